From an optimization exercise on the open Yosys and OpenROAD flow, aimed at small area, a short achievable clock period and few clock cycles per item; shortcuts taken in it are not production practice.
Where RTL was checked, it was by simulation tests only, not by an equivalence proof against the original.
Runs are listed by start time; runs that overlapped did not see each other's results, and the first one shown may already differ from the original design.
The series may have gaps, and a smaller design here may also do less where the tests do not look.
For runs 2 to 6, 9 and 10, only the layout was checked, not whether the RTL still works.
No activity file was given, so power comes from the tool's default toggle rates.

==> flow/design.v <==
`timescale 1ns/1ps
module rda_prefix_stage #(
	parameter int FIRST_DIST = 1
) (
	input  logic         clk,
	input  logic         rst,
	input  logic         in_valid,
	input  logic [129:0] in_sym,
	input  logic [63:0]  in_prop,
	output logic         out_valid,
	output logic [129:0] out_sym,
	output logic [63:0]  out_prop
);
	localparam int NUM_SYMBOLS = 65;
	localparam int SECOND_DIST = 2 * FIRST_DIST;
	function automatic logic [1:0] kgp_combine(input logic [1:0] hi, input logic [1:0] lo);
		if (hi[1] != hi[0])
			kgp_combine = lo;
		else
			kgp_combine = hi;
	endfunction
	logic [129:0] lvl1;
	logic [129:0] lvl2;
	for (genvar i = 0; i < NUM_SYMBOLS; i++) begin : g_lvl1
		if (i >= FIRST_DIST) begin : g_comb
			assign lvl1[2*i +: 2] = kgp_combine(in_sym[2*i +: 2], in_sym[2*(i-FIRST_DIST) +: 2]);
		end else begin : g_pass
			assign lvl1[2*i +: 2] = in_sym[2*i +: 2];
		end
	end
	for (genvar i = 0; i < NUM_SYMBOLS; i++) begin : g_lvl2
		if (i >= SECOND_DIST) begin : g_comb
			assign lvl2[2*i +: 2] = kgp_combine(lvl1[2*i +: 2], lvl1[2*(i-SECOND_DIST) +: 2]);
		end else begin : g_pass
			assign lvl2[2*i +: 2] = lvl1[2*i +: 2];
		end
	end
	always_ff @(posedge clk) begin
		if (rst)
			out_valid <= 1'b0;
		else
			out_valid <= in_valid;
		out_sym <= lvl2;
		out_prop <= in_prop;
	end
endmodule
`timescale 1ns/1ps
module rda_core (
	input  logic        clk,
	input  logic        rst,
	input  logic [63:0] req_a,
	input  logic [63:0] req_b,
	input  logic        req_cin,
	input  logic        req_valid,
	output logic [64:0] rsp_sum,
	output logic        rsp_valid
);
	localparam int DATA_WIDTH = 64;
	localparam int PREFIX_STAGES = 3;
	localparam logic [1:0] KGP_KILL = 2'b00;
	localparam logic [1:0] KGP_PROP = 2'b01;
	localparam logic [1:0] KGP_GEN = 2'b11;
	function automatic logic [1:0] kgp_combine(input logic [1:0] hi, input logic [1:0] lo);
		if (hi[1] != hi[0])
			kgp_combine = lo;
		else
			kgp_combine = hi;
	endfunction
	logic [129:0] enc_sym;
	logic         enc_valid;
	logic [129:0] enc_sym_q;
	logic [63:0]  enc_prop_q;
	logic         stage_valid [0:PREFIX_STAGES];
	logic [129:0] stage_sym [0:PREFIX_STAGES];
	logic [63:0]  stage_prop [0:PREFIX_STAGES];
	logic [DATA_WIDTH-1:0] carry;
	logic [1:0]            top_sym;
	logic                  carry_out;
	always_comb begin
		enc_sym[1:0] = req_cin ? KGP_GEN : KGP_KILL;
		for (int i = 0; i < DATA_WIDTH; i++) begin
			if (req_a[i] ^ req_b[i])
				enc_sym[2*(i+1) +: 2] = KGP_PROP;
			else if (req_a[i])
				enc_sym[2*(i+1) +: 2] = KGP_GEN;
			else
				enc_sym[2*(i+1) +: 2] = KGP_KILL;
		end
	end
	always_ff @(posedge clk) begin
		if (rst)
			enc_valid <= 1'b0;
		else
			enc_valid <= req_valid;
		enc_sym_q <= enc_sym;
		enc_prop_q <= req_a ^ req_b;
	end
	assign stage_valid[0] = enc_valid;
	assign stage_sym[0] = enc_sym_q;
	assign stage_prop[0] = enc_prop_q;
	for (genvar s = 0; s < PREFIX_STAGES; s++) begin : g_stage
		rda_prefix_stage #(
			.FIRST_DIST(1 << (2 * s))
		) u_stage (
			.clk       (clk),
			.rst       (rst),
			.in_valid  (stage_valid[s]),
			.in_sym    (stage_sym[s]),
			.in_prop   (stage_prop[s]),
			.out_valid (stage_valid[s+1]),
			.out_sym   (stage_sym[s+1]),
			.out_prop  (stage_prop[s+1])
		);
	end
	always_comb begin
		for (int i = 0; i < DATA_WIDTH; i++) begin
			carry[i] = stage_sym[PREFIX_STAGES][2*i+1];
		end
	end
	assign top_sym = kgp_combine(stage_sym[PREFIX_STAGES][129:128], stage_sym[PREFIX_STAGES][1:0]);
	assign carry_out = top_sym[1];
	always_ff @(posedge clk) begin
		if (rst)
			rsp_valid <= 1'b0;
		else
			rsp_valid <= stage_valid[PREFIX_STAGES];
		rsp_sum <= {carry_out, stage_prop[PREFIX_STAGES] ^ carry};
	end
endmodule
`timescale 1ns/1ps
module rda_result_buffer (
	input  logic        clk,
	input  logic        rst,
	input  logic [64:0] push_data,
	input  logic        push,
	output logic [64:0] rsp_sum,
	output logic        rsp_valid,
	input  logic        rsp_credit,
	output logic        req_credit
);
	localparam int RESULT_DEPTH = 8;
	localparam int OUT_CREDIT_INIT = 4;
	localparam int PTR_WIDTH = 3;
	localparam int COUNT_WIDTH = 4;
	localparam int CREDIT_WIDTH = 3;
	logic [64:0]             mem [0:RESULT_DEPTH-1];
	logic [PTR_WIDTH-1:0]    wr_ptr;
	logic [PTR_WIDTH-1:0]    rd_ptr;
	logic [COUNT_WIDTH-1:0]  count;
	logic [CREDIT_WIDTH-1:0] credits;
	logic                    pop;
	function automatic logic [PTR_WIDTH-1:0] ptr_next(input logic [PTR_WIDTH-1:0] ptr);
		if (ptr == PTR_WIDTH'(RESULT_DEPTH - 1))
			ptr_next = '0;
		else
			ptr_next = ptr + 1'b1;
	endfunction
	assign pop = (count != '0) && (credits != '0);
	assign rsp_valid = pop;
	assign rsp_sum = mem[rd_ptr];
	assign req_credit = pop;
	always_ff @(posedge clk) begin
		if (push)
			mem[wr_ptr] <= push_data;
	end
	always_ff @(posedge clk) begin
		if (rst) begin
			wr_ptr <= '0;
			rd_ptr <= '0;
			count <= '0;
		end else begin
			if (push)
				wr_ptr <= ptr_next(wr_ptr);
			if (pop)
				rd_ptr <= ptr_next(rd_ptr);
			case ({push, pop})
				2'b10: count <= count + 1'b1;
				2'b01: count <= count - 1'b1;
				default: count <= count;
			endcase
		end
	end
	always_ff @(posedge clk) begin
		if (rst) begin
			credits <= CREDIT_WIDTH'(OUT_CREDIT_INIT);
		end else begin
			case ({rsp_credit, pop})
				2'b10: credits <= credits + 1'b1;
				2'b01: credits <= credits - 1'b1;
				default: credits <= credits;
			endcase
		end
	end
endmodule
`timescale 1ns/1ps
module rda_top (
	input  logic        clk,
	input  logic        rst,
	input  logic [63:0] req_a,
	input  logic [63:0] req_b,
	input  logic        req_cin,
	input  logic        req_valid,
	output logic        req_credit,
	output logic [64:0] rsp_sum,
	output logic        rsp_valid,
	input  logic        rsp_credit
);
	logic [64:0] core_sum;
	logic        core_valid;
	rda_core u_core (
		.clk       (clk),
		.rst       (rst),
		.req_a     (req_a),
		.req_b     (req_b),
		.req_cin   (req_cin),
		.req_valid (req_valid),
		.rsp_sum   (core_sum),
		.rsp_valid (core_valid)
	);
	rda_result_buffer u_buffer (
		.clk        (clk),
		.rst        (rst),
		.push_data  (core_sum),
		.push       (core_valid),
		.rsp_sum    (rsp_sum),
		.rsp_valid  (rsp_valid),
		.rsp_credit (rsp_credit),
		.req_credit (req_credit)
	);
endmodule
==> flow/run.sh <==
#!/bin/bash
# synth_recipe.tcl (not shown) runs the flow's synth.tcl, then flattens the netlist and writes it again
# the make line also repeats each setting of config.mk as NAME=value (left out here)
make -C /OpenROAD-flow-scripts/flow DESIGN_CONFIG=/design/flow/config.mk WORK_HOME=/design/flow/orfs CLKGATE_MAP_FILE= SYNTH_SCRIPT=/design/flow/synth_recipe.tcl finish
==> flow/config.mk <==
export PLATFORM = sky130hd
export DESIGN_NAME = rda_top
export DESIGN_NICKNAME = rda_top
export VERILOG_FILES = /design/flow/design.v
export SDC_FILE = /design/flow/constraint.sdc
export NUM_CORES = 4
export LEC_CHECK = 0
export CAP_MARGIN = 20
export CORE_MARGIN = 2
export CORE_UTILIZATION = 40
export SLEW_MARGIN = 20
==> flow/constraint.sdc <==
create_clock -name core_clock -period 3.6 [get_ports {clk}]
set_input_delay 0.7200 -clock core_clock [delete_from_list [all_inputs] [get_ports {clk}]]
set_output_delay 0.7200 -clock core_clock [all_outputs]
set_load 0.01 [all_outputs]
==> run summary, run 1 <==
CTS tree = done
Routed Antenna Nets = 0
CP max FO = 17
Final #Nets = 3,209
Pwr Density = 727 nW/um2
Storage cell area = 31,200 um2
Die Area = 116,000 um2
Util after Layout = 0.474
placed wire-length estimate = 62,600 um
Netlist Area Pre-Place = 45,400 um2
Residual DRC = 0
status = no timing/DRC/antenna violations
Worst slew margin = 0.400
Via density = 4.79
via count = 22,400
worst slew pin tran = 0.899 ns
CTS Buffer Depth = 3
placed cell area = 48,700 um2
Final Power = 38.8 mW
Iteration-0 DRC Markers = 1,069
final RePlAce weighted congestion = 0.758
CP arrival = 2.78 ns
Setup WS post-layout = 0.102 ns
Worst Reg-to-Reg Cells = 8
register area share after synthesis = 0.686
Max Slew Vio Count = 0
VDD IR max = 0.000447 V
worst hold path type = register to register
Finished Layout Cells = 4,680
post-layout minimum cycle time = 3.50 ns
Setup crit end kind = output pin
Yosys warning count = 11
Setup WS pre-CTS = 0.526 ns
count leader, synth = dfxtp_1
Syn Nets = 3,047
row count = 123
CP required = 2.88 ns
critical path type = register to output pin
grt ovf = 0
placed cell count = 4,426
worst-skew pair later-pin latency = 0.72 ns
Seq cells post-synth = 1,297
wire length per cell = 19.7 um
footprint of the multi-input gates = 13,300 um2
most common library cells after synthesis = dfxtp_1 (777), edfxtp_1 (520), maj3_1 (422)
hold slack = 0.304 ns
share of cells above drive strength 1 = 0.200
largest net degree at the start of global routing = 52
clk sink count = 1,297
antenna violations before repair = 6
root buffer cell = clkbuf_16
Post-Route WL = 92,100 um
CTS H-Tree Depth = 4
TNS Setup = 0 ns
Fillers = 9,499
vias in the first global route = 23,400
gr usage total = 0.159
post-route cell area = 53,300 um2
Num CTS Buffers = 133
fin crit share = 0.972
Initial Util = 0.404
Mapped Cells = 2,905
Die H = 341 um
P_leak = 18.4 nW
Top FF cell, synth = dfxtp_1
Area Overhead vs Synth = 17.3%
CORE AREA = 112,000 um2
type of origin of the critical path = register
# setup viols final = 0
IO Pins = 200
Achievable Freq = 286 MHz
Area contributors post-synth = edfxtp_1 (34%), dfxtp_1 (34%), maj3_1 (9.3%)
FFs w/ async S/R, synth = 0
max-cap violation count = 0
Yosys top cell by area = edfxtp_1
Worst Hold Path Cells = 0
Yosys top cell area share = 0.344
hold bufs inserted after CTS = 0
Final Hold Fails = 0
Clock Pin Slew Worst Setup and Hold Paths = 0.06 ns
global-route wire length before repair = 139,000 um
unrepaired setup endpoints after global routing = yes
Mean Syn Cell Area = 15.6 um2
EDFF count, synth = 520
port bufs = 199
Die X = 341 um
Distinct cells, synth = 37
iteration count of the initial detailed-routing pass = 5
Setup Skew = 0.0245 ns
## worst paths after layout
check | from | end | slack [ns]
max | register | rsp_sum[12] | 0.10
min | u_core.enc_prop_q[9] | u_core.g_stage[0].u_stage.out_prop[9] | 0.30
max reg2reg | u_buffer.count[1] | u_buffer.credits[2] | 0.86
min reg2reg | u_core.enc_prop_q[9] | u_core.g_stage[0].u_stage.out_prop[9] | 0.30
## layer usage
layer  up-vias  track usage  part of all wire
met5         -            0                 0
met4         0       0.0534             0.022
met3       134       0.0322             0.046
met2       413        0.267              0.49
met1     11000        0.204              0.44
li1      10800            -                 -
## layout by cell type, fill, tap and decap left out, types with 12 or more instances in the layout
master / n
clkinv_2: 27
o21ai_0: 61
xnor2_1: 15
a21oi_1: 82
maj3_2: 114
edfxtp_1: 520
a31oi_1: 16
nand2_1: 57
nor2_1: 101
clkbuf_8: 12
and2_1: 64
mux4_2: 130
xor2_1: 133
or2_2: 64
maj3_1: 422
o22ai_1: 17
clkdlybuf4s50_1: 170
clkbuf_16: 142
mux2_2: 66
dlygate4sd2_1: 20
clkbuf_1: 26
dfxtp_1: 774
buf_4: 19
## report_power, final
part           internal [mW]  total, mW  switching (mW)
logic                   3.27       5.92            2.64
clock network           8.10       13.7            5.60
registers               17.6       19.1            1.56
total                   29.0       38.8            9.80
## timing repair
| action | in CTS | in global routing |
|---|---|---|
| setup endpoints to repair | 59 | 11 |
| gates resized for setup | 32 | 11 |
| setup buffers | 4 | 0 |
| gates cloned | 1 | 1 |
## cells by family after synthesis
| group | after synthesis | synth area share |
|---|---|---|
| AO/OA/AOI/OAI | 194 | 0.0237 |
| XOR/XNOR | 148 | 0.0285 |
| adder cells (fa/ha/maj) | 545 | 0.124 |
| buffers and inverters | 211 | 0.0224 |
| flip-flops | 1297 | 0.686 |
| multiplexers | 200 | 0.0817 |
| AND/OR/NAND/NOR | 310 | 0.0336 |
## critical path, stage by stage, from the launching register on
cell and delay [ns]:
dfxtp_4 0.37, buf_12 0.16, buf_12 0.20, mux4_2 0.51
mux2_2 0.31, clkdlybuf4s50_1 0.49
## state kept, by name, indices dropped and copies added, names as in the netlist, named ones only
signal / flops
u_core.enc_sym_q: 129
u_buffer.count: 4
u_core.rsp_valid: 1
u_core.g_stage.u_stage.out_sym: 306
u_core.g_stage.u_stage.out_prop: 192
u_core.enc_valid: 1
u_core.enc_prop_q: 64
u_core.g_stage.u_stage.out_valid: 3
u_core.rsp_sum: 65
u_buffer.rd_ptr: 3
u_buffer.mem: 520
u_buffer.wr_ptr: 3
u_buffer.credits: 3
## layout make-up
type,count,share of cell area
antenna,4,0.000188
multi-input combinational,1397,0.250
clock buffer,179,0.0711
tap,1500,0.0352
inverter,5,0.000352
clock inverter,65,0.0125
sequential,1297,0.585
timing repair buffer,233,0.0461
Testbench counts, summed over its fixed seeds: cycles 16,048, items 16,000.
==> run 2: changes to the inputs <==
==> flow/design.v (replaced) <==
`timescale 1ns/1ps
module rda_g_nand2 (input logic a, b, output logic y);
	assign y = ~(a & b);
endmodule
module rda_g_nor2 (input logic a, b, output logic y);
	assign y = ~(a | b);
endmodule
module rda_g_xor2 (input logic a, b, output logic y);
	assign y = a ^ b;
endmodule
module rda_g_xnor2 (input logic a, b, output logic y);
	assign y = ~(a ^ b);
endmodule
module rda_g_inv (input logic a, output logic y);
	assign y = ~a;
endmodule
module rda_g_majn (input logic a, b, c, output logic y);
	assign y = ~((a & b) | (c & (a | b)));
endmodule
module rda_g_aoi21 (input logic g, p, c, output logic y);
	assign y = ~(g | (p & c));
endmodule
module rda_g_oai21 (input logic gn, pn, cn, output logic y);
	assign y = ~(gn & (pn | cn));
endmodule
module rda_prefix_stage (
	input  logic [63:0] a,
	input  logic [63:0] b,
	input  logic        cin,
	output logic [63:0] sum,
	output logic [3:0]  cout
);
	logic gn0_0;
	logic x_0;
	logic gn0_1;
	logic pn0_1;
	logic x_1;
	logic gn0_2;
	logic pn0_2;
	logic x_2;
	logic gn0_3;
	logic pn0_3;
	logic x_3;
	logic gn0_4;
	logic pn0_4;
	logic x_4;
	logic gn0_5;
	logic pn0_5;
	logic x_5;
	logic gn0_6;
	logic pn0_6;
	logic x_6;
	logic gn0_7;
	logic pn0_7;
	logic x_7;
	logic gn0_8;
	logic pn0_8;
	logic x_8;
	logic gn0_9;
	logic pn0_9;
	logic x_9;
	logic gn0_10;
	logic pn0_10;
	logic x_10;
	logic gn0_11;
	logic pn0_11;
	logic x_11;
	logic gn0_12;
	logic pn0_12;
	logic x_12;
	logic gn0_13;
	logic pn0_13;
	logic x_13;
	logic gn0_14;
	logic pn0_14;
	logic x_14;
	logic gn0_15;
	logic pn0_15;
	logic x_15;
	logic g1_1;
	logic g1_2;
	logic p1_2;
	logic g1_3;
	logic p1_3;
	logic g1_4;
	logic p1_4;
	logic g1_5;
	logic p1_5;
	logic g1_6;
	logic p1_6;
	logic g1_7;
	logic p1_7;
	logic g1_8;
	logic p1_8;
	logic g1_9;
	logic p1_9;
	logic g1_10;
	logic p1_10;
	logic g1_11;
	logic p1_11;
	logic g1_12;
	logic p1_12;
	logic g1_13;
	logic p1_13;
	logic g1_14;
	logic p1_14;
	logic g1_15;
	logic p1_15;
	logic gn0_0_i;
	logic g2_2;
	logic g2_3;
	logic g2_4;
	logic p2_4;
	logic g2_5;
	logic p2_5;
	logic g2_6;
	logic p2_6;
	logic g2_7;
	logic p2_7;
	logic g2_8;
	logic p2_8;
	logic g2_9;
	logic p2_9;
	logic g2_10;
	logic p2_10;
	logic g2_11;
	logic p2_11;
	logic g2_12;
	logic p2_12;
	logic g2_13;
	logic p2_13;
	logic g2_14;
	logic p2_14;
	logic g2_15;
	logic p2_15;
	logic g3_4;
	logic g1_1_i;
	logic g3_5;
	logic g3_6;
	logic g3_7;
	logic g3_8;
	logic p3_8;
	logic g3_9;
	logic p3_9;
	logic g3_10;
	logic p3_10;
	logic g3_11;
	logic p3_11;
	logic g3_12;
	logic p3_12;
	logic g3_13;
	logic p3_13;
	logic g3_14;
	logic p3_14;
	logic g3_15;
	logic p3_15;
	logic g4_8;
	logic g4_9;
	logic g2_2_i;
	logic g4_10;
	logic g2_3_i;
	logic g4_11;
	logic g4_12;
	logic g4_13;
	logic g4_14;
	logic g4_15;
	logic gn0_16;
	logic x_16;
	logic gn0_17;
	logic pn0_17;
	logic x_17;
	logic gn0_18;
	logic pn0_18;
	logic x_18;
	logic gn0_19;
	logic pn0_19;
	logic x_19;
	logic gn0_20;
	logic pn0_20;
	logic x_20;
	logic gn0_21;
	logic pn0_21;
	logic x_21;
	logic gn0_22;
	logic pn0_22;
	logic x_22;
	logic gn0_23;
	logic pn0_23;
	logic x_23;
	logic gn0_24;
	logic pn0_24;
	logic x_24;
	logic gn0_25;
	logic pn0_25;
	logic x_25;
	logic gn0_26;
	logic pn0_26;
	logic x_26;
	logic gn0_27;
	logic pn0_27;
	logic x_27;
	logic gn0_28;
	logic pn0_28;
	logic x_28;
	logic gn0_29;
	logic pn0_29;
	logic x_29;
	logic gn0_30;
	logic pn0_30;
	logic x_30;
	logic gn0_31;
	logic pn0_31;
	logic x_31;
	logic g1_17;
	logic g1_18;
	logic p1_18;
	logic g1_19;
	logic p1_19;
	logic g1_20;
	logic p1_20;
	logic g1_21;
	logic p1_21;
	logic g1_22;
	logic p1_22;
	logic g1_23;
	logic p1_23;
	logic g1_24;
	logic p1_24;
	logic g1_25;
	logic p1_25;
	logic g1_26;
	logic p1_26;
	logic g1_27;
	logic p1_27;
	logic g1_28;
	logic p1_28;
	logic g1_29;
	logic p1_29;
	logic g1_30;
	logic p1_30;
	logic g1_31;
	logic p1_31;
	logic gn0_16_i;
	logic g2_18;
	logic g2_19;
	logic g2_20;
	logic p2_20;
	logic g2_21;
	logic p2_21;
	logic g2_22;
	logic p2_22;
	logic g2_23;
	logic p2_23;
	logic g2_24;
	logic p2_24;
	logic g2_25;
	logic p2_25;
	logic g2_26;
	logic p2_26;
	logic g2_27;
	logic p2_27;
	logic g2_28;
	logic p2_28;
	logic g2_29;
	logic p2_29;
	logic g2_30;
	logic p2_30;
	logic g2_31;
	logic p2_31;
	logic g3_20;
	logic g1_17_i;
	logic g3_21;
	logic g3_22;
	logic g3_23;
	logic g3_24;
	logic p3_24;
	logic g3_25;
	logic p3_25;
	logic g3_26;
	logic p3_26;
	logic g3_27;
	logic p3_27;
	logic g3_28;
	logic p3_28;
	logic g3_29;
	logic p3_29;
	logic g3_30;
	logic p3_30;
	logic g3_31;
	logic p3_31;
	logic g4_24;
	logic g4_25;
	logic g2_18_i;
	logic g4_26;
	logic g2_19_i;
	logic g4_27;
	logic g4_28;
	logic g4_29;
	logic g4_30;
	logic g4_31;
	logic gn0_32;
	logic x_32;
	logic gn0_33;
	logic pn0_33;
	logic x_33;
	logic gn0_34;
	logic pn0_34;
	logic x_34;
	logic gn0_35;
	logic pn0_35;
	logic x_35;
	logic gn0_36;
	logic pn0_36;
	logic x_36;
	logic gn0_37;
	logic pn0_37;
	logic x_37;
	logic gn0_38;
	logic pn0_38;
	logic x_38;
	logic gn0_39;
	logic pn0_39;
	logic x_39;
	logic gn0_40;
	logic pn0_40;
	logic x_40;
	logic gn0_41;
	logic pn0_41;
	logic x_41;
	logic gn0_42;
	logic pn0_42;
	logic x_42;
	logic gn0_43;
	logic pn0_43;
	logic x_43;
	logic gn0_44;
	logic pn0_44;
	logic x_44;
	logic gn0_45;
	logic pn0_45;
	logic x_45;
	logic gn0_46;
	logic pn0_46;
	logic x_46;
	logic gn0_47;
	logic pn0_47;
	logic x_47;
	logic g1_33;
	logic g1_34;
	logic p1_34;
	logic g1_35;
	logic p1_35;
	logic g1_36;
	logic p1_36;
	logic g1_37;
	logic p1_37;
	logic g1_38;
	logic p1_38;
	logic g1_39;
	logic p1_39;
	logic g1_40;
	logic p1_40;
	logic g1_41;
	logic p1_41;
	logic g1_42;
	logic p1_42;
	logic g1_43;
	logic p1_43;
	logic g1_44;
	logic p1_44;
	logic g1_45;
	logic p1_45;
	logic g1_46;
	logic p1_46;
	logic g1_47;
	logic p1_47;
	logic gn0_32_i;
	logic g2_34;
	logic g2_35;
	logic g2_36;
	logic p2_36;
	logic g2_37;
	logic p2_37;
	logic g2_38;
	logic p2_38;
	logic g2_39;
	logic p2_39;
	logic g2_40;
	logic p2_40;
	logic g2_41;
	logic p2_41;
	logic g2_42;
	logic p2_42;
	logic g2_43;
	logic p2_43;
	logic g2_44;
	logic p2_44;
	logic g2_45;
	logic p2_45;
	logic g2_46;
	logic p2_46;
	logic g2_47;
	logic p2_47;
	logic g3_36;
	logic g1_33_i;
	logic g3_37;
	logic g3_38;
	logic g3_39;
	logic g3_40;
	logic p3_40;
	logic g3_41;
	logic p3_41;
	logic g3_42;
	logic p3_42;
	logic g3_43;
	logic p3_43;
	logic g3_44;
	logic p3_44;
	logic g3_45;
	logic p3_45;
	logic g3_46;
	logic p3_46;
	logic g3_47;
	logic p3_47;
	logic g4_40;
	logic g4_41;
	logic g2_34_i;
	logic g4_42;
	logic g2_35_i;
	logic g4_43;
	logic g4_44;
	logic g4_45;
	logic g4_46;
	logic g4_47;
	logic gn0_48;
	logic x_48;
	logic gn0_49;
	logic pn0_49;
	logic x_49;
	logic gn0_50;
	logic pn0_50;
	logic x_50;
	logic gn0_51;
	logic pn0_51;
	logic x_51;
	logic gn0_52;
	logic pn0_52;
	logic x_52;
	logic gn0_53;
	logic pn0_53;
	logic x_53;
	logic gn0_54;
	logic pn0_54;
	logic x_54;
	logic gn0_55;
	logic pn0_55;
	logic x_55;
	logic gn0_56;
	logic pn0_56;
	logic x_56;
	logic gn0_57;
	logic pn0_57;
	logic x_57;
	logic gn0_58;
	logic pn0_58;
	logic x_58;
	logic gn0_59;
	logic pn0_59;
	logic x_59;
	logic gn0_60;
	logic pn0_60;
	logic x_60;
	logic gn0_61;
	logic pn0_61;
	logic x_61;
	logic gn0_62;
	logic pn0_62;
	logic x_62;
	logic gn0_63;
	logic pn0_63;
	logic x_63;
	logic g1_49;
	logic g1_50;
	logic p1_50;
	logic g1_51;
	logic p1_51;
	logic g1_52;
	logic p1_52;
	logic g1_53;
	logic p1_53;
	logic g1_54;
	logic p1_54;
	logic g1_55;
	logic p1_55;
	logic g1_56;
	logic p1_56;
	logic g1_57;
	logic p1_57;
	logic g1_58;
	logic p1_58;
	logic g1_59;
	logic p1_59;
	logic g1_60;
	logic p1_60;
	logic g1_61;
	logic p1_61;
	logic g1_62;
	logic p1_62;
	logic g1_63;
	logic p1_63;
	logic gn0_48_i;
	logic g2_50;
	logic g2_51;
	logic g2_52;
	logic p2_52;
	logic g2_53;
	logic p2_53;
	logic g2_54;
	logic p2_54;
	logic g2_55;
	logic p2_55;
	logic g2_56;
	logic p2_56;
	logic g2_57;
	logic p2_57;
	logic g2_58;
	logic p2_58;
	logic g2_59;
	logic p2_59;
	logic g2_60;
	logic p2_60;
	logic g2_61;
	logic p2_61;
	logic g2_62;
	logic p2_62;
	logic g2_63;
	logic p2_63;
	logic g3_52;
	logic g1_49_i;
	logic g3_53;
	logic g3_54;
	logic g3_55;
	logic g3_56;
	logic p3_56;
	logic g3_57;
	logic p3_57;
	logic g3_58;
	logic p3_58;
	logic g3_59;
	logic p3_59;
	logic g3_60;
	logic p3_60;
	logic g3_61;
	logic p3_61;
	logic g3_62;
	logic p3_62;
	logic g3_63;
	logic p3_63;
	logic g4_56;
	logic g4_57;
	logic g2_50_i;
	logic g4_58;
	logic g2_51_i;
	logic g4_59;
	logic g4_60;
	logic g4_61;
	logic g4_62;
	logic g4_63;
	rda_g_majn u1 (.a(a[0]), .b(b[0]), .c(cin), .y(gn0_0));
	rda_g_xor2 u2 (.a(a[0]), .b(b[0]), .y(x_0));
	rda_g_nand2 u3 (.a(a[1]), .b(b[1]), .y(gn0_1));
	rda_g_nor2 u4 (.a(a[1]), .b(b[1]), .y(pn0_1));
	rda_g_xor2 u5 (.a(a[1]), .b(b[1]), .y(x_1));
	rda_g_nand2 u6 (.a(a[2]), .b(b[2]), .y(gn0_2));
	rda_g_nor2 u7 (.a(a[2]), .b(b[2]), .y(pn0_2));
	rda_g_xor2 u8 (.a(a[2]), .b(b[2]), .y(x_2));
	rda_g_nand2 u9 (.a(a[3]), .b(b[3]), .y(gn0_3));
	rda_g_nor2 u10 (.a(a[3]), .b(b[3]), .y(pn0_3));
	rda_g_xor2 u11 (.a(a[3]), .b(b[3]), .y(x_3));
	rda_g_nand2 u12 (.a(a[4]), .b(b[4]), .y(gn0_4));
	rda_g_nor2 u13 (.a(a[4]), .b(b[4]), .y(pn0_4));
	rda_g_xor2 u14 (.a(a[4]), .b(b[4]), .y(x_4));
	rda_g_nand2 u15 (.a(a[5]), .b(b[5]), .y(gn0_5));
	rda_g_nor2 u16 (.a(a[5]), .b(b[5]), .y(pn0_5));
	rda_g_xor2 u17 (.a(a[5]), .b(b[5]), .y(x_5));
	rda_g_nand2 u18 (.a(a[6]), .b(b[6]), .y(gn0_6));
	rda_g_nor2 u19 (.a(a[6]), .b(b[6]), .y(pn0_6));
	rda_g_xor2 u20 (.a(a[6]), .b(b[6]), .y(x_6));
	rda_g_nand2 u21 (.a(a[7]), .b(b[7]), .y(gn0_7));
	rda_g_nor2 u22 (.a(a[7]), .b(b[7]), .y(pn0_7));
	rda_g_xor2 u23 (.a(a[7]), .b(b[7]), .y(x_7));
	rda_g_nand2 u24 (.a(a[8]), .b(b[8]), .y(gn0_8));
	rda_g_nor2 u25 (.a(a[8]), .b(b[8]), .y(pn0_8));
	rda_g_xor2 u26 (.a(a[8]), .b(b[8]), .y(x_8));
	rda_g_nand2 u27 (.a(a[9]), .b(b[9]), .y(gn0_9));
	rda_g_nor2 u28 (.a(a[9]), .b(b[9]), .y(pn0_9));
	rda_g_xor2 u29 (.a(a[9]), .b(b[9]), .y(x_9));
	rda_g_nand2 u30 (.a(a[10]), .b(b[10]), .y(gn0_10));
	rda_g_nor2 u31 (.a(a[10]), .b(b[10]), .y(pn0_10));
	rda_g_xor2 u32 (.a(a[10]), .b(b[10]), .y(x_10));
	rda_g_nand2 u33 (.a(a[11]), .b(b[11]), .y(gn0_11));
	rda_g_nor2 u34 (.a(a[11]), .b(b[11]), .y(pn0_11));
	rda_g_xor2 u35 (.a(a[11]), .b(b[11]), .y(x_11));
	rda_g_nand2 u36 (.a(a[12]), .b(b[12]), .y(gn0_12));
	rda_g_nor2 u37 (.a(a[12]), .b(b[12]), .y(pn0_12));
	rda_g_xor2 u38 (.a(a[12]), .b(b[12]), .y(x_12));
	rda_g_nand2 u39 (.a(a[13]), .b(b[13]), .y(gn0_13));
	rda_g_nor2 u40 (.a(a[13]), .b(b[13]), .y(pn0_13));
	rda_g_xor2 u41 (.a(a[13]), .b(b[13]), .y(x_13));
	rda_g_nand2 u42 (.a(a[14]), .b(b[14]), .y(gn0_14));
	rda_g_nor2 u43 (.a(a[14]), .b(b[14]), .y(pn0_14));
	rda_g_xor2 u44 (.a(a[14]), .b(b[14]), .y(x_14));
	rda_g_nand2 u45 (.a(a[15]), .b(b[15]), .y(gn0_15));
	rda_g_nor2 u46 (.a(a[15]), .b(b[15]), .y(pn0_15));
	rda_g_xor2 u47 (.a(a[15]), .b(b[15]), .y(x_15));
	rda_g_oai21 u48 (.gn(gn0_1), .pn(pn0_1), .cn(gn0_0), .y(g1_1));
	rda_g_oai21 u49 (.gn(gn0_2), .pn(pn0_2), .cn(gn0_1), .y(g1_2));
	rda_g_nor2 u50 (.a(pn0_2), .b(pn0_1), .y(p1_2));
	rda_g_oai21 u51 (.gn(gn0_3), .pn(pn0_3), .cn(gn0_2), .y(g1_3));
	rda_g_nor2 u52 (.a(pn0_3), .b(pn0_2), .y(p1_3));
	rda_g_oai21 u53 (.gn(gn0_4), .pn(pn0_4), .cn(gn0_3), .y(g1_4));
	rda_g_nor2 u54 (.a(pn0_4), .b(pn0_3), .y(p1_4));
	rda_g_oai21 u55 (.gn(gn0_5), .pn(pn0_5), .cn(gn0_4), .y(g1_5));
	rda_g_nor2 u56 (.a(pn0_5), .b(pn0_4), .y(p1_5));
	rda_g_oai21 u57 (.gn(gn0_6), .pn(pn0_6), .cn(gn0_5), .y(g1_6));
	rda_g_nor2 u58 (.a(pn0_6), .b(pn0_5), .y(p1_6));
	rda_g_oai21 u59 (.gn(gn0_7), .pn(pn0_7), .cn(gn0_6), .y(g1_7));
	rda_g_nor2 u60 (.a(pn0_7), .b(pn0_6), .y(p1_7));
	rda_g_oai21 u61 (.gn(gn0_8), .pn(pn0_8), .cn(gn0_7), .y(g1_8));
	rda_g_nor2 u62 (.a(pn0_8), .b(pn0_7), .y(p1_8));
	rda_g_oai21 u63 (.gn(gn0_9), .pn(pn0_9), .cn(gn0_8), .y(g1_9));
	rda_g_nor2 u64 (.a(pn0_9), .b(pn0_8), .y(p1_9));
	rda_g_oai21 u65 (.gn(gn0_10), .pn(pn0_10), .cn(gn0_9), .y(g1_10));
	rda_g_nor2 u66 (.a(pn0_10), .b(pn0_9), .y(p1_10));
	rda_g_oai21 u67 (.gn(gn0_11), .pn(pn0_11), .cn(gn0_10), .y(g1_11));
	rda_g_nor2 u68 (.a(pn0_11), .b(pn0_10), .y(p1_11));
	rda_g_oai21 u69 (.gn(gn0_12), .pn(pn0_12), .cn(gn0_11), .y(g1_12));
	rda_g_nor2 u70 (.a(pn0_12), .b(pn0_11), .y(p1_12));
	rda_g_oai21 u71 (.gn(gn0_13), .pn(pn0_13), .cn(gn0_12), .y(g1_13));
	rda_g_nor2 u72 (.a(pn0_13), .b(pn0_12), .y(p1_13));
	rda_g_oai21 u73 (.gn(gn0_14), .pn(pn0_14), .cn(gn0_13), .y(g1_14));
	rda_g_nor2 u74 (.a(pn0_14), .b(pn0_13), .y(p1_14));
	rda_g_oai21 u75 (.gn(gn0_15), .pn(pn0_15), .cn(gn0_14), .y(g1_15));
	rda_g_nor2 u76 (.a(pn0_15), .b(pn0_14), .y(p1_15));
	rda_g_inv u77 (.a(gn0_0), .y(gn0_0_i));
	rda_g_aoi21 u78 (.g(g1_2), .p(p1_2), .c(gn0_0_i), .y(g2_2));
	rda_g_aoi21 u79 (.g(g1_3), .p(p1_3), .c(g1_1), .y(g2_3));
	rda_g_aoi21 u80 (.g(g1_4), .p(p1_4), .c(g1_2), .y(g2_4));
	rda_g_nand2 u81 (.a(p1_4), .b(p1_2), .y(p2_4));
	rda_g_aoi21 u82 (.g(g1_5), .p(p1_5), .c(g1_3), .y(g2_5));
	rda_g_nand2 u83 (.a(p1_5), .b(p1_3), .y(p2_5));
	rda_g_aoi21 u84 (.g(g1_6), .p(p1_6), .c(g1_4), .y(g2_6));
	rda_g_nand2 u85 (.a(p1_6), .b(p1_4), .y(p2_6));
	rda_g_aoi21 u86 (.g(g1_7), .p(p1_7), .c(g1_5), .y(g2_7));
	rda_g_nand2 u87 (.a(p1_7), .b(p1_5), .y(p2_7));
	rda_g_aoi21 u88 (.g(g1_8), .p(p1_8), .c(g1_6), .y(g2_8));
	rda_g_nand2 u89 (.a(p1_8), .b(p1_6), .y(p2_8));
	rda_g_aoi21 u90 (.g(g1_9), .p(p1_9), .c(g1_7), .y(g2_9));
	rda_g_nand2 u91 (.a(p1_9), .b(p1_7), .y(p2_9));
	rda_g_aoi21 u92 (.g(g1_10), .p(p1_10), .c(g1_8), .y(g2_10));
	rda_g_nand2 u93 (.a(p1_10), .b(p1_8), .y(p2_10));
	rda_g_aoi21 u94 (.g(g1_11), .p(p1_11), .c(g1_9), .y(g2_11));
	rda_g_nand2 u95 (.a(p1_11), .b(p1_9), .y(p2_11));
	rda_g_aoi21 u96 (.g(g1_12), .p(p1_12), .c(g1_10), .y(g2_12));
	rda_g_nand2 u97 (.a(p1_12), .b(p1_10), .y(p2_12));
	rda_g_aoi21 u98 (.g(g1_13), .p(p1_13), .c(g1_11), .y(g2_13));
	rda_g_nand2 u99 (.a(p1_13), .b(p1_11), .y(p2_13));
	rda_g_aoi21 u100 (.g(g1_14), .p(p1_14), .c(g1_12), .y(g2_14));
	rda_g_nand2 u101 (.a(p1_14), .b(p1_12), .y(p2_14));
	rda_g_aoi21 u102 (.g(g1_15), .p(p1_15), .c(g1_13), .y(g2_15));
	rda_g_nand2 u103 (.a(p1_15), .b(p1_13), .y(p2_15));
	rda_g_oai21 u104 (.gn(g2_4), .pn(p2_4), .cn(gn0_0), .y(g3_4));
	rda_g_inv u105 (.a(g1_1), .y(g1_1_i));
	rda_g_oai21 u106 (.gn(g2_5), .pn(p2_5), .cn(g1_1_i), .y(g3_5));
	rda_g_oai21 u107 (.gn(g2_6), .pn(p2_6), .cn(g2_2), .y(g3_6));
	rda_g_oai21 u108 (.gn(g2_7), .pn(p2_7), .cn(g2_3), .y(g3_7));
	rda_g_oai21 u109 (.gn(g2_8), .pn(p2_8), .cn(g2_4), .y(g3_8));
	rda_g_nor2 u110 (.a(p2_8), .b(p2_4), .y(p3_8));
	rda_g_oai21 u111 (.gn(g2_9), .pn(p2_9), .cn(g2_5), .y(g3_9));
	rda_g_nor2 u112 (.a(p2_9), .b(p2_5), .y(p3_9));
	rda_g_oai21 u113 (.gn(g2_10), .pn(p2_10), .cn(g2_6), .y(g3_10));
	rda_g_nor2 u114 (.a(p2_10), .b(p2_6), .y(p3_10));
	rda_g_oai21 u115 (.gn(g2_11), .pn(p2_11), .cn(g2_7), .y(g3_11));
	rda_g_nor2 u116 (.a(p2_11), .b(p2_7), .y(p3_11));
	rda_g_oai21 u117 (.gn(g2_12), .pn(p2_12), .cn(g2_8), .y(g3_12));
	rda_g_nor2 u118 (.a(p2_12), .b(p2_8), .y(p3_12));
	rda_g_oai21 u119 (.gn(g2_13), .pn(p2_13), .cn(g2_9), .y(g3_13));
	rda_g_nor2 u120 (.a(p2_13), .b(p2_9), .y(p3_13));
	rda_g_oai21 u121 (.gn(g2_14), .pn(p2_14), .cn(g2_10), .y(g3_14));
	rda_g_nor2 u122 (.a(p2_14), .b(p2_10), .y(p3_14));
	rda_g_oai21 u123 (.gn(g2_15), .pn(p2_15), .cn(g2_11), .y(g3_15));
	rda_g_nor2 u124 (.a(p2_15), .b(p2_11), .y(p3_15));
	rda_g_aoi21 u125 (.g(g3_8), .p(p3_8), .c(gn0_0_i), .y(g4_8));
	rda_g_aoi21 u126 (.g(g3_9), .p(p3_9), .c(g1_1), .y(g4_9));
	rda_g_inv u127 (.a(g2_2), .y(g2_2_i));
	rda_g_aoi21 u128 (.g(g3_10), .p(p3_10), .c(g2_2_i), .y(g4_10));
	rda_g_inv u129 (.a(g2_3), .y(g2_3_i));
	rda_g_aoi21 u130 (.g(g3_11), .p(p3_11), .c(g2_3_i), .y(g4_11));
	rda_g_aoi21 u131 (.g(g3_12), .p(p3_12), .c(g3_4), .y(g4_12));
	rda_g_aoi21 u132 (.g(g3_13), .p(p3_13), .c(g3_5), .y(g4_13));
	rda_g_aoi21 u133 (.g(g3_14), .p(p3_14), .c(g3_6), .y(g4_14));
	rda_g_aoi21 u134 (.g(g3_15), .p(p3_15), .c(g3_7), .y(g4_15));
	rda_g_xor2 u135 (.a(x_0), .b(cin), .y(sum[0]));
	rda_g_xnor2 u136 (.a(x_1), .b(gn0_0), .y(sum[1]));
	rda_g_xor2 u137 (.a(x_2), .b(g1_1), .y(sum[2]));
	rda_g_xnor2 u138 (.a(x_3), .b(g2_2), .y(sum[3]));
	rda_g_xnor2 u139 (.a(x_4), .b(g2_3), .y(sum[4]));
	rda_g_xor2 u140 (.a(x_5), .b(g3_4), .y(sum[5]));
	rda_g_xor2 u141 (.a(x_6), .b(g3_5), .y(sum[6]));
	rda_g_xor2 u142 (.a(x_7), .b(g3_6), .y(sum[7]));
	rda_g_xor2 u143 (.a(x_8), .b(g3_7), .y(sum[8]));
	rda_g_xnor2 u144 (.a(x_9), .b(g4_8), .y(sum[9]));
	rda_g_xnor2 u145 (.a(x_10), .b(g4_9), .y(sum[10]));
	rda_g_xnor2 u146 (.a(x_11), .b(g4_10), .y(sum[11]));
	rda_g_xnor2 u147 (.a(x_12), .b(g4_11), .y(sum[12]));
	rda_g_xnor2 u148 (.a(x_13), .b(g4_12), .y(sum[13]));
	rda_g_xnor2 u149 (.a(x_14), .b(g4_13), .y(sum[14]));
	rda_g_xnor2 u150 (.a(x_15), .b(g4_14), .y(sum[15]));
	rda_g_inv u151 (.a(g4_15), .y(cout[0]));
	rda_g_nand2 u152 (.a(a[16]), .b(b[16]), .y(gn0_16));
	rda_g_xor2 u153 (.a(a[16]), .b(b[16]), .y(x_16));
	rda_g_nand2 u154 (.a(a[17]), .b(b[17]), .y(gn0_17));
	rda_g_nor2 u155 (.a(a[17]), .b(b[17]), .y(pn0_17));
	rda_g_xor2 u156 (.a(a[17]), .b(b[17]), .y(x_17));
	rda_g_nand2 u157 (.a(a[18]), .b(b[18]), .y(gn0_18));
	rda_g_nor2 u158 (.a(a[18]), .b(b[18]), .y(pn0_18));
	rda_g_xor2 u159 (.a(a[18]), .b(b[18]), .y(x_18));
	rda_g_nand2 u160 (.a(a[19]), .b(b[19]), .y(gn0_19));
	rda_g_nor2 u161 (.a(a[19]), .b(b[19]), .y(pn0_19));
	rda_g_xor2 u162 (.a(a[19]), .b(b[19]), .y(x_19));
	rda_g_nand2 u163 (.a(a[20]), .b(b[20]), .y(gn0_20));
	rda_g_nor2 u164 (.a(a[20]), .b(b[20]), .y(pn0_20));
	rda_g_xor2 u165 (.a(a[20]), .b(b[20]), .y(x_20));
	rda_g_nand2 u166 (.a(a[21]), .b(b[21]), .y(gn0_21));
	rda_g_nor2 u167 (.a(a[21]), .b(b[21]), .y(pn0_21));
	rda_g_xor2 u168 (.a(a[21]), .b(b[21]), .y(x_21));
	rda_g_nand2 u169 (.a(a[22]), .b(b[22]), .y(gn0_22));
	rda_g_nor2 u170 (.a(a[22]), .b(b[22]), .y(pn0_22));
	rda_g_xor2 u171 (.a(a[22]), .b(b[22]), .y(x_22));
	rda_g_nand2 u172 (.a(a[23]), .b(b[23]), .y(gn0_23));
	rda_g_nor2 u173 (.a(a[23]), .b(b[23]), .y(pn0_23));
	rda_g_xor2 u174 (.a(a[23]), .b(b[23]), .y(x_23));
	rda_g_nand2 u175 (.a(a[24]), .b(b[24]), .y(gn0_24));
	rda_g_nor2 u176 (.a(a[24]), .b(b[24]), .y(pn0_24));
	rda_g_xor2 u177 (.a(a[24]), .b(b[24]), .y(x_24));
	rda_g_nand2 u178 (.a(a[25]), .b(b[25]), .y(gn0_25));
	rda_g_nor2 u179 (.a(a[25]), .b(b[25]), .y(pn0_25));
	rda_g_xor2 u180 (.a(a[25]), .b(b[25]), .y(x_25));
	rda_g_nand2 u181 (.a(a[26]), .b(b[26]), .y(gn0_26));
	rda_g_nor2 u182 (.a(a[26]), .b(b[26]), .y(pn0_26));
	rda_g_xor2 u183 (.a(a[26]), .b(b[26]), .y(x_26));
	rda_g_nand2 u184 (.a(a[27]), .b(b[27]), .y(gn0_27));
	rda_g_nor2 u185 (.a(a[27]), .b(b[27]), .y(pn0_27));
	rda_g_xor2 u186 (.a(a[27]), .b(b[27]), .y(x_27));
	rda_g_nand2 u187 (.a(a[28]), .b(b[28]), .y(gn0_28));
	rda_g_nor2 u188 (.a(a[28]), .b(b[28]), .y(pn0_28));
	rda_g_xor2 u189 (.a(a[28]), .b(b[28]), .y(x_28));
	rda_g_nand2 u190 (.a(a[29]), .b(b[29]), .y(gn0_29));
	rda_g_nor2 u191 (.a(a[29]), .b(b[29]), .y(pn0_29));
	rda_g_xor2 u192 (.a(a[29]), .b(b[29]), .y(x_29));
	rda_g_nand2 u193 (.a(a[30]), .b(b[30]), .y(gn0_30));
	rda_g_nor2 u194 (.a(a[30]), .b(b[30]), .y(pn0_30));
	rda_g_xor2 u195 (.a(a[30]), .b(b[30]), .y(x_30));
	rda_g_nand2 u196 (.a(a[31]), .b(b[31]), .y(gn0_31));
	rda_g_nor2 u197 (.a(a[31]), .b(b[31]), .y(pn0_31));
	rda_g_xor2 u198 (.a(a[31]), .b(b[31]), .y(x_31));
	rda_g_oai21 u199 (.gn(gn0_17), .pn(pn0_17), .cn(gn0_16), .y(g1_17));
	rda_g_oai21 u200 (.gn(gn0_18), .pn(pn0_18), .cn(gn0_17), .y(g1_18));
	rda_g_nor2 u201 (.a(pn0_18), .b(pn0_17), .y(p1_18));
	rda_g_oai21 u202 (.gn(gn0_19), .pn(pn0_19), .cn(gn0_18), .y(g1_19));
	rda_g_nor2 u203 (.a(pn0_19), .b(pn0_18), .y(p1_19));
	rda_g_oai21 u204 (.gn(gn0_20), .pn(pn0_20), .cn(gn0_19), .y(g1_20));
	rda_g_nor2 u205 (.a(pn0_20), .b(pn0_19), .y(p1_20));
	rda_g_oai21 u206 (.gn(gn0_21), .pn(pn0_21), .cn(gn0_20), .y(g1_21));
	rda_g_nor2 u207 (.a(pn0_21), .b(pn0_20), .y(p1_21));
	rda_g_oai21 u208 (.gn(gn0_22), .pn(pn0_22), .cn(gn0_21), .y(g1_22));
	rda_g_nor2 u209 (.a(pn0_22), .b(pn0_21), .y(p1_22));
	rda_g_oai21 u210 (.gn(gn0_23), .pn(pn0_23), .cn(gn0_22), .y(g1_23));
	rda_g_nor2 u211 (.a(pn0_23), .b(pn0_22), .y(p1_23));
	rda_g_oai21 u212 (.gn(gn0_24), .pn(pn0_24), .cn(gn0_23), .y(g1_24));
	rda_g_nor2 u213 (.a(pn0_24), .b(pn0_23), .y(p1_24));
	rda_g_oai21 u214 (.gn(gn0_25), .pn(pn0_25), .cn(gn0_24), .y(g1_25));
	rda_g_nor2 u215 (.a(pn0_25), .b(pn0_24), .y(p1_25));
	rda_g_oai21 u216 (.gn(gn0_26), .pn(pn0_26), .cn(gn0_25), .y(g1_26));
	rda_g_nor2 u217 (.a(pn0_26), .b(pn0_25), .y(p1_26));
	rda_g_oai21 u218 (.gn(gn0_27), .pn(pn0_27), .cn(gn0_26), .y(g1_27));
	rda_g_nor2 u219 (.a(pn0_27), .b(pn0_26), .y(p1_27));
	rda_g_oai21 u220 (.gn(gn0_28), .pn(pn0_28), .cn(gn0_27), .y(g1_28));
	rda_g_nor2 u221 (.a(pn0_28), .b(pn0_27), .y(p1_28));
	rda_g_oai21 u222 (.gn(gn0_29), .pn(pn0_29), .cn(gn0_28), .y(g1_29));
	rda_g_nor2 u223 (.a(pn0_29), .b(pn0_28), .y(p1_29));
	rda_g_oai21 u224 (.gn(gn0_30), .pn(pn0_30), .cn(gn0_29), .y(g1_30));
	rda_g_nor2 u225 (.a(pn0_30), .b(pn0_29), .y(p1_30));
	rda_g_oai21 u226 (.gn(gn0_31), .pn(pn0_31), .cn(gn0_30), .y(g1_31));
	rda_g_nor2 u227 (.a(pn0_31), .b(pn0_30), .y(p1_31));
	rda_g_inv u228 (.a(gn0_16), .y(gn0_16_i));
	rda_g_aoi21 u229 (.g(g1_18), .p(p1_18), .c(gn0_16_i), .y(g2_18));
	rda_g_aoi21 u230 (.g(g1_19), .p(p1_19), .c(g1_17), .y(g2_19));
	rda_g_aoi21 u231 (.g(g1_20), .p(p1_20), .c(g1_18), .y(g2_20));
	rda_g_nand2 u232 (.a(p1_20), .b(p1_18), .y(p2_20));
	rda_g_aoi21 u233 (.g(g1_21), .p(p1_21), .c(g1_19), .y(g2_21));
	rda_g_nand2 u234 (.a(p1_21), .b(p1_19), .y(p2_21));
	rda_g_aoi21 u235 (.g(g1_22), .p(p1_22), .c(g1_20), .y(g2_22));
	rda_g_nand2 u236 (.a(p1_22), .b(p1_20), .y(p2_22));
	rda_g_aoi21 u237 (.g(g1_23), .p(p1_23), .c(g1_21), .y(g2_23));
	rda_g_nand2 u238 (.a(p1_23), .b(p1_21), .y(p2_23));
	rda_g_aoi21 u239 (.g(g1_24), .p(p1_24), .c(g1_22), .y(g2_24));
	rda_g_nand2 u240 (.a(p1_24), .b(p1_22), .y(p2_24));
	rda_g_aoi21 u241 (.g(g1_25), .p(p1_25), .c(g1_23), .y(g2_25));
	rda_g_nand2 u242 (.a(p1_25), .b(p1_23), .y(p2_25));
	rda_g_aoi21 u243 (.g(g1_26), .p(p1_26), .c(g1_24), .y(g2_26));
	rda_g_nand2 u244 (.a(p1_26), .b(p1_24), .y(p2_26));
	rda_g_aoi21 u245 (.g(g1_27), .p(p1_27), .c(g1_25), .y(g2_27));
	rda_g_nand2 u246 (.a(p1_27), .b(p1_25), .y(p2_27));
	rda_g_aoi21 u247 (.g(g1_28), .p(p1_28), .c(g1_26), .y(g2_28));
	rda_g_nand2 u248 (.a(p1_28), .b(p1_26), .y(p2_28));
	rda_g_aoi21 u249 (.g(g1_29), .p(p1_29), .c(g1_27), .y(g2_29));
	rda_g_nand2 u250 (.a(p1_29), .b(p1_27), .y(p2_29));
	rda_g_aoi21 u251 (.g(g1_30), .p(p1_30), .c(g1_28), .y(g2_30));
	rda_g_nand2 u252 (.a(p1_30), .b(p1_28), .y(p2_30));
	rda_g_aoi21 u253 (.g(g1_31), .p(p1_31), .c(g1_29), .y(g2_31));
	rda_g_nand2 u254 (.a(p1_31), .b(p1_29), .y(p2_31));
	rda_g_oai21 u255 (.gn(g2_20), .pn(p2_20), .cn(gn0_16), .y(g3_20));
	rda_g_inv u256 (.a(g1_17), .y(g1_17_i));
	rda_g_oai21 u257 (.gn(g2_21), .pn(p2_21), .cn(g1_17_i), .y(g3_21));
	rda_g_oai21 u258 (.gn(g2_22), .pn(p2_22), .cn(g2_18), .y(g3_22));
	rda_g_oai21 u259 (.gn(g2_23), .pn(p2_23), .cn(g2_19), .y(g3_23));
	rda_g_oai21 u260 (.gn(g2_24), .pn(p2_24), .cn(g2_20), .y(g3_24));
	rda_g_nor2 u261 (.a(p2_24), .b(p2_20), .y(p3_24));
	rda_g_oai21 u262 (.gn(g2_25), .pn(p2_25), .cn(g2_21), .y(g3_25));
	rda_g_nor2 u263 (.a(p2_25), .b(p2_21), .y(p3_25));
	rda_g_oai21 u264 (.gn(g2_26), .pn(p2_26), .cn(g2_22), .y(g3_26));
	rda_g_nor2 u265 (.a(p2_26), .b(p2_22), .y(p3_26));
	rda_g_oai21 u266 (.gn(g2_27), .pn(p2_27), .cn(g2_23), .y(g3_27));
	rda_g_nor2 u267 (.a(p2_27), .b(p2_23), .y(p3_27));
	rda_g_oai21 u268 (.gn(g2_28), .pn(p2_28), .cn(g2_24), .y(g3_28));
	rda_g_nor2 u269 (.a(p2_28), .b(p2_24), .y(p3_28));
	rda_g_oai21 u270 (.gn(g2_29), .pn(p2_29), .cn(g2_25), .y(g3_29));
	rda_g_nor2 u271 (.a(p2_29), .b(p2_25), .y(p3_29));
	rda_g_oai21 u272 (.gn(g2_30), .pn(p2_30), .cn(g2_26), .y(g3_30));
	rda_g_nor2 u273 (.a(p2_30), .b(p2_26), .y(p3_30));
	rda_g_oai21 u274 (.gn(g2_31), .pn(p2_31), .cn(g2_27), .y(g3_31));
	rda_g_nor2 u275 (.a(p2_31), .b(p2_27), .y(p3_31));
	rda_g_aoi21 u276 (.g(g3_24), .p(p3_24), .c(gn0_16_i), .y(g4_24));
	rda_g_aoi21 u277 (.g(g3_25), .p(p3_25), .c(g1_17), .y(g4_25));
	rda_g_inv u278 (.a(g2_18), .y(g2_18_i));
	rda_g_aoi21 u279 (.g(g3_26), .p(p3_26), .c(g2_18_i), .y(g4_26));
	rda_g_inv u280 (.a(g2_19), .y(g2_19_i));
	rda_g_aoi21 u281 (.g(g3_27), .p(p3_27), .c(g2_19_i), .y(g4_27));
	rda_g_aoi21 u282 (.g(g3_28), .p(p3_28), .c(g3_20), .y(g4_28));
	rda_g_aoi21 u283 (.g(g3_29), .p(p3_29), .c(g3_21), .y(g4_29));
	rda_g_aoi21 u284 (.g(g3_30), .p(p3_30), .c(g3_22), .y(g4_30));
	rda_g_aoi21 u285 (.g(g3_31), .p(p3_31), .c(g3_23), .y(g4_31));
	assign sum[16] = x_16;
	rda_g_xnor2 u286 (.a(x_17), .b(gn0_16), .y(sum[17]));
	rda_g_xor2 u287 (.a(x_18), .b(g1_17), .y(sum[18]));
	rda_g_xnor2 u288 (.a(x_19), .b(g2_18), .y(sum[19]));
	rda_g_xnor2 u289 (.a(x_20), .b(g2_19), .y(sum[20]));
	rda_g_xor2 u290 (.a(x_21), .b(g3_20), .y(sum[21]));
	rda_g_xor2 u291 (.a(x_22), .b(g3_21), .y(sum[22]));
	rda_g_xor2 u292 (.a(x_23), .b(g3_22), .y(sum[23]));
	rda_g_xor2 u293 (.a(x_24), .b(g3_23), .y(sum[24]));
	rda_g_xnor2 u294 (.a(x_25), .b(g4_24), .y(sum[25]));
	rda_g_xnor2 u295 (.a(x_26), .b(g4_25), .y(sum[26]));
	rda_g_xnor2 u296 (.a(x_27), .b(g4_26), .y(sum[27]));
	rda_g_xnor2 u297 (.a(x_28), .b(g4_27), .y(sum[28]));
	rda_g_xnor2 u298 (.a(x_29), .b(g4_28), .y(sum[29]));
	rda_g_xnor2 u299 (.a(x_30), .b(g4_29), .y(sum[30]));
	rda_g_xnor2 u300 (.a(x_31), .b(g4_30), .y(sum[31]));
	rda_g_inv u301 (.a(g4_31), .y(cout[1]));
	rda_g_nand2 u302 (.a(a[32]), .b(b[32]), .y(gn0_32));
	rda_g_xor2 u303 (.a(a[32]), .b(b[32]), .y(x_32));
	rda_g_nand2 u304 (.a(a[33]), .b(b[33]), .y(gn0_33));
	rda_g_nor2 u305 (.a(a[33]), .b(b[33]), .y(pn0_33));
	rda_g_xor2 u306 (.a(a[33]), .b(b[33]), .y(x_33));
	rda_g_nand2 u307 (.a(a[34]), .b(b[34]), .y(gn0_34));
	rda_g_nor2 u308 (.a(a[34]), .b(b[34]), .y(pn0_34));
	rda_g_xor2 u309 (.a(a[34]), .b(b[34]), .y(x_34));
	rda_g_nand2 u310 (.a(a[35]), .b(b[35]), .y(gn0_35));
	rda_g_nor2 u311 (.a(a[35]), .b(b[35]), .y(pn0_35));
	rda_g_xor2 u312 (.a(a[35]), .b(b[35]), .y(x_35));
	rda_g_nand2 u313 (.a(a[36]), .b(b[36]), .y(gn0_36));
	rda_g_nor2 u314 (.a(a[36]), .b(b[36]), .y(pn0_36));
	rda_g_xor2 u315 (.a(a[36]), .b(b[36]), .y(x_36));
	rda_g_nand2 u316 (.a(a[37]), .b(b[37]), .y(gn0_37));
	rda_g_nor2 u317 (.a(a[37]), .b(b[37]), .y(pn0_37));
	rda_g_xor2 u318 (.a(a[37]), .b(b[37]), .y(x_37));
	rda_g_nand2 u319 (.a(a[38]), .b(b[38]), .y(gn0_38));
	rda_g_nor2 u320 (.a(a[38]), .b(b[38]), .y(pn0_38));
	rda_g_xor2 u321 (.a(a[38]), .b(b[38]), .y(x_38));
	rda_g_nand2 u322 (.a(a[39]), .b(b[39]), .y(gn0_39));
	rda_g_nor2 u323 (.a(a[39]), .b(b[39]), .y(pn0_39));
	rda_g_xor2 u324 (.a(a[39]), .b(b[39]), .y(x_39));
	rda_g_nand2 u325 (.a(a[40]), .b(b[40]), .y(gn0_40));
	rda_g_nor2 u326 (.a(a[40]), .b(b[40]), .y(pn0_40));
	rda_g_xor2 u327 (.a(a[40]), .b(b[40]), .y(x_40));
	rda_g_nand2 u328 (.a(a[41]), .b(b[41]), .y(gn0_41));
	rda_g_nor2 u329 (.a(a[41]), .b(b[41]), .y(pn0_41));
	rda_g_xor2 u330 (.a(a[41]), .b(b[41]), .y(x_41));
	rda_g_nand2 u331 (.a(a[42]), .b(b[42]), .y(gn0_42));
	rda_g_nor2 u332 (.a(a[42]), .b(b[42]), .y(pn0_42));
	rda_g_xor2 u333 (.a(a[42]), .b(b[42]), .y(x_42));
	rda_g_nand2 u334 (.a(a[43]), .b(b[43]), .y(gn0_43));
	rda_g_nor2 u335 (.a(a[43]), .b(b[43]), .y(pn0_43));
	rda_g_xor2 u336 (.a(a[43]), .b(b[43]), .y(x_43));
	rda_g_nand2 u337 (.a(a[44]), .b(b[44]), .y(gn0_44));
	rda_g_nor2 u338 (.a(a[44]), .b(b[44]), .y(pn0_44));
	rda_g_xor2 u339 (.a(a[44]), .b(b[44]), .y(x_44));
	rda_g_nand2 u340 (.a(a[45]), .b(b[45]), .y(gn0_45));
	rda_g_nor2 u341 (.a(a[45]), .b(b[45]), .y(pn0_45));
	rda_g_xor2 u342 (.a(a[45]), .b(b[45]), .y(x_45));
	rda_g_nand2 u343 (.a(a[46]), .b(b[46]), .y(gn0_46));
	rda_g_nor2 u344 (.a(a[46]), .b(b[46]), .y(pn0_46));
	rda_g_xor2 u345 (.a(a[46]), .b(b[46]), .y(x_46));
	rda_g_nand2 u346 (.a(a[47]), .b(b[47]), .y(gn0_47));
	rda_g_nor2 u347 (.a(a[47]), .b(b[47]), .y(pn0_47));
	rda_g_xor2 u348 (.a(a[47]), .b(b[47]), .y(x_47));
	rda_g_oai21 u349 (.gn(gn0_33), .pn(pn0_33), .cn(gn0_32), .y(g1_33));
	rda_g_oai21 u350 (.gn(gn0_34), .pn(pn0_34), .cn(gn0_33), .y(g1_34));
	rda_g_nor2 u351 (.a(pn0_34), .b(pn0_33), .y(p1_34));
	rda_g_oai21 u352 (.gn(gn0_35), .pn(pn0_35), .cn(gn0_34), .y(g1_35));
	rda_g_nor2 u353 (.a(pn0_35), .b(pn0_34), .y(p1_35));
	rda_g_oai21 u354 (.gn(gn0_36), .pn(pn0_36), .cn(gn0_35), .y(g1_36));
	rda_g_nor2 u355 (.a(pn0_36), .b(pn0_35), .y(p1_36));
	rda_g_oai21 u356 (.gn(gn0_37), .pn(pn0_37), .cn(gn0_36), .y(g1_37));
	rda_g_nor2 u357 (.a(pn0_37), .b(pn0_36), .y(p1_37));
	rda_g_oai21 u358 (.gn(gn0_38), .pn(pn0_38), .cn(gn0_37), .y(g1_38));
	rda_g_nor2 u359 (.a(pn0_38), .b(pn0_37), .y(p1_38));
	rda_g_oai21 u360 (.gn(gn0_39), .pn(pn0_39), .cn(gn0_38), .y(g1_39));
	rda_g_nor2 u361 (.a(pn0_39), .b(pn0_38), .y(p1_39));
	rda_g_oai21 u362 (.gn(gn0_40), .pn(pn0_40), .cn(gn0_39), .y(g1_40));
	rda_g_nor2 u363 (.a(pn0_40), .b(pn0_39), .y(p1_40));
	rda_g_oai21 u364 (.gn(gn0_41), .pn(pn0_41), .cn(gn0_40), .y(g1_41));
	rda_g_nor2 u365 (.a(pn0_41), .b(pn0_40), .y(p1_41));
	rda_g_oai21 u366 (.gn(gn0_42), .pn(pn0_42), .cn(gn0_41), .y(g1_42));
	rda_g_nor2 u367 (.a(pn0_42), .b(pn0_41), .y(p1_42));
	rda_g_oai21 u368 (.gn(gn0_43), .pn(pn0_43), .cn(gn0_42), .y(g1_43));
	rda_g_nor2 u369 (.a(pn0_43), .b(pn0_42), .y(p1_43));
	rda_g_oai21 u370 (.gn(gn0_44), .pn(pn0_44), .cn(gn0_43), .y(g1_44));
	rda_g_nor2 u371 (.a(pn0_44), .b(pn0_43), .y(p1_44));
	rda_g_oai21 u372 (.gn(gn0_45), .pn(pn0_45), .cn(gn0_44), .y(g1_45));
	rda_g_nor2 u373 (.a(pn0_45), .b(pn0_44), .y(p1_45));
	rda_g_oai21 u374 (.gn(gn0_46), .pn(pn0_46), .cn(gn0_45), .y(g1_46));
	rda_g_nor2 u375 (.a(pn0_46), .b(pn0_45), .y(p1_46));
	rda_g_oai21 u376 (.gn(gn0_47), .pn(pn0_47), .cn(gn0_46), .y(g1_47));
	rda_g_nor2 u377 (.a(pn0_47), .b(pn0_46), .y(p1_47));
	rda_g_inv u378 (.a(gn0_32), .y(gn0_32_i));
	rda_g_aoi21 u379 (.g(g1_34), .p(p1_34), .c(gn0_32_i), .y(g2_34));
	rda_g_aoi21 u380 (.g(g1_35), .p(p1_35), .c(g1_33), .y(g2_35));
	rda_g_aoi21 u381 (.g(g1_36), .p(p1_36), .c(g1_34), .y(g2_36));
	rda_g_nand2 u382 (.a(p1_36), .b(p1_34), .y(p2_36));
	rda_g_aoi21 u383 (.g(g1_37), .p(p1_37), .c(g1_35), .y(g2_37));
	rda_g_nand2 u384 (.a(p1_37), .b(p1_35), .y(p2_37));
	rda_g_aoi21 u385 (.g(g1_38), .p(p1_38), .c(g1_36), .y(g2_38));
	rda_g_nand2 u386 (.a(p1_38), .b(p1_36), .y(p2_38));
	rda_g_aoi21 u387 (.g(g1_39), .p(p1_39), .c(g1_37), .y(g2_39));
	rda_g_nand2 u388 (.a(p1_39), .b(p1_37), .y(p2_39));
	rda_g_aoi21 u389 (.g(g1_40), .p(p1_40), .c(g1_38), .y(g2_40));
	rda_g_nand2 u390 (.a(p1_40), .b(p1_38), .y(p2_40));
	rda_g_aoi21 u391 (.g(g1_41), .p(p1_41), .c(g1_39), .y(g2_41));
	rda_g_nand2 u392 (.a(p1_41), .b(p1_39), .y(p2_41));
	rda_g_aoi21 u393 (.g(g1_42), .p(p1_42), .c(g1_40), .y(g2_42));
	rda_g_nand2 u394 (.a(p1_42), .b(p1_40), .y(p2_42));
	rda_g_aoi21 u395 (.g(g1_43), .p(p1_43), .c(g1_41), .y(g2_43));
	rda_g_nand2 u396 (.a(p1_43), .b(p1_41), .y(p2_43));
	rda_g_aoi21 u397 (.g(g1_44), .p(p1_44), .c(g1_42), .y(g2_44));
	rda_g_nand2 u398 (.a(p1_44), .b(p1_42), .y(p2_44));
	rda_g_aoi21 u399 (.g(g1_45), .p(p1_45), .c(g1_43), .y(g2_45));
	rda_g_nand2 u400 (.a(p1_45), .b(p1_43), .y(p2_45));
	rda_g_aoi21 u401 (.g(g1_46), .p(p1_46), .c(g1_44), .y(g2_46));
	rda_g_nand2 u402 (.a(p1_46), .b(p1_44), .y(p2_46));
	rda_g_aoi21 u403 (.g(g1_47), .p(p1_47), .c(g1_45), .y(g2_47));
	rda_g_nand2 u404 (.a(p1_47), .b(p1_45), .y(p2_47));
	rda_g_oai21 u405 (.gn(g2_36), .pn(p2_36), .cn(gn0_32), .y(g3_36));
	rda_g_inv u406 (.a(g1_33), .y(g1_33_i));
	rda_g_oai21 u407 (.gn(g2_37), .pn(p2_37), .cn(g1_33_i), .y(g3_37));
	rda_g_oai21 u408 (.gn(g2_38), .pn(p2_38), .cn(g2_34), .y(g3_38));
	rda_g_oai21 u409 (.gn(g2_39), .pn(p2_39), .cn(g2_35), .y(g3_39));
	rda_g_oai21 u410 (.gn(g2_40), .pn(p2_40), .cn(g2_36), .y(g3_40));
	rda_g_nor2 u411 (.a(p2_40), .b(p2_36), .y(p3_40));
	rda_g_oai21 u412 (.gn(g2_41), .pn(p2_41), .cn(g2_37), .y(g3_41));
	rda_g_nor2 u413 (.a(p2_41), .b(p2_37), .y(p3_41));
	rda_g_oai21 u414 (.gn(g2_42), .pn(p2_42), .cn(g2_38), .y(g3_42));
	rda_g_nor2 u415 (.a(p2_42), .b(p2_38), .y(p3_42));
	rda_g_oai21 u416 (.gn(g2_43), .pn(p2_43), .cn(g2_39), .y(g3_43));
	rda_g_nor2 u417 (.a(p2_43), .b(p2_39), .y(p3_43));
	rda_g_oai21 u418 (.gn(g2_44), .pn(p2_44), .cn(g2_40), .y(g3_44));
	rda_g_nor2 u419 (.a(p2_44), .b(p2_40), .y(p3_44));
	rda_g_oai21 u420 (.gn(g2_45), .pn(p2_45), .cn(g2_41), .y(g3_45));
	rda_g_nor2 u421 (.a(p2_45), .b(p2_41), .y(p3_45));
	rda_g_oai21 u422 (.gn(g2_46), .pn(p2_46), .cn(g2_42), .y(g3_46));
	rda_g_nor2 u423 (.a(p2_46), .b(p2_42), .y(p3_46));
	rda_g_oai21 u424 (.gn(g2_47), .pn(p2_47), .cn(g2_43), .y(g3_47));
	rda_g_nor2 u425 (.a(p2_47), .b(p2_43), .y(p3_47));
	rda_g_aoi21 u426 (.g(g3_40), .p(p3_40), .c(gn0_32_i), .y(g4_40));
	rda_g_aoi21 u427 (.g(g3_41), .p(p3_41), .c(g1_33), .y(g4_41));
	rda_g_inv u428 (.a(g2_34), .y(g2_34_i));
	rda_g_aoi21 u429 (.g(g3_42), .p(p3_42), .c(g2_34_i), .y(g4_42));
	rda_g_inv u430 (.a(g2_35), .y(g2_35_i));
	rda_g_aoi21 u431 (.g(g3_43), .p(p3_43), .c(g2_35_i), .y(g4_43));
	rda_g_aoi21 u432 (.g(g3_44), .p(p3_44), .c(g3_36), .y(g4_44));
	rda_g_aoi21 u433 (.g(g3_45), .p(p3_45), .c(g3_37), .y(g4_45));
	rda_g_aoi21 u434 (.g(g3_46), .p(p3_46), .c(g3_38), .y(g4_46));
	rda_g_aoi21 u435 (.g(g3_47), .p(p3_47), .c(g3_39), .y(g4_47));
	assign sum[32] = x_32;
	rda_g_xnor2 u436 (.a(x_33), .b(gn0_32), .y(sum[33]));
	rda_g_xor2 u437 (.a(x_34), .b(g1_33), .y(sum[34]));
	rda_g_xnor2 u438 (.a(x_35), .b(g2_34), .y(sum[35]));
	rda_g_xnor2 u439 (.a(x_36), .b(g2_35), .y(sum[36]));
	rda_g_xor2 u440 (.a(x_37), .b(g3_36), .y(sum[37]));
	rda_g_xor2 u441 (.a(x_38), .b(g3_37), .y(sum[38]));
	rda_g_xor2 u442 (.a(x_39), .b(g3_38), .y(sum[39]));
	rda_g_xor2 u443 (.a(x_40), .b(g3_39), .y(sum[40]));
	rda_g_xnor2 u444 (.a(x_41), .b(g4_40), .y(sum[41]));
	rda_g_xnor2 u445 (.a(x_42), .b(g4_41), .y(sum[42]));
	rda_g_xnor2 u446 (.a(x_43), .b(g4_42), .y(sum[43]));
	rda_g_xnor2 u447 (.a(x_44), .b(g4_43), .y(sum[44]));
	rda_g_xnor2 u448 (.a(x_45), .b(g4_44), .y(sum[45]));
	rda_g_xnor2 u449 (.a(x_46), .b(g4_45), .y(sum[46]));
	rda_g_xnor2 u450 (.a(x_47), .b(g4_46), .y(sum[47]));
	rda_g_inv u451 (.a(g4_47), .y(cout[2]));
	rda_g_nand2 u452 (.a(a[48]), .b(b[48]), .y(gn0_48));
	rda_g_xor2 u453 (.a(a[48]), .b(b[48]), .y(x_48));
	rda_g_nand2 u454 (.a(a[49]), .b(b[49]), .y(gn0_49));
	rda_g_nor2 u455 (.a(a[49]), .b(b[49]), .y(pn0_49));
	rda_g_xor2 u456 (.a(a[49]), .b(b[49]), .y(x_49));
	rda_g_nand2 u457 (.a(a[50]), .b(b[50]), .y(gn0_50));
	rda_g_nor2 u458 (.a(a[50]), .b(b[50]), .y(pn0_50));
	rda_g_xor2 u459 (.a(a[50]), .b(b[50]), .y(x_50));
	rda_g_nand2 u460 (.a(a[51]), .b(b[51]), .y(gn0_51));
	rda_g_nor2 u461 (.a(a[51]), .b(b[51]), .y(pn0_51));
	rda_g_xor2 u462 (.a(a[51]), .b(b[51]), .y(x_51));
	rda_g_nand2 u463 (.a(a[52]), .b(b[52]), .y(gn0_52));
	rda_g_nor2 u464 (.a(a[52]), .b(b[52]), .y(pn0_52));
	rda_g_xor2 u465 (.a(a[52]), .b(b[52]), .y(x_52));
	rda_g_nand2 u466 (.a(a[53]), .b(b[53]), .y(gn0_53));
	rda_g_nor2 u467 (.a(a[53]), .b(b[53]), .y(pn0_53));
	rda_g_xor2 u468 (.a(a[53]), .b(b[53]), .y(x_53));
	rda_g_nand2 u469 (.a(a[54]), .b(b[54]), .y(gn0_54));
	rda_g_nor2 u470 (.a(a[54]), .b(b[54]), .y(pn0_54));
	rda_g_xor2 u471 (.a(a[54]), .b(b[54]), .y(x_54));
	rda_g_nand2 u472 (.a(a[55]), .b(b[55]), .y(gn0_55));
	rda_g_nor2 u473 (.a(a[55]), .b(b[55]), .y(pn0_55));
	rda_g_xor2 u474 (.a(a[55]), .b(b[55]), .y(x_55));
	rda_g_nand2 u475 (.a(a[56]), .b(b[56]), .y(gn0_56));
	rda_g_nor2 u476 (.a(a[56]), .b(b[56]), .y(pn0_56));
	rda_g_xor2 u477 (.a(a[56]), .b(b[56]), .y(x_56));
	rda_g_nand2 u478 (.a(a[57]), .b(b[57]), .y(gn0_57));
	rda_g_nor2 u479 (.a(a[57]), .b(b[57]), .y(pn0_57));
	rda_g_xor2 u480 (.a(a[57]), .b(b[57]), .y(x_57));
	rda_g_nand2 u481 (.a(a[58]), .b(b[58]), .y(gn0_58));
	rda_g_nor2 u482 (.a(a[58]), .b(b[58]), .y(pn0_58));
	rda_g_xor2 u483 (.a(a[58]), .b(b[58]), .y(x_58));
	rda_g_nand2 u484 (.a(a[59]), .b(b[59]), .y(gn0_59));
	rda_g_nor2 u485 (.a(a[59]), .b(b[59]), .y(pn0_59));
	rda_g_xor2 u486 (.a(a[59]), .b(b[59]), .y(x_59));
	rda_g_nand2 u487 (.a(a[60]), .b(b[60]), .y(gn0_60));
	rda_g_nor2 u488 (.a(a[60]), .b(b[60]), .y(pn0_60));
	rda_g_xor2 u489 (.a(a[60]), .b(b[60]), .y(x_60));
	rda_g_nand2 u490 (.a(a[61]), .b(b[61]), .y(gn0_61));
	rda_g_nor2 u491 (.a(a[61]), .b(b[61]), .y(pn0_61));
	rda_g_xor2 u492 (.a(a[61]), .b(b[61]), .y(x_61));
	rda_g_nand2 u493 (.a(a[62]), .b(b[62]), .y(gn0_62));
	rda_g_nor2 u494 (.a(a[62]), .b(b[62]), .y(pn0_62));
	rda_g_xor2 u495 (.a(a[62]), .b(b[62]), .y(x_62));
	rda_g_nand2 u496 (.a(a[63]), .b(b[63]), .y(gn0_63));
	rda_g_nor2 u497 (.a(a[63]), .b(b[63]), .y(pn0_63));
	rda_g_xor2 u498 (.a(a[63]), .b(b[63]), .y(x_63));
	rda_g_oai21 u499 (.gn(gn0_49), .pn(pn0_49), .cn(gn0_48), .y(g1_49));
	rda_g_oai21 u500 (.gn(gn0_50), .pn(pn0_50), .cn(gn0_49), .y(g1_50));
	rda_g_nor2 u501 (.a(pn0_50), .b(pn0_49), .y(p1_50));
	rda_g_oai21 u502 (.gn(gn0_51), .pn(pn0_51), .cn(gn0_50), .y(g1_51));
	rda_g_nor2 u503 (.a(pn0_51), .b(pn0_50), .y(p1_51));
	rda_g_oai21 u504 (.gn(gn0_52), .pn(pn0_52), .cn(gn0_51), .y(g1_52));
	rda_g_nor2 u505 (.a(pn0_52), .b(pn0_51), .y(p1_52));
	rda_g_oai21 u506 (.gn(gn0_53), .pn(pn0_53), .cn(gn0_52), .y(g1_53));
	rda_g_nor2 u507 (.a(pn0_53), .b(pn0_52), .y(p1_53));
	rda_g_oai21 u508 (.gn(gn0_54), .pn(pn0_54), .cn(gn0_53), .y(g1_54));
	rda_g_nor2 u509 (.a(pn0_54), .b(pn0_53), .y(p1_54));
	rda_g_oai21 u510 (.gn(gn0_55), .pn(pn0_55), .cn(gn0_54), .y(g1_55));
	rda_g_nor2 u511 (.a(pn0_55), .b(pn0_54), .y(p1_55));
	rda_g_oai21 u512 (.gn(gn0_56), .pn(pn0_56), .cn(gn0_55), .y(g1_56));
	rda_g_nor2 u513 (.a(pn0_56), .b(pn0_55), .y(p1_56));
	rda_g_oai21 u514 (.gn(gn0_57), .pn(pn0_57), .cn(gn0_56), .y(g1_57));
	rda_g_nor2 u515 (.a(pn0_57), .b(pn0_56), .y(p1_57));
	rda_g_oai21 u516 (.gn(gn0_58), .pn(pn0_58), .cn(gn0_57), .y(g1_58));
	rda_g_nor2 u517 (.a(pn0_58), .b(pn0_57), .y(p1_58));
	rda_g_oai21 u518 (.gn(gn0_59), .pn(pn0_59), .cn(gn0_58), .y(g1_59));
	rda_g_nor2 u519 (.a(pn0_59), .b(pn0_58), .y(p1_59));
	rda_g_oai21 u520 (.gn(gn0_60), .pn(pn0_60), .cn(gn0_59), .y(g1_60));
	rda_g_nor2 u521 (.a(pn0_60), .b(pn0_59), .y(p1_60));
	rda_g_oai21 u522 (.gn(gn0_61), .pn(pn0_61), .cn(gn0_60), .y(g1_61));
	rda_g_nor2 u523 (.a(pn0_61), .b(pn0_60), .y(p1_61));
	rda_g_oai21 u524 (.gn(gn0_62), .pn(pn0_62), .cn(gn0_61), .y(g1_62));
	rda_g_nor2 u525 (.a(pn0_62), .b(pn0_61), .y(p1_62));
	rda_g_oai21 u526 (.gn(gn0_63), .pn(pn0_63), .cn(gn0_62), .y(g1_63));
	rda_g_nor2 u527 (.a(pn0_63), .b(pn0_62), .y(p1_63));
	rda_g_inv u528 (.a(gn0_48), .y(gn0_48_i));
	rda_g_aoi21 u529 (.g(g1_50), .p(p1_50), .c(gn0_48_i), .y(g2_50));
	rda_g_aoi21 u530 (.g(g1_51), .p(p1_51), .c(g1_49), .y(g2_51));
	rda_g_aoi21 u531 (.g(g1_52), .p(p1_52), .c(g1_50), .y(g2_52));
	rda_g_nand2 u532 (.a(p1_52), .b(p1_50), .y(p2_52));
	rda_g_aoi21 u533 (.g(g1_53), .p(p1_53), .c(g1_51), .y(g2_53));
	rda_g_nand2 u534 (.a(p1_53), .b(p1_51), .y(p2_53));
	rda_g_aoi21 u535 (.g(g1_54), .p(p1_54), .c(g1_52), .y(g2_54));
	rda_g_nand2 u536 (.a(p1_54), .b(p1_52), .y(p2_54));
	rda_g_aoi21 u537 (.g(g1_55), .p(p1_55), .c(g1_53), .y(g2_55));
	rda_g_nand2 u538 (.a(p1_55), .b(p1_53), .y(p2_55));
	rda_g_aoi21 u539 (.g(g1_56), .p(p1_56), .c(g1_54), .y(g2_56));
	rda_g_nand2 u540 (.a(p1_56), .b(p1_54), .y(p2_56));
	rda_g_aoi21 u541 (.g(g1_57), .p(p1_57), .c(g1_55), .y(g2_57));
	rda_g_nand2 u542 (.a(p1_57), .b(p1_55), .y(p2_57));
	rda_g_aoi21 u543 (.g(g1_58), .p(p1_58), .c(g1_56), .y(g2_58));
	rda_g_nand2 u544 (.a(p1_58), .b(p1_56), .y(p2_58));
	rda_g_aoi21 u545 (.g(g1_59), .p(p1_59), .c(g1_57), .y(g2_59));
	rda_g_nand2 u546 (.a(p1_59), .b(p1_57), .y(p2_59));
	rda_g_aoi21 u547 (.g(g1_60), .p(p1_60), .c(g1_58), .y(g2_60));
	rda_g_nand2 u548 (.a(p1_60), .b(p1_58), .y(p2_60));
	rda_g_aoi21 u549 (.g(g1_61), .p(p1_61), .c(g1_59), .y(g2_61));
	rda_g_nand2 u550 (.a(p1_61), .b(p1_59), .y(p2_61));
	rda_g_aoi21 u551 (.g(g1_62), .p(p1_62), .c(g1_60), .y(g2_62));
	rda_g_nand2 u552 (.a(p1_62), .b(p1_60), .y(p2_62));
	rda_g_aoi21 u553 (.g(g1_63), .p(p1_63), .c(g1_61), .y(g2_63));
	rda_g_nand2 u554 (.a(p1_63), .b(p1_61), .y(p2_63));
	rda_g_oai21 u555 (.gn(g2_52), .pn(p2_52), .cn(gn0_48), .y(g3_52));
	rda_g_inv u556 (.a(g1_49), .y(g1_49_i));
	rda_g_oai21 u557 (.gn(g2_53), .pn(p2_53), .cn(g1_49_i), .y(g3_53));
	rda_g_oai21 u558 (.gn(g2_54), .pn(p2_54), .cn(g2_50), .y(g3_54));
	rda_g_oai21 u559 (.gn(g2_55), .pn(p2_55), .cn(g2_51), .y(g3_55));
	rda_g_oai21 u560 (.gn(g2_56), .pn(p2_56), .cn(g2_52), .y(g3_56));
	rda_g_nor2 u561 (.a(p2_56), .b(p2_52), .y(p3_56));
	rda_g_oai21 u562 (.gn(g2_57), .pn(p2_57), .cn(g2_53), .y(g3_57));
	rda_g_nor2 u563 (.a(p2_57), .b(p2_53), .y(p3_57));
	rda_g_oai21 u564 (.gn(g2_58), .pn(p2_58), .cn(g2_54), .y(g3_58));
	rda_g_nor2 u565 (.a(p2_58), .b(p2_54), .y(p3_58));
	rda_g_oai21 u566 (.gn(g2_59), .pn(p2_59), .cn(g2_55), .y(g3_59));
	rda_g_nor2 u567 (.a(p2_59), .b(p2_55), .y(p3_59));
	rda_g_oai21 u568 (.gn(g2_60), .pn(p2_60), .cn(g2_56), .y(g3_60));
	rda_g_nor2 u569 (.a(p2_60), .b(p2_56), .y(p3_60));
	rda_g_oai21 u570 (.gn(g2_61), .pn(p2_61), .cn(g2_57), .y(g3_61));
	rda_g_nor2 u571 (.a(p2_61), .b(p2_57), .y(p3_61));
	rda_g_oai21 u572 (.gn(g2_62), .pn(p2_62), .cn(g2_58), .y(g3_62));
	rda_g_nor2 u573 (.a(p2_62), .b(p2_58), .y(p3_62));
	rda_g_oai21 u574 (.gn(g2_63), .pn(p2_63), .cn(g2_59), .y(g3_63));
	rda_g_nor2 u575 (.a(p2_63), .b(p2_59), .y(p3_63));
	rda_g_aoi21 u576 (.g(g3_56), .p(p3_56), .c(gn0_48_i), .y(g4_56));
	rda_g_aoi21 u577 (.g(g3_57), .p(p3_57), .c(g1_49), .y(g4_57));
	rda_g_inv u578 (.a(g2_50), .y(g2_50_i));
	rda_g_aoi21 u579 (.g(g3_58), .p(p3_58), .c(g2_50_i), .y(g4_58));
	rda_g_inv u580 (.a(g2_51), .y(g2_51_i));
	rda_g_aoi21 u581 (.g(g3_59), .p(p3_59), .c(g2_51_i), .y(g4_59));
	rda_g_aoi21 u582 (.g(g3_60), .p(p3_60), .c(g3_52), .y(g4_60));
	rda_g_aoi21 u583 (.g(g3_61), .p(p3_61), .c(g3_53), .y(g4_61));
	rda_g_aoi21 u584 (.g(g3_62), .p(p3_62), .c(g3_54), .y(g4_62));
	rda_g_aoi21 u585 (.g(g3_63), .p(p3_63), .c(g3_55), .y(g4_63));
	assign sum[48] = x_48;
	rda_g_xnor2 u586 (.a(x_49), .b(gn0_48), .y(sum[49]));
	rda_g_xor2 u587 (.a(x_50), .b(g1_49), .y(sum[50]));
	rda_g_xnor2 u588 (.a(x_51), .b(g2_50), .y(sum[51]));
	rda_g_xnor2 u589 (.a(x_52), .b(g2_51), .y(sum[52]));
	rda_g_xor2 u590 (.a(x_53), .b(g3_52), .y(sum[53]));
	rda_g_xor2 u591 (.a(x_54), .b(g3_53), .y(sum[54]));
	rda_g_xor2 u592 (.a(x_55), .b(g3_54), .y(sum[55]));
	rda_g_xor2 u593 (.a(x_56), .b(g3_55), .y(sum[56]));
	rda_g_xnor2 u594 (.a(x_57), .b(g4_56), .y(sum[57]));
	rda_g_xnor2 u595 (.a(x_58), .b(g4_57), .y(sum[58]));
	rda_g_xnor2 u596 (.a(x_59), .b(g4_58), .y(sum[59]));
	rda_g_xnor2 u597 (.a(x_60), .b(g4_59), .y(sum[60]));
	rda_g_xnor2 u598 (.a(x_61), .b(g4_60), .y(sum[61]));
	rda_g_xnor2 u599 (.a(x_62), .b(g4_61), .y(sum[62]));
	rda_g_xnor2 u600 (.a(x_63), .b(g4_62), .y(sum[63]));
	rda_g_inv u601 (.a(g4_63), .y(cout[3]));
endmodule
`timescale 1ns/1ps
module rda_core (
	input  logic        clk,
	input  logic        rst,
	input  logic [63:0] req_a,
	input  logic [63:0] req_b,
	input  logic        req_cin,
	input  logic        req_valid,
	input  logic        take,
	output logic [64:0] sum_out,
	output logic        sum_valid
);
	localparam int BLOCK = 16;
	localparam int NB = 64 / BLOCK;
	logic [63:0]   bsum;
	logic [NB-1:0] bcout;
	logic [63:0]   bsum_q;
	logic [NB-1:0] bcout_q;
	rda_prefix_stage u_add (
		.a    (req_a),
		.b    (req_b),
		.cin  (req_cin),
		.sum  (bsum),
		.cout (bcout)
	);
	always_ff @(posedge clk) begin
		if (rst)
			sum_valid <= 1'b0;
		else
			sum_valid <= req_valid | (sum_valid & ~take);
		if (req_valid) begin
			bsum_q <= bsum;
			bcout_q <= bcout;
		end
	end
	rda_carry_resolve #(.BLOCK(BLOCK)) u_resolve (
		.bsum  (bsum_q),
		.bcout (bcout_q),
		.sum   (sum_out)
	);
endmodule
module rda_carry_resolve #(
	parameter int BLOCK = 16
) (
	input  logic [63:0]          bsum,
	input  logic [64/BLOCK-1:0]  bcout,
	output logic [64:0]          sum
);
	localparam int NB = 64 / BLOCK;
	logic [NB:0] cin_blk;
	always_comb begin
		cin_blk[0] = 1'b0;
		for (int k = 0; k < NB; k++)
			cin_blk[k+1] = bcout[k] | ((k == 0) ? 1'b0 : (&bsum[BLOCK*k +: BLOCK]) & cin_blk[k]);
	end
	for (genvar k = 0; k < NB; k++) begin : g_blk
		assign sum[BLOCK*k] = bsum[BLOCK*k] ^ cin_blk[k];
		for (genvar j = 1; j < BLOCK; j++) begin : g_bit
			assign sum[BLOCK*k + j] = bsum[BLOCK*k + j] ^ (cin_blk[k] & (&bsum[BLOCK*k +: j]));
		end
	end
	assign sum[64] = cin_blk[NB];
endmodule
`timescale 1ns/1ps
module rda_result_buffer (
	input  logic        clk,
	input  logic        rst,
	input  logic [64:0] push_data,
	input  logic        push_valid,
	output logic        push_take,
	output logic [64:0] rsp_sum,
	output logic        rsp_valid,
	input  logic        rsp_credit,
	output logic        req_credit
);
	localparam int DEPTH = 6;
	logic [64:0]      mem [0:DEPTH-1];
	logic [DEPTH-1:0] wr_oh;
	logic [DEPTH-1:0] rd_oh;
	logic [DEPTH-1:0] full_v;
	logic             head_v;
	logic             tail_v;
	logic [3:0]       credits;
	logic             out_v;
	logic             valid_q;
	logic             pop;
	logic             f_pop;
	logic             f_push;
	logic             out_v_next;
	logic [3:0]       credits_next;
	logic [DEPTH:0]   out_sel;
	logic [65*DEPTH-1:0] out_src;
	assign pop = valid_q;
	assign head_v = |(full_v & rd_oh);
	assign tail_v = |(full_v & wr_oh);
	assign f_pop = (~out_v | pop) & head_v;
	assign f_push = push_valid & ~tail_v;
	assign push_take = f_push;
	assign out_v_next = f_pop | (out_v & ~pop);
	always_comb begin
		case ({rsp_credit, pop})
			2'b10: credits_next = {credits[2:0], 1'b1};
			2'b01: credits_next = {1'b0, credits[3:1]};
			default: credits_next = credits;
		endcase
	end
	always_ff @(posedge clk) begin
		for (int k = 0; k < DEPTH; k++)
			if (f_push & wr_oh[k])
				mem[k] <= push_data;
	end
	always_ff @(posedge clk) begin
		if (rst) begin
			wr_oh <= DEPTH'(1);
			rd_oh <= DEPTH'(1);
			full_v <= '0;
			out_v <= 1'b0;
			credits <= 4'b1111;
			valid_q <= 1'b0;
		end else begin
			if (f_push)
				wr_oh <= {wr_oh[DEPTH-2:0], wr_oh[DEPTH-1]};
			if (f_pop)
				rd_oh <= {rd_oh[DEPTH-2:0], rd_oh[DEPTH-1]};
			full_v <= (full_v & ~({DEPTH{f_pop}} & rd_oh)) | ({DEPTH{f_push}} & wr_oh);
			out_v <= out_v_next;
			credits <= credits_next;
			valid_q <= out_v_next & credits_next[0];
		end
	end
	for (genvar k = 0; k < DEPTH; k++) begin : g_sel
		assign out_sel[k] = f_pop & rd_oh[k];
		assign out_src[65*k +: 65] = mem[k];
	end
	assign out_sel[DEPTH] = ~f_pop;
	rda_out_reg #(.N(DEPTH + 1)) u_out (
		.clk       (clk),
		.rst       (rst),
		.sel       (out_sel),
		.src       (out_src),
		.valid_d   (out_v_next & credits_next[0]),
		.rsp_sum   (rsp_sum),
		.rsp_valid (rsp_valid),
		.req_credit(req_credit)
	);
endmodule
module rda_out_reg #(
	parameter int N = 7
) (
	input  logic        clk,
	input  logic        rst,
	input  logic [N-1:0] sel,
	input  logic [65*(N-1)-1:0] src,
	input  logic        valid_d,
	output logic [64:0] rsp_sum,
	output logic        rsp_valid,
	output logic        req_credit
);
	logic [64:0] out_d;
	rda_out_mux #(.N(N)) u_mux (
		.sel  (sel),
		.src  (src),
		.hold (rsp_sum),
		.d    (out_d)
	);
	always_ff @(posedge clk) begin
		if (rst)
			rsp_valid <= 1'b0;
		else
			rsp_valid <= valid_d;
		rsp_sum <= out_d;
	end
	assign req_credit = rsp_valid;
endmodule
module rda_out_mux #(
	parameter int N = 7
) (
	input  logic [N-1:0] sel,
	input  logic [65*(N-1)-1:0] src,
	input  logic [64:0] hold,
	output logic [64:0] d
);
	always_comb begin
		d = sel[N-1] ? hold : '0;
		for (int k = 0; k < N - 1; k++)
			d = d | ({65{sel[k]}} & src[65*k +: 65]);
	end
endmodule
`timescale 1ns/1ps
module rda_top (
	input  logic        clk,
	input  logic        rst,
	input  logic [63:0] req_a,
	input  logic [63:0] req_b,
	input  logic        req_cin,
	input  logic        req_valid,
	output logic        req_credit,
	output logic [64:0] rsp_sum,
	output logic        rsp_valid,
	input  logic        rsp_credit
);
	logic [64:0] core_sum;
	logic        core_valid;
	logic        core_take;
	rda_core u_core (
		.clk       (clk),
		.rst       (rst),
		.req_a     (req_a),
		.req_b     (req_b),
		.req_cin   (req_cin),
		.req_valid (req_valid),
		.take      (core_take),
		.sum_out   (core_sum),
		.sum_valid (core_valid)
	);
	rda_result_buffer u_buffer (
		.clk        (clk),
		.rst        (rst),
		.push_data  (core_sum),
		.push_valid (core_valid),
		.push_take  (core_take),
		.rsp_sum    (rsp_sum),
		.rsp_valid  (rsp_valid),
		.rsp_credit (rsp_credit),
		.req_credit (req_credit)
	);
endmodule
--- a/flow/config.mk
+++ b/flow/config.mk
@@ -8,4 +8,8 @@
 export CAP_MARGIN = 20
 export CORE_MARGIN = 2
 export CORE_UTILIZATION = 40
+export CTS_CLUSTER_DIAMETER = 80
+export CTS_CLUSTER_SIZE = 30
+export SETUP_SLACK_MARGIN = 1.5
 export SLEW_MARGIN = 20
+export SYNTH_HIERARCHICAL = 1
==> run summary, run 2 <==
status = no timing/DRC/antenna violations
post-layout minimum cycle time = 2.23 ns
Final Hold Fails = 0
iteration count of the initial detailed-routing pass = 6
hold slack = 0.475 ns
IO Pins = 200
Post-Route M1 WL = 23,700 um
Clock Pin Slew Worst Setup and Hold Paths = 0.11 ns
critical path type = register to register
FFs w/ async S/R, synth = 0
Via density = 5.41
P_leak = 9.46 nW
flop2flop setup slack = 1.37 ns
Final Power = 14.6 mW
placed wire-length estimate = 33,600 um
switch share = 0.277
Initial Util = 0.402
# setup viols final = 0
Mapped Cells = 1,710
Most flops, register = u_buffer.mem
Achievable Freq = 449 MHz
Worst slew margin = 0.336
EDFF count, synth = 458
Yosys top cell area share = 0.596
port bufs = 199
CTS Buffer Depth = 3
Num CTS Buffers = 25
CTS tree = done
commonest non-fill, non-tap cells in the layout = edfxtp_1 (458), nor2_1 (150), a22oi_1 (133)
Clk network pwr share = 0.232
Switch Pwr = 4.05 mW
Finished Layout Cells = 2,720
CP required = 4.01 ns
Area contributors post-synth = edfxtp_1 (60%), dfxtp_1 (7.9%), a22oi_1 (4.4%)
Netlist Area Pre-Place = 23,100 um2
clk sink count = 549
Setup crit end kind = register
Flop pwr share = 0.569
vias in the first global route = 14,300
Yosys warning count = 12
Gate power share = 0.198
count leader, synth = edfxtp_1
grt ovf = 0
Yosys top cell by area = edfxtp_1
Largest regs = u_buffer.mem x390, u_buffer.u_out.rsp_sum x65, u_core.bsum_q x64
Final #Nets = 2,074
Top Metal Used = met4
Die X = 244 um
row count = 88
Die Area = 59,600 um2
max-cap violation count = 0
met2 wire length = 27,600 um
TNS Setup = 0 ns
unrepaired setup endpoints after global routing = yes
Int Pwr = 10.6 mW
CP arrival = 2.64 ns
final RePlAce weighted congestion = 0.887
worst hold path type = register to register
CP max FO = 6
placed cell count = 2,626
CORE AREA = 57,400 um2
max reg flops = 390
Max Slew Vio Count = 0
antenna violations before repair = 0
Fillers = 4,923
Seq cells post-synth = 549
Area Overhead vs Synth = 20.6%
worst slew pin tran = 0.996 ns
Setup Skew = 0.0225 ns
CTS H-Tree Depth = 1
root buffer cell = clkbuf_16
Distinct cells, synth = 52
largest net degree at the start of global routing = 70
Die H = 244 um
wire length per cell = 20.1 um
most common library cells after synthesis = edfxtp_1 (458), nor2_1 (157), a22oi_1 (136)
Syn Nets = 1,848
Pwr Density = 526 nW/um2
Routed Antenna Nets = 0
share of cells above drive strength 1 = 0.162
Post-Route WL = 54,600 um
DR WL met3 = 2440 um
register area share after synthesis = 0.675
worst-skew pair later-pin latency = 0.58 ns
Top FF cell, synth = edfxtp_1
Mean Syn Cell Area = 13.5 um2
Iteration-0 DRC Markers = 1,309
VDD IR max = 0.000369 V
type of origin of the critical path = register
Residual DRC = 0
fin crit share = 0.619
via count = 14,700
gr usage total = 0.176
global-route wire length before repair = 81,900 um
commonest non-fill, non-tap cell in the layout = edfxtp_1
[run 2: metal layers]
metal  track usage  up-vias
met5             0        -
met4        0.0359        0
met3        0.0205       44
met2         0.310      348
met1         0.235     7354
li1              -     6973
[run 2: cells by family after synthesis]
| family | synth area share |
|---|---|
| fa+ha+maj | 0.00271 |
| xor+xnor | 0.0646 |
| buf+inv | 0.0292 |
| mux | 0.00130 |
| flops | 0.675 |
| simple gates | 0.0817 |
| compound gates | 0.145 |
[run 2: critical path: stages (launching register included)]
cell and delay (ns):
edfxtp_1 0.55, and3_1 0.29, and3_1 0.28, and3_1 0.34
nand4_1 0.23, buf_4 0.21, o21bai_4 0.17
[run 2: worst paths after layout]
check / from / to / cells after the start
hold reg to reg: u_buffer.mem[5][54] / u_buffer.u_out.rsp_sum[54] / 2
setup reg to reg: u_core.bsum_q[53] / u_buffer.mem[4][64] / 6
hold / removal: u_buffer.mem[5][54] / u_buffer.u_out.rsp_sum[54] / 2
setup / recovery: u_core.bsum_q[53] / u_buffer.mem[4][64] / 6
[run 2: power groups by stage]
stage	logic, mW	registers [mW]	clock network, mW
floorplan	1.41	8.37	0
global placement	2.91	8.42	0
detailed placement	2.95	8.43	0
CTS	2.84	8.31	3.50
global route	3.17	8.40	3.69
finish	2.90	8.32	3.40
[run 2: final cells by class]
cell class | instances | area (um2) | area share
flip-flops and latches | 549 | 15600 | 0.561
multi-input cells | 1041 | 7550 | 0.272
repair buffers | 275 | 2680 | 0.0965
well taps | 765 | 957 | 0.0344
clock buffers | 33 | 687 | 0.0247
inverters | 44 | 186 | 0.00671
clock inverters | 12 | 134 | 0.00482
diodes | 1 | 2.50 | 0.0000900
[run 2: what timing repair did]
item | 4_1_cts | 5_1_grt
setup buffers | 24 | 22
endpoints found under the setup margin | 471 | 400
resized for setup | 158 | 56
hold buffers | 0 | 0
pin swaps | 22 | 30
gates cloned | 2 | 0
[run 2: through the flow]
stage / utilization / cell area (um2) / setup slack [ns]
floorplan: - / 23100 / 1.38
global placement: 0.451 / 25900 / 0.760
detailed placement: 0.451 / 25900 / 0.734
CTS: 0.476 / 27300 / 1.38
global route: 0.485 / 27800 / 1.26
finish: 0.485 / 27800 / 1.37
[run 2: Yosys stat by module (local to each module, per instance), a selection]
module | cells | copies in the design
rda_core | 72 | 1
rda_g_nor2 | 1 | 148
rda_g_nand2 | 1 | 111
rda_g_inv | 1 | 20
rda_result_buffer | 518 | 1
rda_g_aoi21 | 1 | 88
rda_g_majn | 2 | 1
rda_g_xor2 | 1 | 85
rda_prefix_stage | 3 | 1
rda_g_xnor2 | 1 | 40
rda_g_oai21 | 1 | 108
==> run 3: changes to the inputs <==
--- a/flow/config.mk
+++ b/flow/config.mk
@@ -10,6 +10,6 @@
 export CORE_UTILIZATION = 40
 export CTS_CLUSTER_DIAMETER = 80
 export CTS_CLUSTER_SIZE = 30
-export SETUP_SLACK_MARGIN = 1.5
+export SETUP_SLACK_MARGIN = 1.7
 export SLEW_MARGIN = 20
 export SYNTH_HIERARCHICAL = 1
==> run summary, run 3 <==
placed cell count = 2,626
Yosys warning count = 12
CTS Buffer Depth = 3
Area contributors post-synth = edfxtp_1 (60%), dfxtp_1 (7.9%), a22oi_1 (4.4%)
max-cap violation count = 0
via count = 16,100
Setup WS post-layout = 1.36 ns
M2 GR Usage = 0.355
type of origin of the critical path = register
Setup WS pre-CTS = 0.803 ns
Area Overhead vs Synth = 31.7%
worst slew pin tran = 0.978 ns
wire length per cell = 23.8 um
root buffer cell = clkbuf_16
Clock Pin Slew Worst Setup and Hold Paths = 0.12 ns
Iteration-0 DRC Markers = 1,810
antenna violations before repair = 0
Top FF cell, synth = edfxtp_1
Final Hold Fails = 0
Most flops, register = u_buffer.mem
Die Area = 59,600 um2
final RePlAce weighted congestion = 0.877
Residual DRC = 0
iteration count of the initial detailed-routing pass = 6
port bufs = 199
Final #Nets = 2,211
CP required = 4.06 ns
Netlist Area Pre-Place = 23,100 um2
Largest regs = u_buffer.mem x390, u_buffer.u_out.rsp_sum x65, u_core.bsum_q x64
fin crit share = 0.622
CP max FO = 7
CTS tree = done
Util after Layout = 0.529
Num CTS Buffers = 25
Distinct cells, synth = 52
Yosys top cell area share = 0.596
VDD IR max = 0.000357 V
Achievable Freq = 447 MHz
Pwr Density = 496 nW/um2
global-route wire length before repair = 91,700 um
hold bufs inserted after CTS = 0
largest net degree at the start of global routing = 70
FFs w/ async S/R, synth = 0
Storage cell area = 15,700 um2
commonest non-fill, non-tap cell in the layout = edfxtp_1
Mapped Cells = 1,710
Die X = 244 um
Seq cells post-synth = 549
Mean Syn Cell Area = 13.5 um2
Yosys top cell by area = edfxtp_1
TNS Setup = 0 ns
clk sink count = 549
unrepaired setup endpoints after global routing = yes
Via density = 5.62
worst hold path type = register to register
register area share after synthesis = 0.675
CP arrival = 2.69 ns
P_leak = 10.5 nW
vias in the first global route = 15,400
most common library cells after synthesis = edfxtp_1 (458), nor2_1 (157), a22oi_1 (136)
IO Pins = 200
Syn Nets = 1,848
row count = 88
worst-skew pair later-pin latency = 0.59 ns
Post-Route WL = 68,000 um
placed wire-length estimate = 35,800 um
gr usage total = 0.201
count leader, synth = edfxtp_1
max reg flops = 390
Setup crit end kind = register
hold slack = 0.460 ns
Fillers = 4,687
Most Crowded Layer GR = met2
Initial Util = 0.402
met3 usage in global routing = 0.0284
CTS H-Tree Depth = 1
Finished Layout Cells = 2,857
Routed Antenna Nets = 0
# setup viols final = 0
commonest non-fill, non-tap cells in the layout = edfxtp_1 (458), nor2_1 (133), nand2_1 (131)
Worst slew margin = 0.348
Max Slew Vio Count = 0
footprint of the multi-input gates = 7870 um2
status = no timing/DRC/antenna violations
Die H = 244 um
met1 Usage GRT = 0.264
post-layout minimum cycle time = 2.24 ns
grt ovf = 0
share of cells above drive strength 1 = 0.290
CORE AREA = 57,400 um2
EDFF count, synth = 458
critical path type = register to register
Setup Skew = 0.0348 ns
run 3: worst paths after layout:
check,from,endpoint,slack (ns),cells past startpoint
setup / recovery,u_buffer.full_v[2],u_buffer.u_out.rsp_sum[50],1.36,7
hold / removal,u_buffer.mem[1][6],u_buffer.u_out.rsp_sum[6],0.46,2
setup reg to reg,u_buffer.full_v[2],u_buffer.u_out.rsp_sum[50],1.36,7
hold reg to reg,u_buffer.mem[1][6],u_buffer.u_out.rsp_sum[6],0.46,2
run 3: worst max-delay path: stages, from the launching register on:
cell      delay, ns
dfxtp_1        0.39
a22o_4         0.26
o311ai_4       0.37
clkinv_4       0.25
buf_6          0.20
buf_16         0.14
a222oi_1       0.34
nand3_1        0.16
run 3: cells by family after synthesis:
| group | after synthesis | share of synthesized area |
|---|---|---|
| muxes | 3 | 0.00130 |
| xor gates and xnor gates | 170 | 0.0646 |
| buffers and inverters | 121 | 0.0292 |
| and+or+nand+nor | 416 | 0.0817 |
| adders and majority gates | 5 | 0.00271 |
| DFF | 549 | 0.675 |
| AOI/OAI and AO/OA | 446 | 0.145 |
run 3: final cells by class:
cell class              instances  share of cell area
multi-input cells            1042               0.259
diodes                          1           0.0000824
inverters                      44             0.00647
repair buffers                410               0.159
repair inverters                1            0.000206
clock buffers                  35              0.0218
flip-flops and latches        549               0.517
well taps                     765              0.0315
clock inverters                10             0.00523
run 3: metal layers:
metal / up-vias / share of wire
met2: 653 / 0.49
met1: 8068 / 0.41
met3: 96 / 0.076
met4: 0 / 0.024
met5: - / 0
li1: 7249 / -
run 3: power breakdown:
group          switching (mW)  leakage (nW)  internal, mW
Combinational            1.73          5.13          1.46
Sequential              0.535          4.97          7.85
Clock                    2.04         0.395          1.45
run 3: what timing repair did:
item / CTS / global route
cloned: 23 / 31
setup endpoints to repair: 690 / 678
setup buffers: 84 / 47
gates resized for setup: 439 / 146
pin swaps: 104 / 65
run 3: modules after synthesis, one instance, submodules excluded, excerpt:
module	flops+latches	area, um2	copies in the design
rda_g_xor2	0	8.76	85
rda_g_nand2	0	3.75	111
rda_g_xnor2	0	8.76	40
rda_g_nor2	0	3.75	148
rda_g_aoi21	0	8.76	88
rda_core	69	2080	1
rda_prefix_stage	0	22.5	1
rda_g_inv	0	3.75	20
run 3: per-stage QoR:
step	power (mW)	instance area [um2]
final	15.1	30400
after global routing	15.7	30400
after CTS	14.9	28900
after detailed placement	11.5	26100
after global placement	11.4	26100
after floorplan	9.82	23300
==> run 4: too many edits to list; what changed since run 3 <==
flow/design.v: 1400 -> 1960 lines; modules unchanged: 12
  rda_prefix_stage: edited, 1148 -> 1243 lines, shown in part
  rda_carry_resolve: edited, 22 -> 472 lines
  rda_core: edited, 40 -> 45 lines
  rda_hold_mux: new, 10 lines
==> module rda_prefix_stage, changes in run 4, first 82 of 732 lines <==
@@ -3,7 +3,8 @@
 	input  logic [63:0] b,
 	input  logic        cin,
 	output logic [63:0] sum,
-	output logic [3:0]  cout
+	output logic [3:0]  cout,
+	output logic [3:0]  prop
 );
 	logic gn0_0;
 	logic x_0;
@@ -273,6 +274,21 @@
 	logic g4_29;
 	logic g4_30;
 	logic g4_31;
+	logic bp1_t1_0;
+	logic bp1_t1_2;
+	logic bp1_t1_4;
+	logic bp1_t1_6;
+	logic bp1_t1_8;
+	logic bp1_t1_10;
+	logic bp1_t1_12;
+	logic bp1_t1_14;
+	logic bp1_t2_0;
+	logic bp1_t2_2;
+	logic bp1_t2_4;
+	logic bp1_t2_6;
+	logic bp1_t3_0;
+	logic bp1_t3_2;
+	logic bp1_t4_0;
 	logic gn0_32;
 	logic x_32;
 	logic gn0_33;
@@ -407,6 +423,21 @@
 	logic g4_45;
 	logic g4_46;
 	logic g4_47;
+	logic bp2_t1_0;
+	logic bp2_t1_2;
+	logic bp2_t1_4;
+	logic bp2_t1_6;
+	logic bp2_t1_8;
+	logic bp2_t1_10;
+	logic bp2_t1_12;
+	logic bp2_t1_14;
+	logic bp2_t2_0;
+	logic bp2_t2_2;
+	logic bp2_t2_4;
+	logic bp2_t2_6;
+	logic bp2_t3_0;
+	logic bp2_t3_2;
+	logic bp2_t4_0;
 	logic gn0_48;
 	logic x_48;
 	logic gn0_49;
@@ -541,6 +572,21 @@
 	logic g4_61;
 	logic g4_62;
 	logic g4_63;
+	logic bp3_t1_0;
+	logic bp3_t1_2;
+	logic bp3_t1_4;
+	logic bp3_t1_6;
+	logic bp3_t1_8;
+	logic bp3_t1_10;
+	logic bp3_t1_12;
+	logic bp3_t1_14;
+	logic bp3_t2_0;
+	logic bp3_t2_2;
+	logic bp3_t2_4;
+	logic bp3_t2_6;
+	logic bp3_t3_0;
+	logic bp3_t3_2;
+	logic bp3_t4_0;
 	rda_g_majn u1 (.a(a[0]), .b(b[0]), .c(cin), .y(gn0_0));
 	rda_g_xor2 u2 (.a(a[0]), .b(b[0]), .y(x_0));
 	rda_g_nand2 u3 (.a(a[1]), .b(b[1]), .y(gn0_1));
@@ -843,306 +889,355 @@
 	rda_g_xnor2 u299 (.a(x_30), .b(g4_29), .y(sum[30]));
 	rda_g_xnor2 u300 (.a(x_31), .b(g4_30), .y(sum[31]));
 	rda_g_inv u301 (.a(g4_31), .y(cout[1]));
-	rda_g_nand2 u302 (.a(a[32]), .b(b[32]), .y(gn0_32));
-	rda_g_xor2 u303 (.a(a[32]), .b(b[32]), .y(x_32));
==> module rda_carry_resolve as of run 4 <==
module rda_carry_resolve (
	input  logic [63:0] bsum,
	input  logic [3:0]  cout,
	input  logic [3:0]  prop,
	output logic [64:0] sum
);
	logic c2n;
	logic c3;
	logic cout_2_i;
	logic prop_2_i;
	logic c4n;
	logic a1_1_1;
	logic a1_1_2;
	logic a1_1_3;
	logic a1_1_4;
	logic a1_1_5;
	logic a1_1_6;
	logic a1_1_7;
	logic a1_1_8;
	logic a1_1_9;
	logic a1_1_10;
	logic a1_1_11;
	logic a1_1_12;
	logic a1_1_13;
	logic a1_1_14;
	logic bsum_16_i;
	logic a1_2_2;
	logic a1_2_3;
	logic a1_2_4;
	logic a1_2_5;
	logic a1_2_6;
	logic a1_2_7;
	logic a1_2_8;
	logic a1_2_9;
	logic a1_2_10;
	logic a1_2_11;
	logic a1_2_12;
	logic a1_2_13;
	logic a1_2_14;
	logic a1_3_4;
	logic a1_1_1_i;
	logic a1_3_5;
	logic a1_3_6;
	logic a1_3_7;
	logic a1_3_8;
	logic a1_3_9;
	logic a1_3_10;
	logic a1_3_11;
	logic a1_3_12;
	logic a1_3_13;
	logic a1_3_14;
	logic a1_4_8;
	logic a1_4_9;
	logic a1_2_2_i;
	logic a1_4_10;
	logic a1_2_3_i;
	logic a1_4_11;
	logic a1_4_12;
	logic a1_4_13;
	logic a1_4_14;
	logic f1_1;
	logic cout_0_i;
	logic f1_2;
	logic f1_3;
	logic f1_4;
	logic f1_5;
	logic f1_6;
	logic f1_7;
	logic f1_8;
	logic f1_9;
	logic f1_10;
	logic f1_11;
	logic f1_12;
	logic f1_13;
	logic f1_14;
	logic f1_15;
	logic a2_1_1;
	logic a2_1_2;
	logic a2_1_3;
	logic a2_1_4;
	logic a2_1_5;
	logic a2_1_6;
	logic a2_1_7;
	logic a2_1_8;
	logic a2_1_9;
	logic a2_1_10;
	logic a2_1_11;
	logic a2_1_12;
	logic a2_1_13;
	logic a2_1_14;
	logic bsum_32_i;
	logic a2_2_2;
	logic a2_2_3;
	logic a2_2_4;
	logic a2_2_5;
	logic a2_2_6;
	logic a2_2_7;
	logic a2_2_8;
	logic a2_2_9;
	logic a2_2_10;
	logic a2_2_11;
	logic a2_2_12;
	logic a2_2_13;
	logic a2_2_14;
	logic a2_3_4;
	logic a2_1_1_i;
	logic a2_3_5;
	logic a2_3_6;
	logic a2_3_7;
	logic a2_3_8;
	logic a2_3_9;
	logic a2_3_10;
	logic a2_3_11;
	logic a2_3_12;
	logic a2_3_13;
	logic a2_3_14;
	logic a2_4_8;
	logic a2_4_9;
	logic a2_2_2_i;
	logic a2_4_10;
	logic a2_2_3_i;
	logic a2_4_11;
	logic a2_4_12;
	logic a2_4_13;
	logic a2_4_14;
	logic c2n_i;
	logic f2_1;
	logic f2_2;
	logic f2_3;
	logic f2_4;
	logic f2_5;
	logic f2_6;
	logic f2_7;
	logic f2_8;
	logic f2_9;
	logic f2_10;
	logic f2_11;
	logic f2_12;
	logic f2_13;
	logic f2_14;
	logic f2_15;
	logic a3_1_1;
	logic a3_1_2;
	logic a3_1_3;
	logic a3_1_4;
	logic a3_1_5;
	logic a3_1_6;
	logic a3_1_7;
	logic a3_1_8;
	logic a3_1_9;
	logic a3_1_10;
	logic a3_1_11;
	logic a3_1_12;
	logic a3_1_13;
	logic a3_1_14;
	logic bsum_48_i;
	logic a3_2_2;
	logic a3_2_3;
	logic a3_2_4;
	logic a3_2_5;
	logic a3_2_6;
	logic a3_2_7;
	logic a3_2_8;
	logic a3_2_9;
	logic a3_2_10;
	logic a3_2_11;
	logic a3_2_12;
	logic a3_2_13;
	logic a3_2_14;
	logic a3_3_4;
	logic a3_1_1_i;
	logic a3_3_5;
	logic a3_3_6;
	logic a3_3_7;
	logic a3_3_8;
	logic a3_3_9;
	logic a3_3_10;
	logic a3_3_11;
	logic a3_3_12;
	logic a3_3_13;
	logic a3_3_14;
	logic a3_4_8;
	logic a3_4_9;
	logic a3_2_2_i;
	logic a3_4_10;
	logic a3_2_3_i;
	logic a3_4_11;
	logic a3_4_12;
	logic a3_4_13;
	logic a3_4_14;
	logic f3_1;
	logic c3_i;
	logic f3_2;
	logic f3_3;
	logic f3_4;
	logic f3_5;
	logic f3_6;
	logic f3_7;
	logic f3_8;
	logic f3_9;
	logic f3_10;
	logic f3_11;
	logic f3_12;
	logic f3_13;
	logic f3_14;
	logic f3_15;
	rda_g_aoi21 u1 (.g(cout[1]), .p(prop[1]), .c(cout[0]), .y(c2n));
	rda_g_inv u2 (.a(cout[2]), .y(cout_2_i));
	rda_g_inv u3 (.a(prop[2]), .y(prop_2_i));
	rda_g_oai21 u4 (.gn(cout_2_i), .pn(prop_2_i), .cn(c2n), .y(c3));
	rda_g_aoi21 u5 (.g(cout[3]), .p(prop[3]), .c(c3), .y(c4n));
	rda_g_inv u6 (.a(c4n), .y(sum[64]));
	assign sum[0] = bsum[0];
	assign sum[1] = bsum[1];
	assign sum[2] = bsum[2];
	assign sum[3] = bsum[3];
	assign sum[4] = bsum[4];
	assign sum[5] = bsum[5];
	assign sum[6] = bsum[6];
	assign sum[7] = bsum[7];
	assign sum[8] = bsum[8];
	assign sum[9] = bsum[9];
	assign sum[10] = bsum[10];
	assign sum[11] = bsum[11];
	assign sum[12] = bsum[12];
	assign sum[13] = bsum[13];
	assign sum[14] = bsum[14];
	assign sum[15] = bsum[15];
	rda_g_nand2 u7 (.a(bsum[17]), .b(bsum[16]), .y(a1_1_1));
	rda_g_nand2 u8 (.a(bsum[18]), .b(bsum[17]), .y(a1_1_2));
	rda_g_nand2 u9 (.a(bsum[19]), .b(bsum[18]), .y(a1_1_3));
	rda_g_nand2 u10 (.a(bsum[20]), .b(bsum[19]), .y(a1_1_4));
	rda_g_nand2 u11 (.a(bsum[21]), .b(bsum[20]), .y(a1_1_5));
	rda_g_nand2 u12 (.a(bsum[22]), .b(bsum[21]), .y(a1_1_6));
	rda_g_nand2 u13 (.a(bsum[23]), .b(bsum[22]), .y(a1_1_7));
	rda_g_nand2 u14 (.a(bsum[24]), .b(bsum[23]), .y(a1_1_8));
	rda_g_nand2 u15 (.a(bsum[25]), .b(bsum[24]), .y(a1_1_9));
	rda_g_nand2 u16 (.a(bsum[26]), .b(bsum[25]), .y(a1_1_10));
	rda_g_nand2 u17 (.a(bsum[27]), .b(bsum[26]), .y(a1_1_11));
	rda_g_nand2 u18 (.a(bsum[28]), .b(bsum[27]), .y(a1_1_12));
	rda_g_nand2 u19 (.a(bsum[29]), .b(bsum[28]), .y(a1_1_13));
	rda_g_nand2 u20 (.a(bsum[30]), .b(bsum[29]), .y(a1_1_14));
	rda_g_inv u21 (.a(bsum[16]), .y(bsum_16_i));
	rda_g_nor2 u22 (.a(a1_1_2), .b(bsum_16_i), .y(a1_2_2));
	rda_g_nor2 u23 (.a(a1_1_3), .b(a1_1_1), .y(a1_2_3));
	rda_g_nor2 u24 (.a(a1_1_4), .b(a1_1_2), .y(a1_2_4));
	rda_g_nor2 u25 (.a(a1_1_5), .b(a1_1_3), .y(a1_2_5));
	rda_g_nor2 u26 (.a(a1_1_6), .b(a1_1_4), .y(a1_2_6));
	rda_g_nor2 u27 (.a(a1_1_7), .b(a1_1_5), .y(a1_2_7));
	rda_g_nor2 u28 (.a(a1_1_8), .b(a1_1_6), .y(a1_2_8));
	rda_g_nor2 u29 (.a(a1_1_9), .b(a1_1_7), .y(a1_2_9));
	rda_g_nor2 u30 (.a(a1_1_10), .b(a1_1_8), .y(a1_2_10));
	rda_g_nor2 u31 (.a(a1_1_11), .b(a1_1_9), .y(a1_2_11));
	rda_g_nor2 u32 (.a(a1_1_12), .b(a1_1_10), .y(a1_2_12));
	rda_g_nor2 u33 (.a(a1_1_13), .b(a1_1_11), .y(a1_2_13));
	rda_g_nor2 u34 (.a(a1_1_14), .b(a1_1_12), .y(a1_2_14));
	rda_g_nand2 u35 (.a(a1_2_4), .b(bsum[16]), .y(a1_3_4));
	rda_g_inv u36 (.a(a1_1_1), .y(a1_1_1_i));
	rda_g_nand2 u37 (.a(a1_2_5), .b(a1_1_1_i), .y(a1_3_5));
	rda_g_nand2 u38 (.a(a1_2_6), .b(a1_2_2), .y(a1_3_6));
	rda_g_nand2 u39 (.a(a1_2_7), .b(a1_2_3), .y(a1_3_7));
	rda_g_nand2 u40 (.a(a1_2_8), .b(a1_2_4), .y(a1_3_8));
	rda_g_nand2 u41 (.a(a1_2_9), .b(a1_2_5), .y(a1_3_9));
	rda_g_nand2 u42 (.a(a1_2_10), .b(a1_2_6), .y(a1_3_10));
	rda_g_nand2 u43 (.a(a1_2_11), .b(a1_2_7), .y(a1_3_11));
	rda_g_nand2 u44 (.a(a1_2_12), .b(a1_2_8), .y(a1_3_12));
	rda_g_nand2 u45 (.a(a1_2_13), .b(a1_2_9), .y(a1_3_13));
	rda_g_nand2 u46 (.a(a1_2_14), .b(a1_2_10), .y(a1_3_14));
	rda_g_nor2 u47 (.a(a1_3_8), .b(bsum_16_i), .y(a1_4_8));
	rda_g_nor2 u48 (.a(a1_3_9), .b(a1_1_1), .y(a1_4_9));
	rda_g_inv u49 (.a(a1_2_2), .y(a1_2_2_i));
	rda_g_nor2 u50 (.a(a1_3_10), .b(a1_2_2_i), .y(a1_4_10));
	rda_g_inv u51 (.a(a1_2_3), .y(a1_2_3_i));
	rda_g_nor2 u52 (.a(a1_3_11), .b(a1_2_3_i), .y(a1_4_11));
	rda_g_nor2 u53 (.a(a1_3_12), .b(a1_3_4), .y(a1_4_12));
	rda_g_nor2 u54 (.a(a1_3_13), .b(a1_3_5), .y(a1_4_13));
	rda_g_nor2 u55 (.a(a1_3_14), .b(a1_3_6), .y(a1_4_14));
	rda_g_xor2 u56 (.a(bsum[16]), .b(cout[0]), .y(sum[16]));
	rda_g_nand2 u57 (.a(cout[0]), .b(bsum[16]), .y(f1_1));
	rda_g_xnor2 u58 (.a(bsum[17]), .b(f1_1), .y(sum[17]));
	rda_g_inv u59 (.a(cout[0]), .y(cout_0_i));
	rda_g_nor2 u60 (.a(cout_0_i), .b(a1_1_1), .y(f1_2));
	rda_g_xor2 u61 (.a(bsum[18]), .b(f1_2), .y(sum[18]));
	rda_g_nand2 u62 (.a(cout[0]), .b(a1_2_2), .y(f1_3));
	rda_g_xnor2 u63 (.a(bsum[19]), .b(f1_3), .y(sum[19]));
	rda_g_nand2 u64 (.a(cout[0]), .b(a1_2_3), .y(f1_4));
	rda_g_xnor2 u65 (.a(bsum[20]), .b(f1_4), .y(sum[20]));
	rda_g_nor2 u66 (.a(cout_0_i), .b(a1_3_4), .y(f1_5));
	rda_g_xor2 u67 (.a(bsum[21]), .b(f1_5), .y(sum[21]));
	rda_g_nor2 u68 (.a(cout_0_i), .b(a1_3_5), .y(f1_6));
	rda_g_xor2 u69 (.a(bsum[22]), .b(f1_6), .y(sum[22]));
	rda_g_nor2 u70 (.a(cout_0_i), .b(a1_3_6), .y(f1_7));
	rda_g_xor2 u71 (.a(bsum[23]), .b(f1_7), .y(sum[23]));
	rda_g_nor2 u72 (.a(cout_0_i), .b(a1_3_7), .y(f1_8));
	rda_g_xor2 u73 (.a(bsum[24]), .b(f1_8), .y(sum[24]));
	rda_g_nand2 u74 (.a(cout[0]), .b(a1_4_8), .y(f1_9));
	rda_g_xnor2 u75 (.a(bsum[25]), .b(f1_9), .y(sum[25]));
	rda_g_nand2 u76 (.a(cout[0]), .b(a1_4_9), .y(f1_10));
	rda_g_xnor2 u77 (.a(bsum[26]), .b(f1_10), .y(sum[26]));
	rda_g_nand2 u78 (.a(cout[0]), .b(a1_4_10), .y(f1_11));
	rda_g_xnor2 u79 (.a(bsum[27]), .b(f1_11), .y(sum[27]));
	rda_g_nand2 u80 (.a(cout[0]), .b(a1_4_11), .y(f1_12));
	rda_g_xnor2 u81 (.a(bsum[28]), .b(f1_12), .y(sum[28]));
	rda_g_nand2 u82 (.a(cout[0]), .b(a1_4_12), .y(f1_13));
	rda_g_xnor2 u83 (.a(bsum[29]), .b(f1_13), .y(sum[29]));
	rda_g_nand2 u84 (.a(cout[0]), .b(a1_4_13), .y(f1_14));
	rda_g_xnor2 u85 (.a(bsum[30]), .b(f1_14), .y(sum[30]));
	rda_g_nand2 u86 (.a(cout[0]), .b(a1_4_14), .y(f1_15));
	rda_g_xnor2 u87 (.a(bsum[31]), .b(f1_15), .y(sum[31]));
	rda_g_nand2 u88 (.a(bsum[33]), .b(bsum[32]), .y(a2_1_1));
	rda_g_nand2 u89 (.a(bsum[34]), .b(bsum[33]), .y(a2_1_2));
	rda_g_nand2 u90 (.a(bsum[35]), .b(bsum[34]), .y(a2_1_3));
	rda_g_nand2 u91 (.a(bsum[36]), .b(bsum[35]), .y(a2_1_4));
	rda_g_nand2 u92 (.a(bsum[37]), .b(bsum[36]), .y(a2_1_5));
	rda_g_nand2 u93 (.a(bsum[38]), .b(bsum[37]), .y(a2_1_6));
	rda_g_nand2 u94 (.a(bsum[39]), .b(bsum[38]), .y(a2_1_7));
	rda_g_nand2 u95 (.a(bsum[40]), .b(bsum[39]), .y(a2_1_8));
	rda_g_nand2 u96 (.a(bsum[41]), .b(bsum[40]), .y(a2_1_9));
	rda_g_nand2 u97 (.a(bsum[42]), .b(bsum[41]), .y(a2_1_10));
	rda_g_nand2 u98 (.a(bsum[43]), .b(bsum[42]), .y(a2_1_11));
	rda_g_nand2 u99 (.a(bsum[44]), .b(bsum[43]), .y(a2_1_12));
	rda_g_nand2 u100 (.a(bsum[45]), .b(bsum[44]), .y(a2_1_13));
	rda_g_nand2 u101 (.a(bsum[46]), .b(bsum[45]), .y(a2_1_14));
	rda_g_inv u102 (.a(bsum[32]), .y(bsum_32_i));
	rda_g_nor2 u103 (.a(a2_1_2), .b(bsum_32_i), .y(a2_2_2));
	rda_g_nor2 u104 (.a(a2_1_3), .b(a2_1_1), .y(a2_2_3));
	rda_g_nor2 u105 (.a(a2_1_4), .b(a2_1_2), .y(a2_2_4));
	rda_g_nor2 u106 (.a(a2_1_5), .b(a2_1_3), .y(a2_2_5));
	rda_g_nor2 u107 (.a(a2_1_6), .b(a2_1_4), .y(a2_2_6));
	rda_g_nor2 u108 (.a(a2_1_7), .b(a2_1_5), .y(a2_2_7));
	rda_g_nor2 u109 (.a(a2_1_8), .b(a2_1_6), .y(a2_2_8));
	rda_g_nor2 u110 (.a(a2_1_9), .b(a2_1_7), .y(a2_2_9));
	rda_g_nor2 u111 (.a(a2_1_10), .b(a2_1_8), .y(a2_2_10));
	rda_g_nor2 u112 (.a(a2_1_11), .b(a2_1_9), .y(a2_2_11));
	rda_g_nor2 u113 (.a(a2_1_12), .b(a2_1_10), .y(a2_2_12));
	rda_g_nor2 u114 (.a(a2_1_13), .b(a2_1_11), .y(a2_2_13));
	rda_g_nor2 u115 (.a(a2_1_14), .b(a2_1_12), .y(a2_2_14));
	rda_g_nand2 u116 (.a(a2_2_4), .b(bsum[32]), .y(a2_3_4));
	rda_g_inv u117 (.a(a2_1_1), .y(a2_1_1_i));
	rda_g_nand2 u118 (.a(a2_2_5), .b(a2_1_1_i), .y(a2_3_5));
	rda_g_nand2 u119 (.a(a2_2_6), .b(a2_2_2), .y(a2_3_6));
	rda_g_nand2 u120 (.a(a2_2_7), .b(a2_2_3), .y(a2_3_7));
	rda_g_nand2 u121 (.a(a2_2_8), .b(a2_2_4), .y(a2_3_8));
	rda_g_nand2 u122 (.a(a2_2_9), .b(a2_2_5), .y(a2_3_9));
	rda_g_nand2 u123 (.a(a2_2_10), .b(a2_2_6), .y(a2_3_10));
	rda_g_nand2 u124 (.a(a2_2_11), .b(a2_2_7), .y(a2_3_11));
	rda_g_nand2 u125 (.a(a2_2_12), .b(a2_2_8), .y(a2_3_12));
	rda_g_nand2 u126 (.a(a2_2_13), .b(a2_2_9), .y(a2_3_13));
	rda_g_nand2 u127 (.a(a2_2_14), .b(a2_2_10), .y(a2_3_14));
	rda_g_nor2 u128 (.a(a2_3_8), .b(bsum_32_i), .y(a2_4_8));
	rda_g_nor2 u129 (.a(a2_3_9), .b(a2_1_1), .y(a2_4_9));
	rda_g_inv u130 (.a(a2_2_2), .y(a2_2_2_i));
	rda_g_nor2 u131 (.a(a2_3_10), .b(a2_2_2_i), .y(a2_4_10));
	rda_g_inv u132 (.a(a2_2_3), .y(a2_2_3_i));
	rda_g_nor2 u133 (.a(a2_3_11), .b(a2_2_3_i), .y(a2_4_11));
	rda_g_nor2 u134 (.a(a2_3_12), .b(a2_3_4), .y(a2_4_12));
	rda_g_nor2 u135 (.a(a2_3_13), .b(a2_3_5), .y(a2_4_13));
	rda_g_nor2 u136 (.a(a2_3_14), .b(a2_3_6), .y(a2_4_14));
	rda_g_xnor2 u137 (.a(bsum[32]), .b(c2n), .y(sum[32]));
	rda_g_inv u138 (.a(c2n), .y(c2n_i));
	rda_g_nand2 u139 (.a(c2n_i), .b(bsum[32]), .y(f2_1));
	rda_g_xnor2 u140 (.a(bsum[33]), .b(f2_1), .y(sum[33]));
	rda_g_nor2 u141 (.a(c2n), .b(a2_1_1), .y(f2_2));
	rda_g_xor2 u142 (.a(bsum[34]), .b(f2_2), .y(sum[34]));
	rda_g_nand2 u143 (.a(c2n_i), .b(a2_2_2), .y(f2_3));
	rda_g_xnor2 u144 (.a(bsum[35]), .b(f2_3), .y(sum[35]));
	rda_g_nand2 u145 (.a(c2n_i), .b(a2_2_3), .y(f2_4));
	rda_g_xnor2 u146 (.a(bsum[36]), .b(f2_4), .y(sum[36]));
	rda_g_nor2 u147 (.a(c2n), .b(a2_3_4), .y(f2_5));
	rda_g_xor2 u148 (.a(bsum[37]), .b(f2_5), .y(sum[37]));
	rda_g_nor2 u149 (.a(c2n), .b(a2_3_5), .y(f2_6));
	rda_g_xor2 u150 (.a(bsum[38]), .b(f2_6), .y(sum[38]));
	rda_g_nor2 u151 (.a(c2n), .b(a2_3_6), .y(f2_7));
	rda_g_xor2 u152 (.a(bsum[39]), .b(f2_7), .y(sum[39]));
	rda_g_nor2 u153 (.a(c2n), .b(a2_3_7), .y(f2_8));
	rda_g_xor2 u154 (.a(bsum[40]), .b(f2_8), .y(sum[40]));
	rda_g_nand2 u155 (.a(c2n_i), .b(a2_4_8), .y(f2_9));
	rda_g_xnor2 u156 (.a(bsum[41]), .b(f2_9), .y(sum[41]));
	rda_g_nand2 u157 (.a(c2n_i), .b(a2_4_9), .y(f2_10));
	rda_g_xnor2 u158 (.a(bsum[42]), .b(f2_10), .y(sum[42]));
	rda_g_nand2 u159 (.a(c2n_i), .b(a2_4_10), .y(f2_11));
	rda_g_xnor2 u160 (.a(bsum[43]), .b(f2_11), .y(sum[43]));
	rda_g_nand2 u161 (.a(c2n_i), .b(a2_4_11), .y(f2_12));
	rda_g_xnor2 u162 (.a(bsum[44]), .b(f2_12), .y(sum[44]));
	rda_g_nand2 u163 (.a(c2n_i), .b(a2_4_12), .y(f2_13));
	rda_g_xnor2 u164 (.a(bsum[45]), .b(f2_13), .y(sum[45]));
	rda_g_nand2 u165 (.a(c2n_i), .b(a2_4_13), .y(f2_14));
	rda_g_xnor2 u166 (.a(bsum[46]), .b(f2_14), .y(sum[46]));
	rda_g_nand2 u167 (.a(c2n_i), .b(a2_4_14), .y(f2_15));
	rda_g_xnor2 u168 (.a(bsum[47]), .b(f2_15), .y(sum[47]));
	rda_g_nand2 u169 (.a(bsum[49]), .b(bsum[48]), .y(a3_1_1));
	rda_g_nand2 u170 (.a(bsum[50]), .b(bsum[49]), .y(a3_1_2));
	rda_g_nand2 u171 (.a(bsum[51]), .b(bsum[50]), .y(a3_1_3));
	rda_g_nand2 u172 (.a(bsum[52]), .b(bsum[51]), .y(a3_1_4));
	rda_g_nand2 u173 (.a(bsum[53]), .b(bsum[52]), .y(a3_1_5));
	rda_g_nand2 u174 (.a(bsum[54]), .b(bsum[53]), .y(a3_1_6));
	rda_g_nand2 u175 (.a(bsum[55]), .b(bsum[54]), .y(a3_1_7));
	rda_g_nand2 u176 (.a(bsum[56]), .b(bsum[55]), .y(a3_1_8));
	rda_g_nand2 u177 (.a(bsum[57]), .b(bsum[56]), .y(a3_1_9));
	rda_g_nand2 u178 (.a(bsum[58]), .b(bsum[57]), .y(a3_1_10));
	rda_g_nand2 u179 (.a(bsum[59]), .b(bsum[58]), .y(a3_1_11));
	rda_g_nand2 u180 (.a(bsum[60]), .b(bsum[59]), .y(a3_1_12));
	rda_g_nand2 u181 (.a(bsum[61]), .b(bsum[60]), .y(a3_1_13));
	rda_g_nand2 u182 (.a(bsum[62]), .b(bsum[61]), .y(a3_1_14));
	rda_g_inv u183 (.a(bsum[48]), .y(bsum_48_i));
	rda_g_nor2 u184 (.a(a3_1_2), .b(bsum_48_i), .y(a3_2_2));
	rda_g_nor2 u185 (.a(a3_1_3), .b(a3_1_1), .y(a3_2_3));
	rda_g_nor2 u186 (.a(a3_1_4), .b(a3_1_2), .y(a3_2_4));
	rda_g_nor2 u187 (.a(a3_1_5), .b(a3_1_3), .y(a3_2_5));
	rda_g_nor2 u188 (.a(a3_1_6), .b(a3_1_4), .y(a3_2_6));
	rda_g_nor2 u189 (.a(a3_1_7), .b(a3_1_5), .y(a3_2_7));
	rda_g_nor2 u190 (.a(a3_1_8), .b(a3_1_6), .y(a3_2_8));
	rda_g_nor2 u191 (.a(a3_1_9), .b(a3_1_7), .y(a3_2_9));
	rda_g_nor2 u192 (.a(a3_1_10), .b(a3_1_8), .y(a3_2_10));
	rda_g_nor2 u193 (.a(a3_1_11), .b(a3_1_9), .y(a3_2_11));
	rda_g_nor2 u194 (.a(a3_1_12), .b(a3_1_10), .y(a3_2_12));
	rda_g_nor2 u195 (.a(a3_1_13), .b(a3_1_11), .y(a3_2_13));
	rda_g_nor2 u196 (.a(a3_1_14), .b(a3_1_12), .y(a3_2_14));
	rda_g_nand2 u197 (.a(a3_2_4), .b(bsum[48]), .y(a3_3_4));
	rda_g_inv u198 (.a(a3_1_1), .y(a3_1_1_i));
	rda_g_nand2 u199 (.a(a3_2_5), .b(a3_1_1_i), .y(a3_3_5));
	rda_g_nand2 u200 (.a(a3_2_6), .b(a3_2_2), .y(a3_3_6));
	rda_g_nand2 u201 (.a(a3_2_7), .b(a3_2_3), .y(a3_3_7));
	rda_g_nand2 u202 (.a(a3_2_8), .b(a3_2_4), .y(a3_3_8));
	rda_g_nand2 u203 (.a(a3_2_9), .b(a3_2_5), .y(a3_3_9));
	rda_g_nand2 u204 (.a(a3_2_10), .b(a3_2_6), .y(a3_3_10));
	rda_g_nand2 u205 (.a(a3_2_11), .b(a3_2_7), .y(a3_3_11));
	rda_g_nand2 u206 (.a(a3_2_12), .b(a3_2_8), .y(a3_3_12));
	rda_g_nand2 u207 (.a(a3_2_13), .b(a3_2_9), .y(a3_3_13));
	rda_g_nand2 u208 (.a(a3_2_14), .b(a3_2_10), .y(a3_3_14));
	rda_g_nor2 u209 (.a(a3_3_8), .b(bsum_48_i), .y(a3_4_8));
	rda_g_nor2 u210 (.a(a3_3_9), .b(a3_1_1), .y(a3_4_9));
	rda_g_inv u211 (.a(a3_2_2), .y(a3_2_2_i));
	rda_g_nor2 u212 (.a(a3_3_10), .b(a3_2_2_i), .y(a3_4_10));
	rda_g_inv u213 (.a(a3_2_3), .y(a3_2_3_i));
	rda_g_nor2 u214 (.a(a3_3_11), .b(a3_2_3_i), .y(a3_4_11));
	rda_g_nor2 u215 (.a(a3_3_12), .b(a3_3_4), .y(a3_4_12));
	rda_g_nor2 u216 (.a(a3_3_13), .b(a3_3_5), .y(a3_4_13));
	rda_g_nor2 u217 (.a(a3_3_14), .b(a3_3_6), .y(a3_4_14));
	rda_g_xor2 u218 (.a(bsum[48]), .b(c3), .y(sum[48]));
	rda_g_nand2 u219 (.a(c3), .b(bsum[48]), .y(f3_1));
	rda_g_xnor2 u220 (.a(bsum[49]), .b(f3_1), .y(sum[49]));
	rda_g_inv u221 (.a(c3), .y(c3_i));
	rda_g_nor2 u222 (.a(c3_i), .b(a3_1_1), .y(f3_2));
	rda_g_xor2 u223 (.a(bsum[50]), .b(f3_2), .y(sum[50]));
	rda_g_nand2 u224 (.a(c3), .b(a3_2_2), .y(f3_3));
	rda_g_xnor2 u225 (.a(bsum[51]), .b(f3_3), .y(sum[51]));
	rda_g_nand2 u226 (.a(c3), .b(a3_2_3), .y(f3_4));
	rda_g_xnor2 u227 (.a(bsum[52]), .b(f3_4), .y(sum[52]));
	rda_g_nor2 u228 (.a(c3_i), .b(a3_3_4), .y(f3_5));
	rda_g_xor2 u229 (.a(bsum[53]), .b(f3_5), .y(sum[53]));
	rda_g_nor2 u230 (.a(c3_i), .b(a3_3_5), .y(f3_6));
	rda_g_xor2 u231 (.a(bsum[54]), .b(f3_6), .y(sum[54]));
	rda_g_nor2 u232 (.a(c3_i), .b(a3_3_6), .y(f3_7));
	rda_g_xor2 u233 (.a(bsum[55]), .b(f3_7), .y(sum[55]));
	rda_g_nor2 u234 (.a(c3_i), .b(a3_3_7), .y(f3_8));
	rda_g_xor2 u235 (.a(bsum[56]), .b(f3_8), .y(sum[56]));
	rda_g_nand2 u236 (.a(c3), .b(a3_4_8), .y(f3_9));
	rda_g_xnor2 u237 (.a(bsum[57]), .b(f3_9), .y(sum[57]));
	rda_g_nand2 u238 (.a(c3), .b(a3_4_9), .y(f3_10));
	rda_g_xnor2 u239 (.a(bsum[58]), .b(f3_10), .y(sum[58]));
	rda_g_nand2 u240 (.a(c3), .b(a3_4_10), .y(f3_11));
	rda_g_xnor2 u241 (.a(bsum[59]), .b(f3_11), .y(sum[59]));
	rda_g_nand2 u242 (.a(c3), .b(a3_4_11), .y(f3_12));
	rda_g_xnor2 u243 (.a(bsum[60]), .b(f3_12), .y(sum[60]));
	rda_g_nand2 u244 (.a(c3), .b(a3_4_12), .y(f3_13));
	rda_g_xnor2 u245 (.a(bsum[61]), .b(f3_13), .y(sum[61]));
	rda_g_nand2 u246 (.a(c3), .b(a3_4_13), .y(f3_14));
	rda_g_xnor2 u247 (.a(bsum[62]), .b(f3_14), .y(sum[62]));
	rda_g_nand2 u248 (.a(c3), .b(a3_4_14), .y(f3_15));
	rda_g_xnor2 u249 (.a(bsum[63]), .b(f3_15), .y(sum[63]));
endmodule
==> module rda_core as of run 4 <==
module rda_core (
	input  logic        clk,
	input  logic        rst,
	input  logic [63:0] req_a,
	input  logic [63:0] req_b,
	input  logic        req_cin,
	input  logic        req_valid,
	input  logic        take,
	output logic [64:0] sum_out,
	output logic        sum_valid
);
	localparam int W = 64 + 4 + 3;
	logic [63:0] bsum;
	logic [3:0]  bcout;
	logic [3:0]  bprop;
	logic [W-1:0] hold_d;
	logic [W-1:0] hold_q;
	rda_prefix_stage u_add (
		.a    (req_a),
		.b    (req_b),
		.cin  (req_cin),
		.sum  (bsum),
		.cout (bcout),
		.prop (bprop)
	);
	rda_hold_mux #(.N(W)) u_hold_mux (
		.load (req_valid),
		.din  ({bprop[3:1], bcout, bsum}),
		.hold (hold_q),
		.d    (hold_d)
	);
	always_ff @(posedge clk) begin
		if (rst)
			sum_valid <= 1'b0;
		else
			sum_valid <= req_valid | (sum_valid & ~take);
		hold_q <= hold_d;
	end
	rda_carry_resolve u_resolve (
		.bsum (hold_q[63:0]),
		.cout (hold_q[67:64]),
		.prop ({hold_q[70:68], 1'b0}),
		.sum  (sum_out)
	);
endmodule
==> module rda_hold_mux as of run 4 <==
module rda_hold_mux #(
	parameter int N = 1
) (
	input  logic         load,
	input  logic [N-1:0] din,
	input  logic [N-1:0] hold,
	output logic [N-1:0] d
);
	assign d = load ? din : hold;
endmodule
--- a/flow/config.mk
+++ b/flow/config.mk
@@ -10,6 +10,6 @@
 export CORE_UTILIZATION = 40
 export CTS_CLUSTER_DIAMETER = 80
 export CTS_CLUSTER_SIZE = 30
-export SETUP_SLACK_MARGIN = 1.7
+export SETUP_SLACK_MARGIN = 1.6
 export SLEW_MARGIN = 20
 export SYNTH_HIERARCHICAL = 1
==> run summary, run 4 <==
Mapped Cells = 1,967
Iteration-0 DRC Markers = 1,407
Clock Pin Slew Worst Setup and Hold Paths = 0.11 ns
Worst Reg-to-Reg Cells = 8
CTS tree = done
Final Hold Fails = 0
Die X = 250 um
clk sink count = 552
HP Start = u_buffer.mem[1][52]
IO Pins = 200
Most flops, register = u_buffer.mem
critical path type = register to register
max reg flops = 390
commonest non-fill, non-tap cell in the layout = edfxtp_1
Max Slew Vio Count = 0
share of cells above drive strength 1 = 0.201
max-cap violation count = 0
Via density = 5.36
cell family with most CP delay = buffers and inverters
cells along the critical path = a222oi_1 -> buf_4 -> buf_4 -> buf_12 -> nand4_4 -> clkinvlp_4 -> buf_4 -> buf_4
Initial Util = 0.402
Util after Layout = 0.486
Bufs and invs on worst path = 6
Residual DRC = 0
Worst Hold Path Cells = 2
CP arrival = 2.33 ns
CP required = 3.90 ns
Flop pwr share = 0.552
wire length per cell = 20.9 um
most used cell, CP = buf_4
Clk network pwr share = 0.221
unrepaired setup endpoints after global routing = yes
Setup Skew = 0.0275 ns
CP max FO = 9
global-route wire length before repair = 91,600 um
Netlist Area Pre-Place = 24,100 um2
TNS Setup = 0 ns
placed wire-length estimate = 37,900 um
largest net degree at the start of global routing = 45
worst hold endpoint = u_buffer.u_out.rsp_sum[52]
switch share = 0.292
port bufs = 199
post-layout minimum cycle time = 2.03 ns
Setup crit end kind = register
Switch Pwr = 4.56 mW
type of origin of the critical path = register
worst slew pin tran = 0.567 ns
via count = 16,100
Worst slew margin = 0.619
Mean Syn Cell Area = 12.3 um2
Diodes inserted = 0
commonest non-fill, non-tap cells in the layout = edfxtp_1 (390), nand2_1 (257), nor2_1 (220)
Achievable Freq = 493 MHz
Int Pwr = 11.1 mW
gr usage total = 0.189
CTS Buffer Depth = 3
grt ovf = 0
iteration count of the initial detailed-routing pass = 6
R2R Path Start = u_buffer.full_v[1]
hold bufs inserted after CTS = 0
final RePlAce weighted congestion = 0.877
Routed Antenna Nets = 0
worst hold path type = register to register
vias in the first global route = 15,800
Die Area = 62,300 um2
VDD IR max = 0.000324 V
Largest regs = u_buffer.mem x390, u_core.hold_q x71, u_buffer.u_out.rsp_sum x65
Fillers = 5,353
slowest stage delay, CP = 0.38 ns
Yosys warning count = 11
flop2flop setup slack = 1.57 ns
root buffer cell = clkbuf_16
critical path depth = 8
# setup viols final = 0
status = no timing/DRC/antenna violations
Post-Route WL = 63,000 um
Reg-to-Reg End = u_buffer.mem[3][7]
P_leak = 10.3 nW
row count = 90
Syn Nets = 2,102
Die H = 250 um
Final #Nets = 2,345
worst-skew pair later-pin latency = 0.59 ns
Crit-path slowest cell = dfxtp_4
CTS H-Tree Depth = 1
fin crit share = 0.564
Pwr Density = 535 nW/um2
antenna violations before repair = 0
CORE AREA = 60,000 um2
Num CTS Buffers = 25
Area Overhead vs Synth = 20.8%
Gate power share = 0.226
[run 4: area by class of cell]
cell class / count / area [um2] / share of cell area
Sequential cell: 552 / 15000 / 0.515
Multi-Input combinational cell: 1272 / 8820 / 0.303
Timing Repair Buffer: 299 / 3280 / 0.112
Tap cell: 782 / 978 / 0.0335
Clock buffer: 35 / 684 / 0.0235
Inverter: 59 / 245 / 0.00841
Clock inverter: 11 / 134 / 0.00459
Timing Repair inverter: 1 / 7.51 / 0.000257
[run 4: what timing repair did]
action                     4_1_cts  5_1_grt
cloned                           6       11
setup endpoints to repair      536      455
setup buffers                   27       27
gates resized for setup        173      124
pin swaps                       10       27
[run 4: layer usage]
metal | global-route usage | part of all wire
met3 | 0.0235 | 0.052
met1 | 0.248 | 0.43
met5 | 0 | 0
met2 | 0.334 | 0.50
met4 | 0.0404 | 0.020
[run 4: how the worst max path moves through the flow]
stage / start / end / slack (ns)
5_1_grt: u_buffer.full_v[1] / u_buffer.mem[3][19] / 1.50
2_1_floorplan: u_buffer.full_v[1] / u_buffer.mem[1][0] / 1.38
3_3_place_gp: req_cin / u_core.hold_q[8] / 0.95
4_1_cts: u_buffer.full_v[1] / u_buffer.mem[2][13] / 1.55
3_5_place_dp: req_cin / u_core.hold_q[14] / 0.89
6_report: u_buffer.full_v[1] / u_buffer.mem[3][7] / 1.57
[run 4: power by group through the flow]
stage                     clock [mW]  combinational (mW)  sequential (mW)
final                           3.46                3.53             8.63
after global routing            3.73                3.86             8.73
after floorplan                    0                2.01             8.59
after detailed placement           0                3.60             8.72
after CTS                       3.54                3.47             8.62
after global placement             0                3.55             8.68
[run 4: worst register-to-register path: stages, from the launching register on]
cell and delay [ns]:
dfxtp_4 0.38, a222oi_1 0.32, buf_4 0.20, buf_4 0.13, buf_12 0.10, nand4_4 0.12, clkinvlp_4 0.16, buf_4 0.14
buf_4 0.19
[run 4: stage by stage]
stage,power [mW],setup WS (ns),cells,hold WS (ns),area [um2]
finish,15.6,1.57,3011,0.468,29200
detailed placement,12.3,0.889,2894,0.453,26900
floorplan,10.6,1.38,1967,0.433,24200
CTS,15.6,1.55,2973,0.476,28300
global placement,12.2,0.948,2894,0.447,26900
global route,16.3,1.50,3011,0.501,29200
==> run 5: changes to the inputs <==
--- a/flow/config.mk
+++ b/flow/config.mk
@@ -7,9 +7,10 @@
 export LEC_CHECK = 0
 export CAP_MARGIN = 20
 export CORE_MARGIN = 2
-export CORE_UTILIZATION = 40
+export CORE_UTILIZATION = 60
 export CTS_CLUSTER_DIAMETER = 80
 export CTS_CLUSTER_SIZE = 30
+export PLACE_DENSITY = 0.72
 export SETUP_SLACK_MARGIN = 1.6
 export SLEW_MARGIN = 20
 export SYNTH_HIERARCHICAL = 1
==> run summary, run 5 <==
vias in the first global route = 16,400
hold bufs inserted after CTS = 0
max reg flops = 390
CP arrival = 2.55 ns
Post-Route WL = 68,900 um
Setup Skew = 0.0334 ns
share of cells above drive strength 1 = 0.206
via count = 17,500
type of origin of the critical path = register
Final Hold Fails = 0
CTS Buffer Depth = 3
CORE AREA = 39,700 um2
unrepaired setup endpoints after global routing = yes
Final #Nets = 2,405
worst-skew pair later-pin latency = 0.59 ns
Yosys warning count = 11
Die H = 205 um
post-layout minimum cycle time = 2.29 ns
CTS tree = done
Worst slew margin = 0.430
Mean Syn Cell Area = 12.3 um2
worst slew pin tran = 0.854 ns
Iteration-0 DRC Markers = 2,090
Clock Pin Slew Worst Setup and Hold Paths = 0.11 ns
fin crit share = 0.635
CP max FO = 8
status = no timing/DRC/antenna violations
P_leak = 10.7 nW
Setup crit end kind = register
Initial Util = 0.608
Most flops, register = u_buffer.mem
Die Area = 41,900 um2
wire length per cell = 24.5 um
antenna violations before repair = 0
largest net degree at the start of global routing = 68
Die X = 205 um
CP required = 3.87 ns
Area Overhead vs Synth = 23.2%
Syn Nets = 2,102
critical path type = register to register
placed wire-length estimate = 36,400 um
Residual DRC = 0
Fillers = 2,582
worst hold path type = register to register
slowest stage delay, CP = 0.48 ns
Mapped Cells = 1,967
TNS Setup = 0 ns
Via density = 6.21
VDD IR max = 0.000469 V
row count = 73
cells along the critical path = a222oi_1 -> buf_4 -> buf_12 -> buf_6 -> nand4_4 -> clkinvlp_4 -> buf_12 -> buf_12 -> buf_16
grt ovf = 0
root buffer cell = clkbuf_16
Achievable Freq = 438 MHz
clk sink count = 552
Netlist Area Pre-Place = 24,100 um2
most used cell, CP = buf_12
max-cap violation count = 0
commonest non-fill, non-tap cell in the layout = edfxtp_1
iteration count of the initial detailed-routing pass = 6
CTS H-Tree Depth = 1
Max Slew Vio Count = 0
IO Pins = 200
Routed Antenna Nets = 0
hold slack = 0.476 ns
final RePlAce weighted congestion = 0.915
Largest regs = u_buffer.mem x390, u_core.hold_q x71, u_buffer.u_out.rsp_sum x65
# setup viols final = 0
Pwr Density = 525 nW/um2
Num CTS Buffers = 25
Crit-path slowest cell = a222oi_1
global-route wire length before repair = 93,700 um
gr usage total = 0.293
commonest non-fill, non-tap cells in the layout = edfxtp_1 (390), nand2_1 (257), nor2_1 (224)
port bufs = 199
-- run 5: changes by cell type in the layout (fill, tap and decap cells not counted), sizes merged, moves of 2 or more --
cell | previous run | this run
clkinv | 2 | 9
nor2 | 241 | 243
inv | 63 | 57
clkdlybuf4s15 | 29 | 8
dlygate4sd2 | 33 | 57
buf | 94 | 136
clkbuf | 47 | 55
-- run 5: final timing paths --
| path | start | endpoint | slack, ns | cells past startpoint |
|---|---|---|---|---|
| setup reg to reg | u_buffer.full_v[1] | u_buffer.mem[2][49] | 1.31 | 9 |
| setup / recovery | u_buffer.full_v[1] | u_buffer.mem[2][49] | 1.31 | 9 |
| hold / removal | u_buffer.mem[1][30] | u_buffer.u_out.rsp_sum[30] | 0.48 | 2 |
| hold reg to reg | u_buffer.mem[1][30] | u_buffer.u_out.rsp_sum[30] | 0.48 | 2 |
-- run 5: repair_timing --
| item | 4_1_cts | 5_1_grt |
|---|---|---|
| setup buffers | 50 | 37 |
| cloned | 18 | 27 |
| pin swaps | 37 | 65 |
| gates resized for setup | 151 | 103 |
| endpoints found under the setup margin | 571 | 481 |
-- run 5: through the flow --
step	std cells	cell area, um2	power [mW]	utilization	setup slack (ns)
3_5_place_dp	2636	26600	12.3	0.669	0.717
5_1_grt	2813	29800	16.2	0.749	1.28
3_3_place_gp	2636	26600	12.2	0.669	0.845
2_1_floorplan	1967	24200	10.6	-	1.38
6_report	2814	29800	15.6	0.749	1.31
4_1_cts	2749	28400	15.4	0.715	1.44
-- run 5: area by class of cell --
| cell class | instances | area (um2) | share of cell area |
|---|---|---|---|
| Sequential cell | 552 | 15000 | 0.504 |
| Clock buffer | 33 | 656 | 0.0220 |
| Inverter | 59 | 272 | 0.00912 |
| Clock inverter | 12 | 139 | 0.00467 |
| Antenna cell | 1 | 2.50 | 0.0000841 |
| Timing Repair Buffer | 355 | 4290 | 0.144 |
| Tap cell | 525 | 657 | 0.0221 |
| Timing Repair inverter | 3 | 23.8 | 0.000799 |
| Multi-Input combinational cell | 1274 | 8720 | 0.293 |
-- run 5: routing by layer --
layer  vias to the layer above  routed length, um  track usage
met3                       176               6030       0.0401
met2                       939              33700        0.514
li1                       7842                  -            -
met1                      8530              26200        0.383
met4                         0               2960       0.0807
met5                         -                  0            0
-- run 5: worst max-delay path, delay by kind of cell (launching register included) --
kind	cells	cell delay, ns
simple gates	1	0.09
buf+inv	7	1.02
compound gates	1	0.48
flops	1	0.36
-- run 5: power by group --
part	internal, mW	switching, mW	total (mW)	leakage (nW)
combinational	1.69	1.95	3.64	5.45
sequential	7.93	0.664	8.60	4.89
clock	1.37	2.01	3.37	0.383
total	11.0	4.62	15.6	10.7
==> run 6: changes to the inputs <==
==> flow/flow/run.sh (new file) <==
#!/bin/bash
# Layout flow: the standard synthesis and ORFS flow, with the port buffers
# made from plain buffers (buf_4) instead of the delay cells buffer_ports picks by default.
set -euo pipefail
cd "$(dirname "$0")/.."
bash standard.sh synth > synth.log 2>&1
bash standard.sh "BUFFER_PORTS_ARGS=-buffer_cell sky130_fd_sc_hd__buf_4" finish > layout.log 2>&1
test -f out/final.def
==> flow/standard.sh (new file) <==
#!/bin/bash
# synth_recipe.tcl (not shown) runs the flow's synth.tcl, then flattens the netlist and writes it again
# the make line also repeats each setting of config.mk as NAME=value (left out here)
make -C /OpenROAD-flow-scripts/flow DESIGN_CONFIG=/design/flow/config.mk WORK_HOME=/design/flow/orfs CLKGATE_MAP_FILE= SYNTH_SCRIPT=/design/flow/synth_recipe.tcl "${@:-finish}"
--- a/flow/config.mk
+++ b/flow/config.mk
@@ -7,10 +7,9 @@
 export LEC_CHECK = 0
 export CAP_MARGIN = 20
 export CORE_MARGIN = 2
-export CORE_UTILIZATION = 60
+export CORE_UTILIZATION = 40
 export CTS_CLUSTER_DIAMETER = 80
 export CTS_CLUSTER_SIZE = 30
-export PLACE_DENSITY = 0.72
 export SETUP_SLACK_MARGIN = 1.6
 export SLEW_MARGIN = 20
 export SYNTH_HIERARCHICAL = 1
removed: flow/run.sh
==> run summary, run 6 <==
clk sink count = 552
Final Hold Fails = 0
Die Area = 62,300 um2
antenna violations before repair = 0
Largest regs = u_buffer.mem x390, u_core.hold_q x71, u_buffer.u_out.rsp_sum x65
Netlist Area Pre-Place = 24,100 um2
Routed Antenna Nets = 0
TNS Setup = 0 ns
Iteration-0 DRC Markers = 1,563
port bufs = 199
Diodes inserted = 0
Storage cell area = 15,000 um2
post-layout minimum cycle time = 2.03 ns
slowest stage delay, CP = 0.38 ns
CP arrival = 2.49 ns
CP required = 4.06 ns
# setup viols final = 0
Final #Nets = 2,346
Achievable Freq = 493 MHz
critical path type = register to register
worst slew pin tran = 0.669 ns
commonest non-fill, non-tap cells in the layout = edfxtp_1 (390), nand2_1 (258), buf_4 (254)
HP Start = rst
status = no timing/DRC/antenna violations
Bufs and invs on worst path = 3
worst-skew pair later-pin latency = 0.59 ns
Via density = 5.36
max-cap violation count = 0
Worst slew margin = 0.551
hold slack = 0.451 ns
Max Slew Vio Count = 0
CTS Buffer Depth = 3
vias in the first global route = 16,100
Mean Syn Cell Area = 12.3 um2
cell family with most CP delay = compound AO/OA/AOI/OAI gates
grt ovf = 0
Die X = 250 um
global-route wire length before repair = 92,600 um
Yosys warning count = 11
Pwr Density = 555 nW/um2
Residual DRC = 0
Crit-path slowest cell = dfxtp_4
Syn Nets = 2,102
Clock Pin Slew Worst Setup and Hold Paths = 0.11 ns
footprint of the multi-input gates = 8530 um2
VDD IR max = 0.000288 V
Area Overhead vs Synth = 17.7%
Most flops, register = u_buffer.mem
share of cells above drive strength 1 = 0.252
CTS H-Tree Depth = 1
placed wire-length estimate = 38,300 um
Post-Route WL = 62,500 um
R2R Path Start = u_buffer.rd_oh[1]
cells along the critical path = a22o_4 -> o311ai_4 -> clkinv_4 -> buf_12 -> buf_16 -> a222oi_1 -> nand3_1
Setup WS post-layout = 1.57 ns
Setup Skew = 0.0259 ns
Fillers = 5,315
final RePlAce weighted congestion = 0.907
max reg flops = 390
via count = 16,200
Initial Util = 0.402
row count = 90
fin crit share = 0.564
Final Power = 15.8 mW
Setup crit start = u_buffer.rd_oh[1]
gr usage total = 0.189
Die H = 250 um
root buffer cell = clkbuf_16
Mapped Cells = 1,967
worst hold path type = input port to register
CP max FO = 8
wire length per cell = 20.7 um
Num CTS Buffers = 27
Setup WS pre-CTS = 1.04 ns
type of origin of the critical path = register
P_leak = 10.3 nW
CORE AREA = 60,000 um2
CTS tree = done
commonest non-fill, non-tap cell in the layout = edfxtp_1
largest net degree at the start of global routing = 66
Setup crit end kind = register
unrepaired setup endpoints after global routing = yes
iteration count of the initial detailed-routing pass = 7
IO Pins = 200
run 6: path summary, 6_finish.rpt:
| kind | end | slack, ns | cells after the start |
|---|---|---|---|
| setup / recovery | u_buffer.u_out.rsp_sum[20] | 1.57 | 7 |
| hold / removal | u_core.sum_valid | 0.45 | 2 |
| hold reg to reg | u_buffer.u_out.rsp_sum[58] | 0.47 | 2 |
| setup reg to reg | u_buffer.u_out.rsp_sum[20] | 1.57 | 7 |
run 6: power by group:
part,total (mW),switching [mW],leakage (nW),internal [mW]
logic,3.54,1.89,4.93,1.66
clock network,3.63,2.11,0.435,1.51
registers,8.58,0.681,4.89,7.90
total,15.8,4.68,10.3,11.1
run 6: repair_timing:
action                     in CTS  in global routing
resized for setup              39                 27
hold buffers                    0                  0
setup buffers                  32                 20
pin swaps                      24                 64
setup endpoints to repair     458                338
cloned                          8                 10
run 6: layout make-up:
class,instances,area share
Multi-Input combinational cell,1272,0.300
Clock inverter,15,0.00705
Tap cell,782,0.0344
Timing Repair Buffer,297,0.0968
Inverter,59,0.00889
Timing Repair inverter,2,0.000528
Sequential cell,552,0.527
Clock buffer,34,0.0248
run 6: per-layer routing:
metal  vias to the layer above  GRT usage  wire (um)
met5                         -          0          0
met4                         0     0.0356        925
met3                        54     0.0189       3410
met2                       467      0.331      31300
met1                      7936      0.255      26800
li1                       7707          -          -
run 6: stage by stage:
| stage | cells | cell area (um2) | utilization |
|---|---|---|---|
| after global placement | 2894 | 26400 | 0.440 |
| after global routing | 3013 | 28400 | 0.473 |
| after detailed placement | 2894 | 26400 | 0.440 |
| after floorplan | 1967 | 24200 | - |
| final | 3013 | 28400 | 0.473 |
| after CTS | 2983 | 27900 | 0.464 |
==> run 7: changes to the inputs <==
--- a/flow/design.v
+++ b/flow/design.v
@@ -1800,6 +1800,7 @@
 	input  logic        rst,
 	input  logic [64:0] push_data,
 	input  logic        push_valid,
+	input  logic        push_arrive,
 	output logic        push_take,
 	output logic [64:0] rsp_sum,
 	output logic        rsp_valid,
@@ -1811,17 +1812,25 @@
 	logic [DEPTH-1:0] wr_oh;
 	logic [DEPTH-1:0] rd_oh;
 	logic [DEPTH-1:0] full_v;
-	logic             head_v;
-	logic             tail_v;
 	logic [3:0]       credits;
 	logic             out_v;
 	logic             valid_q;
+	logic [DEPTH-1:0] we_q;
+	logic [DEPTH:0]   sel_q;
 	logic             pop;
+	logic             head_v;
+	logic             tail_v;
 	logic             f_pop;
 	logic             f_push;
 	logic             out_v_next;
+	logic             valid_next;
 	logic [3:0]       credits_next;
-	logic [DEPTH:0]   out_sel;
+	logic [DEPTH-1:0] wr_oh_next;
+	logic [DEPTH-1:0] rd_oh_next;
+	logic [DEPTH-1:0] full_v_next;
+	logic             push_valid_next;
+	logic             f_push_next;
+	logic             f_pop_next;
 	logic [65*DEPTH-1:0] out_src;
 	assign pop = valid_q;
 	assign head_v = |(full_v & rd_oh);
@@ -1837,9 +1846,16 @@
 			default: credits_next = credits;
 		endcase
 	end
+	assign valid_next = out_v_next & credits_next[0];
+	assign wr_oh_next = f_push ? {wr_oh[DEPTH-2:0], wr_oh[DEPTH-1]} : wr_oh;
+	assign rd_oh_next = f_pop ? {rd_oh[DEPTH-2:0], rd_oh[DEPTH-1]} : rd_oh;
+	assign full_v_next = (full_v & ~({DEPTH{f_pop}} & rd_oh)) | ({DEPTH{f_push}} & wr_oh);
+	assign push_valid_next = push_arrive | (push_valid & ~f_push);
+	assign f_push_next = push_valid_next & ~(|(full_v_next & wr_oh_next));
+	assign f_pop_next = (~out_v_next | valid_next) & (|(full_v_next & rd_oh_next));
 	always_ff @(posedge clk) begin
 		for (int k = 0; k < DEPTH; k++)
-			if (f_push & wr_oh[k])
+			if (we_q[k])
 				mem[k] <= push_data;
 	end
 	always_ff @(posedge clk) begin
@@ -1850,28 +1866,28 @@
 			out_v <= 1'b0;
 			credits <= 4'b1111;
 			valid_q <= 1'b0;
+			we_q <= '0;
+			sel_q <= {1'b1, {DEPTH{1'b0}}};
 		end else begin
-			if (f_push)
-				wr_oh <= {wr_oh[DEPTH-2:0], wr_oh[DEPTH-1]};
-			if (f_pop)
-				rd_oh <= {rd_oh[DEPTH-2:0], rd_oh[DEPTH-1]};
-			full_v <= (full_v & ~({DEPTH{f_pop}} & rd_oh)) | ({DEPTH{f_push}} & wr_oh);
+			wr_oh <= wr_oh_next;
+			rd_oh <= rd_oh_next;
+			full_v <= full_v_next;
 			out_v <= out_v_next;
 			credits <= credits_next;
-			valid_q <= out_v_next & credits_next[0];
+			valid_q <= valid_next;
+			we_q <= {DEPTH{f_push_next}} & wr_oh_next;
+			sel_q <= {~f_pop_next, {DEPTH{f_pop_next}} & rd_oh_next};
 		end
 	end
-	for (genvar k = 0; k < DEPTH; k++) begin : g_sel
-		assign out_sel[k] = f_pop & rd_oh[k];
+	for (genvar k = 0; k < DEPTH; k++) begin : g_src
 		assign out_src[65*k +: 65] = mem[k];
 	end
-	assign out_sel[DEPTH] = ~f_pop;
 	rda_out_reg #(.N(DEPTH + 1)) u_out (
 		.clk       (clk),
 		.rst       (rst),
-		.sel       (out_sel),
+		.sel       (sel_q),
 		.src       (out_src),
-		.valid_d   (out_v_next & credits_next[0]),
+		.valid_d   (valid_next),
 		.rsp_sum   (rsp_sum),
 		.rsp_valid (rsp_valid),
 		.req_credit(req_credit)
@@ -1951,6 +1967,7 @@
 		.rst        (rst),
 		.push_data  (core_sum),
 		.push_valid (core_valid),
+		.push_arrive(req_valid),
 		.push_take  (core_take),
 		.rsp_sum    (rsp_sum),
 		.rsp_valid  (rsp_valid),
==> run summary, run 7 <==
type of origin of the critical path = register
Final #Nets = 2,303
Yosys warning count = 11
IO Pins = 200
slowest stage delay, CP = 0.47 ns
vias in the first global route = 15,900
Crit-path slowest cell = dfxtp_1
Final Hold Fails = 0
max reg flops = 390
CTS tree = done
CORE AREA = 60,500 um2
Pwr Density = 561 nW/um2
final RePlAce weighted congestion = 0.891
# setup viols final = 0
commonest non-fill, non-tap cells in the layout = edfxtp_1 (390), nor2_1 (269), nand2_1 (250)
CP required = 2.88 ns
Area Overhead vs Synth = 13.1%
Setup Skew = 0.0195 ns
Util after Layout = 0.458
largest net degree at the start of global routing = 66
Residual DRC = 0
Via density = 5.36
share of cells above drive strength 1 = 0.226
antenna violations before repair = 0
cells along the critical path = buf_4
Setup crit end kind = output pin
Most flops, register = u_buffer.mem
wire length per cell = 20.4 um
iteration count of the initial detailed-routing pass = 8
Netlist Area Pre-Place = 24,500 um2
worst slew pin tran = 1.01 ns
gr usage total = 0.187
status = no timing/DRC/antenna violations
Post-Route WL = 60,700 um
max-cap violation count = 0
cell family with most CP delay = flip-flops
CP max FO = 2
Initial Util = 0.405
Syn Nets = 2,127
Clock Pin Slew Worst Setup and Hold Paths = 0.11 ns
CTS Buffer Depth = 3
via count = 15,900
Die H = 252 um
grt ovf = 0
worst hold path type = register to register
critical path type = register to output pin
clk sink count = 565
row count = 90
root buffer cell = clkbuf_16
fin crit share = 0.541
Largest regs = u_buffer.mem x390, u_core.hold_q x71, u_buffer.u_out.rsp_sum x65
Num CTS Buffers = 24
VDD IR max = 0.000320 V
Bufs and invs on worst path = 1
Mapped Cells = 1,992
Diodes inserted = 0
unrepaired setup endpoints after global routing = no
post-layout minimum cycle time = 1.95 ns
Routed Antenna Nets = 0
Mean Syn Cell Area = 12.3 um2
Die X = 252 um
CTS H-Tree Depth = 1
CP arrival = 1.23 ns
TNS Setup = 0 ns
worst-skew pair later-pin latency = 0.59 ns
Achievable Freq = 513 MHz
global-route wire length before repair = 92,400 um
Iteration-0 DRC Markers = 1,271
Max Slew Vio Count = 0
Die Area = 63,300 um2
Worst slew margin = 0.327
hold slack = 0.476 ns
P_leak = 9.91 nW
placed wire-length estimate = 40,200 um
port bufs = 199
commonest non-fill, non-tap cell in the layout = edfxtp_1
[run 7: cell count changes in the layout (fill, tap and decap cells not counted), moves of 7 or more]
cell,delta
nand2_1,-8
buf_6,-12
inv_1,-10
clkinvlp_4,-8
buf_16,-7
buf_4,-26
nor2_1,+31
dfxtp_2,+8
buf_12,-7
clkbuf_16,-9
[run 7: area by class of cell]
type                            instances  area [um2]
Fill cell                            5436       32700
Timing Repair Buffer                  236        1870
Multi-Input combinational cell       1299        8670
Clock inverter                          6        68.8
Tap cell                              782         978
Sequential cell                       565       15300
Clock buffer                           38         706
Inverter                               42         158
[run 7: per-stage QoR]
stage	area, um2	cells	setup WS, ns	power (mW)
6_report	27700	2968	1.65	15.6
5_1_grt	27700	2968	1.59	16.3
4_1_cts	27400	2956	1.60	15.7
3_5_place_dp	26600	2908	1.30	12.3
3_3_place_gp	26600	2908	1.36	12.2
2_1_floorplan	24500	1992	1.64	10.7
[run 7: power by group]
part	switching (mW)	internal, mW
Sequential	0.791	8.05
Clock	1.99	1.41
Combinational	1.71	1.61
Total	4.49	11.1
[run 7: repair_timing]
action,CTS,global route
setup buffers,4,11
hold buffers,0,0
cloned,0,1
gates resized for setup,15,34
pin swaps,3,3
setup endpoints to repair,118,99
[run 7: routing by layer]
| layer | global-route usage | share of wire |
|---|---|---|
| met1 | 0.248 | 0.43 |
| met2 | 0.328 | 0.50 |
| met3 | 0.0209 | 0.053 |
| met4 | 0.0435 | 0.020 |
| met5 | 0 | 0 |
[run 7: final timing paths]
path	startpoint	endpoint	slack (ns)	cells after the start
max	u_buffer.u_out.rsp_sum[19]	rsp_sum[19]	1.65	1
min	u_buffer.mem[5][0]	u_buffer.u_out.rsp_sum[0]	0.48	2
max reg2reg	u_buffer.rd_oh[1]	u_buffer.sel_q[0]	1.69	7
min reg2reg	u_buffer.mem[5][0]	u_buffer.u_out.rsp_sum[0]	0.48	2
Testbench counts for the RTL of run 7, summed over its fixed seeds: cycles 16,024, items 16,000.
==> run 8: changes to the inputs <==
--- a/flow/config.mk
+++ b/flow/config.mk
@@ -10,6 +10,6 @@
 export CORE_UTILIZATION = 40
 export CTS_CLUSTER_DIAMETER = 80
 export CTS_CLUSTER_SIZE = 30
-export SETUP_SLACK_MARGIN = 1.6
+export SETUP_SLACK_MARGIN = 1.85
 export SLEW_MARGIN = 20
 export SYNTH_HIERARCHICAL = 1
==> run summary, run 8 <==
status = no timing/DRC/antenna violations
Area Overhead vs Synth = 18.3%
P_leak = 10.4 nW
VDD IR max = 0.000346 V
Pwr Density = 571 nW/um2
Post-Route M1 WL = 27,800 um
row count = 90
IO Pins = 200
worst hold endpoint = u_buffer.u_out.rsp_sum[61]
post-layout minimum cycle time = 1.89 ns
share of cells above drive strength 1 = 0.316
Post-Route WL = 62,600 um
vias in the first global route = 16,300
Mean Syn Cell Area = 12.3 um2
Top Metal Used = met4
Final Power = 16.6 mW
antenna violations before repair = 0
HP Start = u_buffer.mem[5][61]
placed wire-length estimate = 40,200 um
Final #Nets = 2,325
R2R Path Start = u_buffer.full_v[1]
switch share = 0.288
Residual DRC = 0
hold bufs inserted after CTS = 0
Num CTS Buffers = 26
CP arrival = 2.36 ns
TNS Setup = 0 ns
Netlist Area Pre-Place = 24,500 um2
port bufs = 199
gr usage total = 0.191
Switch Pwr = 4.76 mW
Yosys warning count = 11
largest net degree at the start of global routing = 66
Die Area = 63,300 um2
Int Pwr = 11.8 mW
Flop pwr share = 0.546
via count = 16,200
met2 wire length = 30,600 um
# setup viols final = 0
CORE AREA = 60,500 um2
max reg flops = 390
type of origin of the critical path = register
iteration count of the initial detailed-routing pass = 6
global-route wire length before repair = 94,400 um
Clock Pin Slew Worst Setup and Hold Paths = 0.11 ns
CP required = 4.07 ns
Largest regs = u_buffer.mem x390, u_core.hold_q x71, u_buffer.u_out.rsp_sum x65
Setup Skew = 0.0187 ns
worst slew pin tran = 1.07 ns
CP max FO = 7
Reg-to-Reg End = u_buffer.sel_q[0]
clk sink count = 565
Fillers = 5,340
grt ovf = 0
Worst Reg-to-Reg Cells = 7
Routed Antenna Nets = 0
commonest non-fill, non-tap cells in the layout = edfxtp_1 (390), nand2_1 (243), nor2_1 (234)
DR WL met3 = 2940 um
Most flops, register = u_buffer.mem
Mapped Cells = 1,992
Die H = 252 um
critical path type = register to register
CTS H-Tree Depth = 1
Worst slew margin = 0.287
unrepaired setup endpoints after global routing = yes
Setup crit end kind = register
flop2flop setup slack = 1.71 ns
worst hold path type = register to register
Syn Nets = 2,127
CTS Buffer Depth = 3
Achievable Freq = 530 MHz
Worst Hold Path Cells = 2
worst-skew pair later-pin latency = 0.59 ns
root buffer cell = clkbuf_16
Via density = 5.42
Iteration-0 DRC Markers = 1,412
Max Slew Vio Count = 0
Gate power share = 0.229
Clk network pwr share = 0.225
max-cap violation count = 0
fin crit share = 0.524
Initial Util = 0.405
hold slack = 0.462 ns
Final Hold Fails = 0
CTS tree = done
commonest non-fill, non-tap cell in the layout = edfxtp_1
Setup crit start = u_buffer.full_v[1]
wire length per cell = 20.9 um
final RePlAce weighted congestion = 0.892
Diodes inserted = 0
Die X = 252 um
run 8: per-stage QoR:
step	setup WS [ns]	std cells	cell area (um2)	utilization
after floorplan	1.66	1992	24900	-
after global placement	1.41	2909	26800	0.444
after detailed placement	1.35	2909	26800	0.444
after CTS	1.74	2986	28600	0.474
after global routing	1.64	2992	29000	0.479
final	1.71	2992	29000	0.479
run 8: what timing repair did:
action                                  CTS  global route
setup buffers                            29             6
pin swaps                                10            11
gates resized for setup                 214            47
endpoints found under the setup margin  290           276
run 8: critical path, stage by stage, from the launching register on:
cell and delay [ns]:
dfxtp_4 0.39, a22oi_2 0.10, a32oi_4 0.25, buf_12 0.18, mux2i_4 0.26, o22ai_2 0.13
o31ai_4 0.39, nor2_1 0.08
run 8: cell type report:
class / instances / area (um2) / share of cell area
Multi-Input combinational cell: 1298 / 9250 / 0.319
Sequential cell: 565 / 15400 / 0.532
Tap cell: 782 / 978 / 0.0337
Clock buffer: 38 / 791 / 0.0273
Timing Repair Buffer: 257 / 2230 / 0.0771
Clock inverter: 10 / 143 / 0.00492
Inverter: 42 / 165 / 0.00570
run 8: worst max path at each step:
stage | endpoint | cells after the start
after floorplan | u_core.hold_q[12] | 8
after global placement | u_core.hold_q[12] | 9
after detailed placement | u_buffer.we_q[4] | 6
after CTS | rsp_sum[1] | 1
after global routing | u_buffer.sel_q[1] | 7
final | u_buffer.sel_q[0] | 7
run 8: layer usage:
metal / vias to the layer above / GRT usage
met3: 65 / 0.0200
met2: 437 / 0.335
met4: 0 / 0.0366
li1: 7686 / -
met1: 8027 / 0.257
met5: - / 0
run 8: power groups by stage:
| stage | Combinational (mW) | Sequential, mW | Clock [mW] |
|---|---|---|---|
| final | 3.79 | 9.04 | 3.74 |
| after global routing | 4.12 | 9.14 | 4.04 |
| after CTS | 3.74 | 9.01 | 3.82 |
| after detailed placement | 3.35 | 8.96 | 0 |
| after global placement | 3.28 | 8.93 | 0 |
| after floorplan | 1.99 | 8.78 | 0 |
==> run 9: changes to the inputs <==
--- a/flow/design.v
+++ b/flow/design.v
@@ -1811,7 +1811,7 @@
 	logic [64:0]      mem [0:DEPTH-1];
 	logic [DEPTH-1:0] wr_oh;
 	logic [DEPTH-1:0] rd_oh;
-	logic [DEPTH-1:0] full_v;
+	logic [DEPTH-1:0] cnt_t;
 	logic [3:0]       credits;
 	logic             out_v;
 	logic             valid_q;
@@ -1827,14 +1827,14 @@
 	logic [3:0]       credits_next;
 	logic [DEPTH-1:0] wr_oh_next;
 	logic [DEPTH-1:0] rd_oh_next;
-	logic [DEPTH-1:0] full_v_next;
+	logic [DEPTH-1:0] cnt_t_next;
 	logic             push_valid_next;
 	logic             f_push_next;
 	logic             f_pop_next;
 	logic [65*DEPTH-1:0] out_src;
 	assign pop = valid_q;
-	assign head_v = |(full_v & rd_oh);
-	assign tail_v = |(full_v & wr_oh);
+	assign head_v = cnt_t[0];
+	assign tail_v = cnt_t[DEPTH-1];
 	assign f_pop = (~out_v | pop) & head_v;
 	assign f_push = push_valid & ~tail_v;
 	assign push_take = f_push;
@@ -1849,10 +1849,16 @@
 	assign valid_next = out_v_next & credits_next[0];
 	assign wr_oh_next = f_push ? {wr_oh[DEPTH-2:0], wr_oh[DEPTH-1]} : wr_oh;
 	assign rd_oh_next = f_pop ? {rd_oh[DEPTH-2:0], rd_oh[DEPTH-1]} : rd_oh;
-	assign full_v_next = (full_v & ~({DEPTH{f_pop}} & rd_oh)) | ({DEPTH{f_push}} & wr_oh);
+	always_comb begin
+		case ({f_push, f_pop})
+			2'b10: cnt_t_next = {cnt_t[DEPTH-2:0], 1'b1};
+			2'b01: cnt_t_next = {1'b0, cnt_t[DEPTH-1:1]};
+			default: cnt_t_next = cnt_t;
+		endcase
+	end
 	assign push_valid_next = push_arrive | (push_valid & ~f_push);
-	assign f_push_next = push_valid_next & ~(|(full_v_next & wr_oh_next));
-	assign f_pop_next = (~out_v_next | valid_next) & (|(full_v_next & rd_oh_next));
+	assign f_push_next = push_valid_next & ~cnt_t_next[DEPTH-1];
+	assign f_pop_next = (~out_v_next | valid_next) & cnt_t_next[0];
 	always_ff @(posedge clk) begin
 		for (int k = 0; k < DEPTH; k++)
 			if (we_q[k])
@@ -1862,7 +1868,7 @@
 		if (rst) begin
 			wr_oh <= DEPTH'(1);
 			rd_oh <= DEPTH'(1);
-			full_v <= '0;
+			cnt_t <= '0;
 			out_v <= 1'b0;
 			credits <= 4'b1111;
 			valid_q <= 1'b0;
@@ -1871,7 +1877,7 @@
 		end else begin
 			wr_oh <= wr_oh_next;
 			rd_oh <= rd_oh_next;
-			full_v <= full_v_next;
+			cnt_t <= cnt_t_next;
 			out_v <= out_v_next;
 			credits <= credits_next;
 			valid_q <= valid_next;
==> flow/flow/run.sh (replaced) <==
#!/bin/bash
# Layout flow: the standard synthesis and ORFS flow. The port buffers are placed by
# flow/ports.tcl (plain buffers) instead of ORFS's default buffer_ports choice.
set -euo pipefail
cd "$(dirname "$0")/.."
W=$(pwd)
bash standard.sh synth > synth.log 2>&1
bash standard.sh DONT_BUFFER_PORTS=1 "PRE_GLOBAL_PLACE_TCL=$W/flow/ports.tcl" finish > layout.log 2>&1
test -f out/final.def
==> flow/flow/ports.tcl (new file) <==
# Buffer every input and output port with a plain buffer; timing repair resizes them later
puts "Perform port buffering (flow/ports.tcl)..."
buffer_ports -inputs -buffer_cell sky130_fd_sc_hd__buf_2
buffer_ports -outputs -buffer_cell sky130_fd_sc_hd__buf_4
--- a/flow/config.mk
+++ b/flow/config.mk
@@ -10,6 +10,6 @@
 export CORE_UTILIZATION = 40
 export CTS_CLUSTER_DIAMETER = 80
 export CTS_CLUSTER_SIZE = 30
-export SETUP_SLACK_MARGIN = 1.85
+export SETUP_SLACK_MARGIN = 1.75
 export SLEW_MARGIN = 20
 export SYNTH_HIERARCHICAL = 1
==> run summary, run 9 <==
# setup viols final = 0
via count = 15,200
Max Slew Vio Count = 0
Setup crit end kind = output pin
port bufs = 199
fin crit share = 0.500
Die H = 251 um
Final Hold Fails = 0
hold bufs inserted after CTS = 0
status = no timing/DRC/antenna violations
vias in the first global route = 15,200
CTS Buffer Depth = 3
type of origin of the critical path = register
clk sink count = 565
final RePlAce weighted congestion = 0.877
Via density = 5.52
Die Area = 63,000 um2
placed wire-length estimate = 39,200 um
Syn Nets = 2,117
Pwr Density = 589 nW/um2
Num CTS Buffers = 25
worst hold path type = input port to register
Netlist Area Pre-Place = 24,400 um2
Mean Syn Cell Area = 12.3 um2
root buffer cell = clkbuf_16
TNS Setup = 0 ns
Area Overhead vs Synth = 7.47%
IO Pins = 200
Achievable Freq = 556 MHz
max-cap violation count = 0
Final #Nets = 2,085
share of cells above drive strength 1 = 0.162
unrepaired setup endpoints after global routing = yes
commonest non-fill, non-tap cells in the layout = edfxtp_1 (390), nor2_1 (253), nand2_1 (249)
commonest non-fill, non-tap cell in the layout = edfxtp_1
Post-Route WL = 60,200 um
Yosys warning count = 11
CP max FO = 2
gr usage total = 0.187
grt ovf = 0
post-layout minimum cycle time = 1.80 ns
Iteration-0 DRC Markers = 1,230
Residual DRC = 0
CORE AREA = 60,400 um2
CP arrival = 1.08 ns
Routed Antenna Nets = 0
Diodes inserted = 0
hold slack = 0.191 ns
max reg flops = 390
iteration count of the initial detailed-routing pass = 5
CTS H-Tree Depth = 1
CTS tree = done
Mapped Cells = 1,980
Worst slew margin = 0.320
global-route wire length before repair = 91,100 um
VDD IR max = 0.000299 V
Most flops, register = u_buffer.mem
CP required = 2.88 ns
Die X = 251 um
worst-skew pair later-pin latency = 0.60 ns
critical path type = register to output pin
P_leak = 8.99 nW
largest net degree at the start of global routing = 75
worst slew pin tran = 1.02 ns
row count = 90
Setup Skew = 0.0182 ns
wire length per cell = 21.9 um
Clock Pin Slew Worst Setup and Hold Paths = 0.11 ns
Largest regs = u_buffer.mem x390, u_core.hold_q x71, u_buffer.u_out.rsp_sum x65
Initial Util = 0.405
antenna violations before repair = 0
==> run 9: per-stage QoR <==
stage          cells  cell area (um2)  power, mW  worst slack (ns)  utilization
2_1_floorplan   1980            24500       11.1              1.66            -
3_3_place_gp    2696            25100       12.0             0.938        0.415
3_5_place_dp    2696            25100       12.1             0.834        0.415
4_1_cts         2745            26000       15.6              1.75        0.431
5_1_grt         2749            26200       16.3              1.71        0.435
6_report        2749            26200       15.5              1.80        0.435
==> run 9: report_power, final <==
| part | total, mW | internal, mW | switching [mW] |
|---|---|---|---|
| sequential | 9.31 | 8.14 | 1.17 |
| clock | 3.44 | 1.41 | 2.03 |
| combinational | 2.72 | 1.27 | 1.45 |
| total | 15.5 | 10.8 | 4.65 |
==> run 9: routing by layer <==
layer | global-route usage | routed length (um) | vias to the layer above
li1 | - | - | 7183
met5 | 0 | 0 | -
met3 | 0.0330 | 3960 | 57
met4 | 0.0337 | 885 | 0
met2 | 0.324 | 29400 | 425
met1 | 0.248 | 26000 | 7517
==> run 9: path summary, 6_finish.rpt <==
check	to	slack [ns]	startpoint	cells after the start
setup / recovery	rsp_sum[54]	1.80	u_buffer.u_out.rsp_sum[54]	0
hold reg to reg	u_buffer.u_out.rsp_sum[37]	0.46	u_buffer.mem[1][37]	2
setup reg to reg	u_buffer.sel_q[6]	1.85	u_buffer.valid_q	6
hold / removal	u_buffer.sel_q[1]	0.19	rst	1
==> run 9: timing repair <==
action                     in CTS  in global routing
pin swaps                       1                  1
gates cloned                    0                  0
resized for setup              28                 31
setup endpoints to repair     204                198
setup buffers                   3                  4
==> run 9: area by class of cell <==
| cell class | instances | area, um2 |
|---|---|---|
| multi-input cells | 1282 | 8690 |
| flip-flops and latches | 565 | 15300 |
| fillers | 5527 | 34100 |
| well taps | 782 | 978 |
| repair buffers | 28 | 323 |
| inverters | 46 | 178 |
| clock inverters | 11 | 119 |
| clock buffers | 35 | 683 |
==> run 10: changes to the inputs <==
==> flow/flow/run.sh (replaced) <==
#!/bin/bash
# Layout flow: the standard synthesis and ORFS flow, with the port buffers
# made from plain buffers (buf_2, resized later by timing repair) instead of the
# delay cells buffer_ports picks by default.
set -euo pipefail
cd "$(dirname "$0")/.."
bash standard.sh synth > synth.log 2>&1
bash standard.sh "BUFFER_PORTS_ARGS=-buffer_cell sky130_fd_sc_hd__buf_2" finish > layout.log 2>&1
test -f out/final.def
removed: flow/flow/ports.tcl
==> run summary, run 10 <==
largest net degree at the start of global routing = 66
CP max FO = 2
Util after Layout = 0.457
Crit-path slowest cell = dfxtp_4
Area Overhead vs Synth = 12.9%
IO Pins = 200
Syn Nets = 2,117
vias in the first global route = 15,500
Via density = 5.33
Mapped Cells = 1,980
VDD IR max = 0.000311 V
worst hold path type = register to register
Pwr Density = 596 nW/um2
Die H = 251 um
worst-skew pair later-pin latency = 0.59 ns
Final #Nets = 2,282
Netlist Area Pre-Place = 24,400 um2
Largest regs = u_buffer.mem x390, u_core.hold_q x71, u_buffer.u_out.rsp_sum x65
port bufs = 199
Initial Util = 0.405
Final Power = 16.4 mW
commonest non-fill, non-tap cell in the layout = edfxtp_1
slowest stage delay, CP = 0.40 ns
CORE AREA = 60,400 um2
global-route wire length before repair = 90,200 um
row count = 90
TNS Setup = 0 ns
wire length per cell = 20.3 um
grt ovf = 0
worst slew pin tran = 1.08 ns
via count = 15,700
clk sink count = 565
footprint of the multi-input gates = 8720 um2
met1 Usage GRT = 0.239
M2 GR Usage = 0.329
Bufs and invs on worst path = 1
met3 usage in global routing = 0.0226
type of origin of the critical path = register
Setup crit end kind = output pin
# setup viols final = 0
CP arrival = 1.10 ns
share of cells above drive strength 1 = 0.258
Max Slew Vio Count = 0
Post-Route WL = 59,800 um
placed wire-length estimate = 39,100 um
commonest non-fill, non-tap cells in the layout = edfxtp_1 (390), nor2_1 (253), nand2_1 (249)
status = no timing/DRC/antenna violations
CTS Buffer Depth = 3
gr usage total = 0.183
Yosys warning count = 11
critical path type = register to output pin
Clock Pin Slew Worst Setup and Hold Paths = 0.11 ns
cell family with most CP delay = flip-flops
iteration count of the initial detailed-routing pass = 8
Most flops, register = u_buffer.mem
post-layout minimum cycle time = 1.82 ns
final RePlAce weighted congestion = 0.868
antenna violations before repair = 0
Worst slew margin = 0.279
Die X = 251 um
Achievable Freq = 549 MHz
Setup Skew = 0.0190 ns
Residual DRC = 0
unrepaired setup endpoints after global routing = yes
Routed Antenna Nets = 0
CTS tree = done
root buffer cell = clkbuf_16
fin crit share = 0.506
cells along the critical path = buf_6
hold bufs inserted after CTS = 0
CTS H-Tree Depth = 1
Storage cell area = 15,300 um2
Mean Syn Cell Area = 12.3 um2
max reg flops = 390
Iteration-0 DRC Markers = 1,280
Final Hold Fails = 0
Die Area = 63,000 um2
Most Crowded Layer GR = met2
Diodes inserted = 0
Num CTS Buffers = 26
CP required = 2.88 ns
Fillers = 5,493
hold slack = 0.476 ns
P_leak = 9.88 nW
max-cap violation count = 0
-- run 10: metrics by stage --
step	area [um2]	setup slack (ns)	cells
after floorplan	24500	1.66	1980
after global placement	26000	1.29	2894
after detailed placement	26000	1.27	2894
after CTS	27200	1.75	2944
after global routing	27600	1.73	2946
final	27600	1.78	2946
-- run 10: report_power, final --
| group | total, mW | internal, mW | switching, mW |
|---|---|---|---|
| sequential | 9.11 | 8.22 | 0.886 |
| clock | 3.58 | 1.50 | 2.08 |
| combinational | 3.74 | 1.76 | 1.97 |
| total | 16.4 | 11.5 | 4.94 |
-- run 10: final cells by class --
cell class | instances | area share
sequential | 565 | 0.557
multi-input combinational | 1282 | 0.317
timing repair buffer | 224 | 0.0532
tap | 782 | 0.0355
clock buffer | 36 | 0.0261
inverter | 46 | 0.00645
clock inverter | 11 | 0.00536
-- run 10: worst paths after layout --
path	startpoint	endpoint	slack, ns	depth (start not counted)
max	u_buffer.u_out.rsp_sum[57]	rsp_sum[57]	1.78	1
min	u_buffer.mem[5][32]	u_buffer.u_out.rsp_sum[32]	0.48	2
max reg2reg	u_buffer.valid_q	u_buffer.sel_q[6]	1.84	6
min reg2reg	u_buffer.mem[5][32]	u_buffer.u_out.rsp_sum[32]	0.48	2
-- run 10: repair_timing --
item | 4_1_cts | 5_1_grt
setup buffers | 3 | 2
pin swaps | 1 | 1
gates resized for setup | 92 | 66
hold endpoints to repair | 0 | 0
setup endpoints to repair | 244 | 235
-- run 10: metal layers --
metal  up-vias  share of wire  wire length, um
met1      7632           0.42            25300
met2       450           0.51            30300
li1       7587              -                -
met3        47          0.058             3460
met4         0          0.012              691
met5         -              0                0
==> run 11: changes to the inputs <==
==> flow/design.v (replaced) <==
`timescale 1ns/1ps
module rda_g_nand2 (input logic a, b, output logic y);
	assign y = ~(a & b);
endmodule
module rda_g_nor2 (input logic a, b, output logic y);
	assign y = ~(a | b);
endmodule
module rda_g_xor2 (input logic a, b, output logic y);
	assign y = a ^ b;
endmodule
module rda_g_xnor2 (input logic a, b, output logic y);
	assign y = ~(a ^ b);
endmodule
module rda_g_inv (input logic a, output logic y);
	assign y = ~a;
endmodule
module rda_g_majn (input logic a, b, c, output logic y);
	assign y = ~((a & b) | (c & (a | b)));
endmodule
module rda_g_aoi21 (input logic g, p, c, output logic y);
	assign y = ~(g | (p & c));
endmodule
module rda_g_oai21 (input logic gn, pn, cn, output logic y);
	assign y = ~(gn & (pn | cn));
endmodule
module rda_prefix_stage (
	input  logic [63:0] a,
	input  logic [63:0] b,
	input  logic        cin,
	output logic [63:0] sum,
	output logic [3:0]  cout,
	output logic [3:0]  prop
);
	logic gn0_0;
	logic x_0;
	logic gn0_1;
	logic pn0_1;
	logic x_1;
	logic gn0_2;
	logic pn0_2;
	logic x_2;
	logic gn0_3;
	logic pn0_3;
	logic x_3;
	logic gn0_4;
	logic pn0_4;
	logic x_4;
	logic gn0_5;
	logic pn0_5;
	logic x_5;
	logic gn0_6;
	logic pn0_6;
	logic x_6;
	logic gn0_7;
	logic pn0_7;
	logic x_7;
	logic gn0_8;
	logic pn0_8;
	logic x_8;
	logic gn0_9;
	logic pn0_9;
	logic x_9;
	logic gn0_10;
	logic pn0_10;
	logic x_10;
	logic gn0_11;
	logic pn0_11;
	logic x_11;
	logic gn0_12;
	logic pn0_12;
	logic x_12;
	logic gn0_13;
	logic pn0_13;
	logic x_13;
	logic gn0_14;
	logic pn0_14;
	logic x_14;
	logic gn0_15;
	logic pn0_15;
	logic x_15;
	logic g1_1;
	logic g1_3;
	logic p1_3;
	logic g1_5;
	logic p1_5;
	logic g1_7;
	logic p1_7;
	logic g1_9;
	logic p1_9;
	logic g1_11;
	logic p1_11;
	logic g1_13;
	logic p1_13;
	logic g1_15;
	logic p1_15;
	logic g1_1_i;
	logic g2_2;
	logic g2_3;
	logic g1_5_i;
	logic g2_6;
	logic p1_5_i;
	logic p2_6;
	logic g2_7;
	logic p2_7;
	logic g1_9_i;
	logic g2_10;
	logic p1_9_i;
	logic p2_10;
	logic g2_11;
	logic p2_11;
	logic g1_13_i;
	logic g2_14;
	logic p1_13_i;
	logic p2_14;
	logic g2_15;
	logic p2_15;
	logic g3_4;
	logic g2_3_i;
	logic g3_5;
	logic g3_6;
	logic g3_7;
	logic g3_12;
	logic p3_12;
	logic g2_11_i;
	logic g3_13;
	logic p2_11_i;
	logic p3_13;
	logic g3_14;
	logic p3_14;
	logic g3_15;
	logic p3_15;
	logic g3_7_i;
	logic g4_8;
	logic g4_9;
	logic g4_10;
	logic g4_11;
	logic g4_12;
	logic g4_13;
	logic g4_14;
	logic g4_15;
	logic gn0_16;
	logic x_16;
	logic gn0_17;
	logic pn0_17;
	logic x_17;
	logic gn0_18;
	logic pn0_18;
	logic x_18;
	logic gn0_19;
	logic pn0_19;
	logic x_19;
	logic gn0_20;
	logic pn0_20;
	logic x_20;
	logic gn0_21;
	logic pn0_21;
	logic x_21;
	logic gn0_22;
	logic pn0_22;
	logic x_22;
	logic gn0_23;
	logic pn0_23;
	logic x_23;
	logic gn0_24;
	logic pn0_24;
	logic x_24;
	logic gn0_25;
	logic pn0_25;
	logic x_25;
	logic gn0_26;
	logic pn0_26;
	logic x_26;
	logic gn0_27;
	logic pn0_27;
	logic x_27;
	logic gn0_28;
	logic pn0_28;
	logic x_28;
	logic gn0_29;
	logic pn0_29;
	logic x_29;
	logic gn0_30;
	logic pn0_30;
	logic x_30;
	logic gn0_31;
	logic pn0_31;
	logic x_31;
	logic g1_17;
	logic g1_19;
	logic p1_19;
	logic g1_21;
	logic p1_21;
	logic g1_23;
	logic p1_23;
	logic g1_25;
	logic p1_25;
	logic g1_27;
	logic p1_27;
	logic g1_29;
	logic p1_29;
	logic g1_31;
	logic p1_31;
	logic g1_17_i;
	logic g2_18;
	logic g2_19;
	logic g1_21_i;
	logic g2_22;
	logic p1_21_i;
	logic p2_22;
	logic g2_23;
	logic p2_23;
	logic g1_25_i;
	logic g2_26;
	logic p1_25_i;
	logic p2_26;
	logic g2_27;
	logic p2_27;
	logic g1_29_i;
	logic g2_30;
	logic p1_29_i;
	logic p2_30;
	logic g2_31;
	logic p2_31;
	logic g3_20;
	logic g2_19_i;
	logic g3_21;
	logic g3_22;
	logic g3_23;
	logic g3_28;
	logic p3_28;
	logic g2_27_i;
	logic g3_29;
	logic p2_27_i;
	logic p3_29;
	logic g3_30;
	logic p3_30;
	logic g3_31;
	logic p3_31;
	logic g3_23_i;
	logic g4_24;
	logic g4_25;
	logic g4_26;
	logic g4_27;
	logic g4_28;
	logic g4_29;
	logic g4_30;
	logic g4_31;
	logic bp1_t1_0;
	logic bp1_t1_2;
	logic bp1_t1_4;
	logic bp1_t1_6;
	logic bp1_t1_8;
	logic bp1_t1_10;
	logic bp1_t1_12;
	logic bp1_t1_14;
	logic bp1_t2_0;
	logic bp1_t2_2;
	logic bp1_t2_4;
	logic bp1_t2_6;
	logic bp1_t3_0;
	logic bp1_t3_2;
	logic bp1_t4_0;
	logic gn0_32;
	logic x_32;
	logic gn0_33;
	logic pn0_33;
	logic x_33;
	logic gn0_34;
	logic pn0_34;
	logic x_34;
	logic gn0_35;
	logic pn0_35;
	logic x_35;
	logic gn0_36;
	logic pn0_36;
	logic x_36;
	logic gn0_37;
	logic pn0_37;
	logic x_37;
	logic gn0_38;
	logic pn0_38;
	logic x_38;
	logic gn0_39;
	logic pn0_39;
	logic x_39;
	logic gn0_40;
	logic pn0_40;
	logic x_40;
	logic gn0_41;
	logic pn0_41;
	logic x_41;
	logic gn0_42;
	logic pn0_42;
	logic x_42;
	logic gn0_43;
	logic pn0_43;
	logic x_43;
	logic gn0_44;
	logic pn0_44;
	logic x_44;
	logic gn0_45;
	logic pn0_45;
	logic x_45;
	logic gn0_46;
	logic pn0_46;
	logic x_46;
	logic gn0_47;
	logic pn0_47;
	logic x_47;
	logic g1_33;
	logic g1_35;
	logic p1_35;
	logic g1_37;
	logic p1_37;
	logic g1_39;
	logic p1_39;
	logic g1_41;
	logic p1_41;
	logic g1_43;
	logic p1_43;
	logic g1_45;
	logic p1_45;
	logic g1_47;
	logic p1_47;
	logic g1_33_i;
	logic g2_34;
	logic g2_35;
	logic g1_37_i;
	logic g2_38;
	logic p1_37_i;
	logic p2_38;
	logic g2_39;
	logic p2_39;
	logic g1_41_i;
	logic g2_42;
	logic p1_41_i;
	logic p2_42;
	logic g2_43;
	logic p2_43;
	logic g1_45_i;
	logic g2_46;
	logic p1_45_i;
	logic p2_46;
	logic g2_47;
	logic p2_47;
	logic g3_36;
	logic g2_35_i;
	logic g3_37;
	logic g3_38;
	logic g3_39;
	logic g3_44;
	logic p3_44;
	logic g2_43_i;
	logic g3_45;
	logic p2_43_i;
	logic p3_45;
	logic g3_46;
	logic p3_46;
	logic g3_47;
	logic p3_47;
	logic g3_39_i;
	logic g4_40;
	logic g4_41;
	logic g4_42;
	logic g4_43;
	logic g4_44;
	logic g4_45;
	logic g4_46;
	logic g4_47;
	logic bp2_t1_0;
	logic bp2_t1_2;
	logic bp2_t1_4;
	logic bp2_t1_6;
	logic bp2_t1_8;
	logic bp2_t1_10;
	logic bp2_t1_12;
	logic bp2_t1_14;
	logic bp2_t2_0;
	logic bp2_t2_2;
	logic bp2_t2_4;
	logic bp2_t2_6;
	logic bp2_t3_0;
	logic bp2_t3_2;
	logic bp2_t4_0;
	logic gn0_48;
	logic x_48;
	logic gn0_49;
	logic pn0_49;
	logic x_49;
	logic gn0_50;
	logic pn0_50;
	logic x_50;
	logic gn0_51;
	logic pn0_51;
	logic x_51;
	logic gn0_52;
	logic pn0_52;
	logic x_52;
	logic gn0_53;
	logic pn0_53;
	logic x_53;
	logic gn0_54;
	logic pn0_54;
	logic x_54;
	logic gn0_55;
	logic pn0_55;
	logic x_55;
	logic gn0_56;
	logic pn0_56;
	logic x_56;
	logic gn0_57;
	logic pn0_57;
	logic x_57;
	logic gn0_58;
	logic pn0_58;
	logic x_58;
	logic gn0_59;
	logic pn0_59;
	logic x_59;
	logic gn0_60;
	logic pn0_60;
	logic x_60;
	logic gn0_61;
	logic pn0_61;
	logic x_61;
	logic gn0_62;
	logic pn0_62;
	logic x_62;
	logic gn0_63;
	logic pn0_63;
	logic x_63;
	logic g1_49;
	logic g1_51;
	logic p1_51;
	logic g1_53;
	logic p1_53;
	logic g1_55;
	logic p1_55;
	logic g1_57;
	logic p1_57;
	logic g1_59;
	logic p1_59;
	logic g1_61;
	logic p1_61;
	logic g1_63;
	logic p1_63;
	logic g1_49_i;
	logic g2_50;
	logic g2_51;
	logic g1_53_i;
	logic g2_54;
	logic p1_53_i;
	logic p2_54;
	logic g2_55;
	logic p2_55;
	logic g1_57_i;
	logic g2_58;
	logic p1_57_i;
	logic p2_58;
	logic g2_59;
	logic p2_59;
	logic g1_61_i;
	logic g2_62;
	logic p1_61_i;
	logic p2_62;
	logic g2_63;
	logic p2_63;
	logic g3_52;
	logic g2_51_i;
	logic g3_53;
	logic g3_54;
	logic g3_55;
	logic g3_60;
	logic p3_60;
	logic g2_59_i;
	logic g3_61;
	logic p2_59_i;
	logic p3_61;
	logic g3_62;
	logic p3_62;
	logic g3_63;
	logic p3_63;
	logic g3_55_i;
	logic g4_56;
	logic g4_57;
	logic g4_58;
	logic g4_59;
	logic g4_60;
	logic g4_61;
	logic g4_62;
	logic g4_63;
	logic bp3_t1_0;
	logic bp3_t1_2;
	logic bp3_t1_4;
	logic bp3_t1_6;
	logic bp3_t1_8;
	logic bp3_t1_10;
	logic bp3_t1_12;
	logic bp3_t1_14;
	logic bp3_t2_0;
	logic bp3_t2_2;
	logic bp3_t2_4;
	logic bp3_t2_6;
	logic bp3_t3_0;
	logic bp3_t3_2;
	logic bp3_t4_0;
	rda_g_majn u1 (.a(a[0]), .b(b[0]), .c(cin), .y(gn0_0));
	rda_g_xor2 u2 (.a(a[0]), .b(b[0]), .y(x_0));
	rda_g_nand2 u3 (.a(a[1]), .b(b[1]), .y(gn0_1));
	rda_g_nor2 u4 (.a(a[1]), .b(b[1]), .y(pn0_1));
	rda_g_xor2 u5 (.a(a[1]), .b(b[1]), .y(x_1));
	rda_g_nand2 u6 (.a(a[2]), .b(b[2]), .y(gn0_2));
	rda_g_nor2 u7 (.a(a[2]), .b(b[2]), .y(pn0_2));
	rda_g_xor2 u8 (.a(a[2]), .b(b[2]), .y(x_2));
	rda_g_nand2 u9 (.a(a[3]), .b(b[3]), .y(gn0_3));
	rda_g_nor2 u10 (.a(a[3]), .b(b[3]), .y(pn0_3));
	rda_g_xor2 u11 (.a(a[3]), .b(b[3]), .y(x_3));
	rda_g_nand2 u12 (.a(a[4]), .b(b[4]), .y(gn0_4));
	rda_g_nor2 u13 (.a(a[4]), .b(b[4]), .y(pn0_4));
	rda_g_xor2 u14 (.a(a[4]), .b(b[4]), .y(x_4));
	rda_g_nand2 u15 (.a(a[5]), .b(b[5]), .y(gn0_5));
	rda_g_nor2 u16 (.a(a[5]), .b(b[5]), .y(pn0_5));
	rda_g_xor2 u17 (.a(a[5]), .b(b[5]), .y(x_5));
	rda_g_nand2 u18 (.a(a[6]), .b(b[6]), .y(gn0_6));
	rda_g_nor2 u19 (.a(a[6]), .b(b[6]), .y(pn0_6));
	rda_g_xor2 u20 (.a(a[6]), .b(b[6]), .y(x_6));
	rda_g_nand2 u21 (.a(a[7]), .b(b[7]), .y(gn0_7));
	rda_g_nor2 u22 (.a(a[7]), .b(b[7]), .y(pn0_7));
	rda_g_xor2 u23 (.a(a[7]), .b(b[7]), .y(x_7));
	rda_g_nand2 u24 (.a(a[8]), .b(b[8]), .y(gn0_8));
	rda_g_nor2 u25 (.a(a[8]), .b(b[8]), .y(pn0_8));
	rda_g_xor2 u26 (.a(a[8]), .b(b[8]), .y(x_8));
	rda_g_nand2 u27 (.a(a[9]), .b(b[9]), .y(gn0_9));
	rda_g_nor2 u28 (.a(a[9]), .b(b[9]), .y(pn0_9));
	rda_g_xor2 u29 (.a(a[9]), .b(b[9]), .y(x_9));
	rda_g_nand2 u30 (.a(a[10]), .b(b[10]), .y(gn0_10));
	rda_g_nor2 u31 (.a(a[10]), .b(b[10]), .y(pn0_10));
	rda_g_xor2 u32 (.a(a[10]), .b(b[10]), .y(x_10));
	rda_g_nand2 u33 (.a(a[11]), .b(b[11]), .y(gn0_11));
	rda_g_nor2 u34 (.a(a[11]), .b(b[11]), .y(pn0_11));
	rda_g_xor2 u35 (.a(a[11]), .b(b[11]), .y(x_11));
	rda_g_nand2 u36 (.a(a[12]), .b(b[12]), .y(gn0_12));
	rda_g_nor2 u37 (.a(a[12]), .b(b[12]), .y(pn0_12));
	rda_g_xor2 u38 (.a(a[12]), .b(b[12]), .y(x_12));
	rda_g_nand2 u39 (.a(a[13]), .b(b[13]), .y(gn0_13));
	rda_g_nor2 u40 (.a(a[13]), .b(b[13]), .y(pn0_13));
	rda_g_xor2 u41 (.a(a[13]), .b(b[13]), .y(x_13));
	rda_g_nand2 u42 (.a(a[14]), .b(b[14]), .y(gn0_14));
	rda_g_nor2 u43 (.a(a[14]), .b(b[14]), .y(pn0_14));
	rda_g_xor2 u44 (.a(a[14]), .b(b[14]), .y(x_14));
	rda_g_nand2 u45 (.a(a[15]), .b(b[15]), .y(gn0_15));
	rda_g_nor2 u46 (.a(a[15]), .b(b[15]), .y(pn0_15));
	rda_g_xor2 u47 (.a(a[15]), .b(b[15]), .y(x_15));
	rda_g_oai21 u48 (.gn(gn0_1), .pn(pn0_1), .cn(gn0_0), .y(g1_1));
	rda_g_oai21 u49 (.gn(gn0_3), .pn(pn0_3), .cn(gn0_2), .y(g1_3));
	rda_g_nor2 u50 (.a(pn0_3), .b(pn0_2), .y(p1_3));
	rda_g_oai21 u51 (.gn(gn0_5), .pn(pn0_5), .cn(gn0_4), .y(g1_5));
	rda_g_nor2 u52 (.a(pn0_5), .b(pn0_4), .y(p1_5));
	rda_g_oai21 u53 (.gn(gn0_7), .pn(pn0_7), .cn(gn0_6), .y(g1_7));
	rda_g_nor2 u54 (.a(pn0_7), .b(pn0_6), .y(p1_7));
	rda_g_oai21 u55 (.gn(gn0_9), .pn(pn0_9), .cn(gn0_8), .y(g1_9));
	rda_g_nor2 u56 (.a(pn0_9), .b(pn0_8), .y(p1_9));
	rda_g_oai21 u57 (.gn(gn0_11), .pn(pn0_11), .cn(gn0_10), .y(g1_11));
	rda_g_nor2 u58 (.a(pn0_11), .b(pn0_10), .y(p1_11));
	rda_g_oai21 u59 (.gn(gn0_13), .pn(pn0_13), .cn(gn0_12), .y(g1_13));
	rda_g_nor2 u60 (.a(pn0_13), .b(pn0_12), .y(p1_13));
	rda_g_oai21 u61 (.gn(gn0_15), .pn(pn0_15), .cn(gn0_14), .y(g1_15));
	rda_g_nor2 u62 (.a(pn0_15), .b(pn0_14), .y(p1_15));
	rda_g_inv u63 (.a(g1_1), .y(g1_1_i));
	rda_g_oai21 u64 (.gn(gn0_2), .pn(pn0_2), .cn(g1_1_i), .y(g2_2));
	rda_g_aoi21 u65 (.g(g1_3), .p(p1_3), .c(g1_1), .y(g2_3));
	rda_g_inv u66 (.a(g1_5), .y(g1_5_i));
	rda_g_oai21 u67 (.gn(gn0_6), .pn(pn0_6), .cn(g1_5_i), .y(g2_6));
	rda_g_inv u68 (.a(p1_5), .y(p1_5_i));
	rda_g_nor2 u69 (.a(pn0_6), .b(p1_5_i), .y(p2_6));
	rda_g_aoi21 u70 (.g(g1_7), .p(p1_7), .c(g1_5), .y(g2_7));
	rda_g_nand2 u71 (.a(p1_7), .b(p1_5), .y(p2_7));
	rda_g_inv u72 (.a(g1_9), .y(g1_9_i));
	rda_g_oai21 u73 (.gn(gn0_10), .pn(pn0_10), .cn(g1_9_i), .y(g2_10));
	rda_g_inv u74 (.a(p1_9), .y(p1_9_i));
	rda_g_nor2 u75 (.a(pn0_10), .b(p1_9_i), .y(p2_10));
	rda_g_aoi21 u76 (.g(g1_11), .p(p1_11), .c(g1_9), .y(g2_11));
	rda_g_nand2 u77 (.a(p1_11), .b(p1_9), .y(p2_11));
	rda_g_inv u78 (.a(g1_13), .y(g1_13_i));
	rda_g_oai21 u79 (.gn(gn0_14), .pn(pn0_14), .cn(g1_13_i), .y(g2_14));
	rda_g_inv u80 (.a(p1_13), .y(p1_13_i));
	rda_g_nor2 u81 (.a(pn0_14), .b(p1_13_i), .y(p2_14));
	rda_g_aoi21 u82 (.g(g1_15), .p(p1_15), .c(g1_13), .y(g2_15));
	rda_g_nand2 u83 (.a(p1_15), .b(p1_13), .y(p2_15));
	rda_g_oai21 u84 (.gn(gn0_4), .pn(pn0_4), .cn(g2_3), .y(g3_4));
	rda_g_inv u85 (.a(g2_3), .y(g2_3_i));
	rda_g_aoi21 u86 (.g(g1_5), .p(p1_5), .c(g2_3_i), .y(g3_5));
	rda_g_aoi21 u87 (.g(g2_6), .p(p2_6), .c(g2_3_i), .y(g3_6));
	rda_g_oai21 u88 (.gn(g2_7), .pn(p2_7), .cn(g2_3), .y(g3_7));
	rda_g_oai21 u89 (.gn(gn0_12), .pn(pn0_12), .cn(g2_11), .y(g3_12));
	rda_g_nor2 u90 (.a(pn0_12), .b(p2_11), .y(p3_12));
	rda_g_inv u91 (.a(g2_11), .y(g2_11_i));
	rda_g_aoi21 u92 (.g(g1_13), .p(p1_13), .c(g2_11_i), .y(g3_13));
	rda_g_inv u93 (.a(p2_11), .y(p2_11_i));
	rda_g_nand2 u94 (.a(p1_13), .b(p2_11_i), .y(p3_13));
	rda_g_aoi21 u95 (.g(g2_14), .p(p2_14), .c(g2_11_i), .y(g3_14));
	rda_g_nand2 u96 (.a(p2_14), .b(p2_11_i), .y(p3_14));
	rda_g_oai21 u97 (.gn(g2_15), .pn(p2_15), .cn(g2_11), .y(g3_15));
	rda_g_nor2 u98 (.a(p2_15), .b(p2_11), .y(p3_15));
	rda_g_inv u99 (.a(g3_7), .y(g3_7_i));
	rda_g_oai21 u100 (.gn(gn0_8), .pn(pn0_8), .cn(g3_7_i), .y(g4_8));
	rda_g_aoi21 u101 (.g(g1_9), .p(p1_9), .c(g3_7), .y(g4_9));
	rda_g_aoi21 u102 (.g(g2_10), .p(p2_10), .c(g3_7), .y(g4_10));
	rda_g_oai21 u103 (.gn(g2_11), .pn(p2_11), .cn(g3_7_i), .y(g4_11));
	rda_g_aoi21 u104 (.g(g3_12), .p(p3_12), .c(g3_7), .y(g4_12));
	rda_g_oai21 u105 (.gn(g3_13), .pn(p3_13), .cn(g3_7_i), .y(g4_13));
	rda_g_oai21 u106 (.gn(g3_14), .pn(p3_14), .cn(g3_7_i), .y(g4_14));
	rda_g_aoi21 u107 (.g(g3_15), .p(p3_15), .c(g3_7), .y(g4_15));
	rda_g_xor2 u108 (.a(x_0), .b(cin), .y(sum[0]));
	rda_g_xnor2 u109 (.a(x_1), .b(gn0_0), .y(sum[1]));
	rda_g_xor2 u110 (.a(x_2), .b(g1_1), .y(sum[2]));
	rda_g_xor2 u111 (.a(x_3), .b(g2_2), .y(sum[3]));
	rda_g_xnor2 u112 (.a(x_4), .b(g2_3), .y(sum[4]));
	rda_g_xor2 u113 (.a(x_5), .b(g3_4), .y(sum[5]));
	rda_g_xnor2 u114 (.a(x_6), .b(g3_5), .y(sum[6]));
	rda_g_xnor2 u115 (.a(x_7), .b(g3_6), .y(sum[7]));
	rda_g_xor2 u116 (.a(x_8), .b(g3_7), .y(sum[8]));
	rda_g_xor2 u117 (.a(x_9), .b(g4_8), .y(sum[9]));
	rda_g_xnor2 u118 (.a(x_10), .b(g4_9), .y(sum[10]));
	rda_g_xnor2 u119 (.a(x_11), .b(g4_10), .y(sum[11]));
	rda_g_xor2 u120 (.a(x_12), .b(g4_11), .y(sum[12]));
	rda_g_xnor2 u121 (.a(x_13), .b(g4_12), .y(sum[13]));
	rda_g_xor2 u122 (.a(x_14), .b(g4_13), .y(sum[14]));
	rda_g_xor2 u123 (.a(x_15), .b(g4_14), .y(sum[15]));
	rda_g_inv u124 (.a(g4_15), .y(cout[0]));
	rda_g_nand2 u125 (.a(a[16]), .b(b[16]), .y(gn0_16));
	rda_g_xor2 u126 (.a(a[16]), .b(b[16]), .y(x_16));
	rda_g_nand2 u127 (.a(a[17]), .b(b[17]), .y(gn0_17));
	rda_g_nor2 u128 (.a(a[17]), .b(b[17]), .y(pn0_17));
	rda_g_xor2 u129 (.a(a[17]), .b(b[17]), .y(x_17));
	rda_g_nand2 u130 (.a(a[18]), .b(b[18]), .y(gn0_18));
	rda_g_nor2 u131 (.a(a[18]), .b(b[18]), .y(pn0_18));
	rda_g_xor2 u132 (.a(a[18]), .b(b[18]), .y(x_18));
	rda_g_nand2 u133 (.a(a[19]), .b(b[19]), .y(gn0_19));
	rda_g_nor2 u134 (.a(a[19]), .b(b[19]), .y(pn0_19));
	rda_g_xor2 u135 (.a(a[19]), .b(b[19]), .y(x_19));
	rda_g_nand2 u136 (.a(a[20]), .b(b[20]), .y(gn0_20));
	rda_g_nor2 u137 (.a(a[20]), .b(b[20]), .y(pn0_20));
	rda_g_xor2 u138 (.a(a[20]), .b(b[20]), .y(x_20));
	rda_g_nand2 u139 (.a(a[21]), .b(b[21]), .y(gn0_21));
	rda_g_nor2 u140 (.a(a[21]), .b(b[21]), .y(pn0_21));
	rda_g_xor2 u141 (.a(a[21]), .b(b[21]), .y(x_21));
	rda_g_nand2 u142 (.a(a[22]), .b(b[22]), .y(gn0_22));
	rda_g_nor2 u143 (.a(a[22]), .b(b[22]), .y(pn0_22));
	rda_g_xor2 u144 (.a(a[22]), .b(b[22]), .y(x_22));
	rda_g_nand2 u145 (.a(a[23]), .b(b[23]), .y(gn0_23));
	rda_g_nor2 u146 (.a(a[23]), .b(b[23]), .y(pn0_23));
	rda_g_xor2 u147 (.a(a[23]), .b(b[23]), .y(x_23));
	rda_g_nand2 u148 (.a(a[24]), .b(b[24]), .y(gn0_24));
	rda_g_nor2 u149 (.a(a[24]), .b(b[24]), .y(pn0_24));
	rda_g_xor2 u150 (.a(a[24]), .b(b[24]), .y(x_24));
	rda_g_nand2 u151 (.a(a[25]), .b(b[25]), .y(gn0_25));
	rda_g_nor2 u152 (.a(a[25]), .b(b[25]), .y(pn0_25));
	rda_g_xor2 u153 (.a(a[25]), .b(b[25]), .y(x_25));
	rda_g_nand2 u154 (.a(a[26]), .b(b[26]), .y(gn0_26));
	rda_g_nor2 u155 (.a(a[26]), .b(b[26]), .y(pn0_26));
	rda_g_xor2 u156 (.a(a[26]), .b(b[26]), .y(x_26));
	rda_g_nand2 u157 (.a(a[27]), .b(b[27]), .y(gn0_27));
	rda_g_nor2 u158 (.a(a[27]), .b(b[27]), .y(pn0_27));
	rda_g_xor2 u159 (.a(a[27]), .b(b[27]), .y(x_27));
	rda_g_nand2 u160 (.a(a[28]), .b(b[28]), .y(gn0_28));
	rda_g_nor2 u161 (.a(a[28]), .b(b[28]), .y(pn0_28));
	rda_g_xor2 u162 (.a(a[28]), .b(b[28]), .y(x_28));
	rda_g_nand2 u163 (.a(a[29]), .b(b[29]), .y(gn0_29));
	rda_g_nor2 u164 (.a(a[29]), .b(b[29]), .y(pn0_29));
	rda_g_xor2 u165 (.a(a[29]), .b(b[29]), .y(x_29));
	rda_g_nand2 u166 (.a(a[30]), .b(b[30]), .y(gn0_30));
	rda_g_nor2 u167 (.a(a[30]), .b(b[30]), .y(pn0_30));
	rda_g_xor2 u168 (.a(a[30]), .b(b[30]), .y(x_30));
	rda_g_nand2 u169 (.a(a[31]), .b(b[31]), .y(gn0_31));
	rda_g_nor2 u170 (.a(a[31]), .b(b[31]), .y(pn0_31));
	rda_g_xor2 u171 (.a(a[31]), .b(b[31]), .y(x_31));
	rda_g_oai21 u172 (.gn(gn0_17), .pn(pn0_17), .cn(gn0_16), .y(g1_17));
	rda_g_oai21 u173 (.gn(gn0_19), .pn(pn0_19), .cn(gn0_18), .y(g1_19));
	rda_g_nor2 u174 (.a(pn0_19), .b(pn0_18), .y(p1_19));
	rda_g_oai21 u175 (.gn(gn0_21), .pn(pn0_21), .cn(gn0_20), .y(g1_21));
	rda_g_nor2 u176 (.a(pn0_21), .b(pn0_20), .y(p1_21));
	rda_g_oai21 u177 (.gn(gn0_23), .pn(pn0_23), .cn(gn0_22), .y(g1_23));
	rda_g_nor2 u178 (.a(pn0_23), .b(pn0_22), .y(p1_23));
	rda_g_oai21 u179 (.gn(gn0_25), .pn(pn0_25), .cn(gn0_24), .y(g1_25));
	rda_g_nor2 u180 (.a(pn0_25), .b(pn0_24), .y(p1_25));
	rda_g_oai21 u181 (.gn(gn0_27), .pn(pn0_27), .cn(gn0_26), .y(g1_27));
	rda_g_nor2 u182 (.a(pn0_27), .b(pn0_26), .y(p1_27));
	rda_g_oai21 u183 (.gn(gn0_29), .pn(pn0_29), .cn(gn0_28), .y(g1_29));
	rda_g_nor2 u184 (.a(pn0_29), .b(pn0_28), .y(p1_29));
	rda_g_oai21 u185 (.gn(gn0_31), .pn(pn0_31), .cn(gn0_30), .y(g1_31));
	rda_g_nor2 u186 (.a(pn0_31), .b(pn0_30), .y(p1_31));
	rda_g_inv u187 (.a(g1_17), .y(g1_17_i));
	rda_g_oai21 u188 (.gn(gn0_18), .pn(pn0_18), .cn(g1_17_i), .y(g2_18));
	rda_g_aoi21 u189 (.g(g1_19), .p(p1_19), .c(g1_17), .y(g2_19));
	rda_g_inv u190 (.a(g1_21), .y(g1_21_i));
	rda_g_oai21 u191 (.gn(gn0_22), .pn(pn0_22), .cn(g1_21_i), .y(g2_22));
	rda_g_inv u192 (.a(p1_21), .y(p1_21_i));
	rda_g_nor2 u193 (.a(pn0_22), .b(p1_21_i), .y(p2_22));
	rda_g_aoi21 u194 (.g(g1_23), .p(p1_23), .c(g1_21), .y(g2_23));
	rda_g_nand2 u195 (.a(p1_23), .b(p1_21), .y(p2_23));
	rda_g_inv u196 (.a(g1_25), .y(g1_25_i));
	rda_g_oai21 u197 (.gn(gn0_26), .pn(pn0_26), .cn(g1_25_i), .y(g2_26));
	rda_g_inv u198 (.a(p1_25), .y(p1_25_i));
	rda_g_nor2 u199 (.a(pn0_26), .b(p1_25_i), .y(p2_26));
	rda_g_aoi21 u200 (.g(g1_27), .p(p1_27), .c(g1_25), .y(g2_27));
	rda_g_nand2 u201 (.a(p1_27), .b(p1_25), .y(p2_27));
	rda_g_inv u202 (.a(g1_29), .y(g1_29_i));
	rda_g_oai21 u203 (.gn(gn0_30), .pn(pn0_30), .cn(g1_29_i), .y(g2_30));
	rda_g_inv u204 (.a(p1_29), .y(p1_29_i));
	rda_g_nor2 u205 (.a(pn0_30), .b(p1_29_i), .y(p2_30));
	rda_g_aoi21 u206 (.g(g1_31), .p(p1_31), .c(g1_29), .y(g2_31));
	rda_g_nand2 u207 (.a(p1_31), .b(p1_29), .y(p2_31));
	rda_g_oai21 u208 (.gn(gn0_20), .pn(pn0_20), .cn(g2_19), .y(g3_20));
	rda_g_inv u209 (.a(g2_19), .y(g2_19_i));
	rda_g_aoi21 u210 (.g(g1_21), .p(p1_21), .c(g2_19_i), .y(g3_21));
	rda_g_aoi21 u211 (.g(g2_22), .p(p2_22), .c(g2_19_i), .y(g3_22));
	rda_g_oai21 u212 (.gn(g2_23), .pn(p2_23), .cn(g2_19), .y(g3_23));
	rda_g_oai21 u213 (.gn(gn0_28), .pn(pn0_28), .cn(g2_27), .y(g3_28));
	rda_g_nor2 u214 (.a(pn0_28), .b(p2_27), .y(p3_28));
	rda_g_inv u215 (.a(g2_27), .y(g2_27_i));
	rda_g_aoi21 u216 (.g(g1_29), .p(p1_29), .c(g2_27_i), .y(g3_29));
	rda_g_inv u217 (.a(p2_27), .y(p2_27_i));
	rda_g_nand2 u218 (.a(p1_29), .b(p2_27_i), .y(p3_29));
	rda_g_aoi21 u219 (.g(g2_30), .p(p2_30), .c(g2_27_i), .y(g3_30));
	rda_g_nand2 u220 (.a(p2_30), .b(p2_27_i), .y(p3_30));
	rda_g_oai21 u221 (.gn(g2_31), .pn(p2_31), .cn(g2_27), .y(g3_31));
	rda_g_nor2 u222 (.a(p2_31), .b(p2_27), .y(p3_31));
	rda_g_inv u223 (.a(g3_23), .y(g3_23_i));
	rda_g_oai21 u224 (.gn(gn0_24), .pn(pn0_24), .cn(g3_23_i), .y(g4_24));
	rda_g_aoi21 u225 (.g(g1_25), .p(p1_25), .c(g3_23), .y(g4_25));
	rda_g_aoi21 u226 (.g(g2_26), .p(p2_26), .c(g3_23), .y(g4_26));
	rda_g_oai21 u227 (.gn(g2_27), .pn(p2_27), .cn(g3_23_i), .y(g4_27));
	rda_g_aoi21 u228 (.g(g3_28), .p(p3_28), .c(g3_23), .y(g4_28));
	rda_g_oai21 u229 (.gn(g3_29), .pn(p3_29), .cn(g3_23_i), .y(g4_29));
	rda_g_oai21 u230 (.gn(g3_30), .pn(p3_30), .cn(g3_23_i), .y(g4_30));
	rda_g_aoi21 u231 (.g(g3_31), .p(p3_31), .c(g3_23), .y(g4_31));
	assign sum[16] = x_16;
	rda_g_xnor2 u232 (.a(x_17), .b(gn0_16), .y(sum[17]));
	rda_g_xor2 u233 (.a(x_18), .b(g1_17), .y(sum[18]));
	rda_g_xor2 u234 (.a(x_19), .b(g2_18), .y(sum[19]));
	rda_g_xnor2 u235 (.a(x_20), .b(g2_19), .y(sum[20]));
	rda_g_xor2 u236 (.a(x_21), .b(g3_20), .y(sum[21]));
	rda_g_xnor2 u237 (.a(x_22), .b(g3_21), .y(sum[22]));
	rda_g_xnor2 u238 (.a(x_23), .b(g3_22), .y(sum[23]));
	rda_g_xor2 u239 (.a(x_24), .b(g3_23), .y(sum[24]));
	rda_g_xor2 u240 (.a(x_25), .b(g4_24), .y(sum[25]));
	rda_g_xnor2 u241 (.a(x_26), .b(g4_25), .y(sum[26]));
	rda_g_xnor2 u242 (.a(x_27), .b(g4_26), .y(sum[27]));
	rda_g_xor2 u243 (.a(x_28), .b(g4_27), .y(sum[28]));
	rda_g_xnor2 u244 (.a(x_29), .b(g4_28), .y(sum[29]));
	rda_g_xor2 u245 (.a(x_30), .b(g4_29), .y(sum[30]));
	rda_g_xor2 u246 (.a(x_31), .b(g4_30), .y(sum[31]));
	rda_g_inv u247 (.a(g4_31), .y(cout[1]));
	rda_g_nand2 u248 (.a(x_16), .b(x_17), .y(bp1_t1_0));
	rda_g_nand2 u249 (.a(x_18), .b(x_19), .y(bp1_t1_2));
	rda_g_nand2 u250 (.a(x_20), .b(x_21), .y(bp1_t1_4));
	rda_g_nand2 u251 (.a(x_22), .b(x_23), .y(bp1_t1_6));
	rda_g_nand2 u252 (.a(x_24), .b(x_25), .y(bp1_t1_8));
	rda_g_nand2 u253 (.a(x_26), .b(x_27), .y(bp1_t1_10));
	rda_g_nand2 u254 (.a(x_28), .b(x_29), .y(bp1_t1_12));
	rda_g_nand2 u255 (.a(x_30), .b(x_31), .y(bp1_t1_14));
	rda_g_nor2 u256 (.a(bp1_t1_0), .b(bp1_t1_2), .y(bp1_t2_0));
	rda_g_nor2 u257 (.a(bp1_t1_4), .b(bp1_t1_6), .y(bp1_t2_2));
	rda_g_nor2 u258 (.a(bp1_t1_8), .b(bp1_t1_10), .y(bp1_t2_4));
	rda_g_nor2 u259 (.a(bp1_t1_12), .b(bp1_t1_14), .y(bp1_t2_6));
	rda_g_nand2 u260 (.a(bp1_t2_0), .b(bp1_t2_2), .y(bp1_t3_0));
	rda_g_nand2 u261 (.a(bp1_t2_4), .b(bp1_t2_6), .y(bp1_t3_2));
	rda_g_nor2 u262 (.a(bp1_t3_0), .b(bp1_t3_2), .y(bp1_t4_0));
	assign prop[1] = bp1_t4_0;
	rda_g_nand2 u263 (.a(a[32]), .b(b[32]), .y(gn0_32));
	rda_g_xor2 u264 (.a(a[32]), .b(b[32]), .y(x_32));
	rda_g_nand2 u265 (.a(a[33]), .b(b[33]), .y(gn0_33));
	rda_g_nor2 u266 (.a(a[33]), .b(b[33]), .y(pn0_33));
	rda_g_xor2 u267 (.a(a[33]), .b(b[33]), .y(x_33));
	rda_g_nand2 u268 (.a(a[34]), .b(b[34]), .y(gn0_34));
	rda_g_nor2 u269 (.a(a[34]), .b(b[34]), .y(pn0_34));
	rda_g_xor2 u270 (.a(a[34]), .b(b[34]), .y(x_34));
	rda_g_nand2 u271 (.a(a[35]), .b(b[35]), .y(gn0_35));
	rda_g_nor2 u272 (.a(a[35]), .b(b[35]), .y(pn0_35));
	rda_g_xor2 u273 (.a(a[35]), .b(b[35]), .y(x_35));
	rda_g_nand2 u274 (.a(a[36]), .b(b[36]), .y(gn0_36));
	rda_g_nor2 u275 (.a(a[36]), .b(b[36]), .y(pn0_36));
	rda_g_xor2 u276 (.a(a[36]), .b(b[36]), .y(x_36));
	rda_g_nand2 u277 (.a(a[37]), .b(b[37]), .y(gn0_37));
	rda_g_nor2 u278 (.a(a[37]), .b(b[37]), .y(pn0_37));
	rda_g_xor2 u279 (.a(a[37]), .b(b[37]), .y(x_37));
	rda_g_nand2 u280 (.a(a[38]), .b(b[38]), .y(gn0_38));
	rda_g_nor2 u281 (.a(a[38]), .b(b[38]), .y(pn0_38));
	rda_g_xor2 u282 (.a(a[38]), .b(b[38]), .y(x_38));
	rda_g_nand2 u283 (.a(a[39]), .b(b[39]), .y(gn0_39));
	rda_g_nor2 u284 (.a(a[39]), .b(b[39]), .y(pn0_39));
	rda_g_xor2 u285 (.a(a[39]), .b(b[39]), .y(x_39));
	rda_g_nand2 u286 (.a(a[40]), .b(b[40]), .y(gn0_40));
	rda_g_nor2 u287 (.a(a[40]), .b(b[40]), .y(pn0_40));
	rda_g_xor2 u288 (.a(a[40]), .b(b[40]), .y(x_40));
	rda_g_nand2 u289 (.a(a[41]), .b(b[41]), .y(gn0_41));
	rda_g_nor2 u290 (.a(a[41]), .b(b[41]), .y(pn0_41));
	rda_g_xor2 u291 (.a(a[41]), .b(b[41]), .y(x_41));
	rda_g_nand2 u292 (.a(a[42]), .b(b[42]), .y(gn0_42));
	rda_g_nor2 u293 (.a(a[42]), .b(b[42]), .y(pn0_42));
	rda_g_xor2 u294 (.a(a[42]), .b(b[42]), .y(x_42));
	rda_g_nand2 u295 (.a(a[43]), .b(b[43]), .y(gn0_43));
	rda_g_nor2 u296 (.a(a[43]), .b(b[43]), .y(pn0_43));
	rda_g_xor2 u297 (.a(a[43]), .b(b[43]), .y(x_43));
	rda_g_nand2 u298 (.a(a[44]), .b(b[44]), .y(gn0_44));
	rda_g_nor2 u299 (.a(a[44]), .b(b[44]), .y(pn0_44));
	rda_g_xor2 u300 (.a(a[44]), .b(b[44]), .y(x_44));
	rda_g_nand2 u301 (.a(a[45]), .b(b[45]), .y(gn0_45));
	rda_g_nor2 u302 (.a(a[45]), .b(b[45]), .y(pn0_45));
	rda_g_xor2 u303 (.a(a[45]), .b(b[45]), .y(x_45));
	rda_g_nand2 u304 (.a(a[46]), .b(b[46]), .y(gn0_46));
	rda_g_nor2 u305 (.a(a[46]), .b(b[46]), .y(pn0_46));
	rda_g_xor2 u306 (.a(a[46]), .b(b[46]), .y(x_46));
	rda_g_nand2 u307 (.a(a[47]), .b(b[47]), .y(gn0_47));
	rda_g_nor2 u308 (.a(a[47]), .b(b[47]), .y(pn0_47));
	rda_g_xor2 u309 (.a(a[47]), .b(b[47]), .y(x_47));
	rda_g_oai21 u310 (.gn(gn0_33), .pn(pn0_33), .cn(gn0_32), .y(g1_33));
	rda_g_oai21 u311 (.gn(gn0_35), .pn(pn0_35), .cn(gn0_34), .y(g1_35));
	rda_g_nor2 u312 (.a(pn0_35), .b(pn0_34), .y(p1_35));
	rda_g_oai21 u313 (.gn(gn0_37), .pn(pn0_37), .cn(gn0_36), .y(g1_37));
	rda_g_nor2 u314 (.a(pn0_37), .b(pn0_36), .y(p1_37));
	rda_g_oai21 u315 (.gn(gn0_39), .pn(pn0_39), .cn(gn0_38), .y(g1_39));
	rda_g_nor2 u316 (.a(pn0_39), .b(pn0_38), .y(p1_39));
	rda_g_oai21 u317 (.gn(gn0_41), .pn(pn0_41), .cn(gn0_40), .y(g1_41));
	rda_g_nor2 u318 (.a(pn0_41), .b(pn0_40), .y(p1_41));
	rda_g_oai21 u319 (.gn(gn0_43), .pn(pn0_43), .cn(gn0_42), .y(g1_43));
	rda_g_nor2 u320 (.a(pn0_43), .b(pn0_42), .y(p1_43));
	rda_g_oai21 u321 (.gn(gn0_45), .pn(pn0_45), .cn(gn0_44), .y(g1_45));
	rda_g_nor2 u322 (.a(pn0_45), .b(pn0_44), .y(p1_45));
	rda_g_oai21 u323 (.gn(gn0_47), .pn(pn0_47), .cn(gn0_46), .y(g1_47));
	rda_g_nor2 u324 (.a(pn0_47), .b(pn0_46), .y(p1_47));
	rda_g_inv u325 (.a(g1_33), .y(g1_33_i));
	rda_g_oai21 u326 (.gn(gn0_34), .pn(pn0_34), .cn(g1_33_i), .y(g2_34));
	rda_g_aoi21 u327 (.g(g1_35), .p(p1_35), .c(g1_33), .y(g2_35));
	rda_g_inv u328 (.a(g1_37), .y(g1_37_i));
	rda_g_oai21 u329 (.gn(gn0_38), .pn(pn0_38), .cn(g1_37_i), .y(g2_38));
	rda_g_inv u330 (.a(p1_37), .y(p1_37_i));
	rda_g_nor2 u331 (.a(pn0_38), .b(p1_37_i), .y(p2_38));
	rda_g_aoi21 u332 (.g(g1_39), .p(p1_39), .c(g1_37), .y(g2_39));
	rda_g_nand2 u333 (.a(p1_39), .b(p1_37), .y(p2_39));
	rda_g_inv u334 (.a(g1_41), .y(g1_41_i));
	rda_g_oai21 u335 (.gn(gn0_42), .pn(pn0_42), .cn(g1_41_i), .y(g2_42));
	rda_g_inv u336 (.a(p1_41), .y(p1_41_i));
	rda_g_nor2 u337 (.a(pn0_42), .b(p1_41_i), .y(p2_42));
	rda_g_aoi21 u338 (.g(g1_43), .p(p1_43), .c(g1_41), .y(g2_43));
	rda_g_nand2 u339 (.a(p1_43), .b(p1_41), .y(p2_43));
	rda_g_inv u340 (.a(g1_45), .y(g1_45_i));
	rda_g_oai21 u341 (.gn(gn0_46), .pn(pn0_46), .cn(g1_45_i), .y(g2_46));
	rda_g_inv u342 (.a(p1_45), .y(p1_45_i));
	rda_g_nor2 u343 (.a(pn0_46), .b(p1_45_i), .y(p2_46));
	rda_g_aoi21 u344 (.g(g1_47), .p(p1_47), .c(g1_45), .y(g2_47));
	rda_g_nand2 u345 (.a(p1_47), .b(p1_45), .y(p2_47));
	rda_g_oai21 u346 (.gn(gn0_36), .pn(pn0_36), .cn(g2_35), .y(g3_36));
	rda_g_inv u347 (.a(g2_35), .y(g2_35_i));
	rda_g_aoi21 u348 (.g(g1_37), .p(p1_37), .c(g2_35_i), .y(g3_37));
	rda_g_aoi21 u349 (.g(g2_38), .p(p2_38), .c(g2_35_i), .y(g3_38));
	rda_g_oai21 u350 (.gn(g2_39), .pn(p2_39), .cn(g2_35), .y(g3_39));
	rda_g_oai21 u351 (.gn(gn0_44), .pn(pn0_44), .cn(g2_43), .y(g3_44));
	rda_g_nor2 u352 (.a(pn0_44), .b(p2_43), .y(p3_44));
	rda_g_inv u353 (.a(g2_43), .y(g2_43_i));
	rda_g_aoi21 u354 (.g(g1_45), .p(p1_45), .c(g2_43_i), .y(g3_45));
	rda_g_inv u355 (.a(p2_43), .y(p2_43_i));
	rda_g_nand2 u356 (.a(p1_45), .b(p2_43_i), .y(p3_45));
	rda_g_aoi21 u357 (.g(g2_46), .p(p2_46), .c(g2_43_i), .y(g3_46));
	rda_g_nand2 u358 (.a(p2_46), .b(p2_43_i), .y(p3_46));
	rda_g_oai21 u359 (.gn(g2_47), .pn(p2_47), .cn(g2_43), .y(g3_47));
	rda_g_nor2 u360 (.a(p2_47), .b(p2_43), .y(p3_47));
	rda_g_inv u361 (.a(g3_39), .y(g3_39_i));
	rda_g_oai21 u362 (.gn(gn0_40), .pn(pn0_40), .cn(g3_39_i), .y(g4_40));
	rda_g_aoi21 u363 (.g(g1_41), .p(p1_41), .c(g3_39), .y(g4_41));
	rda_g_aoi21 u364 (.g(g2_42), .p(p2_42), .c(g3_39), .y(g4_42));
	rda_g_oai21 u365 (.gn(g2_43), .pn(p2_43), .cn(g3_39_i), .y(g4_43));
	rda_g_aoi21 u366 (.g(g3_44), .p(p3_44), .c(g3_39), .y(g4_44));
	rda_g_oai21 u367 (.gn(g3_45), .pn(p3_45), .cn(g3_39_i), .y(g4_45));
	rda_g_oai21 u368 (.gn(g3_46), .pn(p3_46), .cn(g3_39_i), .y(g4_46));
	rda_g_aoi21 u369 (.g(g3_47), .p(p3_47), .c(g3_39), .y(g4_47));
	assign sum[32] = x_32;
	rda_g_xnor2 u370 (.a(x_33), .b(gn0_32), .y(sum[33]));
	rda_g_xor2 u371 (.a(x_34), .b(g1_33), .y(sum[34]));
	rda_g_xor2 u372 (.a(x_35), .b(g2_34), .y(sum[35]));
	rda_g_xnor2 u373 (.a(x_36), .b(g2_35), .y(sum[36]));
	rda_g_xor2 u374 (.a(x_37), .b(g3_36), .y(sum[37]));
	rda_g_xnor2 u375 (.a(x_38), .b(g3_37), .y(sum[38]));
	rda_g_xnor2 u376 (.a(x_39), .b(g3_38), .y(sum[39]));
	rda_g_xor2 u377 (.a(x_40), .b(g3_39), .y(sum[40]));
	rda_g_xor2 u378 (.a(x_41), .b(g4_40), .y(sum[41]));
	rda_g_xnor2 u379 (.a(x_42), .b(g4_41), .y(sum[42]));
	rda_g_xnor2 u380 (.a(x_43), .b(g4_42), .y(sum[43]));
	rda_g_xor2 u381 (.a(x_44), .b(g4_43), .y(sum[44]));
	rda_g_xnor2 u382 (.a(x_45), .b(g4_44), .y(sum[45]));
	rda_g_xor2 u383 (.a(x_46), .b(g4_45), .y(sum[46]));
	rda_g_xor2 u384 (.a(x_47), .b(g4_46), .y(sum[47]));
	rda_g_inv u385 (.a(g4_47), .y(cout[2]));
	rda_g_nand2 u386 (.a(x_32), .b(x_33), .y(bp2_t1_0));
	rda_g_nand2 u387 (.a(x_34), .b(x_35), .y(bp2_t1_2));
	rda_g_nand2 u388 (.a(x_36), .b(x_37), .y(bp2_t1_4));
	rda_g_nand2 u389 (.a(x_38), .b(x_39), .y(bp2_t1_6));
	rda_g_nand2 u390 (.a(x_40), .b(x_41), .y(bp2_t1_8));
	rda_g_nand2 u391 (.a(x_42), .b(x_43), .y(bp2_t1_10));
	rda_g_nand2 u392 (.a(x_44), .b(x_45), .y(bp2_t1_12));
	rda_g_nand2 u393 (.a(x_46), .b(x_47), .y(bp2_t1_14));
	rda_g_nor2 u394 (.a(bp2_t1_0), .b(bp2_t1_2), .y(bp2_t2_0));
	rda_g_nor2 u395 (.a(bp2_t1_4), .b(bp2_t1_6), .y(bp2_t2_2));
	rda_g_nor2 u396 (.a(bp2_t1_8), .b(bp2_t1_10), .y(bp2_t2_4));
	rda_g_nor2 u397 (.a(bp2_t1_12), .b(bp2_t1_14), .y(bp2_t2_6));
	rda_g_nand2 u398 (.a(bp2_t2_0), .b(bp2_t2_2), .y(bp2_t3_0));
	rda_g_nand2 u399 (.a(bp2_t2_4), .b(bp2_t2_6), .y(bp2_t3_2));
	rda_g_nor2 u400 (.a(bp2_t3_0), .b(bp2_t3_2), .y(bp2_t4_0));
	assign prop[2] = bp2_t4_0;
	rda_g_nand2 u401 (.a(a[48]), .b(b[48]), .y(gn0_48));
	rda_g_xor2 u402 (.a(a[48]), .b(b[48]), .y(x_48));
	rda_g_nand2 u403 (.a(a[49]), .b(b[49]), .y(gn0_49));
	rda_g_nor2 u404 (.a(a[49]), .b(b[49]), .y(pn0_49));
	rda_g_xor2 u405 (.a(a[49]), .b(b[49]), .y(x_49));
	rda_g_nand2 u406 (.a(a[50]), .b(b[50]), .y(gn0_50));
	rda_g_nor2 u407 (.a(a[50]), .b(b[50]), .y(pn0_50));
	rda_g_xor2 u408 (.a(a[50]), .b(b[50]), .y(x_50));
	rda_g_nand2 u409 (.a(a[51]), .b(b[51]), .y(gn0_51));
	rda_g_nor2 u410 (.a(a[51]), .b(b[51]), .y(pn0_51));
	rda_g_xor2 u411 (.a(a[51]), .b(b[51]), .y(x_51));
	rda_g_nand2 u412 (.a(a[52]), .b(b[52]), .y(gn0_52));
	rda_g_nor2 u413 (.a(a[52]), .b(b[52]), .y(pn0_52));
	rda_g_xor2 u414 (.a(a[52]), .b(b[52]), .y(x_52));
	rda_g_nand2 u415 (.a(a[53]), .b(b[53]), .y(gn0_53));
	rda_g_nor2 u416 (.a(a[53]), .b(b[53]), .y(pn0_53));
	rda_g_xor2 u417 (.a(a[53]), .b(b[53]), .y(x_53));
	rda_g_nand2 u418 (.a(a[54]), .b(b[54]), .y(gn0_54));
	rda_g_nor2 u419 (.a(a[54]), .b(b[54]), .y(pn0_54));
	rda_g_xor2 u420 (.a(a[54]), .b(b[54]), .y(x_54));
	rda_g_nand2 u421 (.a(a[55]), .b(b[55]), .y(gn0_55));
	rda_g_nor2 u422 (.a(a[55]), .b(b[55]), .y(pn0_55));
	rda_g_xor2 u423 (.a(a[55]), .b(b[55]), .y(x_55));
	rda_g_nand2 u424 (.a(a[56]), .b(b[56]), .y(gn0_56));
	rda_g_nor2 u425 (.a(a[56]), .b(b[56]), .y(pn0_56));
	rda_g_xor2 u426 (.a(a[56]), .b(b[56]), .y(x_56));
	rda_g_nand2 u427 (.a(a[57]), .b(b[57]), .y(gn0_57));
	rda_g_nor2 u428 (.a(a[57]), .b(b[57]), .y(pn0_57));
	rda_g_xor2 u429 (.a(a[57]), .b(b[57]), .y(x_57));
	rda_g_nand2 u430 (.a(a[58]), .b(b[58]), .y(gn0_58));
	rda_g_nor2 u431 (.a(a[58]), .b(b[58]), .y(pn0_58));
	rda_g_xor2 u432 (.a(a[58]), .b(b[58]), .y(x_58));
	rda_g_nand2 u433 (.a(a[59]), .b(b[59]), .y(gn0_59));
	rda_g_nor2 u434 (.a(a[59]), .b(b[59]), .y(pn0_59));
	rda_g_xor2 u435 (.a(a[59]), .b(b[59]), .y(x_59));
	rda_g_nand2 u436 (.a(a[60]), .b(b[60]), .y(gn0_60));
	rda_g_nor2 u437 (.a(a[60]), .b(b[60]), .y(pn0_60));
	rda_g_xor2 u438 (.a(a[60]), .b(b[60]), .y(x_60));
	rda_g_nand2 u439 (.a(a[61]), .b(b[61]), .y(gn0_61));
	rda_g_nor2 u440 (.a(a[61]), .b(b[61]), .y(pn0_61));
	rda_g_xor2 u441 (.a(a[61]), .b(b[61]), .y(x_61));
	rda_g_nand2 u442 (.a(a[62]), .b(b[62]), .y(gn0_62));
	rda_g_nor2 u443 (.a(a[62]), .b(b[62]), .y(pn0_62));
	rda_g_xor2 u444 (.a(a[62]), .b(b[62]), .y(x_62));
	rda_g_nand2 u445 (.a(a[63]), .b(b[63]), .y(gn0_63));
	rda_g_nor2 u446 (.a(a[63]), .b(b[63]), .y(pn0_63));
	rda_g_xor2 u447 (.a(a[63]), .b(b[63]), .y(x_63));
	rda_g_oai21 u448 (.gn(gn0_49), .pn(pn0_49), .cn(gn0_48), .y(g1_49));
	rda_g_oai21 u449 (.gn(gn0_51), .pn(pn0_51), .cn(gn0_50), .y(g1_51));
	rda_g_nor2 u450 (.a(pn0_51), .b(pn0_50), .y(p1_51));
	rda_g_oai21 u451 (.gn(gn0_53), .pn(pn0_53), .cn(gn0_52), .y(g1_53));
	rda_g_nor2 u452 (.a(pn0_53), .b(pn0_52), .y(p1_53));
	rda_g_oai21 u453 (.gn(gn0_55), .pn(pn0_55), .cn(gn0_54), .y(g1_55));
	rda_g_nor2 u454 (.a(pn0_55), .b(pn0_54), .y(p1_55));
	rda_g_oai21 u455 (.gn(gn0_57), .pn(pn0_57), .cn(gn0_56), .y(g1_57));
	rda_g_nor2 u456 (.a(pn0_57), .b(pn0_56), .y(p1_57));
	rda_g_oai21 u457 (.gn(gn0_59), .pn(pn0_59), .cn(gn0_58), .y(g1_59));
	rda_g_nor2 u458 (.a(pn0_59), .b(pn0_58), .y(p1_59));
	rda_g_oai21 u459 (.gn(gn0_61), .pn(pn0_61), .cn(gn0_60), .y(g1_61));
	rda_g_nor2 u460 (.a(pn0_61), .b(pn0_60), .y(p1_61));
	rda_g_oai21 u461 (.gn(gn0_63), .pn(pn0_63), .cn(gn0_62), .y(g1_63));
	rda_g_nor2 u462 (.a(pn0_63), .b(pn0_62), .y(p1_63));
	rda_g_inv u463 (.a(g1_49), .y(g1_49_i));
	rda_g_oai21 u464 (.gn(gn0_50), .pn(pn0_50), .cn(g1_49_i), .y(g2_50));
	rda_g_aoi21 u465 (.g(g1_51), .p(p1_51), .c(g1_49), .y(g2_51));
	rda_g_inv u466 (.a(g1_53), .y(g1_53_i));
	rda_g_oai21 u467 (.gn(gn0_54), .pn(pn0_54), .cn(g1_53_i), .y(g2_54));
	rda_g_inv u468 (.a(p1_53), .y(p1_53_i));
	rda_g_nor2 u469 (.a(pn0_54), .b(p1_53_i), .y(p2_54));
	rda_g_aoi21 u470 (.g(g1_55), .p(p1_55), .c(g1_53), .y(g2_55));
	rda_g_nand2 u471 (.a(p1_55), .b(p1_53), .y(p2_55));
	rda_g_inv u472 (.a(g1_57), .y(g1_57_i));
	rda_g_oai21 u473 (.gn(gn0_58), .pn(pn0_58), .cn(g1_57_i), .y(g2_58));
	rda_g_inv u474 (.a(p1_57), .y(p1_57_i));
	rda_g_nor2 u475 (.a(pn0_58), .b(p1_57_i), .y(p2_58));
	rda_g_aoi21 u476 (.g(g1_59), .p(p1_59), .c(g1_57), .y(g2_59));
	rda_g_nand2 u477 (.a(p1_59), .b(p1_57), .y(p2_59));
	rda_g_inv u478 (.a(g1_61), .y(g1_61_i));
	rda_g_oai21 u479 (.gn(gn0_62), .pn(pn0_62), .cn(g1_61_i), .y(g2_62));
	rda_g_inv u480 (.a(p1_61), .y(p1_61_i));
	rda_g_nor2 u481 (.a(pn0_62), .b(p1_61_i), .y(p2_62));
	rda_g_aoi21 u482 (.g(g1_63), .p(p1_63), .c(g1_61), .y(g2_63));
	rda_g_nand2 u483 (.a(p1_63), .b(p1_61), .y(p2_63));
	rda_g_oai21 u484 (.gn(gn0_52), .pn(pn0_52), .cn(g2_51), .y(g3_52));
	rda_g_inv u485 (.a(g2_51), .y(g2_51_i));
	rda_g_aoi21 u486 (.g(g1_53), .p(p1_53), .c(g2_51_i), .y(g3_53));
	rda_g_aoi21 u487 (.g(g2_54), .p(p2_54), .c(g2_51_i), .y(g3_54));
	rda_g_oai21 u488 (.gn(g2_55), .pn(p2_55), .cn(g2_51), .y(g3_55));
	rda_g_oai21 u489 (.gn(gn0_60), .pn(pn0_60), .cn(g2_59), .y(g3_60));
	rda_g_nor2 u490 (.a(pn0_60), .b(p2_59), .y(p3_60));
	rda_g_inv u491 (.a(g2_59), .y(g2_59_i));
	rda_g_aoi21 u492 (.g(g1_61), .p(p1_61), .c(g2_59_i), .y(g3_61));
	rda_g_inv u493 (.a(p2_59), .y(p2_59_i));
	rda_g_nand2 u494 (.a(p1_61), .b(p2_59_i), .y(p3_61));
	rda_g_aoi21 u495 (.g(g2_62), .p(p2_62), .c(g2_59_i), .y(g3_62));
	rda_g_nand2 u496 (.a(p2_62), .b(p2_59_i), .y(p3_62));
	rda_g_oai21 u497 (.gn(g2_63), .pn(p2_63), .cn(g2_59), .y(g3_63));
	rda_g_nor2 u498 (.a(p2_63), .b(p2_59), .y(p3_63));
	rda_g_inv u499 (.a(g3_55), .y(g3_55_i));
	rda_g_oai21 u500 (.gn(gn0_56), .pn(pn0_56), .cn(g3_55_i), .y(g4_56));
	rda_g_aoi21 u501 (.g(g1_57), .p(p1_57), .c(g3_55), .y(g4_57));
	rda_g_aoi21 u502 (.g(g2_58), .p(p2_58), .c(g3_55), .y(g4_58));
	rda_g_oai21 u503 (.gn(g2_59), .pn(p2_59), .cn(g3_55_i), .y(g4_59));
	rda_g_aoi21 u504 (.g(g3_60), .p(p3_60), .c(g3_55), .y(g4_60));
	rda_g_oai21 u505 (.gn(g3_61), .pn(p3_61), .cn(g3_55_i), .y(g4_61));
	rda_g_oai21 u506 (.gn(g3_62), .pn(p3_62), .cn(g3_55_i), .y(g4_62));
	rda_g_aoi21 u507 (.g(g3_63), .p(p3_63), .c(g3_55), .y(g4_63));
	assign sum[48] = x_48;
	rda_g_xnor2 u508 (.a(x_49), .b(gn0_48), .y(sum[49]));
	rda_g_xor2 u509 (.a(x_50), .b(g1_49), .y(sum[50]));
	rda_g_xor2 u510 (.a(x_51), .b(g2_50), .y(sum[51]));
	rda_g_xnor2 u511 (.a(x_52), .b(g2_51), .y(sum[52]));
	rda_g_xor2 u512 (.a(x_53), .b(g3_52), .y(sum[53]));
	rda_g_xnor2 u513 (.a(x_54), .b(g3_53), .y(sum[54]));
	rda_g_xnor2 u514 (.a(x_55), .b(g3_54), .y(sum[55]));
	rda_g_xor2 u515 (.a(x_56), .b(g3_55), .y(sum[56]));
	rda_g_xor2 u516 (.a(x_57), .b(g4_56), .y(sum[57]));
	rda_g_xnor2 u517 (.a(x_58), .b(g4_57), .y(sum[58]));
	rda_g_xnor2 u518 (.a(x_59), .b(g4_58), .y(sum[59]));
	rda_g_xor2 u519 (.a(x_60), .b(g4_59), .y(sum[60]));
	rda_g_xnor2 u520 (.a(x_61), .b(g4_60), .y(sum[61]));
	rda_g_xor2 u521 (.a(x_62), .b(g4_61), .y(sum[62]));
	rda_g_xor2 u522 (.a(x_63), .b(g4_62), .y(sum[63]));
	rda_g_inv u523 (.a(g4_63), .y(cout[3]));
	rda_g_nand2 u524 (.a(x_48), .b(x_49), .y(bp3_t1_0));
	rda_g_nand2 u525 (.a(x_50), .b(x_51), .y(bp3_t1_2));
	rda_g_nand2 u526 (.a(x_52), .b(x_53), .y(bp3_t1_4));
	rda_g_nand2 u527 (.a(x_54), .b(x_55), .y(bp3_t1_6));
	rda_g_nand2 u528 (.a(x_56), .b(x_57), .y(bp3_t1_8));
	rda_g_nand2 u529 (.a(x_58), .b(x_59), .y(bp3_t1_10));
	rda_g_nand2 u530 (.a(x_60), .b(x_61), .y(bp3_t1_12));
	rda_g_nand2 u531 (.a(x_62), .b(x_63), .y(bp3_t1_14));
	rda_g_nor2 u532 (.a(bp3_t1_0), .b(bp3_t1_2), .y(bp3_t2_0));
	rda_g_nor2 u533 (.a(bp3_t1_4), .b(bp3_t1_6), .y(bp3_t2_2));
	rda_g_nor2 u534 (.a(bp3_t1_8), .b(bp3_t1_10), .y(bp3_t2_4));
	rda_g_nor2 u535 (.a(bp3_t1_12), .b(bp3_t1_14), .y(bp3_t2_6));
	rda_g_nand2 u536 (.a(bp3_t2_0), .b(bp3_t2_2), .y(bp3_t3_0));
	rda_g_nand2 u537 (.a(bp3_t2_4), .b(bp3_t2_6), .y(bp3_t3_2));
	rda_g_nor2 u538 (.a(bp3_t3_0), .b(bp3_t3_2), .y(bp3_t4_0));
	assign prop[3] = bp3_t4_0;
	assign prop[0] = 1'b0;
endmodule
module rda_carry_resolve (
	input  logic [63:0] bsum,
	input  logic [3:0]  cout,
	input  logic [3:0]  prop,
	output logic [64:0] sum
);
	logic c2n;
	logic c3;
	logic cout_2_i;
	logic prop_2_i;
	logic c4n;
	logic a1_1_1;
	logic a1_1_3;
	logic a1_1_5;
	logic a1_1_7;
	logic a1_1_9;
	logic a1_1_11;
	logic a1_1_13;
	logic a1_1_1_i;
	logic a1_2_2;
	logic a1_2_3;
	logic a1_1_5_i;
	logic a1_2_6;
	logic a1_2_7;
	logic a1_1_9_i;
	logic a1_2_10;
	logic a1_2_11;
	logic a1_1_13_i;
	logic a1_2_14;
	logic a1_3_4;
	logic a1_2_3_i;
	logic a1_3_5;
	logic a1_3_6;
	logic a1_3_7;
	logic a1_3_12;
	logic a1_2_11_i;
	logic a1_3_13;
	logic a1_3_14;
	logic a1_3_7_i;
	logic a1_4_8;
	logic a1_4_9;
	logic a1_4_10;
	logic a1_4_11;
	logic a1_4_12;
	logic a1_4_13;
	logic a1_4_14;
	logic f1_1;
	logic cout_0_i;
	logic f1_2;
	logic f1_3;
	logic f1_4;
	logic f1_5;
	logic f1_6;
	logic f1_7;
	logic f1_8;
	logic f1_9;
	logic f1_10;
	logic f1_11;
	logic f1_12;
	logic f1_13;
	logic f1_14;
	logic f1_15;
	logic a2_1_1;
	logic a2_1_3;
	logic a2_1_5;
	logic a2_1_7;
	logic a2_1_9;
	logic a2_1_11;
	logic a2_1_13;
	logic a2_1_1_i;
	logic a2_2_2;
	logic a2_2_3;
	logic a2_1_5_i;
	logic a2_2_6;
	logic a2_2_7;
	logic a2_1_9_i;
	logic a2_2_10;
	logic a2_2_11;
	logic a2_1_13_i;
	logic a2_2_14;
	logic a2_3_4;
	logic a2_2_3_i;
	logic a2_3_5;
	logic a2_3_6;
	logic a2_3_7;
	logic a2_3_12;
	logic a2_2_11_i;
	logic a2_3_13;
	logic a2_3_14;
	logic a2_3_7_i;
	logic a2_4_8;
	logic a2_4_9;
	logic a2_4_10;
	logic a2_4_11;
	logic a2_4_12;
	logic a2_4_13;
	logic a2_4_14;
	logic c2n_i;
	logic f2_1;
	logic f2_2;
	logic f2_3;
	logic f2_4;
	logic f2_5;
	logic f2_6;
	logic f2_7;
	logic f2_8;
	logic f2_9;
	logic f2_10;
	logic f2_11;
	logic f2_12;
	logic f2_13;
	logic f2_14;
	logic f2_15;
	logic a3_1_1;
	logic a3_1_3;
	logic a3_1_5;
	logic a3_1_7;
	logic a3_1_9;
	logic a3_1_11;
	logic a3_1_13;
	logic a3_1_1_i;
	logic a3_2_2;
	logic a3_2_3;
	logic a3_1_5_i;
	logic a3_2_6;
	logic a3_2_7;
	logic a3_1_9_i;
	logic a3_2_10;
	logic a3_2_11;
	logic a3_1_13_i;
	logic a3_2_14;
	logic a3_3_4;
	logic a3_2_3_i;
	logic a3_3_5;
	logic a3_3_6;
	logic a3_3_7;
	logic a3_3_12;
	logic a3_2_11_i;
	logic a3_3_13;
	logic a3_3_14;
	logic a3_3_7_i;
	logic a3_4_8;
	logic a3_4_9;
	logic a3_4_10;
	logic a3_4_11;
	logic a3_4_12;
	logic a3_4_13;
	logic a3_4_14;
	logic f3_1;
	logic c3_i;
	logic f3_2;
	logic f3_3;
	logic f3_4;
	logic f3_5;
	logic f3_6;
	logic f3_7;
	logic f3_8;
	logic f3_9;
	logic f3_10;
	logic f3_11;
	logic f3_12;
	logic f3_13;
	logic f3_14;
	logic f3_15;
	rda_g_aoi21 u1 (.g(cout[1]), .p(prop[1]), .c(cout[0]), .y(c2n));
	rda_g_inv u2 (.a(cout[2]), .y(cout_2_i));
	rda_g_inv u3 (.a(prop[2]), .y(prop_2_i));
	rda_g_oai21 u4 (.gn(cout_2_i), .pn(prop_2_i), .cn(c2n), .y(c3));
	rda_g_aoi21 u5 (.g(cout[3]), .p(prop[3]), .c(c3), .y(c4n));
	rda_g_inv u6 (.a(c4n), .y(sum[64]));
	assign sum[0] = bsum[0];
	assign sum[1] = bsum[1];
	assign sum[2] = bsum[2];
	assign sum[3] = bsum[3];
	assign sum[4] = bsum[4];
	assign sum[5] = bsum[5];
	assign sum[6] = bsum[6];
	assign sum[7] = bsum[7];
	assign sum[8] = bsum[8];
	assign sum[9] = bsum[9];
	assign sum[10] = bsum[10];
	assign sum[11] = bsum[11];
	assign sum[12] = bsum[12];
	assign sum[13] = bsum[13];
	assign sum[14] = bsum[14];
	assign sum[15] = bsum[15];
	rda_g_nand2 u7 (.a(bsum[17]), .b(bsum[16]), .y(a1_1_1));
	rda_g_nand2 u8 (.a(bsum[19]), .b(bsum[18]), .y(a1_1_3));
	rda_g_nand2 u9 (.a(bsum[21]), .b(bsum[20]), .y(a1_1_5));
	rda_g_nand2 u10 (.a(bsum[23]), .b(bsum[22]), .y(a1_1_7));
	rda_g_nand2 u11 (.a(bsum[25]), .b(bsum[24]), .y(a1_1_9));
	rda_g_nand2 u12 (.a(bsum[27]), .b(bsum[26]), .y(a1_1_11));
	rda_g_nand2 u13 (.a(bsum[29]), .b(bsum[28]), .y(a1_1_13));
	rda_g_inv u14 (.a(a1_1_1), .y(a1_1_1_i));
	rda_g_nand2 u15 (.a(bsum[18]), .b(a1_1_1_i), .y(a1_2_2));
	rda_g_nor2 u16 (.a(a1_1_3), .b(a1_1_1), .y(a1_2_3));
	rda_g_inv u17 (.a(a1_1_5), .y(a1_1_5_i));
	rda_g_nand2 u18 (.a(bsum[22]), .b(a1_1_5_i), .y(a1_2_6));
	rda_g_nor2 u19 (.a(a1_1_7), .b(a1_1_5), .y(a1_2_7));
	rda_g_inv u20 (.a(a1_1_9), .y(a1_1_9_i));
	rda_g_nand2 u21 (.a(bsum[26]), .b(a1_1_9_i), .y(a1_2_10));
	rda_g_nor2 u22 (.a(a1_1_11), .b(a1_1_9), .y(a1_2_11));
	rda_g_inv u23 (.a(a1_1_13), .y(a1_1_13_i));
	rda_g_nand2 u24 (.a(bsum[30]), .b(a1_1_13_i), .y(a1_2_14));
	rda_g_nand2 u25 (.a(bsum[20]), .b(a1_2_3), .y(a1_3_4));
	rda_g_inv u26 (.a(a1_2_3), .y(a1_2_3_i));
	rda_g_nor2 u27 (.a(a1_1_5), .b(a1_2_3_i), .y(a1_3_5));
	rda_g_nor2 u28 (.a(a1_2_6), .b(a1_2_3_i), .y(a1_3_6));
	rda_g_nand2 u29 (.a(a1_2_7), .b(a1_2_3), .y(a1_3_7));
	rda_g_nand2 u30 (.a(bsum[28]), .b(a1_2_11), .y(a1_3_12));
	rda_g_inv u31 (.a(a1_2_11), .y(a1_2_11_i));
	rda_g_nor2 u32 (.a(a1_1_13), .b(a1_2_11_i), .y(a1_3_13));
	rda_g_nor2 u33 (.a(a1_2_14), .b(a1_2_11_i), .y(a1_3_14));
	rda_g_inv u34 (.a(a1_3_7), .y(a1_3_7_i));
	rda_g_nand2 u35 (.a(bsum[24]), .b(a1_3_7_i), .y(a1_4_8));
	rda_g_nor2 u36 (.a(a1_1_9), .b(a1_3_7), .y(a1_4_9));
	rda_g_nor2 u37 (.a(a1_2_10), .b(a1_3_7), .y(a1_4_10));
	rda_g_nand2 u38 (.a(a1_2_11), .b(a1_3_7_i), .y(a1_4_11));
	rda_g_nor2 u39 (.a(a1_3_12), .b(a1_3_7), .y(a1_4_12));
	rda_g_nand2 u40 (.a(a1_3_13), .b(a1_3_7_i), .y(a1_4_13));
	rda_g_nand2 u41 (.a(a1_3_14), .b(a1_3_7_i), .y(a1_4_14));
	rda_g_xor2 u42 (.a(bsum[16]), .b(cout[0]), .y(sum[16]));
	rda_g_nand2 u43 (.a(cout[0]), .b(bsum[16]), .y(f1_1));
	rda_g_xnor2 u44 (.a(bsum[17]), .b(f1_1), .y(sum[17]));
	rda_g_inv u45 (.a(cout[0]), .y(cout_0_i));
	rda_g_nor2 u46 (.a(cout_0_i), .b(a1_1_1), .y(f1_2));
	rda_g_xor2 u47 (.a(bsum[18]), .b(f1_2), .y(sum[18]));
	rda_g_nor2 u48 (.a(cout_0_i), .b(a1_2_2), .y(f1_3));
	rda_g_xor2 u49 (.a(bsum[19]), .b(f1_3), .y(sum[19]));
	rda_g_nand2 u50 (.a(cout[0]), .b(a1_2_3), .y(f1_4));
	rda_g_xnor2 u51 (.a(bsum[20]), .b(f1_4), .y(sum[20]));
	rda_g_nor2 u52 (.a(cout_0_i), .b(a1_3_4), .y(f1_5));
	rda_g_xor2 u53 (.a(bsum[21]), .b(f1_5), .y(sum[21]));
	rda_g_nand2 u54 (.a(cout[0]), .b(a1_3_5), .y(f1_6));
	rda_g_xnor2 u55 (.a(bsum[22]), .b(f1_6), .y(sum[22]));
	rda_g_nand2 u56 (.a(cout[0]), .b(a1_3_6), .y(f1_7));
	rda_g_xnor2 u57 (.a(bsum[23]), .b(f1_7), .y(sum[23]));
	rda_g_nor2 u58 (.a(cout_0_i), .b(a1_3_7), .y(f1_8));
	rda_g_xor2 u59 (.a(bsum[24]), .b(f1_8), .y(sum[24]));
	rda_g_nor2 u60 (.a(cout_0_i), .b(a1_4_8), .y(f1_9));
	rda_g_xor2 u61 (.a(bsum[25]), .b(f1_9), .y(sum[25]));
	rda_g_nand2 u62 (.a(cout[0]), .b(a1_4_9), .y(f1_10));
	rda_g_xnor2 u63 (.a(bsum[26]), .b(f1_10), .y(sum[26]));
	rda_g_nand2 u64 (.a(cout[0]), .b(a1_4_10), .y(f1_11));
	rda_g_xnor2 u65 (.a(bsum[27]), .b(f1_11), .y(sum[27]));
	rda_g_nor2 u66 (.a(cout_0_i), .b(a1_4_11), .y(f1_12));
	rda_g_xor2 u67 (.a(bsum[28]), .b(f1_12), .y(sum[28]));
	rda_g_nand2 u68 (.a(cout[0]), .b(a1_4_12), .y(f1_13));
	rda_g_xnor2 u69 (.a(bsum[29]), .b(f1_13), .y(sum[29]));
	rda_g_nor2 u70 (.a(cout_0_i), .b(a1_4_13), .y(f1_14));
	rda_g_xor2 u71 (.a(bsum[30]), .b(f1_14), .y(sum[30]));
	rda_g_nor2 u72 (.a(cout_0_i), .b(a1_4_14), .y(f1_15));
	rda_g_xor2 u73 (.a(bsum[31]), .b(f1_15), .y(sum[31]));
	rda_g_nand2 u74 (.a(bsum[33]), .b(bsum[32]), .y(a2_1_1));
	rda_g_nand2 u75 (.a(bsum[35]), .b(bsum[34]), .y(a2_1_3));
	rda_g_nand2 u76 (.a(bsum[37]), .b(bsum[36]), .y(a2_1_5));
	rda_g_nand2 u77 (.a(bsum[39]), .b(bsum[38]), .y(a2_1_7));
	rda_g_nand2 u78 (.a(bsum[41]), .b(bsum[40]), .y(a2_1_9));
	rda_g_nand2 u79 (.a(bsum[43]), .b(bsum[42]), .y(a2_1_11));
	rda_g_nand2 u80 (.a(bsum[45]), .b(bsum[44]), .y(a2_1_13));
	rda_g_inv u81 (.a(a2_1_1), .y(a2_1_1_i));
	rda_g_nand2 u82 (.a(bsum[34]), .b(a2_1_1_i), .y(a2_2_2));
	rda_g_nor2 u83 (.a(a2_1_3), .b(a2_1_1), .y(a2_2_3));
	rda_g_inv u84 (.a(a2_1_5), .y(a2_1_5_i));
	rda_g_nand2 u85 (.a(bsum[38]), .b(a2_1_5_i), .y(a2_2_6));
	rda_g_nor2 u86 (.a(a2_1_7), .b(a2_1_5), .y(a2_2_7));
	rda_g_inv u87 (.a(a2_1_9), .y(a2_1_9_i));
	rda_g_nand2 u88 (.a(bsum[42]), .b(a2_1_9_i), .y(a2_2_10));
	rda_g_nor2 u89 (.a(a2_1_11), .b(a2_1_9), .y(a2_2_11));
	rda_g_inv u90 (.a(a2_1_13), .y(a2_1_13_i));
	rda_g_nand2 u91 (.a(bsum[46]), .b(a2_1_13_i), .y(a2_2_14));
	rda_g_nand2 u92 (.a(bsum[36]), .b(a2_2_3), .y(a2_3_4));
	rda_g_inv u93 (.a(a2_2_3), .y(a2_2_3_i));
	rda_g_nor2 u94 (.a(a2_1_5), .b(a2_2_3_i), .y(a2_3_5));
	rda_g_nor2 u95 (.a(a2_2_6), .b(a2_2_3_i), .y(a2_3_6));
	rda_g_nand2 u96 (.a(a2_2_7), .b(a2_2_3), .y(a2_3_7));
	rda_g_nand2 u97 (.a(bsum[44]), .b(a2_2_11), .y(a2_3_12));
	rda_g_inv u98 (.a(a2_2_11), .y(a2_2_11_i));
	rda_g_nor2 u99 (.a(a2_1_13), .b(a2_2_11_i), .y(a2_3_13));
	rda_g_nor2 u100 (.a(a2_2_14), .b(a2_2_11_i), .y(a2_3_14));
	rda_g_inv u101 (.a(a2_3_7), .y(a2_3_7_i));
	rda_g_nand2 u102 (.a(bsum[40]), .b(a2_3_7_i), .y(a2_4_8));
	rda_g_nor2 u103 (.a(a2_1_9), .b(a2_3_7), .y(a2_4_9));
	rda_g_nor2 u104 (.a(a2_2_10), .b(a2_3_7), .y(a2_4_10));
	rda_g_nand2 u105 (.a(a2_2_11), .b(a2_3_7_i), .y(a2_4_11));
	rda_g_nor2 u106 (.a(a2_3_12), .b(a2_3_7), .y(a2_4_12));
	rda_g_nand2 u107 (.a(a2_3_13), .b(a2_3_7_i), .y(a2_4_13));
	rda_g_nand2 u108 (.a(a2_3_14), .b(a2_3_7_i), .y(a2_4_14));
	rda_g_xnor2 u109 (.a(bsum[32]), .b(c2n), .y(sum[32]));
	rda_g_inv u110 (.a(c2n), .y(c2n_i));
	rda_g_nand2 u111 (.a(c2n_i), .b(bsum[32]), .y(f2_1));
	rda_g_xnor2 u112 (.a(bsum[33]), .b(f2_1), .y(sum[33]));
	rda_g_nor2 u113 (.a(c2n), .b(a2_1_1), .y(f2_2));
	rda_g_xor2 u114 (.a(bsum[34]), .b(f2_2), .y(sum[34]));
	rda_g_nor2 u115 (.a(c2n), .b(a2_2_2), .y(f2_3));
	rda_g_xor2 u116 (.a(bsum[35]), .b(f2_3), .y(sum[35]));
	rda_g_nand2 u117 (.a(c2n_i), .b(a2_2_3), .y(f2_4));
	rda_g_xnor2 u118 (.a(bsum[36]), .b(f2_4), .y(sum[36]));
	rda_g_nor2 u119 (.a(c2n), .b(a2_3_4), .y(f2_5));
	rda_g_xor2 u120 (.a(bsum[37]), .b(f2_5), .y(sum[37]));
	rda_g_nand2 u121 (.a(c2n_i), .b(a2_3_5), .y(f2_6));
	rda_g_xnor2 u122 (.a(bsum[38]), .b(f2_6), .y(sum[38]));
	rda_g_nand2 u123 (.a(c2n_i), .b(a2_3_6), .y(f2_7));
	rda_g_xnor2 u124 (.a(bsum[39]), .b(f2_7), .y(sum[39]));
	rda_g_nor2 u125 (.a(c2n), .b(a2_3_7), .y(f2_8));
	rda_g_xor2 u126 (.a(bsum[40]), .b(f2_8), .y(sum[40]));
	rda_g_nor2 u127 (.a(c2n), .b(a2_4_8), .y(f2_9));
	rda_g_xor2 u128 (.a(bsum[41]), .b(f2_9), .y(sum[41]));
	rda_g_nand2 u129 (.a(c2n_i), .b(a2_4_9), .y(f2_10));
	rda_g_xnor2 u130 (.a(bsum[42]), .b(f2_10), .y(sum[42]));
	rda_g_nand2 u131 (.a(c2n_i), .b(a2_4_10), .y(f2_11));
	rda_g_xnor2 u132 (.a(bsum[43]), .b(f2_11), .y(sum[43]));
	rda_g_nor2 u133 (.a(c2n), .b(a2_4_11), .y(f2_12));
	rda_g_xor2 u134 (.a(bsum[44]), .b(f2_12), .y(sum[44]));
	rda_g_nand2 u135 (.a(c2n_i), .b(a2_4_12), .y(f2_13));
	rda_g_xnor2 u136 (.a(bsum[45]), .b(f2_13), .y(sum[45]));
	rda_g_nor2 u137 (.a(c2n), .b(a2_4_13), .y(f2_14));
	rda_g_xor2 u138 (.a(bsum[46]), .b(f2_14), .y(sum[46]));
	rda_g_nor2 u139 (.a(c2n), .b(a2_4_14), .y(f2_15));
	rda_g_xor2 u140 (.a(bsum[47]), .b(f2_15), .y(sum[47]));
	rda_g_nand2 u141 (.a(bsum[49]), .b(bsum[48]), .y(a3_1_1));
	rda_g_nand2 u142 (.a(bsum[51]), .b(bsum[50]), .y(a3_1_3));
	rda_g_nand2 u143 (.a(bsum[53]), .b(bsum[52]), .y(a3_1_5));
	rda_g_nand2 u144 (.a(bsum[55]), .b(bsum[54]), .y(a3_1_7));
	rda_g_nand2 u145 (.a(bsum[57]), .b(bsum[56]), .y(a3_1_9));
	rda_g_nand2 u146 (.a(bsum[59]), .b(bsum[58]), .y(a3_1_11));
	rda_g_nand2 u147 (.a(bsum[61]), .b(bsum[60]), .y(a3_1_13));
	rda_g_inv u148 (.a(a3_1_1), .y(a3_1_1_i));
	rda_g_nand2 u149 (.a(bsum[50]), .b(a3_1_1_i), .y(a3_2_2));
	rda_g_nor2 u150 (.a(a3_1_3), .b(a3_1_1), .y(a3_2_3));
	rda_g_inv u151 (.a(a3_1_5), .y(a3_1_5_i));
	rda_g_nand2 u152 (.a(bsum[54]), .b(a3_1_5_i), .y(a3_2_6));
	rda_g_nor2 u153 (.a(a3_1_7), .b(a3_1_5), .y(a3_2_7));
	rda_g_inv u154 (.a(a3_1_9), .y(a3_1_9_i));
	rda_g_nand2 u155 (.a(bsum[58]), .b(a3_1_9_i), .y(a3_2_10));
	rda_g_nor2 u156 (.a(a3_1_11), .b(a3_1_9), .y(a3_2_11));
	rda_g_inv u157 (.a(a3_1_13), .y(a3_1_13_i));
	rda_g_nand2 u158 (.a(bsum[62]), .b(a3_1_13_i), .y(a3_2_14));
	rda_g_nand2 u159 (.a(bsum[52]), .b(a3_2_3), .y(a3_3_4));
	rda_g_inv u160 (.a(a3_2_3), .y(a3_2_3_i));
	rda_g_nor2 u161 (.a(a3_1_5), .b(a3_2_3_i), .y(a3_3_5));
	rda_g_nor2 u162 (.a(a3_2_6), .b(a3_2_3_i), .y(a3_3_6));
	rda_g_nand2 u163 (.a(a3_2_7), .b(a3_2_3), .y(a3_3_7));
	rda_g_nand2 u164 (.a(bsum[60]), .b(a3_2_11), .y(a3_3_12));
	rda_g_inv u165 (.a(a3_2_11), .y(a3_2_11_i));
	rda_g_nor2 u166 (.a(a3_1_13), .b(a3_2_11_i), .y(a3_3_13));
	rda_g_nor2 u167 (.a(a3_2_14), .b(a3_2_11_i), .y(a3_3_14));
	rda_g_inv u168 (.a(a3_3_7), .y(a3_3_7_i));
	rda_g_nand2 u169 (.a(bsum[56]), .b(a3_3_7_i), .y(a3_4_8));
	rda_g_nor2 u170 (.a(a3_1_9), .b(a3_3_7), .y(a3_4_9));
	rda_g_nor2 u171 (.a(a3_2_10), .b(a3_3_7), .y(a3_4_10));
	rda_g_nand2 u172 (.a(a3_2_11), .b(a3_3_7_i), .y(a3_4_11));
	rda_g_nor2 u173 (.a(a3_3_12), .b(a3_3_7), .y(a3_4_12));
	rda_g_nand2 u174 (.a(a3_3_13), .b(a3_3_7_i), .y(a3_4_13));
	rda_g_nand2 u175 (.a(a3_3_14), .b(a3_3_7_i), .y(a3_4_14));
	rda_g_xor2 u176 (.a(bsum[48]), .b(c3), .y(sum[48]));
	rda_g_nand2 u177 (.a(c3), .b(bsum[48]), .y(f3_1));
	rda_g_xnor2 u178 (.a(bsum[49]), .b(f3_1), .y(sum[49]));
	rda_g_inv u179 (.a(c3), .y(c3_i));
	rda_g_nor2 u180 (.a(c3_i), .b(a3_1_1), .y(f3_2));
	rda_g_xor2 u181 (.a(bsum[50]), .b(f3_2), .y(sum[50]));
	rda_g_nor2 u182 (.a(c3_i), .b(a3_2_2), .y(f3_3));
	rda_g_xor2 u183 (.a(bsum[51]), .b(f3_3), .y(sum[51]));
	rda_g_nand2 u184 (.a(c3), .b(a3_2_3), .y(f3_4));
	rda_g_xnor2 u185 (.a(bsum[52]), .b(f3_4), .y(sum[52]));
	rda_g_nor2 u186 (.a(c3_i), .b(a3_3_4), .y(f3_5));
	rda_g_xor2 u187 (.a(bsum[53]), .b(f3_5), .y(sum[53]));
	rda_g_nand2 u188 (.a(c3), .b(a3_3_5), .y(f3_6));
	rda_g_xnor2 u189 (.a(bsum[54]), .b(f3_6), .y(sum[54]));
	rda_g_nand2 u190 (.a(c3), .b(a3_3_6), .y(f3_7));
	rda_g_xnor2 u191 (.a(bsum[55]), .b(f3_7), .y(sum[55]));
	rda_g_nor2 u192 (.a(c3_i), .b(a3_3_7), .y(f3_8));
	rda_g_xor2 u193 (.a(bsum[56]), .b(f3_8), .y(sum[56]));
	rda_g_nor2 u194 (.a(c3_i), .b(a3_4_8), .y(f3_9));
	rda_g_xor2 u195 (.a(bsum[57]), .b(f3_9), .y(sum[57]));
	rda_g_nand2 u196 (.a(c3), .b(a3_4_9), .y(f3_10));
	rda_g_xnor2 u197 (.a(bsum[58]), .b(f3_10), .y(sum[58]));
	rda_g_nand2 u198 (.a(c3), .b(a3_4_10), .y(f3_11));
	rda_g_xnor2 u199 (.a(bsum[59]), .b(f3_11), .y(sum[59]));
	rda_g_nor2 u200 (.a(c3_i), .b(a3_4_11), .y(f3_12));
	rda_g_xor2 u201 (.a(bsum[60]), .b(f3_12), .y(sum[60]));
	rda_g_nand2 u202 (.a(c3), .b(a3_4_12), .y(f3_13));
	rda_g_xnor2 u203 (.a(bsum[61]), .b(f3_13), .y(sum[61]));
	rda_g_nor2 u204 (.a(c3_i), .b(a3_4_13), .y(f3_14));
	rda_g_xor2 u205 (.a(bsum[62]), .b(f3_14), .y(sum[62]));
	rda_g_nor2 u206 (.a(c3_i), .b(a3_4_14), .y(f3_15));
	rda_g_xor2 u207 (.a(bsum[63]), .b(f3_15), .y(sum[63]));
endmodule
`timescale 1ns/1ps
module rda_core (
	input  logic        clk,
	input  logic        rst,
	input  logic [63:0] req_a,
	input  logic [63:0] req_b,
	input  logic        req_cin,
	input  logic        req_valid,
	input  logic        take,
	output logic [64:0] sum_out,
	output logic        sum_valid
);
	localparam int W = 64 + 4 + 3;
	logic [63:0] bsum;
	logic [3:0]  bcout;
	logic [3:0]  bprop;
	logic [W-1:0] hold_d;
	logic [W-1:0] hold_q;
	rda_prefix_stage u_add (
		.a    (req_a),
		.b    (req_b),
		.cin  (req_cin),
		.sum  (bsum),
		.cout (bcout),
		.prop (bprop)
	);
	rda_hold_mux #(.N(W)) u_hold_mux (
		.load (req_valid),
		.din  ({bprop[3:1], bcout, bsum}),
		.hold (hold_q),
		.d    (hold_d)
	);
	always_ff @(posedge clk) begin
		if (rst)
			sum_valid <= 1'b0;
		else
			sum_valid <= req_valid | (sum_valid & ~take);
		hold_q <= hold_d;
	end
	rda_carry_resolve u_resolve (
		.bsum (hold_q[63:0]),
		.cout (hold_q[67:64]),
		.prop ({hold_q[70:68], 1'b0}),
		.sum  (sum_out)
	);
endmodule
module rda_hold_mux #(
	parameter int N = 1
) (
	input  logic         load,
	input  logic [N-1:0] din,
	input  logic [N-1:0] hold,
	output logic [N-1:0] d
);
	logic load_n;
	assign load_n = ~load;
	for (genvar i = 0; i < N; i++) begin : g_bit
		logic t_new, t_hold;
		rda_g_nand2 u_new (.a(load), .b(din[i]), .y(t_new));
		rda_g_nand2 u_hold (.a(load_n), .b(hold[i]), .y(t_hold));
		rda_g_nand2 u_out (.a(t_new), .b(t_hold), .y(d[i]));
	end
endmodule
`timescale 1ns/1ps
module rda_result_buffer (
	input  logic        clk,
	input  logic        rst,
	input  logic [64:0] push_data,
	input  logic        push_valid,
	input  logic        push_arrive,
	output logic        push_take,
	output logic [64:0] rsp_sum,
	output logic        rsp_valid,
	input  logic        rsp_credit,
	output logic        req_credit
);
	localparam int DEPTH = 6;
	logic [64:0]      mem [0:DEPTH-1];
	logic [DEPTH-1:0] wr_oh;
	logic [DEPTH-1:0] rd_oh;
	logic [DEPTH-1:0] cnt_t;
	logic [3:0]       credits;
	logic             out_v;
	logic             valid_q;
	logic [DEPTH-1:0] we_q;
	logic [DEPTH:0]   sel_q;
	logic             pop;
	logic             head_v;
	logic             tail_v;
	logic             f_pop;
	logic             f_push;
	logic             out_v_next;
	logic             valid_next;
	logic [3:0]       credits_next;
	logic [DEPTH-1:0] wr_oh_next;
	logic [DEPTH-1:0] rd_oh_next;
	logic [DEPTH-1:0] cnt_t_next;
	logic             push_valid_next;
	logic             f_push_next;
	logic             f_pop_next;
	logic [65*DEPTH-1:0] out_src;
	assign pop = valid_q;
	assign head_v = cnt_t[0];
	assign tail_v = cnt_t[DEPTH-1];
	assign f_pop = (~out_v | pop) & head_v;
	assign f_push = push_valid & ~tail_v;
	assign push_take = f_push;
	assign out_v_next = f_pop | (out_v & ~pop);
	always_comb begin
		case ({rsp_credit, pop})
			2'b10: credits_next = {credits[2:0], 1'b1};
			2'b01: credits_next = {1'b0, credits[3:1]};
			default: credits_next = credits;
		endcase
	end
	assign valid_next = out_v_next & credits_next[0];
	assign wr_oh_next = f_push ? {wr_oh[DEPTH-2:0], wr_oh[DEPTH-1]} : wr_oh;
	assign rd_oh_next = f_pop ? {rd_oh[DEPTH-2:0], rd_oh[DEPTH-1]} : rd_oh;
	always_comb begin
		case ({f_push, f_pop})
			2'b10: cnt_t_next = {cnt_t[DEPTH-2:0], 1'b1};
			2'b01: cnt_t_next = {1'b0, cnt_t[DEPTH-1:1]};
			default: cnt_t_next = cnt_t;
		endcase
	end
	assign push_valid_next = push_arrive | (push_valid & ~f_push);
	assign f_push_next = push_valid_next & ~cnt_t_next[DEPTH-1];
	assign f_pop_next = (~out_v_next | valid_next) & cnt_t_next[0];
	always_ff @(posedge clk) begin
		for (int k = 0; k < DEPTH; k++)
			if (we_q[k])
				mem[k] <= push_data;
	end
	always_ff @(posedge clk) begin
		if (rst) begin
			wr_oh <= DEPTH'(1);
			rd_oh <= DEPTH'(1);
			cnt_t <= '0;
			out_v <= 1'b0;
			credits <= 4'b1111;
			valid_q <= 1'b0;
			we_q <= '0;
			sel_q <= {1'b1, {DEPTH{1'b0}}};
		end else begin
			wr_oh <= wr_oh_next;
			rd_oh <= rd_oh_next;
			cnt_t <= cnt_t_next;
			out_v <= out_v_next;
			credits <= credits_next;
			valid_q <= valid_next;
			we_q <= {DEPTH{f_push_next}} & wr_oh_next;
			sel_q <= {~f_pop_next, {DEPTH{f_pop_next}} & rd_oh_next};
		end
	end
	for (genvar k = 0; k < DEPTH; k++) begin : g_src
		assign out_src[65*k +: 65] = mem[k];
	end
	rda_out_reg #(.N(DEPTH + 1)) u_out (
		.clk       (clk),
		.rst       (rst),
		.sel       (sel_q),
		.src       (out_src),
		.valid_d   (valid_next),
		.rsp_sum   (rsp_sum),
		.rsp_valid (rsp_valid),
		.req_credit(req_credit)
	);
endmodule
module rda_out_reg #(
	parameter int N = 7
) (
	input  logic        clk,
	input  logic        rst,
	input  logic [N-1:0] sel,
	input  logic [65*(N-1)-1:0] src,
	input  logic        valid_d,
	output logic [64:0] rsp_sum,
	output logic        rsp_valid,
	output logic        req_credit
);
	logic [64:0] out_d;
	rda_out_mux #(.N(N)) u_mux (
		.sel  (sel),
		.src  (src),
		.hold (rsp_sum),
		.d    (out_d)
	);
	always_ff @(posedge clk) begin
		if (rst)
			rsp_valid <= 1'b0;
		else
			rsp_valid <= valid_d;
		rsp_sum <= out_d;
	end
	assign req_credit = rsp_valid;
endmodule
module rda_out_mux #(
	parameter int N = 7
) (
	input  logic [N-1:0] sel,
	input  logic [65*(N-1)-1:0] src,
	input  logic [64:0] hold,
	output logic [64:0] d
);
	always_comb begin
		d = sel[N-1] ? hold : '0;
		for (int k = 0; k < N - 1; k++)
			d = d | ({65{sel[k]}} & src[65*k +: 65]);
	end
endmodule
`timescale 1ns/1ps
module rda_top (
	input  logic        clk,
	input  logic        rst,
	input  logic [63:0] req_a,
	input  logic [63:0] req_b,
	input  logic        req_cin,
	input  logic        req_valid,
	output logic        req_credit,
	output logic [64:0] rsp_sum,
	output logic        rsp_valid,
	input  logic        rsp_credit
);
	logic [64:0] core_sum;
	logic        core_valid;
	logic        core_take;
	rda_core u_core (
		.clk       (clk),
		.rst       (rst),
		.req_a     (req_a),
		.req_b     (req_b),
		.req_cin   (req_cin),
		.req_valid (req_valid),
		.take      (core_take),
		.sum_out   (core_sum),
		.sum_valid (core_valid)
	);
	rda_result_buffer u_buffer (
		.clk        (clk),
		.rst        (rst),
		.push_data  (core_sum),
		.push_valid (core_valid),
		.push_arrive(req_valid),
		.push_take  (core_take),
		.rsp_sum    (rsp_sum),
		.rsp_valid  (rsp_valid),
		.rsp_credit (rsp_credit),
		.req_credit (req_credit)
	);
endmodule
==> run summary, run 11 <==
Largest regs = u_buffer.mem x390, u_core.hold_q x71, u_buffer.u_out.rsp_sum x65
Most flops, register = u_buffer.mem
Yosys warning count = 11
Residual DRC = 0
unrepaired setup endpoints after global routing = yes
Util after Layout = 0.466
row count = 88
hold bufs inserted after CTS = 0
via count = 15,300
Setup Skew = 0.0192 ns
CP arrival = 1.10 ns
Netlist Area Pre-Place = 23,200 um2
IO Pins = 200
vias in the first global route = 14,800
flop2flop setup slack = 1.79 ns
Num CTS Buffers = 28
wire length per cell = 18.8 um
iteration count of the initial detailed-routing pass = 5
slowest stage delay, CP = 0.38 ns
Die H = 245 um
critical path type = register to output pin
Final #Nets = 2,292
VDD IR max = 0.000329 V
global-route wire length before repair = 84,800 um
Area Overhead vs Synth = 15.4%
Routed Antenna Nets = 0
Crit-path slowest cell = dfxtp_4
CTS Buffer Depth = 3
Worst Hold Path Cells = 4
commonest non-fill, non-tap cell in the layout = nand2_1
port bufs = 199
R2R Path Start = u_core.hold_q[64]
Final Hold Fails = 0
P_leak = 9.94 nW
Pwr Density = 589 nW/um2
Clock Pin Slew Worst Setup and Hold Paths = 0.11 ns
CORE AREA = 57,500 um2
HP Start = req_a[32]
commonest non-fill, non-tap cells in the layout = nand2_1 (402), edfxtp_1 (390), nor2_1 (180)
post-layout minimum cycle time = 1.82 ns
Setup crit end kind = output pin
clk sink count = 565
cell family with most CP delay = flip-flops
largest net degree at the start of global routing = 66
CP max FO = 2
placed wire-length estimate = 33,800 um
Die Area = 60,000 um2
status = no timing/DRC/antenna violations
Die X = 245 um
worst slew pin tran = 1.09 ns
grt ovf = 0
worst hold path type = input port to register
Max Slew Vio Count = 0
Diodes inserted = 0
fin crit share = 0.504
Worst slew margin = 0.276
max reg flops = 390
type of origin of the critical path = register
Reg-to-Reg End = u_buffer.mem[2][51]
Iteration-0 DRC Markers = 1,303
worst hold endpoint = u_core.hold_q[32]
CP required = 2.88 ns
share of cells above drive strength 1 = 0.225
antenna violations before repair = 0
Post-Route WL = 55,400 um
max-cap violation count = 0
Mean Syn Cell Area = 11.8 um2
final RePlAce weighted congestion = 0.786
TNS Setup = 0 ns
# setup viols final = 0
CTS tree = done
Achievable Freq = 551 MHz
Worst Reg-to-Reg Cells = 10
Via density = 5.20
root buffer cell = clkbuf_16
Initial Util = 0.404
Bufs and invs on worst path = 1
cells along the critical path = buf_6
worst-skew pair later-pin latency = 0.59 ns
Mapped Cells = 1,965
CTS H-Tree Depth = 1
Syn Nets = 2,102
gr usage total = 0.181
==> run 11: repair_timing <==
item	4_1_cts	5_1_grt
hold endpoints to repair	0	0
endpoints found under the setup margin	211	293
setup buffers	10	11
pin swaps	4	8
gates resized for setup	100	71
cloned	0	0
==> run 11: cell type report <==
cell class                      count  area, um2
Clock buffer                       35        800
Clock inverter                     17        226
Fill cell                        5220      30700
Inverter                           84        325
Multi-Input combinational cell   1237       7570
Sequential cell                   565      15400
Tap cell                          765        957
Timing Repair Buffer              239       1540
==> run 11: through the flow <==
stage / worst slack (ns) / hold slack [ns] / instances / power, mW / cell area [um2]
after floorplan: 1.62 / 0.416 / 1965 / 10.4 / 23300
after global placement: 1.19 / 0.427 / 2869 / 11.5 / 24900
after detailed placement: 1.18 / 0.435 / 2869 / 11.6 / 24900
after CTS: 1.75 / 0.403 / 2931 / 15.8 / 26400
after global routing: 1.73 / 0.442 / 2942 / 16.6 / 26800
final: 1.78 / 0.427 / 2942 / 15.8 / 26800
==> run 11: how the worst max path moves through the flow <==
stage / depth (start not counted) / slack (ns) / startpoint / endpoint
final: 1 / 1.78 / u_buffer.u_out.rsp_sum[15] / rsp_sum[15]
after global routing: 10 / 1.73 / u_core.hold_q[64] / u_buffer.mem[0][51]
after CTS: 8 / 1.75 / u_core.hold_q[64] / u_buffer.mem[3][51]
after detailed placement: 7 / 1.18 / u_core.hold_q[64] / u_buffer.mem[1][51]
after global placement: 11 / 1.19 / req_cin / u_core.hold_q[12]
after floorplan: 10 / 1.62 / req_cin / u_core.hold_q[12]
==> run 11: routing by layer <==
| layer | part of all wire | track usage | up-vias |
|---|---|---|---|
| li1 | - | - | 7400 |
| met4 | 0.016 | 0.0371 | 0 |
| met3 | 0.052 | 0.0199 | 58 |
| met2 | 0.49 | 0.314 | 369 |
| met1 | 0.44 | 0.245 | 7459 |
| met5 | 0 | 0 | - |
==> run 11: power by group <==
| group | leakage, nW | total [mW] | internal [mW] | switching [mW] |
|---|---|---|---|---|
| Clock | 0.498 | 3.89 | 1.71 | 2.19 |
| Sequential | 5.03 | 8.90 | 8.01 | 0.884 |
| Combinational | 4.41 | 2.99 | 1.42 | 1.57 |
Testbench counts for the RTL of run 11, summed over its fixed seeds: cycles 16,024, items 16,000.
==> run 12: changes to the inputs <==
--- a/flow/design.v
+++ b/flow/design.v
@@ -1642,12 +1642,22 @@
 	input  logic [64:0] hold,
 	output logic [64:0] d
 );
-	always_comb begin
-		d = sel[N-1] ? hold : '0;
-		for (int k = 0; k < N - 1; k++)
-			d = d | ({65{sel[k]}} & src[65*k +: 65]);
+	for (genvar i = 0; i < 65; i++) begin : g_bit
+		logic t0, t1, t2;
+		rda_g_aoi222 u_t0 (.a0(sel[0]), .a1(src[i]), .b0(sel[1]), .b1(src[65 + i]),
+			.c0(sel[2]), .c1(src[130 + i]), .y(t0));
+		rda_g_aoi222 u_t1 (.a0(sel[3]), .a1(src[195 + i]), .b0(sel[4]), .b1(src[260 + i]),
+			.c0(sel[5]), .c1(src[325 + i]), .y(t1));
+		rda_g_nand2 u_t2 (.a(sel[6]), .b(hold[i]), .y(t2));
+		rda_g_nand3 u_d (.a(t0), .b(t1), .c(t2), .y(d[i]));
 	end
 endmodule
+module rda_g_aoi222 (input logic a0, a1, b0, b1, c0, c1, output logic y);
+	assign y = ~((a0 & a1) | (b0 & b1) | (c0 & c1));
+endmodule
+module rda_g_nand3 (input logic a, b, c, output logic y);
+	assign y = ~(a & b & c);
+endmodule
 `timescale 1ns/1ps
 module rda_top (
 	input  logic        clk,
==> flow/flow/run.sh (replaced) <==
#!/bin/bash
# Layout flow: the standard synthesis and ORFS flow, with the port buffers
# made from plain buffers (buf_1, resized later by timing repair) instead of the
# delay cells buffer_ports picks by default.
set -euo pipefail
cd "$(dirname "$0")/.."
bash standard.sh synth > synth.log 2>&1
bash standard.sh "BUFFER_PORTS_ARGS=-buffer_cell sky130_fd_sc_hd__buf_1" finish > layout.log 2>&1
test -f out/final.def
==> run summary, run 12 <==
Clock Pin Slew Worst Setup and Hold Paths = 0.11 ns
clk sink count = 565
Crit-path slowest cell = dfxtp_4
commonest non-fill, non-tap cell in the layout = nand2_1
vias in the first global route = 15,400
Pwr Density = 584 nW/um2
Die H = 243 um
critical path type = register to output pin
max reg flops = 390
Mapped Cells = 1,916
final RePlAce weighted congestion = 0.813
global-route wire length before repair = 84,300 um
CTS H-Tree Depth = 1
Bufs and invs on worst path = 1
type of origin of the critical path = register
Post-Route WL = 54,900 um
placed wire-length estimate = 34,200 um
wire length per cell = 18.7 um
Final Hold Fails = 0
Setup Skew = 0.0164 ns
Final #Nets = 2,293
Most flops, register = u_buffer.mem
Residual DRC = 0
Die X = 243 um
IO Pins = 200
grt ovf = 0
root buffer cell = clkbuf_16
cell family with most CP delay = flip-flops
Setup crit end kind = output pin
status = no timing/DRC/antenna violations
CTS tree = done
Syn Nets = 2,053
commonest non-fill, non-tap cells in the layout = nand2_1 (466), edfxtp_1 (390), nor2_1 (181)
Yosys warning count = 10
iteration count of the initial detailed-routing pass = 8
CP arrival = 1.10 ns
via count = 15,300
Die Area = 59,000 um2
Largest regs = u_buffer.mem x390, u_core.hold_q x71, u_buffer.u_out.rsp_sum x65
Diodes inserted = 0
Worst slew margin = 0.255
Iteration-0 DRC Markers = 1,555
slowest stage delay, CP = 0.40 ns
share of cells above drive strength 1 = 0.160
Routed Antenna Nets = 0
fin crit share = 0.505
row count = 87
Fillers = 5,198
Achievable Freq = 550 MHz
Mean Syn Cell Area = 11.9 um2
P_leak = 9.60 nW
VDD IR max = 0.000335 V
Initial Util = 0.405
gr usage total = 0.180
post-layout minimum cycle time = 1.82 ns
worst hold path type = register to register
CP required = 2.88 ns
Max Slew Vio Count = 0
largest net degree at the start of global routing = 66
TNS Setup = 0 ns
worst slew pin tran = 1.12 ns
cells along the critical path = buf_6
CTS Buffer Depth = 3
Via density = 5.23
Netlist Area Pre-Place = 22,800 um2
Area Overhead vs Synth = 15.3%
Final Power = 15.4 mW
max-cap violation count = 0
unrepaired setup endpoints after global routing = no
antenna violations before repair = 1
worst-skew pair later-pin latency = 0.58 ns
# setup viols final = 0
Finished Layout Cells = 2,932
CORE AREA = 56,400 um2
port bufs = 199
CP max FO = 2
Num CTS Buffers = 26
placed cell count = 2,870
[run 12: worst paths after layout]
path                                   start                  end  slack [ns]  cells past startpoint
setup / recovery  u_buffer.u_out.rsp_sum[16]          rsp_sum[16]        1.78                      1
hold / removal             u_core.hold_q[69]    u_core.hold_q[69]        0.45                      2
setup reg to reg           u_core.hold_q[64]  u_buffer.mem[5][61]        1.83                      6
hold reg to reg            u_core.hold_q[69]    u_core.hold_q[69]        0.45                      2
[run 12: area by class of cell]
class                   count  area (um2)  share of cell area
clock inverters            13         173             0.00656
flip-flops and latches    565       15300               0.583
clock buffers              35         748              0.0284
multi-input cells        1237        7460               0.284
well taps                 756         946              0.0360
inverters                  84         327              0.0124
repair buffers            242        1300              0.0494
[run 12: metrics by stage]
stage | worst slack [ns] | utilization | hold slack (ns) | cell area [um2]
2_1_floorplan | 1.62 | - | 0.416 | 22900
3_3_place_gp | 1.05 | 0.437 | 0.429 | 24700
3_5_place_dp | 0.972 | 0.437 | 0.433 | 24700
4_1_cts | 1.75 | 0.461 | 0.448 | 26000
5_1_grt | 1.75 | 0.467 | 0.465 | 26300
6_report | 1.78 | 0.467 | 0.445 | 26300
[run 12: report_power, final]
part | total [mW] | leakage (nW) | switching (mW) | internal, mW
logic | 2.89 | 4.12 | 1.67 | 1.22
registers | 8.78 | 5.03 | 0.774 | 8.00
clock network | 3.70 | 0.448 | 2.07 | 1.63
total | 15.4 | 9.60 | 4.51 | 10.8
[run 12: what timing repair did]
item                                    in CTS  in global routing
pin swaps                                    6                 12
endpoints found under the setup margin     286                282
setup buffers                                6                  8
gates resized for setup                    137                 80
hold buffers                                 0                  0
[run 12: layer usage]
layer | GRT usage | share of wire | up-vias
li1 | - | - | 7381
met1 | 0.238 | 0.43 | 7484
met2 | 0.318 | 0.49 | 413
met3 | 0.0237 | 0.062 | 67
met4 | 0.0372 | 0.020 | 2
met5 | 0 | 0.00024 | -
Testbench counts for the RTL of run 12, summed over its fixed seeds: cycles 16,024, items 16,000.
==> run 13: changes to the inputs <==
--- a/flow/config.mk
+++ b/flow/config.mk
@@ -10,6 +10,6 @@
 export CORE_UTILIZATION = 40
 export CTS_CLUSTER_DIAMETER = 80
 export CTS_CLUSTER_SIZE = 30
-export SETUP_SLACK_MARGIN = 1.75
+export SETUP_SLACK_MARGIN = 1.82
 export SLEW_MARGIN = 20
 export SYNTH_HIERARCHICAL = 1
==> run summary, run 13 <==
placed wire-length estimate = 32,900 um
# setup viols final = 0
VDD IR max = 0.000362 V
Pwr Density = 579 nW/um2
Flop pwr share = 0.566
post-layout minimum cycle time = 1.81 ns
Most flops, register = u_buffer.mem
Die X = 243 um
Mapped Cells = 1,916
global-route wire length before repair = 83,400 um
worst-skew pair later-pin latency = 0.58 ns
Finished Layout Cells = 2,945
Final Power = 15.7 mW
placed cell count = 2,867
Die H = 243 um
Post-Route WL = 54,800 um
Setup crit end kind = output pin
R2R Path Start = u_buffer.valid_q
root buffer cell = clkbuf_16
switch share = 0.293
IO Pins = 200
slowest stage delay, CP = 0.39 ns
gr usage total = 0.179
HP Start = u_core.hold_q[67]
max-cap violation count = 0
commonest non-fill, non-tap cells in the layout = nand2_1 (461), edfxtp_1 (390), nor2_1 (158)
share of cells above drive strength 1 = 0.204
cell family with most CP delay = flip-flops
Bufs and invs on worst path = 1
CTS Buffer Depth = 3
unrepaired setup endpoints after global routing = yes
Max Slew Vio Count = 0
Num CTS Buffers = 25
Diodes inserted = 0
flop2flop setup slack = 1.88 ns
critical path type = register to output pin
Setup Skew = 0.0260 ns
wire length per cell = 18.6 um
Clock Pin Slew Worst Setup and Hold Paths = 0.12 ns
Setup crit start = u_buffer.u_out.rsp_sum[26]
antenna violations before repair = 0
cells along the critical path = buf_6
CP arrival = 1.09 ns
Mean Syn Cell Area = 11.9 um2
crit path to = rsp_sum[26]
port bufs = 199
worst hold path type = register to register
Largest regs = u_buffer.mem x390, u_core.hold_q x71, u_buffer.u_out.rsp_sum x65
Setup WS pre-CTS = 1.13 ns
CP max FO = 2
Iteration-0 DRC Markers = 1,466
Yosys warning count = 10
iteration count of the initial detailed-routing pass = 6
TNS Setup = 0 ns
fin crit share = 0.502
clk sink count = 565
CTS tree = done
Int Pwr = 11.1 mW
Clk network pwr share = 0.217
Routed Antenna Nets = 0
P_leak = 9.81 nW
grt ovf = 0
Setup WS post-layout = 1.79 ns
Initial Util = 0.405
worst slew pin tran = 1.12 ns
final RePlAce weighted congestion = 0.817
vias in the first global route = 15,200
CP required = 2.88 ns
Worst Reg-to-Reg Cells = 6
largest net degree at the start of global routing = 66
Residual DRC = 0
CTS H-Tree Depth = 1
CORE AREA = 56,400 um2
Final #Nets = 2,308
Final Hold Fails = 0
Syn Nets = 2,053
status = no timing/DRC/antenna violations
via count = 15,400
max reg flops = 390
Worst slew margin = 0.252
type of origin of the critical path = register
row count = 87
Via density = 5.23
commonest non-fill, non-tap cell in the layout = nand2_1
Die Area = 59,000 um2
Achievable Freq = 554 MHz
Switch Pwr = 4.59 mW
Crit-path slowest cell = dfxtp_4
Netlist Area Pre-Place = 22,800 um2
critical path depth = 1
Area Overhead vs Synth = 18.6%
Reg-to-Reg End = u_buffer.sel_q[6]
Gate power share = 0.217
hold bufs inserted after CTS = 0
-- run 13: area by class of cell --
class | instances | area [um2]
clock buffer | 36 | 677
clock inverter | 9 | 110
fill | 5045 | 29300
inverter | 84 | 329
multi-input combinational | 1237 | 7860
sequential | 565 | 15400
tap | 756 | 946
timing repair buffer | 258 | 1760
-- run 13: timing repair --
item / CTS / global route
gates cloned: 0 / 0
pin swaps: 17 / 10
gates resized for setup: 294 / 40
endpoints found under the setup margin: 312 / 321
setup buffers: 13 / 19
-- run 13: worst min-delay path by stage --
stage,end,slack [ns],depth (start not counted)
2_1_floorplan,u_core.hold_q[66],0.42,2
3_3_place_gp,u_core.hold_q[69],0.43,2
3_5_place_dp,u_core.hold_q[69],0.44,2
4_1_cts,u_core.hold_q[69],0.46,2
5_1_grt,u_core.hold_q[66],0.47,2
6_report,u_core.hold_q[67],0.46,2
-- run 13: power by group through the flow --
stage / combinational [mW] / clock (mW) / sequential, mW
after floorplan: 1.58 / 0 / 8.70
after global placement: 2.62 / 0 / 8.77
after detailed placement: 2.68 / 0 / 8.80
after CTS: 3.32 / 3.49 / 8.86
after global routing: 3.73 / 3.71 / 8.97
final: 3.40 / 3.40 / 8.85
-- run 13: per-layer routing --
layer  vias up  wire, um  track usage
li1       7411         -            -
met2       407     27400        0.318
met1      7535     23200        0.234
met5         -         0            0
met4         0      1060       0.0392
met3        55      3100       0.0233
-- run 13: stage by stage --
stage,hold slack [ns],util,cell area (um2)
final,0.458,0.480,27100
after detailed placement,0.443,0.442,24900
after floorplan,0.416,-,23200
after CTS,0.459,0.474,26700
after global routing,0.474,0.480,27100
after global placement,0.429,0.442,24900
-- run 13: worst register-to-register path: stages, from the launching register on --
cell	delay, ns
dfxtp_2	0.35
and2b_4	0.27
nor2_4	0.04
ha_4	0.32
a211o_2	0.14
o21ai_4	0.12
or3_1	0.37
==> run 14: changes to the inputs <==
--- a/flow/config.mk
+++ b/flow/config.mk
@@ -10,6 +10,6 @@
 export CORE_UTILIZATION = 40
 export CTS_CLUSTER_DIAMETER = 80
 export CTS_CLUSTER_SIZE = 30
-export SETUP_SLACK_MARGIN = 1.82
+export SETUP_SLACK_MARGIN = 1.7
 export SLEW_MARGIN = 20
 export SYNTH_HIERARCHICAL = 1
==> run summary, run 14 <==
status = no timing/DRC/antenna violations
Die H = 243 um
Initial Util = 0.405
Largest regs = u_buffer.mem x390, u_core.hold_q x71, u_buffer.u_out.rsp_sum x65
Setup WS post-layout = 1.74 ns
worst-skew pair later-pin latency = 0.60 ns
Area Overhead vs Synth = 14.2%
R2R Path Start = u_buffer.valid_q
P_leak = 9.48 nW
clk sink count = 565
grt ovf = 0
vias in the first global route = 14,900
Num CTS Buffers = 27
Yosys warning count = 10
largest net degree at the start of global routing = 57
Worst Hold Path Cells = 4
port bufs = 199
unrepaired setup endpoints after global routing = no
CTS H-Tree Depth = 1
root buffer cell = clkbuf_16
IO Pins = 200
Setup Skew = 0.0280 ns
CP required = 2.88 ns
commonest non-fill, non-tap cells in the layout = nand2_1 (467), edfxtp_1 (390), nor2_1 (186)
max-cap violation count = 0
TNS Setup = 0 ns
post-layout minimum cycle time = 1.86 ns
hold bufs inserted after CTS = 0
Pwr Density = 583 nW/um2
Netlist Area Pre-Place = 22,800 um2
CP max FO = 2
flop2flop setup slack = 1.81 ns
Achievable Freq = 538 MHz
iteration count of the initial detailed-routing pass = 6
antenna violations before repair = 1
hold slack = 0.444 ns
VDD IR max = 0.000480 V
type of origin of the critical path = register
max reg flops = 390
placed cell count = 2,866
Finished Layout Cells = 2,922
CTS tree = done
Most flops, register = u_buffer.mem
HP Start = req_b[16]
Mapped Cells = 1,916
Worst slew margin = 0.326
CTS Buffer Depth = 3
Worst Reg-to-Reg Cells = 6
Residual DRC = 0
Via density = 5.22
slowest stage delay, CP = 0.39 ns
worst hold path type = input port to register
placed wire-length estimate = 33,000 um
CORE AREA = 56,400 um2
Syn Nets = 2,053
global-route wire length before repair = 82,200 um
Final #Nets = 2,282
Diodes inserted = 0
via count = 15,300
cell family with most CP delay = flip-flops
critical path type = register to output pin
fin crit share = 0.516
final RePlAce weighted congestion = 0.817
Bufs and invs on worst path = 1
CP arrival = 1.14 ns
Setup crit end kind = output pin
Reg-to-Reg End = u_buffer.sel_q[6]
worst slew pin tran = 1.01 ns
Max Slew Vio Count = 0
Post-Route WL = 53,800 um
cells along the critical path = buf_2
Mean Syn Cell Area = 11.9 um2
Iteration-0 DRC Markers = 1,399
share of cells above drive strength 1 = 0.135
Clock Pin Slew Worst Setup and Hold Paths = 0.11 ns
Setup WS pre-CTS = 1.04 ns
commonest non-fill, non-tap cell in the layout = nand2_1
Final Hold Fails = 0
row count = 87
gr usage total = 0.176
wire length per cell = 18.4 um
worst hold endpoint = u_core.hold_q[16]
Crit-path slowest cell = dfxtp_4
Die X = 243 um
# setup viols final = 0
Routed Antenna Nets = 0
Die Area = 59,000 um2
## run 14: worst reg2reg max path, stage by stage (launching register included)
cell and delay [ns]:
dfxtp_2 0.35, and2b_4 0.32, nor2_4 0.06, ha_4 0.32, a211o_2 0.14, o21ai_4 0.12
or3_1 0.37
## run 14: how the worst max path moves through the flow
stage                                    start                   to  slack [ns]  cells past startpoint
floorplan                              req_cin    u_core.hold_q[12]        1.62                     10
global placement             u_core.hold_q[64]  u_buffer.mem[3][57]        1.15                      5
detailed placement           u_core.hold_q[64]  u_buffer.mem[4][63]        1.04                      5
CTS                 u_buffer.u_out.rsp_sum[33]          rsp_sum[33]        1.70                      1
global route                 u_core.hold_q[48]  u_buffer.mem[3][58]        1.67                      6
finish              u_buffer.u_out.rsp_sum[20]          rsp_sum[20]        1.74                      1
## run 14: area by class of cell
| type | count | area, um2 |
|---|---|---|
| timing repair buffer | 230 | 1180 |
| clock inverter | 16 | 223 |
| tap | 756 | 946 |
| fill | 5205 | 30300 |
| multi-input combinational | 1237 | 7370 |
| inverter | 84 | 324 |
| sequential | 565 | 15300 |
| clock buffer | 34 | 702 |
## run 14: through the flow
| stage | utilization | total power [mW] | instance area, um2 |
|---|---|---|---|
| final | 0.462 | 15.2 | 26100 |
| after global routing | 0.462 | 16.0 | 26100 |
| after CTS | 0.458 | 15.2 | 25800 |
| after detailed placement | 0.438 | 11.4 | 24700 |
| after global placement | 0.438 | 11.4 | 24700 |
| after floorplan | - | 10.2 | 22900 |
## run 14: what timing repair did
action / in CTS / in global routing
cloned: 0 / 0
resized for setup: 75 / 76
setup buffers: 4 / 2
setup endpoints to repair: 278 / 258
endpoints found under the hold margin: 0 / 0
pin swaps: 1 / 6
## run 14: power breakdown
group | switching, mW | internal, mW | total, mW | leakage [nW]
registers | 0.701 | 7.98 | 8.68 | 5.03
clock network | 2.15 | 1.55 | 3.70 | 0.447
logic | 1.71 | 1.10 | 2.81 | 4.00
total | 4.56 | 10.6 | 15.2 | 9.48
## run 14: per-layer routing
layer / part of all wire / up-vias / track usage / routed length (um)
met1: 0.43 / 7435 / 0.239 / 23300
met4: 0.016 / 2 / 0.0300 / 854
met5: 0.00024 / - / 0 / 13
met2: 0.48 / 409 / 0.303 / 26100
li1: - / 7370 / - / -
met3: 0.066 / 47 / 0.0271 / 3570
==> run 15: changes to the inputs <==
--- a/flow/config.mk
+++ b/flow/config.mk
@@ -7,9 +7,9 @@
 export LEC_CHECK = 0
 export CAP_MARGIN = 20
 export CORE_MARGIN = 2
-export CORE_UTILIZATION = 40
+export CORE_UTILIZATION = 50
 export CTS_CLUSTER_DIAMETER = 80
 export CTS_CLUSTER_SIZE = 30
-export SETUP_SLACK_MARGIN = 1.7
+export SETUP_SLACK_MARGIN = 1.75
 export SLEW_MARGIN = 20
 export SYNTH_HIERARCHICAL = 1
==> run summary, run 15 <==
Die H = 218 um
Setup WS pre-CTS = 1.12 ns
Largest regs = u_buffer.mem x390, u_core.hold_q x71, u_buffer.u_out.rsp_sum x65
Clk network pwr share = 0.238
CTS tree = done
slowest stage delay, CP = 0.37 ns
Setup Skew = 0.0225 ns
Final Hold Fails = 0
TNS Setup = 0 ns
P_leak = 9.52 nW
CP required = 2.88 ns
type of origin of the critical path = register
Diodes inserted = 0
gr usage total = 0.216
Final #Nets = 2,285
Finished Layout Cells = 2,768
unrepaired setup endpoints after global routing = yes
CTS H-Tree Depth = 1
worst slew pin tran = 1.04 ns
hold slack = 0.452 ns
placed wire-length estimate = 31,100 um
Worst slew margin = 0.310
CTS Buffer Depth = 3
grt ovf = 0
Max Slew Vio Count = 0
Post-Route WL = 51,700 um
Residual DRC = 0
CORE AREA = 45,200 um2
Mean Syn Cell Area = 11.9 um2
Pwr Density = 583 nW/um2
Via density = 5.49
worst-skew pair later-pin latency = 0.59 ns
Iteration-0 DRC Markers = 1,402
CP arrival = 1.10 ns
post-layout minimum cycle time = 1.82 ns
clk sink count = 565
IO Pins = 200
commonest non-fill, non-tap cells in the layout = nand2_1 (467), edfxtp_1 (390), nor2_1 (182)
CP max FO = 2
Flop pwr share = 0.570
Gate power share = 0.192
Most flops, register = u_buffer.mem
Routed Antenna Nets = 0
Setup crit end kind = output pin
global-route wire length before repair = 79,700 um
Int Pwr = 10.7 mW
Initial Util = 0.505
antenna violations before repair = 0
VDD IR max = 0.000360 V
Switch Pwr = 4.44 mW
worst hold path type = register to register
commonest non-fill, non-tap cell in the layout = nand2_1
Area Overhead vs Synth = 13.8%
# setup viols final = 0
vias in the first global route = 14,600
fin crit share = 0.504
largest net degree at the start of global routing = 66
Setup WS post-layout = 1.78 ns
switch share = 0.294
Die X = 218 um
Netlist Area Pre-Place = 22,800 um2
Bufs and invs on worst path = 1
critical path type = register to output pin
cells along the critical path = buf_2
max-cap violation count = 0
via count = 15,200
status = no timing/DRC/antenna violations
wire length per cell = 18.7 um
Final Power = 15.1 mW
iteration count of the initial detailed-routing pass = 8
Crit-path slowest cell = dfxtp_1
Num CTS Buffers = 26
final RePlAce weighted congestion = 0.789
hold bufs inserted after CTS = 0
Yosys warning count = 10
Die Area = 47,400 um2
Achievable Freq = 551 MHz
cell family with most CP delay = flip-flops
Clock Pin Slew Worst Setup and Hold Paths = 0.10 ns
Syn Nets = 2,053
root buffer cell = clkbuf_16
share of cells above drive strength 1 = 0.149
port bufs = 199
max reg flops = 390
placed cell count = 2,712
Fillers = 3,848
Mapped Cells = 1,916
row count = 78
## run 15: through the flow
step | cell area, um2 | utilization
after detailed placement | 24500 | 0.541
after global placement | 24500 | 0.541
final | 26000 | 0.574
after CTS | 25700 | 0.568
after floorplan | 22900 | -
after global routing | 26000 | 0.574
## run 15: final cells by class
cell class / instances / area (um2) / area share
clock buffer: 36 / 731 / 0.0282
clock inverter: 12 / 150 / 0.00579
inverter: 84 / 328 / 0.0126
multi-input combinational: 1237 / 7460 / 0.287
tap: 600 / 751 / 0.0289
timing repair buffer: 234 / 1220 / 0.0471
sequential: 565 / 15300 / 0.590
## run 15: worst reg2reg max path: stages, from the launching register on
cell,delay (ns)
dfxtp_1,0.36
a21oi_2,0.06
buf_4,0.19
o21ai_4,0.22
clkinvlp_4,0.28
nor2_1,0.26
xor2_2,0.25
## run 15: timing repair
| item | in CTS | in global routing |
|---|---|---|
| pin swaps | 2 | 14 |
| setup buffers | 2 | 6 |
| gates resized for setup | 99 | 90 |
| cloned | 0 | 0 |
| setup endpoints to repair | 257 | 239 |
## run 15: power groups by stage
stage	sequential [mW]	combinational (mW)	clock, mW
6_report	8.63	2.91	3.60
5_1_grt	8.72	3.24	3.92
4_1_cts	8.59	2.80	3.68
3_5_place_dp	8.70	2.66	0
3_3_place_gp	8.68	2.61	0
2_1_floorplan	8.70	1.54	0
## run 15: worst paths after layout
check / cells past startpoint / end / start / slack [ns]
max: 1 / rsp_sum[6] / u_buffer.u_out.rsp_sum[6] / 1.78
min: 2 / u_core.hold_q[69] / u_core.hold_q[69] / 0.45
max reg2reg: 6 / u_buffer.mem[0][56] / u_core.hold_q[68] / 1.80
min reg2reg: 2 / u_core.hold_q[69] / u_core.hold_q[69] / 0.45
## run 15: per-layer routing
layer,wire length (um),vias to the layer above,share of wire,track usage
li1,-,7364,-,-
met1,22200,7396,0.43,0.290
met2,25900,396,0.50,0.383
met3,3010,48,0.058,0.0232
met4,585,0,0.011,0.0365
met5,0,-,0,0
==> run 16: changes to the inputs <==
--- a/flow/config.mk
+++ b/flow/config.mk
@@ -7,9 +7,9 @@
 export LEC_CHECK = 0
 export CAP_MARGIN = 20
 export CORE_MARGIN = 2
-export CORE_UTILIZATION = 50
-export CTS_CLUSTER_DIAMETER = 80
-export CTS_CLUSTER_SIZE = 30
+export CORE_UTILIZATION = 40
+export CTS_CLUSTER_DIAMETER = 70
+export CTS_CLUSTER_SIZE = 24
 export SETUP_SLACK_MARGIN = 1.75
 export SLEW_MARGIN = 20
 export SYNTH_HIERARCHICAL = 1
==> run summary, run 16 <==
status = no timing/DRC/antenna violations
grt ovf = 0
Crit-path slowest cell = dfxtp_2
cells along the critical path = buf_2
Most flops, register = u_buffer.mem
type of origin of the critical path = register
Syn Nets = 2,053
Setup WS pre-CTS = 0.972 ns
CP max FO = 2
fin crit share = 0.503
root buffer cell = clkbuf_16
CTS Buffer Depth = 3
wire length per cell = 18.7 um
Final Power = 15.9 mW
post-route cell area = 26,500 um2
Via density = 5.24
Diodes inserted = 0
Area Overhead vs Synth = 16.2%
largest net degree at the start of global routing = 66
flop2flop setup slack = 1.84 ns
CP required = 2.88 ns
max-cap violation count = 0
Die H = 243 um
Final Hold Fails = 0
share of cells above drive strength 1 = 0.149
Residual DRC = 0
CTS H-Tree Depth = 2
gr usage total = 0.183
Mapped Cells = 1,916
Clk network pwr share = 0.276
Netlist Area Pre-Place = 22,800 um2
Setup WS post-layout = 1.79 ns
slowest stage delay, CP = 0.38 ns
final RePlAce weighted congestion = 0.813
via count = 15,500
Num CTS Buffers = 35
switch share = 0.293
commonest non-fill, non-tap cell in the layout = nand2_1
Bufs and invs on worst path = 1
Int Pwr = 11.3 mW
Initial Util = 0.405
Yosys warning count = 10
CORE AREA = 56,400 um2
Final #Nets = 2,303
Iteration-0 DRC Markers = 1,486
Routed Antenna Nets = 0
max reg flops = 390
worst hold path type = register to register
row count = 87
clk sink count = 565
worst slew pin tran = 1.12 ns
Fillers = 5,172
Flop pwr share = 0.550
VDD IR max = 0.000292 V
critical path type = register to output pin
Post-Route WL = 55,200 um
iteration count of the initial detailed-routing pass = 7
worst-skew pair later-pin latency = 0.57 ns
TNS Setup = 0 ns
Achievable Freq = 552 MHz
Max Slew Vio Count = 0
Die X = 243 um
P_leak = 9.68 nW
antenna violations before repair = 2
post-layout minimum cycle time = 1.81 ns
Clock Pin Slew Worst Setup and Hold Paths = 0.10 ns
port bufs = 199
Setup Skew = 0.0246 ns
Gate power share = 0.175
Die Area = 59,000 um2
Setup crit end kind = output pin
Worst slew margin = 0.252
cell family with most CP delay = flip-flops
vias in the first global route = 15,400
unrepaired setup endpoints after global routing = no
Switch Pwr = 4.66 mW
Pwr Density = 600 nW/um2
global-route wire length before repair = 84,700 um
Mean Syn Cell Area = 11.9 um2
commonest non-fill, non-tap cells in the layout = nand2_1 (466), edfxtp_1 (390), nor2_1 (182)
placed cell area = 24,700 um2
placed wire-length estimate = 34,200 um
hold bufs inserted after CTS = 0
# setup viols final = 0
CTS tree = done
Largest regs = u_buffer.mem x390, u_core.hold_q x71, u_buffer.u_out.rsp_sum x65
CP arrival = 1.09 ns
IO Pins = 200
[run 16: changes by cell type in the layout (fill, tap and decap cells not counted), sizes merged]
cell and change:
buf +12, clkbuf +6, inv +4, bufinv +2, clkinv +1, clkinvlp -1
[run 16: stage by stage]
stage               hold slack [ns]   util  instances
floorplan                     0.416      -       1916
global placement              0.429  0.437       2870
detailed placement            0.433  0.437       2870
CTS                           0.447  0.465       2939
global route                  0.465  0.470       2948
finish                        0.445  0.470       2948
[run 16: layout make-up]
class,count,area (um2),area share
clock inverter,18,228,0.00859
timing repair buffer,243,1200,0.0454
sequential,565,15300,0.578
clock buffer,45,976,0.0368
tap,756,946,0.0357
inverter,84,327,0.0123
multi-input combinational,1237,7520,0.284
[run 16: repair_timing]
item                                    in CTS  in global routing
pin swaps                                    6                 12
endpoints found under the setup margin     268                264
setup buffers                                6                  9
gates resized for setup                    105                 56
[run 16: worst reg2reg max path, stage by stage (launching register included)]
cell and delay (ns):
dfxtp_4 0.45, a21oi_2 0.07, buf_4 0.20, o21ai_4 0.19, buf_12 0.14, buf_4 0.12, nand2_1 0.13, xnor2_4 0.20
[run 16: worst paths after layout]
kind                                   start  cells after the start                   to
hold reg to reg            u_core.hold_q[69]                      2    u_core.hold_q[69]
setup / recovery  u_buffer.u_out.rsp_sum[50]                      1          rsp_sum[50]
hold / removal             u_core.hold_q[69]                      2    u_core.hold_q[69]
setup reg to reg           u_core.hold_q[64]                      7  u_buffer.mem[1][49]
[run 16: per-layer routing]
metal  up-vias  wire length (um)  share of wire  global-route usage
li1       7416                 -              -                   -
met1      7576             23900           0.43               0.239
met2       392             27000           0.49               0.317
met3        70              3050          0.055              0.0265
met4         2              1210          0.022              0.0496
met5         -                13        0.00024                   0
[run 16: power groups by stage]
stage	clock (mW)	combinational, mW	sequential [mW]
global route	4.74	3.11	8.85
finish	4.39	2.78	8.75
CTS	4.50	2.73	8.75
detailed placement	0	2.58	8.83
floorplan	0	1.54	8.70
global placement	0	2.53	8.81
==> run 17: changes to the inputs <==
--- a/flow/config.mk
+++ b/flow/config.mk
@@ -8,8 +8,9 @@
 export CAP_MARGIN = 20
 export CORE_MARGIN = 2
 export CORE_UTILIZATION = 40
-export CTS_CLUSTER_DIAMETER = 70
-export CTS_CLUSTER_SIZE = 24
+export CTS_CLUSTER_DIAMETER = 80
+export CTS_CLUSTER_SIZE = 30
+export PLACE_DENSITY = 0.7
 export SETUP_SLACK_MARGIN = 1.75
 export SLEW_MARGIN = 20
 export SYNTH_HIERARCHICAL = 1
==> run summary, run 17 <==
status = no timing/DRC/antenna violations
Int Pwr = 10.8 mW
P_leak = 9.52 nW
Most flops, register = u_buffer.mem
CP arrival = 1.10 ns
Setup WS pre-CTS = 1.13 ns
Crit-path slowest cell = dfxtp_4
worst-skew pair later-pin latency = 0.60 ns
Via density = 5.27
Fillers = 5,104
wire length per cell = 18.3 um
CORE AREA = 56,400 um2
Setup crit start = u_buffer.u_out.rsp_sum[20]
Mapped Cells = 1,916
CP max FO = 2
Max Slew Vio Count = 0
Clock Pin Slew Worst Setup and Hold Paths = 0.10 ns
hold bufs inserted after CTS = 0
worst slew pin tran = 1.04 ns
Yosys warning count = 10
cell family with most CP delay = flip-flops
Pwr Density = 584 nW/um2
switch share = 0.295
commonest non-fill, non-tap cell in the layout = nand2_1
Iteration-0 DRC Markers = 1,595
unrepaired setup endpoints after global routing = yes
Final #Nets = 2,278
Routed Antenna Nets = 0
placed cell count = 2,857
crit path to = rsp_sum[20]
gr usage total = 0.175
grt ovf = 0
row count = 87
Diodes inserted = 0
CP required = 2.88 ns
root buffer cell = clkbuf_16
Num CTS Buffers = 26
# setup viols final = 0
TNS Setup = 0 ns
Setup Skew = 0.0198 ns
Final Hold Fails = 0
Worst slew margin = 0.307
antenna violations before repair = 0
Syn Nets = 2,053
post-layout minimum cycle time = 1.82 ns
Initial Util = 0.405
share of cells above drive strength 1 = 0.149
iteration count of the initial detailed-routing pass = 8
Storage cell area = 15,300 um2
Flop pwr share = 0.573
Finished Layout Cells = 2,917
cells along the critical path = buf_6
max reg flops = 390
clk sink count = 565
type of origin of the critical path = register
IO Pins = 200
Largest regs = u_buffer.mem x390, u_core.hold_q x71, u_buffer.u_out.rsp_sum x65
hold slack = 0.451 ns
Setup WS post-layout = 1.78 ns
Reg-to-Reg End = u_buffer.mem[2][27]
Die Area = 59,000 um2
slowest stage delay, CP = 0.40 ns
fin crit share = 0.505
max-cap violation count = 0
vias in the first global route = 15,200
placed wire-length estimate = 32,000 um
global-route wire length before repair = 82,500 um
Die X = 243 um
CTS Buffer Depth = 3
Mean Syn Cell Area = 11.9 um2
port bufs = 199
CTS H-Tree Depth = 1
flop2flop setup slack = 1.85 ns
largest net degree at the start of global routing = 72
Achievable Freq = 550 MHz
Switch Pwr = 4.51 mW
Setup crit end kind = output pin
Final Power = 15.3 mW
Residual DRC = 0
commonest non-fill, non-tap cells in the layout = nand2_1 (467), edfxtp_1 (390), nor2_1 (185)
Netlist Area Pre-Place = 22,800 um2
VDD IR max = 0.000368 V
post-route cell area = 26,200 um2
Post-Route WL = 53,400 um
CTS tree = done
Die H = 243 um
via count = 15,400
critical path depth = 1
Clk network pwr share = 0.234
footprint of the multi-input gates = 7440 um2
Worst Reg-to-Reg Cells = 1
Area Overhead vs Synth = 14.8%
Util after Layout = 0.465
critical path type = register to output pin
Bufs and invs on worst path = 1
placed cell area = 24,600 um2
worst hold path type = register to register
R2R Path Start = u_buffer.we_q[2]
final RePlAce weighted congestion = 0.838
Gate power share = 0.193
==> run 17: how the worst min path moves through the flow <==
stage,from,cells past startpoint,end
6_report,u_core.hold_q[66],2,u_core.hold_q[66]
3_3_place_gp,u_core.hold_q[69],2,u_core.hold_q[69]
3_5_place_dp,u_core.hold_q[66],2,u_core.hold_q[66]
5_1_grt,u_buffer.mem[4][58],2,u_buffer.u_out.rsp_sum[58]
4_1_cts,u_core.hold_q[66],2,u_core.hold_q[66]
2_1_floorplan,u_core.hold_q[66],2,u_core.hold_q[66]
==> run 17: what timing repair did <==
| action | 4_1_cts | 5_1_grt |
|---|---|---|
| setup buffers | 8 | 4 |
| pin swaps | 6 | 7 |
| cloned | 0 | 0 |
| endpoints found under the hold margin | 0 | 0 |
| endpoints found under the setup margin | 270 | 265 |
| resized for setup | 153 | 64 |
==> run 17: area by class of cell <==
cell class	instances	area share
Clock buffer	34	0.0278
Inverter	84	0.0125
Clock inverter	14	0.00602
Tap cell	756	0.0361
Sequential cell	565	0.586
Timing Repair Buffer	227	0.0478
Multi-Input combinational cell	1237	0.284
==> run 17: power by group through the flow <==
stage               combinational [mW]  sequential, mW  clock (mW)
floorplan                         1.54            8.70           0
global placement                  2.52            8.77           0
detailed placement                2.60            8.80           0
CTS                               2.88            8.73        3.67
global route                      3.27            8.86        3.90
finish                            2.96            8.76        3.58
==> run 17: per-layer routing <==
layer,track usage,part of all wire,wire [um],up-vias
met5,0,0,0,-
met3,0.0226,0.057,3070,66
met1,0.234,0.43,23100,7490
li1,-,-,-,7349
met2,0.303,0.49,25900,477
met4,0.0440,0.025,1320,0
==> run 18: changes to the inputs <==
--- a/flow/config.mk
+++ b/flow/config.mk
@@ -10,7 +10,7 @@
 export CORE_UTILIZATION = 40
 export CTS_CLUSTER_DIAMETER = 80
 export CTS_CLUSTER_SIZE = 30
-export PLACE_DENSITY = 0.7
+export GPL_TIMING_DRIVEN = 0
 export SETUP_SLACK_MARGIN = 1.75
 export SLEW_MARGIN = 20
 export SYNTH_HIERARCHICAL = 1
==> run summary, run 18 <==
share of cells above drive strength 1 = 0.154
largest net degree at the start of global routing = 40
Fillers = 5,169
Syn Nets = 2,053
most used cell, CP = buf_6
flop2flop setup slack = 1.82 ns
Mapped Cells = 1,916
CTS Buffer Depth = 3
Area Overhead vs Synth = 16.5%
footprint of the multi-input gates = 7580 um2
fin crit share = 0.512
# setup viols final = 0
final RePlAce weighted congestion = 0.804
Setup WS pre-CTS = 0.576 ns
Final Hold Fails = 0
Setup Skew = 0.0180 ns
Storage cell area = 15,300 um2
placed cell area = 25,000 um2
IO Pins = 200
clk sink count = 565
Die Area = 59,000 um2
Via density = 5.19
unrepaired setup endpoints after global routing = yes
Num CTS Buffers = 25
Clock Pin Slew Worst Setup and Hold Paths = 0.11 ns
Top Metal Used = met4
root buffer cell = clkbuf_16
worst slew pin tran = 0.666 ns
Final #Nets = 2,307
Pwr Density = 571 nW/um2
type of origin of the critical path = register
commonest non-fill, non-tap cell in the layout = nand2_1
worst-skew pair later-pin latency = 0.58 ns
antenna violations before repair = 0
VDD IR max = 0.000382 V
Post-Route M1 WL = 23,300 um
max reg flops = 390
Achievable Freq = 542 MHz
gr usage total = 0.173
Worst slew margin = 0.556
Die H = 243 um
CTS H-Tree Depth = 1
Initial Util = 0.405
Diodes inserted = 0
critical path type = register to output pin
Residual DRC = 0
Max Slew Vio Count = 0
CP max FO = 2
Routed Antenna Nets = 0
wire length per cell = 17.9 um
DR WL met3 = 2830 um
commonest non-fill, non-tap cells in the layout = nand2_1 (466), edfxtp_1 (390), nor2_1 (183)
met2 wire length = 25,700 um
post-route cell area = 26,600 um2
port bufs = 199
worst hold path type = register to register
Iteration-0 DRC Markers = 1,236
P_leak = 9.72 nW
grt ovf = 0
status = no timing/DRC/antenna violations
row count = 87
iteration count of the initial detailed-routing pass = 6
max-cap violation count = 0
CTS tree = done
Yosys warning count = 10
Setup WS post-layout = 1.76 ns
Mean Syn Cell Area = 11.9 um2
via count = 15,300
Largest regs = u_buffer.mem x390, u_core.hold_q x71, u_buffer.u_out.rsp_sum x65
global-route wire length before repair = 81,800 um
CP required = 2.88 ns
vias in the first global route = 15,000
Most flops, register = u_buffer.mem
Die X = 243 um
Netlist Area Pre-Place = 22,800 um2
Setup crit end kind = output pin
CORE AREA = 56,400 um2
placed wire-length estimate = 33,100 um
Post-Route WL = 52,600 um
cells along the critical path = buf_6 -> buf_6
slowest stage delay, CP = 0.34 ns
CP arrival = 1.12 ns
Crit-path slowest cell = dfxtp_2
post-layout minimum cycle time = 1.84 ns
[run 18: final cells by class]
class | instances | share of cell area
Sequential cell | 565 | 0.576
Multi-Input combinational cell | 1237 | 0.285
Timing Repair Buffer | 226 | 0.0510
Tap cell | 756 | 0.0356
Clock buffer | 33 | 0.0255
Inverter | 84 | 0.0123
Buffer | 30 | 0.00838
Clock inverter | 12 | 0.00621
Timing Repair inverter | 1 | 0.000282
[run 18: per-stage QoR]
stage	utilization	TNS, ns	hold WS, ns	instances	total power, mW
2_1_floorplan	-	0	0.416	1916	10.2
3_3_place_gp	0.436	-230.54	0.428	2871	11.4
3_5_place_dp	0.443	0	0.433	2887	11.5
4_1_cts	0.465	0	0.448	2940	15.2
5_1_grt	0.471	0	0.458	2944	15.9
6_report	0.471	0	0.446	2944	15.2
[run 18: timing repair]
action,4_1_cts,5_1_grt
cloned,1,1
setup buffers,7,3
resized for setup,107,81
setup endpoints to repair,352,238
pin swaps,6,16
hold buffers,0,0
[run 18: power by group]
part | leakage, nW | switching [mW] | internal, mW
clock | 0.411 | 1.99 | 1.54
sequential | 5.03 | 0.594 | 7.95
combinational | 4.29 | 1.83 | 1.27
[run 18: final timing paths]
check	startpoint	endpoint	cells past startpoint
min reg2reg	u_core.hold_q[66]	u_core.hold_q[66]	2
max reg2reg	u_core.sum_valid	u_buffer.sel_q[6]	8
max	u_buffer.u_out.rsp_valid	rsp_valid	2
min	u_core.hold_q[66]	u_core.hold_q[66]	2
[run 18: per-layer routing]
| metal | track usage | vias to the layer above |
|---|---|---|
| met5 | 0 | - |
| met4 | 0.0294 | 0 |
| met3 | 0.0274 | 45 |
| met2 | 0.301 | 328 |
| met1 | 0.233 | 7487 |
| li1 | - | 7416 |
[run 18: critical path: cells and delay by family (launching register included)]
kind     cells  cell delay, ns
buf+inv      2            0.22
flops        1            0.34
==> run 19: changes to the inputs <==
--- a/flow/config.mk
+++ b/flow/config.mk
@@ -8,9 +8,8 @@
 export CAP_MARGIN = 20
 export CORE_MARGIN = 2
 export CORE_UTILIZATION = 40
-export CTS_CLUSTER_DIAMETER = 80
+export CTS_CLUSTER_DIAMETER = 60
 export CTS_CLUSTER_SIZE = 30
-export GPL_TIMING_DRIVEN = 0
 export SETUP_SLACK_MARGIN = 1.75
 export SLEW_MARGIN = 20
 export SYNTH_HIERARCHICAL = 1
==> run summary, run 19 <==
IO Pins = 200
Switch Pwr = 4.78 mW
post-layout minimum cycle time = 1.81 ns
Flop pwr share = 0.534
Pwr Density = 615 nW/um2
critical path type = register to output pin
Bufs and invs on worst path = 1
Worst Reg-to-Reg Cells = 7
footprint of the multi-input gates = 7460 um2
slowest stage delay, CP = 0.38 ns
Most flops, register = u_buffer.mem
Clk network pwr share = 0.294
row count = 87
Achievable Freq = 551 MHz
VDD IR max = 0.000341 V
CTS Buffer Depth = 3
Util after Layout = 0.473
Area Overhead vs Synth = 17.0%
Final #Nets = 2,304
Max Slew Vio Count = 0
grt ovf = 0
antenna violations before repair = 1
CTS H-Tree Depth = 2
type of origin of the critical path = register
CP required = 2.88 ns
Mean Syn Cell Area = 11.9 um2
Diodes inserted = 0
via count = 15,500
Die X = 243 um
Die H = 243 um
flop2flop setup slack = 1.84 ns
share of cells above drive strength 1 = 0.158
CP max FO = 2
clk sink count = 565
Worst slew margin = 0.247
commonest non-fill, non-tap cell in the layout = nand2_1
status = no timing/DRC/antenna violations
unrepaired setup endpoints after global routing = no
gr usage total = 0.184
worst hold path type = register to register
Setup Skew = 0.0269 ns
Clock Pin Slew Worst Setup and Hold Paths = 0.09 ns
max reg flops = 390
Netlist Area Pre-Place = 22,800 um2
CP arrival = 1.09 ns
CTS tree = done
Post-Route WL = 55,300 um
Num CTS Buffers = 38
worst slew pin tran = 1.13 ns
Int Pwr = 11.6 mW
switch share = 0.291
Final Hold Fails = 0
TNS Setup = 0 ns
cell family with most CP delay = flip-flops
Routed Antenna Nets = 0
HP Start = u_core.hold_q[69]
fin crit share = 0.504
Via density = 5.25
iteration count of the initial detailed-routing pass = 7
Fillers = 5,170
Crit-path slowest cell = dfxtp_2
final RePlAce weighted congestion = 0.813
cells along the critical path = buf_2
Die Area = 59,000 um2
Mapped Cells = 1,916
Worst Hold Path Cells = 2
Gate power share = 0.172
Initial Util = 0.405
CORE AREA = 56,400 um2
Largest regs = u_buffer.mem x390, u_core.hold_q x71, u_buffer.u_out.rsp_sum x65
Setup crit end kind = output pin
vias in the first global route = 15,500
worst-skew pair later-pin latency = 0.58 ns
# setup viols final = 0
commonest non-fill, non-tap cells in the layout = nand2_1 (466), edfxtp_1 (390), nor2_1 (185)
placed wire-length estimate = 34,200 um
worst hold endpoint = u_core.hold_q[69]
largest net degree at the start of global routing = 66
R2R Path Start = u_core.sum_valid
global-route wire length before repair = 85,300 um
P_leak = 9.78 nW
max-cap violation count = 0
Iteration-0 DRC Markers = 1,506
port bufs = 199
Residual DRC = 0
wire length per cell = 18.7 um
root buffer cell = clkbuf_16
Yosys warning count = 10
Reg-to-Reg End = u_buffer.sel_q[6]
Storage cell area = 15,300 um2
Syn Nets = 2,053
run 19: layout make-up:
cell class | instances | area share
flip-flops and latches | 565 | 0.574
clock buffers | 43 | 0.0387
clock inverters | 26 | 0.0138
well taps | 756 | 0.0354
repair buffers | 241 | 0.0463
inverters | 84 | 0.0121
multi-input cells | 1237 | 0.279
run 19: worst max path at each step:
| stage | start | to | slack, ns | cells past startpoint |
|---|---|---|---|---|
| after floorplan | req_cin | u_core.hold_q[12] | 1.62 | 10 |
| after global placement | u_core.hold_q[64] | u_buffer.mem[3][60] | 1.05 | 6 |
| after detailed placement | u_core.hold_q[64] | u_buffer.mem[4][60] | 0.97 | 6 |
| after CTS | u_buffer.u_out.rsp_sum[37] | rsp_sum[37] | 1.75 | 1 |
| after global routing | req_a[0] | u_core.hold_q[9] | 1.74 | 11 |
| final | u_buffer.u_out.rsp_sum[48] | rsp_sum[48] | 1.79 | 1 |
run 19: through the flow:
stage	power [mW]	hold WS (ns)	std cells	area (um2)	setup slack, ns
after floorplan	10.2	0.416	1916	22900	1.62
after global placement	11.3	0.429	2870	24700	1.05
after detailed placement	11.4	0.433	2870	24700	0.972
after CTS	16.5	0.446	2943	26400	1.75
after global routing	17.2	0.463	2952	26700	1.74
final	16.4	0.443	2952	26700	1.79
run 19: layer usage:
layer | GRT usage | up-vias | wire, um
li1 | - | 7429 | -
met5 | 0 | - | 13
met4 | 0.0428 | 2 | 1070
met3 | 0.0316 | 75 | 3330
met1 | 0.240 | 7583 | 23800
met2 | 0.319 | 405 | 27100
run 19: power groups by stage:
| stage | clock network [mW] | registers [mW] | logic (mW) |
|---|---|---|---|
| floorplan | 0 | 8.70 | 1.54 |
| CTS | 4.95 | 8.76 | 2.75 |
| finish | 4.83 | 8.75 | 2.83 |
| global placement | 0 | 8.81 | 2.53 |
| detailed placement | 0 | 8.83 | 2.58 |
| global route | 5.21 | 8.86 | 3.16 |
run 19: what timing repair did:
item / CTS / global route
resized for setup: 120 / 61
setup buffers: 4 / 9
hold buffers: 0 / 0
endpoints found under the setup margin: 269 / 235
pin swaps: 4 / 10
==> run 20: changes to the inputs <==
--- a/flow/config.mk
+++ b/flow/config.mk
@@ -8,8 +8,9 @@
 export CAP_MARGIN = 20
 export CORE_MARGIN = 2
 export CORE_UTILIZATION = 40
-export CTS_CLUSTER_DIAMETER = 60
+export CTS_CLUSTER_DIAMETER = 80
 export CTS_CLUSTER_SIZE = 30
 export SETUP_SLACK_MARGIN = 1.75
 export SLEW_MARGIN = 20
 export SYNTH_HIERARCHICAL = 1
+export TNS_END_PERCENT = 10
==> run summary, run 20 <==
vias in the first global route = 15,000
CP required = 2.88 ns
wire length per cell = 18.5 um
Mean Syn Cell Area = 11.9 um2
Setup crit end kind = output pin
share of cells above drive strength 1 = 0.113
iteration count of the initial detailed-routing pass = 8
antenna violations before repair = 1
slowest stage delay, CP = 0.37 ns
Diodes inserted = 0
P_leak = 9.32 nW
port bufs = 199
cell family with most CP delay = flip-flops
Via density = 5.27
Area Overhead vs Synth = 13.8%
commonest non-fill, non-tap cells in the layout = nand2_1 (468), edfxtp_1 (390), buf_1 (188)
Fillers = 5,222
Most flops, register = u_buffer.mem
CTS H-Tree Depth = 1
Post-Route WL = 54,200 um
Storage cell area = 15,300 um2
Die X = 243 um
R2R Path Start = u_buffer.valid_q
CORE AREA = 56,400 um2
commonest non-fill, non-tap cell in the layout = nand2_1
worst hold path type = register to register
Routed Antenna Nets = 0
max reg flops = 390
Crit-path slowest cell = dfxtp_1
global-route wire length before repair = 83,400 um
TNS Setup = 0 ns
Residual DRC = 0
Mapped Cells = 1,916
footprint of the multi-input gates = 7390 um2
post-layout minimum cycle time = 1.92 ns
CP arrival = 1.20 ns
grt ovf = 0
hold bufs inserted after CTS = 0
Setup Skew = 0.0199 ns
Final Hold Fails = 0
CTS tree = done
gr usage total = 0.178
worst-skew pair later-pin latency = 0.60 ns
Util after Layout = 0.460
type of origin of the critical path = register
Setup crit start = u_buffer.u_out.rsp_sum[27]
CP max FO = 2
placed wire-length estimate = 33,400 um
Finished Layout Cells = 2,929
Netlist Area Pre-Place = 22,800 um2
status = no timing/DRC/antenna violations
fin crit share = 0.534
Initial Util = 0.405
placed cell count = 2,872
Max Slew Vio Count = 0
Setup WS pre-CTS = 1.09 ns
root buffer cell = clkbuf_16
Pwr Density = 582 nW/um2
row count = 87
Num CTS Buffers = 27
worst slew pin tran = 1.06 ns
Final #Nets = 2,289
Setup WS post-layout = 1.68 ns
Largest regs = u_buffer.mem x390, u_core.hold_q x71, u_buffer.u_out.rsp_sum x65
cells along the critical path = buf_1
unrepaired setup endpoints after global routing = yes
Worst slew margin = 0.295
final RePlAce weighted congestion = 0.816
max-cap violation count = 0
# setup viols final = 0
Bufs and invs on worst path = 1
Die H = 243 um
Syn Nets = 2,053
largest net degree at the start of global routing = 66
Die Area = 59,000 um2
Achievable Freq = 520 MHz
HP Start = u_core.hold_q[69]
critical path type = register to output pin
VDD IR max = 0.000398 V
Yosys warning count = 10
CTS Buffer Depth = 3
via count = 15,500
IO Pins = 200
clk sink count = 565
Iteration-0 DRC Markers = 1,542
Clock Pin Slew Worst Setup and Hold Paths = 0.11 ns
-- run 20: final timing paths --
path,to,slack (ns),cells after the start
min reg2reg,u_core.hold_q[69],0.46,2
max reg2reg,u_buffer.sel_q[6],1.72,6
min,u_core.hold_q[69],0.46,2
max,rsp_sum[27],1.68,1
-- run 20: final cells by class --
cell class	count	share of cell area
Sequential cell	565	0.588
Multi-Input combinational cell	1237	0.285
Timing Repair Buffer	237	0.0425
Tap cell	756	0.0364
Clock buffer	36	0.0285
Inverter	84	0.0125
Clock inverter	14	0.00699
-- run 20: per-stage QoR --
stage | power, mW | cell area, um2 | hold slack [ns]
floorplan | 10.2 | 22900 | 0.416
global placement | 11.4 | 24700 | 0.429
detailed placement | 11.4 | 24700 | 0.433
CTS | 15.2 | 25900 | 0.458
global route | 15.8 | 26000 | 0.468
finish | 15.1 | 26000 | 0.456
-- run 20: report_power, final --
| group | total (mW) | leakage [nW] | internal (mW) | switching [mW] |
|---|---|---|---|---|
| Combinational | 2.71 | 3.85 | 1.01 | 1.70 |
| Clock | 3.72 | 0.448 | 1.57 | 2.15 |
| Sequential | 8.66 | 5.02 | 7.94 | 0.722 |
-- run 20: repair_timing --
| item | in CTS | in global routing |
|---|---|---|
| pin swaps | 7 | 5 |
| endpoints found under the setup margin | 351 | 283 |
| resized for setup | 65 | 12 |
| setup buffers | 6 | 0 |
| cloned | 1 | 0 |
-- run 20: per-layer routing --
layer | up-vias | global-route usage | part of all wire
met5 | - | 0 | 0
met4 | 0 | 0.0336 | 0.017
met3 | 44 | 0.0241 | 0.054
met2 | 391 | 0.309 | 0.49
met1 | 7637 | 0.241 | 0.44
li1 | 7378 | - | -
==> run 21: changes to the inputs <==
--- a/flow/config.mk
+++ b/flow/config.mk
@@ -13,4 +13,4 @@
 export SETUP_SLACK_MARGIN = 1.75
 export SLEW_MARGIN = 20
 export SYNTH_HIERARCHICAL = 1
-export TNS_END_PERCENT = 10
+export TNS_END_PERCENT = 30
==> run summary, run 21 <==
Netlist Area Pre-Place = 22,800 um2
Crit-path slowest cell = dfxtp_1
Final Power = 14.9 mW
Area Overhead vs Synth = 13.4%
final RePlAce weighted congestion = 0.835
TNS Setup = 0 ns
CP required = 2.88 ns
Final Hold Fails = 0
Most flops, register = u_buffer.mem
placed cell area = 24,700 um2
Residual DRC = 0
slowest stage delay, CP = 0.45 ns
CTS tree = done
IO Pins = 200
Worst Reg-to-Reg Cells = 7
post-layout minimum cycle time = 1.93 ns
row count = 87
worst slew pin tran = 1.03 ns
max-cap violation count = 0
R2R Path Start = u_buffer.valid_q
Worst slew margin = 0.315
Setup Skew = 0.0239 ns
clk sink count = 565
critical path depth = 1
CP arrival = 1.21 ns
Reg-to-Reg End = u_buffer.sel_q[3]
wire length per cell = 18.4 um
Clock Pin Slew Worst Setup and Hold Paths = 0.11 ns
VDD IR max = 0.000346 V
flop2flop setup slack = 1.77 ns
crit path to = rsp_sum[16]
critical path type = register to output pin
CP max FO = 2
Routed Antenna Nets = 0
Largest regs = u_buffer.mem x390, u_core.hold_q x71, u_buffer.u_out.rsp_sum x65
status = no timing/DRC/antenna violations
commonest non-fill, non-tap cell in the layout = nand2_1
type of origin of the critical path = register
hold slack = 0.454 ns
port bufs = 199
Achievable Freq = 518 MHz
Fillers = 5,241
Mean Syn Cell Area = 11.9 um2
cell family with most CP delay = flip-flops
Bufs and invs on worst path = 1
Syn Nets = 2,053
P_leak = 9.28 nW
vias in the first global route = 15,100
Mapped Cells = 1,916
Iteration-0 DRC Markers = 1,502
Die Area = 59,000 um2
Via density = 5.24
HP Start = u_buffer.mem[4][47]
Pwr Density = 578 nW/um2
largest net degree at the start of global routing = 66
iteration count of the initial detailed-routing pass = 6
fin crit share = 0.536
Max Slew Vio Count = 0
unrepaired setup endpoints after global routing = yes
Diodes inserted = 0
CORE AREA = 56,400 um2
global-route wire length before repair = 83,300 um
CTS H-Tree Depth = 1
max reg flops = 390
cells along the critical path = buf_1
Final #Nets = 2,283
antenna violations before repair = 0
Num CTS Buffers = 26
CTS Buffer Depth = 3
share of cells above drive strength 1 = 0.101
Post-Route WL = 53,800 um
post-route cell area = 25,900 um2
Setup crit end kind = output pin
Die X = 243 um
worst-skew pair later-pin latency = 0.58 ns
Setup crit start = u_buffer.u_out.rsp_sum[16]
commonest non-fill, non-tap cells in the layout = nand2_1 (466), edfxtp_1 (390), buf_1 (197)
gr usage total = 0.178
Die H = 243 um
grt ovf = 0
placed wire-length estimate = 33,300 um
root buffer cell = clkbuf_16
Util after Layout = 0.459
Initial Util = 0.405
worst hold path type = register to register
Yosys warning count = 10
via count = 15,300
# setup viols final = 0
run 21: where the power goes:
group	total, mW	internal [mW]	leakage (nW)	switching [mW]
combinational	2.70	0.991	3.82	1.71
sequential	8.61	7.92	5.02	0.686
clock	3.63	1.56	0.434	2.07
run 21: layout make-up:
type / instances / area (um2) / area share
Timing Repair Buffer: 232 / 1040 / 0.0402
Tap cell: 756 / 946 / 0.0366
Sequential cell: 565 / 15300 / 0.590
Multi-Input combinational cell: 1237 / 7390 / 0.286
Clock inverter: 11 / 144 / 0.00556
Clock buffer: 36 / 752 / 0.0291
Inverter: 84 / 330 / 0.0128
run 21: worst min path at each step:
stage,cells after the start,end
6_report,2,u_buffer.u_out.rsp_sum[47]
5_1_grt,4,u_core.hold_q[16]
4_1_cts,4,u_core.hold_q[16]
3_5_place_dp,2,u_core.hold_q[31]
3_3_place_gp,2,u_core.hold_q[31]
2_1_floorplan,2,u_core.hold_q[66]
run 21: through the flow:
stage / setup WS, ns / std cells
6_report: 1.67 / 2921
3_5_place_dp: 1.17 / 2870
4_1_cts: 1.64 / 2918
3_3_place_gp: 1.19 / 2870
5_1_grt: 1.62 / 2921
2_1_floorplan: 1.48 / 1916
run 21: repair_timing:
action,in CTS,in global routing
gates cloned,0,0
setup buffers,1,3
gates resized for setup,24,32
hold buffers,0,0
endpoints found under the setup margin,315,313
pin swaps,2,8
run 21: per-layer routing:
layer / global-route usage / vias up / part of all wire
met1: 0.241 / 7530 / 0.44
met5: 0 / - / 0
li1: - / 7366 / -
met4: 0.0355 / 0 / 0.017
met3: 0.0197 / 53 / 0.054
met2: 0.308 / 370 / 0.49

## re-timing with driven ports
How much do the figures lean on ideal ports? The routed layouts below were timed once more, with nothing changed but the port constraints.
Step 1: set_driving_cell puts a clkbuf_16 on clk and a buf_2 on each other input, an assumption about the parent block.
Step 2 moves the port delays by t, midway between the first and last clock arrival at a register: inputs arrive t later, outputs are due t later. That takes back most of the time a late clock gives input paths.
a / b / c = ideal ports / drivers / drivers and shift; a / b = the first two.
run | t (ns) | slack for setup (ns) | latest minus earliest clock arrival (ns) | worst register clock-pin slew, ns | worst slew at a driven data input, ns | max-slew violations | max-capacitance violations
run 1 | 0.774 | 0.102 / 0.035 / 0.810 | 0.029 / 0.029 | 0.06 / 0.06 | 0.07 | 0 / 0 | 0 / 0
run 2 | 0.627 | 1.371 / 1.371 / 1.051 | 0.024 / 0.024 | 0.11 / 0.11 | 0.04 | 0 / 0 | 0 / 0
run 3 | 0.633 | 1.362 / 1.362 / 1.160 | 0.035 / 0.035 | 0.12 / 0.12 | 0.06 | 0 / 0 | 0 / 0
run 4 | 0.643 | 1.570 / 1.567 / 1.028 | 0.031 / 0.030 | 0.11 / 0.11 | 0.07 | 0 / 0 | 0 / 0
run 5 | 0.627 | 1.315 / 1.315 / 1.040 | 0.035 / 0.035 | 0.12 / 0.12 | 0.05 | 0 / 0 | 0 / 0
run 6 | 0.636 | 1.570 / 1.570 / 1.151 | 0.033 / 0.032 | 0.11 / 0.11 | 0.04 | 0 / 0 | 0 / 0
run 7 | 0.636 | 1.652 / 1.598 / 1.286 | 0.020 / 0.020 | 0.12 / 0.12 | 0.07 | 0 / 0 | 0 / 0
run 8 | 0.639 | 1.713 / 1.713 / 1.378 | 0.022 / 0.022 | 0.11 / 0.11 | 0.10 | 0 / 0 | 0 / 0
run 9 | 0.643 | 1.801 / 0.956 / 0.313 | 0.021 / 0.022 | 0.11 / 0.11 | 2.53 | 0 / 75 | 0 / 1
run 10 | 0.637 | 1.779 / 1.722 / 1.354 | 0.020 / 0.019 | 0.11 / 0.11 | 0.09 | 0 / 0 | 0 / 0
run 11 | 0.639 | 1.784 / 1.731 / 1.295 | 0.023 / 0.023 | 0.11 / 0.11 | 0.05 | 0 / 0 | 0 / 0
run 12 | 0.631 | 1.783 / 1.728 / 1.243 | 0.020 / 0.019 | 0.11 / 0.11 | 0.07 | 0 / 0 | 0 / 0
run 13 | 0.621 | 1.794 / 1.739 / 1.344 | 0.031 / 0.031 | 0.12 / 0.12 | 0.04 | 0 / 0 | 0 / 0
run 14 | 0.645 | 1.743 / 1.689 / 1.212 | 0.044 / 0.044 | 0.11 / 0.11 | 0.09 | 0 / 0 | 0 / 0
run 15 | 0.633 | 1.785 / 1.731 / 1.261 | 0.028 / 0.028 | 0.11 / 0.11 | 0.05 | 0 / 0 | 0 / 0
run 16 | 0.615 | 1.789 / 1.734 / 1.256 | 0.027 / 0.026 | 0.10 / 0.10 | 0.06 | 0 / 0 | 0 / 0
run 17 | 0.645 | 1.781 / 1.724 / 1.251 | 0.026 / 0.026 | 0.11 / 0.11 | 0.05 | 0 / 0 | 0 / 0
run 18 | 0.625 | 1.756 / 1.698 / 1.255 | 0.018 / 0.019 | 0.11 / 0.11 | 0.04 | 0 / 0 | 0 / 0
run 19 | 0.624 | 1.786 / 1.728 / 1.254 | 0.037 / 0.036 | 0.10 / 0.10 | 0.06 | 0 / 0 | 0 / 0
run 20 | 0.647 | 1.678 / 1.620 / 1.153 | 0.021 / 0.020 | 0.11 / 0.11 | 0.05 | 0 / 0 | 0 / 0
run 21 | 0.627 | 1.671 / 1.615 / 1.177 | 0.026 / 0.025 | 0.11 / 0.11 | 0.05 | 0 / 0 | 0 / 0
After both steps every run listed still meets setup and hold. With drivers on, slew violations rise in run 9. With drivers on, capacitance violations rise in run 9. The setup slack of run 9, which loses most, moves by -0.845 ns with the drivers and by -1.488 ns with both steps.
